This is an optimization exercise on Yosys and OpenROAD, whose aim is small area and a short achievable clock period, not a production implementation. Where RTL was checked, it was by simulation tests only, not by an equivalence proof against the original. The runs stand in the order in which they began. Some may have run side by side, so a run need not build on the results above it, and the first need not be the original design. Not every run is shown, and edits may drop behaviour that the tests do not exercise. No functional check of the RTL was part of runs 1 to 9, 14 to 16, 18 to 20, 24, 25, 29, 31 to 33 and 35. Power figures rest on the tool's default switching activity, not on a simulated workload.

===== design/flow/design.v =====
package exec_pkg;
    localparam int IMM_W       = 16;
    localparam int LINK_OFFSET = 8;
    localparam int SLOT_OFFSET = 4;
    typedef logic [31:0] word_t;
    typedef logic [4:0]  reg_idx_t;
    typedef enum logic [3:0] {
        ADD,
        ADDU,
        SUB,
        SUBU,
        AND,
        OR,
        XOR,
        NOR,
        SLT,
        SLTU,
        SLL,
        SRL,
        SRA,
        LUI
    } alu_op_e;
    typedef enum logic [2:0] {
        BEQ,
        BNE,
        BGEZ,
        BGTZ,
        BLEZ,
        BLTZ
    } branch_e;
    typedef enum logic [1:0] {
        MSIZE1,
        MSIZE2,
        MSIZE4
    } msize_e;
    typedef enum logic [1:0] {
        CM_NONE,
        CM_MOVZ,
        CM_MOVN
    } cmove_e;
    typedef struct packed {
        alu_op_e alu_op;
        logic    imm_src;
        logic    zero_ext;
        logic    shamt_valid;
        logic    memtoreg;
        logic    memwrite;
        msize_e  msize;
        logic    regwrite;
        logic    tne;
        cmove_e  cmove;
        logic    is_link;
        logic    branch;
        branch_e branch_type;
        logic    jump;
        logic    jr;
    } ctl_t;
    typedef struct packed {
        logic overflow;
        logic adel;
        logic ades;
        logic trap;
    } exc_t;
    typedef struct packed {
        logic  bypass;
        word_t data;
    } bypass_t;
    typedef struct packed {
        logic             valid;
        word_t            pc;
        word_t            raw_instr;
        word_t            rd1;
        word_t            rd2;
        logic [IMM_W-1:0] imm;
        reg_idx_t         rdst;
        ctl_t             ctl;
        logic             pre_taken;
        word_t            pre_pc;
        logic             in_exc;
    } issue_t;
    typedef struct packed {
        logic     valid;
        word_t    pc;
        word_t    alu_out;
        word_t    srca;
        word_t    srcb;
        reg_idx_t rdst;
        logic     regwrite;
        logic     memtoreg;
        logic     memwrite;
        msize_e   msize;
        exc_t     exc;
    } result_t;
    function automatic word_t ext_imm(logic [IMM_W-1:0] imm, logic zero_ext);
        if (zero_ext) begin
            ext_imm = {{(32-IMM_W){1'b0}}, imm};
        end else begin
            ext_imm = {{(32-IMM_W){imm[IMM_W-1]}}, imm};
        end
    endfunction
    function automatic logic misaligned(msize_e size, logic [1:0] addr_lo);
        misaligned = ((size == exec_pkg::MSIZE2) && addr_lo[0]) || ((size == exec_pkg::MSIZE4) && (addr_lo != 2'b00));
    endfunction
endpackage
`timescale 1ns/1ps
module exec_alu (
    input  exec_pkg::word_t   a_i,
    input  exec_pkg::word_t   b_i,
    input  exec_pkg::alu_op_e op_i,
    output exec_pkg::word_t   y_o,
    output logic              overflow_o
);
    exec_pkg::word_t      sum;
    exec_pkg::word_t      diff;
    logic [4:0] shamt;
    logic       add_ovf;
    logic       sub_ovf;
    assign sum   = a_i + b_i;
    assign diff  = a_i - b_i;
    assign shamt = a_i[4:0];
    assign add_ovf = (a_i[31] == b_i[31]) && (sum[31] != a_i[31]);
    assign sub_ovf = (a_i[31] != b_i[31]) && (diff[31] != a_i[31]);
    always_comb begin
        y_o        = '0;
        overflow_o = 1'b0;
        case (op_i)
            exec_pkg::ADD: begin
                y_o        = sum;
                overflow_o = add_ovf;
            end
            exec_pkg::ADDU: begin
                y_o = sum;
            end
            exec_pkg::SUB: begin
                y_o        = diff;
                overflow_o = sub_ovf;
            end
            exec_pkg::SUBU: begin
                y_o = diff;
            end
            exec_pkg::AND: begin
                y_o = a_i & b_i;
            end
            exec_pkg::OR: begin
                y_o = a_i | b_i;
            end
            exec_pkg::XOR: begin
                y_o = a_i ^ b_i;
            end
            exec_pkg::NOR: begin
                y_o = ~(a_i | b_i);
            end
            exec_pkg::SLT: begin
                y_o = {31'b0, $signed(a_i) < $signed(b_i)};
            end
            exec_pkg::SLTU: begin
                y_o = {31'b0, a_i < b_i};
            end
            exec_pkg::SLL: begin
                y_o = b_i << shamt;
            end
            exec_pkg::SRL: begin
                y_o = b_i >> shamt;
            end
            exec_pkg::SRA: begin
                y_o = exec_pkg::word_t'($signed(b_i) >>> shamt);
            end
            exec_pkg::LUI: begin
                y_o = {b_i[15:0], 16'b0};
            end
            default: begin
                y_o = '0;
            end
        endcase
    end
endmodule
`timescale 1ns/1ps
module branch_resolve (
    input  exec_pkg::issue_t issue_i,
    input  exec_pkg::word_t  rs_i,
    input  exec_pkg::word_t  rt_i,
    output logic             cond_o,
    output logic             redirect_o,
    output exec_pkg::word_t  target_o
);
    exec_pkg::ctl_t  ctl;
    exec_pkg::word_t slot_pc;
    exec_pkg::word_t br_offset;
    logic  rs_zero;
    logic  taken;
    logic  is_jmp;
    logic  br_miss;
    logic  jmp_miss;
    assign ctl     = issue_i.ctl;
    assign slot_pc = issue_i.pc + exec_pkg::SLOT_OFFSET;
    assign rs_zero = (rs_i == '0);
    assign br_offset = {{14{issue_i.raw_instr[15]}}, issue_i.raw_instr[15:0], 2'b00};
    always_comb begin
        case (ctl.branch_type)
            exec_pkg::BEQ:     taken = (rs_i == rt_i);
            exec_pkg::BNE:     taken = (rs_i != rt_i);
            exec_pkg::BGEZ:    taken = !rs_i[31];
            exec_pkg::BGTZ:    taken = !rs_i[31] && !rs_zero;
            exec_pkg::BLEZ:    taken = rs_i[31] || rs_zero;
            exec_pkg::BLTZ:    taken = rs_i[31];
            default: taken = 1'b0;
        endcase
    end
    assign cond_o = ctl.branch && taken;
    assign is_jmp = ctl.jump || ctl.jr;
    always_comb begin
        if (ctl.branch && cond_o && !issue_i.pre_taken) begin
            target_o = slot_pc + br_offset;
        end else if (ctl.branch && !cond_o && issue_i.pre_taken) begin
            target_o = issue_i.pc + exec_pkg::LINK_OFFSET;
        end else if (ctl.jr) begin
            target_o = rs_i;
        end else if (ctl.jump) begin
            target_o = {slot_pc[31:28], issue_i.raw_instr[25:0], 2'b00};
        end else begin
            target_o = '0;
        end
    end
    assign br_miss = ctl.branch && (cond_o != issue_i.pre_taken);
    assign jmp_miss = is_jmp && !(issue_i.pre_taken && (issue_i.pre_pc == target_o));
    assign redirect_o = issue_i.valid && (br_miss || jmp_miss);
endmodule
`timescale 1ns/1ps
module exec_lane (
    input  exec_pkg::issue_t  issue_i,
    input  exec_pkg::bypass_t bypass_a_i,
    input  exec_pkg::bypass_t bypass_b_i,
    output exec_pkg::result_t result_o,
    output exec_pkg::word_t   rs_o,
    output exec_pkg::word_t   rt_o
);
    exec_pkg::ctl_t  ctl;
    exec_pkg::word_t rs;
    exec_pkg::word_t rt;
    exec_pkg::word_t imm_ext;
    exec_pkg::word_t op_a;
    exec_pkg::word_t op_b;
    exec_pkg::word_t alu_y;
    logic  alu_ovf;
    logic  addr_bad;
    logic  cm_fail;
    assign ctl = issue_i.ctl;
    assign rs = bypass_a_i.bypass ? bypass_a_i.data : issue_i.rd1;
    assign rt = bypass_b_i.bypass ? bypass_b_i.data : issue_i.rd2;
    assign rs_o = rs;
    assign rt_o = rt;
    assign imm_ext = exec_pkg::ext_imm(issue_i.imm, ctl.zero_ext);
    assign op_a = ctl.shamt_valid ? {27'b0, issue_i.raw_instr[10:6]} : rs;
    assign op_b = ctl.imm_src ? imm_ext : rt;
    exec_alu i_alu (
        .a_i        (op_a),
        .b_i        (op_b),
        .op_i       (ctl.alu_op),
        .y_o        (alu_y),
        .overflow_o (alu_ovf)
    );
    assign addr_bad = exec_pkg::misaligned(ctl.msize, alu_y[1:0]);
    always_comb begin
        case (ctl.cmove)
            exec_pkg::CM_MOVZ: cm_fail = (rt != '0);
            exec_pkg::CM_MOVN: cm_fail = (rt == '0);
            default: cm_fail = 1'b0;
        endcase
    end
    always_comb begin
        result_o.valid   = issue_i.valid;
        result_o.pc      = issue_i.pc;
        result_o.alu_out = alu_y;
        if (ctl.is_link) begin
            result_o.alu_out = issue_i.pc + exec_pkg::LINK_OFFSET;
        end
        result_o.srca     = rs;
        result_o.srcb     = rt;
        result_o.rdst     = issue_i.rdst;
        result_o.regwrite = ctl.regwrite && !cm_fail;
        result_o.memtoreg = ctl.memtoreg && !addr_bad;
        result_o.memwrite = ctl.memwrite && !addr_bad;
        result_o.msize    = ctl.msize;
        result_o.exc.overflow = alu_ovf;
        result_o.exc.adel     = ctl.memtoreg && addr_bad;
        result_o.exc.ades     = ctl.memwrite && addr_bad;
        result_o.exc.trap     = ctl.tne && (rs == rt);
    end
endmodule
`timescale 1ns/1ps
module exec_stage (
    input  logic            clk,
    input  logic            rst_i,
    input  logic [411:0]    issue_i,
    input  logic [65:0]     bypass_a_i,
    input  logic [65:0]     bypass_b_i,
    output logic [285:0]    result_o,
    output logic            redirect_o,
    output exec_pkg::word_t redirect_pc_o,
    output logic            branch_cond_o
);
    exec_pkg::issue_t  iss0;
    exec_pkg::issue_t  iss1;
    exec_pkg::bypass_t byp_a0;
    exec_pkg::bypass_t byp_a1;
    exec_pkg::bypass_t byp_b0;
    exec_pkg::bypass_t byp_b1;
    exec_pkg::result_t lane_res0;
    exec_pkg::result_t lane_res1;
    exec_pkg::word_t   lane_rs0;
    exec_pkg::word_t   lane_rs1;
    exec_pkg::word_t   lane_rt0;
    exec_pkg::word_t   lane_rt1;
    exec_pkg::result_t res_d0;
    exec_pkg::result_t res_d1;
    exec_pkg::result_t res_q0;
    exec_pkg::result_t res_q1;
    exec_pkg::result_t out0;
    exec_pkg::result_t out1;
    logic    [1:0]     valid_q;
    logic              br_cond;
    logic              br_redirect;
    exec_pkg::word_t   br_target;
    logic              l1_ovf;
    logic              l1_exc;
    logic              redirect_q;
    logic              cond_q;
    exec_pkg::word_t   target_q;
    assign iss0   = issue_i[205:0];
    assign iss1   = issue_i[411:206];
    assign byp_a0 = bypass_a_i[32:0];
    assign byp_a1 = bypass_a_i[65:33];
    assign byp_b0 = bypass_b_i[32:0];
    assign byp_b1 = bypass_b_i[65:33];
    exec_lane i_lane0 (
        .issue_i    (iss0),
        .bypass_a_i (byp_a0),
        .bypass_b_i (byp_b0),
        .result_o   (lane_res0),
        .rs_o       (lane_rs0),
        .rt_o       (lane_rt0)
    );
    exec_lane i_lane1 (
        .issue_i    (iss1),
        .bypass_a_i (byp_a1),
        .bypass_b_i (byp_b1),
        .result_o   (lane_res1),
        .rs_o       (lane_rs1),
        .rt_o       (lane_rt1)
    );
    branch_resolve i_branch (
        .issue_i    (iss1),
        .rs_i       (lane_rs1),
        .rt_i       (lane_rt1),
        .cond_o     (br_cond),
        .redirect_o (br_redirect),
        .target_o   (br_target)
    );
    assign l1_ovf = iss1.valid && lane_res1.exc.overflow;
    assign l1_exc = iss1.valid && (iss1.in_exc || (|lane_res1.exc));
    always_comb begin
        res_d1 = lane_res1;
        res_d0 = lane_res0;
        if (l1_ovf) begin
            res_d0.valid = 1'b0;
        end
        if (l1_exc) begin
            res_d0.memtoreg = 1'b0;
            res_d0.memwrite = 1'b0;
        end
    end
    always_ff @(posedge clk) begin
        if (rst_i) begin
            valid_q    <= '0;
            redirect_q <= 1'b0;
            cond_q     <= 1'b0;
        end else begin
            valid_q    <= {res_d1.valid, res_d0.valid};
            redirect_q <= br_redirect;
            cond_q     <= br_cond;
        end
    end
    always_ff @(posedge clk) begin
        res_q0   <= res_d0;
        res_q1   <= res_d1;
        target_q <= br_target;
    end
    always_comb begin
        out0       = res_q0;
        out1       = res_q1;
        out0.valid = valid_q[0];
        out1.valid = valid_q[1];
    end
    assign result_o      = {out1, out0};
    assign redirect_o    = redirect_q;
    assign redirect_pc_o = target_q;
    assign branch_cond_o = cond_q;
endmodule

===== design/flow/run.sh =====
#!/bin/bash
# synth_recipe.tcl (not shown) runs the flow's synth.tcl, then flattens the netlist and writes it again
# the make line also repeats each setting of config.mk as NAME=value (left out here)
make -C /OpenROAD-flow-scripts/flow DESIGN_CONFIG=/design/flow/config.mk WORK_HOME=/design/flow/orfs CLKGATE_MAP_FILE= SYNTH_SCRIPT=/design/flow/synth_recipe.tcl finish

===== design/flow/config.mk =====
export PLATFORM = sky130hd
export DESIGN_NAME = exec_stage
export DESIGN_NICKNAME = exec_stage
export VERILOG_FILES = /design/flow/design.v
export SDC_FILE = /design/flow/constraint.sdc
export NUM_CORES = 4
export LEC_CHECK = 0
export CAP_MARGIN = 20
export CORE_MARGIN = 2
export CORE_UTILIZATION = 40
export SETUP_SLACK_MARGIN = 0.2
export SLEW_MARGIN = 20

===== design/flow/constraint.sdc =====
create_clock -name core_clock -period 6.0 [get_ports {clk}]
set_input_delay 1.2000 -clock core_clock [delete_from_list [all_inputs] [get_ports {clk}]]
set_output_delay 1.2000 -clock core_clock [all_outputs]
set_load 0.01 [all_outputs]

==> results of run 1 <==
-- power by group --
part | switching, uW | internal [uW] | total, uW
Clock | 1090 | 1540 | 2630
Sequential | 70.4 | 2320 | 2390
Combinational | 3000 | 2100 | 5100
-- how the worst min path moves through the flow --
stage,from,end,slack [ns],cells past startpoint
floorplan,issue_i[57],res_q0[10],1.23,0
CTS,issue_i[58],res_q0[11],1.02,1
finish,issue_i[58],res_q0[11],1.03,1
global route,issue_i[58],res_q0[11],1.04,1
global placement,issue_i[57],res_q0[10],1.65,1
detailed placement,issue_i[60],res_q0[13],1.65,1
-- what timing repair did --
item	in CTS	in global routing
endpoints found under the setup margin	0	13
gates resized for setup	0	14
hold buffers	0	0
setup buffers	0	1
-- synth_stat cells (48+ instances only) --
cell type	count
nand2_1	408
mux2i_1	263
nor4_1	48
a21o_1	58
o211ai_1	71
a211oi_1	69
inv_1	280
dfxtp_1	320
clkbuf_1	226
o21ai_0	317
nor3_1	63
a21oi_1	339
nand4_1	53
xnor2_1	213
nor2_1	461
xor2_1	101
ha_1	224
o22ai_1	61
mux2_2	65
nand3_1	68
-- flip-flops by register name (all words and copies together) (netlist names) --
name / count
valid_q: 2
redirect_q: 1
res_q0: 142
res_q1: 142
target_q: 32
cond_q: 1
-- routing by layer --
| layer | part of all wire | wire length, um | global-route usage | vias to the layer above |
|---|---|---|---|---|
| li1 | - | - | - | 17950 |
| met1 | 0.39 | 77000 | 0.587 | 18935 |
| met2 | 0.42 | 84500 | 0.689 | 2797 |
| met3 | 0.12 | 23600 | 0.110 | 580 |
| met4 | 0.074 | 14800 | 0.280 | 6 |
| met5 | 0.00023 | 46 | 0.00233 | - |
-- kinds of logic (layout without fill, tap and decap cells) --
kind of cell    after synthesis  after routing  share of synthesized area
xor+xnor                    314            314                     0.0854
fa+ha+maj                   229            229                     0.0901
simple gates               1305           1305                      0.184
buf+inv                     581           1727                     0.0699
other cells                   0             13                          0
flops                       320            320                      0.199
mux                         342            342                      0.112
compound gates             1300           1300                      0.260
-- stage by stage --
stage          worst slack, ns  TNS (ns)  hold slack, ns
6_report                 0.341         0            1.03
5_1_grt                  0.187         0            1.04
4_1_cts                  0.268         0            1.02
3_5_place_dp            -0.370     -2.58            1.65
3_3_place_gp            -0.283     -1.70            1.65
2_1_floorplan            0.202         0            1.23
-- final cells by class --
cell class,instances,area [um2],area share
multi-input cells,3490,23800,0.513
repair buffers,1372,12400,0.267
flip-flops and latches,320,6410,0.138
well taps,1060,1330,0.0286
clock buffers,52,1080,0.0234
inverters,287,1080,0.0233
clock inverters,16,278,0.00600
diodes,13,32.5,0.000702
==> run_results.csv, run 1 <==
group,metric,value,unit
placed_design,place_area,44900,um2
timing,worstMarginPinSlew,1.12,ns
clock_network,cts_buffers,38,
layout,final_common_cell,"clkdlybuf4s50_1",
global_route,grt_pass1_wl,272000,um
pwr,leakage,0.0201,uW
min_path,min_path_type,"in2reg",
synth,ys_seq_elements,320,
critical_path,crit_type,"in2reg",
job,drv_cap,0,
timing,slew_viol_final,0,
timing,period_share,0.943,
global_route,grt_usage,0.457,
placed_design,port_buffers,792,
critical_path,cp_max_fo,7,
clock_network,cts-root-buf,"clkbuf_16",
floorplan,ios,866,
route,routed_wl,200000,um
clock_network,clock_path_buffers,3,
synth,synth_top_cell_by_area,"dfxtp_1",
layout,drive_gt1_frac,0.145,
timing,period_minus_slack,5.66,ns
critical_path,path_cells,"clkdlybuf4s50_1, buf_4, mux2_2, mux2i_1, buf_4, inv_1, ha_1, o21bai_1, a21oi_1, nor2_1, o21ai_0, a211oi_1, buf_4, o311ai_1, buf_4, a211oi_1, o21ai_0, buf_4, a211oi_1, or4b_2, o21ai_0, a221oi_1, buf_4, o22ai_1",
critical_path,cp_top_family,"compound AO/OA/AOI/OAI gates",
floorplan,die_area,82800,um2
timing,rsz0062_at_grt,"no",
route,remaining_drc_errors,0,
global_route,grt_max_degree,81,
placed_design,dp_hpwl,166000,um
synth,synth_cells,4391,
route,routed_via_density,6.09,
synth,ys_top_cells_by_area,"dfxtp_1 20%, ha_1 8.7%, mux2i_1 8.2%, xnor2_1 5.8%, nor2_1 5.4%",
clock_network,cts_tree,"built",
synth,yosysTopAreaCellShare,0.199,
layout,final_cell_count_no_fill,6610,
route,via_count,40268,
route,final_antenna_net_count,0,
synth,synth_nets,5166,
layout,syn2layout_area_growth,43.8,%
synth,ys_types,93,
critical_path,worst-path-buf-inv,8,
critical_path,crit_top_cell,"buf_4",
critical_path,crit_required,6.48,ns
global_route,antenna_found_initial,23,
critical_path,worstSetupEndpointType,"register",
timing,max_freq,177,MHz
synth,avgSynthCellArea,7.34,um2
synth,yosysWarnings,4,
route,first_iter_violations,5906,
synth,synth_flop_cell,"dfxtp_1",
clock_network,clkSlewWorstSetupHoldPaths,0.07,ns
layout,num-nets-final,6284,
placed_design,place_congestion,1.09,
synth,synth_edf_count,0,
synth,syn-cell-area,32200,um2
layout,final_core_util,0.578,
floorplan,die_w,288,um
global_route,grt_overflow,0,
global_route,grt_pass1_vias,36892,
timing,hold_viol_final,0,
layout,mostFrequentLayoutCells,"783 x clkdlybuf4s50_1, 572 x buf_4, 461 x nor2_1",
critical_path,cp-startpoint,"bypass_b_i[32]",
synth,yosysSeqAreaShare,0.199,
pwr,total_power,10100,uW
critical_path,crit_cells,24,
timing,setup_viol,0,
route,avgRoutedWirePerCell,30.2,um
clock_network,clock_sinks,320,
floorplan,dieHeight,288,um
critical_path,critPathSlowestCell,"clkdlybuf4s50_1",
placed_design,dp_cells,6528,
route,drt_pre_antenna_iters,6,
pwr,power_density,218,nW/um2
timing,relSlewSlack,0.248,
layout,final_area,46300,um2
floorplan,initial_core_util,0.402,
critical_path,crit_end,"res_q0[109]",
synth,synthArstFlopShare,0,
floorplan,core.rowCount,104,
critical_path,cpPeakStageDelay,0.48,ns
clock_network,h-tree-depth,2,
critical_path,startpoint_type,"input pin",
floorplan,core,80200,um2
pwr,ir_drop,222,uV
layout,nFillCells,7694,
critical_path,cp.arrival,6.14,ns
status,status,"complete, no violations",
==> run 2, diff against run 1 <==
==> design/flow/design.v (replaced) <==
package exec_pkg;
    localparam int IMM_W       = 16;
    localparam int LINK_OFFSET = 8;
    localparam int SLOT_OFFSET = 4;
    typedef logic [31:0] word_t;
    typedef logic [4:0]  reg_idx_t;
    typedef enum logic [3:0] {
        ADD,
        ADDU,
        SUB,
        SUBU,
        AND,
        OR,
        XOR,
        NOR,
        SLT,
        SLTU,
        SLL,
        SRL,
        SRA,
        LUI
    } alu_op_e;
    typedef enum logic [2:0] {
        BEQ,
        BNE,
        BGEZ,
        BGTZ,
        BLEZ,
        BLTZ
    } branch_e;
    typedef enum logic [1:0] {
        MSIZE1,
        MSIZE2,
        MSIZE4
    } msize_e;
    typedef enum logic [1:0] {
        CM_NONE,
        CM_MOVZ,
        CM_MOVN
    } cmove_e;
    typedef struct packed {
        alu_op_e alu_op;
        logic    imm_src;
        logic    zero_ext;
        logic    shamt_valid;
        logic    memtoreg;
        logic    memwrite;
        msize_e  msize;
        logic    regwrite;
        logic    tne;
        cmove_e  cmove;
        logic    is_link;
        logic    branch;
        branch_e branch_type;
        logic    jump;
        logic    jr;
    } ctl_t;
    typedef struct packed {
        logic overflow;
        logic adel;
        logic ades;
        logic trap;
    } exc_t;
    typedef struct packed {
        logic  bypass;
        word_t data;
    } bypass_t;
    typedef struct packed {
        logic             valid;
        word_t            pc;
        word_t            raw_instr;
        word_t            rd1;
        word_t            rd2;
        logic [IMM_W-1:0] imm;
        reg_idx_t         rdst;
        ctl_t             ctl;
        logic             pre_taken;
        word_t            pre_pc;
        logic             in_exc;
    } issue_t;
    typedef struct packed {
        logic     valid;
        word_t    pc;
        word_t    alu_out;
        word_t    srca;
        word_t    srcb;
        reg_idx_t rdst;
        logic     regwrite;
        logic     memtoreg;
        logic     memwrite;
        msize_e   msize;
        exc_t     exc;
    } result_t;
    function automatic word_t ext_imm(logic [IMM_W-1:0] imm, logic zero_ext);
        if (zero_ext) begin
            ext_imm = {{(32-IMM_W){1'b0}}, imm};
        end else begin
            ext_imm = {{(32-IMM_W){imm[IMM_W-1]}}, imm};
        end
    endfunction
    function automatic logic misaligned(msize_e size, logic [1:0] addr_lo);
        misaligned = ((size == exec_pkg::MSIZE2) && addr_lo[0]) || ((size == exec_pkg::MSIZE4) && (addr_lo != 2'b00));
    endfunction
endpackage
`timescale 1ns/1ps
module exec_alu (
    input  exec_pkg::word_t   a_i,
    input  exec_pkg::word_t   b_i,
    input  exec_pkg::alu_op_e op_i,
    output exec_pkg::word_t   y_o,
    output logic              overflow_o
);
    logic        sub;
    logic [31:0] bx;
    logic [32:0] sum;
    logic        slt;
    logic        sltu;
    logic [4:0]  shamt;
    logic        is_sll;
    logic        fill;
    logic [31:0] sh_in;
    logic [31:0] sh0, sh1, sh2, sh3, sh4;
    logic [31:0] sh_rev;
    assign sub = (op_i[3:1] == 3'b001) || (op_i[3:1] == 3'b100);
    assign bx  = b_i ^ {32{sub}};
    assign sum = {1'b0, a_i} + {1'b0, bx} + {32'b0, sub};
    assign overflow_o = (op_i[3:2] == 2'b00) && !op_i[0] &&
                        (a_i[31] == bx[31]) && (sum[31] != a_i[31]);
    assign slt  = (a_i[31] ^ b_i[31]) ? a_i[31] : sum[31];
    assign sltu = !sum[32];
    assign shamt  = a_i[4:0];
    assign is_sll = (op_i == exec_pkg::SLL);
    assign fill   = (op_i == exec_pkg::SRA) && b_i[31];
    always_comb begin
        for (int i = 0; i < 32; i++) begin
            sh_in[i] = is_sll ? b_i[31-i] : b_i[i];
        end
        sh0 = shamt[0] ? {{1{fill}},  sh_in[31:1]}  : sh_in;
        sh1 = shamt[1] ? {{2{fill}},  sh0[31:2]}    : sh0;
        sh2 = shamt[2] ? {{4{fill}},  sh1[31:4]}    : sh1;
        sh3 = shamt[3] ? {{8{fill}},  sh2[31:8]}    : sh2;
        sh4 = shamt[4] ? {{16{fill}}, sh3[31:16]}   : sh3;
        for (int i = 0; i < 32; i++) begin
            sh_rev[i] = sh4[31-i];
        end
    end
    always_comb begin
        case (op_i)
            exec_pkg::ADD, exec_pkg::ADDU,
            exec_pkg::SUB, exec_pkg::SUBU: y_o = sum[31:0];
            exec_pkg::AND:  y_o = a_i & b_i;
            exec_pkg::OR:   y_o = a_i | b_i;
            exec_pkg::XOR:  y_o = a_i ^ b_i;
            exec_pkg::NOR:  y_o = ~(a_i | b_i);
            exec_pkg::SLT:  y_o = {31'b0, slt};
            exec_pkg::SLTU: y_o = {31'b0, sltu};
            exec_pkg::SLL:  y_o = sh_rev;
            exec_pkg::SRL,
            exec_pkg::SRA:  y_o = sh4;
            exec_pkg::LUI:  y_o = {b_i[15:0], 16'b0};
            default:        y_o = '0;
        endcase
    end
endmodule
`timescale 1ns/1ps
module branch_resolve (
    input  exec_pkg::issue_t issue_i,
    input  exec_pkg::word_t  rs_i,
    input  logic             rs_eq_rt_i,
    input  exec_pkg::word_t  pc8_i,
    output logic             cond_o,
    output logic             redirect_o,
    output exec_pkg::word_t  target_o
);
    exec_pkg::ctl_t  ctl;
    logic        rs_zero;
    logic        taken;
    logic [29:0] br_word;
    logic [31:0] br_target;
    logic [3:0]  slot_hi;
    logic [31:0] j_target;
    logic        pre_taken;
    logic        eq_pc8;
    logic        eq_rs;
    logic        eq_j;
    logic        eq_sel;
    assign ctl       = issue_i.ctl;
    assign pre_taken = issue_i.pre_taken;
    assign rs_zero   = (rs_i == '0);
    always_comb begin
        case (ctl.branch_type)
            exec_pkg::BEQ:  taken = rs_eq_rt_i;
            exec_pkg::BNE:  taken = !rs_eq_rt_i;
            exec_pkg::BGEZ: taken = !rs_i[31];
            exec_pkg::BGTZ: taken = !rs_i[31] && !rs_zero;
            exec_pkg::BLEZ: taken = rs_i[31] || rs_zero;
            exec_pkg::BLTZ: taken = rs_i[31];
            default:        taken = 1'b0;
        endcase
    end
    assign cond_o = ctl.branch && taken;
    assign br_word   = issue_i.pc[31:2] + {{14{issue_i.raw_instr[15]}}, issue_i.raw_instr[15:0]} + 30'd1;
    assign br_target = {br_word, issue_i.pc[1:0]};
    assign slot_hi   = issue_i.pc[31:28] + {3'b000, &issue_i.pc[27:2]};
    assign j_target  = {slot_hi, issue_i.raw_instr[25:0], 2'b00};
    always_comb begin
        if (cond_o && !pre_taken) begin
            target_o = br_target;
        end else if (ctl.branch && !cond_o && pre_taken) begin
            target_o = pc8_i;
        end else if (ctl.jr) begin
            target_o = rs_i;
        end else if (ctl.jump) begin
            target_o = j_target;
        end else begin
            target_o = '0;
        end
    end
    assign eq_pc8 = (issue_i.pre_pc == pc8_i);
    assign eq_rs  = (issue_i.pre_pc == rs_i);
    assign eq_j   = (issue_i.pre_pc == j_target);
    assign eq_sel = (ctl.branch && !taken) ? eq_pc8 : (ctl.jr ? eq_rs : eq_j);
    assign redirect_o = issue_i.valid &&
                        ((ctl.branch && (cond_o != pre_taken)) ||
                         ((ctl.jump || ctl.jr) && !(pre_taken && eq_sel)));
endmodule
`timescale 1ns/1ps
module exec_lane (
    input  exec_pkg::issue_t  issue_i,
    input  exec_pkg::bypass_t bypass_a_i,
    input  exec_pkg::bypass_t bypass_b_i,
    output exec_pkg::word_t   rs_o,
    output exec_pkg::word_t   rt_o,
    output logic              rs_eq_rt_o,
    output exec_pkg::word_t   pc8_o,
    output exec_pkg::word_t   alu_out_o,
    output logic              regwrite_o,
    output logic              addr_bad_o,
    output logic              overflow_o,
    output logic              trap_o
);
    exec_pkg::ctl_t  ctl;
    exec_pkg::word_t rs;
    exec_pkg::word_t rt;
    exec_pkg::word_t imm_ext;
    exec_pkg::word_t op_a;
    exec_pkg::word_t op_b;
    exec_pkg::word_t alu_y;
    logic            rt_zero;
    logic            cm_fail;
    assign ctl = issue_i.ctl;
    assign rs = bypass_a_i.bypass ? bypass_a_i.data : issue_i.rd1;
    assign rt = bypass_b_i.bypass ? bypass_b_i.data : issue_i.rd2;
    assign rs_o = rs;
    assign rt_o = rt;
    assign rs_eq_rt_o = (rs == rt);
    assign rt_zero    = (rt == '0);
    assign imm_ext = exec_pkg::ext_imm(issue_i.imm, ctl.zero_ext);
    assign op_a = ctl.shamt_valid ? {27'b0, issue_i.raw_instr[10:6]} : rs;
    assign op_b = ctl.imm_src ? imm_ext : rt;
    exec_alu i_alu (
        .a_i        (op_a),
        .b_i        (op_b),
        .op_i       (ctl.alu_op),
        .y_o        (alu_y),
        .overflow_o (overflow_o)
    );
    assign pc8_o     = {issue_i.pc[31:3] + 29'd1, issue_i.pc[2:0]};
    assign alu_out_o = ctl.is_link ? pc8_o : alu_y;
    assign addr_bad_o = exec_pkg::misaligned(ctl.msize, alu_y[1:0]);
    always_comb begin
        case (ctl.cmove)
            exec_pkg::CM_MOVZ: cm_fail = !rt_zero;
            exec_pkg::CM_MOVN: cm_fail = rt_zero;
            default:           cm_fail = 1'b0;
        endcase
    end
    assign regwrite_o = ctl.regwrite && !cm_fail;
    assign trap_o     = ctl.tne && rs_eq_rt_o;
endmodule
`timescale 1ns/1ps
module exec_stage (
    input  logic            clk,
    input  logic            rst_i,
    input  logic [411:0]    issue_i,
    input  logic [65:0]     bypass_a_i,
    input  logic [65:0]     bypass_b_i,
    output logic [285:0]    result_o,
    output logic            redirect_o,
    output exec_pkg::word_t redirect_pc_o,
    output logic            branch_cond_o
);
    exec_pkg::issue_t  iss0;
    exec_pkg::issue_t  iss1;
    exec_pkg::bypass_t byp_a0;
    exec_pkg::bypass_t byp_a1;
    exec_pkg::bypass_t byp_b0;
    exec_pkg::bypass_t byp_b1;
    exec_pkg::word_t rs0, rt0, pc8_0, alu0;
    exec_pkg::word_t rs1, rt1, pc8_1, alu1;
    logic            eq0, rw0, bad0, ovf0, trap0;
    logic            eq1, rw1, bad1, ovf1, trap1;
    logic            br_cond;
    logic            br_redirect;
    exec_pkg::word_t br_target;
    assign iss0   = issue_i[205:0];
    assign iss1   = issue_i[411:206];
    assign byp_a0 = bypass_a_i[32:0];
    assign byp_a1 = bypass_a_i[65:33];
    assign byp_b0 = bypass_b_i[32:0];
    assign byp_b1 = bypass_b_i[65:33];
    exec_lane i_lane0 (
        .issue_i    (iss0),
        .bypass_a_i (byp_a0),
        .bypass_b_i (byp_b0),
        .rs_o       (rs0),
        .rt_o       (rt0),
        .rs_eq_rt_o (eq0),
        .pc8_o      (pc8_0),
        .alu_out_o  (alu0),
        .regwrite_o (rw0),
        .addr_bad_o (bad0),
        .overflow_o (ovf0),
        .trap_o     (trap0)
    );
    exec_lane i_lane1 (
        .issue_i    (iss1),
        .bypass_a_i (byp_a1),
        .bypass_b_i (byp_b1),
        .rs_o       (rs1),
        .rt_o       (rt1),
        .rs_eq_rt_o (eq1),
        .pc8_o      (pc8_1),
        .alu_out_o  (alu1),
        .regwrite_o (rw1),
        .addr_bad_o (bad1),
        .overflow_o (ovf1),
        .trap_o     (trap1)
    );
    branch_resolve i_branch (
        .issue_i    (iss1),
        .rs_i       (rs1),
        .rs_eq_rt_i (eq1),
        .pc8_i      (pc8_1),
        .cond_o     (br_cond),
        .redirect_o (br_redirect),
        .target_o   (br_target)
    );
    logic            v0_q, v1_q;
    logic            redirect_q, cond_q;
    exec_pkg::word_t pc0_q, alu0_q, srca0_q, srcb0_q;
    exec_pkg::word_t pc1_q, alu1_q, srca1_q, srcb1_q;
    logic [4:0]      rdst0_q, rdst1_q;
    logic [1:0]      msize0_q, msize1_q;
    logic            rw0_q, mtr0_q, mw0_q, bad0_q, ovf0_q, trap0_q;
    logic            rw1_q, mtr1_q, mw1_q, bad1_q, ovf1_q, trap1_q;
    logic            inexc1_q;
    exec_pkg::word_t target_q;
    always_ff @(posedge clk) begin
        if (rst_i) begin
            v0_q       <= 1'b0;
            v1_q       <= 1'b0;
            redirect_q <= 1'b0;
            cond_q     <= 1'b0;
        end else begin
            v0_q       <= iss0.valid;
            v1_q       <= iss1.valid;
            redirect_q <= br_redirect;
            cond_q     <= br_cond;
        end
    end
    always_ff @(posedge clk) begin
        pc0_q    <= iss0.pc;
        alu0_q   <= alu0;
        srca0_q  <= rs0;
        srcb0_q  <= rt0;
        rdst0_q  <= iss0.rdst;
        msize0_q <= iss0.ctl.msize;
        rw0_q    <= rw0;
        mtr0_q   <= iss0.ctl.memtoreg;
        mw0_q    <= iss0.ctl.memwrite;
        bad0_q   <= bad0;
        ovf0_q   <= ovf0;
        trap0_q  <= trap0;
        pc1_q    <= iss1.pc;
        alu1_q   <= alu1;
        srca1_q  <= rs1;
        srcb1_q  <= rt1;
        rdst1_q  <= iss1.rdst;
        msize1_q <= iss1.ctl.msize;
        rw1_q    <= rw1;
        mtr1_q   <= iss1.ctl.memtoreg;
        mw1_q    <= iss1.ctl.memwrite;
        bad1_q   <= bad1;
        ovf1_q   <= ovf1;
        trap1_q  <= trap1;
        inexc1_q <= iss1.in_exc;
        target_q <= br_target;
    end
    logic l1_exc;
    logic adel0, ades0, adel1, ades1;
    assign adel0  = mtr0_q && bad0_q;
    assign ades0  = mw0_q && bad0_q;
    assign adel1  = mtr1_q && bad1_q;
    assign ades1  = mw1_q && bad1_q;
    assign l1_exc = v1_q && (inexc1_q || ovf1_q || adel1 || ades1 || trap1_q);
    exec_pkg::result_t out0;
    exec_pkg::result_t out1;
    always_comb begin
        out0.valid        = v0_q && !(v1_q && ovf1_q);
        out0.pc           = pc0_q;
        out0.alu_out      = alu0_q;
        out0.srca         = srca0_q;
        out0.srcb         = srcb0_q;
        out0.rdst         = rdst0_q;
        out0.regwrite     = rw0_q;
        out0.memtoreg     = mtr0_q && !bad0_q && !l1_exc;
        out0.memwrite     = mw0_q && !bad0_q && !l1_exc;
        out0.msize        = exec_pkg::msize_e'(msize0_q);
        out0.exc.overflow = ovf0_q;
        out0.exc.adel     = adel0;
        out0.exc.ades     = ades0;
        out0.exc.trap     = trap0_q;
        out1.valid        = v1_q;
        out1.pc           = pc1_q;
        out1.alu_out      = alu1_q;
        out1.srca         = srca1_q;
        out1.srcb         = srcb1_q;
        out1.rdst         = rdst1_q;
        out1.regwrite     = rw1_q;
        out1.memtoreg     = mtr1_q && !bad1_q;
        out1.memwrite     = mw1_q && !bad1_q;
        out1.msize        = exec_pkg::msize_e'(msize1_q);
        out1.exc.overflow = ovf1_q;
        out1.exc.adel     = adel1;
        out1.exc.ades     = ades1;
        out1.exc.trap     = trap1_q;
    end
    assign result_o      = {out1, out0};
    assign redirect_o    = redirect_q;
    assign redirect_pc_o = target_q;
    assign branch_cond_o = cond_q;
endmodule
==> run 2 against run 1 <==
  * Still clean on timing, DRC and antenna
  * Utilization shrank 1.1 points
  * Flip-flop and latch count decreased by 1
  * Total power fell by 7.6%
  * Critical path depth shrank 5
  * Critical path type unchanged
==> run_results.csv, run 2 <==
group,metric,value,unit
pwr,swShare,0.388,
synth,synth_nets,4260,
clock_network,cts_tree,"built",
clock_network,clock_sinks,319,
clock_network,ctsHoldBuffers,0,
clock_network,cts_buffers,40,
status,status,"complete, no violations",
floorplan,die_w,273,um
floorplan,core,71600,um2
pwr,clockPowerShare,0.271,
timing,period_minus_slack,5.41,ns
job,drv_cap,0,
critical_path,crit_required,6.44,ns
critical_path,crit_type,"in2reg",
placed_design,dp_hpwl,126000,um
layout,syn2layout_area_growth,40.0,%
critical_path,cp.arrival,5.86,ns
route,final_antenna_net_count,0,
clock_network,clkSlewWorstSetupHoldPaths,0.06,ns
pwr,ir_drop,265,uV
route,drt_pre_antenna_iters,5,
route,avgRoutedWirePerCell,28.4,um
route,routed_via_density,5.81,
global_route,grt_overflow,0,
layout,mostFrequentLayoutCells,"784 x clkdlybuf4s50_1, 354 x mux2i_1, 319 x dfxtp_1",
synth,yosysTopAreaCellShare,0.220,
placed_design,port_buffers,792,
critical_path,cp_max_fo,21,
layout,drive_gt1_frac,0.122,
timing,worstMarginPinSlew,1.07,ns
synth,synth_edf_count,0,
route,remaining_drc_errors,0,
synth,synth_most_common_cell,"mux2i_1",
min_path,min_path_type,"in2reg",
synth,ys_top_cells_by_area,"dfxtp_1 22%, mux2i_1 12%, ha_1 9.7%, xnor2_1 6.6%, xor2_1 3.9%",
timing,hold_viol_final,0,
pwr,leakage,0.0178,uW
pwr,power_density,230,nW/um2
floorplan,ios,866,
clock_network,h-tree-depth,2,
synth,syn-cell-area,29000,um2
synth,avgSynthCellArea,8.31,um2
synth,yosysSeqAreaShare,0.220,
critical_path,path_cells,"clkdlybuf4s50_1, buf_12, mux2_2, mux2i_1, xnor2_1, inv_1, fa_1, nor2b_1, o21ai_0, a21boi_0, o211ai_1, nand2_1, a31oi_1, o21ai_0, a21o_1, a21oi_1, xnor2_1, a211oi_1, o22ai_1",
route,first_iter_violations,3288,
pwr,p_sw,3620,uW
global_route,grt_pass1_vias,29150,
timing,setup_viol,0,
floorplan,initial_core_util,0.405,
clock_network,cts_setup_buffers,0,
pwr,internal-power,5730,uW
synth,yosys-top-cells-count,"356 x mux2i_1, 319 x dfxtp_1, 243 x inv_1",
clock_network,cts_resized,0,
global_route,antenna_found_initial,14,
placed_design,place_congestion,1.05,
global_route,grt_pass1_wl,211000,um
clock_network,clock_path_buffers,3,
route,via_count,31086,
layout,final_core_util,0.567,
pwr,total_power,9350,uW
floorplan,dieHeight,273,um
pwr,pwr-share-seq,0.255,
critical_path,startpoint_type,"input pin",
synth,synth_cells,3487,
synth,ys_types,90,
synth,synth_top_cell_by_area,"dfxtp_1",
floorplan,core.rowCount,98,
timing,max_freq,185,MHz
timing,rsz0062_at_grt,"no",
critical_path,cpPeakStageDelay,0.56,ns
layout,num-nets-final,5144,
pwr,p_comb_frac,0.474,
layout,final_common_cell,"clkdlybuf4s50_1",
route,routed_wl,152000,um
synth,synth_flop_cell,"dfxtp_1",
synth,ys_seq_elements,319,
timing,relSlewSlack,0.289,
synth,synthArstFlopShare,0,
global_route,grt_max_degree,70,
global_route,grt_usage,0.389,
timing,tns,0,ns
critical_path,worstSetupEndpointType,"register",
clock_network,cts-root-buf,"clkbuf_16",
timing,slew_viol_final,0,
floorplan,die_area,74600,um2
critical_path,critPathSlowestCell,"a211oi_1",
synth,yosysWarnings,4,
timing,period_share,0.902,
-- run 2: power by group through the flow --
stage          clock [uW]  sequential (uW)  combinational [uW]
5_1_grt              2650             2390                4680
4_1_cts              2570             2380                4320
3_5_place_dp            0             2420                4290
6_report             2530             2380                4440
3_3_place_gp            0             2420                4300
2_1_floorplan           0             2510                2190
-- run 2: per-stage QoR --
stage	worst slack, ns	hold slack (ns)	instance area, um2	std cells
2_1_floorplan	0.248	1.23	29000	3487
3_3_place_gp	0.179	1.65	39200	5279
3_5_place_dp	0.132	1.65	39200	5279
4_1_cts	0.736	1.04	40600	5349
5_1_grt	0.388	1.04	40600	5351
6_report	0.587	1.06	40600	5353
-- run 2: cell families after synthesis --
kind of cell    synth area share
compound gates             0.181
simple gates               0.133
mux                        0.196
buf+inv                   0.0662
xor+xnor                   0.105
flops                      0.220
fa+ha+maj                 0.0988
-- run 2: worst max-delay path, delay by kind of cell --
family	cells	cell delay (ns)
AO/OA/AOI/OAI	9	2.02
buffers and inverters	3	0.79
multiplexers	2	0.76
adder cells (fa/ha/maj)	1	0.44
XOR/XNOR	2	0.40
AND/OR/NAND/NOR	2	0.24
-- run 2: area by class of cell --
| type | instances | area [um2] |
|---|---|---|
| Inverter | 252 | 946 |
| Fill cell | 6838 | 31000 |
| Timing Repair Buffer | 1054 | 9960 |
| Tap cell | 950 | 1190 |
| Multi-Input combinational cell | 2704 | 20700 |
| Sequential cell | 319 | 6390 |
| Clock buffer | 50 | 1110 |
| Clock inverter | 20 | 264 |
| Antenna cell | 4 | 10.0 |
-- run 2: final timing paths --
path                        from    endpoint  slack [ns]  depth (start not counted)
hold / removal      issue_i[266]  rdst1_q[4]        1.06                          1
setup / recovery  bypass_b_i[32]  alu0_q[16]        0.59                         19
-- run 2: layer usage --
metal | vias up | share of wire | global-route usage | routed length [um]
met5 | - | 0.0012 | 0 | 181
met4 | 12 | 0.023 | 0.0853 | 3550
met3 | 193 | 0.12 | 0.120 | 18100
met2 | 1620 | 0.42 | 0.585 | 64500
met1 | 15012 | 0.43 | 0.542 | 65600
li1 | 14249 | - | - | -
==> run 3, diff against run 2 <==
==> design/flow/flow/run.sh (new file) <==
#!/bin/bash
# Standard layout, with plain buffers (not delay cells) on the ports.
cp standard.sh standard_sh.txt
export BUFFER_PORTS_ARGS="-buffer_cell sky130_fd_sc_hd__buf_1"
bash standard.sh > standard.log 2>&1
==> design/flow/standard.sh (new file) <==
#!/bin/bash
# synth_recipe.tcl (not shown) runs the flow's synth.tcl, then flattens the netlist and writes it again
# the make line also repeats each setting of config.mk as NAME=value (left out here)
make -C /OpenROAD-flow-scripts/flow DESIGN_CONFIG=/design/flow/config.mk WORK_HOME=/design/flow/orfs CLKGATE_MAP_FILE= SYNTH_SCRIPT=/design/flow/synth_recipe.tcl "${@:-finish}"
removed: design/flow/run.sh
==> run 3 against run 2 <==
  * Still clean
  * Synthesized cell count stayed put
  * Utilization is 7.6 points lower
  * Clock-buffer cell count is 3 higher
  * Cell count is 0.95% lower
  * Cell area is 13% lower
  * Total power is 8.7% lower
  * Critical path depth stayed put
  * Flip-flop and latch count stayed put
  * Largest cell class unchanged
==> run_results.csv, run 3 <==
group,metric,value,unit
synth,ys_types,90,
layout,mostFrequentLayoutCells,"784 x buf_1, 354 x mux2i_1, 319 x dfxtp_1",
min_path,min_path_type,"in2reg",
floorplan,dieHeight,273,um
critical_path,crit_required,6.42,ns
layout,drive_gt1_frac,0.110,
layout,final_common_cell,"buf_1",
clock_network,clock_sinks,319,
clock_network,cts_buffers,38,
critical_path,critPathSlowestCell,"a2111oi_0",
critical_path,startpoint_type,"input pin",
synth,synthArstFlopShare,0,
synth,avgSynthCellArea,8.31,um2
pwr,ir_drop,278,uV
layout,syn2layout_area_growth,21.2,%
critical_path,crit_type,"in2reg",
floorplan,core,71600,um2
pwr,leakage,0.0153,uW
global_route,grt_pass1_wl,197000,um
synth,synth_flop_cell,"dfxtp_1",
placed_design,place_congestion,1.06,
route,final_antenna_net_count,0,
layout,final_core_util,0.491,
synth,ys_top_cells_by_area,"dfxtp_1 22%, mux2i_1 12%, ha_1 9.7%, xnor2_1 6.6%, xor2_1 3.9%",
synth,yosysWarnings,4,
clock_network,clock_path_buffers,3,
synth,synth_most_common_cell,"mux2i_1",
placed_design,dp_hpwl,117000,um
synth,synth_cells,3487,
route,routed_via_density,5.82,
timing,slew_viol_final,0,
status,status,"complete, no violations",
pwr,power_density,243,nW/um2
floorplan,core.rowCount,98,
global_route,grt_pass1_vias,28351,
global_route,grt_overflow,0,
critical_path,cp_max_fo,5,
critical_path,cp.arrival,5.90,ns
timing,tns,0,ns
synth,synth_edf_count,0,
route,drt_pre_antenna_iters,5,
layout,final_cell_count_no_fill,5302,
floorplan,ios,866,
timing,period_minus_slack,5.47,ns
global_route,grt_usage,0.358,
job,drv_cap,0,
min_path,holdPathEnd,"rdst0_q[2]",
placed_design,dp_cells,5227,
clock_network,cts-root-buf,"clkbuf_16",
floorplan,die_w,273,um
clock_network,clkSlewWorstSetupHoldPaths,0.06,ns
route,first_iter_violations,3528,
timing,period_share,0.912,
route,remaining_drc_errors,0,
timing,hold_viol_final,0,
timing,worstMarginPinSlew,1.03,ns
min_path,min-delay-start,"issue_i[58]",
critical_path,cpPeakStageDelay,0.66,ns
clock_network,cts_tree,"built",
clock_network,cts_resized,0,
route,routed_wl,141000,um
synth,yosysSeqAreaShare,0.220,
critical_path,path_cells,"buf_1, buf_4, mux2_2, mux2i_1, xnor2_1, inv_1, fa_1, nor2b_1, o21ai_0, a21boi_0, o211ai_1, nand2_1, a31oi_1, o21ai_0, xnor2_1, nor2_1, a2111oi_0, buf_4, o22ai_1",
timing,rsz0062_at_grt,"no",
critical_path,worstSetupEndpointType,"register",
timing,relSlewSlack,0.308,
global_route,grt_max_degree,70,
layout,num-nets-final,5090,
synth,synth_nets,4260,
synth,yosys-top-cells-count,"356 x mux2i_1, 319 x dfxtp_1, 243 x inv_1",
global_route,antenna_found_initial,18,
synth,yosysTopAreaCellShare,0.220,
clock_network,cts_setup_buffers,0,
min_path,hold_depth,1,
clock_network,ctsHoldBuffers,0,
route,avgRoutedWirePerCell,26.6,um
synth,synth_top_cell_by_area,"dfxtp_1",
floorplan,initial_core_util,0.405,
synth,ys_seq_elements,319,
synth,syn-cell-area,29000,um2
floorplan,die_area,74600,um2
clock_network,h-tree-depth,2,
route,via_count,30876,
placed_design,port_buffers,792,
timing,setup_viol,0,
pwr,total_power,8540,uW
timing,max_freq,183,MHz
[run 3: how the worst max path moves through the flow]
| stage | slack (ns) | start | to | cells past startpoint |
|---|---|---|---|---|
| 4_1_cts | 0.73 | bypass_b_i[32] | alu0_q[14] | 19 |
| 3_3_place_gp | 0.20 | bypass_b_i[32] | alu0_q[14] | 19 |
| 5_1_grt | 0.36 | bypass_b_i[32] | alu0_q[14] | 19 |
| 6_report | 0.53 | bypass_b_i[32] | alu0_q[14] | 19 |
| 2_1_floorplan | 0.25 | bypass_a_i[32] | alu0_q[28] | 20 |
| 3_5_place_dp | 0.16 | bypass_b_i[32] | alu0_q[14] | 19 |
[run 3: layout make-up]
class                      count  area, um2
antenna                        7       17.5
clock buffer                  53       1090
clock inverter                15        143
fill                        7293      36500
inverter                     252        946
multi-input combinational   2704      20700
sequential                   319       6390
tap                          950       1190
timing repair buffer        1002       4630
[run 3: stage by stage]
stage                     cell area (um2)  hold slack, ns  setup WS [ns]
after floorplan                     29000            1.23          0.248
after global placement              33900            1.29          0.203
after detailed placement            33900            1.29          0.165
after CTS                           35100           0.695          0.727
after global routing                35100           0.696          0.361
final                               35100           0.708          0.527
[run 3: per-layer routing]
metal | track usage | wire length [um]
met1 | 0.485 | 59100
met5 | 0 | 40
met4 | 0.138 | 6330
met2 | 0.544 | 60200
met3 | 0.0914 | 15100
[run 3: logic make-up (layout without fill, tap and decap cells)]
| family | after synthesis | count (layout) | share of synthesized area |
|---|---|---|---|
| AO/OA/AOI/OAI | 823 | 823 | 0.181 |
| flip-flops | 319 | 319 | 0.220 |
| other | 0 | 7 | 0 |
| AND/OR/NAND/NOR | 805 | 805 | 0.133 |
| XOR/XNOR | 349 | 349 | 0.105 |
| adder cells (fa/ha/maj) | 227 | 227 | 0.0988 |
| buffers and inverters | 464 | 1322 | 0.0662 |
| multiplexers | 500 | 500 | 0.196 |
[run 3: power breakdown]
group          switching [uW]  internal [uW]
combinational            2410           1410
clock                    1000           1320
sequential               78.6           2310
total                    3490           5050
[run 3: critical path, delay by kind of cell]
family	cells	cell delay, ns
AO/OA/AOI/OAI	7	1.83
multiplexers	2	0.81
buffers and inverters	4	0.79
XOR/XNOR	2	0.49
adder cells (fa/ha/maj)	1	0.42
AND/OR/NAND/NOR	3	0.34
==> run 4, diff against run 3 <==
--- a/design/flow/config.mk
+++ b/design/flow/config.mk
@@ -9,4 +9,4 @@
 export CORE_MARGIN = 2
 export CORE_UTILIZATION = 40
-export SETUP_SLACK_MARGIN = 0.2
+export SETUP_SLACK_MARGIN = 3.0
 export SLEW_MARGIN = 20
==> run 4 against run 3 <==
  * Combinational power up 29%
  * Wire length up 5.5%
  * Clock-buffer cell count down 3
  * Cell area up 20%
  * Cell count up 4.1%
  * Highest routed layer unchanged
==> run_results.csv, run 4 <==
group,metric,value,unit
global_route,antenna_found_initial,12,
critical_path,cp.arrival,4.87,ns
synth,avgSynthCellArea,8.31,um2
placed_design,dp_hpwl,112000,um
synth,synth_nets,4260,
placed_design,port_buffers,792,
synth,syn-cell-area,29000,um2
timing,whs,0.679,ns
layout,final_common_cell,"buf_1",
timing,max_freq,227,MHz
synth,synthArstFlopShare,0,
synth,synth_top_cell_by_area,"dfxtp_1",
clock_network,clock_sinks,319,
clock_network,cts_buffers,37,
placed_design,place_congestion,1.02,
synth,synth_most_common_cell,"mux2i_1",
layout,drive_gt1_frac,0.268,
synth,ys_seq_elements,319,
timing,tns,0,ns
timing,period_share,0.734,
floorplan,ios,866,
critical_path,crit_type,"in2reg",
timing,slew_viol_final,0,
pwr,ir_drop,299,uV
clock_network,ctsHoldBuffers,0,
layout,syn2layout_area_growth,45.0,%
clock_network,cts-root-buf,"clkbuf_16",
critical_path,path_cells,"buf_1, nor4_1, nand3_1, nor2_1, a21oi_1, o311ai_1, o2bb2ai_2, nor2_4, nor2_2, ha_4, o21ai_2, a222oi_1, o22a_1, nand4_1, a2111oi_4, a21oi_1",
route,routed_via_density,5.83,
pwr,power_density,232,nW/um2
route,routed_wl,149000,um
pwr,p_sw,3940,uW
critical_path,worstSetupEndpointType,"register",
pwr,leakage,0.0176,uW
critical_path,startpoint_type,"input pin",
floorplan,core.rowCount,98,
critical_path,cpPeakStageDelay,0.62,ns
min_path,min_path_type,"in2reg",
job,drv_cap,0,
timing,worstMarginPinSlew,1.12,ns
layout,num-nets-final,5314,
timing,setup_viol,0,
placed_design,dp_cells,5167,
floorplan,initial_core_util,0.405,
synth,yosysTopAreaCellShare,0.220,
floorplan,die_area,74600,um2
synth,yosysWarnings,4,
global_route,grt_max_degree,63,
critical_path,critPathSlowestCell,"nor4_1",
route,drt_pre_antenna_iters,6,
synth,synth_flop_cell,"dfxtp_1",
floorplan,die_w,273,um
critical_path,crit_top_cell,"a21oi_1",
global_route,grt_pass1_wl,206000,um
pwr,clockPowerShare,0.248,
synth,ys_top_cells_by_area,"dfxtp_1 22%, mux2i_1 12%, ha_1 9.7%, xnor2_1 6.6%, xor2_1 3.9%",
clock_network,cts_tree,"built",
clock_network,h-tree-depth,2,
status,status,"complete, no violations",
floorplan,dieHeight,273,um
synth,yosysSeqAreaShare,0.220,
pwr,p_comb_frac,0.506,
pwr,internal-power,5790,uW
layout,nFillCells,6467,
synth,ys_types,90,
route,avgRoutedWirePerCell,26.9,um
clock_network,clkSlewWorstSetupHoldPaths,0.06,ns
timing,hold_viol_final,0,
pwr,swShare,0.405,
timing,relSlewSlack,0.247,
timing,rsz0062_at_grt,"yes",
route,remaining_drc_errors,0,
route,first_iter_violations,3005,
route,via_count,32177,
floorplan,core,71600,um2
global_route,grt_usage,0.374,
layout,final_cell_count_no_fill,5521,
synth,synth_edf_count,0,
clock_network,clock_path_buffers,3,
critical_path,cp_max_fo,4,
global_route,grt_pass1_vias,30840,
critical_path,crit_required,6.47,ns
timing,period_minus_slack,4.41,ns
pwr,pwr-share-seq,0.245,
synth,synth_cells,3487,
global_route,grt_overflow,0,
route,final_antenna_net_count,0,
synth,yosys-top-cells-count,"356 x mux2i_1, 319 x dfxtp_1, 243 x inv_1",
layout,mostFrequentLayoutCells,"766 x buf_1, 318 x dfxtp_1, 305 x buf_4",
run 4: final cells by class:
class                   count  area [um2]  area share
inverters                 252        1000      0.0239
repair inverters            2        17.5    0.000417
diodes                      3        7.51    0.000179
flip-flops and latches    319        6390       0.152
clock buffers              50        1070      0.0254
repair buffers           1224        7510       0.179
multi-input cells        2705       24600       0.586
well taps                 950        1190      0.0283
clock inverters            16         213     0.00506
run 4: final timing paths:
path                  startpoint    endpoint  slack (ns)  depth (start not counted)
setup / recovery  bypass_a_i[57]  redirect_q        1.59                         16
hold / removal      issue_i[253]       mw1_q        0.68                          1
run 4: power by group through the flow:
stage               clock network [uW]  registers, uW  logic, uW
floorplan                            0           2510       2390
global placement                     0           2430       3750
CTS                               2450           2390       4410
detailed placement                   0           2430       3750
global route                      2530           2400       5180
finish                            2420           2390       4930
run 4: cells by family (layout without fill, tap and decap cells):
logic type,count (synthesis),after routing,share of synthesized area
xor gates and xnor gates,349,349,0.105
DFF,319,319,0.220
adders and majority gates,227,227,0.0988
and+or+nand+nor,805,805,0.133
other,0,3,0
muxes,500,501,0.196
buffers and inverters,464,1544,0.0662
AOI/OAI and AO/OA,823,823,0.181
run 4: repair_timing:
item / 4_1_cts / 5_1_grt
resized for setup: 506 / 297
gates cloned: 20 / 2
setup endpoints to repair: 106 / 104
setup buffers: 185 / 78
endpoints found under the hold margin: 0 / 0
pin swaps: 145 / 180
run 4: critical path: cells and delay by family:
family          cells  cell delay (ns)
compound gates      8             1.64
simple gates        6             1.60
fa+ha+maj           1             0.29
buf+inv             1             0.12
run 4: stage by stage:
stage	util	power (uW)	area [um2]	setup slack (ns)
after floorplan	-	4900	30400	1.33
after global placement	0.480	6180	34400	0.284
after detailed placement	0.480	6190	34400	0.256
after CTS	0.557	9250	39900	1.71
after global routing	0.587	10100	42000	1.52
final	0.587	9740	42000	1.59
run 4: layer usage:
layer | GRT usage | vias to the layer above | part of all wire
met1 | 0.408 | 15252 | 0.35
li1 | - | 14597 | -
met3 | 0.0842 | 568 | 0.083
met4 | 0.299 | 12 | 0.094
met2 | 0.628 | 1748 | 0.47
met5 | 0 | - | 0.00054
==> run 5, diff against run 4 <==
--- a/design/flow/design.v
+++ b/design/flow/design.v
@@ -108,12 +108,19 @@
     input  exec_pkg::word_t   b_i,
     input  exec_pkg::alu_op_e op_i,
-    output exec_pkg::word_t   y_o,
+    output logic              arith_sel_o,
+    output exec_pkg::word_t   arith_o,
+    output exec_pkg::word_t   other_o,
+    output logic [1:0]        y_lo_o,
     output logic              overflow_o
 );
     logic        sub;
+    logic        is_addsub;
+    logic        is_cmp;
     logic [31:0] bx;
+    logic [33:0] sum_c;
     logic [32:0] sum;
     logic        slt;
     logic        sltu;
+    logic        cmp;
     logic [4:0]  shamt;
     logic        is_sll;
@@ -122,11 +129,17 @@
     logic [31:0] sh0, sh1, sh2, sh3, sh4;
     logic [31:0] sh_rev;
-    assign sub = (op_i[3:1] == 3'b001) || (op_i[3:1] == 3'b100);
+    assign is_addsub = (op_i[3:2] == 2'b00);
+    assign is_cmp    = (op_i[3:1] == 3'b100);
+    assign sub = (op_i[3:1] == 3'b001) || is_cmp;
     assign bx  = b_i ^ {32{sub}};
-    assign sum = {1'b0, a_i} + {1'b0, bx} + {32'b0, sub};
-    assign overflow_o = (op_i[3:2] == 2'b00) && !op_i[0] &&
+    assign sum_c = {1'b0, a_i, 1'b1} + {1'b0, bx, sub};
+    assign sum   = sum_c[33:1];
+    assign overflow_o = is_addsub && !op_i[0] &&
                         (a_i[31] == bx[31]) && (sum[31] != a_i[31]);
     assign slt  = (a_i[31] ^ b_i[31]) ? a_i[31] : sum[31];
     assign sltu = !sum[32];
+    assign cmp  = op_i[0] ? sltu : slt;
+    assign arith_sel_o = is_addsub || is_cmp;
+    assign arith_o     = is_cmp ? {31'b0, cmp} : sum[31:0];
     assign shamt  = a_i[4:0];
     assign is_sll = (op_i == exec_pkg::SLL);
@@ -147,19 +160,16 @@
     always_comb begin
         case (op_i)
-            exec_pkg::ADD, exec_pkg::ADDU,
-            exec_pkg::SUB, exec_pkg::SUBU: y_o = sum[31:0];
-            exec_pkg::AND:  y_o = a_i & b_i;
-            exec_pkg::OR:   y_o = a_i | b_i;
-            exec_pkg::XOR:  y_o = a_i ^ b_i;
-            exec_pkg::NOR:  y_o = ~(a_i | b_i);
-            exec_pkg::SLT:  y_o = {31'b0, slt};
-            exec_pkg::SLTU: y_o = {31'b0, sltu};
-            exec_pkg::SLL:  y_o = sh_rev;
+            exec_pkg::AND:  other_o = a_i & b_i;
+            exec_pkg::OR:   other_o = a_i | b_i;
+            exec_pkg::XOR:  other_o = a_i ^ b_i;
+            exec_pkg::NOR:  other_o = ~(a_i | b_i);
+            exec_pkg::SLL:  other_o = sh_rev;
             exec_pkg::SRL,
-            exec_pkg::SRA:  y_o = sh4;
-            exec_pkg::LUI:  y_o = {b_i[15:0], 16'b0};
-            default:        y_o = '0;
+            exec_pkg::SRA:  other_o = sh4;
+            exec_pkg::LUI:  other_o = {b_i[15:0], 16'b0};
+            default:        other_o = '0;
         endcase
     end
+    assign y_lo_o = arith_sel_o ? arith_o[1:0] : other_o[1:0];
 endmodule
 `timescale 1ns/1ps
@@ -234,5 +244,7 @@
     output logic              rs_eq_rt_o,
     output exec_pkg::word_t   pc8_o,
-    output exec_pkg::word_t   alu_out_o,
+    output logic              arith_sel_o,
+    output exec_pkg::word_t   arith_o,
+    output exec_pkg::word_t   other_o,
     output logic              regwrite_o,
     output logic              addr_bad_o,
@@ -246,5 +258,7 @@
     exec_pkg::word_t op_a;
     exec_pkg::word_t op_b;
-    exec_pkg::word_t alu_y;
+    logic            alu_arith_sel;
+    exec_pkg::word_t alu_other;
+    logic [1:0]      y_lo;
     logic            rt_zero;
     logic            cm_fail;
@@ -260,13 +274,17 @@
     assign op_b = ctl.imm_src ? imm_ext : rt;
     exec_alu i_alu (
-        .a_i        (op_a),
-        .b_i        (op_b),
-        .op_i       (ctl.alu_op),
-        .y_o        (alu_y),
-        .overflow_o (overflow_o)
+        .a_i         (op_a),
+        .b_i         (op_b),
+        .op_i        (ctl.alu_op),
+        .arith_sel_o (alu_arith_sel),
+        .arith_o     (arith_o),
+        .other_o     (alu_other),
+        .y_lo_o      (y_lo),
+        .overflow_o  (overflow_o)
     );
-    assign pc8_o     = {issue_i.pc[31:3] + 29'd1, issue_i.pc[2:0]};
-    assign alu_out_o = ctl.is_link ? pc8_o : alu_y;
-    assign addr_bad_o = exec_pkg::misaligned(ctl.msize, alu_y[1:0]);
+    assign pc8_o       = {issue_i.pc[31:3] + 29'd1, issue_i.pc[2:0]};
+    assign arith_sel_o = alu_arith_sel && !ctl.is_link;
+    assign other_o     = ctl.is_link ? pc8_o : alu_other;
+    assign addr_bad_o = exec_pkg::misaligned(ctl.msize, y_lo);
     always_comb begin
         case (ctl.cmove)
@@ -297,6 +315,7 @@
     exec_pkg::bypass_t byp_b0;
     exec_pkg::bypass_t byp_b1;
-    exec_pkg::word_t rs0, rt0, pc8_0, alu0;
-    exec_pkg::word_t rs1, rt1, pc8_1, alu1;
+    exec_pkg::word_t rs0, rt0, pc8_0, arith0, other0;
+    exec_pkg::word_t rs1, rt1, pc8_1, arith1, other1;
+    logic            asel0, asel1;
     logic            eq0, rw0, bad0, ovf0, trap0;
     logic            eq1, rw1, bad1, ovf1, trap1;
@@ -318,5 +337,7 @@
         .rs_eq_rt_o (eq0),
         .pc8_o      (pc8_0),
-        .alu_out_o  (alu0),
+        .arith_sel_o(asel0),
+        .arith_o    (arith0),
+        .other_o    (other0),
         .regwrite_o (rw0),
         .addr_bad_o (bad0),
@@ -332,5 +353,7 @@
         .rs_eq_rt_o (eq1),
         .pc8_o      (pc8_1),
-        .alu_out_o  (alu1),
+        .arith_sel_o(asel1),
+        .arith_o    (arith1),
+        .other_o    (other1),
         .regwrite_o (rw1),
         .addr_bad_o (bad1),
@@ -349,11 +372,12 @@
     logic            v0_q, v1_q;
     logic            redirect_q, cond_q;
-    exec_pkg::word_t pc0_q, alu0_q, srca0_q, srcb0_q;
-    exec_pkg::word_t pc1_q, alu1_q, srca1_q, srcb1_q;
+    exec_pkg::word_t pc0_q, arith0_q, other0_q, srca0_q, srcb0_q;
+    exec_pkg::word_t pc1_q, arith1_q, other1_q, srca1_q, srcb1_q;
+    logic            asel0_q, asel1_q;
     logic [4:0]      rdst0_q, rdst1_q;
     logic [1:0]      msize0_q, msize1_q;
     logic            rw0_q, mtr0_q, mw0_q, bad0_q, ovf0_q, trap0_q;
     logic            rw1_q, mtr1_q, mw1_q, bad1_q, ovf1_q, trap1_q;
-    logic            inexc1_q;
+    logic            x1_q;
     exec_pkg::word_t target_q;
     always_ff @(posedge clk) begin
@@ -372,5 +396,7 @@
     always_ff @(posedge clk) begin
         pc0_q    <= iss0.pc;
-        alu0_q   <= alu0;
+        asel0_q  <= asel0;
+        arith0_q <= arith0;
+        other0_q <= other0;
         srca0_q  <= rs0;
         srcb0_q  <= rt0;
@@ -384,5 +410,7 @@
         trap0_q  <= trap0;
         pc1_q    <= iss1.pc;
-        alu1_q   <= alu1;
+        asel1_q  <= asel1;
+        arith1_q <= arith1;
+        other1_q <= other1;
         srca1_q  <= rs1;
         srcb1_q  <= rt1;
@@ -395,5 +423,5 @@
         ovf1_q   <= ovf1;
         trap1_q  <= trap1;
-        inexc1_q <= iss1.in_exc;
+        x1_q     <= iss1.in_exc || trap1;
         target_q <= br_target;
     end
@@ -404,5 +432,5 @@
     assign adel1  = mtr1_q && bad1_q;
     assign ades1  = mw1_q && bad1_q;
-    assign l1_exc = v1_q && (inexc1_q || ovf1_q || adel1 || ades1 || trap1_q);
+    assign l1_exc = v1_q && (x1_q || ovf1_q || ((mtr1_q || mw1_q) && bad1_q));
     exec_pkg::result_t out0;
     exec_pkg::result_t out1;
@@ -410,5 +438,5 @@
         out0.valid        = v0_q && !(v1_q && ovf1_q);
         out0.pc           = pc0_q;
-        out0.alu_out      = alu0_q;
+        out0.alu_out      = asel0_q ? arith0_q : other0_q;
         out0.srca         = srca0_q;
         out0.srcb         = srcb0_q;
@@ -424,5 +452,5 @@
         out1.valid        = v1_q;
         out1.pc           = pc1_q;
-        out1.alu_out      = alu1_q;
+        out1.alu_out      = asel1_q ? arith1_q : other1_q;
         out1.srca         = srca1_q;
         out1.srcb         = srcb1_q;
--- a/design/flow/config.mk
+++ b/design/flow/config.mk
@@ -9,4 +9,4 @@
 export CORE_MARGIN = 2
 export CORE_UTILIZATION = 40
-export SETUP_SLACK_MARGIN = 3.0
+export SETUP_SLACK_MARGIN = 0.2
 export SLEW_MARGIN = 20
==> run 5 against run 4 <==
  * Worst hold slack improved by 0.0058 ns
  * Die area rose by 8.9%
  * Cell count rose by 1.9%
  * Critical path depth fell by 1
  * Global-route usage fell by 2.2 points
  * Maximum frequency fell by 14%
  * Wire length rose by 1.1%
  * Total power rose by 1.2%
  * Clock-buffer cell count rose by 8
  * Via count rose by 0.96%
  * Cell area fell by 8.7%
  * Still clean on timing, DRC and antenna
==> run_results.csv, run 5 <==
group,metric,value,unit
critical_path,cpPeakStageDelay,0.58,ns
critical_path,startpoint_type,"input pin",
timing,period_share,0.856,
synth,yosysSeqAreaShare,0.244,
synth,yosysWarnings,4,
timing,hold_viol_final,0,
pwr,swShare,0.378,
critical_path,crit_cells,15,
timing,worstMarginPinSlew,1.07,ns
critical_path,crit_type,"in2reg",
timing,setup_viol,0,
clock_network,ctsHoldBuffers,0,
synth,avgSynthCellArea,8.51,um2
layout,final_common_cell,"buf_1",
floorplan,core.rowCount,103,
placed_design,pre_cts_ws,0.421,ns
timing,setup_ws,0.866,ns
global_route,grt_max_degree,75,
global_route,grt_usage,0.352,
pwr,clockPowerShare,0.296,
floorplan,die_area,81300,um2
timing,period_minus_slack,5.13,ns
synth,synth_flop_cell,"dfxtp_1",
synth,synth_nets,4484,
floorplan,dieHeight,285,um
synth,synth_most_common_cell,"dfxtp_1",
clock_network,clock_sinks,385,
pwr,internal-power,6130,uW
timing,rsz0062_at_grt,"no",
synth,ys_top_cells_by_area,"dfxtp_1 24%, mux2i_1 9.2%, ha_1 8.9%, mux2_2 5.6%, xnor2_1 5.4%",
critical_path,path_cells,"clkbuf_2, buf_4, mux2i_1, inv_1, xnor2_1, nand4_1, or4_1, o211a_1, nor4_2, buf_12, mux2i_1, o22ai_1, or4_1, nor4_1, a21oi_1",
timing,relSlewSlack,0.265,
global_route,grt_pass1_wl,212000,um
synth,yosys-top-cells-count,"385 x dfxtp_1, 289 x mux2i_1, 287 x nor2_1",
route,via_count,32486,
layout,drive_gt1_frac,0.134,
synth,ys_types,82,
route,first_iter_violations,2862,
global_route,grt_overflow,0,
global_route,antenna_found_initial,7,
floorplan,die_w,285,um
pwr,p_sw,3730,uW
placed_design,port_buffers,792,
clock_network,cts-root-buf,"clkbuf_16",
job,drv_cap,0,
min_path,min_path_type,"in2reg",
route,drt_pre_antenna_iters,6,
clock_network,clock_path_buffers,3,
clock_network,cts_buffers,46,
critical_path,worstSetupEndpointType,"register",
pwr,power_density,257,nW/um2
pwr,p_comb_frac,0.400,
critical_path,worst-path-buf-inv,4,
route,routed_wl,150000,um
critical_path,cp.arrival,5.59,ns
pwr,leakage,0.0164,uW
timing,tns,0,ns
route,routed_via_density,5.77,
pwr,total_power,9860,uW
floorplan,core,78600,um2
synth,yosysTopAreaCellShare,0.244,
clock_network,h-tree-depth,2,
synth,synth_edf_count,0,
global_route,grt_pass1_vias,31245,
floorplan,ios,866,
min_path,hold_depth,1,
route,final_antenna_net_count,0,
critical_path,cp_max_fo,37,
critical_path,critPathSlowestCell,"or4_1",
synth,syn-cell-area,31600,um2
layout,final_core_util,0.488,
timing,max_freq,195,MHz
route,remaining_drc_errors,0,
placed_design,dp_hpwl,123000,um
placed_design,place_congestion,1.02,
synth,synth_top_cell_by_area,"dfxtp_1",
floorplan,initial_core_util,0.402,
clock_network,cts_setup_buffers,0,
critical_path,crit_required,6.46,ns
pwr,pwr-share-seq,0.304,
status,status,"complete, no violations",
synth,synthArstFlopShare,0,
layout,mostFrequentLayoutCells,"783 x buf_1, 385 x dfxtp_1, 285 x mux2i_1, 285 x nor2_1, 263 x o21ai_0",
clock_network,clkSlewWorstSetupHoldPaths,0.06,ns
synth,synth_cells,3711,
critical_path,cp_top_family,"simple AND/OR/NAND/NOR gates",
timing,slew_viol_final,0,
layout,num-nets-final,5313,
synth,ys_seq_elements,385,
route,avgRoutedWirePerCell,26.7,um
clock_network,cts_tree,"built",
layout,syn2layout_area_growth,21.4,%
clock_network,cts_resized,0,
pwr,ir_drop,181,uV
==> run 5: per-layer routing <==
layer  global-route usage  vias up  part of all wire  wire, um
met3               0.0563      371             0.074     11200
li1                     -    14983                 -         -
met2                0.602     1692              0.47     71000
met5                    0        -           0.00027        41
met4                0.224        6             0.074     11200
met1                0.411    15434              0.38     56700
==> run 5: kinds of logic (layout without fill, tap and decap cells) <==
kind of cell / Yosys count / in the layout / synth area share
buf+inv: 497 / 1360 / 0.0628
mux: 529 / 529 / 0.203
other cells: 0 / 2 / 0
simple gates: 871 / 871 / 0.132
xor+xnor: 315 / 315 / 0.0878
fa+ha+maj: 227 / 227 / 0.0901
flops: 385 / 385 / 0.244
compound gates: 887 / 887 / 0.181
==> run 5: path summary, 6_finish.rpt <==
path	startpoint	slack (ns)	to
max	bypass_a_i[65]	0.87	redirect_q
min	issue_i[253]	0.68	mw1_q
==> run 5: power groups by stage <==
stage	combinational (uW)	clock [uW]	sequential, uW
after global placement	3850	0	3050
after floorplan	2320	0	3090
after detailed placement	3860	0	3050
after global routing	4220	3060	3020
final	3940	2920	3000
after CTS	3890	2980	3000
==> run 5: area by class of cell <==
| cell class | instances | area [um2] |
|---|---|---|
| Timing Repair Buffer | 1021 | 4810 |
| Sequential cell | 385 | 7710 |
| Fill cell | 7870 | 40200 |
| Inverter | 257 | 965 |
| Antenna cell | 2 | 5.00 |
| Clock buffer | 58 | 1260 |
| Tap cell | 1050 | 1310 |
| Multi-Input combinational cell | 2829 | 22000 |
| Clock inverter | 24 | 313 |
==> run 5: stage by stage <==
step	hold slack [ns]	instances	instance area, um2
6_report	0.685	5626	38400
5_1_grt	0.677	5625	38400
4_1_cts	0.655	5624	38400
3_5_place_dp	1.29	5542	36800
3_3_place_gp	1.29	5542	36800
2_1_floorplan	1.23	3711	31600
==> run 6, diff against run 5 <==
--- a/design/flow/design.v
+++ b/design/flow/design.v
@@ -175,14 +175,18 @@
 `timescale 1ns/1ps
 module branch_resolve (
-    input  exec_pkg::issue_t issue_i,
-    input  exec_pkg::word_t  rs_i,
-    input  logic             rs_eq_rt_i,
-    input  exec_pkg::word_t  pc8_i,
-    output logic             cond_o,
-    output logic             redirect_o,
-    output exec_pkg::word_t  target_o
+    input  exec_pkg::issue_t  issue_i,
+    input  exec_pkg::bypass_t bypass_a_i,
+    input  exec_pkg::word_t   rs_i,
+    input  logic              rs_eq_rt_i,
+    input  exec_pkg::word_t   pc8_i,
+    output logic              cond_o,
+    output logic              redirect_o,
+    output exec_pkg::word_t   target_o
 );
     exec_pkg::ctl_t  ctl;
     logic        rs_zero;
+    logic        rs_neg;
+    logic        tk_eq;
+    logic        tk_ne;
     logic        taken;
     logic [29:0] br_word;
@@ -190,23 +194,34 @@
     logic [3:0]  slot_hi;
     logic [31:0] j_target;
+    logic [31:0] jmp_target;
+    logic        is_jmp;
     logic        pre_taken;
     logic        eq_pc8;
     logic        eq_rs;
     logic        eq_j;
-    logic        eq_sel;
+    logic        eq_jmp;
+    exec_pkg::word_t tgt_taken;
+    exec_pkg::word_t tgt_not;
+    logic        red_taken;
+    logic        red_not;
     assign ctl       = issue_i.ctl;
     assign pre_taken = issue_i.pre_taken;
-    assign rs_zero   = (rs_i == '0);
-    always_comb begin
-        case (ctl.branch_type)
-            exec_pkg::BEQ:  taken = rs_eq_rt_i;
-            exec_pkg::BNE:  taken = !rs_eq_rt_i;
-            exec_pkg::BGEZ: taken = !rs_i[31];
-            exec_pkg::BGTZ: taken = !rs_i[31] && !rs_zero;
-            exec_pkg::BLEZ: taken = rs_i[31] || rs_zero;
-            exec_pkg::BLTZ: taken = rs_i[31];
-            default:        taken = 1'b0;
+    assign is_jmp    = ctl.jump || ctl.jr;
+    assign rs_zero = bypass_a_i.bypass ? (bypass_a_i.data == '0) : (issue_i.rd1 == '0);
+    assign rs_neg  = rs_i[31];
+    function automatic logic br_taken(logic [2:0] bt, logic eq, logic neg, logic zero);
+        case (bt)
+            3'd0:    br_taken = eq;
+            3'd1:    br_taken = !eq;
+            3'd2:    br_taken = !neg;
+            3'd3:    br_taken = !neg && !zero;
+            3'd4:    br_taken = neg || zero;
+            3'd5:    br_taken = neg;
+            default: br_taken = 1'b0;
         endcase
-    end
+    endfunction
+    assign tk_eq = br_taken(ctl.branch_type, 1'b1, rs_neg, rs_zero);
+    assign tk_ne = br_taken(ctl.branch_type, 1'b0, rs_neg, rs_zero);
+    assign taken = rs_eq_rt_i ? tk_eq : tk_ne;
     assign cond_o = ctl.branch && taken;
     assign br_word   = issue_i.pc[31:2] + {{14{issue_i.raw_instr[15]}}, issue_i.raw_instr[15:0]} + 30'd1;
@@ -215,23 +230,26 @@
     assign j_target  = {slot_hi, issue_i.raw_instr[25:0], 2'b00};
     always_comb begin
-        if (cond_o && !pre_taken) begin
-            target_o = br_target;
-        end else if (ctl.branch && !cond_o && pre_taken) begin
-            target_o = pc8_i;
-        end else if (ctl.jr) begin
-            target_o = rs_i;
+        if (ctl.jr) begin
+            jmp_target = rs_i;
         end else if (ctl.jump) begin
-            target_o = j_target;
+            jmp_target = j_target;
         end else begin
-            target_o = '0;
+            jmp_target = '0;
         end
     end
+    assign tgt_taken = (ctl.branch && !pre_taken) ? br_target : jmp_target;
+    assign tgt_not   = (ctl.branch && pre_taken)  ? pc8_i     : jmp_target;
+    assign target_o  = taken ? tgt_taken : tgt_not;
     assign eq_pc8 = (issue_i.pre_pc == pc8_i);
     assign eq_rs  = (issue_i.pre_pc == rs_i);
     assign eq_j   = (issue_i.pre_pc == j_target);
-    assign eq_sel = (ctl.branch && !taken) ? eq_pc8 : (ctl.jr ? eq_rs : eq_j);
-    assign redirect_o = issue_i.valid &&
-                        ((ctl.branch && (cond_o != pre_taken)) ||
-                         ((ctl.jump || ctl.jr) && !(pre_taken && eq_sel)));
+    assign eq_jmp = ctl.jr ? eq_rs : eq_j;
+    assign red_taken = issue_i.valid &&
+                       ((ctl.branch && !pre_taken) ||
+                        (is_jmp && !(pre_taken && eq_jmp)));
+    assign red_not   = issue_i.valid &&
+                       ((ctl.branch && pre_taken) ||
+                        (is_jmp && !(pre_taken && (ctl.branch ? eq_pc8 : eq_jmp))));
+    assign redirect_o = taken ? red_taken : red_not;
 endmodule
 `timescale 1ns/1ps
@@ -363,4 +381,5 @@
     branch_resolve i_branch (
         .issue_i    (iss1),
+        .bypass_a_i (byp_a1),
         .rs_i       (rs1),
         .rs_eq_rt_i (eq1),
==> run 6 against run 5 <==
  * Setup slack gained 0.092 ns
  * Sequential share of layout area decreased by 0.32 points
  * Wire length is 12% higher
  * Cell count is 4.2% higher
  * Synthesized cell count increased by 6.5%
  * Critical path type unchanged
  * Largest power group unchanged
==> run_results.csv, run 6 <==
group,metric,value,unit
global_route,grt_pass1_vias,32236,
critical_path,worstSetupEndpointType,"register",
clock_network,ctsHoldBuffers,0,
timing,rsz0062_at_grt,"no",
pwr,ir_drop,217,uV
layout,final_common_cell,"buf_1",
clock_network,h-tree-depth,2,
global_route,grt_pass1_wl,231000,um
synth,yosysTopAreaCellShare,0.238,
clock_network,cts-root-buf,"clkbuf_16",
synth,yosysSeqAreaShare,0.238,
synth,synthArstFlopShare,0,
pwr,p_comb_frac,0.412,
timing,tns,0,ns
route,final_antenna_net_count,0,
timing,worstMarginPinSlew,1.20,ns
placed_design,dp_hpwl,138000,um
pwr,total_power,10300,uW
timing,relSlewSlack,0.200,
timing,period_share,0.840,
pwr,swShare,0.399,
layout,num-nets-final,5524,
synth,synth_adder_area_share,0.0867,
synth,post_synth_xor_area_fraction,0.0916,
synth,synth_most_common_cell,"dfxtp_1",
floorplan,dieHeight,289,um
route,first_iter_violations,3723,
job,drv_cap,0,
route,routed_via_density,5.91,
route,via_count,34676,
layout,mostFrequentLayoutCells,"781 x buf_1, 385 x dfxtp_1, 323 x nor2_1",
synth,syn-cell-area,32400,um2
placed_design,place_congestion,1.06,
synth,ys_top_cells_by_area,"dfxtp_1 24%, ha_1 8.6%, mux2i_1 8.0%, xnor2_1 6.4%, mux2_2 5.3%",
synth,muxShareOfSynthArea,0.163,
synth,yosysWarnings,4,
clock_network,cts_setup_buffers,0,
layout,syn2layout_area_growth,20.2,%
pwr,leakage,0.0167,uW
pwr,p_sw,4110,uW
timing,hold_viol_final,0,
synth,synth_flop_cell,"dfxtp_1",
global_route,antenna_found_initial,17,
floorplan,initial_core_util,0.403,
clock_network,clock_path_buffers,3,
synth,ys_types,95,
pwr,clockPowerShare,0.292,
synth,synth_comb_area_leader,"compound AO/OA/AOI/OAI gates",
layout,drive_gt1_frac,0.126,
floorplan,core,80400,um2
clock_network,clock_sinks,385,
pwr,pwr-share-seq,0.295,
synth,yosys-top-cells-count,"385 x dfxtp_1, 325 x nor2_1, 280 x inv_1",
clock_network,cts_buffers,47,
floorplan,die_w,289,um
route,avgRoutedWirePerCell,28.7,um
critical_path,cp.arrival,5.58,ns
clock_network,cts_resized,0,
synth,synth_cells,3952,
synth,synth_nets,4722,
min_path,min_path_type,"in2reg",
synth,synth_edf_count,0,
floorplan,core.rowCount,104,
pwr,power_density,264,nW/um2
critical_path,crit_required,6.54,ns
synth,avgSynthCellArea,8.21,um2
timing,period_minus_slack,5.04,ns
synth,synth_compound_area_frac,0.207,
pwr,internal-power,6180,uW
critical_path,startpoint_type,"input pin",
clock_network,cts_tree,"built",
floorplan,ios,866,
route,routed_wl,168000,um
global_route,grt_max_degree,77,
clock_network,clkSlewWorstSetupHoldPaths,0.06,ns
critical_path,crit_type,"in2reg",
synth,synth_top_cell_by_area,"dfxtp_1",
global_route,grt_overflow,0,
global_route,grt_usage,0.383,
status,status,"complete, no violations",
route,remaining_drc_errors,0,
timing,slew_viol_final,0,
synth,ys_seq_elements,385,
synth,synth-simple-area-share,0.145,
critical_path,cp_max_fo,21,
floorplan,die_area,83400,um2
timing,max_freq,198,MHz
placed_design,port_buffers,792,
route,drt_pre_antenna_iters,6,
timing,setup_viol,0,
-- run 6: cell count changes after synthesis, sizes merged, moves of 18 or more --
cell    change
clkbuf     -37
o22ai      +30
xnor2      +42
buf        +51
nor2       +39
inv        +31
a221o      +19
o21ai      -18
xor2       -22
o221ai     +27
mux4       -53
nand2      +70
-- run 6: final cells by class --
| type | instances | area, um2 |
|---|---|---|
| flip-flops and latches | 385 | 7710 |
| repair buffers | 1007 | 4640 |
| well taps | 1060 | 1330 |
| clock inverters | 25 | 327 |
| fillers | 8199 | 41400 |
| inverters | 290 | 1090 |
| clock buffers | 61 | 1320 |
| diodes | 12 | 30.0 |
| multi-input cells | 3023 | 22600 |
-- run 6: per-stage QoR --
stage	util	instance area (um2)	setup WS [ns]	cells	hold WS [ns]
after floorplan	-	32400	0.849	3952	1.23
after global placement	0.464	37300	0.587	5765	1.29
after detailed placement	0.464	37300	0.502	5765	1.30
after CTS	0.484	39000	1.12	5851	0.644
after global routing	0.485	39000	0.795	5853	0.657
final	0.485	39000	0.959	5863	0.667
-- run 6: logic make-up (layout without fill, tap and decap cells) --
family | count (synthesis) | count (layout)
XOR/XNOR | 336 | 336
adder cells (fa/ha/maj) | 224 | 224
other | 0 | 12
multiplexers | 468 | 468
AND/OR/NAND/NOR | 997 | 997
AO/OA/AOI/OAI | 998 | 998
flip-flops | 385 | 385
buffers and inverters | 544 | 1383
-- run 6: metal layers --
layer | wire (um) | up-vias | share of wire | track usage
li1 | - | 15764 | - | -
met1 | 68100 | 16565 | 0.41 | 0.490
met2 | 74300 | 1927 | 0.44 | 0.600
met3 | 14400 | 414 | 0.085 | 0.0710
met4 | 11200 | 6 | 0.067 | 0.226
met5 | 47 | - | 0.00028 | 0
-- run 6: worst paths after layout --
kind / slack (ns) / start / to / cells after the start
worst max-delay path: 0.96 / bypass_b_i[65] / bad1_q / 16
worst min-delay path: 0.67 / issue_i[58] / rdst0_q[2] / 1
-- run 6: power groups by stage --
stage / combinational (uW) / sequential [uW] / clock (uW)
3_5_place_dp: 4110 / 3080 / 0
6_report: 4240 / 3040 / 3010
5_1_grt: 4490 / 3060 / 3150
3_3_place_gp: 4120 / 3080 / 0
4_1_cts: 4140 / 3030 / 3050
2_1_floorplan: 2480 / 3090 / 0
-- run 6: critical path, stage by stage --
cell	delay, ns
clkbuf_2	0.42
mux2_2	0.47
mux2i_1	0.49
inv_1	0.24
xnor2_1	0.18
ha_1	0.38
and3_1	0.20
and2_1	0.19
and3_1	0.17
o2111a_1	0.16
o31ai_1	0.33
a21oi_1	0.14
o21ai_0	0.46
nand3_1	0.15
and3_1	0.19
o22ai_1	0.16
==> run 7, diff against run 6 <==
--- a/design/flow/config.mk
+++ b/design/flow/config.mk
@@ -9,4 +9,4 @@
 export CORE_MARGIN = 2
 export CORE_UTILIZATION = 40
-export SETUP_SLACK_MARGIN = 0.2
+export SETUP_SLACK_MARGIN = 3.0
 export SLEW_MARGIN = 20
==> run 7 against run 6 <==
  * Still clean on timing, DRC and antenna
  * Flip-flop and latch count unchanged
  * Combinational power up 55%
  * Clock-buffer cell count down 4
  * Sequential share of layout area down 4.9 points
  * Critical endpoint is now other1_q[12]
  * Largest power group unchanged
==> run_results.csv, run 7 <==
group,metric,value,unit
critical_path,crit_required,6.35,ns
floorplan,dieHeight,289,um
timing,tns,0,ns
global_route,antenna_found_initial,35,
synth,synth_cells,3952,
synth,synth_nets,4722,
placed_design,port_buffers,792,
clock_network,clock_sinks,385,
synth,ys_top_cells_by_area,"dfxtp_1 24%, ha_1 8.6%, mux2i_1 8.0%, xnor2_1 6.4%, mux2_2 5.3%",
critical_path,cp_top_family,"compound AO/OA/AOI/OAI gates",
min_path,min_path_type,"in2reg",
timing,relSlewSlack,0.186,
placed_design,pre_cts_ws,0.616,ns
synth,yosys-top-cells-count,"385 x dfxtp_1, 325 x nor2_1, 280 x inv_1",
layout,drive_gt1_frac,0.365,
route,first_iter_violations,4413,
synth,synth_most_common_cell,"dfxtp_1",
clock_network,cts_tree,"built",
job,drv_cap,0,
synth,synthArstFlopShare,0,
layout,final_common_cell,"buf_1",
global_route,grt_usage,0.443,
synth,synth_top_cell_by_area,"dfxtp_1",
route,routed_wl,198000,um
global_route,grt_pass1_wl,266000,um
timing,worstMarginPinSlew,1.22,ns
synth,synth_flop_cell,"dfxtp_1",
critical_path,worst-path-buf-inv,3,
clock_network,cts_buffers,44,
status,status,"complete, no violations",
synth,ys_types,95,
timing,setup_ws,1.78,ns
synth,synth_edf_count,0,
layout,num-nets-final,6103,
synth,avgSynthCellArea,8.21,um2
route,routed_via_density,6.18,
placed_design,dp_hpwl,138000,um
route,drt_pre_antenna_iters,9,
critical_path,crit_top_cell,"o211ai_1",
timing,max_freq,237,MHz
global_route,grt_max_degree,74,
synth,yosysSeqAreaShare,0.238,
clock_network,clock_path_buffers,3,
critical_path,crit_type,"in2reg",
timing,rsz0062_at_grt,"yes",
global_route,grt_overflow,0,
floorplan,die_w,289,um
critical_path,path_cells,"buf_8, mux2_2, o211ai_1, buf_4, o211ai_1, buf_4, o211ai_1, nand3_1, o21a_1, mux2i_1, a21boi_1, a222oi_1, o22ai_2",
timing,period_minus_slack,4.22,ns
layout,regArea,7710,um2
route,via_count,39843,
floorplan,initial_core_util,0.403,
layout,syn2layout_area_growth,60.1,%
layout,nFillCells,6572,
floorplan,core,80400,um2
timing,slew_viol_final,0,
timing,period_share,0.704,
pwr,total_power,12400,uW
critical_path,startpoint_type,"input pin",
floorplan,core.rowCount,104,
clock_network,cts-root-buf,"clkbuf_16",
critical_path,cpPeakStageDelay,0.88,ns
synth,syn-cell-area,32400,um2
placed_design,place_congestion,1.03,
pwr,ir_drop,255,uV
timing,setup_viol,0,
synth,ys_seq_elements,385,
critical_path,worstSetupEndpointType,"register",
route,avgRoutedWirePerCell,30.6,um
route,remaining_drc_errors,0,
layout,mostFrequentLayoutCells,"753 x buf_1, 535 x buf_4, 384 x dfxtp_1",
floorplan,die_area,83400,um2
pwr,leakage,0.0215,uW
critical_path,cp_max_fo,6,
global_route,grt_pass1_vias,37206,
critical_path,cp.arrival,4.57,ns
clock_network,clkSlewWorstSetupHoldPaths,0.06,ns
pwr,power_density,239,nW/um2
clock_network,h-tree-depth,2,
critical_path,critPathSlowestCell,"o211ai_1",
layout,multi_input_area,28900,um2
route,final_antenna_net_count,0,
floorplan,ios,866,
synth,yosysTopAreaCellShare,0.238,
synth,yosysWarnings,4,
timing,hold_viol_final,0,
==> run 7: cell count changes in the layout (fill, tap and decap cells not counted), sizes merged, moves of 6 or more <==
cell / previous run / this run
buf: 996 / 1549
bufbuf: 0 / 6
clkbuf: 72 / 78
clkinvlp: 4 / 10
diode: 12 / 20
==> run 7: power breakdown <==
part,leakage [uW],switching (uW),internal (uW)
combinational,0.0176,3730,2860
sequential,0.00324,135,2910
clock,0.000740,1200,1600
==> run 7: final timing paths <==
path | slack, ns | to | cells after the start | start
min | 0.68 | mw0_q | 1 | issue_i[47]
max | 1.78 | other1_q[12] | 13 | bypass_b_i[65]
==> run 7: layout make-up <==
| class | instances | area share |
|---|---|---|
| well taps | 1060 | 0.0255 |
| clock inverters | 23 | 0.00504 |
| repair buffers | 1577 | 0.214 |
| diodes | 20 | 0.000964 |
| inverters | 290 | 0.0239 |
| multi-input cells | 3026 | 0.556 |
| repair inverters | 9 | 0.00214 |
| clock buffers | 57 | 0.0237 |
| flip-flops and latches | 385 | 0.148 |
==> run 7: layer usage <==
layer | GRT usage | part of all wire | up-vias | routed length [um]
met4 | 0.415 | 0.12 | 24 | 23300
li1 | - | - | 16996 | -
met5 | 0 | 0.00086 | - | 169
met3 | 0.158 | 0.11 | 1081 | 22600
met2 | 0.691 | 0.44 | 2865 | 86800
met1 | 0.466 | 0.33 | 18877 | 64700
==> run 7: logic make-up after synthesis <==
family / count (synthesis) / synth area share
fa+ha+maj: 224 / 0.0867
buf+inv: 544 / 0.0696
xor+xnor: 336 / 0.0916
flops: 385 / 0.238
compound gates: 998 / 0.207
simple gates: 997 / 0.145
mux: 468 / 0.163
==> run 7: what timing repair did <==
action | in CTS | in global routing
setup endpoints to repair | 233 | 185
setup buffers | 391 | 182
gates cloned | 37 | 5
gates resized for setup | 961 | 360
pin swaps | 293 | 252
hold buffers | 0 | 0
==> run 7: per-stage QoR <==
stage | instance area (um2) | hold slack [ns] | cells | util
5_1_grt | 51900 | 0.663 | 6438 | 0.646
6_report | 51900 | 0.681 | 6447 | 0.646
3_3_place_gp | 38400 | 1.29 | 5732 | 0.477
2_1_floorplan | 34300 | 1.23 | 3952 | -
4_1_cts | 48500 | 0.647 | 6240 | 0.604
3_5_place_dp | 38400 | 1.29 | 5732 | 0.477
==> run 8, diff against run 7 <==
==> design/flow/design.v: back to that of run 2 <==
--- a/design/flow/config.mk
+++ b/design/flow/config.mk
@@ -6,7 +6,8 @@
 export NUM_CORES = 4
 export LEC_CHECK = 0
+export ABC_AREA = 1
 export CAP_MARGIN = 20
 export CORE_MARGIN = 2
 export CORE_UTILIZATION = 40
-export SETUP_SLACK_MARGIN = 3.0
+export SETUP_SLACK_MARGIN = 0.2
 export SLEW_MARGIN = 20
==> run 8 against run 7 <==
  * Utilization decreased by 16 points
  * Die area shrank 8.6%
  * Flip-flop and latch count decreased by 66
  * Non-clock buffer count shrank 588
  * Cell count grew 5.2%
  * Critical path depth increased by 5
  * Worst hold slack gained 0.0016 ns
  * Clock power is 6% lower
  * Wire length down 21%
  * Clock-buffer cell count decreased by 7
  * Sequential power shrank 21%
  * Largest cell class unchanged
==> run_results.csv, run 8 <==
group,metric,value,unit
status,status,"complete, no violations",
floorplan,die_area,76200,um2
clock_network,clock_path_buffers,3,
pwr,power_density,238,nW/um2
timing,rsz0062_at_grt,"no",
global_route,use_met2,0.645,
layout,drive_gt1_frac,0.0557,
timing,setup_ws,0.815,ns
route,avgRoutedWirePerCell,23.0,um
clock_network,cts_tree,"built",
critical_path,crit_required,6.44,ns
synth,synth_flop_cell,"dfxtp_1",
clock_network,cts_setup_buffers,0,
layout,mostFrequentLayoutCells,"1569 x nand2_1, 788 x buf_1, 635 x inv_1",
synth,synth_cells,4982,
placed_design,place_area,34300,um2
synth,synth_most_common_cell,"nand2_1",
min_path,hold_depth,1,
route,routed_wl,156000,um
global_route,gr-max-usage-layer,"met2",
synth,synth_edf_count,0,
synth,yosysTopAreaCellShare,0.216,
synth,ys_types,54,
placed_design,dp_hpwl,130000,um
synth,yosys-top-cells-count,"1569 x nand2_1, 635 x inv_1, 599 x o21ai_0",
synth,synth_top_cell_by_area,"dfxtp_1",
clock_network,cts_resized,0,
synth,avgSynthCellArea,5.95,um2
clock_network,h-tree-depth,2,
route,remaining_drc_errors,0,
global_route,grt_max_degree,43,
global_route,grt_util_met1,0.478,
global_route,grt_pass1_wl,222000,um
synth,yosysWarnings,4,
route,via_count,37096,
global_route,antenna_found_initial,11,
floorplan,initial_core_util,0.405,
layout,final_common_cell,"nand2_1",
synth,synth_nets,5755,
placed_design,place_congestion,1.06,
timing,relSlewSlack,0.234,
clock_network,ctsHoldBuffers,0,
route,final_antenna_net_count,0,
global_route,grt_pass1_vias,34143,
layout,syn2layout_area_growth,20.7,%
job,drv_cap,0,
critical_path,worstSetupEndpointType,"register",
global_route,grt_overflow,0,
timing,max_freq,193,MHz
floorplan,core.rowCount,99,
clock_network,clock_sinks,319,
route,drt_pre_antenna_iters,6,
placed_design,pre_cts_ws,0.445,ns
global_route,grt_usage,0.389,
timing,period_share,0.864,
clock_network,cts-root-buf,"clkbuf_16",
floorplan,ios,866,
floorplan,dieHeight,276,um
timing,whs,0.682,ns
floorplan,core,73100,um2
critical_path,startpoint_type,"input pin",
route,routed_via_density,5.47,
timing,worstMarginPinSlew,1.12,ns
synth,synthArstFlopShare,0,
min_path,min-delay-start,"issue_i[266]",
timing,tns,0,ns
synth,ys_top_cells_by_area,"dfxtp_1 22%, nand2_1 20%, o21ai_0 10%, ha_1 9.5%, inv_1 8.0%",
layout,final_cell_count_no_fill,6781,
placed_design,port_buffers,792,
pwr,ir_drop,224,uV
global_route,gr-usage-met3,0.0652,
min_path,min_path_type,"in2reg",
clock_network,clkSlewWorstSetupHoldPaths,0.06,ns
timing,slew_viol_final,0,
critical_path,cp.arrival,5.63,ns
critical_path,cp_max_fo,29,
placed_design,dp_cells,6706,
timing,period_minus_slack,5.18,ns
pwr,leakage,0.0172,uW
synth,ys_seq_elements,319,
timing,hold_viol_final,0,
min_path,holdPathEnd,"rdst1_q[4]",
layout,num-nets-final,6562,
synth,syn-cell-area,29600,um2
critical_path,crit_type,"in2reg",
layout,final_area,35700,um2
floorplan,die_w,276,um
route,first_iter_violations,4237,
synth,yosysSeqAreaShare,0.216,
clock_network,cts_buffers,40,
timing,setup_viol,0,
==> run 8: cell types whose count changed in the layout (fill, tap and decap cells not counted), moves of 82 or more <==
cell,previous run,this run
nand2_1,246,1569
nand3_1,51,159
a21oi_1,120,219
mux2i_4,106,0
mux2_4,91,0
buf_6,144,0
o21ai_1,40,126
o21ai_0,135,598
inv_1,240,635
xnor2_1,179,60
buf_4,535,194
mux2_2,84,2
mux2i_1,139,11
==> run 8: per-stage QoR <==
| step | total power, uW | util |
|---|---|---|
| after global routing | 8920 | 0.489 |
| after global placement | 5820 | 0.470 |
| after floorplan | 4410 | - |
| final | 8520 | 0.489 |
| after CTS | 8460 | 0.489 |
| after detailed placement | 5820 | 0.470 |
==> run 8: worst max path at each step <==
stage | from | to | slack [ns] | cells after the start
6_report | bypass_a_i[65] | alu1_q[29] | 0.82 | 18
5_1_grt | bypass_b_i[65] | alu1_q[22] | 0.63 | 29
3_3_place_gp | bypass_a_i[65] | alu1_q[29] | 0.49 | 18
4_1_cts | bypass_a_i[65] | alu1_q[29] | 1.07 | 18
3_5_place_dp | bypass_a_i[65] | alu1_q[29] | 0.44 | 18
2_1_floorplan | bypass_a_i[32] | bad0_q | 1.35 | 28
==> run 8: area by class of cell <==
cell class / count / area [um2]
fill: 8057 / 37300
multi-input combinational: 3788 / 19800
sequential: 319 / 6390
timing repair buffer: 989 / 4490
inverter: 651 / 2450
tap: 959 / 1200
clock buffer: 50 / 1090
clock inverter: 22 / 318
antenna: 3 / 7.51
==> run 8: routing by layer <==
metal	wire [um]	up-vias
met5	105	-
li1	-	17872
met2	70800	1902
met3	12700	416
met1	61800	16890
met4	10300	16
==> run 8: power breakdown <==
part           leakage, uW  switching [uW]  internal [uW]
Combinational       0.0138            2440           1070
Sequential         0.00269            74.6           2310
Clock             0.000671            1100           1530
==> run 8: cells by family (layout without fill, tap and decap cells) <==
group	count (synthesis)	after routing	synth area share
buffers and inverters	875	1712	0.118
and+or+nand+nor	2253	2253	0.309
muxes	13	13	0.00448
xor gates and xnor gates	142	142	0.0420
adders and majority gates	227	227	0.0967
DFF	319	319	0.216
other	0	3	0
AOI/OAI and AO/OA	1153	1153	0.215
==> run 8: critical path, cell delays in order <==
cell	delay, ns
clkbuf_2	0.18
buf_4	0.27
o21ai_1	0.78
nor2_1	0.31
ha_1	0.46
nand2_1	0.14
nor4_1	0.33
nand2_1	0.09
o211ai_1	0.41
nand3_1	0.14
o211ai_1	0.20
nand4_1	0.24
nand2_1	0.12
nand2_1	0.05
nand3_1	0.10
nand4_1	0.34
nand2_1	0.16
o21ai_0	0.10
==> run 9, diff against run 8 <==
==> design/flow/design.v: back to that of run 6 <==
==> run 9 against run 8 <==
  * Still clean
  * Sequential share of layout area is 2.9 points higher
  * Total power is 13% higher
  * Clock-buffer cell count is 6 higher
  * Area after synthesis is 5.7% higher
  * Global-route usage is 1.9 points lower
  * Highest routed layer unchanged
==> run_results.csv, run 9 <==
group,metric,value,unit
placed_design,port_buffers,792,
clock_network,clock_sinks,385,
layout,multi_input_area,20600,um2
clock_network,cts-root-buf,"clkbuf_16",
timing,setup_viol,0,
pwr,pwr-share-seq,0.312,
global_route,use_met2,0.605,
floorplan,die_area,80600,um2
layout,num-nets-final,6393,
layout,final_area,37100,um2
route,routed_wl,156000,um
min_path,min_path_type,"in2reg",
route,remaining_drc_errors,0,
critical_path,startpoint_type,"input pin",
synth,ys_top_cells_by_area,"dfxtp_1 25%, nand2_1 14%, nand3_1 9.5%, ha_1 8.9%, inv_1 6.2%",
synth,yosysTopAreaCellShare,0.246,
floorplan,core.rowCount,102,
pwr,leakage,0.0173,uW
clock_network,cts_buffers,47,
route,drt_pre_antenna_iters,9,
route,first_iter_violations,4076,
clock_network,cts_resized,0,
synth,yosys-top-cells-count,"1161 x nand2_1, 592 x nand3_1, 521 x inv_1",
layout,drive_gt1_frac,0.0673,
global_route,grt_max_degree,52,
pwr,swShare,0.408,
critical_path,cp-startpoint,"issue_i[382]",
pwr,power_density,259,nW/um2
timing,max_freq,202,MHz
timing,relSlewSlack,0.184,
synth,ys_types,61,
pwr,internal-power,5700,uW
timing,worstMarginPinSlew,1.19,ns
critical_path,cp_max_fo,4,
pwr,total_power,9620,uW
global_route,grt_pass1_vias,34892,
floorplan,ios,866,
critical_path,crit_end,"redirect_q",
critical_path,crit_type,"in2reg",
synth,synth_nets,5656,
global_route,grt_pass1_wl,225000,um
route,via_count,37356,
global_route,grt_overflow,0,
synth,synth_most_common_cell,"nand2_1",
route,final_antenna_net_count,0,
floorplan,die_w,284,um
floorplan,core,77500,um2
critical_path,cp.arrival,5.44,ns
timing,hold_viol_final,0,
clock_network,clock_path_buffers,3,
route,avgRoutedWirePerCell,23.3,um
layout,nFillCells,8263,
synth,syn-cell-area,31300,um2
layout,mostFrequentLayoutCells,"1161 x nand2_1, 788 x buf_1, 592 x nand3_1",
global_route,gr-max-usage-layer,"met2",
clock_network,clkSlewWorstSetupHoldPaths,0.06,ns
critical_path,worstSetupEndpointType,"register",
timing,rsz0062_at_grt,"no",
placed_design,place_area,35500,um2
global_route,antenna_found_initial,6,
floorplan,dieHeight,284,um
synth,synth_flop_cell,"dfxtp_1",
layout,regArea,7710,um2
synth,yosysWarnings,4,
global_route,grt_util_met1,0.440,
clock_network,cts_setup_buffers,0,
timing,tns,0,ns
pwr,p_sw,3920,uW
timing,whs,0.686,ns
global_route,gr-usage-met3,0.0592,
synth,avgSynthCellArea,6.41,um2
synth,synth_cells,4886,
pwr,ir_drop,243,uV
clock_network,h-tree-depth,2,
status,status,"complete, no violations",
synth,ys_seq_elements,385,
clock_network,cts_tree,"built",
synth,yosysSeqAreaShare,0.246,
pwr,p_comb_frac,0.376,
pwr,clockPowerShare,0.312,
timing,slew_viol_final,0,
layout,syn2layout_area_growth,18.6,%
job,drv_cap,0,
synth,synthArstFlopShare,0,
timing,period_minus_slack,4.95,ns
route,routed_via_density,5.57,
floorplan,initial_core_util,0.404,
placed_design,dp_hpwl,128000,um
clock_network,ctsHoldBuffers,0,
placed_design,place_congestion,1.04,
timing,period_share,0.825,
synth,synth_edf_count,0,
global_route,grt_usage,0.370,
critical_path,crit_required,6.49,ns
synth,synth_top_cell_by_area,"dfxtp_1",
layout,final_common_cell,"nand2_1",
-- run 9: power by group through the flow --
stage	clock network [uW]	logic, uW	registers [uW]
3_3_place_gp	0	3500	3050
4_1_cts	3030	3530	3000
5_1_grt	3130	3900	3020
2_1_floorplan	0	2100	3080
6_report	3000	3620	3000
3_5_place_dp	0	3510	3050
-- run 9: kinds of logic (layout without fill, tap and decap cells) --
family / after synthesis / after routing / synth area share
other cells: 0 / 3 / 0
xor+xnor: 164 / 164 / 0.0459
compound gates: 931 / 931 / 0.173
simple gates: 2346 / 2346 / 0.323
fa+ha+maj: 224 / 224 / 0.0897
buf+inv: 770 / 1546 / 0.0985
mux: 66 / 66 / 0.0237
flops: 385 / 385 / 0.246
-- run 9: metrics by stage --
step,instances,utilization,setup WS [ns]
floorplan,4886,-,1.78
global placement,6613,0.458,0.674
detailed placement,6613,0.458,0.595
CTS,6701,0.479,1.19
global route,6704,0.479,0.586
finish,6705,0.479,1.05
-- run 9: worst min path at each step --
stage | end | startpoint | slack (ns) | cells past startpoint
detailed placement | rdst1_q[1] | issue_i[263] | 1.29 | 1
CTS | rdst1_q[1] | issue_i[263] | 0.66 | 1
global route | rdst1_q[1] | issue_i[263] | 0.67 | 1
global placement | rdst1_q[2] | issue_i[264] | 1.29 | 1
floorplan | msize0_q[0] | issue_i[45] | 1.23 | 0
finish | rdst1_q[1] | issue_i[263] | 0.69 | 1
-- run 9: cell type report --
cell class	count	share of cell area
Antenna cell	3	0.000202
Clock buffer	56	0.0337
Clock inverter	32	0.00970
Inverter	544	0.0550
Multi-Input combinational cell	3731	0.553
Sequential cell	385	0.208
Tap cell	1040	0.0350
Timing Repair Buffer	914	0.105
-- run 9: critical path: stages --
cell	delay [ns]
buf_1	0.28
nand2_1	0.09
nor2_1	0.17
nand3_1	0.18
nor2_2	0.25
inv_1	0.10
nor2_2	0.14
nand4_1	0.13
nor3_2	0.23
nand3_1	0.15
nor2_2	0.18
nand4_1	0.15
nor2_1	0.13
nand3_1	0.10
nor2_1	0.13
ha_1	0.19
ha_1	0.16
xor2_1	0.16
o21ai_0	0.14
xnor2_1	0.17
nor2_1	0.12
nand4_1	0.11
nor2_1	0.14
nand3_1	0.11
nand2_1	0.08
o21ai_0	0.07
a21oi_1	0.30
nor2_1	0.07
-- run 9: per-layer routing --
layer	wire length (um)	up-vias
li1	-	17826
met1	59500	17028
met2	70400	2026
met3	13300	474
met4	13300	2
met5	16	-
==> run 10, diff against run 9 <==
--- a/design/flow/design.v
+++ b/design/flow/design.v
@@ -241,7 +241,22 @@
     assign tgt_not   = (ctl.branch && pre_taken)  ? pc8_i     : jmp_target;
     assign target_o  = taken ? tgt_taken : tgt_not;
-    assign eq_pc8 = (issue_i.pre_pc == pc8_i);
+    logic [28:0] inc_x, inc_y, inc_d;
+    logic [28:0] inc_ok;
+    assign inc_x = issue_i.pc[31:3];
+    assign inc_y = issue_i.pre_pc[31:3];
+    assign inc_d = inc_x ^ inc_y;
+    assign inc_ok[0] = inc_d[0];
+    for (genvar i = 1; i < 29; i++) begin : g_inc
+        assign inc_ok[i] = inc_d[i] == (inc_x[i-1] && !inc_y[i-1]);
+    end
+    assign eq_pc8 = (&inc_ok) && (issue_i.pre_pc[2:0] == issue_i.pc[2:0]);
     assign eq_rs  = (issue_i.pre_pc == rs_i);
-    assign eq_j   = (issue_i.pre_pc == j_target);
+    logic       slot_carry;
+    logic [3:0] pc_hi_inc;
+    assign slot_carry = &issue_i.pc[27:2];
+    assign pc_hi_inc  = issue_i.pc[31:28] + 4'd1;
+    assign eq_j = (issue_i.pre_pc[27:0] == {issue_i.raw_instr[25:0], 2'b00}) &&
+                  (slot_carry ? (issue_i.pre_pc[31:28] == pc_hi_inc)
+                              : (issue_i.pre_pc[31:28] == issue_i.pc[31:28]));
     assign eq_jmp = ctl.jr ? eq_rs : eq_j;
     assign red_taken = issue_i.valid &&
--- a/design/flow/config.mk
+++ b/design/flow/config.mk
@@ -10,4 +10,4 @@
 export CORE_MARGIN = 2
 export CORE_UTILIZATION = 40
-export SETUP_SLACK_MARGIN = 0.2
+export SETUP_SLACK_MARGIN = 1.5
 export SLEW_MARGIN = 20
==> run 10 against run 9 <==
  * Worst hold slack got worse by 0.0078 ns
  * Maximum frequency increased by 12%
  * Critical path depth decreased by 13
  * Via count increased by 4.3%
  * Critical path type unchanged
  * Highest routed layer unchanged
==> run_results.csv, run 10 <==
group,metric,value,unit
clock_network,cts_tree,"built",
route,avgRoutedWirePerCell,24.4,um
placed_design,dp_hpwl,140000,um
synth,yosysSeqAreaShare,0.235,
placed_design,place_congestion,1.03,
placed_design,port_buffers,792,
route,routed_via_density,5.58,
synth,synth_top_cell_by_area,"dfxtp_1",
critical_path,worstSetupEndpointType,"register",
floorplan,die_w,290,um
timing,tns,0,ns
critical_path,path_cells,"clkbuf_2, buf_6, o21ai_1, nor2_1, nor4_1, nand2_1, nor2_1, nand2_1, nor2_2, o31ai_1, o21ai_2, nand2_2, inv_2, o21ai_0, o21ai_1",
pwr,power_density,248,nW/um2
timing,hold_viol_final,0,
synth,yosys-top-cells-count,"1268 x nand2_1, 661 x nand3_1, 566 x inv_1",
global_route,grt_pass1_vias,36680,
route,remaining_drc_errors,0,
synth,synth_most_common_cell,"nand2_1",
synth,muxShareOfSynthArea,0.0241,
critical_path,startpoint_type,"input pin",
placed_design,pre_cts_ws,0.926,ns
floorplan,die_area,84300,um2
job,drv_cap,0,
critical_path,cp_max_fo,27,
layout,final_common_cell,"nand2_1",
timing,setup_viol,0,
floorplan,core.rowCount,105,
critical_path,worst-path-buf-inv,3,
synth,synth_flop_cell,"dfxtp_1",
synth,post_synth_xor_area_fraction,0.0542,
timing,setup_ws,1.59,ns
clock_network,h-tree-depth,2,
timing,max_freq,227,MHz
route,final_antenna_net_count,0,
route,first_iter_violations,3790,
global_route,antenna_found_initial,6,
min_path,hold_depth,1,
synth,yosysTopAreaCellShare,0.235,
synth,ys_types,60,
synth,ys_seq_elements,385,
timing,worstMarginPinSlew,1.24,ns
synth,synth-simple-area-share,0.335,
min_path,holdPathEnd,"rdst0_q[1]",
global_route,grt_overflow,0,
timing,relSlewSlack,0.162,
layout,mostFrequentLayoutCells,"1268 x nand2_1, 788 x buf_1, 661 x nand3_1",
global_route,grt_max_degree,66,
layout,syn2layout_area_growth,17.8,%
route,routed_wl,170000,um
route,drt_pre_antenna_iters,8,
critical_path,cpPeakStageDelay,0.85,ns
clock_network,cts_buffers,46,
timing,rsz0062_at_grt,"yes",
synth,syn-cell-area,32800,um2
critical_path,critPathSlowestCell,"o21ai_1",
critical_path,crit_type,"in2reg",
clock_network,cts-root-buf,"clkbuf_16",
min_path,min-delay-start,"issue_i[57]",
global_route,grt_pass1_wl,243000,um
synth,ys_top_cells_by_area,"dfxtp_1 23%, nand2_1 15%, nand3_1 10%, ha_1 9.6%, inv_1 6.5%",
timing,period_share,0.735,
clock_network,clkSlewWorstSetupHoldPaths,0.07,ns
critical_path,cp_top_family,"compound AO/OA/AOI/OAI gates",
layout,num-nets-final,6678,
synth,synth_comb_area_leader,"simple AND/OR/NAND/NOR gates",
critical_path,cp.arrival,4.94,ns
pwr,leakage,0.0183,uW
floorplan,initial_core_util,0.402,
floorplan,core,81600,um2
global_route,grt_usage,0.386,
min_path,min_path_type,"in2reg",
layout,final_area,38600,um2
synth,synthArstFlopShare,0,
synth,synth_edf_count,0,
floorplan,dieHeight,290,um
placed_design,place_area,37100,um2
critical_path,crit_required,6.53,ns
floorplan,ios,866,
synth,avgSynthCellArea,6.37,um2
route,via_count,38975,
synth,yosysWarnings,4,
synth,synth_adder_area_share,0.0967,
synth,synth_nets,5947,
pwr,ir_drop,201,uV
synth,synth_cells,5148,
synth,synth_compound_area_frac,0.158,
clock_network,clock_path_buffers,3,
status,status,"complete, no violations",
timing,period_minus_slack,4.41,ns
clock_network,clock_sinks,385,
layout,drive_gt1_frac,0.0636,
timing,slew_viol_final,0,
-- run 10: how the worst max path moves through the flow --
| stage | startpoint | end | slack (ns) | cells after the start |
|---|---|---|---|---|
| 6_report | bypass_a_i[65] | target_q[20] | 1.59 | 15 |
| 2_1_floorplan | issue_i[53] | arith0_q[30] | 1.76 | 24 |
| 3_5_place_dp | bypass_a_i[65] | bad1_q | 0.93 | 19 |
| 5_1_grt | bypass_a_i[65] | target_q[20] | 1.45 | 15 |
| 4_1_cts | bypass_a_i[65] | bad1_q | 1.57 | 19 |
| 3_3_place_gp | bypass_a_i[65] | bad1_q | 0.96 | 19 |
-- run 10: cell type report --
type	instances	area (um2)
fillers	8925	42900
multi-input cells	3953	22000
flip-flops and latches	385	7710
repair buffers	907	3850
inverters	586	2220
well taps	1070	1340
clock buffers	51	1200
clock inverters	29	313
diodes	3	7.51
-- run 10: per-stage QoR --
step           hold slack, ns   util  power (uW)  instances
3_5_place_dp             1.29  0.454        6680       6900
2_1_floorplan            1.23      -        5220       5148
3_3_place_gp             1.29  0.454        6670       6900
4_1_cts                 0.650  0.473        9550       6980
5_1_grt                 0.658  0.474       10100       6981
6_report                0.679  0.474        9590       6984
-- run 10: cells by family after synthesis --
logic type                 after synthesis
and+or+nand+nor                       2541
DFF                                    385
xor gates and xnor gates               203
AOI/OAI and AO/OA                      885
buffers and inverters                  810
adders and majority gates              253
muxes                                   71
-- run 10: what timing repair did --
action,4_1_cts,5_1_grt
setup buffers,0,1
setup endpoints to repair,0,35
hold buffers,0,0
resized for setup,0,30
-- run 10: power breakdown --
group          switching (uW)  internal, uW
Clock                    1280          1590
Combinational            2580          1130
Sequential                128          2890
-- run 10: per-layer routing --
layer | routed length (um) | share of wire | vias to the layer above | track usage
met1 | 64700 | 0.38 | 17815 | 0.446
met4 | 14000 | 0.082 | 8 | 0.274
li1 | - | - | 18675 | -
met3 | 12500 | 0.073 | 482 | 0.0619
met2 | 79200 | 0.46 | 1995 | 0.652
met5 | 52 | 0.00031 | - | 0
==> run 11, diff against run 10 <==
--- a/design/flow/config.mk
+++ b/design/flow/config.mk
@@ -10,4 +10,4 @@
 export CORE_MARGIN = 2
 export CORE_UTILIZATION = 40
-export SETUP_SLACK_MARGIN = 1.5
+export SETUP_SLACK_MARGIN = 0.2
 export SLEW_MARGIN = 20
==> run 11 against run 10 <==
  * Largest power group unchanged
  * Cell area shrank 0.17%
  * Largest cell class unchanged
  * Critical path depth rose by 4
  * Synthesized cell count is the same
  * Clock power about the same
  * Still clean on timing, DRC and antenna
  * Die area stayed put
==> run_results.csv, run 11 <==
group,metric,value,unit
clock_network,clock_path_buffers,3,
critical_path,startpoint_type,"input pin",
floorplan,dieHeight,290,um
global_route,grt_usage,0.386,
critical_path,crit_required,6.55,ns
layout,syn2layout_area_growth,17.6,%
global_route,grt_overflow,0,
placed_design,place_area,37100,um2
timing,hold_viol_final,0,
global_route,antenna_found_initial,6,
job,drv_cap,0,
status,status,"complete, no violations",
timing,rsz0062_at_grt,"no",
clock_network,h-tree-depth,2,
route,remaining_drc_errors,0,
route,drt_pre_antenna_iters,9,
placed_design,dp_hpwl,140000,um
timing,relSlewSlack,0.124,
pwr,leakage,0.0183,uW
synth,ys_seq_elements,385,
layout,final_common_cell,"nand2_1",
critical_path,cp_top_family,"simple AND/OR/NAND/NOR gates",
synth,synthArstFlopShare,0,
synth,synth_nets,5947,
global_route,grt_max_degree,66,
synth,yosysWarnings,4,
floorplan,core,81600,um2
floorplan,die_w,290,um
placed_design,dp_cells,6900,
synth,synth_edf_count,0,
synth,synth_flop_cell,"dfxtp_1",
synth,yosysTopAreaCellShare,0.235,
critical_path,cpPeakStageDelay,0.54,ns
timing,setup_viol,0,
critical_path,cp_max_fo,28,
clock_network,cts_buffers,46,
floorplan,die_area,84300,um2
timing,worstMarginPinSlew,1.30,ns
layout,final_cell_count_no_fill,6983,
clock_network,cts_setup_buffers,0,
clock_network,clock_sinks,385,
route,first_iter_violations,3678,
critical_path,path_cells,"clkbuf_2, inv_2, or2_2, o21ai_1, nor2_1, ha_1, a21oi_1, inv_1, a31oi_1, nor3_1, a211oi_1, nand2_1, nand2_1, nand3_1, nand3_1, nand2_1, nand2_1, nand3_1, a21oi_1",
timing,max_freq,219,MHz
synth,avgSynthCellArea,6.37,um2
clock_network,cts-root-buf,"clkbuf_16",
placed_design,place_congestion,1.03,
route,via_count,39029,
synth,ys_types,60,
timing,period_minus_slack,4.56,ns
floorplan,core.rowCount,105,
clock_network,cts_resized,0,
synth,synth_top_cell_by_area,"dfxtp_1",
synth,yosysSeqAreaShare,0.235,
route,final_antenna_net_count,0,
route,routed_via_density,5.59,
layout,mostFrequentLayoutCells,"1268 x nand2_1, 789 x buf_1, 661 x nand3_1",
floorplan,initial_core_util,0.402,
layout,nFillCells,8929,
synth,syn-cell-area,32800,um2
timing,tns,0,ns
global_route,grt_pass1_wl,243000,um
critical_path,crit_top_cell,"nand2_1",
pwr,power_density,248,nW/um2
critical_path,worstSetupEndpointType,"register",
critical_path,crit_type,"in2reg",
synth,yosys-top-cells-count,"1268 x nand2_1, 661 x nand3_1, 566 x inv_1",
clock_network,clkSlewWorstSetupHoldPaths,0.07,ns
layout,num-nets-final,6677,
synth,ys_top_cells_by_area,"dfxtp_1 23%, nand2_1 15%, nand3_1 10%, ha_1 9.6%, inv_1 6.5%",
pwr,ir_drop,200,uV
floorplan,ios,866,
min_path,min_path_type,"in2reg",
layout,drive_gt1_frac,0.0614,
critical_path,cp.arrival,5.11,ns
route,routed_wl,170000,um
timing,slew_viol_final,0,
global_route,grt_pass1_vias,36680,
clock_network,ctsHoldBuffers,0,
timing,period_share,0.761,
critical_path,worst-path-buf-inv,3,
layout,final_area,38600,um2
route,avgRoutedWirePerCell,24.4,um
timing,whs,0.678,ns
placed_design,port_buffers,792,
synth,synth_most_common_cell,"nand2_1",
synth,synth_cells,5148,
critical_path,critPathSlowestCell,"o21ai_1",
clock_network,cts_tree,"built",
run 11: cell counts after synthesis:
No cell type changed its count.
run 11: cell families after synthesis:
logic type,Yosys count,share of synthesized area
AOI/OAI and AO/OA,885,0.158
muxes,71,0.0241
buffers and inverters,810,0.0971
adders and majority gates,253,0.0967
DFF,385,0.235
xor gates and xnor gates,203,0.0542
and+or+nand+nor,2541,0.335
run 11: power by group:
part           internal (uW)  switching [uW]  total (uW)  leakage (uW)
clock network           1590            1270        2860      0.000728
logic                   1130            2580        3710        0.0143
registers               2890             128        3010       0.00324
run 11: worst paths after layout:
path                            from          to  slack (ns)  cells past startpoint
worst max-delay path  bypass_a_i[65]      bad1_q        1.44                     19
worst min-delay path     issue_i[57]  rdst0_q[1]        0.68                      1
run 11: layout make-up:
type	instances	area, um2	area share
repair buffers	906	3830	0.0993
inverters	586	2200	0.0570
multi-input cells	3953	22000	0.570
clock buffers	51	1200	0.0311
diodes	3	7.51	0.000195
clock inverters	29	313	0.00811
well taps	1070	1340	0.0347
flip-flops and latches	385	7710	0.200
run 11: stage by stage:
step | setup WS [ns] | total power [uW] | utilization
6_report | 1.44 | 9580 | 0.473
5_1_grt | 1.22 | 10100 | 0.473
4_1_cts | 1.57 | 9550 | 0.473
3_5_place_dp | 0.926 | 6680 | 0.454
3_3_place_gp | 0.955 | 6670 | 0.454
2_1_floorplan | 1.76 | 5220 | -
run 11: layer usage:
layer	vias to the layer above	global-route usage	wire [um]
li1	18662	-	-
met1	17831	0.446	64500
met2	2000	0.652	78700
met3	528	0.0619	12700
met4	8	0.274	14500
met5	-	0	52
==> run 12, diff against run 11 <==
--- a/design/flow/config.mk
+++ b/design/flow/config.mk
@@ -10,4 +10,4 @@
 export CORE_MARGIN = 2
 export CORE_UTILIZATION = 40
-export SETUP_SLACK_MARGIN = 0.2
+export SETUP_SLACK_MARGIN = 2.5
 export SLEW_MARGIN = 20
==> run 12 against run 11 <==
  * Synthesized cell count unchanged
  * Maximum frequency is 30% higher
  * Wire length rose by 2.7%
  * Non-clock buffer count is 110 higher
  * Via count up 3.0%
  * Cell area rose by 9.7%
==> run_results.csv, run 12 <==
group,metric,value,unit
critical_path,startpoint_type,"input pin",
critical_path,cp_max_fo,33,
synth,synth_cells,5148,
clock_network,cts_buffers,47,
global_route,antenna_found_initial,7,
global_route,grt_max_degree,50,
route,remaining_drc_errors,0,
floorplan,dieHeight,290,um
timing,max_freq,284,MHz
layout,mostFrequentLayoutCells,"1150 x nand2_1, 771 x buf_1, 640 x nand3_1",
clock_network,h-tree-depth,2,
global_route,grt_usage,0.393,
status,status,"complete, no violations",
synth,yosysWarnings,4,
critical_path,cp_top_family,"simple AND/OR/NAND/NOR gates",
timing,setup_viol,0,
clock_network,cts-root-buf,"clkbuf_16",
floorplan,core,81600,um2
critical_path,cpPeakStageDelay,0.71,ns
clock_network,cts_tree,"built",
layout,num-nets-final,6795,
critical_path,worst-path-buf-inv,4,
timing,period_minus_slack,3.52,ns
clock_network,clkSlewWorstSetupHoldPaths,0.06,ns
clock_network,clock_sinks,385,
floorplan,core.rowCount,105,
floorplan,initial_core_util,0.402,
job,drv_cap,0,
critical_path,cp.arrival,4.01,ns
synth,synth_nets,5947,
route,final_antenna_net_count,0,
route,routed_via_density,5.66,
synth,ys_top_cells_by_area,"dfxtp_1 23%, nand2_1 15%, nand3_1 10%, ha_1 9.6%, inv_1 6.5%",
synth,synth_top_cell_by_area,"dfxtp_1",
pwr,clockPowerShare,0.302,
synth,synthArstFlopShare,0,
layout,final_area,42300,um2
critical_path,worstSetupEndpointType,"register",
floorplan,die_area,84300,um2
synth,synth_flop_cell,"dfxtp_1",
pwr,p_comb_frac,0.406,
critical_path,crit_type,"in2reg",
min_path,min_path_type,"in2reg",
synth,yosys-top-cells-count,"1268 x nand2_1, 661 x nand3_1, 566 x inv_1",
synth,yosysTopAreaCellShare,0.235,
route,routed_wl,175000,um
synth,ys_seq_elements,385,
route,first_iter_violations,3864,
synth,ys_types,60,
synth,yosysSeqAreaShare,0.235,
layout,drive_gt1_frac,0.147,
pwr,leakage,0.0195,uW
pwr,internal-power,6120,uW
timing,period_share,0.587,
layout,final_cell_count_no_fill,7104,
placed_design,dp_cells,6897,
synth,syn-cell-area,32800,um2
timing,slew_viol_final,0,
pwr,ir_drop,215,uV
synth,synth_edf_count,0,
global_route,grt_overflow,0,
synth,avgSynthCellArea,6.37,um2
route,avgRoutedWirePerCell,24.6,um
timing,tns,0,ns
timing,worstMarginPinSlew,1.01,ns
pwr,pwr-share-seq,0.292,
placed_design,place_congestion,1.03,
pwr,swShare,0.406,
route,drt_pre_antenna_iters,6,
timing,relSlewSlack,0.324,
global_route,grt_pass1_vias,37721,
placed_design,port_buffers,792,
critical_path,path_cells,"clkbuf_2, inv_2, nor2_2, buf_4, nand3_1, buf_4, nor2_1, a211oi_1, o2111ai_2, nand2_1, nand2_1",
layout,final_common_cell,"nand2_1",
floorplan,die_w,290,um
route,via_count,40210,
critical_path,critPathSlowestCell,"nand3_1",
pwr,power_density,244,nW/um2
pwr,p_sw,4190,uW
global_route,grt_pass1_wl,248000,um
critical_path,crit_required,6.49,ns
synth,synth_most_common_cell,"nand2_1",
clock_network,clock_path_buffers,3,
clock_network,ctsHoldBuffers,0,
floorplan,ios,866,
timing,rsz0062_at_grt,"yes",
placed_design,place_area,37600,um2
placed_design,dp_hpwl,140000,um
layout,syn2layout_area_growth,29.0,%
timing,hold_viol_final,0,
==> run 12: cell counts after synthesis <==
No cell type changed its count.
==> run 12: final timing paths <==
| path | startpoint | end | slack [ns] | cells after the start |
|---|---|---|---|---|
| worst max-delay path | issue_i[54] | other0_q[24] | 2.48 | 11 |
| worst min-delay path | issue_i[56] | rdst0_q[0] | 0.68 | 1 |
==> run 12: timing repair <==
item                                    in CTS  in global routing
pin swaps                                   27                 73
endpoints found under the setup margin     155                143
resized for setup                          270                258
setup buffers                               39                 67
gates cloned                                 8                  6
==> run 12: cell families after synthesis <==
logic type,synth area share
xor+xnor,0.0542
simple gates,0.335
mux,0.0241
buf+inv,0.0971
flops,0.235
compound gates,0.158
fa+ha+maj,0.0967
==> run 12: cell type report <==
class	count	area [um2]
tap	1070	1340
fill	8544	39300
antenna	2	5.00
multi-input combinational	3957	24200
inverter	586	2290
timing repair inverter	3	22.5
clock buffer	62	1360
sequential	385	7710
timing repair buffer	1016	5090
clock inverter	23	319
==> run 12: stage by stage <==
step / utilization / setup WS [ns] / hold slack [ns] / power (uW)
final: 0.519 / 2.48 / 0.679 / 10300
after global routing: 0.519 / 2.38 / 0.660 / 10800
after CTS: 0.498 / 2.45 / 0.652 / 10000
after detailed placement: 0.461 / 1.01 / 1.29 / 6740
after global placement: 0.461 / 0.994 / 1.29 / 6730
after floorplan: - / 2.25 / 1.23 / 5310
==> run 12: power groups by stage <==
| stage | logic (uW) | registers, uW | clock network (uW) |
|---|---|---|---|
| final | 4190 | 3010 | 3110 |
| after global routing | 4490 | 3030 | 3260 |
| after CTS | 3840 | 3010 | 3150 |
| after detailed placement | 3680 | 3060 | 0 |
| after floorplan | 2240 | 3070 | 0 |
| after global placement | 3670 | 3060 | 0 |
==> run 12: routing by layer <==
metal	track usage	part of all wire	vias up
li1	-	-	18953
met1	0.448	0.37	18571
met2	0.647	0.46	2103
met3	0.0664	0.076	575
met4	0.325	0.095	8
met5	0	0.00027	-
==> run 13, diff against run 12 <==
--- a/design/flow/config.mk
+++ b/design/flow/config.mk
@@ -9,5 +9,5 @@
 export CAP_MARGIN = 20
 export CORE_MARGIN = 2
-export CORE_UTILIZATION = 40
+export CORE_UTILIZATION = 60
 export SETUP_SLACK_MARGIN = 2.5
 export SLEW_MARGIN = 20
==> run 13 against run 12 <==
  * Area after synthesis did not move
  * Synthesized cell count did not move
  * The flow now stops in 3_2_place_iop
==> run_results.csv, run 13 <==
group,metric,value,unit
status,status,"aborted with a tool error",
status,stop_stage,"3_2_place_iop",
status,stop_error,"[ERROR PPL-0024] Number of IO pins (866) exceeds maximum number of available positions (856). Increase the die perimeter from 951.30um to 1177.76um.",
synth,syn-cell-area,32800,um2
synth,synth_top_cell_by_area,"dfxtp_1",
synth,ys_top_cells_by_area,"dfxtp_1 23%, nand2_1 15%, nand3_1 10%, ha_1 9.6%, inv_1 6.5%",
synth,yosysSeqAreaShare,0.235,
synth,ys_types,60,
synth,synth_most_common_cell,"nand2_1",
synth,synth_cells,5148,
synth,synth_nets,5947,
floorplan,dieHeight,238,um
floorplan,die_w,238,um
synth,synth_flop_cell,"dfxtp_1",
floorplan,initial_core_util,0.608,
synth,synth_edf_count,0,
synth,yosys-top-cells-count,"1268 x nand2_1, 661 x nand3_1, 566 x inv_1",
floorplan,core.rowCount,85,
synth,avgSynthCellArea,6.37,um2
synth,yosysTopAreaCellShare,0.235,
synth,synthArstFlopShare,0,
synth,ys_seq_elements,385,
synth,yosysWarnings,4,
## run 13: cell families after synthesis
kind of cell	after synthesis	synth area share
multiplexers	71	0.0241
adder cells (fa/ha/maj)	253	0.0967
buffers and inverters	810	0.0971
flip-flops	385	0.235
AND/OR/NAND/NOR	2541	0.335
XOR/XNOR	203	0.0542
AO/OA/AOI/OAI	885	0.158
==> run 14, diff against run 13 <==
--- a/design/flow/design.v
+++ b/design/flow/design.v
@@ -160,8 +160,8 @@
     always_comb begin
         case (op_i)
-            exec_pkg::AND:  other_o = a_i & b_i;
-            exec_pkg::OR:   other_o = a_i | b_i;
-            exec_pkg::XOR:  other_o = a_i ^ b_i;
-            exec_pkg::NOR:  other_o = ~(a_i | b_i);
+            exec_pkg::AND:  other_o = a_i & bx;
+            exec_pkg::OR:   other_o = a_i | bx;
+            exec_pkg::XOR:  other_o = a_i ^ bx;
+            exec_pkg::NOR:  other_o = ~(a_i | bx);
             exec_pkg::SLL:  other_o = sh_rev;
             exec_pkg::SRL,
--- a/design/flow/config.mk
+++ b/design/flow/config.mk
@@ -9,5 +9,5 @@
 export CAP_MARGIN = 20
 export CORE_MARGIN = 2
-export CORE_UTILIZATION = 60
-export SETUP_SLACK_MARGIN = 2.5
+export CORE_UTILIZATION = 40
+export SETUP_SLACK_MARGIN = 3.0
 export SLEW_MARGIN = 20
==> run 14 against run 13 <==
  * The run now finishes clean
  * Synthesized cell count down 1.9%
  * Area after synthesis down 2.7%
==> run_results.csv, run 14 <==
group,metric,value,unit
status,status,"complete, no violations",
floorplan,dieHeight,286,um
clock_network,clock_path_buffers,3,
timing,period_minus_slack,3.69,ns
floorplan,die_area,82100,um2
pwr,p_comb_frac,0.507,
synth,synthArstFlopShare,0,
critical_path,worstSetupEndpointType,"register",
layout,num-nets-final,7028,
critical_path,critPathSlowestCell,"nor2_1",
pwr,pwr-share-seq,0.250,
clock_network,cts-root-buf,"clkbuf_16",
timing,worstMarginPinSlew,1.38,ns
synth,synth-simple-area-share,0.326,
clock_network,clkSlewWorstSetupHoldPaths,0.06,ns
job,drv_cap,0,
layout,final_core_util,0.660,
critical_path,crit_top_cell,"nand2_2",
timing,relSlewSlack,0.0802,
route,drt_pre_antenna_iters,6,
pwr,clockPowerShare,0.242,
timing,setup_viol,0,
timing,max_freq,271,MHz
critical_path,crit_required,6.57,ns
timing,period_share,0.616,
route,routed_wl,191000,um
critical_path,cp_max_fo,6,
floorplan,initial_core_util,0.404,
synth,ys_top_cells_by_area,"dfxtp_1 24%, nand2_1 15%, nand3_1 9.1%, ha_1 7.6%, inv_1 6.6%",
synth,yosys-top-cells-count,"1297 x nand2_1, 581 x nand3_1, 565 x inv_1",
layout,final_area,52100,um2
route,remaining_drc_errors,0,
synth,synth_compound_area_frac,0.176,
timing,setup_ws,2.31,ns
synth,synth_flop_cell,"dfxtp_1",
clock_network,cts_tree,"built",
route,avgRoutedWirePerCell,25.9,um
route,routed_via_density,5.87,
synth,synth_comb_area_leader,"simple AND/OR/NAND/NOR gates",
layout,final_common_cell,"nand2_1",
synth,synth_nets,5792,
synth,ys_types,64,
route,final_antenna_net_count,0,
synth,yosysTopAreaCellShare,0.242,
critical_path,startpoint_type,"input pin",
global_route,grt_pass1_vias,39794,
synth,synth_most_common_cell,"nand2_1",
synth,avgSynthCellArea,6.32,um2
global_route,grt_max_degree,49,
synth,muxShareOfSynthArea,0.0267,
clock_network,clock_sinks,385,
layout,drive_gt1_frac,0.358,
synth,yosysSeqAreaShare,0.242,
pwr,p_sw,5080,uW
timing,tns,0,ns
synth,post_synth_xor_area_fraction,0.0516,
pwr,ir_drop,220,uV
placed_design,pre_cts_ws,0.944,ns
critical_path,worst-path-buf-inv,4,
placed_design,place_area,37700,um2
global_route,grt_overflow,0,
synth,yosysWarnings,4,
critical_path,crit_type,"in2reg",
layout,regArea,7720,um2
synth,synth_adder_area_share,0.0771,
global_route,antenna_found_initial,13,
layout,nFillCells,6926,
pwr,internal-power,6920,uW
placed_design,place_congestion,1.04,
synth,synth_edf_count,0,
synth,syn-cell-area,31900,um2
synth,ys_seq_elements,385,
floorplan,ios,866,
layout,mostFrequentLayoutCells,"923 x nand2_1, 743 x buf_1, 465 x inv_1",
synth,synth_top_cell_by_area,"dfxtp_1",
timing,slew_viol_final,0,
critical_path,cp.arrival,4.26,ns
global_route,grt_pass1_wl,257000,um
placed_design,port_buffers,792,
route,first_iter_violations,4679,
pwr,swShare,0.423,
timing,hold_viol_final,0,
timing,rsz0062_at_grt,"yes",
min_path,min_path_type,"in2reg",
route,via_count,43324,
floorplan,core.rowCount,103,
layout,multi_input_area,29500,um2
global_route,grt_usage,0.422,
critical_path,cpPeakStageDelay,0.79,ns
pwr,power_density,230,nW/um2
synth,synth_cells,5050,
floorplan,die_w,286,um
placed_design,dp_hpwl,138000,um
critical_path,path_cells,"clkbuf_16, nand2_1, o21ai_2, nor2_1, ha_4, buf_4, inv_1, o21ai_0, nor2_1, o221ai_2, a31oi_4, nand3_4, nand2_2, nand2_2, nand2_1, nand3_2, nand3_4, nand2_2, inv_1",
floorplan,core,79000,um2
clock_network,h-tree-depth,2,
clock_network,cts_buffers,45,
pwr,leakage,0.0230,uW
layout,syn2layout_area_growth,63.3,%
critical_path,cp_top_family,"simple AND/OR/NAND/NOR gates",
-- run 14: cell types whose count changed after synthesis, sizes merged, moves of 11 or more --
| cell | change |
|---|---|
| o211ai | +11 |
| a2111oi | +16 |
| buf | +11 |
| o22ai | +30 |
| ha | -57 |
| xor2 | -15 |
| nor4 | -16 |
| o21ai | +49 |
| nor2 | -12 |
| nand2 | +28 |
| nand4 | -16 |
| nand3 | -80 |
-- run 14: final timing paths --
| kind | startpoint | end | slack (ns) | depth (start not counted) |
|---|---|---|---|---|
| setup / recovery | bypass_a_i[65] | bad1_q | 2.31 | 19 |
| hold / removal | issue_i[266] | rdst1_q[4] | 0.65 | 1 |
-- run 14: through the flow --
stage	power [uW]	hold slack, ns	instances
after floorplan	5530	1.23	5050
after global routing	12400	0.630	7381
after detailed placement	6970	1.29	6787
after global placement	6960	1.29	6787
final	12000	0.646	7382
after CTS	11000	0.626	7189
-- run 14: layout make-up --
type                    instances  area share
diodes                         10    0.000480
clock buffers                  59      0.0241
clock inverters                24     0.00578
inverters                     583      0.0462
multi-input cells            3862       0.566
flip-flops and latches        385       0.148
well taps                    1050      0.0252
repair buffers               1400       0.183
repair inverters                9     0.00158
-- run 14: metal layers --
layer | up-vias | global-route usage | part of all wire
li1 | 19357 | - | -
met1 | 20206 | 0.483 | 0.35
met2 | 2868 | 0.681 | 0.45
met3 | 893 | 0.0740 | 0.090
met4 | 0 | 0.370 | 0.11
met5 | - | 0 | 0
-- run 14: power groups by stage --
stage / logic [uW] / clock network (uW) / registers [uW]
after global placement: 3910 / 0 / 3050
final: 6090 / 2910 / 3010
after CTS: 5020 / 2930 / 3000
after detailed placement: 3920 / 0 / 3050
after floorplan: 2450 / 0 / 3080
after global routing: 6360 / 3030 / 3030
-- run 14: timing repair --
action | 4_1_cts | 5_1_grt
hold buffers | 0 | 0
cloned | 34 | 10
setup buffers | 285 | 173
endpoints found under the setup margin | 234 | 184
endpoints found under the hold margin | 0 | 0
pin swaps | 268 | 431
gates resized for setup | 1027 | 954
-- run 14: logic make-up after synthesis --
logic type | count (synthesis)
xor gates and xnor gates | 188
buffers and inverters | 810
adders and majority gates | 196
DFF | 385
muxes | 77
and+or+nand+nor | 2434
AOI/OAI and AO/OA | 960
==> run 15, diff against run 14 <==
--- a/design/flow/design.v
+++ b/design/flow/design.v
@@ -406,7 +406,6 @@
     logic            v0_q, v1_q;
     logic            redirect_q, cond_q;
-    exec_pkg::word_t pc0_q, arith0_q, other0_q, srca0_q, srcb0_q;
-    exec_pkg::word_t pc1_q, arith1_q, other1_q, srca1_q, srcb1_q;
-    logic            asel0_q, asel1_q;
+    exec_pkg::word_t pc0_q, alu0_q, srca0_q, srcb0_q;
+    exec_pkg::word_t pc1_q, alu1_q, srca1_q, srcb1_q;
     logic [4:0]      rdst0_q, rdst1_q;
     logic [1:0]      msize0_q, msize1_q;
@@ -430,7 +429,5 @@
     always_ff @(posedge clk) begin
         pc0_q    <= iss0.pc;
-        asel0_q  <= asel0;
-        arith0_q <= arith0;
-        other0_q <= other0;
+        alu0_q   <= asel0 ? arith0 : other0;
         srca0_q  <= rs0;
         srcb0_q  <= rt0;
@@ -444,7 +441,5 @@
         trap0_q  <= trap0;
         pc1_q    <= iss1.pc;
-        asel1_q  <= asel1;
-        arith1_q <= arith1;
-        other1_q <= other1;
+        alu1_q   <= asel1 ? arith1 : other1;
         srca1_q  <= rs1;
         srcb1_q  <= rt1;
@@ -472,5 +467,5 @@
         out0.valid        = v0_q && !(v1_q && ovf1_q);
         out0.pc           = pc0_q;
-        out0.alu_out      = asel0_q ? arith0_q : other0_q;
+        out0.alu_out      = alu0_q;
         out0.srca         = srca0_q;
         out0.srcb         = srcb0_q;
@@ -486,5 +481,5 @@
         out1.valid        = v1_q;
         out1.pc           = pc1_q;
-        out1.alu_out      = asel1_q ? arith1_q : other1_q;
+        out1.alu_out      = alu1_q;
         out1.srca         = srca1_q;
         out1.srcb         = srcb1_q;
==> run 15 against run 14 <==
  * Utilization up 1.2 points
  * Clock power fell by 16%
  * Via count is 0.45% higher
  * Cell area fell by 5.6%
  * Sequential power fell by 19%
  * Combinational power shrank 2%
  * First-iteration DRC count increased by 28%
  * Flip-flop and latch count shrank 66
  * Critical path type unchanged
==> run_results.csv, run 15 <==
group,metric,value,unit
critical_path,worstSetupEndpointType,"register",
placed_design,port_buffers,792,
timing,worstMarginPinSlew,1.19,ns
layout,final_core_util,0.672,
global_route,grt_overflow,0,
route,routed_via_density,6.10,
min_path,min-delay-start,"issue_i[265]",
layout,final_area,49200,um2
layout,nFillCells,6352,
route,routed_wl,199000,um
clock_network,cts_buffers,39,
critical_path,worst-path-buf-inv,6,
critical_path,crit_cells,22,
synth,synth_most_common_cell,"nand2_1",
clock_network,cts_tree,"built",
clock_network,clock_sinks,319,
critical_path,cp_max_fo,8,
status,status,"complete, no violations",
clock_network,h-tree-depth,2,
critical_path,cp_top_family,"simple AND/OR/NAND/NOR gates",
layout,final_cell_count_no_fill,7135,
critical_path,crit_end,"alu0_q[0]",
layout,drive_gt1_frac,0.328,
synth,ys_seq_elements,319,
synth,avgSynthCellArea,6.11,um2
critical_path,crit_type,"in2reg",
floorplan,initial_core_util,0.406,
timing,period_share,0.609,
global_route,grt_usage,0.463,
synth,synth_top_cell_by_area,"dfxtp_1",
floorplan,die_w,277,um
placed_design,place_area,34700,um2
timing,slew_viol_final,0,
critical_path,cp-startpoint,"bypass_a_i[32]",
pwr,leakage,0.0218,uW
synth,synth_cells,4863,
synth,ys_types,60,
clock_network,cts-root-buf,"clkbuf_16",
job,drv_cap,0,
layout,num-nets-final,6870,
critical_path,cpPeakStageDelay,0.38,ns
pwr,ir_drop,196,uV
route,first_iter_violations,5983,
timing,rsz0062_at_grt,"yes",
synth,synth_nets,5600,
critical_path,critPathSlowestCell,"ha_4",
pwr,power_density,221,nW/um2
synth,ys_top_cells_by_area,"dfxtp_1 21%, nand2_1 15%, nand3_1 12%, ha_1 8.0%, inv_1 7.2%",
global_route,grt_pass1_vias,39278,
synth,yosysTopAreaCellShare,0.215,
timing,setup_viol,0,
synth,synthArstFlopShare,0,
critical_path,startpoint_type,"input pin",
synth,yosysWarnings,4,
timing,max_freq,274,MHz
timing,period_minus_slack,3.66,ns
route,remaining_drc_errors,0,
layout,multi_input_area,28000,um2
floorplan,ios,866,
synth,synth_flop_cell,"dfxtp_1",
placed_design,dp_cells,6494,
clock_network,ctsHoldBuffers,0,
floorplan,core.rowCount,99,
global_route,antenna_found_initial,20,
synth,synth_edf_count,0,
placed_design,dp_hpwl,144000,um
global_route,grt_pass1_wl,263000,um
route,via_count,43518,
layout,final_common_cell,"nand2_1",
critical_path,path_cells,"buf_12, buf_12, buf_12, inv_6, or2_2, o21ai_2, nor2_2, ha_4, nand2_2, nor2_2, inv_2, o21ai_2, a31oi_1, buf_4, nand2_4, nand2_4, nand3_2, nand2_2, nand2_2, nand3_2, nand2_4, o21ai_1",
synth,syn-cell-area,29700,um2
floorplan,die_area,76500,um2
synth,yosys-top-cells-count,"1154 x nand2_1, 727 x nand3_1, 571 x inv_1",
global_route,grt_max_degree,49,
min_path,min_path_type,"in2reg",
clock_network,clkSlewWorstSetupHoldPaths,0.06,ns
timing,tns,0,ns
placed_design,place_congestion,1.14,
floorplan,core,73200,um2
route,drt_pre_antenna_iters,11,
layout,mostFrequentLayoutCells,"811 x nand2_1, 756 x buf_1, 549 x nand3_1",
route,final_antenna_net_count,0,
timing,relSlewSlack,0.203,
floorplan,dieHeight,277,um
layout,regArea,6390,um2
route,avgRoutedWirePerCell,27.8,um
clock_network,clock_path_buffers,3,
critical_path,crit_required,6.48,ns
critical_path,cp.arrival,4.13,ns
synth,yosysSeqAreaShare,0.215,
layout,syn2layout_area_growth,65.5,%
timing,hold_viol_final,0,
-- run 15: cell types whose count changed after synthesis, moves of 9 or more --
cell,previous run,this run
or2_1,13,4
nor4_1,48,61
nand3_1,581,727
nand2_1,1297,1154
buf_2,50,30
xor2_1,139,155
mux2_2,65,0
clkbuf_1,125,141
dfxtp_1,385,319
a21oi_1,244,205
o21ai_1,81,30
nor2_1,332,341
or2_2,53,88
-- run 15: through the flow --
step / worst slack [ns] / hold slack [ns] / power (uW)
6_report: 2.34 / 0.692 / 10900
5_1_grt: 2.19 / 0.683 / 11200
4_1_cts: 2.34 / 0.676 / 9650
3_5_place_dp: 0.290 / 1.29 / 6110
3_3_place_gp: 0.311 / 1.29 / 6100
2_1_floorplan: 2.23 / 1.23 / 4710
-- run 15: worst min path at each step --
stage	end	slack, ns	depth (start not counted)
3_5_place_dp	rdst0_q[3]	1.29	1
4_1_cts	mtr1_q	0.68	1
2_1_floorplan	msize0_q[0]	1.23	0
6_report	rdst1_q[3]	0.69	1
3_3_place_gp	rdst0_q[3]	1.29	1
5_1_grt	mtr0_q	0.68	1
-- run 15: timing repair --
action	in CTS	in global routing
setup buffers	278	231
setup endpoints to repair	108	105
pin swaps	289	395
gates cloned	31	17
resized for setup	1131	860
-- run 15: cell type report --
cell class / count / area share
inverters: 584 / 0.0502
clock inverters: 25 / 0.00499
flip-flops and latches: 319 / 0.130
multi-input cells: 3748 / 0.568
diodes: 14 / 0.000712
repair inverters: 17 / 0.00336
repair buffers: 1424 / 0.197
well taps: 959 / 0.0244
clock buffers: 45 / 0.0209
-- run 15: logic make-up after synthesis --
| kind of cell | Yosys count | synth area share |
|---|---|---|
| adders and majority gates | 191 | 0.0807 |
| muxes | 4 | 0.00135 |
| AOI/OAI and AO/OA | 863 | 0.173 |
| and+or+nand+nor | 2487 | 0.366 |
| xor gates and xnor gates | 201 | 0.0592 |
| DFF | 319 | 0.215 |
| buffers and inverters | 798 | 0.105 |
-- run 15: power by group --
group          switching (uW)  internal [uW]
Combinational            3670           2310
Clock                    1090           1350
Sequential                112           2330
-- run 15: per-layer routing --
metal / up-vias / track usage / share of wire
met2: 3478 / 0.714 / 0.42
li1: 18876 / - / -
met3: 1038 / 0.129 / 0.13
met1: 20118 / 0.534 / 0.34
met5: - / 0 / 0.00071
met4: 8 / 0.386 / 0.11
==> run 16, diff against run 15 <==
--- a/design/flow/design.v
+++ b/design/flow/design.v
@@ -406,6 +406,7 @@
     logic            v0_q, v1_q;
     logic            redirect_q, cond_q;
-    exec_pkg::word_t pc0_q, alu0_q, srca0_q, srcb0_q;
-    exec_pkg::word_t pc1_q, alu1_q, srca1_q, srcb1_q;
+    exec_pkg::word_t pc0_q, arith0_q, other0_q, srca0_q, srcb0_q;
+    exec_pkg::word_t pc1_q, arith1_q, other1_q, srca1_q, srcb1_q;
+    logic            asel0_q, asel1_q;
     logic [4:0]      rdst0_q, rdst1_q;
     logic [1:0]      msize0_q, msize1_q;
@@ -429,5 +430,7 @@
     always_ff @(posedge clk) begin
         pc0_q    <= iss0.pc;
-        alu0_q   <= asel0 ? arith0 : other0;
+        asel0_q  <= asel0;
+        arith0_q <= arith0;
+        other0_q <= other0;
         srca0_q  <= rs0;
         srcb0_q  <= rt0;
@@ -441,5 +444,7 @@
         trap0_q  <= trap0;
         pc1_q    <= iss1.pc;
-        alu1_q   <= asel1 ? arith1 : other1;
+        asel1_q  <= asel1;
+        arith1_q <= arith1;
+        other1_q <= other1;
         srca1_q  <= rs1;
         srcb1_q  <= rt1;
@@ -467,5 +472,5 @@
         out0.valid        = v0_q && !(v1_q && ovf1_q);
         out0.pc           = pc0_q;
-        out0.alu_out      = alu0_q;
+        out0.alu_out      = asel0_q ? arith0_q : other0_q;
         out0.srca         = srca0_q;
         out0.srcb         = srcb0_q;
@@ -481,5 +486,5 @@
         out1.valid        = v1_q;
         out1.pc           = pc1_q;
-        out1.alu_out      = alu1_q;
+        out1.alu_out      = asel1_q ? arith1_q : other1_q;
         out1.srca         = srca1_q;
         out1.srcb         = srcb1_q;
--- a/design/flow/config.mk
+++ b/design/flow/config.mk
@@ -10,4 +10,4 @@
 export CORE_MARGIN = 2
 export CORE_UTILIZATION = 40
-export SETUP_SLACK_MARGIN = 3.0
+export SETUP_SLACK_MARGIN = 2.5
 export SLEW_MARGIN = 20
==> run 16 against run 15 <==
  * Worst hold slack worse by 0.015 ns
  * Synthesized cell count up 3.8%
  * Largest power group unchanged
  * Flip-flop and latch count increased by 66
  * Clock-buffer cell count grew 15
  * Largest cell class unchanged
  * Cell count down 0.56%
  * Clock power is 25% higher
  * Wire length shrank 10%
  * Still clean
  * Critical path type unchanged
  * Utilization down 11 points
  * Sequential power rose by 23%
  * Critical path depth fell by 1
==> run_results.csv, run 16 <==
group,metric,value,unit
status,status,"complete, no violations",
layout,drive_gt1_frac,0.196,
critical_path,crit_required,6.52,ns
pwr,leakage,0.0199,uW
route,routed_wl,179000,um
layout,syn2layout_area_growth,38.4,%
pwr,power_density,246,nW/um2
pwr,ir_drop,236,uV
global_route,grt_overflow,0,
timing,period_minus_slack,3.64,ns
min_path,min-delay-start,"issue_i[262]",
timing,worstMarginPinSlew,1.07,ns
critical_path,worstSetupEndpointType,"register",
route,via_count,40796,
route,first_iter_violations,4510,
layout,mostFrequentLayoutCells,"1166 x nand2_1, 773 x buf_1, 560 x nand3_1",
placed_design,dp_hpwl,139000,um
timing,period_share,0.607,
synth,post_synth_xor_area_fraction,0.0516,
route,final_antenna_net_count,0,
synth,synthArstFlopShare,0,
critical_path,cp-startpoint,"issue_i[386]",
synth,synth_comb_area_leader,"simple AND/OR/NAND/NOR gates",
global_route,grt_usage,0.409,
job,drv_cap,0,
synth,synth_edf_count,0,
critical_path,cpPeakStageDelay,0.31,ns
synth,yosysWarnings,4,
critical_path,critPathSlowestCell,"nor4_4",
timing,rsz0062_at_grt,"yes",
critical_path,path_cells,"buf_1, buf_6, nand2_4, nor2_4, nand3_4, nor2_4, nand3_4, nor4_4, nand3_2, nor3_2, ha_1, nand2_1, o21ai_2, nor4_2, nand4_1, nor3_2, nand2_1, nand2_1, nand3_2, nand2_1, a21boi_1",
synth,synth_adder_area_share,0.0771,
synth,ys_types,64,
timing,max_freq,275,MHz
route,route.met2.wl,79800,um
critical_path,startpoint_type,"input pin",
floorplan,die_area,82100,um2
clock_network,cts-root-buf,"clkbuf_16",
timing,slew_viol_final,0,
synth,synth_compound_area_frac,0.176,
critical_path,cp.arrival,4.16,ns
floorplan,core.rowCount,103,
layout,num-nets-final,6743,
clock_network,cts_tree,"built",
clock_network,h-tree-depth,2,
timing,tns,0,ns
layout,nFillCells,8005,
clock_network,clock_sinks,385,
clock_network,clkSlewWorstSetupHoldPaths,0.06,ns
synth,avgSynthCellArea,6.32,um2
layout,final_common_cell,"nand2_1",
floorplan,die_w,286,um
synth,yosysSeqAreaShare,0.242,
route,wl_met3,16100,um
synth,syn-cell-area,31900,um2
global_route,grt_pass1_wl,249000,um
floorplan,ios,866,
floorplan,dieHeight,286,um
pwr,total_power,10900,uW
synth,yosys-top-cells-count,"1297 x nand2_1, 581 x nand3_1, 565 x inv_1",
critical_path,cp_top_family,"simple AND/OR/NAND/NOR gates",
timing,relSlewSlack,0.283,
timing,setup_viol,0,
route,routed_via_density,5.75,
timing,hold_viol_final,0,
critical_path,worst-path-buf-inv,2,
synth,ys_top_cells_by_area,"dfxtp_1 24%, nand2_1 15%, nand3_1 9.1%, ha_1 7.6%, inv_1 6.6%",
min_path,min_path_type,"in2reg",
critical_path,crit_type,"in2reg",
synth,synth_most_common_cell,"nand2_1",
synth,synth_flop_cell,"dfxtp_1",
critical_path,cp_max_fo,6,
synth,synth_top_cell_by_area,"dfxtp_1",
global_route,grt_pass1_vias,37838,
route,avgRoutedWirePerCell,25.2,um
synth,yosysTopAreaCellShare,0.242,
floorplan,core,79000,um2
route,remaining_drc_errors,0,
placed_design,place_congestion,1.05,
global_route,antenna_found_initial,16,
floorplan,initial_core_util,0.404,
global_route,grt_max_degree,67,
synth,synth-simple-area-share,0.326,
synth,synth_cells,5050,
clock_network,cts_buffers,46,
synth,synth_nets,5792,
route,top_layer,"met5",
critical_path,crit_top_cell,"nand2_1",
synth,ys_seq_elements,385,
route,drt_pre_antenna_iters,6,
synth,muxShareOfSynthArea,0.0267,
route,drt-met1-wl,67100,um
placed_design,port_buffers,792,
clock_network,clock_path_buffers,3,
[run 16: repair_timing]
action	CTS	global route
resized for setup	541	329
pin swaps	109	152
gates cloned	8	12
setup endpoints to repair	150	126
setup buffers	79	88
hold buffers	0	0
[run 16: kinds of logic after synthesis]
| kind of cell | count (synthesis) |
|---|---|
| XOR/XNOR | 188 |
| adder cells (fa/ha/maj) | 196 |
| multiplexers | 77 |
| AND/OR/NAND/NOR | 2434 |
| AO/OA/AOI/OAI | 960 |
| flip-flops | 385 |
| buffers and inverters | 810 |
[run 16: area by class of cell]
class,count,area (um2),share of cell area
Multi-Input combinational cell,3858,25000,0.565
Sequential cell,385,7710,0.175
Timing Repair Buffer,1122,6220,0.141
Inverter,583,2280,0.0517
Tap cell,1050,1310,0.0297
Clock buffer,60,1260,0.0286
Clock inverter,24,353,0.00799
Timing Repair inverter,5,38.8,0.000878
Antenna cell,8,20.0,0.000453
[run 16: metal layers]
layer / GRT usage / up-vias
met1: 0.493 / 18936
met3: 0.0719 / 644
met2: 0.649 / 2481
met4: 0.309 / 8
li1: - / 18727
met5: 0 / -
[run 16: final timing paths]
kind | slack (ns) | depth (start not counted) | to
min | 0.68 | 1 | rdst1_q[0]
max | 2.36 | 21 | redirect_q
[run 16: per-stage QoR]
step | hold WS, ns | setup WS, ns | instances | cell area [um2] | utilization
global route | 0.657 | 2.24 | 7093 | 44200 | 0.559
floorplan | 1.23 | 2.35 | 5050 | 32900 | -
global placement | 1.29 | 0.771 | 6816 | 37000 | 0.469
detailed placement | 1.29 | 0.763 | 6816 | 37000 | 0.469
CTS | 0.651 | 2.45 | 6987 | 41800 | 0.529
finish | 0.677 | 2.36 | 7095 | 44200 | 0.559
[run 16: power by group]
part | internal (uW) | total (uW) | leakage [uW] | switching, uW
logic | 1690 | 4830 | 0.0159 | 3130
registers | 2890 | 3000 | 0.00324 | 106
clock network | 1760 | 3040 | 0.000771 | 1280
==> run 17, diff against run 16 <==
--- a/design/flow/design.v
+++ b/design/flow/design.v
@@ -160,8 +160,8 @@
     always_comb begin
         case (op_i)
-            exec_pkg::AND:  other_o = a_i & bx;
-            exec_pkg::OR:   other_o = a_i | bx;
-            exec_pkg::XOR:  other_o = a_i ^ bx;
-            exec_pkg::NOR:  other_o = ~(a_i | bx);
+            exec_pkg::AND:  other_o = a_i & b_i;
+            exec_pkg::OR:   other_o = a_i | b_i;
+            exec_pkg::XOR:  other_o = a_i ^ b_i;
+            exec_pkg::NOR:  other_o = ~(a_i | b_i);
             exec_pkg::SLL:  other_o = sh_rev;
             exec_pkg::SRL,
==> design/flow/flow/run.sh (replaced) <==
#!/bin/bash
# The standard layout, except that the port buffers are plain buf_1
# cells instead of the delay cells buffer_ports picks by default. The
# make output goes to standard.log here; ORFS writes each step's log
# under orfs/logs.
set -euo pipefail
bash standard.sh BUFFER_PORTS_ARGS="-buffer_cell sky130_fd_sc_hd__buf_1" finish > standard.log 2>&1
==> run 17 against run 16 <==
  * Still clean
  * Synthesized cell count rose by 1.9%
  * Maximum frequency rose by 3.3%
  * Wire length fell by 2.1%
  * Via count fell by 1.4%
  * Total power is 5.1% lower
  * Flip-flop and latch count is the same
  * First-iteration DRC count decreased by 14%
  * Sequential power about the same
  * Die area grew 2.8%
  * Largest power group unchanged
==> run_results.csv, run 17 <==
group,metric,value,unit
synth,ys_top_cells_by_area,"dfxtp_1 23%, nand2_1 15%, nand3_1 10%, ha_1 9.6%, inv_1 6.5%",
layout,drive_gt1_frac,0.147,
floorplan,die_w,290,um
layout,nFillCells,8544,
min_path,hold_depth,1,
clock_network,cts_tree,"built",
timing,worstMarginPinSlew,1.01,ns
synth,yosysTopAreaCellShare,0.235,
synth,ys_seq_elements,385,
synth,yosysSeqAreaShare,0.235,
floorplan,core.rowCount,105,
critical_path,crit_required,6.49,ns
layout,final_cell_count_no_fill,7104,
clock_network,cts_buffers,47,
synth,yosys-top-cells-count,"1268 x nand2_1, 661 x nand3_1, 566 x inv_1",
min_path,min_path_type,"in2reg",
global_route,grt_pass1_wl,248000,um
status,status,"complete, no violations",
pwr,power_density,244,nW/um2
synth,syn-cell-area,32800,um2
route,avgRoutedWirePerCell,24.6,um
route,via_count,40210,
global_route,grt_max_degree,50,
synth,synth_nets,5947,
critical_path,cpPeakStageDelay,0.71,ns
synth,synthArstFlopShare,0,
critical_path,cp.arrival,4.01,ns
synth,synth_cells,5148,
floorplan,core,81600,um2
clock_network,h-tree-depth,2,
global_route,grt_usage,0.393,
critical_path,path_cells,"clkbuf_2, inv_2, nor2_2, buf_4, nand3_1, buf_4, nor2_1, a211oi_1, o2111ai_2, nand2_1, nand2_1",
placed_design,dp_hpwl,140000,um
layout,mostFrequentLayoutCells,"1150 x nand2_1, 771 x buf_1, 640 x nand3_1",
clock_network,cts-root-buf,"clkbuf_16",
synth,avgSynthCellArea,6.37,um2
critical_path,crit_cells,11,
pwr,ir_drop,215,uV
layout,final_area,42300,um2
timing,relSlewSlack,0.324,
synth,synth_most_common_cell,"nand2_1",
clock_network,clock_sinks,385,
critical_path,worstSetupEndpointType,"register",
route,drt_pre_antenna_iters,6,
placed_design,place_area,37600,um2
synth,synth_top_cell_by_area,"dfxtp_1",
critical_path,crit_type,"in2reg",
route,first_iter_violations,3864,
route,remaining_drc_errors,0,
floorplan,ios,866,
job,drv_cap,0,
timing,slew_viol_final,0,
critical_path,cp_top_family,"simple AND/OR/NAND/NOR gates",
timing,period_share,0.587,
floorplan,die_area,84300,um2
route,final_antenna_net_count,0,
pwr,total_power,10300,uW
global_route,grt_pass1_vias,37721,
synth,ys_types,60,
layout,syn2layout_area_growth,29.0,%
synth,synth_edf_count,0,
timing,tns,0,ns
floorplan,dieHeight,290,um
timing,whs,0.679,ns
placed_design,place_congestion,1.03,
critical_path,startpoint_type,"input pin",
synth,synth_flop_cell,"dfxtp_1",
global_route,antenna_found_initial,7,
timing,setup_viol,0,
global_route,grt_overflow,0,
placed_design,port_buffers,792,
critical_path,cp_max_fo,33,
pwr,leakage,0.0195,uW
placed_design,dp_cells,6897,
timing,period_minus_slack,3.52,ns
layout,final_common_cell,"nand2_1",
clock_network,clkSlewWorstSetupHoldPaths,0.06,ns
clock_network,ctsHoldBuffers,0,
route,routed_wl,175000,um
clock_network,clock_path_buffers,3,
critical_path,critPathSlowestCell,"nand3_1",
synth,yosysWarnings,4,
critical_path,worst-path-buf-inv,4,
timing,rsz0062_at_grt,"yes",
timing,max_freq,284,MHz
timing,hold_viol_final,0,
floorplan,initial_core_util,0.402,
layout,num-nets-final,6795,
route,routed_via_density,5.66,
==> run 17: metal layers <==
| layer | track usage | share of wire | up-vias |
|---|---|---|---|
| met5 | 0 | 0.00027 | - |
| met4 | 0.325 | 0.095 | 8 |
| met3 | 0.0664 | 0.076 | 575 |
| met2 | 0.647 | 0.46 | 2103 |
| met1 | 0.448 | 0.37 | 18571 |
| li1 | - | - | 18953 |
==> run 17: cell families (layout without fill, tap and decap cells) <==
group | after synthesis | in the layout | synth area share
adders and majority gates | 253 | 253 | 0.0967
buffers and inverters | 810 | 1690 | 0.0971
AOI/OAI and AO/OA | 885 | 886 | 0.158
DFF | 385 | 385 | 0.235
xor gates and xnor gates | 203 | 203 | 0.0542
and+or+nand+nor | 2541 | 2544 | 0.335
other | 0 | 2 | 0
muxes | 71 | 71 | 0.0241
==> run 17: layout make-up <==
class | count | area (um2) | share of cell area
clock buffers | 62 | 1360 | 0.0322
flip-flops and latches | 385 | 7710 | 0.182
inverters | 586 | 2290 | 0.0541
diodes | 2 | 5.00 | 0.000118
well taps | 1070 | 1340 | 0.0316
multi-input cells | 3957 | 24200 | 0.571
repair inverters | 3 | 22.5 | 0.000532
clock inverters | 23 | 319 | 0.00754
repair buffers | 1016 | 5090 | 0.120
==> run 17: what timing repair did <==
action                     in CTS  in global routing
setup endpoints to repair     155                143
pin swaps                      27                 73
gates cloned                    8                  6
resized for setup             270                258
setup buffers                  39                 67
==> run 17: power by group <==
| part | leakage (uW) | total [uW] | switching (uW) | internal (uW) |
|---|---|---|---|---|
| clock | 0.000819 | 3110 | 1280 | 1840 |
| combinational | 0.0154 | 4190 | 2790 | 1400 |
| sequential | 0.00324 | 3010 | 125 | 2890 |
==> run 17: per-stage QoR <==
stage | utilization | worst slack, ns
after detailed placement | 0.461 | 1.01
final | 0.519 | 2.48
after CTS | 0.498 | 2.45
after global routing | 0.519 | 2.38
after floorplan | - | 2.25
after global placement | 0.461 | 0.994
==> run 17: path summary, 6_finish.rpt <==
path,startpoint,to,slack [ns]
hold / removal,issue_i[56],rdst0_q[0],0.68
setup / recovery,issue_i[54],other0_q[24],2.48
==> run 18, diff against run 17 <==
--- a/design/flow/design.v
+++ b/design/flow/design.v
@@ -160,8 +160,8 @@
     always_comb begin
         case (op_i)
-            exec_pkg::AND:  other_o = a_i & b_i;
-            exec_pkg::OR:   other_o = a_i | b_i;
-            exec_pkg::XOR:  other_o = a_i ^ b_i;
-            exec_pkg::NOR:  other_o = ~(a_i | b_i);
+            exec_pkg::AND:  other_o = a_i & bx;
+            exec_pkg::OR:   other_o = a_i | bx;
+            exec_pkg::XOR:  other_o = a_i ^ bx;
+            exec_pkg::NOR:  other_o = ~(a_i | bx);
             exec_pkg::SLL:  other_o = sh_rev;
             exec_pkg::SRL,
--- a/design/flow/config.mk
+++ b/design/flow/config.mk
@@ -10,4 +10,4 @@
 export CORE_MARGIN = 2
 export CORE_UTILIZATION = 40
-export SETUP_SLACK_MARGIN = 2.5
+export SETUP_SLACK_MARGIN = 2.0
 export SLEW_MARGIN = 20
==> run 18 against run 17 <==
  * First-iteration DRC count up 18%
  * Largest power group unchanged
  * Non-clock buffer count down 5
  * Critical endpoint is now bad1_q
  * Die area down 2.7%
  * Clock-buffer cell count down 2
  * Still clean on timing, DRC and antenna
==> run_results.csv, run 18 <==
group,metric,value,unit
floorplan,die_w,286,um
synth,ys_top_cells_by_area,"dfxtp_1 24%, nand2_1 15%, nand3_1 9.1%, ha_1 7.6%, inv_1 6.6%",
global_route,grt_usage,0.385,
synth,synth_flop_cell,"dfxtp_1",
layout,nFillCells,8436,
clock_network,clkSlewWorstSetupHoldPaths,0.06,ns
global_route,grt_pass1_vias,36155,
synth,yosysSeqAreaShare,0.242,
clock_network,cts_buffers,46,
placed_design,dp_hpwl,136000,um
synth,synth_edf_count,0,
timing,hold_viol_final,0,
timing,relSlewSlack,0.333,
timing,period_share,0.660,
floorplan,ios,866,
status,status,"complete, no violations",
synth,yosys-top-cells-count,"1297 x nand2_1, 581 x nand3_1, 565 x inv_1",
global_route,antenna_found_initial,8,
synth,avgSynthCellArea,6.32,um2
placed_design,dp_cells,6852,
floorplan,dieHeight,286,um
placed_design,place_congestion,1.08,
synth,yosysTopAreaCellShare,0.242,
synth,ys_types,64,
synth,synthArstFlopShare,0,
layout,multi_input_area,22100,um2
placed_design,port_buffers,792,
floorplan,die_area,82100,um2
synth,synth_cells,5050,
route,final_antenna_net_count,0,
timing,period_minus_slack,3.96,ns
job,drv_cap,0,
critical_path,crit_required,6.50,ns
layout,final_area,39700,um2
timing,worstMarginPinSlew,1.00,ns
min_path,min_path_type,"in2reg",
critical_path,crit_type,"in2reg",
route,remaining_drc_errors,0,
clock_network,cts_tree,"built",
layout,final_cell_count_no_fill,6977,
global_route,grt_pass1_wl,235000,um
synth,synth_top_cell_by_area,"dfxtp_1",
layout,final_common_cell,"nand2_1",
synth,synth_most_common_cell,"nand2_1",
timing,tns,0,ns
synth,yosysWarnings,4,
pwr,power_density,248,nW/um2
route,routed_wl,167000,um
route,first_iter_violations,4565,
critical_path,cp.arrival,4.46,ns
clock_network,h-tree-depth,2,
layout,syn2layout_area_growth,24.4,%
layout,num-nets-final,6624,
floorplan,core,79000,um2
layout,mostFrequentLayoutCells,"1254 x nand2_1, 779 x buf_1, 575 x nand3_1",
synth,ys_seq_elements,385,
synth,synth_nets,5792,
timing,setup_viol,0,
route,via_count,39357,
clock_network,cts-root-buf,"clkbuf_16",
global_route,grt_max_degree,67,
pwr,ir_drop,222,uV
floorplan,core.rowCount,103,
critical_path,startpoint_type,"input pin",
layout,regArea,7710,um2
pwr,leakage,0.0186,uW
timing,whs,0.687,ns
synth,syn-cell-area,31900,um2
route,avgRoutedWirePerCell,23.9,um
critical_path,worstSetupEndpointType,"register",
route,drt_pre_antenna_iters,6,
route,routed_via_density,5.64,
clock_network,clock_path_buffers,3,
layout,drive_gt1_frac,0.115,
timing,rsz0062_at_grt,"yes",
timing,max_freq,252,MHz
clock_network,clock_sinks,385,
floorplan,initial_core_util,0.404,
placed_design,place_area,36600,um2
critical_path,cp_max_fo,18,
global_route,grt_overflow,0,
timing,slew_viol_final,0,
-- run 18: worst max-delay path, stage by stage --
cell and delay, ns:
buf_6 0.15, o21ai_1 0.73, nor2_1 0.17, ha_2 0.46, nand2_1 0.10, nor2_1 0.16, nand2_2 0.15, nor4_4 0.18
nand2_2 0.16, nand2_1 0.09, nand2_1 0.06, nand3_1 0.07, nand2_1 0.05, nand2_1 0.08, nand2_1 0.07, nand3_2 0.13
nand3_1 0.09, buf_4 0.19, nand2_1 0.09, inv_1 0.05
-- run 18: path summary, 6_finish.rpt --
kind / to / startpoint / depth (start not counted)
worst max-delay path: bad1_q / bypass_a_i[65] / 20
worst min-delay path: rdst1_q[2] / issue_i[264] / 1
-- run 18: metrics by stage --
stage          utilization  total power [uW]  setup slack [ns]
5_1_grt              0.502             10300              1.88
3_3_place_gp         0.463              6780             0.740
2_1_floorplan            -              5250              2.07
6_report             0.502              9850              2.04
4_1_cts              0.487              9640              1.98
3_5_place_dp         0.463              6780             0.752
-- run 18: what timing repair did --
action                     4_1_cts  5_1_grt
gates resized for setup        103      247
hold buffers                     0        0
setup endpoints to repair       66       78
setup buffers                    5       24
cloned                           0        2
pin swaps                       12       34
-- run 18: cell type report --
type,instances,share of cell area
sequential,385,0.194
timing repair buffer,1011,0.122
tap,1050,0.0331
inverter,583,0.0559
multi-input combinational,3855,0.556
clock buffer,60,0.0323
antenna,8,0.000504
clock inverter,25,0.00583
-- run 18: per-layer routing --
metal,up-vias,part of all wire,track usage
met1,18080,0.38,0.470
met2,2216,0.45,0.613
met4,4,0.083,0.275
li1,18500,-,-
met3,557,0.091,0.0684
met5,-,0.00017,0
-- run 18: logic make-up after synthesis --
kind of cell,after synthesis,synth area share
simple gates,2434,0.326
compound gates,960,0.176
xor+xnor,188,0.0516
buf+inv,810,0.102
flops,385,0.242
fa+ha+maj,196,0.0771
mux,77,0.0267
-- run 18: power by group --
| part | leakage (uW) | switching [uW] | internal (uW) |
|---|---|---|---|
| clock network | 0.000736 | 1220 | 1570 |
| logic | 0.0146 | 2750 | 1310 |
| registers | 0.00324 | 108 | 2890 |
| total | 0.0186 | 4080 | 5770 |
==> run 19, diff against run 18 <==
--- a/design/flow/design.v
+++ b/design/flow/design.v
@@ -111,6 +111,8 @@
     output exec_pkg::word_t   arith_o,
     output exec_pkg::word_t   other_o,
-    output logic [1:0]        y_lo_o,
-    output logic              overflow_o
+    output logic              is_cmp_o,
+    output logic [1:0]        y_lo_nc_o,
+    output logic              ovf_if_set_o,
+    output logic              ovf_if_clr_o
 );
     logic        sub;
@@ -135,6 +137,8 @@
     assign sum_c = {1'b0, a_i, 1'b1} + {1'b0, bx, sub};
     assign sum   = sum_c[33:1];
-    assign overflow_o = is_addsub && !op_i[0] &&
-                        (a_i[31] == bx[31]) && (sum[31] != a_i[31]);
+    logic ovf_op;
+    assign ovf_op       = is_addsub && !op_i[0] && (a_i[31] == bx[31]);
+    assign ovf_if_set_o = ovf_op && !a_i[31];
+    assign ovf_if_clr_o = ovf_op && a_i[31];
     assign slt  = (a_i[31] ^ b_i[31]) ? a_i[31] : sum[31];
     assign sltu = !sum[32];
@@ -171,5 +175,6 @@
         endcase
     end
-    assign y_lo_o = arith_sel_o ? arith_o[1:0] : other_o[1:0];
+    assign is_cmp_o  = is_cmp;
+    assign y_lo_nc_o = is_addsub ? sum[1:0] : other_o[1:0];
 endmodule
 `timescale 1ns/1ps
@@ -281,6 +286,8 @@
     output exec_pkg::word_t   other_o,
     output logic              regwrite_o,
-    output logic              addr_bad_o,
-    output logic              overflow_o,
+    output logic              addr_bad_nc_o,
+    output logic              addr_cmp_o,
+    output logic              ovf_if_set_o,
+    output logic              ovf_if_clr_o,
     output logic              trap_o
 );
@@ -293,5 +300,6 @@
     logic            alu_arith_sel;
     exec_pkg::word_t alu_other;
-    logic [1:0]      y_lo;
+    logic [1:0]      y_lo_nc;
+    logic            is_cmp;
     logic            rt_zero;
     logic            cm_fail;
@@ -313,11 +321,14 @@
         .arith_o     (arith_o),
         .other_o     (alu_other),
-        .y_lo_o      (y_lo),
-        .overflow_o  (overflow_o)
+        .is_cmp_o    (is_cmp),
+        .y_lo_nc_o   (y_lo_nc),
+        .ovf_if_set_o(ovf_if_set_o),
+        .ovf_if_clr_o(ovf_if_clr_o)
     );
     assign pc8_o       = {issue_i.pc[31:3] + 29'd1, issue_i.pc[2:0]};
     assign arith_sel_o = alu_arith_sel && !ctl.is_link;
     assign other_o     = ctl.is_link ? pc8_o : alu_other;
-    assign addr_bad_o = exec_pkg::misaligned(ctl.msize, y_lo);
+    assign addr_bad_nc_o = exec_pkg::misaligned(ctl.msize, y_lo_nc);
+    assign addr_cmp_o    = is_cmp && ((ctl.msize == exec_pkg::MSIZE2) || (ctl.msize == exec_pkg::MSIZE4));
     always_comb begin
         case (ctl.cmove)
@@ -351,6 +362,6 @@
     exec_pkg::word_t rs1, rt1, pc8_1, arith1, other1;
     logic            asel0, asel1;
-    logic            eq0, rw0, bad0, ovf0, trap0;
-    logic            eq1, rw1, bad1, ovf1, trap1;
+    logic            eq0, rw0, bnc0, acmp0, ovs0, ovc0, trap0;
+    logic            eq1, rw1, bnc1, acmp1, ovs1, ovc1, trap1;
     logic            br_cond;
     logic            br_redirect;
@@ -374,6 +385,8 @@
         .other_o    (other0),
         .regwrite_o (rw0),
-        .addr_bad_o (bad0),
-        .overflow_o (ovf0),
+        .addr_bad_nc_o(bnc0),
+        .addr_cmp_o (acmp0),
+        .ovf_if_set_o(ovs0),
+        .ovf_if_clr_o(ovc0),
         .trap_o     (trap0)
     );
@@ -390,6 +403,8 @@
         .other_o    (other1),
         .regwrite_o (rw1),
-        .addr_bad_o (bad1),
-        .overflow_o (ovf1),
+        .addr_bad_nc_o(bnc1),
+        .addr_cmp_o (acmp1),
+        .ovf_if_set_o(ovs1),
+        .ovf_if_clr_o(ovc1),
         .trap_o     (trap1)
     );
@@ -411,6 +426,6 @@
     logic [4:0]      rdst0_q, rdst1_q;
     logic [1:0]      msize0_q, msize1_q;
-    logic            rw0_q, mtr0_q, mw0_q, bad0_q, ovf0_q, trap0_q;
-    logic            rw1_q, mtr1_q, mw1_q, bad1_q, ovf1_q, trap1_q;
+    logic            rw0_q, mtr0_q, mw0_q, bnc0_q, acmp0_q, ovs0_q, ovc0_q, trap0_q;
+    logic            rw1_q, mtr1_q, mw1_q, bnc1_q, acmp1_q, ovs1_q, ovc1_q, trap1_q;
     logic            x1_q;
     exec_pkg::word_t target_q;
@@ -440,6 +455,8 @@
         mtr0_q   <= iss0.ctl.memtoreg;
         mw0_q    <= iss0.ctl.memwrite;
-        bad0_q   <= bad0;
-        ovf0_q   <= ovf0;
+        bnc0_q   <= bnc0;
+        acmp0_q  <= acmp0;
+        ovs0_q   <= ovs0;
+        ovc0_q   <= ovc0;
         trap0_q  <= trap0;
         pc1_q    <= iss1.pc;
@@ -454,6 +471,8 @@
         mtr1_q   <= iss1.ctl.memtoreg;
         mw1_q    <= iss1.ctl.memwrite;
-        bad1_q   <= bad1;
-        ovf1_q   <= ovf1;
+        bnc1_q   <= bnc1;
+        acmp1_q  <= acmp1;
+        ovs1_q   <= ovs1;
+        ovc1_q   <= ovc1;
         trap1_q  <= trap1;
         x1_q     <= iss1.in_exc || trap1;
@@ -461,14 +480,19 @@
     end
     logic l1_exc;
+    logic bad0, bad1, ovf0, ovf1;
+    assign bad0 = acmp0_q ? arith0_q[0] : bnc0_q;
+    assign bad1 = acmp1_q ? arith1_q[0] : bnc1_q;
+    assign ovf0 = arith0_q[31] ? ovs0_q : ovc0_q;
+    assign ovf1 = arith1_q[31] ? ovs1_q : ovc1_q;
     logic adel0, ades0, adel1, ades1;
-    assign adel0  = mtr0_q && bad0_q;
-    assign ades0  = mw0_q && bad0_q;
-    assign adel1  = mtr1_q && bad1_q;
-    assign ades1  = mw1_q && bad1_q;
-    assign l1_exc = v1_q && (x1_q || ovf1_q || ((mtr1_q || mw1_q) && bad1_q));
+    assign adel0  = mtr0_q && bad0;
+    assign ades0  = mw0_q && bad0;
+    assign adel1  = mtr1_q && bad1;
+    assign ades1  = mw1_q && bad1;
+    assign l1_exc = v1_q && (x1_q || ovf1 || ((mtr1_q || mw1_q) && bad1));
     exec_pkg::result_t out0;
     exec_pkg::result_t out1;
     always_comb begin
-        out0.valid        = v0_q && !(v1_q && ovf1_q);
+        out0.valid        = v0_q && !(v1_q && ovf1);
         out0.pc           = pc0_q;
         out0.alu_out      = asel0_q ? arith0_q : other0_q;
@@ -477,8 +501,8 @@
         out0.rdst         = rdst0_q;
         out0.regwrite     = rw0_q;
-        out0.memtoreg     = mtr0_q && !bad0_q && !l1_exc;
-        out0.memwrite     = mw0_q && !bad0_q && !l1_exc;
+        out0.memtoreg     = mtr0_q && !bad0 && !l1_exc;
+        out0.memwrite     = mw0_q && !bad0 && !l1_exc;
         out0.msize        = exec_pkg::msize_e'(msize0_q);
-        out0.exc.overflow = ovf0_q;
+        out0.exc.overflow = ovf0;
         out0.exc.adel     = adel0;
         out0.exc.ades     = ades0;
@@ -491,8 +515,8 @@
         out1.rdst         = rdst1_q;
         out1.regwrite     = rw1_q;
-        out1.memtoreg     = mtr1_q && !bad1_q;
-        out1.memwrite     = mw1_q && !bad1_q;
+        out1.memtoreg     = mtr1_q && !bad1;
+        out1.memwrite     = mw1_q && !bad1;
         out1.msize        = exec_pkg::msize_e'(msize1_q);
-        out1.exc.overflow = ovf1_q;
+        out1.exc.overflow = ovf1;
         out1.exc.adel     = adel1;
         out1.exc.ades     = ades1;
--- a/design/flow/config.mk
+++ b/design/flow/config.mk
@@ -10,4 +10,4 @@
 export CORE_MARGIN = 2
 export CORE_UTILIZATION = 40
-export SETUP_SLACK_MARGIN = 2.0
+export SETUP_SLACK_MARGIN = 2.5
 export SLEW_MARGIN = 20
==> run 19 against run 18 <==
  * Flip-flop and latch count up 4
  * Critical endpoint is now redirect_q
  * Area after synthesis is 3.6% higher
  * Clock power hardly changed
  * Die area rose by 3.6%
  * Largest power group unchanged
  * Non-clock buffer count increased by 54
  * Combinational power increased by 18%
  * Cell count is 4.5% higher
  * Via count rose by 7.6%
  * Utilization grew 3.4 points
  * Maximum frequency rose by 5.2%
==> run_results.csv, run 19 <==
group,metric,value,unit
critical_path,worstSetupEndpointType,"register",
global_route,antenna_found_initial,16,
placed_design,port_buffers,792,
synth,ys_seq_elements,389,
critical_path,crit_type,"in2reg",
timing,tns,0,ns
floorplan,core.rowCount,105,
clock_network,ctsHoldBuffers,0,
pwr,swShare,0.428,
critical_path,cp_top_family,"simple AND/OR/NAND/NOR gates",
placed_design,place_congestion,1.04,
critical_path,worst-path-buf-inv,3,
pwr,clockPowerShare,0.262,
synth,synthArstFlopShare,0,
min_path,holdPathEnd,"mw1_q",
timing,hold_viol_final,0,
pwr,ir_drop,210,uV
synth,synth_edf_count,0,
timing,setup_ws,2.24,ns
timing,setup_viol,0,
floorplan,ios,866,
timing,period_share,0.627,
route,remaining_drc_errors,0,
pwr,pwr-share-seq,0.286,
clock_network,cts-root-buf,"clkbuf_16",
status,status,"complete, no violations",
timing,max_freq,266,MHz
placed_design,dp_hpwl,148000,um
floorplan,core,82000,um2
synth,synth_nets,6028,
global_route,grt_pass1_vias,38014,
timing,rsz0062_at_grt,"yes",
clock_network,h-tree-depth,2,
critical_path,critPathSlowestCell,"ha_1",
job,drv_cap,0,
clock_network,clkSlewWorstSetupHoldPaths,0.06,ns
critical_path,crit_top_cell,"nand2_1",
clock_network,cts_buffers,45,
placed_design,pre_cts_ws,0.932,ns
global_route,grt_usage,0.413,
synth,synth_top_cell_by_area,"dfxtp_1",
critical_path,crit_required,6.47,ns
placed_design,dp_cells,7043,
critical_path,cp_max_fo,2,
timing,period_minus_slack,3.76,ns
synth,yosysWarnings,4,
layout,mostFrequentLayoutCells,"1166 x nand2_1, 796 x nand3_1, 769 x buf_1",
synth,yosys-top-cells-count,"1283 x nand2_1, 832 x nand3_1, 641 x inv_1",
synth,yosysSeqAreaShare,0.235,
pwr,internal-power,6060,uW
layout,final_cell_count_no_fill,7288,
floorplan,dieHeight,292,um
timing,slew_viol_final,0,
clock_network,cts_tree,"built",
timing,relSlewSlack,0.394,
route,via_count,42357,
global_route,grt_overflow,0,
min_path,min_path_type,"in2reg",
route,final_antenna_net_count,0,
pwr,leakage,0.0201,uW
pwr,p_sw,4530,uW
synth,ys_top_cells_by_area,"dfxtp_1 24%, nand2_1 15%, nand3_1 13%, ha_1 7.5%, inv_1 7.3%",
floorplan,initial_core_util,0.403,
layout,final_core_util,0.536,
critical_path,path_cells,"buf_1, buf_6, inv_4, nor2_4, nand3_4, nor2_4, nand2_1, nor2_2, nand4_1, nor2_2, nand3_2, nor4_2, ha_1, xor2_2, nor4_2, nand2_1, nor2_1, nand2_1, nor2_1, nand3_1, nand2_1, a21oi_2, nor2_4, nor2_2",
synth,synth_cells,5283,
timing,worstMarginPinSlew,0.909,ns
layout,syn2layout_area_growth,33.0,%
global_route,grt_pass1_wl,259000,um
route,avgRoutedWirePerCell,25.9,um
layout,drive_gt1_frac,0.160,
synth,yosysTopAreaCellShare,0.235,
layout,final_common_cell,"nand2_1",
route,drt_pre_antenna_iters,8,
timing,whs,0.674,ns
min_path,min-delay-start,"issue_i[253]",
synth,synth_most_common_cell,"nand2_1",
synth,synth_flop_cell,"dfxtp_1",
pwr,p_comb_frac,0.452,
min_path,hold_depth,1,
route,routed_via_density,5.81,
clock_network,clock_path_buffers,3,
critical_path,startpoint_type,"input pin",
critical_path,cp.arrival,4.24,ns
pwr,power_density,241,nW/um2
critical_path,cpPeakStageDelay,0.33,ns
layout,num-nets-final,6921,
clock_network,clock_sinks,389,
route,first_iter_violations,5906,
synth,ys_types,59,
synth,syn-cell-area,33100,um2
route,routed_wl,189000,um
global_route,grt_max_degree,51,
synth,avgSynthCellArea,6.26,um2
floorplan,die_w,292,um
floorplan,die_area,85000,um2
-- run 19: cell types whose count changed after synthesis, sizes merged, moves of 11 or more --
cell,previous run,this run
and2,6,17
nor3,43,54
or2,69,55
nand3,581,832
nor2,334,391
xnor2,49,75
a221oi,32,20
inv,579,645
o211ai,36,25
xor2,139,120
nand2,1300,1287
o21ai,428,329
a21oi,245,227
-- run 19: worst max-delay path by stage --
stage	start	end	slack, ns	depth (start not counted)
final	issue_i[382]	redirect_q	2.24	24
after global routing	issue_i[382]	redirect_q	2.03	24
after CTS	issue_i[382]	redirect_q	2.25	24
after detailed placement	issue_i[255]	arith1_q[30]	0.93	15
after global placement	issue_i[255]	arith1_q[30]	0.94	15
after floorplan	issue_i[55]	arith0_q[29]	2.31	18
-- run 19: per-stage QoR --
step                power, uW  area [um2]
floorplan                5470       33800
global placement         7000       37800
detailed placement       7000       37800
CTS                      9950       40800
global route            11000       44000
finish                  10600       44000
-- run 19: area by class of cell --
type                            instances  area (um2)
Inverter                              650        2510
Timing Repair inverter                  1        7.51
Antenna cell                            7        17.5
Clock inverter                         24         230
Sequential cell                       389        7790
Multi-Input combinational cell       4024       25100
Tap cell                             1070        1340
Clock buffer                           58        1200
Timing Repair Buffer                 1065        5790
Fill cell                            8529       38000
-- run 19: power by group through the flow --
stage	clock, uW	sequential (uW)	combinational, uW
3_3_place_gp	0	3070	3940
3_5_place_dp	0	3070	3930
2_1_floorplan	0	3100	2360
5_1_grt	2880	3050	5050
6_report	2770	3030	4790
4_1_cts	2790	3020	4130
-- run 19: repair_timing --
action                     in CTS  in global routing
pin swaps                      40                118
setup endpoints to repair     174                120
setup buffers                  45                 91
gates resized for setup       268                442
cloned                          7                 13
-- run 19: kinds of logic (layout without fill, tap and decap cells) --
kind of cell / count (synthesis) / after routing / synth area share
AOI/OAI and AO/OA: 812 / 814 / 0.148
xor gates and xnor gates: 195 / 195 / 0.0516
adders and majority gates: 199 / 199 / 0.0755
buffers and inverters: 876 / 1798 / 0.106
DFF: 389 / 389 / 0.235
muxes: 73 / 73 / 0.0246
other: 0 / 7 / 0
and+or+nand+nor: 2739 / 2743 / 0.359
-- run 19: layer usage --
layer  track usage  wire, um  vias to the layer above
li1              -         -                    19335
met1         0.577     79200                    19811
met2         0.601     77800                     2788
met3         0.110     23700                      417
met4         0.154      8290                        6
met5             0        46                        -
==> run 20, diff against run 19 <==
--- a/design/flow/config.mk
+++ b/design/flow/config.mk
@@ -12,2 +12,3 @@
 export SETUP_SLACK_MARGIN = 2.5
 export SLEW_MARGIN = 20
+export SYNTH_HIERARCHICAL = 1
==> run 20 against run 19 <==
  * Non-clock buffer count decreased by 56
  * Still clean on timing, DRC and antenna
  * Utilization fell by 1.7 points
  * Area after synthesis rose by 5.3%
  * Largest power group unchanged
  * Clock-buffer cell count is 4 higher
  * Setup slack gained 0.20 ns
  * Clock power increased by 13%
  * Cell count is 8.0% higher
  * Sequential power rose by 2%
  * Wire length up 10%
  * Synthesized cell count up 11%
==> run_results.csv, run 20 <==
group,metric,value,unit
timing,rsz0062_at_grt,"yes",
synth,yosysWarnings,10,
layout,syn2layout_area_growth,28.9,%
route,via_count,44646,
layout,multi_input_area,25800,um2
clock_network,ctsHoldBuffers,0,
clock_network,cts_buffers,47,
timing,max_freq,280,MHz
floorplan,core,86500,um2
job,drv_cap,0,
synth,synth_nets,6565,
min_path,holdPathEnd,"rdst0_q[4]",
layout,num-nets-final,7372,
clock_network,clock_path_buffers,3,
floorplan,ios,866,
synth,syn-cell-area,34800,um2
route,routed_via_density,5.67,
critical_path,crit_required,6.55,ns
timing,hold_viol_final,0,
global_route,grt_max_degree,72,
layout,final_common_cell,"nand2_1",
floorplan,core.rowCount,108,
global_route,grt_overflow,0,
critical_path,crit_type,"in2reg",
global_route,grt_usage,0.438,
status,status,"complete, no violations",
min_path,min_path_type,"in2reg",
timing,tns,0,ns
layout,mostFrequentLayoutCells,"1850 x nand2_1, 759 x buf_1, 701 x inv_1",
timing,slew_viol_final,0,
min_path,hold_depth,1,
placed_design,place_area,39100,um2
pwr,ir_drop,238,uV
route,routed_wl,208000,um
layout,nFillCells,9140,
clock_network,cts-root-buf,"clkbuf_16",
synth,synth_cells,5852,
min_path,min-delay-start,"issue_i[60]",
synth,avgSynthCellArea,5.95,um2
critical_path,cp_max_fo,17,
clock_network,cts_tree,"built",
timing,worstMarginPinSlew,0.999,ns
timing,setup_viol,0,
global_route,antenna_found_initial,34,
placed_design,place_congestion,1.08,
placed_design,port_buffers,792,
layout,regArea,7790,um2
timing,period_share,0.594,
route,final_antenna_net_count,0,
pwr,power_density,248,nW/um2
clock_network,h-tree-depth,2,
global_route,grt_pass1_wl,284000,um
timing,period_minus_slack,3.57,ns
pwr,leakage,0.0214,uW
placed_design,dp_hpwl,168000,um
clock_network,clock_sinks,389,
route,avgRoutedWirePerCell,26.5,um
floorplan,dieHeight,299,um
layout,drive_gt1_frac,0.143,
floorplan,initial_core_util,0.403,
clock_network,clkSlewWorstSetupHoldPaths,0.06,ns
critical_path,worstSetupEndpointType,"register",
floorplan,die_w,299,um
global_route,grt_pass1_vias,40227,
floorplan,die_area,89400,um2
route,drt_pre_antenna_iters,8,
layout,final_area,44900,um2
critical_path,cp.arrival,4.12,ns
timing,relSlewSlack,0.333,
critical_path,startpoint_type,"input pin",
route,first_iter_violations,5257,
route,remaining_drc_errors,0,
-- run 20: worst max-delay path, stage by stage --
cell and delay (ns):
buf_1 0.39, nor2_4 0.16, nand2_1 0.10, buf_4 0.25, clkinv_1 0.59, a221oi_1 0.83, nand3_1 0.35, nand2_1 0.15
nand2_1 0.07
-- run 20: stage by stage --
| stage | util | setup WS, ns | hold WS, ns | instances | power, uW |
|---|---|---|---|---|---|
| after floorplan | - | 2.42 | 1.23 | 5852 | 5630 |
| after global placement | 0.453 | 0.885 | 1.29 | 7643 | 7330 |
| final | 0.519 | 2.43 | 0.619 | 7872 | 11100 |
| after global routing | 0.518 | 2.36 | 0.609 | 7857 | 11500 |
| after detailed placement | 0.453 | 0.845 | 1.29 | 7643 | 7330 |
| after CTS | 0.496 | 2.50 | 0.594 | 7785 | 10700 |
-- run 20: routing by layer --
layer,wire [um],track usage
met1,76700,0.521
met2,90500,0.687
met3,21100,0.0970
met4,19800,0.342
met5,120,0
-- run 20: how the worst max path moves through the flow --
| stage | end | slack (ns) | start |
|---|---|---|---|
| CTS | arith0_q[0] | 2.50 | bypass_b_i[32] |
| floorplan | arith1_q[20] | 2.42 | bypass_a_i[65] |
| global route | arith1_q[0] | 2.36 | issue_i[259] |
| finish | other1_q[30] | 2.43 | issue_i[258] |
| detailed placement | arith0_q[26] | 0.85 | bypass_b_i[32] |
| global placement | arith0_q[26] | 0.88 | bypass_b_i[32] |
-- run 20: power breakdown --
part,switching (uW),leakage (uW),total [uW],internal (uW)
registers,175,0.00327,3090,2920
clock network,1340,0.000807,3130,1790
logic,3320,0.0173,4920,1590
total,4840,0.0214,11100,6290
-- run 20: area by class of cell --
cell class                 instances  area share
timing repair buffer            1009       0.116
sequential                       389       0.174
multi-input combinational       4453       0.574
antenna                           20     0.00112
inverter                         755      0.0651
tap                             1155      0.0322
timing repair inverter             4    0.000641
clock buffer                      62      0.0292
clock inverter                    25     0.00781
-- run 20: what timing repair did --
action | CTS | global route
pin swaps | 52 | 76
setup buffers | 44 | 58
resized for setup | 364 | 324
hold endpoints to repair | 0 | 0
cloned | 11 | 9
endpoints found under the setup margin | 161 | 139
==> run 21, diff against run 20 <==
==> design/flow/design.v: back to that of run 10 <==
--- a/design/flow/config.mk
+++ b/design/flow/config.mk
@@ -10,5 +10,4 @@
 export CORE_MARGIN = 2
 export CORE_UTILIZATION = 40
-export SETUP_SLACK_MARGIN = 2.5
+export SETUP_SLACK_MARGIN = 2.75
 export SLEW_MARGIN = 20
-export SYNTH_HIERARCHICAL = 1
==> run 21 against run 20 <==
  * Flip-flop and latch count decreased by 4
  * Worst hold slack better by 0.051 ns
  * Sequential share of layout area shrank 0.63 points
  * Area after synthesis is 5.8% lower
==> run_results.csv, run 21 <==
group,metric,value,unit
critical_path,crit_type,"in2reg",
route,drt_pre_antenna_iters,6,
synth,synth_flop_cell,"dfxtp_1",
global_route,antenna_found_initial,5,
floorplan,initial_core_util,0.402,
pwr,leakage,0.0209,uW
synth,synth_edf_count,0,
clock_network,h-tree-depth,2,
route,top_layer,"met5",
timing,rsz0062_at_grt,"yes",
timing,slew_viol_final,0,
critical_path,startpoint_type,"input pin",
pwr,power_density,234,nW/um2
global_route,grt_max_degree,50,
synth,ys_types,60,
global_route,grt_overflow,0,
floorplan,core.rowCount,105,
critical_path,cpPeakStageDelay,0.51,ns
synth,ys_top_cells_by_area,"dfxtp_1 23%, nand2_1 15%, nand3_1 10%, ha_1 9.6%, inv_1 6.5%",
clock_network,clock_sinks,385,
synth,yosysWarnings,4,
global_route,grt_pass1_vias,37924,
clock_network,clkSlewWorstSetupHoldPaths,0.06,ns
critical_path,critPathSlowestCell,"buf_1",
timing,relSlewSlack,0.244,
timing,whs,0.671,ns
clock_network,clock_path_buffers,3,
placed_design,pre_cts_ws,0.997,ns
route,route.met2.wl,82500,um
synth,synth_cells,5148,
layout,syn2layout_area_growth,40.4,%
route,final_antenna_net_count,0,
floorplan,die_w,290,um
route,routed_via_density,5.68,
placed_design,dp_hpwl,137000,um
pwr,pwr-share-seq,0.279,
synth,synthArstFlopShare,0,
placed_design,port_buffers,792,
timing,period_share,0.570,
min_path,min_path_type,"in2reg",
critical_path,crit_required,6.52,ns
route,routed_wl,180000,um
clock_network,ctsHoldBuffers,0,
clock_network,cts_buffers,46,
pwr,internal-power,6360,uW
pwr,p_comb_frac,0.441,
layout,num-nets-final,6941,
placed_design,place_congestion,1.03,
layout,final_common_cell,"nand2_1",
synth,yosysTopAreaCellShare,0.235,
clock_network,cts_tree,"built",
route,via_count,41200,
pwr,ir_drop,204,uV
synth,synth_nets,5947,
floorplan,die_area,84300,um2
route,first_iter_violations,3594,
timing,hold_viol_final,0,
layout,mostFrequentLayoutCells,"1070 x nand2_1, 756 x buf_1, 608 x nand3_1",
synth,yosysSeqAreaShare,0.235,
critical_path,cp.arrival,3.94,ns
pwr,total_power,10800,uW
critical_path,cp_max_fo,6,
job,drv_cap,0,
pwr,clockPowerShare,0.280,
synth,synth_top_cell_by_area,"dfxtp_1",
timing,period_minus_slack,3.42,ns
status,status,"complete, no violations",
synth,yosys-top-cells-count,"1268 x nand2_1, 661 x nand3_1, 566 x inv_1",
synth,synth_most_common_cell,"nand2_1",
critical_path,path_cells,"buf_1, nand2_1, nor2_1, nand4_1, nor2_2, nand4_1, nor2_1, ha_2, inv_2, o21ai_2, nand2_1, o22ai_2, nand2_1, o21ai_1, nor2_1, a31oi_2",
pwr,p_sw,4430,uW
route,drt-met1-wl,65400,um
synth,avgSynthCellArea,6.37,um2
global_route,grt_pass1_wl,249000,um
layout,final_core_util,0.565,
timing,setup_viol,0,
timing,worstMarginPinSlew,1.13,ns
timing,tns,0,ns
timing,setup_ws,2.58,ns
synth,ys_seq_elements,385,
floorplan,ios,866,
floorplan,core,81600,um2
layout,nFillCells,8070,
timing,max_freq,292,MHz
route,remaining_drc_errors,0,
global_route,grt_usage,0.395,
route,wl_met3,14100,um
synth,syn-cell-area,32800,um2
layout,drive_gt1_frac,0.213,
pwr,swShare,0.410,
clock_network,cts-root-buf,"clkbuf_16",
floorplan,dieHeight,290,um
route,avgRoutedWirePerCell,24.8,um
critical_path,worstSetupEndpointType,"register",
[run 21: cells by family after synthesis]
| group | after synthesis | synth area share |
|---|---|---|
| compound gates | 885 | 0.158 |
| buf+inv | 810 | 0.0971 |
| fa+ha+maj | 253 | 0.0967 |
| simple gates | 2541 | 0.335 |
| flops | 385 | 0.235 |
| mux | 71 | 0.0241 |
| xor+xnor | 203 | 0.0542 |
[run 21: final timing paths]
check / start / endpoint / slack [ns] / depth (start not counted)
max: issue_i[395] / target_q[31] / 2.58 / 16
min: issue_i[57] / rdst0_q[1] / 0.67 / 1
[run 21: per-stage QoR]
step                      cells  instance area [um2]
after floorplan            5148                33900
after global placement     6881                37700
after detailed placement   6881                37700
after CTS                  7096                42400
after global routing       7248                46100
final                      7250                46100
[run 21: worst max-delay path, delay by kind of cell]
kind | cells | cell delay, ns
buffers and inverters | 2 | 0.56
AOI/OAI and AO/OA | 4 | 0.61
and+or+nand+nor | 9 | 1.34
adders and majority gates | 1 | 0.23
[run 21: power by group through the flow]
stage | sequential (uW) | clock [uW] | combinational (uW)
final | 3010 | 3020 | 4750
after global routing | 3030 | 3160 | 5050
after CTS | 3010 | 3060 | 4100
after detailed placement | 3060 | 0 | 3700
after global placement | 3050 | 0 | 3700
after floorplan | 3070 | 0 | 2280
[run 21: layer usage]
metal / GRT usage / vias to the layer above
met5: 0 / -
met4: 0.324 / 2
met3: 0.0682 / 654
met2: 0.656 / 2208
met1: 0.444 / 19095
li1: - / 19241
[run 21: area by class of cell]
class	count	area, um2	share of cell area
multi-input combinational	3958	26200	0.568
sequential	385	7710	0.167
timing repair buffer	1161	6810	0.148
inverter	586	2390	0.0518
tap	1070	1340	0.0291
clock buffer	55	1240	0.0270
clock inverter	28	367	0.00796
timing repair inverter	4	33.8	0.000733
antenna	3	7.51	0.000163
[run 21: what timing repair did]
| action | 4_1_cts | 5_1_grt |
|---|---|---|
| pin swaps | 99 | 198 |
| gates cloned | 18 | 14 |
| setup buffers | 114 | 137 |
| setup endpoints to repair | 196 | 133 |
| gates resized for setup | 502 | 554 |
==> run 22, diff against run 21 <==
--- a/design/flow/config.mk
+++ b/design/flow/config.mk
@@ -10,4 +10,4 @@
 export CORE_MARGIN = 2
 export CORE_UTILIZATION = 40
-export SETUP_SLACK_MARGIN = 2.75
+export SETUP_SLACK_MARGIN = 2.25
 export SLEW_MARGIN = 20
==> run 22 against run 21 <==
  * Still clean
  * Non-clock buffer count down 195
  * Clock power down 5%
  * Utilization down 6.9 points
  * Flip-flop and latch count unchanged
  * Die area unchanged
  * Clock-buffer cell count up 7
  * Critical path depth down 1
==> run_results.csv, run 22 <==
group,metric,value,unit
status,status,"complete, no violations",
floorplan,die_w,290,um
clock_network,cts_buffers,46,
layout,final_cell_count_no_fill,7057,
pwr,ir_drop,179,uV
global_route,grt_pass1_wl,245000,um
route,via_count,39527,
route,routed_wl,172000,um
layout,mostFrequentLayoutCells,"1196 x nand2_1, 777 x buf_1, 654 x nand3_1",
layout,final_common_cell,"nand2_1",
placed_design,dp_cells,6894,
global_route,grt_overflow,0,
synth,ys_seq_elements,385,
synth,post_synth_xor_area_fraction,0.0542,
layout,num-nets-final,6743,
global_route,grt_max_degree,66,
min_path,min_path_type,"in2reg",
placed_design,port_buffers,792,
pwr,internal-power,5720,uW
timing,tns,0,ns
synth,ys_types,60,
clock_network,clkSlewWorstSetupHoldPaths,0.06,ns
timing,relSlewSlack,0.283,
route,routed_via_density,5.60,
synth,synth_flop_cell,"dfxtp_1",
clock_network,cts-root-buf,"clkbuf_16",
floorplan,core.rowCount,105,
clock_network,clock_sinks,385,
synth,synth_top_cell_by_area,"dfxtp_1",
pwr,power_density,242,nW/um2
pwr,p_sw,4070,uW
timing,worstMarginPinSlew,1.07,ns
clock_network,cts_tree,"built",
timing,period_minus_slack,3.80,ns
pwr,clockPowerShare,0.293,
layout,syn2layout_area_growth,23.2,%
synth,synth_comb_area_leader,"simple AND/OR/NAND/NOR gates",
synth,yosys-top-cells-count,"1268 x nand2_1, 661 x nand3_1, 566 x inv_1",
global_route,grt_usage,0.388,
synth,yosysSeqAreaShare,0.235,
synth,synth_nets,5947,
pwr,swShare,0.416,
synth,synth-simple-area-share,0.335,
synth,synth_most_common_cell,"nand2_1",
synth,muxShareOfSynthArea,0.0241,
pwr,p_comb_frac,0.400,
job,drv_cap,0,
timing,hold_viol_final,0,
placed_design,dp_hpwl,138000,um
timing,rsz0062_at_grt,"yes",
route,final_antenna_net_count,0,
critical_path,crit_type,"in2reg",
critical_path,worstSetupEndpointType,"register",
floorplan,die_area,84300,um2
layout,drive_gt1_frac,0.109,
route,avgRoutedWirePerCell,24.3,um
critical_path,crit_required,6.50,ns
synth,synthArstFlopShare,0,
timing,setup_viol,0,
synth,synth_adder_area_share,0.0967,
timing,max_freq,263,MHz
timing,slew_viol_final,0,
global_route,antenna_found_initial,6,
critical_path,cp.arrival,4.30,ns
synth,yosysTopAreaCellShare,0.235,
critical_path,cp_max_fo,38,
synth,yosysWarnings,4,
synth,ys_top_cells_by_area,"dfxtp_1 23%, nand2_1 15%, nand3_1 10%, ha_1 9.6%, inv_1 6.5%",
synth,avgSynthCellArea,6.37,um2
synth,synth_compound_area_frac,0.158,
synth,synth_edf_count,0,
floorplan,ios,866,
pwr,pwr-share-seq,0.306,
floorplan,initial_core_util,0.402,
route,remaining_drc_errors,0,
pwr,leakage,0.0189,uW
route,first_iter_violations,3867,
clock_network,h-tree-depth,2,
floorplan,dieHeight,290,um
clock_network,clock_path_buffers,3,
placed_design,place_congestion,1.05,
synth,syn-cell-area,32800,um2
floorplan,core,81600,um2
synth,synth_cells,5148,
critical_path,startpoint_type,"input pin",
route,drt_pre_antenna_iters,7,
timing,period_share,0.633,
global_route,grt_pass1_vias,37065,
run 22: cell count changes in the layout (fill, tap and decap cells not counted), sizes merged, moves of 2 or more:
cell and change:
clkbuf -7, buf -179, bufinv -5, clkinv -3
nor2 -3, diode +3, bufbuf -2, inv +2
run 22: area by class of cell:
type,count,area [um2]
fillers,8696,41200
multi-input cells,3956,23000
flip-flops and latches,385,7710
repair buffers,966,4560
inverters,586,2270
well taps,1070,1340
clock buffers,62,1300
clock inverters,23,236
repair inverters,3,23.8
diodes,6,15.0
run 22: cell families (layout without fill, tap and decap cells):
kind of cell / Yosys count / count (layout)
AO/OA/AOI/OAI: 885 / 886
multiplexers: 71 / 71
flip-flops: 385 / 385
adder cells (fa/ha/maj): 253 / 253
AND/OR/NAND/NOR: 2541 / 2543
other: 0 / 6
XOR/XNOR: 203 / 203
buffers and inverters: 810 / 1640
run 22: path summary, 6_finish.rpt:
path	start	endpoint	slack, ns	cells past startpoint
setup / recovery	bypass_a_i[65]	target_q[27]	2.20	15
hold / removal	issue_i[264]	rdst1_q[2]	0.68	1
run 22: per-stage QoR:
step           hold slack [ns]  total power, uW  setup slack [ns]  utilization  instance area, um2
6_report                 0.680             9790              2.20        0.495               40400
5_1_grt                  0.652            10300              2.12        0.495               40400
4_1_cts                  0.646             9610              2.15        0.480               39200
3_5_place_dp              1.29             6690             0.958        0.456               37200
3_3_place_gp              1.29             6680             0.973        0.456               37200
2_1_floorplan             1.23             5250              2.25            -               33100
run 22: repair_timing:
| item | CTS | global route |
|---|---|---|
| pin swaps | 3 | 28 |
| setup endpoints to repair | 144 | 116 |
| gates cloned | 4 | 5 |
| hold buffers | 0 | 0 |
| endpoints found under the hold margin | 0 | 0 |
| resized for setup | 91 | 228 |
| setup buffers | 15 | 48 |
run 22: power groups by stage:
stage               logic [uW]  clock network, uW  registers, uW
detailed placement        3640                  0           3050
floorplan                 2180                  0           3070
CTS                       3700               2920           3000
global route              4230               3020           3020
finish                    3920               2870           3000
global placement          3630                  0           3050
run 22: per-layer routing:
metal,global-route usage,wire length (um),vias up
li1,-,-,18824
met2,0.645,79500,2019
met3,0.0569,12400,490
met5,0,0,-
met1,0.450,64400,18194
met4,0.299,15400,0
run 22: worst max-delay path, cell delays in order:
cell      delay (ns)
clkbuf_2        0.15
buf_12          0.20
o21ai_2         0.52
inv_1           0.26
nand3_1         0.14
nand4_1         0.09
nor2_1          0.10
nand2_1         0.11
nor2_4          0.34
o31ai_1         0.15
o21ai_2         0.14
nand2_2         0.11
inv_2           0.29
o21ai_0         0.17
o21ai_2         0.28
==> run 23, diff against run 22 <==
--- a/design/flow/config.mk
+++ b/design/flow/config.mk
@@ -9,5 +9,5 @@
 export CAP_MARGIN = 20
 export CORE_MARGIN = 2
-export CORE_UTILIZATION = 40
-export SETUP_SLACK_MARGIN = 2.25
+export CORE_UTILIZATION = 50
+export SETUP_SLACK_MARGIN = 2.5
 export SLEW_MARGIN = 20
==> run 23 against run 22 <==
  * Critical endpoint is now target_q[3]
  * Non-clock buffer count is 86 higher
  * Cell area is 6.1% higher
  * Clock power is 3% higher
  * Utilization is 17 points higher
  * Total power is 4.8% higher
  * Combinational power is 9.7% higher
  * Sequential share of layout area is 1.1 points lower
  * Area after synthesis stayed put
  * Die area is 20% lower
  * Via count is 5.3% higher
  * Global-route usage is 7.5 points higher
  * Still clean
  * Sequential power hardly changed
  * Critical path type unchanged
==> run_results.csv, run 23 <==
group,metric,value,unit
timing,relSlewSlack,0.310,
layout,drive_gt1_frac,0.161,
timing,setup_ws,2.46,ns
synth,yosysWarnings,4,
min_path,min_path_type,"in2reg",
floorplan,dieHeight,260,um
route,drt_pre_antenna_iters,17,
layout,multi_input_area,24600,um2
route,routed_wl,168000,um
synth,avgSynthCellArea,6.37,um2
critical_path,worst-path-buf-inv,5,
timing,rsz0062_at_grt,"yes",
global_route,grt_usage,0.463,
layout,num-nets-final,6830,
critical_path,cpPeakStageDelay,0.34,ns
floorplan,initial_core_util,0.507,
job,drv_cap,0,
synth,synth_nets,5947,
pwr,power_density,239,nW/um2
synth,ys_seq_elements,385,
route,routed_via_density,6.00,
synth,synth_flop_cell,"dfxtp_1",
critical_path,cp-startpoint,"bypass_a_i[65]",
route,first_iter_violations,5259,
floorplan,core.rowCount,93,
layout,final_common_cell,"nand2_1",
global_route,grt_pass1_wl,235000,um
synth,ys_top_cells_by_area,"dfxtp_1 23%, nand2_1 15%, nand3_1 10%, ha_1 9.6%, inv_1 6.5%",
min_path,min-delay-start,"issue_i[254]",
critical_path,cp_top_family,"compound AO/OA/AOI/OAI gates",
synth,synthArstFlopShare,0,
global_route,grt_pass1_vias,37899,
status,status,"complete, no violations",
timing,worstMarginPinSlew,1.03,ns
global_route,grt_max_degree,66,
synth,synth_edf_count,0,
pwr,total_power,10300,uW
pwr,ir_drop,255,uV
layout,nFillCells,6008,
clock_network,h-tree-depth,2,
clock_network,clkSlewWorstSetupHoldPaths,0.06,ns
layout,mostFrequentLayoutCells,"1126 x nand2_1, 770 x buf_1, 629 x nand3_1",
synth,yosysTopAreaCellShare,0.235,
placed_design,place_congestion,1.07,
synth,ys_types,60,
layout,syn2layout_area_growth,30.7,%
global_route,antenna_found_initial,16,
route,final_antenna_net_count,0,
floorplan,die_w,260,um
clock_network,clock_path_buffers,3,
synth,synth_most_common_cell,"nand2_1",
floorplan,ios,866,
route,avgRoutedWirePerCell,24.3,um
synth,synth_top_cell_by_area,"dfxtp_1",
synth,yosysSeqAreaShare,0.235,
clock_network,cts_buffers,43,
pwr,leakage,0.0198,uW
layout,final_core_util,0.663,
floorplan,core,64700,um2
critical_path,critPathSlowestCell,"a21oi_2",
critical_path,crit_required,6.47,ns
placed_design,pre_cts_ws,0.998,ns
timing,slew_viol_final,0,
timing,period_share,0.590,
critical_path,startpoint_type,"input pin",
timing,hold_viol_final,0,
critical_path,crit_type,"in2reg",
critical_path,cp.arrival,4.00,ns
critical_path,cp_max_fo,28,
placed_design,port_buffers,792,
clock_network,clock_sinks,385,
critical_path,path_cells,"buf_8, inv_6, or2_2, o21a_2, clkinvlp_4, buf_4, nand3_1, nand4_1, o21ai_0, a21oi_2, nand2_2, buf_4, o21ai_1",
timing,setup_viol,0,
synth,synth_cells,5148,
placed_design,dp_cells,6657,
global_route,grt_overflow,0,
critical_path,crit_top_cell,"buf_4",
floorplan,die_area,67700,um2
synth,yosys-top-cells-count,"1268 x nand2_1, 661 x nand3_1, 566 x inv_1",
critical_path,worstSetupEndpointType,"register",
clock_network,cts_tree,"built",
timing,tns,0,ns
placed_design,dp_hpwl,131000,um
layout,regArea,7710,um2
timing,max_freq,283,MHz
timing,period_minus_slack,3.54,ns
synth,syn-cell-area,32800,um2
route,remaining_drc_errors,0,
clock_network,cts-root-buf,"clkbuf_16",
route,via_count,41612,
layout,final_cell_count_no_fill,6932,
run 23: cell counts after synthesis:
No cell type changed its count.
run 23: final timing paths:
kind	slack [ns]	depth (start not counted)	endpoint
max	2.46	13	target_q[3]
min	0.69	1	mtr1_q
run 23: area by class of cell:
| cell class | count | area share |
|---|---|---|
| Tap cell | 855 | 0.0250 |
| Antenna cell | 14 | 0.000817 |
| Timing Repair inverter | 5 | 0.000992 |
| Timing Repair Buffer | 1052 | 0.129 |
| Multi-Input combinational cell | 3958 | 0.574 |
| Sequential cell | 385 | 0.180 |
| Clock buffer | 51 | 0.0272 |
| Clock inverter | 26 | 0.00919 |
| Inverter | 586 | 0.0544 |
run 23: power breakdown:
| group | internal [uW] | switching [uW] |
|---|---|---|
| sequential | 2890 | 111 |
| combinational | 1460 | 2850 |
| clock | 1720 | 1240 |
| total | 6070 | 4200 |
run 23: what timing repair did:
item,in CTS,in global routing
cloned,9,10
hold buffers,0,0
endpoints found under the hold margin,0,0
pin swaps,53,103
gates resized for setup,341,307
endpoints found under the setup margin,155,120
setup buffers,53,111
run 23: layer usage:
metal  part of all wire  global-route usage  up-vias
met4               0.11               0.422        8
met1               0.35               0.522    18922
met2               0.44               0.726     2815
met5            0.00032                   0        -
li1                   -                   -    19036
met3               0.10               0.109      831
run 23: per-stage QoR:
| step | cell area (um2) | hold WS, ns |
|---|---|---|
| 2_1_floorplan | 33600 | 1.23 |
| 3_3_place_gp | 37100 | 1.29 |
| 3_5_place_dp | 37100 | 1.29 |
| 4_1_cts | 40500 | 0.681 |
| 5_1_grt | 42900 | 0.687 |
| 6_report | 42900 | 0.692 |
run 23: cells by family (layout without fill, tap and decap cells):
logic type	Yosys count	count (layout)	share of synthesized area
AOI/OAI and AO/OA	885	887	0.158
other	0	14	0
adders and majority gates	253	253	0.0967
muxes	71	71	0.0241
DFF	385	385	0.235
xor gates and xnor gates	203	203	0.0542
buffers and inverters	810	1720	0.0971
and+or+nand+nor	2541	2544	0.335
==> run 24, diff against run 23 <==
--- a/design/flow/design.v
+++ b/design/flow/design.v
@@ -111,6 +111,8 @@
     output exec_pkg::word_t   arith_o,
     output exec_pkg::word_t   other_o,
-    output logic [1:0]        y_lo_o,
-    output logic              overflow_o
+    output logic              is_cmp_o,
+    output logic [1:0]        y_lo_nc_o,
+    output logic              ovf_if_set_o,
+    output logic              ovf_if_clr_o
 );
     logic        sub;
@@ -135,6 +137,8 @@
     assign sum_c = {1'b0, a_i, 1'b1} + {1'b0, bx, sub};
     assign sum   = sum_c[33:1];
-    assign overflow_o = is_addsub && !op_i[0] &&
-                        (a_i[31] == bx[31]) && (sum[31] != a_i[31]);
+    logic ovf_op;
+    assign ovf_op       = is_addsub && !op_i[0] && (a_i[31] == bx[31]);
+    assign ovf_if_set_o = ovf_op && !a_i[31];
+    assign ovf_if_clr_o = ovf_op && a_i[31];
     assign slt  = (a_i[31] ^ b_i[31]) ? a_i[31] : sum[31];
     assign sltu = !sum[32];
@@ -171,5 +175,6 @@
         endcase
     end
-    assign y_lo_o = arith_sel_o ? arith_o[1:0] : other_o[1:0];
+    assign is_cmp_o  = is_cmp;
+    assign y_lo_nc_o = is_addsub ? sum[1:0] : other_o[1:0];
 endmodule
 `timescale 1ns/1ps
@@ -281,6 +286,8 @@
     output exec_pkg::word_t   other_o,
     output logic              regwrite_o,
-    output logic              addr_bad_o,
-    output logic              overflow_o,
+    output logic              addr_bad_nc_o,
+    output logic              addr_cmp_o,
+    output logic              ovf_if_set_o,
+    output logic              ovf_if_clr_o,
     output logic              trap_o
 );
@@ -293,5 +300,6 @@
     logic            alu_arith_sel;
     exec_pkg::word_t alu_other;
-    logic [1:0]      y_lo;
+    logic [1:0]      y_lo_nc;
+    logic            is_cmp;
     logic            rt_zero;
     logic            cm_fail;
@@ -313,11 +321,14 @@
         .arith_o     (arith_o),
         .other_o     (alu_other),
-        .y_lo_o      (y_lo),
-        .overflow_o  (overflow_o)
+        .is_cmp_o    (is_cmp),
+        .y_lo_nc_o   (y_lo_nc),
+        .ovf_if_set_o(ovf_if_set_o),
+        .ovf_if_clr_o(ovf_if_clr_o)
     );
     assign pc8_o       = {issue_i.pc[31:3] + 29'd1, issue_i.pc[2:0]};
     assign arith_sel_o = alu_arith_sel && !ctl.is_link;
     assign other_o     = ctl.is_link ? pc8_o : alu_other;
-    assign addr_bad_o = exec_pkg::misaligned(ctl.msize, y_lo);
+    assign addr_bad_nc_o = exec_pkg::misaligned(ctl.msize, y_lo_nc);
+    assign addr_cmp_o    = is_cmp && ((ctl.msize == exec_pkg::MSIZE2) || (ctl.msize == exec_pkg::MSIZE4));
     always_comb begin
         case (ctl.cmove)
@@ -351,6 +362,6 @@
     exec_pkg::word_t rs1, rt1, pc8_1, arith1, other1;
     logic            asel0, asel1;
-    logic            eq0, rw0, bad0, ovf0, trap0;
-    logic            eq1, rw1, bad1, ovf1, trap1;
+    logic            eq0, rw0, bnc0, acmp0, ovs0, ovc0, trap0;
+    logic            eq1, rw1, bnc1, acmp1, ovs1, ovc1, trap1;
     logic            br_cond;
     logic            br_redirect;
@@ -374,6 +385,8 @@
         .other_o    (other0),
         .regwrite_o (rw0),
-        .addr_bad_o (bad0),
-        .overflow_o (ovf0),
+        .addr_bad_nc_o(bnc0),
+        .addr_cmp_o (acmp0),
+        .ovf_if_set_o(ovs0),
+        .ovf_if_clr_o(ovc0),
         .trap_o     (trap0)
     );
@@ -390,6 +403,8 @@
         .other_o    (other1),
         .regwrite_o (rw1),
-        .addr_bad_o (bad1),
-        .overflow_o (ovf1),
+        .addr_bad_nc_o(bnc1),
+        .addr_cmp_o (acmp1),
+        .ovf_if_set_o(ovs1),
+        .ovf_if_clr_o(ovc1),
         .trap_o     (trap1)
     );
@@ -411,6 +426,6 @@
     logic [4:0]      rdst0_q, rdst1_q;
     logic [1:0]      msize0_q, msize1_q;
-    logic            rw0_q, mtr0_q, mw0_q, bad0_q, ovf0_q, trap0_q;
-    logic            rw1_q, mtr1_q, mw1_q, bad1_q, ovf1_q, trap1_q;
+    logic            rw0_q, mtr0_q, mw0_q, bnc0_q, acmp0_q, ovs0_q, ovc0_q, trap0_q;
+    logic            rw1_q, mtr1_q, mw1_q, bnc1_q, acmp1_q, ovs1_q, ovc1_q, trap1_q;
     logic            x1_q;
     exec_pkg::word_t target_q;
@@ -440,6 +455,8 @@
         mtr0_q   <= iss0.ctl.memtoreg;
         mw0_q    <= iss0.ctl.memwrite;
-        bad0_q   <= bad0;
-        ovf0_q   <= ovf0;
+        bnc0_q   <= bnc0;
+        acmp0_q  <= acmp0;
+        ovs0_q   <= ovs0;
+        ovc0_q   <= ovc0;
         trap0_q  <= trap0;
         pc1_q    <= iss1.pc;
@@ -454,6 +471,8 @@
         mtr1_q   <= iss1.ctl.memtoreg;
         mw1_q    <= iss1.ctl.memwrite;
-        bad1_q   <= bad1;
-        ovf1_q   <= ovf1;
+        bnc1_q   <= bnc1;
+        acmp1_q  <= acmp1;
+        ovs1_q   <= ovs1;
+        ovc1_q   <= ovc1;
         trap1_q  <= trap1;
         x1_q     <= iss1.in_exc || trap1;
@@ -461,14 +480,19 @@
     end
     logic l1_exc;
+    logic bad0, bad1, ovf0, ovf1;
+    assign bad0 = acmp0_q ? arith0_q[0] : bnc0_q;
+    assign bad1 = acmp1_q ? arith1_q[0] : bnc1_q;
+    assign ovf0 = arith0_q[31] ? ovs0_q : ovc0_q;
+    assign ovf1 = arith1_q[31] ? ovs1_q : ovc1_q;
     logic adel0, ades0, adel1, ades1;
-    assign adel0  = mtr0_q && bad0_q;
-    assign ades0  = mw0_q && bad0_q;
-    assign adel1  = mtr1_q && bad1_q;
-    assign ades1  = mw1_q && bad1_q;
-    assign l1_exc = v1_q && (x1_q || ovf1_q || ((mtr1_q || mw1_q) && bad1_q));
+    assign adel0  = mtr0_q && bad0;
+    assign ades0  = mw0_q && bad0;
+    assign adel1  = mtr1_q && bad1;
+    assign ades1  = mw1_q && bad1;
+    assign l1_exc = v1_q && (x1_q || ovf1 || ((mtr1_q || mw1_q) && bad1));
     exec_pkg::result_t out0;
     exec_pkg::result_t out1;
     always_comb begin
-        out0.valid        = v0_q && !(v1_q && ovf1_q);
+        out0.valid        = v0_q && !(v1_q && ovf1);
         out0.pc           = pc0_q;
         out0.alu_out      = asel0_q ? arith0_q : other0_q;
@@ -477,8 +501,8 @@
         out0.rdst         = rdst0_q;
         out0.regwrite     = rw0_q;
-        out0.memtoreg     = mtr0_q && !bad0_q && !l1_exc;
-        out0.memwrite     = mw0_q && !bad0_q && !l1_exc;
+        out0.memtoreg     = mtr0_q && !bad0 && !l1_exc;
+        out0.memwrite     = mw0_q && !bad0 && !l1_exc;
         out0.msize        = exec_pkg::msize_e'(msize0_q);
-        out0.exc.overflow = ovf0_q;
+        out0.exc.overflow = ovf0;
         out0.exc.adel     = adel0;
         out0.exc.ades     = ades0;
@@ -491,8 +515,8 @@
         out1.rdst         = rdst1_q;
         out1.regwrite     = rw1_q;
-        out1.memtoreg     = mtr1_q && !bad1_q;
-        out1.memwrite     = mw1_q && !bad1_q;
+        out1.memtoreg     = mtr1_q && !bad1;
+        out1.memwrite     = mw1_q && !bad1;
         out1.msize        = exec_pkg::msize_e'(msize1_q);
-        out1.exc.overflow = ovf1_q;
+        out1.exc.overflow = ovf1;
         out1.exc.adel     = adel1;
         out1.exc.ades     = ades1;
--- a/design/flow/config.mk
+++ b/design/flow/config.mk
@@ -9,5 +9,5 @@
 export CAP_MARGIN = 20
 export CORE_MARGIN = 2
-export CORE_UTILIZATION = 50
+export CORE_UTILIZATION = 40
 export SETUP_SLACK_MARGIN = 2.5
 export SLEW_MARGIN = 20
==> run 24 against run 23 <==
  * Cell count is 4.4% higher
  * Clock-buffer cell count is 13 higher
  * Area after synthesis is 1.2% higher
  * Critical endpoint is now target_q[25]
==> run_results.csv, run 24 <==
group,metric,value,unit
timing,relSlewSlack,0.217,
clock_network,clkSlewWorstSetupHoldPaths,0.07,ns
clock_network,cts_buffers,46,
floorplan,die_w,292,um
synth,synthArstFlopShare,0,
placed_design,dp_hpwl,154000,um
layout,mostFrequentLayoutCells,"1279 x nand2_1, 774 x buf_1, 722 x nand3_1",
layout,final_common_cell,"nand2_1",
timing,period_minus_slack,3.69,ns
synth,synth_cells,5222,
synth,yosys-top-cells-count,"1356 x nand2_1, 731 x nand3_1, 576 x inv_1",
layout,num-nets-final,6927,
global_route,antenna_found_initial,24,
critical_path,critPathSlowestCell,"inv_1",
synth,ys_top_cells_by_area,"dfxtp_1 23%, nand2_1 15%, nand3_1 11%, ha_1 9.6%, inv_1 6.5%",
floorplan,ios,866,
route,final_antenna_net_count,0,
timing,setup_ws,2.31,ns
min_path,min_path_type,"in2reg",
clock_network,cts-root-buf,"clkbuf_16",
route,first_iter_violations,5766,
critical_path,crit_end,"target_q[25]",
route,remaining_drc_errors,0,
critical_path,cp-startpoint,"issue_i[240]",
synth,yosysWarnings,4,
critical_path,cp.arrival,4.19,ns
global_route,grt_usage,0.422,
global_route,grt_pass1_vias,37963,
clock_network,clock_path_buffers,3,
synth,ys_types,62,
timing,setup_viol,0,
route,routed_wl,191000,um
route,routed_via_density,5.81,
pwr,power_density,243,nW/um2
pwr,ir_drop,188,uV
synth,ys_seq_elements,389,
clock_network,h-tree-depth,2,
pwr,leakage,0.0200,uW
critical_path,startpoint_type,"input pin",
layout,regArea,7790,um2
layout,nFillCells,8592,
clock_network,cts_tree,"built",
critical_path,path_cells,"buf_1, inv_1, nand2_1, buf_4, inv_1, a22oi_1, nor2_1, a21oi_1, a21oi_1",
timing,hold_viol_final,0,
synth,syn-cell-area,33200,um2
global_route,grt_max_degree,44,
timing,rsz0062_at_grt,"yes",
layout,syn2layout_area_growth,27.8,%
route,via_count,42026,
critical_path,crit_required,6.50,ns
timing,period_share,0.615,
job,drv_cap,0,
floorplan,core.rowCount,105,
synth,avgSynthCellArea,6.36,um2
route,avgRoutedWirePerCell,26.4,um
route,drt_pre_antenna_iters,9,
placed_design,pre_cts_ws,1.07,ns
layout,drive_gt1_frac,0.139,
synth,yosysSeqAreaShare,0.235,
layout,multi_input_area,23800,um2
global_route,grt_overflow,0,
clock_network,clock_sinks,389,
timing,max_freq,271,MHz
timing,worstMarginPinSlew,1.17,ns
synth,synth_most_common_cell,"nand2_1",
placed_design,port_buffers,792,
synth,synth_nets,6025,
floorplan,core,82100,um2
critical_path,crit_type,"in2reg",
status,status,"complete, no violations",
timing,tns,0,ns
synth,synth_top_cell_by_area,"dfxtp_1",
synth,yosysTopAreaCellShare,0.235,
floorplan,initial_core_util,0.404,
placed_design,place_congestion,1.10,
global_route,grt_pass1_wl,264000,um
critical_path,cpPeakStageDelay,0.67,ns
timing,slew_viol_final,0,
critical_path,cp_max_fo,25,
synth,synth_edf_count,0,
floorplan,dieHeight,292,um
critical_path,worstSetupEndpointType,"register",
floorplan,die_area,85300,um2
layout,final_core_util,0.517,
synth,synth_flop_cell,"dfxtp_1",
==> run 24: cell type report <==
| type | count | area share |
|---|---|---|
| flip-flops and latches | 389 | 0.184 |
| clock buffers | 64 | 0.0316 |
| diodes | 8 | 0.000472 |
| repair buffers | 1077 | 0.134 |
| clock inverters | 20 | 0.00492 |
| multi-input cells | 4012 | 0.560 |
| well taps | 1070 | 0.0316 |
| repair inverters | 2 | 0.000354 |
| inverters | 596 | 0.0540 |
==> run 24: logic make-up after synthesis <==
logic type	synth area share
XOR/XNOR	0.0514
AND/OR/NAND/NOR	0.343
flip-flops	0.235
AO/OA/AOI/OAI	0.150
buffers and inverters	0.0997
adder cells (fa/ha/maj)	0.0971
multiplexers	0.0239
==> run 24: layer usage <==
layer,wire length [um],track usage,vias to the layer above
met3,25000,0.119,439
met5,64,0,-
met1,80300,0.589,19568
met2,76900,0.606,2842
li1,-,-,19169
met4,8840,0.168,8
==> run 24: where the power goes <==
part	total [uW]	internal [uW]	switching, uW
registers	3050	2920	130
logic	4370	1400	2960
clock network	2910	1660	1250
==> run 24: timing repair <==
item | CTS | global route
pin swaps | 33 | 60
setup buffers | 45 | 74
hold buffers | 0 | 0
cloned | 2 | 11
resized for setup | 212 | 257
setup endpoints to repair | 154 | 135
==> run 24: how the worst min path moves through the flow <==
stage	to	cells past startpoint	startpoint
final	rdst1_q[1]	1	issue_i[263]
after global routing	rdst0_q[0]	1	issue_i[56]
after CTS	rdst1_q[1]	1	issue_i[263]
after detailed placement	rdst1_q[1]	1	issue_i[263]
after global placement	rdst0_q[1]	1	issue_i[57]
after floorplan	msize0_q[0]	0	issue_i[45]
==> run 24: stage by stage <==
| step | instances | total power (uW) | hold slack, ns | cell area (um2) |
|---|---|---|---|---|
| 3_5_place_dp | 7013 | 6930 | 1.30 | 37900 |
| 4_1_cts | 7144 | 9950 | 0.671 | 40600 |
| 6_report | 7238 | 10300 | 0.700 | 42400 |
| 3_3_place_gp | 7013 | 6940 | 1.29 | 37900 |
| 5_1_grt | 7237 | 10800 | 0.682 | 42400 |
| 2_1_floorplan | 5222 | 5380 | 1.23 | 33700 |
==> run 24: critical path, delay by kind of cell <==
kind            cells  cell delay, ns
buf+inv             4            1.90
simple gates        2            0.26
compound gates      3            0.81
==> run 25, diff against run 24 <==
--- a/design/flow/config.mk
+++ b/design/flow/config.mk
@@ -12,2 +12,3 @@
 export SETUP_SLACK_MARGIN = 2.5
 export SLEW_MARGIN = 20
+export SYNTH_HIERARCHICAL = 1
==> run 25 against run 24 <==
  * Flip-flop and latch count unchanged
  * Global-route usage increased by 3.8 points
  * Utilization is 0.36 points higher
  * Highest routed layer unchanged
  * Critical path depth is 4 higher
  * Clock-buffer cell count down 8
  * Still clean on timing, DRC and antenna
==> run_results.csv, run 25 <==
group,metric,value,unit
min_path,min-delay-start,"issue_i[59]",
min_path,hold_depth,1,
pwr,leakage,0.0220,uW
layout,nFillCells,9246,
floorplan,initial_core_util,0.403,
timing,relSlewSlack,0.241,
timing,setup_viol,0,
floorplan,die_w,302,um
clock_network,cts_tree,"built",
timing,setup_ws,2.40,ns
global_route,antenna_found_initial,35,
route,via_count,45739,
global_route,grt_pass1_wl,298000,um
synth,avgSynthCellArea,6.14,um2
critical_path,cp.arrival,4.12,ns
floorplan,dieHeight,302,um
timing,tns,0,ns
timing,period_share,0.599,
global_route,grt_overflow,0,
floorplan,core,88200,um2
synth,yosysWarnings,10,
critical_path,startpoint_type,"input pin",
timing,max_freq,278,MHz
route,final_antenna_net_count,0,
timing,worstMarginPinSlew,1.13,ns
clock_network,cts_buffers,44,
placed_design,place_congestion,1.09,
synth,syn-cell-area,35500,um2
synth,synth_cells,5788,
clock_network,clock_sinks,389,
critical_path,cp_max_fo,15,
layout,final_common_cell,"nand2_1",
clock_network,ctsHoldBuffers,0,
status,status,"complete, no violations",
synth,synth_nets,6571,
route,avgRoutedWirePerCell,28.2,um
critical_path,worstSetupEndpointType,"register",
critical_path,crit_type,"in2reg",
route,routed_via_density,5.78,
global_route,grt_usage,0.460,
layout,drive_gt1_frac,0.161,
clock_network,h-tree-depth,2,
timing,rsz0062_at_grt,"yes",
floorplan,die_area,91200,um2
critical_path,crit_top_cell,"nand2_1",
critical_path,path_cells,"buf_6, clkbuf_16, nand2_1, o21ai_1, nor2_1, inv_1, ha_1, nand2_1, o21ai_0, a211oi_1, nand3_1, nand2_1, nand2_1",
clock_network,cts-root-buf,"clkbuf_16",
clock_network,clkSlewWorstSetupHoldPaths,0.06,ns
pwr,total_power,11100,uW
layout,num-nets-final,7474,
timing,whs,0.657,ns
timing,hold_viol_final,0,
pwr,ir_drop,249,uV
layout,syn2layout_area_growth,29.2,%
critical_path,worst-path-buf-inv,3,
timing,slew_viol_final,0,
placed_design,port_buffers,792,
route,routed_wl,223000,um
job,drv_cap,0,
min_path,holdPathEnd,"rdst0_q[3]",
route,drt_pre_antenna_iters,8,
pwr,power_density,242,nW/um2
timing,period_minus_slack,3.60,ns
global_route,grt_pass1_vias,40768,
placed_design,place_area,40000,um2
global_route,grt_max_degree,51,
placed_design,pre_cts_ws,0.935,ns
floorplan,ios,866,
placed_design,dp_hpwl,178000,um
critical_path,critPathSlowestCell,"a211oi_1",
critical_path,cpPeakStageDelay,0.73,ns
critical_path,cp_top_family,"simple AND/OR/NAND/NOR gates",
critical_path,crit_required,6.52,ns
route,remaining_drc_errors,0,
layout,mostFrequentLayoutCells,"1792 x nand2_1, 761 x buf_1, 644 x nand3_1",
layout,final_area,45900,um2
clock_network,clock_path_buffers,3,
route,first_iter_violations,5866,
floorplan,core.rowCount,109,
min_path,min_path_type,"in2reg",
==> run 25: what timing repair did <==
action,4_1_cts,5_1_grt
gates resized for setup,371,427
pin swaps,36,86
gates cloned,17,12
setup buffers,42,79
endpoints found under the setup margin,160,152
==> run 25: metal layers <==
| metal | track usage | share of wire | vias to the layer above |
|---|---|---|---|
| li1 | - | - | 20764 |
| met1 | 0.556 | 0.37 | 21223 |
| met2 | 0.680 | 0.41 | 3015 |
| met3 | 0.144 | 0.12 | 709 |
| met4 | 0.353 | 0.091 | 28 |
| met5 | 0 | 0.00077 | - |
==> run 25: cell type report <==
class	instances	area, um2	area share
Inverter	665	2620	0.0570
Tap cell	1165	1460	0.0317
Timing Repair Buffer	1102	6120	0.133
Multi-Input combinational cell	4478	26300	0.572
Sequential cell	389	7790	0.170
Antenna cell	23	57.6	0.00125
Clock inverter	25	330	0.00719
Timing Repair inverter	11	86.3	0.00188
Clock buffer	56	1200	0.0261
==> run 25: through the flow <==
step / instances / utilization
2_1_floorplan: 5788 / -
3_3_place_gp: 7660 / 0.453
3_5_place_dp: 7660 / 0.453
4_1_cts: 7800 / 0.493
5_1_grt: 7899 / 0.520
6_report: 7914 / 0.520
==> run 25: worst max path at each step <==
stage / slack, ns / to / start / cells after the start
2_1_floorplan: 2.45 / arith0_q[0] / issue_i[51] / 19
3_3_place_gp: 0.98 / target_q[29] / bypass_a_i[65] / 19
3_5_place_dp: 0.93 / target_q[2] / bypass_a_i[65] / 18
4_1_cts: 2.42 / arith1_q[24] / bypass_b_i[65] / 21
5_1_grt: 2.39 / arith1_q[30] / bypass_b_i[65] / 22
6_report: 2.40 / other0_q[22] / bypass_a_i[32] / 13
==> run 25: report_power, final <==
group	leakage, uW	switching, uW	internal, uW
clock network	0.000748	1270	1630
logic	0.0180	3480	1640
registers	0.00327	152	2920
==> run 26, diff against run 25 <==
==> design/flow/design.v: back to that of run 10 <==
--- a/design/flow/config.mk
+++ b/design/flow/config.mk
@@ -7,8 +7,7 @@
 export LEC_CHECK = 0
 export ABC_AREA = 1
-export CAP_MARGIN = 20
+export CAP_MARGIN = 80
 export CORE_MARGIN = 2
 export CORE_UTILIZATION = 40
 export SETUP_SLACK_MARGIN = 2.5
-export SLEW_MARGIN = 20
-export SYNTH_HIERARCHICAL = 1
+export SLEW_MARGIN = 80
==> run 26 against run 25 <==
  * First-iteration DRC count fell by 34%
  * Synthesized cell count down 11%
  * Area after synthesis fell by 7.7%
  * Sequential power shrank 2%
  * Setup slack improved by 0.13 ns
  * Combinational power is 12% lower
  * Total power is 5.7% lower
  * Utilization rose by 3.4 points
  * Flip-flop and latch count decreased by 4
  * Critical path depth increased by 4
==> run_results.csv, run 26 <==
group,metric,value,unit
critical_path,crit_top_cell,"nand2_1",
synth,synth_comb_area_leader,"simple AND/OR/NAND/NOR gates",
layout,num-nets-final,6910,
layout,mostFrequentLayoutCells,"1137 x nand2_1, 715 x buf_1, 627 x nand3_1",
placed_design,dp_hpwl,142000,um
timing,period_minus_slack,3.46,ns
clock_network,ctsHoldBuffers,0,
layout,final_area,45200,um2
clock_network,h-tree-depth,2,
clock_network,cts-root-buf,"clkbuf_16",
synth,synth_edf_count,0,
placed_design,port_buffers,792,
synth,synth_cells,5148,
min_path,holdPathEnd,"rdst1_q[4]",
global_route,grt_pass1_vias,38079,
synth,synth_adder_area_share,0.0967,
placed_design,place_congestion,1.03,
route,via_count,40746,
synth,post_synth_xor_area_fraction,0.0542,
route,avgRoutedWirePerCell,24.3,um
synth,avgSynthCellArea,6.37,um2
timing,tns,0,ns
critical_path,worst-path-buf-inv,4,
clock_network,clkSlewWorstSetupHoldPaths,0.06,ns
min_path,min-delay-start,"issue_i[266]",
synth,ys_types,60,
synth,synth_compound_area_frac,0.158,
timing,period_share,0.577,
min_path,min_path_type,"in2reg",
critical_path,worstSetupEndpointType,"register",
clock_network,cts_tree,"built",
critical_path,path_cells,"clkbuf_16, buf_6, nand2_1, nand2_4, clkinvlp_4, nor2_2, ha_1, buf_4, nand2_1, nor3_1, nand2_1, nor2_1, nor4_2, a21oi_2, nand2_2, nand3_2, a21oi_2",
critical_path,cpPeakStageDelay,0.29,ns
global_route,grt_pass1_wl,249000,um
placed_design,place_area,40300,um2
layout,final_core_util,0.554,
pwr,p_comb_frac,0.429,
critical_path,startpoint_type,"input pin",
synth,muxShareOfSynthArea,0.0241,
global_route,grt_max_degree,50,
floorplan,ios,866,
clock_network,clock_path_buffers,3,
timing,slew_viol_final,0,
critical_path,cp_top_family,"simple AND/OR/NAND/NOR gates",
floorplan,initial_core_util,0.402,
clock_network,clock_sinks,385,
synth,synth_most_common_cell,"nand2_1",
timing,relSlewSlack,0.755,
route,first_iter_violations,3844,
timing,worstMarginPinSlew,0.364,ns
global_route,grt_overflow,0,
critical_path,cp.arrival,4.02,ns
route,routed_wl,175000,um
floorplan,die_w,290,um
synth,ys_top_cells_by_area,"dfxtp_1 23%, nand2_1 15%, nand3_1 10%, ha_1 9.6%, inv_1 6.5%",
synth,synth_top_cell_by_area,"dfxtp_1",
critical_path,crit_type,"in2reg",
synth,synth-simple-area-share,0.335,
critical_path,cp_max_fo,16,
timing,setup_viol,0,
pwr,p_sw,4330,uW
pwr,power_density,231,nW/um2
pwr,swShare,0.414,
floorplan,dieHeight,290,um
timing,rsz0062_at_grt,"yes",
timing,max_freq,289,MHz
global_route,antenna_found_initial,6,
critical_path,crit_required,6.56,ns
timing,hold_viol_final,0,
synth,synth_nets,5947,
route,drt_pre_antenna_iters,9,
route,final_antenna_net_count,0,
floorplan,core.rowCount,105,
layout,syn2layout_area_growth,37.8,%
synth,yosys-top-cells-count,"1268 x nand2_1, 661 x nand3_1, 566 x inv_1",
min_path,hold_depth,1,
job,drv_cap,0,
synth,ys_seq_elements,385,
floorplan,die_area,84300,um2
synth,yosysTopAreaCellShare,0.235,
route,remaining_drc_errors,0,
pwr,clockPowerShare,0.283,
synth,yosysWarnings,4,
synth,synth_flop_cell,"dfxtp_1",
clock_network,cts_buffers,47,
pwr,leakage,0.0206,uW
pwr,pwr-share-seq,0.288,
floorplan,core,81600,um2
synth,synthArstFlopShare,0,
status,status,"complete, no violations",
layout,final_common_cell,"nand2_1",
synth,syn-cell-area,32800,um2
layout,drive_gt1_frac,0.208,
synth,yosysSeqAreaShare,0.235,
route,routed_via_density,5.64,
pwr,internal-power,6130,uW
critical_path,critPathSlowestCell,"ha_1",
global_route,grt_usage,0.392,
pwr,ir_drop,209,uV
-- run 26: area by class of cell --
type | instances | area, um2
repair buffers | 1137 | 6290
clock buffers | 63 | 1380
fillers | 8199 | 36400
flip-flops and latches | 385 | 7720
diodes | 4 | 10.0
multi-input cells | 3953 | 25900
well taps | 1070 | 1340
inverters | 586 | 2350
clock inverters | 25 | 243
repair inverters | 1 | 11.3
-- run 26: stage by stage --
step,hold slack [ns],power [uW],setup slack (ns),instances
after CTS,0.651,10100,2.44,7133
after floorplan,1.23,5310,2.25,5148
after global routing,0.662,10900,2.41,7223
after global placement,1.29,6730,0.994,6897
final,0.686,10500,2.54,7224
after detailed placement,1.29,7000,1.12,6993
-- run 26: layer usage --
| layer | GRT usage | vias to the layer above | wire length [um] |
|---|---|---|---|
| li1 | - | 19171 | - |
| met1 | 0.451 | 18901 | 64800 |
| met2 | 0.656 | 2122 | 81300 |
| met3 | 0.0599 | 548 | 13100 |
| met4 | 0.303 | 4 | 16100 |
| met5 | 0 | - | 23 |
-- run 26: worst max path at each step --
stage | start | to | slack [ns] | depth (start not counted)
after floorplan | issue_i[53] | arith0_q[30] | 2.25 | 24
after global placement | bypass_a_i[65] | redirect_q | 0.99 | 18
after detailed placement | bypass_a_i[32] | other0_q[23] | 1.12 | 16
after CTS | bypass_a_i[32] | other0_q[23] | 2.44 | 17
after global routing | issue_i[54] | bad0_q | 2.41 | 20
final | bypass_a_i[65] | bad1_q | 2.54 | 17
-- run 26: cells by family after synthesis --
group	after synthesis
adder cells (fa/ha/maj)	253
XOR/XNOR	203
buffers and inverters	810
multiplexers	71
AND/OR/NAND/NOR	2541
AO/OA/AOI/OAI	885
flip-flops	385
-- run 26: power by group through the flow --
stage / Combinational [uW] / Clock (uW) / Sequential [uW]
after floorplan: 2240 / 0 / 3070
after global placement: 3670 / 0 / 3060
after detailed placement: 3930 / 0 / 3060
after CTS: 4080 / 3000 / 3010
after global routing: 4800 / 3100 / 3030
final: 4490 / 2960 / 3010
-- run 26: timing repair --
action                                  CTS  global route
setup buffers                            51            76
gates cloned                              1             5
resized for setup                       151           243
endpoints found under the setup margin   93            89
pin swaps                                43            88
==> run 27, diff against run 26 <==
--- a/design/flow/config.mk
+++ b/design/flow/config.mk
@@ -7,7 +7,7 @@
 export LEC_CHECK = 0
 export ABC_AREA = 1
-export CAP_MARGIN = 80
+export CAP_MARGIN = 50
 export CORE_MARGIN = 2
 export CORE_UTILIZATION = 40
-export SETUP_SLACK_MARGIN = 2.5
-export SLEW_MARGIN = 80
+export SETUP_SLACK_MARGIN = 2.75
+export SLEW_MARGIN = 50
==> run 27 against run 26 <==
  * First-iteration DRC count is 0.70% lower
  * Cell count increased by 0.76%
  * Clock power grew 2%
  * Critical endpoint is now redirect_q
  * Critical path type unchanged
  * Still clean on timing, DRC and antenna
  * Non-clock buffer count is 54 higher
  * Flip-flop and latch count unchanged
  * Cell area rose by 2.6%
  * Combinational power up 6.5%
==> run_results.csv, run 27 <==
group,metric,value,unit
status,status,"complete, no violations",
critical_path,crit_type,"in2reg",
global_route,grt_usage,0.392,
clock_network,clock_sinks,385,
synth,synth_top_cell_by_area,"dfxtp_1",
clock_network,ctsHoldBuffers,0,
pwr,leakage,0.0211,uW
floorplan,dieHeight,290,um
synth,muxShareOfSynthArea,0.0241,
floorplan,initial_core_util,0.402,
synth,synth_cells,5148,
timing,period_share,0.557,
job,drv_cap,0,
synth,ys_top_cells_by_area,"dfxtp_1 23%, nand2_1 15%, nand3_1 10%, ha_1 9.6%, inv_1 6.5%",
synth,synth_comb_area_leader,"simple AND/OR/NAND/NOR gates",
global_route,antenna_found_initial,3,
layout,multi_input_area,26100,um2
global_route,grt_overflow,0,
route,first_iter_violations,3817,
synth,syn-cell-area,32800,um2
synth,yosysSeqAreaShare,0.235,
timing,period_minus_slack,3.34,ns
route,remaining_drc_errors,0,
synth,synth_edf_count,0,
timing,setup_viol,0,
critical_path,cpPeakStageDelay,0.30,ns
synth,synth_nets,5947,
floorplan,die_area,84300,um2
pwr,power_density,233,nW/um2
floorplan,die_w,290,um
timing,rsz0062_at_grt,"yes",
synth,ys_seq_elements,385,
synth,ys_types,60,
placed_design,port_buffers,792,
layout,drive_gt1_frac,0.216,
pwr,total_power,10800,uW
global_route,grt_pass1_wl,248000,um
synth,synth-simple-area-share,0.335,
layout,regArea,7710,um2
synth,post_synth_xor_area_fraction,0.0542,
critical_path,cp_max_fo,2,
clock_network,clkSlewWorstSetupHoldPaths,0.06,ns
critical_path,startpoint_type,"input pin",
global_route,grt_pass1_vias,38181,
synth,yosys-top-cells-count,"1268 x nand2_1, 661 x nand3_1, 566 x inv_1",
timing,tns,0,ns
synth,synth_adder_area_share,0.0967,
route,routed_via_density,5.68,
critical_path,crit_top_cell,"nor2_1",
route,drt_pre_antenna_iters,9,
synth,yosysWarnings,4,
critical_path,cp.arrival,3.85,ns
route,avgRoutedWirePerCell,24.6,um
critical_path,crit_required,6.51,ns
floorplan,core,81600,um2
clock_network,h-tree-depth,2,
synth,synth_most_common_cell,"nand2_1",
synth,yosysTopAreaCellShare,0.235,
global_route,grt_max_degree,50,
placed_design,place_congestion,1.03,
layout,mostFrequentLayoutCells,"1074 x nand2_1, 752 x buf_1, 616 x nand3_1",
layout,nFillCells,8027,
placed_design,dp_hpwl,137000,um
min_path,min_path_type,"in2reg",
timing,worstMarginPinSlew,0.809,ns
clock_network,cts-root-buf,"clkbuf_16",
clock_network,clock_path_buffers,3,
timing,slew_viol_final,0,
layout,final_common_cell,"nand2_1",
layout,final_core_util,0.568,
timing,max_freq,299,MHz
timing,hold_viol_final,0,
route,via_count,41312,
clock_network,cts_tree,"built",
layout,syn2layout_area_growth,41.4,%
floorplan,ios,866,
synth,synth_compound_area_frac,0.158,
critical_path,cp_top_family,"simple AND/OR/NAND/NOR gates",
route,final_antenna_net_count,0,
timing,relSlewSlack,0.447,
clock_network,cts_buffers,46,
synth,synth_flop_cell,"dfxtp_1",
critical_path,path_cells,"buf_12, nand2_4, inv_4, nand2_4, nor3_4, nand3_2, nor2_1, nand2_1, nor3_4, nand4_1, nor2_2, nand4_1, nor2_1, ha_2, inv_2, nand2_1, a21oi_2, nand3_1, nand2_2, a31oi_4, nor2_4, nor2_1",
floorplan,core.rowCount,105,
synth,avgSynthCellArea,6.37,um2
critical_path,worstSetupEndpointType,"register",
critical_path,worst-path-buf-inv,3,
route,routed_wl,179000,um
pwr,ir_drop,217,uV
synth,synthArstFlopShare,0,
layout,num-nets-final,6968,
critical_path,critPathSlowestCell,"ha_2",
==> run 27: cell counts after synthesis <==
No cell type changed its count.
==> run 27: worst paths after layout <==
check,start,end,cells past startpoint
setup / recovery,issue_i[383],redirect_q,22
hold / removal,issue_i[58],rdst0_q[2],1
==> run 27: layer usage <==
layer,share of wire,vias to the layer above,track usage
met5,0,-,0
met1,0.37,19209,0.444
met3,0.076,604,0.0656
met2,0.46,2213,0.652
li1,-,19286,-
met4,0.10,0,0.319
==> run 27: power by group <==
part	internal (uW)	total (uW)	switching, uW	leakage, uW
sequential	2890	3010	122	0.00324
combinational	1740	4780	3040	0.0171
clock	1750	3030	1280	0.000784
==> run 27: metrics by stage <==
step	hold slack, ns	instance area (um2)	cells	worst slack [ns]
final	0.680	46400	7279	2.66
after global routing	0.664	46400	7277	2.49
after CTS	0.651	42500	7108	2.61
after detailed placement	1.29	37900	6888	1.06
after global placement	1.29	37700	6881	1.02
after floorplan	1.23	33900	5148	2.25
==> run 27: cells by family (layout without fill, tap and decap cells) <==
kind of cell             count (synthesis)  after routing
multiplexers                            71             71
other                                    0              3
flip-flops                             385            385
AND/OR/NAND/NOR                       2541           2543
adder cells (fa/ha/maj)                253            253
XOR/XNOR                               203            203
buffers and inverters                  810           1866
AO/OA/AOI/OAI                          885            885
==> run 27: timing repair <==
item	CTS	global route
gates resized for setup	497	529
gates cloned	13	13
pin swaps	102	209
endpoints found under the setup margin	191	130
endpoints found under the hold margin	0	0
setup buffers	122	155
==> run 27: final cells by class <==
type,count,share of cell area
Multi-Input combinational cell,3955,0.563
Sequential cell,385,0.166
Inverter,586,0.0519
Tap cell,1070,0.0289
Timing Repair inverter,4,0.000863
Clock buffer,57,0.0274
Clock inverter,28,0.00774
Antenna cell,3,0.000162
Timing Repair Buffer,1191,0.154
==> run 28, diff against run 27 <==
--- a/design/flow/config.mk
+++ b/design/flow/config.mk
@@ -10,4 +10,4 @@
 export CORE_MARGIN = 2
 export CORE_UTILIZATION = 40
-export SETUP_SLACK_MARGIN = 2.75
+export SETUP_SLACK_MARGIN = 2.5
 export SLEW_MARGIN = 50
==> run 28 against run 27 <==
  * Synthesized cell count did not move
  * Maximum frequency fell by 3.2%
  * Critical path depth decreased by 6
  * Area after synthesis stayed put
  * Total power fell by 3.8%
  * Cell area down 8.4%
  * Wire length is 2.5% lower
  * Sequential power is essentially flat
  * Non-clock buffer count fell by 169
  * Largest power group unchanged
  * Highest routed layer is now met5
==> run_results.csv, run 28 <==
group,metric,value,unit
min_path,hold_depth,1,
layout,final_core_util,0.521,
route,final_antenna_net_count,0,
pwr,ir_drop,186,uV
critical_path,cp_max_fo,28,
synth,ys_seq_elements,385,
floorplan,core,81600,um2
layout,syn2layout_area_growth,29.6,%
route,drt_pre_antenna_iters,6,
layout,final_common_cell,"nand2_1",
clock_network,clock_path_buffers,3,
global_route,grt_usage,0.391,
synth,ys_types,60,
timing,setup_viol,0,
timing,hold_viol_final,0,
synth,yosysWarnings,4,
min_path,min_path_type,"in2reg",
pwr,total_power,10400,uW
pwr,power_density,245,nW/um2
critical_path,worstSetupEndpointType,"register",
global_route,antenna_found_initial,8,
critical_path,crit_required,6.56,ns
synth,avgSynthCellArea,6.37,um2
global_route,grt_pass1_vias,37167,
critical_path,cp.arrival,4.02,ns
layout,drive_gt1_frac,0.149,
floorplan,ios,866,
synth,synthArstFlopShare,0,
critical_path,critPathSlowestCell,"ha_2",
floorplan,die_area,84300,um2
synth,syn-cell-area,32800,um2
route,routed_wl,175000,um
layout,mostFrequentLayoutCells,"1145 x nand2_1, 772 x buf_1, 637 x nand3_1",
status,status,"complete, no violations",
route,via_count,40227,
route,remaining_drc_errors,0,
global_route,grt_overflow,0,
synth,yosysTopAreaCellShare,0.235,
pwr,leakage,0.0196,uW
floorplan,initial_core_util,0.402,
timing,slew_viol_final,0,
clock_network,cts_tree,"built",
floorplan,dieHeight,290,um
synth,synth_edf_count,0,
timing,worstMarginPinSlew,0.795,ns
synth,synth_cells,5148,
clock_network,h-tree-depth,2,
floorplan,die_w,290,um
global_route,grt_max_degree,66,
synth,synth_top_cell_by_area,"dfxtp_1",
clock_network,cts-root-buf,"clkbuf_16",
clock_network,clkSlewWorstSetupHoldPaths,0.06,ns
timing,tns,0,ns
placed_design,place_congestion,1.03,
route,routed_via_density,5.66,
synth,synth_most_common_cell,"nand2_1",
critical_path,path_cells,"buf_12, inv_6, or2_2, o21ai_2, nor2_1, ha_2, a21oi_2, inv_1, a21oi_2, o21a_1, nor2_1, nor4_2, a21oi_2, nand2_2, nand3_1, a21oi_1",
timing,period_share,0.576,
clock_network,cts_buffers,46,
synth,yosys-top-cells-count,"1268 x nand2_1, 661 x nand3_1, 566 x inv_1",
job,drv_cap,0,
critical_path,startpoint_type,"input pin",
clock_network,clock_sinks,385,
global_route,grt_pass1_wl,246000,um
timing,period_minus_slack,3.45,ns
timing,relSlewSlack,0.470,
min_path,min-delay-start,"issue_i[263]",
synth,synth_flop_cell,"dfxtp_1",
route,first_iter_violations,3997,
synth,ys_top_cells_by_area,"dfxtp_1 23%, nand2_1 15%, nand3_1 10%, ha_1 9.6%, inv_1 6.5%",
placed_design,dp_hpwl,140000,um
min_path,holdPathEnd,"rdst1_q[1]",
synth,yosysSeqAreaShare,0.235,
timing,max_freq,290,MHz
critical_path,crit_type,"in2reg",
placed_design,port_buffers,792,
critical_path,crit_top_cell,"a21oi_2",
layout,num-nets-final,6796,
timing,rsz0062_at_grt,"yes",
floorplan,core.rowCount,105,
critical_path,cpPeakStageDelay,0.42,ns
route,avgRoutedWirePerCell,24.6,um
synth,synth_nets,5947,
==> run 28: cell counts after synthesis <==
Identical to the previous run, type by type.
==> run 28: what timing repair did <==
| action | CTS | global route |
|---|---|---|
| hold buffers | 0 | 0 |
| cloned | 4 | 6 |
| setup endpoints to repair | 156 | 120 |
| pin swaps | 29 | 81 |
| setup buffers | 39 | 67 |
| gates resized for setup | 239 | 306 |
==> run 28: kinds of logic after synthesis <==
logic type	after synthesis	share of synthesized area
adders and majority gates	253	0.0967
xor gates and xnor gates	203	0.0542
and+or+nand+nor	2541	0.335
muxes	71	0.0241
DFF	385	0.235
buffers and inverters	810	0.0971
AOI/OAI and AO/OA	885	0.158
==> run 28: per-layer routing <==
layer,vias up,global-route usage,part of all wire
met5,-,0,0.00017
met2,2127,0.655,0.46
li1,18928,-,-
met1,18608,0.448,0.37
met3,558,0.0665,0.076
met4,6,0.292,0.091
==> run 28: worst max path at each step <==
stage,startpoint,slack (ns),cells after the start,end
floorplan,issue_i[53],2.25,24,arith0_q[30]
global placement,bypass_a_i[65],0.99,18,redirect_q
detailed placement,bypass_a_i[65],1.03,22,bad1_q
CTS,bypass_a_i[65],2.42,20,redirect_q
global route,issue_i[384],2.42,23,redirect_q
finish,bypass_a_i[65],2.55,16,bad1_q
==> run 28: metrics by stage <==
step	cell area, um2	hold slack [ns]	instances	setup WS (ns)
detailed placement	37700	1.29	6903	1.03
CTS	40600	0.646	7030	2.42
global route	42500	0.654	7105	2.42
finish	42500	0.678	7108	2.55
global placement	37600	1.29	6897	0.994
floorplan	33600	1.23	5148	2.25
==> run 28: power by group <==
group / leakage [uW] / internal (uW) / switching [uW]
Clock: 0.000840 / 1940 / 1270
Sequential: 0.00324 / 2890 / 122
Combinational: 0.0155 / 1400 / 2790
==> run 28: area by class of cell <==
type                    count  area (um2)
multi-input cells        3954       24300
well taps                1070        1340
diodes                      5        12.5
flip-flops and latches    385        7710
clock inverters            30         484
inverters                 586        2310
repair buffers           1022        5130
repair inverters            2        15.0
fillers                  8441       39100
clock buffers              54        1240
==> run 28: critical path, delay by kind of cell <==
family                     cells  cell delay, ns
buffers and inverters          3            0.37
AOI/OAI and AO/OA              6            0.91
adders and majority gates      1            0.42
and+or+nand+nor                6            1.08
==> run 29, diff against run 28 <==
--- a/design/flow/design.v
+++ b/design/flow/design.v
@@ -406,7 +406,6 @@
     logic            v0_q, v1_q;
     logic            redirect_q, cond_q;
-    exec_pkg::word_t pc0_q, arith0_q, other0_q, srca0_q, srcb0_q;
-    exec_pkg::word_t pc1_q, arith1_q, other1_q, srca1_q, srcb1_q;
-    logic            asel0_q, asel1_q;
+    exec_pkg::word_t pc0_q, alu0_q, srca0_q, srcb0_q;
+    exec_pkg::word_t pc1_q, alu1_q, srca1_q, srcb1_q;
     logic [4:0]      rdst0_q, rdst1_q;
     logic [1:0]      msize0_q, msize1_q;
@@ -430,7 +429,5 @@
     always_ff @(posedge clk) begin
         pc0_q    <= iss0.pc;
-        asel0_q  <= asel0;
-        arith0_q <= arith0;
-        other0_q <= other0;
+        alu0_q   <= asel0 ? arith0 : other0;
         srca0_q  <= rs0;
         srcb0_q  <= rt0;
@@ -444,7 +441,5 @@
         trap0_q  <= trap0;
         pc1_q    <= iss1.pc;
-        asel1_q  <= asel1;
-        arith1_q <= arith1;
-        other1_q <= other1;
+        alu1_q   <= asel1 ? arith1 : other1;
         srca1_q  <= rs1;
         srcb1_q  <= rt1;
@@ -472,5 +467,5 @@
         out0.valid        = v0_q && !(v1_q && ovf1_q);
         out0.pc           = pc0_q;
-        out0.alu_out      = asel0_q ? arith0_q : other0_q;
+        out0.alu_out      = alu0_q;
         out0.srca         = srca0_q;
         out0.srcb         = srcb0_q;
@@ -486,5 +481,5 @@
         out1.valid        = v1_q;
         out1.pc           = pc1_q;
-        out1.alu_out      = asel1_q ? arith1_q : other1_q;
+        out1.alu_out      = alu1_q;
         out1.srca         = srca1_q;
         out1.srcb         = srcb1_q;
==> run 29 against run 28 <==
  * Die area fell by 6.1%
  * Non-clock buffer count grew 194
  * Global-route usage is 7.5 points higher
  * Critical path type unchanged
  * Critical endpoint is now redirect_q
  * Largest cell class unchanged
  * Largest power group unchanged
==> run_results.csv, run 29 <==
group,metric,value,unit
min_path,min-delay-start,"issue_i[47]",
synth,avgSynthCellArea,6.19,um2
clock_network,clkSlewWorstSetupHoldPaths,0.06,ns
layout,syn2layout_area_growth,42.7,%
synth,ys_seq_elements,319,
route,first_iter_violations,5746,
critical_path,cp_max_fo,7,
route,via_count,42307,
clock_network,cts_buffers,37,
layout,num-nets-final,6822,
synth,synth_nets,5777,
synth,ys_top_cells_by_area,"dfxtp_1 21%, nand2_1 15%, nand3_1 12%, ha_1 10%, inv_1 6.6%",
floorplan,ios,866,
pwr,p_comb_frac,0.502,
layout,final_common_cell,"nand2_1",
pwr,ir_drop,219,uV
critical_path,cpPeakStageDelay,0.32,ns
critical_path,crit_cells,20,
critical_path,path_cells,"buf_4, inv_4, nor2_4, nand3_4, nor4_4, nand4_1, nor3_4, nand3_2, nor2_4, ha_4, nand2_4, o2111ai_2, nor3_1, nand4_1, nor3_2, nand2_1, nand2_1, a21oi_2, nor2_2, nor2_1",
placed_design,dp_hpwl,153000,um
status,status,"complete, no violations",
pwr,p_sw,4260,uW
min_path,holdPathEnd,"mw0_q",
synth,yosys-top-cells-count,"1263 x nand2_1, 757 x nand3_1, 542 x inv_1",
clock_network,clock_path_buffers,3,
timing,worstMarginPinSlew,0.767,ns
global_route,grt_max_degree,67,
global_route,antenna_found_initial,14,
critical_path,cp_top_family,"simple AND/OR/NAND/NOR gates",
pwr,swShare,0.442,
critical_path,critPathSlowestCell,"nor3_4",
timing,period_minus_slack,3.65,ns
synth,synthArstFlopShare,0,
timing,max_freq,274,MHz
route,remaining_drc_errors,0,
pwr,clockPowerShare,0.247,
min_path,min_path_type,"in2reg",
pwr,total_power,9640,uW
synth,yosysSeqAreaShare,0.208,
pwr,pwr-share-seq,0.251,
synth,synth_cells,4974,
pwr,internal-power,5380,uW
timing,setup_viol,0,
floorplan,die_w,281,um
synth,syn-cell-area,30800,um2
synth,yosysTopAreaCellShare,0.208,
global_route,grt_overflow,0,
placed_design,port_buffers,792,
critical_path,cp.arrival,4.13,ns
global_route,grt_usage,0.466,
floorplan,core.rowCount,101,
route,final_antenna_net_count,0,
critical_path,crit_type,"in2reg",
job,drv_cap,0,
layout,nFillCells,7584,
min_path,hold_depth,1,
clock_network,cts-root-buf,"clkbuf_16",
critical_path,worstSetupEndpointType,"register",
synth,synth_edf_count,0,
critical_path,worst-path-buf-inv,2,
timing,slew_viol_final,0,
synth,synth_flop_cell,"dfxtp_1",
floorplan,dieHeight,281,um
timing,setup_ws,2.35,ns
timing,period_share,0.608,
synth,ys_types,57,
layout,drive_gt1_frac,0.213,
timing,rsz0062_at_grt,"yes",
clock_network,cts_tree,"built",
route,routed_via_density,5.97,
route,routed_wl,199000,um
placed_design,place_congestion,1.14,
timing,relSlewSlack,0.488,
placed_design,pre_cts_ws,0.711,ns
pwr,leakage,0.0200,uW
critical_path,startpoint_type,"input pin",
critical_path,crit_required,6.48,ns
floorplan,core,76100,um2
timing,hold_viol_final,0,
route,drt_pre_antenna_iters,10,
clock_network,clock_sinks,319,
route,avgRoutedWirePerCell,28.1,um
global_route,grt_pass1_vias,37424,
floorplan,die_area,79200,um2
layout,mostFrequentLayoutCells,"1031 x nand2_1, 767 x buf_1, 722 x nand3_1",
clock_network,ctsHoldBuffers,0,
floorplan,initial_core_util,0.404,
global_route,grt_pass1_wl,265000,um
pwr,power_density,220,nW/um2
synth,synth_top_cell_by_area,"dfxtp_1",
clock_network,h-tree-depth,2,
timing,tns,0,ns
synth,yosysWarnings,4,
synth,synth_most_common_cell,"nand2_1",
run 29: cell types whose count changed in the layout (fill, tap and decap cells not counted), moves of 29 or more:
cell / before / now
nand3_1: 637 / 722
a21oi_1: 201 / 158
buf_4: 195 / 338
o21ai_0: 236 / 207
nand2_2: 75 / 133
mux2_2: 64 / 0
dfxtp_1: 384 / 319
nand2_1: 1145 / 1031
nand2_4: 47 / 95
nor2_1: 301 / 216
inv_1: 543 / 503
run 29: metal layers:
layer,wire [um],track usage,vias to the layer above
met5,0,0,-
met4,21100,0.400,0
met3,24900,0.123,819
met2,81900,0.698,3131
met1,71600,0.554,19545
li1,-,-,18812
run 29: how the worst max path moves through the flow:
stage                         startpoint    endpoint  slack, ns
after global placement    bypass_b_i[65]      bad1_q       0.72
final                       issue_i[382]  redirect_q       2.35
after detailed placement  bypass_b_i[65]      bad1_q       0.71
after CTS                 bypass_b_i[65]   alu1_q[0]       2.43
after global routing        issue_i[383]  redirect_q       2.23
after floorplan           bypass_a_i[65]  alu1_q[27]       2.34
run 29: what timing repair did:
item | in CTS | in global routing
gates cloned | 13 | 21
setup buffers | 100 | 138
pin swaps | 102 | 210
resized for setup | 499 | 502
endpoints found under the setup margin | 103 | 91
run 29: metrics by stage:
step,util,hold slack (ns),area [um2],instances
2_1_floorplan,-,1.23,31500,4974
3_3_place_gp,0.471,1.29,35800,6738
3_5_place_dp,0.472,1.29,35900,6738
4_1_cts,0.527,0.680,40100,6917
5_1_grt,0.577,0.691,43900,7083
6_report,0.577,0.701,43900,7090
run 29: layout make-up:
| cell class | count | area (um2) | share of cell area |
|---|---|---|---|
| Antenna cell | 14 | 35.0 | 0.000798 |
| Clock buffer | 51 | 1030 | 0.0234 |
| Clock inverter | 15 | 195 | 0.00445 |
| Inverter | 554 | 2190 | 0.0499 |
| Multi-Input combinational cell | 3883 | 25400 | 0.579 |
| Sequential cell | 319 | 6390 | 0.145 |
| Tap cell | 1030 | 1290 | 0.0294 |
| Timing Repair Buffer | 1216 | 7270 | 0.166 |
| Timing Repair inverter | 8 | 72.6 | 0.00165 |
run 29: power groups by stage:
stage                     sequential (uW)  combinational (uW)  clock, uW
final                                2420                4840       2380
after global routing                 2430                5060       2470
after CTS                            2410                4080       2390
after detailed placement             2460                3650          0
after global placement               2460                3660          0
after floorplan                      2520                2090          0
run 29: cells by family (layout without fill, tap and decap cells):
kind of cell / after synthesis / in the layout / synth area share
and+or+nand+nor: 2572 / 2572 / 0.364
AOI/OAI and AO/OA: 837 / 837 / 0.161
buffers and inverters: 772 / 1844 / 0.100
DFF: 319 / 319 / 0.208
adders and majority gates: 257 / 257 / 0.105
xor gates and xnor gates: 213 / 213 / 0.0606
muxes: 4 / 4 / 0.00130
other: 0 / 14 / 0
==> run 30, diff against run 29 <==
--- a/design/flow/design.v
+++ b/design/flow/design.v
@@ -406,6 +406,7 @@
     logic            v0_q, v1_q;
     logic            redirect_q, cond_q;
-    exec_pkg::word_t pc0_q, alu0_q, srca0_q, srcb0_q;
-    exec_pkg::word_t pc1_q, alu1_q, srca1_q, srcb1_q;
+    exec_pkg::word_t pc0_q, arith0_q, other0_q, srca0_q, srcb0_q;
+    exec_pkg::word_t pc1_q, arith1_q, other1_q, srca1_q, srcb1_q;
+    logic            asel0_q, asel1_q;
     logic [4:0]      rdst0_q, rdst1_q;
     logic [1:0]      msize0_q, msize1_q;
@@ -429,5 +430,7 @@
     always_ff @(posedge clk) begin
         pc0_q    <= iss0.pc;
-        alu0_q   <= asel0 ? arith0 : other0;
+        asel0_q  <= asel0;
+        arith0_q <= arith0;
+        other0_q <= other0;
         srca0_q  <= rs0;
         srcb0_q  <= rt0;
@@ -441,5 +444,7 @@
         trap0_q  <= trap0;
         pc1_q    <= iss1.pc;
-        alu1_q   <= asel1 ? arith1 : other1;
+        asel1_q  <= asel1;
+        arith1_q <= arith1;
+        other1_q <= other1;
         srca1_q  <= rs1;
         srcb1_q  <= rt1;
@@ -467,5 +472,5 @@
         out0.valid        = v0_q && !(v1_q && ovf1_q);
         out0.pc           = pc0_q;
-        out0.alu_out      = alu0_q;
+        out0.alu_out      = asel0_q ? arith0_q : other0_q;
         out0.srca         = srca0_q;
         out0.srcb         = srcb0_q;
@@ -481,5 +486,5 @@
         out1.valid        = v1_q;
         out1.pc           = pc1_q;
-        out1.alu_out      = alu1_q;
+        out1.alu_out      = asel1_q ? arith1_q : other1_q;
         out1.srca         = srca1_q;
         out1.srcb         = srcb1_q;
--- a/design/flow/config.mk
+++ b/design/flow/config.mk
@@ -12,2 +12,4 @@
 export SETUP_SLACK_MARGIN = 2.5
 export SLEW_MARGIN = 50
+export SYNTH_HIERARCHICAL = 1
+export SYNTH_MINIMUM_KEEP_SIZE = 1000
==> run 30 against run 29 <==
  * Flip-flop and latch count is 66 higher
  * Setup slack better by 0.048 ns
  * Sequential power grew 24%
  * Area after synthesis grew 8.0%
  * Critical path depth decreased by 2
  * Global-route usage fell by 7.6 points
  * Non-clock buffer count is 221 lower
  * Cell area down 2.8%
  * Worst hold slack worse by 0.025 ns
  * Maximum frequency increased by 1.3%
  * Die area increased by 7.9%
  * Utilization fell by 5.8 points
  * Critical path type unchanged
  * Largest cell class unchanged
==> run_results.csv, run 30 <==
group,metric,value,unit
layout,num-nets-final,6786,
global_route,grt_pass1_vias,37058,
synth,avgSynthCellArea,6.41,um2
route,final_antenna_net_count,0,
timing,whs,0.676,ns
timing,period_minus_slack,3.60,ns
layout,regArea,7710,um2
critical_path,crit_cells,18,
pwr,ir_drop,208,uV
pwr,swShare,0.416,
pwr,leakage,0.0194,uW
timing,relSlewSlack,0.500,
job,drv_cap,0,
clock_network,cts_buffers,47,
global_route,grt_overflow,0,
route,routed_wl,179000,um
critical_path,cpPeakStageDelay,0.35,ns
timing,slew_viol_final,0,
route,first_iter_violations,4372,
timing,rsz0062_at_grt,"yes",
pwr,clockPowerShare,0.288,
layout,drive_gt1_frac,0.167,
pwr,pwr-share-seq,0.290,
placed_design,place_congestion,1.05,
global_route,grt_usage,0.390,
critical_path,critPathSlowestCell,"o21ai_2",
layout,final_common_cell,"nand2_1",
status,status,"complete, no violations",
route,remaining_drc_errors,0,
floorplan,die_area,85400,um2
timing,setup_viol,0,
layout,nFillCells,8522,
timing,period_share,0.600,
critical_path,worst-path-buf-inv,9,
critical_path,startpoint_type,"input pin",
route,top_layer,"met5",
synth,syn-cell-area,33200,um2
critical_path,worstSetupEndpointType,"register",
timing,tns,0,ns
route,routed_via_density,5.64,
timing,max_freq,278,MHz
min_path,hold_depth,1,
critical_path,crit_type,"in2reg",
clock_network,ctsHoldBuffers,0,
critical_path,cp_top_family,"buffers and inverters",
synth,synth_nets,5956,
clock_network,cts-root-buf,"clkbuf_16",
floorplan,core.rowCount,105,
pwr,p_sw,4330,uW
layout,syn2layout_area_growth,28.4,%
clock_network,clock_path_buffers,3,
clock_network,clock_sinks,385,
global_route,antenna_found_initial,17,
route,drt_pre_antenna_iters,6,
synth,synth_cells,5179,
placed_design,port_buffers,792,
route,avgRoutedWirePerCell,25.1,um
clock_network,clkSlewWorstSetupHoldPaths,0.07,ns
clock_network,cts_tree,"built",
placed_design,dp_hpwl,142000,um
clock_network,h-tree-depth,2,
timing,worstMarginPinSlew,0.744,ns
floorplan,die_w,292,um
route,wl_met3,17000,um
floorplan,core,82100,um2
global_route,grt_pass1_wl,246000,um
floorplan,ios,866,
critical_path,cp.arrival,4.10,ns
pwr,power_density,244,nW/um2
critical_path,crit_required,6.50,ns
pwr,p_comb_frac,0.422,
pwr,internal-power,6060,uW
synth,yosysWarnings,10,
route,drt-met1-wl,68800,um
min_path,min_path_type,"in2reg",
critical_path,cp_max_fo,22,
route,via_count,40202,
layout,multi_input_area,24500,um2
floorplan,initial_core_util,0.405,
floorplan,dieHeight,292,um
critical_path,path_cells,"clkbuf_16, buf_12, o21ai_2, inv_1, nand3_1, nand3_1, nor4_2, buf_4, nand4_1, buf_6, inv_4, inv_4, o21ai_4, nand3_4, buf_12, clkbuf_16, o221ai_2, nand2_1",
global_route,grt_max_degree,49,
timing,hold_viol_final,0,
route,route.met2.wl,80800,um
layout,mostFrequentLayoutCells,"1306 x nand2_1, 774 x buf_1, 628 x nand3_1",
run 30: cell count changes in the layout (fill, tap and decap cells not counted), sizes merged, moves of 15 or more:
| cell | change |
|---|---|
| nor2 | +58 |
| nand2 | +189 |
| a21oi | -21 |
| ha | -26 |
| nand3 | -108 |
| buf | -224 |
| mux2 | +64 |
| dfxtp | +66 |
| o211ai | +19 |
| o21ai | -15 |
| nor4 | -32 |
| inv | +23 |
| or2 | +24 |
run 30: power groups by stage:
stage	clock network [uW]	registers [uW]	logic, uW
final	2990	3010	4390
after global routing	3120	3040	4680
after CTS	3020	3010	3910
after detailed placement	0	3060	3730
after global placement	0	3060	3720
after floorplan	0	3090	2290
run 30: routing by layer:
metal  vias up  track usage
met2      2185        0.641
li1      18810            -
met3       501       0.0789
met4         8        0.225
met1     18698        0.474
met5         -            0
run 30: worst paths after layout:
kind,to,start,slack (ns)
max,target_q[10],bypass_a_i[65],2.40
min,rdst1_q[4],issue_i[266],0.68
run 30: final cells by class:
class                   count  share of cell area
diodes                     13            0.000763
clock buffers              57              0.0294
clock inverters            27             0.00815
inverters                 566              0.0533
multi-input cells        4009               0.575
flip-flops and latches    385               0.181
well taps                1070              0.0314
repair buffers            995               0.120
repair inverters            5             0.00109
run 30: through the flow:
stage,power (uW),instance area [um2],cells,setup WS (ns),util
4_1_cts,9930,40200,7021,2.50,0.489
2_1_floorplan,5380,33600,5179,2.37,-
5_1_grt,10800,42600,7119,2.33,0.519
6_report,10400,42700,7127,2.40,0.519
3_3_place_gp,6780,37300,6906,0.763,0.454
3_5_place_dp,6800,37300,6908,0.883,0.455
run 30: repair_timing:
item / CTS / global route
pin swaps: 24 / 81
cloned: 8 / 18
setup buffers: 21 / 75
resized for setup: 255 / 357
endpoints found under the setup margin: 144 / 100
==> run 31, diff against run 30 <==
==> design/flow/design.v: back to that of run 24 <==
==> run 31 against run 30 <==
  * Wire length is 0.56% lower
  * Critical path depth is 4 lower
  * Still clean
  * Area after synthesis is 2.7% higher
  * Clock power is 6% higher
  * Largest power group unchanged
==> run_results.csv, run 31 <==
group,metric,value,unit
global_route,grt_overflow,0,
placed_design,dp_cells,7158,
clock_network,cts_tree,"built",
route,remaining_drc_errors,0,
pwr,ir_drop,220,uV
layout,drive_gt1_frac,0.127,
placed_design,place_congestion,1.07,
synth,synth_nets,6148,
floorplan,initial_core_util,0.402,
placed_design,port_buffers,792,
critical_path,cp.arrival,4.02,ns
global_route,antenna_found_initial,11,
layout,mostFrequentLayoutCells,"1341 x nand2_1, 816 x nand3_1, 777 x buf_1",
synth,syn-cell-area,34100,um2
global_route,grt_pass1_wl,247000,um
floorplan,ios,866,
clock_network,h-tree-depth,2,
route,avgRoutedWirePerCell,24.4,um
timing,slew_viol_final,0,
min_path,hold_depth,1,
pwr,power_density,250,nW/um2
job,drv_cap,0,
layout,syn2layout_area_growth,23.4,%
timing,period_share,0.581,
timing,period_minus_slack,3.49,ns
global_route,grt_usage,0.384,
layout,nFillCells,9050,
clock_network,clock_path_buffers,3,
floorplan,core,84900,um2
route,routed_wl,178000,um
layout,final_common_cell,"nand2_1",
global_route,grt_max_degree,49,
clock_network,clkSlewWorstSetupHoldPaths,0.06,ns
timing,relSlewSlack,0.493,
timing,max_freq,287,MHz
pwr,leakage,0.0197,uW
route,via_count,41337,
global_route,grt_pass1_vias,36581,
route,drt_pre_antenna_iters,7,
layout,num-nets-final,6890,
timing,worstMarginPinSlew,0.758,ns
synth,synth_cells,5369,
clock_network,ctsHoldBuffers,0,
floorplan,core.rowCount,107,
layout,multi_input_area,24600,um2
route,routed_via_density,5.66,
status,status,"complete, no violations",
min_path,min_path_type,"in2reg",
layout,final_core_util,0.496,
min_path,min-delay-start,"issue_i[60]",
floorplan,dieHeight,296,um
clock_network,clock_sinks,389,
critical_path,worstSetupEndpointType,"register",
critical_path,startpoint_type,"input pin",
critical_path,crit_type,"in2reg",
timing,hold_viol_final,0,
timing,setup_viol,0,
critical_path,cp_max_fo,5,
timing,tns,0,ns
layout,final_cell_count_no_fill,7300,
clock_network,cts_buffers,47,
synth,yosysWarnings,10,
floorplan,die_area,87700,um2
layout,regArea,7790,um2
placed_design,dp_hpwl,144000,um
min_path,holdPathEnd,"rdst0_q[4]",
floorplan,die_w,296,um
timing,rsz0062_at_grt,"yes",
clock_network,cts-root-buf,"clkbuf_16",
critical_path,crit_required,6.53,ns
route,first_iter_violations,5343,
synth,avgSynthCellArea,6.36,um2
route,final_antenna_net_count,0,
[run 31: cell types whose count changed in the layout (fill, tap and decap cells not counted), sizes merged, moves of 12 or more]
cell | before | now
nand3 | 649 | 849
nor2 | 352 | 448
buf | 972 | 888
o21ai | 336 | 272
o211ai | 48 | 21
a22o | 3 | 27
nand4 | 47 | 68
o2111ai | 30 | 10
a2111oi | 0 | 18
xnor2 | 84 | 70
nand2 | 1453 | 1440
o22ai | 31 | 18
a21oi | 200 | 188
nor3 | 47 | 35
[run 31: what timing repair did]
action,CTS,global route
gates resized for setup,145,315
gates cloned,4,11
pin swaps,5,20
endpoints found under the setup margin,136,120
setup buffers,7,25
[run 31: layout make-up]
class	instances	share of cell area
clock inverter	26	0.00868
multi-input combinational	4189	0.584
tap	1144	0.0340
inverter	571	0.0540
antenna	6	0.000357
timing repair inverter	5	0.000891
clock buffer	62	0.0319
sequential	389	0.185
timing repair buffer	908	0.101
[run 31: how the worst max path moves through the flow]
stage                    from            to  slack (ns)  cells after the start
2_1_floorplan     issue_i[53]  arith0_q[28]        2.48                     21
3_3_place_gp   bypass_a_i[65]   target_q[8]        1.02                     15
3_5_place_dp   bypass_a_i[65]   target_q[8]        0.98                     15
4_1_cts        bypass_a_i[65]  arith1_q[18]        2.39                     15
5_1_grt        bypass_a_i[65]  target_q[26]        2.43                     18
6_report         issue_i[381]  target_q[26]        2.51                     14
[run 31: layer usage]
metal  routed length, um  track usage  part of all wire
met3               22000       0.0929              0.12
met2               73800        0.561              0.42
met4                4870       0.0930             0.027
met5                  13            0          0.000073
met1               77200        0.559              0.43
[run 31: per-stage QoR]
stage | cell area [um2] | power [uW] | worst slack, ns | hold WS, ns
global placement | 37900 | 6920 | 1.02 | 1.29
finish | 42100 | 10500 | 2.51 | 0.665
CTS | 40400 | 10200 | 2.39 | 0.627
detailed placement | 38100 | 6930 | 0.982 | 1.29
global route | 42100 | 11000 | 2.43 | 0.650
floorplan | 34200 | 5460 | 2.48 | 1.23
[run 31: critical path: stages]
cell and delay, ns:
buf_2 0.21, inv_1 0.10, ha_1 0.33, inv_1 0.15, fa_1 0.43, nand3_1 0.10, nand3_1 0.18, a21boi_2 0.37
o21ai_0 0.29, nand2_1 0.18, nand3_1 0.09, nand2_1 0.06, nand3_1 0.09, a31oi_2 0.23
[run 31: power by group]
part           total [uW]  switching, uW  internal, uW
clock network        3160           1300          1860
logic                4290           2930          1360
registers            3070            143          2930
==> run 32, diff against run 31 <==
--- a/design/flow/config.mk
+++ b/design/flow/config.mk
@@ -10,4 +10,5 @@
 export CORE_MARGIN = 2
 export CORE_UTILIZATION = 40
+export PLACE_DENSITY = 0.75
 export SETUP_SLACK_MARGIN = 2.5
 export SLEW_MARGIN = 50
==> run 32 against run 31 <==
  * Cell count up 0.14%
  * Maximum frequency shrank 0.49%
  * Die area stayed put
  * Clock power is 6% lower
  * Setup slack got worse by 0.017 ns
  * Flip-flop and latch count did not move
  * Still clean
  * Critical endpoint is now target_q[30]
  * Via count up 2.5%
==> run_results.csv, run 32 <==
group,metric,value,unit
pwr,ir_drop,240,uV
placed_design,place_congestion,1.12,
timing,rsz0062_at_grt,"yes",
layout,final_area,42200,um2
placed_design,pre_cts_ws,0.947,ns
timing,period_share,0.584,
timing,tns,0,ns
route,drt_pre_antenna_iters,9,
pwr,leakage,0.0197,uW
global_route,antenna_found_initial,24,
clock_network,cts_tree,"built",
clock_network,clock_sinks,389,
min_path,min_path_type,"in2reg",
pwr,clockPowerShare,0.284,
clock_network,h-tree-depth,2,
critical_path,worstSetupEndpointType,"register",
layout,num-nets-final,6902,
synth,syn-cell-area,34100,um2
timing,setup_viol,0,
floorplan,die_w,296,um
status,status,"complete, no violations",
global_route,grt_pass1_wl,249000,um
timing,hold_viol_final,0,
job,drv_cap,0,
timing,slew_viol_final,0,
global_route,grt_overflow,0,
timing,setup_ws,2.49,ns
synth,avgSynthCellArea,6.36,um2
critical_path,cp.arrival,3.98,ns
layout,final_common_cell,"nand2_1",
global_route,grt_usage,0.386,
route,final_antenna_net_count,0,
clock_network,clock_path_buffers,3,
route,first_iter_violations,5778,
min_path,hold_depth,1,
placed_design,dp_hpwl,144000,um
route,routed_wl,181000,um
timing,worstMarginPinSlew,0.876,ns
route,routed_via_density,5.80,
pwr,p_sw,4410,uW
pwr,power_density,248,nW/um2
route,via_count,42385,
floorplan,dieHeight,296,um
pwr,total_power,10500,uW
route,avgRoutedWirePerCell,24.8,um
layout,nFillCells,8765,
critical_path,cp_max_fo,34,
global_route,grt_pass1_vias,37301,
floorplan,initial_core_util,0.402,
layout,drive_gt1_frac,0.135,
layout,mostFrequentLayoutCells,"1325 x nand2_1, 821 x nand3_1, 765 x buf_1",
clock_network,cts_buffers,46,
synth,synth_cells,5369,
timing,period_minus_slack,3.51,ns
pwr,internal-power,6040,uW
timing,relSlewSlack,0.416,
floorplan,core.rowCount,107,
placed_design,port_buffers,792,
timing,max_freq,285,MHz
route,remaining_drc_errors,0,
pwr,pwr-share-seq,0.298,
synth,synth_nets,6148,
floorplan,core,84900,um2
pwr,swShare,0.422,
synth,yosysWarnings,10,
critical_path,startpoint_type,"input pin",
clock_network,cts-root-buf,"clkbuf_16",
pwr,p_comb_frac,0.417,
layout,syn2layout_area_growth,23.7,%
global_route,grt_max_degree,49,
critical_path,crit_required,6.48,ns
floorplan,ios,866,
min_path,holdPathEnd,"mw0_q",
clock_network,clkSlewWorstSetupHoldPaths,0.06,ns
placed_design,place_area,38100,um2
critical_path,crit_type,"in2reg",
min_path,min-delay-start,"issue_i[47]",
floorplan,die_area,87700,um2
## run 32: metrics by stage
step | util | instances | hold WS [ns]
floorplan | - | 5369 | 1.23
global placement | 0.448 | 7159 | 1.29
detailed placement | 0.449 | 7161 | 1.29
CTS | 0.478 | 7256 | 0.657
global route | 0.497 | 7305 | 0.675
finish | 0.497 | 7310 | 0.694
## run 32: critical path, cell delays in order
cell and delay (ns):
clkbuf_4 0.17, buf_12 0.20, o21ai_1 0.42, xnor2_1 0.15
nor4b_2 0.23, nand3_1 0.10, nor3_1 0.16, nand4_1 0.22
inv_1 0.15, inv_2 0.06, o31ai_2 0.08, o21ai_4 0.12
nand3_4 0.11, buf_12 0.18, buf_4 0.14, o211ai_2 0.08
o21ai_1 0.18
## run 32: worst max-delay path by stage
stage	startpoint	slack, ns	to	depth (start not counted)
global placement	bypass_a_i[65]	0.90	redirect_q	18
finish	bypass_a_i[65]	2.49	target_q[30]	17
floorplan	issue_i[53]	2.48	arith0_q[28]	21
CTS	issue_i[401]	2.41	redirect_q	22
detailed placement	bypass_a_i[65]	0.95	redirect_q	18
global route	issue_i[381]	2.42	redirect_q	22
## run 32: area by class of cell
type,count,area [um2],share of cell area
antenna,7,17.5,0.000415
clock buffer,57,1240,0.0294
clock inverter,27,345,0.00818
inverter,571,2280,0.0540
multi-input combinational,4193,24700,0.586
sequential,389,7790,0.185
tap,1144,1430,0.0339
timing repair buffer,915,4320,0.102
timing repair inverter,7,61.3,0.00145
## run 32: what timing repair did
item | CTS | global route
hold buffers | 0 | 0
resized for setup | 230 | 292
cloned | 6 | 15
hold endpoints to repair | 0 | 0
setup buffers | 5 | 32
setup endpoints to repair | 132 | 116
pin swaps | 11 | 29
## run 32: routing by layer
layer  wire, um  global-route usage
met4      11000               0.192
met5        163                   0
met2      73400               0.557
met3      24100               0.102
met1      72600               0.527
## run 32: power by group through the flow
| stage | Sequential (uW) | Combinational [uW] | Clock, uW |
|---|---|---|---|
| 5_1_grt | 3130 | 4650 | 3090 |
| 4_1_cts | 3100 | 3950 | 3000 |
| 3_3_place_gp | 3150 | 3780 | 0 |
| 3_5_place_dp | 3150 | 3800 | 0 |
| 6_report | 3120 | 4360 | 2970 |
| 2_1_floorplan | 3120 | 2340 | 0 |
==> run 33, diff against run 32 <==
--- a/design/flow/config.mk
+++ b/design/flow/config.mk
@@ -10,6 +10,5 @@
 export CORE_MARGIN = 2
 export CORE_UTILIZATION = 40
-export PLACE_DENSITY = 0.75
-export SETUP_SLACK_MARGIN = 2.5
+export SETUP_SLACK_MARGIN = 2.65
 export SLEW_MARGIN = 50
 export SYNTH_HIERARCHICAL = 1
==> run 33 against run 32 <==
  * Sequential share of layout area down 0.93 points
  * Worst hold slack worse by 0.021 ns
  * Synthesized cell count did not move
  * Sequential power fell by 2%
  * Via count shrank 0.55%
  * Area after synthesis stayed put
  * Clock power fell by 2%
  * Critical endpoint is now arith0_q[0]
==> run_results.csv, run 33 <==
group,metric,value,unit
status,status,"complete, no violations",
timing,rsz0062_at_grt,"yes",
clock_network,clkSlewWorstSetupHoldPaths,0.07,ns
route,drt_pre_antenna_iters,6,
floorplan,die_w,296,um
layout,mostFrequentLayoutCells,"1280 x nand2_1, 805 x nand3_1, 750 x buf_1",
placed_design,place_congestion,1.03,
pwr,ir_drop,220,uV
timing,slew_viol_final,0,
global_route,grt_util_met1,0.588,
layout,syn2layout_area_growth,30.3,%
timing,hold_viol_final,0,
critical_path,cp_top_family,"simple AND/OR/NAND/NOR gates",
placed_design,port_buffers,792,
critical_path,cpPeakStageDelay,0.40,ns
clock_network,clock_sinks,389,
critical_path,cp.arrival,3.93,ns
critical_path,cp_max_fo,12,
min_path,min_path_type,"in2reg",
floorplan,ios,866,
route,avgRoutedWirePerCell,25.6,um
global_route,grt_pass1_wl,258000,um
clock_network,cts-root-buf,"clkbuf_16",
floorplan,core,84900,um2
timing,period_minus_slack,3.42,ns
critical_path,critPathSlowestCell,"ha_2",
critical_path,startpoint_type,"input pin",
floorplan,initial_core_util,0.402,
route,via_count,42150,
timing,worstMarginPinSlew,0.781,ns
route,remaining_drc_errors,0,
floorplan,core.rowCount,107,
global_route,grt_max_degree,49,
global_route,grt_overflow,0,
global_route,use_met2,0.581,
clock_network,cts_buffers,45,
layout,nFillCells,8897,
floorplan,dieHeight,296,um
layout,final_cell_count_no_fill,7386,
route,routed_via_density,5.71,
global_route,gr-max-usage-layer,"met1",
route,final_antenna_net_count,0,
clock_network,ctsHoldBuffers,0,
timing,period_share,0.570,
job,drv_cap,0,
synth,synth_nets,6148,
route,first_iter_violations,5358,
timing,max_freq,293,MHz
synth,yosysWarnings,10,
critical_path,crit_required,6.51,ns
pwr,power_density,241,nW/um2
global_route,antenna_found_initial,12,
global_route,gr-usage-met3,0.107,
clock_network,h-tree-depth,2,
critical_path,worstSetupEndpointType,"register",
route,routed_wl,189000,um
layout,num-nets-final,6980,
critical_path,path_cells,"clkbuf_4, buf_12, buf_12, o21ai_0, buf_4, nor2_4, ha_2, nand2_1, nor2_2, inv_1, nor4_1, nand3_1, nand2_2, nand2_1, a21oi_1, a21oi_1",
synth,syn-cell-area,34100,um2
clock_network,cts_tree,"built",
timing,relSlewSlack,0.477,
timing,setup_viol,0,
synth,avgSynthCellArea,6.36,um2
global_route,grt_usage,0.404,
layout,final_common_cell,"nand2_1",
pwr,total_power,10700,uW
critical_path,worst-path-buf-inv,5,
global_route,grt_pass1_vias,37327,
pwr,leakage,0.0206,uW
clock_network,clock_path_buffers,3,
floorplan,die_area,87700,um2
layout,drive_gt1_frac,0.170,
placed_design,dp_hpwl,150000,um
synth,synth_cells,5369,
timing,tns,0,ns
placed_design,dp_cells,7160,
critical_path,crit_type,"in2reg",
## run 33: layout make-up
cell class	instances	area (um2)	area share
antenna	7	17.5	0.000394
inverter	571	2320	0.0521
clock buffer	56	1240	0.0278
clock inverter	25	312	0.00700
sequential	389	7790	0.175
timing repair buffer	995	5250	0.118
timing repair inverter	6	55.1	0.00124
tap	1144	1430	0.0322
multi-input combinational	4193	26100	0.586
## run 33: metal layers
layer	share of wire	wire [um]
met5	0.00021	40
met4	0.029	5430
met3	0.12	22300
met2	0.41	78000
met1	0.44	83500
## run 33: through the flow
| step | utilization | area (um2) | hold slack (ns) | setup slack, ns |
|---|---|---|---|---|
| 4_1_cts | 0.494 | 41900 | 0.640 | 2.60 |
| 6_report | 0.524 | 44500 | 0.674 | 2.58 |
| 2_1_floorplan | - | 34400 | 1.23 | 2.54 |
| 5_1_grt | 0.524 | 44500 | 0.661 | 2.44 |
| 3_3_place_gp | 0.449 | 38100 | 1.29 | 1.05 |
| 3_5_place_dp | 0.450 | 38200 | 1.29 | 1.07 |
## run 33: repair_timing
item                       CTS  global route
setup endpoints to repair  163           138
gates resized for setup    393           397
setup buffers               36            73
pin swaps                   32            73
cloned                      15            14
## run 33: final timing paths
path	from	endpoint	slack [ns]	cells after the start
worst max-delay path	bypass_a_i[32]	arith0_q[0]	2.58	16
worst min-delay path	issue_i[253]	mw1_q	0.67	1
## run 33: power breakdown
part | total, uW | internal, uW | switching, uW
combinational | 4750 | 1570 | 3180
clock | 2910 | 1660 | 1250
sequential | 3060 | 2930 | 131
==> run 34, diff against run 33 <==
==> design/flow/design.v: back to that of run 10 <==
==> design/flow/config.mk (replaced) <==
export PLATFORM = sky130hd
export DESIGN_NAME = exec_stage
export DESIGN_NICKNAME = exec_stage
export VERILOG_FILES = /design/flow/design.v
export SDC_FILE = /design/flow/constraint.sdc
export NUM_CORES = 4
export LEC_CHECK = 0
export ABC_AREA = 1
export CAP_MARGIN = 35
export CORE_MARGIN = 2
export CORE_UTILIZATION = 40
export SETUP_SLACK_MARGIN = 2.5
export SLEW_MARGIN = 35
==> run 34 against run 33 <==
  * Largest power group unchanged
  * Critical path depth stayed put
  * Critical path type unchanged
  * First-iteration DRC count down 28%
  * Setup slack worse by 0.069 ns
  * Wire length is 7.7% lower
  * Flip-flop and latch count shrank 4
  * Synthesized cell count shrank 4.1%
  * Combinational power decreased by 12%
  * Highest routed layer unchanged
  * Utilization fell by 0.50 points
  * Area after synthesis decreased by 3.9%
==> run_results.csv, run 34 <==
group,metric,value,unit
status,status,"complete, no violations",
pwr,leakage,0.0195,uW
clock_network,clkSlewWorstSetupHoldPaths,0.06,ns
pwr,clockPowerShare,0.293,
clock_network,clock_sinks,385,
synth,synth_adder_area_share,0.0967,
critical_path,cp-startpoint,"bypass_a_i[65]",
placed_design,place_congestion,1.03,
synth,synth_edf_count,0,
critical_path,worstSetupEndpointType,"register",
min_path,min_path_type,"in2reg",
synth,synth_most_common_cell,"nand2_1",
floorplan,die_area,84300,um2
synth,synth_top_cell_by_area,"dfxtp_1",
global_route,grt_max_degree,66,
global_route,grt_pass1_vias,37729,
pwr,p_comb_frac,0.411,
min_path,hold_depth,1,
timing,period_minus_slack,3.49,ns
floorplan,die_w,290,um
synth,ys_top_cells_by_area,"dfxtp_1 23%, nand2_1 15%, nand3_1 10%, ha_1 9.6%, inv_1 6.5%",
synth,synth_cells,5148,
layout,drive_gt1_frac,0.146,
critical_path,cp_max_fo,28,
synth,synth_nets,5947,
job,drv_cap,0,
synth,synth_flop_cell,"dfxtp_1",
synth,synth_comb_area_leader,"simple AND/OR/NAND/NOR gates",
timing,worstMarginPinSlew,0.849,ns
synth,synth-simple-area-share,0.335,
min_path,holdPathEnd,"rdst1_q[2]",
clock_network,cts_buffers,46,
pwr,total_power,10200,uW
floorplan,dieHeight,290,um
critical_path,crit_type,"in2reg",
synth,yosysSeqAreaShare,0.235,
layout,final_common_cell,"nand2_1",
layout,multi_input_area,24100,um2
synth,ys_types,60,
timing,period_share,0.581,
timing,tns,0,ns
pwr,ir_drop,207,uV
timing,rsz0062_at_grt,"yes",
floorplan,core,81600,um2
synth,yosys-top-cells-count,"1268 x nand2_1, 661 x nand3_1, 566 x inv_1",
layout,nFillCells,8524,
floorplan,initial_core_util,0.402,
timing,hold_viol_final,0,
layout,final_core_util,0.519,
timing,max_freq,287,MHz
route,drt_pre_antenna_iters,7,
clock_network,cts_tree,"built",
route,final_antenna_net_count,0,
timing,setup_viol,0,
layout,num-nets-final,6807,
synth,muxShareOfSynthArea,0.0241,
min_path,min-delay-start,"issue_i[264]",
route,remaining_drc_errors,0,
layout,regArea,7710,um2
route,via_count,40117,
critical_path,cp.arrival,3.95,ns
global_route,grt_overflow,0,
synth,synth_compound_area_frac,0.158,
global_route,antenna_found_initial,6,
placed_design,dp_hpwl,140000,um
synth,syn-cell-area,32800,um2
layout,syn2layout_area_growth,29.1,%
timing,slew_viol_final,0,
synth,yosysTopAreaCellShare,0.235,
synth,synthArstFlopShare,0,
synth,ys_seq_elements,385,
pwr,pwr-share-seq,0.296,
route,routed_wl,175000,um
pwr,internal-power,6010,uW
global_route,grt_pass1_wl,248000,um
route,first_iter_violations,3863,
route,avgRoutedWirePerCell,24.5,um
pwr,swShare,0.408,
clock_network,clock_path_buffers,3,
synth,yosysWarnings,4,
timing,relSlewSlack,0.433,
critical_path,crit_required,6.46,ns
global_route,grt_usage,0.394,
timing,whs,0.687,ns
route,routed_via_density,5.64,
clock_network,cts-root-buf,"clkbuf_16",
pwr,power_density,240,nW/um2
synth,avgSynthCellArea,6.37,um2
pwr,p_sw,4150,uW
synth,post_synth_xor_area_fraction,0.0542,
critical_path,startpoint_type,"input pin",
floorplan,core.rowCount,105,
layout,mostFrequentLayoutCells,"1150 x nand2_1, 773 x buf_1, 637 x nand3_1",
placed_design,port_buffers,792,
floorplan,ios,866,
clock_network,h-tree-depth,2,
-- run 34: how the worst max path moves through the flow --
| stage | end | cells past startpoint |
|---|---|---|
| final | target_q[9] | 16 |
| after global routing | bad1_q | 19 |
| after CTS | other0_q[20] | 16 |
| after detailed placement | bad1_q | 22 |
| after global placement | redirect_q | 18 |
| after floorplan | arith0_q[30] | 24 |
-- run 34: layout make-up --
cell class | count | share of cell area
Sequential cell | 385 | 0.182
Timing Repair inverter | 3 | 0.000473
Timing Repair Buffer | 1029 | 0.124
Clock buffer | 66 | 0.0313
Multi-Input combinational cell | 3957 | 0.570
Inverter | 586 | 0.0543
Clock inverter | 19 | 0.00635
Antenna cell | 4 | 0.000236
Tap cell | 1070 | 0.0316
-- run 34: timing repair --
item	CTS	global route
pin swaps	25	76
endpoints found under the hold margin	0	0
setup buffers	51	65
gates resized for setup	259	264
hold buffers	0	0
setup endpoints to repair	155	136
cloned	9	6
-- run 34: power groups by stage --
stage / combinational [uW] / clock (uW) / sequential (uW)
2_1_floorplan: 2240 / 0 / 3070
3_3_place_gp: 3670 / 0 / 3060
3_5_place_dp: 3690 / 0 / 3060
4_1_cts: 3860 / 3010 / 3010
5_1_grt: 4490 / 3120 / 3030
6_report: 4180 / 2970 / 3010
-- run 34: critical path, stage by stage --
cell	delay (ns)
buf_8	0.18
inv_12	0.08
or2_0	0.22
o21ai_2	0.10
buf_6	0.19
buf_12	0.12
xor2_1	0.16
nand4_1	0.16
nor2_1	0.16
nand2_1	0.14
nor2_4	0.19
o31ai_1	0.11
o21ai_2	0.14
nand2_4	0.17
buf_8	0.23
a31oi_1	0.38
-- run 34: kinds of logic (layout without fill, tap and decap cells) --
kind of cell             count (synthesis)  count (layout)
other                                    0               4
flip-flops                             385             385
multiplexers                            71              71
buffers and inverters                  810            1703
XOR/XNOR                               203             203
adder cells (fa/ha/maj)                253             253
AO/OA/AOI/OAI                          885             886
AND/OR/NAND/NOR                       2541            2544
-- run 34: per-stage QoR --
stage / area (um2) / setup WS (ns) / cells
global placement: 37600 / 0.994 / 6897
CTS: 40700 / 2.46 / 7042
global route: 42300 / 2.43 / 7116
floorplan: 33600 / 2.25 / 5148
finish: 42300 / 2.51 / 7119
detailed placement: 37600 / 1.03 / 6897
-- run 34: metal layers --
| layer | part of all wire | track usage | up-vias |
|---|---|---|---|
| met3 | 0.076 | 0.0688 | 570 |
| met5 | 0.00019 | 0 | - |
| met2 | 0.46 | 0.655 | 2077 |
| met1 | 0.37 | 0.446 | 18515 |
| li1 | - | - | 18949 |
| met4 | 0.095 | 0.316 | 6 |
==> run 35, diff against run 34 <==
==> design/flow/design.v: back to that of run 24 <==
--- a/design/flow/config.mk
+++ b/design/flow/config.mk
@@ -7,7 +7,7 @@
 export LEC_CHECK = 0
 export ABC_AREA = 1
-export CAP_MARGIN = 35
+export CAP_MARGIN = 50
 export CORE_MARGIN = 2
 export CORE_UTILIZATION = 40
 export SETUP_SLACK_MARGIN = 2.5
-export SLEW_MARGIN = 35
+export SLEW_MARGIN = 50
==> run 35 against run 34 <==
  * Highest routed layer unchanged
  * Via count rose by 3.9%
  * Setup slack got worse by 0.016 ns
  * Synthesized cell count rose by 1.4%
  * Still clean
  * Largest cell class unchanged
  * Flip-flop and latch count rose by 4
  * Global-route usage rose by 2.8 points
==> run_results.csv, run 35 <==
group,metric,value,unit
timing,max_freq,286,MHz
synth,ys_types,62,
synth,yosysSeqAreaShare,0.235,
route,via_count,41677,
synth,synth_top_cell_by_area,"dfxtp_1",
route,final_antenna_net_count,0,
floorplan,initial_core_util,0.404,
critical_path,crit_required,6.48,ns
floorplan,dieHeight,292,um
layout,drive_gt1_frac,0.137,
global_route,grt_usage,0.422,
min_path,min_path_type,"in2reg",
synth,yosysTopAreaCellShare,0.235,
layout,mostFrequentLayoutCells,"1270 x nand2_1, 777 x buf_1, 724 x nand3_1",
global_route,antenna_found_initial,25,
floorplan,die_area,85300,um2
layout,num-nets-final,6905,
timing,whs,0.688,ns
critical_path,cp_max_fo,23,
placed_design,place_congestion,1.10,
placed_design,port_buffers,792,
floorplan,die_w,292,um
synth,synth_nets,6025,
synth,syn-cell-area,33200,um2
critical_path,worstSetupEndpointType,"register",
global_route,grt_overflow,0,
clock_network,ctsHoldBuffers,0,
synth,synthArstFlopShare,0,
clock_network,clock_path_buffers,3,
synth,avgSynthCellArea,6.36,um2
synth,yosys-top-cells-count,"1356 x nand2_1, 731 x nand3_1, 576 x inv_1",
critical_path,crit_type,"in2reg",
clock_network,h-tree-depth,2,
global_route,grt_pass1_wl,264000,um
floorplan,core.rowCount,105,
route,avgRoutedWirePerCell,26.4,um
timing,hold_viol_final,0,
timing,worstMarginPinSlew,0.761,ns
route,routed_via_density,5.77,
timing,tns,0,ns
synth,synth_cells,5222,
layout,syn2layout_area_growth,27.0,%
placed_design,dp_hpwl,154000,um
timing,relSlewSlack,0.488,
timing,period_share,0.584,
pwr,leakage,0.0198,uW
job,drv_cap,0,
synth,synth_edf_count,0,
global_route,grt_max_degree,44,
synth,yosysWarnings,4,
layout,regArea,7790,um2
min_path,hold_depth,1,
floorplan,ios,866,
route,remaining_drc_errors,0,
pwr,power_density,247,nW/um2
timing,rsz0062_at_grt,"yes",
layout,final_common_cell,"nand2_1",
timing,period_minus_slack,3.50,ns
timing,setup_viol,0,
synth,synth_flop_cell,"dfxtp_1",
global_route,grt_pass1_vias,37888,
pwr,ir_drop,213,uV
min_path,min-delay-start,"issue_i[56]",
layout,nFillCells,8664,
critical_path,cp.arrival,3.98,ns
clock_network,clkSlewWorstSetupHoldPaths,0.06,ns
clock_network,cts-root-buf,"clkbuf_16",
route,routed_wl,190000,um
route,first_iter_violations,5506,
layout,final_cell_count_no_fill,7218,
clock_network,cts_buffers,47,
clock_network,clock_sinks,389,
min_path,holdPathEnd,"rdst0_q[0]",
floorplan,core,82100,um2
route,drt_pre_antenna_iters,7,
clock_network,cts_tree,"built",
status,status,"complete, no violations",
synth,ys_top_cells_by_area,"dfxtp_1 23%, nand2_1 15%, nand3_1 11%, ha_1 9.6%, inv_1 6.5%",
synth,ys_seq_elements,389,
critical_path,startpoint_type,"input pin",
timing,slew_viol_final,0,
layout,multi_input_area,23700,um2
placed_design,dp_cells,7015,
synth,synth_most_common_cell,"nand2_1",
run 35: changes by cell type in the layout (fill, tap and decap cells not counted), sizes merged, moves of 10 or more:
| cell | previous run | this run |
|---|---|---|
| nand2 | 1273 | 1361 |
| nand3 | 661 | 731 |
| buf | 1016 | 1044 |
| nor4 | 65 | 40 |
| a31oi | 34 | 10 |
| o21ai | 380 | 359 |
| a22o | 1 | 20 |
| or2 | 68 | 50 |
| inv | 581 | 596 |
| xor2 | 154 | 139 |
| and2 | 13 | 2 |
| o211ai | 25 | 14 |
| nor2 | 348 | 358 |
| o22ai | 32 | 42 |
run 35: kinds of logic after synthesis:
group,synth area share
buf+inv,0.0997
fa+ha+maj,0.0971
flops,0.235
xor+xnor,0.0514
compound gates,0.150
mux,0.0239
simple gates,0.343
run 35: worst max-delay path, stage by stage:
cell and delay [ns]:
buf_12 0.14, clkbuf_16 0.17, o21ai_4 0.24, nand2_2 0.13, nand2_4 0.11, xor2_2 0.18
ha_4 0.24, a21oi_1 0.17, o21ai_2 0.08, nand2_1 0.08, nand3b_1 0.23, nand3_2 0.19
nand2_4 0.10, a21boi_4 0.25, inv_2 0.10, nand2_1 0.09, nand2_1 0.08, o21ai_1 0.12
a21oi_1 0.07
run 35: metal layers:
metal  share of wire  GRT usage  up-vias
met1            0.42      0.589    19423
li1                -          -    19155
met5         0.00040          0        -
met2            0.40      0.608     2649
met4           0.045      0.166       10
met3            0.13      0.119      440
run 35: report_power, final:
part / total (uW) / internal [uW] / switching (uW)
Clock: 2980 / 1700 / 1290
Sequential: 3050 / 2920 / 131
Combinational: 4360 / 1400 / 2970
Total: 10400 / 6020 / 4380
run 35: how the worst max path moves through the flow:
stage / start / to
2_1_floorplan: issue_i[388] / redirect_q
3_3_place_gp: bypass_b_i[32] / arith0_q[27]
4_1_cts: bypass_a_i[32] / bnc0_q
3_5_place_dp: issue_i[387] / redirect_q
6_report: bypass_b_i[65] / arith1_q[26]
5_1_grt: issue_i[388] / redirect_q
run 35: through the flow:
stage | power, uW | setup WS (ns) | utilization | area [um2]
6_report | 10400 | 2.50 | 0.513 | 42200
5_1_grt | 10800 | 2.34 | 0.513 | 42200
4_1_cts | 10000 | 2.43 | 0.494 | 40500
2_1_floorplan | 5380 | 2.27 | - | 33700
3_3_place_gp | 6940 | 1.05 | 0.462 | 37900
3_5_place_dp | 6940 | 1.14 | 0.463 | 38000
run 35: cell type report:
| cell class | count | area share |
|---|---|---|
| antenna | 10 | 0.000594 |
| clock buffer | 60 | 0.0303 |
| clock inverter | 25 | 0.00736 |
| inverter | 596 | 0.0544 |
| multi-input combinational | 4012 | 0.563 |
| sequential | 389 | 0.185 |
| tap | 1070 | 0.0318 |
| timing repair buffer | 1056 | 0.128 |
run 35: what timing repair did:
action | in CTS | in global routing
setup endpoints to repair | 151 | 132
setup buffers | 36 | 65
pin swaps | 34 | 66
gates resized for setup | 175 | 264
cloned | 1 | 6

-- re-timing with driven ports --
How much do the figures lean on ideal ports? The routed layouts below were timed once more, with nothing changed but the port constraints. Step 1: set_driving_cell puts a clkbuf_16 on clk and a buf_2 on each other input, an assumption about the parent block. Step 2, shift: input delay + t, output delay - t, t = (earliest + latest rising clock arrival at the registers) / 2. This alone moves slack from input paths to output paths. Slacks: ideal / step 1 / step 2; pairs: ideal / step 1.
run	t, ns	setup WS [ns]	hold WS [ns]	latest minus earliest clock arrival (ns)
run 1	0.673	0.341 / 0.370 / -0.303	1.029 / 0.973 / 1.646	0.066 / 0.066
run 2	0.647	0.587 / 0.634 / -0.014	1.062 / 1.016 / 1.663	0.027 / 0.027
run 3	0.645	0.527 / 0.561 / -0.083	0.708 / 0.661 / 1.306	0.017 / 0.017
run 4	0.661	1.594 / 1.610 / 0.949	0.679 / 0.643 / 1.304	0.027 / 0.027
run 5	0.666	0.866 / 0.912 / 0.246	0.685 / 0.643 / 1.309	0.042 / 0.042
run 6	0.678	0.959 / 1.006 / 0.327	0.667 / 0.620 / 1.298	0.025 / 0.025
run 7	0.669	1.776 / 1.664 / 0.995	0.681 / 0.632 / 1.301	0.037 / 0.038
run 8	0.654	0.815 / 0.851 / 0.197	0.682 / 0.644 / 1.298	0.031 / 0.030
run 9	0.686	1.047 / 1.049 / 0.362	0.686 / 0.642 / 1.329	0.047 / 0.047
run 10	0.684	1.590 / 1.642 / 0.958	0.679 / 0.629 / 1.313	0.030 / 0.031
run 11	0.685	1.436 / 1.490 / 0.805	0.678 / 0.626 / 1.311	0.027 / 0.027
run 12	0.683	2.476 / 2.486 / 1.803	0.679 / 0.633 / 1.316	0.037 / 0.037
run 14	0.700	2.305 / 2.278 / 1.578	0.646 / 0.596 / 1.296	0.037 / 0.036
run 15	0.656	2.344 / 2.308 / 1.652	0.692 / 0.651 / 1.307	0.033 / 0.032
run 16	0.697	2.361 / 2.351 / 1.655	0.677 / 0.631 / 1.328	0.044 / 0.045
run 17	0.683	2.476 / 2.486 / 1.803	0.679 / 0.633 / 1.316	0.037 / 0.037
run 18	0.681	2.038 / 2.072 / 1.391	0.687 / 0.637 / 1.318	0.027 / 0.027
run 19	0.683	2.235 / 2.282 / 1.599	0.674 / 0.623 / 1.306	0.046 / 0.045
run 20	0.725	2.434 / 2.449 / 1.724	0.619 / 0.568 / 1.293	0.051 / 0.050
run 21	0.679	2.580 / 2.584 / 1.905	0.671 / 0.624 / 1.303	0.028 / 0.028
run 22	0.677	2.200 / 2.247 / 1.570	0.680 / 0.634 / 1.311	0.028 / 0.029
run 23	0.675	2.463 / 2.481 / 1.806	0.692 / 0.645 / 1.319	0.024 / 0.025
run 24	0.678	2.307 / 2.320 / 1.641	0.700 / 0.654 / 1.332	0.067 / 0.067
run 25	0.702	2.405 / 2.298 / 1.596	0.657 / 0.603 / 1.305	0.060 / 0.060
run 26	0.686	2.539 / 2.555 / 1.868	0.686 / 0.637 / 1.324	0.039 / 0.039
run 27	0.688	2.658 / 2.653 / 1.966	0.680 / 0.628 / 1.316	0.033 / 0.033
run 28	0.678	2.546 / 2.571 / 1.893	0.678 / 0.630 / 1.309	0.038 / 0.039
run 29	0.671	2.353 / 2.364 / 1.694	0.701 / 0.647 / 1.318	0.029 / 0.029
run 30	0.688	2.402 / 2.411 / 1.723	0.676 / 0.631 / 1.319	0.026 / 0.026
run 31	0.698	2.511 / 2.561 / 1.863	0.665 / 0.619 / 1.317	0.026 / 0.026
run 32	0.667	2.494 / 2.518 / 1.872	0.694 / 0.654 / 1.321	0.040 / 0.040
run 33	0.679	2.582 / 2.633 / 1.954	0.674 / 0.629 / 1.308	0.032 / 0.032
run 34	0.678	2.514 / 2.537 / 1.858	0.687 / 0.638 / 1.316	0.033 / 0.033
run 35	0.696	2.498 / 2.428 / 1.732	0.688 / 0.645 / 1.341	0.081 / 0.080
With both steps, setup timing fails in run 1, run 2 and run 3, where it was met with ideal ports. The setup slack of run 25, which loses most, moves by -0.107 ns with the drivers and by -0.809 ns with both steps.
